Source: an optimization exercise on an open RTL-to-GDS flow (aim: small area, a short achievable clock period and few clock cycles per item). Production flows keep margins and buffers that such runs may drop. At most, simulation tests tie the RTL to the original design; equivalence was not proved. Order is by start time. A run may have started before the one above it ended, and the first run may already hold edits. Some runs may be left out. An edit can pass the tests and still lose a function that they never use. Function not checked in runs 2 to 6 and 10: the RTL went through the layout flow alone. Power is estimated from default activity; no workload was simulated.

`flow/config.mk`:
```
export PLATFORM = sky130hd
export DESIGN_NAME = dual_axis_pid_with_error_weighting_top
export DESIGN_NICKNAME = dual_axis_pid_with_error_weighting_top
export VERILOG_FILES = /design/flow/design.v
export SDC_FILE = /design/flow/constraint.sdc
export NUM_CORES = 4
export LEC_CHECK = 0
export ABC_AREA = 1
export CAP_MARGIN = 20
export CORE_MARGIN = 2
export CORE_UTILIZATION = 40
export PLACE_DENSITY = 0.6
export SLEW_MARGIN = 20
```
`flow/constraint.sdc`:
```
create_clock -name core_clock -period 11.0 [get_ports {clock}]
set_input_delay 2.2000 -clock core_clock [delete_from_list [all_inputs] [get_ports {clock}]]
set_output_delay 2.2000 -clock core_clock [all_outputs]
set_load 0.01 [all_outputs]
```
`flow/design.v`:
```
`default_nettype none
package dapid_pkg;
   localparam int CONTROL_HZ_DEF = 50;
   localparam int ANGLE_BITS_DEF = 16;
   localparam logic signed [15:0] ROLL_P_RST = 16'sd4096;
   localparam logic signed [15:0] ROLL_I_RST = 16'sd41;
   localparam logic signed [15:0] ROLL_D_RST = 16'sd410;
   localparam logic signed [15:0] YAW_P_RST  = 16'sd3277;
   localparam logic signed [15:0] YAW_I_RST  = 16'sd41;
   localparam logic signed [15:0] YAW_D_RST  = 16'sd410;
   localparam logic [14:0]        ROLL_TOL_RST = 15'd522;
   localparam logic [14:0]        YAW_TOL_RST  = 15'd907;
   localparam logic signed [32:0] PI_Q29 = 33'sd1686629713;
   localparam logic signed [23:0] Q_K = 24'sd2108287;
endpackage
`default_nettype wire
`default_nettype none
module dapid_core (
   input  logic               clock,
   input  logic               reset,
   input  logic               entry,
   input  logic               adv,
   input  logic [5:1]         st,
   input  logic signed [15:0] target,
   input  logic signed [15:0] measured,
   input  logic signed [15:0] kp,
   input  logic signed [15:0] ki,
   input  logic signed [15:0] kd,
   input  logic [14:0]        tol,
   output logic signed [29:0] drive
);
   logic signed [15:0] e_prev;
   logic signed [16:0] dx;
   logic signed [19:0] rad, rad_in;
   logic signed [13:0] qreg, q_in;
   logic signed [17:0] integ;
   logic [1:0]         w1, w2;
   logic signed [25:0] mx;
   logic signed [15:0] gm;
   logic [29:0]        acc_s, acc_c;
   logic               k12;
   logic signed [15:0] e_now;
   logic signed [16:0] d_now;
   assign e_now = target - measured;
   assign d_now = 17'(e_now) - 17'(e_prev);
   always_ff @(posedge clock) begin
      if (reset) e_prev <= '0;
      else if (entry) e_prev <= e_now;
   end
   always_ff @(posedge clock) begin
      if (entry) dx <= d_now;
      else if (st[1] && adv) dx <= 17'(e_prev);
   end
   always_ff @(posedge clock) begin
      if ((st[1] || st[2]) && adv) rad <= rad_in;
   end
   always_ff @(posedge clock) begin
      if (st[1] && adv) qreg <= q_in;
   end
   logic signed [18:0] isum;
   assign isum = 19'(integ) + 19'(qreg);
   always_ff @(posedge clock) begin
      if (reset) integ <= '0;
      else if (st[2] && adv) begin
         if (isum > 19'sd65536) integ <= 18'sd65536;
         else if (isum < -19'sd65536) integ <= -18'sd65536;
         else integ <= isum[17:0];
      end
   end
   logic [15:0] abs_e;
   logic [16:0] tol3;
   logic        above, far;
   assign abs_e = e_prev[15] ? 16'(-e_prev) : 16'(e_prev);
   assign tol3  = 17'(tol) + {1'b0, tol, 1'b0};
   assign above = abs_e > 16'(tol);
   assign far   = {abs_e, 1'b0} > tol3;
   always_ff @(posedge clock) begin
      if (st[1] && adv) w1 <= {above && far, above && !far};
      if (st[4] && adv) w2 <= w1;
   end
   logic signed [25:0] r50;
   assign r50 = (26'(rad) <<< 5) + (26'(rad) <<< 4) + (26'(rad) <<< 1);
   always_ff @(posedge clock) begin
      if (adv) begin
         if (st[2]) begin
            mx <= r50;
            gm <= kd;
         end else if (st[3]) begin
            mx <= 26'(rad);
            gm <= kp;
         end else if (st[4]) begin
            mx <= 26'(integ);
            gm <= ki;
         end
      end
   end
   logic [29:0] acc_sg, acc_cg;
   logic        k12_g;
   assign acc_sg = st[3] ? '0 : acc_s;
   assign acc_cg = st[3] ? '0 : acc_c;
   assign k12_g  = !st[3] && k12;
   logic cm_s0, cm_c0;
   assign cm_s0 = 1'b1 ^ dx[12];
   assign cm_c0 = 1'b1 & dx[12];
   logic cm_s1, cm_c1;
   assign cm_s1 = dx[13] ^ dx[9];
   assign cm_c1 = dx[13] & dx[9];
   logic cm_s2, cm_c2;
   assign cm_s2 = dx[14] ^ dx[10];
   assign cm_c2 = dx[14] & dx[10];
   logic cm_s3, cm_c3;
   assign cm_s3 = dx[15] ^ dx[11];
   assign cm_c3 = dx[15] & dx[11];
   logic cm_s4, cm_c4;
   assign cm_s4 = 1'b1 ^ ~dx[16] ^ dx[12];
   assign cm_c4 = (1'b1 & ~dx[16]) | (1'b1 & dx[12]) | (~dx[16] & dx[12]);
   logic cm_s5, cm_c5;
   assign cm_s5 = 1'b1 ^ dx[13];
   assign cm_c5 = 1'b1 & dx[13];
   logic cm_s6, cm_c6;
   assign cm_s6 = 1'b1 ^ dx[14];
   assign cm_c6 = 1'b1 & dx[14];
   logic cm_s7, cm_c7;
   assign cm_s7 = 1'b1 ^ dx[15] ^ dx[13];
   assign cm_c7 = (1'b1 & dx[15]) | (1'b1 & dx[13]) | (dx[15] & dx[13]);
   logic cm_s8, cm_c8;
   assign cm_s8 = ~dx[16] ^ dx[14];
   assign cm_c8 = ~dx[16] & dx[14];
   logic cm_s9, cm_c9;
   assign cm_s9 = 1'b1 ^ dx[15];
   assign cm_c9 = 1'b1 & dx[15];
   logic cm_s10, cm_c10;
   assign cm_s10 = 1'b1 ^ dx[10] ^ dx[6];
   assign cm_c10 = (1'b1 & dx[10]) | (1'b1 & dx[6]) | (dx[10] & dx[6]);
   logic cm_s11, cm_c11;
   assign cm_s11 = dx[11] ^ dx[7] ^ dx[5];
   assign cm_c11 = (dx[11] & dx[7]) | (dx[11] & dx[5]) | (dx[7] & dx[5]);
   logic cm_s12, cm_c12;
   assign cm_s12 = dx[8] ^ dx[6] ^ dx[4];
   assign cm_c12 = (dx[8] & dx[6]) | (dx[8] & dx[4]) | (dx[6] & dx[4]);
   logic cm_s13, cm_c13;
   assign cm_s13 = ~dx[2] ^ ~dx[0];
   assign cm_c13 = ~dx[2] & ~dx[0];
   logic cm_s14, cm_c14;
   assign cm_s14 = dx[7] ^ dx[5] ^ ~dx[3];
   assign cm_c14 = (dx[7] & dx[5]) | (dx[7] & ~dx[3]) | (dx[5] & ~dx[3]);
   logic cm_s15, cm_c15;
   assign cm_s15 = ~dx[1] ^ cm_c0 ^ cm_s1;
   assign cm_c15 = (~dx[1] & cm_c0) | (~dx[1] & cm_s1) | (cm_c0 & cm_s1);
   logic cm_s16, cm_c16;
   assign cm_s16 = dx[8] ^ dx[6] ^ ~dx[4];
   assign cm_c16 = (dx[8] & dx[6]) | (dx[8] & ~dx[4]) | (dx[6] & ~dx[4]);
   logic cm_s17, cm_c17;
   assign cm_s17 = ~dx[2] ^ cm_c1 ^ cm_s2;
   assign cm_c17 = (~dx[2] & cm_c1) | (~dx[2] & cm_s2) | (cm_c1 & cm_s2);
   logic cm_s18, cm_c18;
   assign cm_s18 = dx[9] ^ dx[7] ^ ~dx[5];
   assign cm_c18 = (dx[9] & dx[7]) | (dx[9] & ~dx[5]) | (dx[7] & ~dx[5]);
   logic cm_s19, cm_c19;
   assign cm_s19 = ~dx[3] ^ cm_c2 ^ cm_s3;
   assign cm_c19 = (~dx[3] & cm_c2) | (~dx[3] & cm_s3) | (cm_c2 & cm_s3);
   logic cm_s20, cm_c20;
   assign cm_s20 = dx[10] ^ dx[8] ^ ~dx[6];
   assign cm_c20 = (dx[10] & dx[8]) | (dx[10] & ~dx[6]) | (dx[8] & ~dx[6]);
   logic cm_s21, cm_c21;
   assign cm_s21 = ~dx[4] ^ cm_c3 ^ cm_s4;
   assign cm_c21 = (~dx[4] & cm_c3) | (~dx[4] & cm_s4) | (cm_c3 & cm_s4);
   logic cm_s22, cm_c22;
   assign cm_s22 = dx[11] ^ dx[9] ^ ~dx[7];
   assign cm_c22 = (dx[11] & dx[9]) | (dx[11] & ~dx[7]) | (dx[9] & ~dx[7]);
   logic cm_s23, cm_c23;
   assign cm_s23 = ~dx[5] ^ cm_s5 ^ cm_c4;
   assign cm_c23 = (~dx[5] & cm_s5) | (~dx[5] & cm_c4) | (cm_s5 & cm_c4);
   logic cm_s24, cm_c24;
   assign cm_s24 = dx[12] ^ dx[10] ^ ~dx[8];
   assign cm_c24 = (dx[12] & dx[10]) | (dx[12] & ~dx[8]) | (dx[10] & ~dx[8]);
   logic cm_s25, cm_c25;
   assign cm_s25 = ~dx[6] ^ cm_c5 ^ cm_s6;
   assign cm_c25 = (~dx[6] & cm_c5) | (~dx[6] & cm_s6) | (cm_c5 & cm_s6);
   logic cm_s26, cm_c26;
   assign cm_s26 = dx[11] ^ ~dx[9] ^ ~dx[7];
   assign cm_c26 = (dx[11] & ~dx[9]) | (dx[11] & ~dx[7]) | (~dx[9] & ~dx[7]);
   logic cm_s27, cm_c27;
   assign cm_s27 = dx[0] ^ cm_c6 ^ cm_s7;
   assign cm_c27 = (dx[0] & cm_c6) | (dx[0] & cm_s7) | (cm_c6 & cm_s7);
   logic cm_s28, cm_c28;
   assign cm_s28 = dx[12] ^ ~dx[10] ^ ~dx[8];
   assign cm_c28 = (dx[12] & ~dx[10]) | (dx[12] & ~dx[8]) | (~dx[10] & ~dx[8]);
   logic cm_s29, cm_c29;
   assign cm_s29 = dx[1] ^ cm_s8 ^ cm_c7;
   assign cm_c29 = (dx[1] & cm_s8) | (dx[1] & cm_c7) | (cm_s8 & cm_c7);
   logic cm_s30, cm_c30;
   assign cm_s30 = dx[13] ^ ~dx[11] ^ ~dx[9];
   assign cm_c30 = (dx[13] & ~dx[11]) | (dx[13] & ~dx[9]) | (~dx[11] & ~dx[9]);
   logic cm_s31, cm_c31;
   assign cm_s31 = dx[2] ^ cm_c8 ^ cm_s9;
   assign cm_c31 = (dx[2] & cm_c8) | (dx[2] & cm_s9) | (cm_c8 & cm_s9);
   logic cm_s32, cm_c32;
   assign cm_s32 = ~dx[16] ^ dx[14] ^ ~dx[12];
   assign cm_c32 = (~dx[16] & dx[14]) | (~dx[16] & ~dx[12]) | (dx[14] & ~dx[12]);
   logic cm_s33, cm_c33;
   assign cm_s33 = ~dx[10] ^ dx[3] ^ cm_c9;
   assign cm_c33 = (~dx[10] & dx[3]) | (~dx[10] & cm_c9) | (dx[3] & cm_c9);
   logic cm_s34, cm_c34;
   assign cm_s34 = 1'b1 ^ dx[15] ^ ~dx[13];
   assign cm_c34 = (1'b1 & dx[15]) | (1'b1 & ~dx[13]) | (dx[15] & ~dx[13]);
   logic cm_s35, cm_c35;
   assign cm_s35 = ~dx[11] ^ dx[4] ^ dx[0];
   assign cm_c35 = (~dx[11] & dx[4]) | (~dx[11] & dx[0]) | (dx[4] & dx[0]);
   logic cm_s36, cm_c36;
   assign cm_s36 = ~dx[16] ^ ~dx[14] ^ ~dx[12];
   assign cm_c36 = (~dx[16] & ~dx[14]) | (~dx[16] & ~dx[12]) | (~dx[14] & ~dx[12]);
   logic cm_s37, cm_c37;
   assign cm_s37 = dx[5] ^ dx[1];
   assign cm_c37 = dx[5] & dx[1];
   logic cm_s38, cm_c38;
   assign cm_s38 = 1'b1 ^ ~dx[15] ^ ~dx[13];
   assign cm_c38 = (1'b1 & ~dx[15]) | (1'b1 & ~dx[13]) | (~dx[15] & ~dx[13]);
   logic cm_s39, cm_c39;
   assign cm_s39 = dx[6] ^ dx[2];
   assign cm_c39 = dx[6] & dx[2];
   logic cm_s40, cm_c40;
   assign cm_s40 = dx[16] ^ ~dx[14] ^ dx[7];
   assign cm_c40 = (dx[16] & ~dx[14]) | (dx[16] & dx[7]) | (~dx[14] & dx[7]);
   logic cm_s41, cm_c41;
   assign cm_s41 = dx[3] ^ dx[0];
   assign cm_c41 = dx[3] & dx[0];
   logic cm_s42, cm_c42;
   assign cm_s42 = ~dx[15] ^ dx[8] ^ dx[4];
   assign cm_c42 = (~dx[15] & dx[8]) | (~dx[15] & dx[4]) | (dx[8] & dx[4]);
   logic cm_s43, cm_c43;
   assign cm_s43 = 1'b1 ^ dx[16] ^ dx[9];
   assign cm_c43 = (1'b1 & dx[16]) | (1'b1 & dx[9]) | (dx[16] & dx[9]);
   logic cm_s44, cm_c44;
   assign cm_s44 = dx[10] ^ dx[6];
   assign cm_c44 = dx[10] & dx[6];
   logic cm_s45, cm_c45;
   assign cm_s45 = dx[11] ^ dx[7];
   assign cm_c45 = dx[11] & dx[7];
   logic cm_s46, cm_c46;
   assign cm_s46 = dx[12] ^ dx[8] ^ dx[5];
   assign cm_c46 = (dx[12] & dx[8]) | (dx[12] & dx[5]) | (dx[8] & dx[5]);
   logic cm_s47, cm_c47;
   assign cm_s47 = dx[13] ^ dx[9] ^ dx[6];
   assign cm_c47 = (dx[13] & dx[9]) | (dx[13] & dx[6]) | (dx[9] & dx[6]);
   logic cm_s48, cm_c48;
   assign cm_s48 = dx[14] ^ dx[10] ^ dx[7];
   assign cm_c48 = (dx[14] & dx[10]) | (dx[14] & dx[7]) | (dx[10] & dx[7]);
   logic cm_s49, cm_c49;
   assign cm_s49 = dx[15] ^ dx[11] ^ dx[8];
   assign cm_c49 = (dx[15] & dx[11]) | (dx[15] & dx[8]) | (dx[11] & dx[8]);
   logic cm_s50, cm_c50;
   assign cm_s50 = 1'b1 ^ ~dx[16] ^ dx[12];
   assign cm_c50 = (1'b1 & ~dx[16]) | (1'b1 & dx[12]) | (~dx[16] & dx[12]);
   logic cm_s51, cm_c51;
   assign cm_s51 = dx[9] ^ ~dx[6];
   assign cm_c51 = dx[9] & ~dx[6];
   logic cm_s52, cm_c52;
   assign cm_s52 = 1'b1 ^ dx[13] ^ dx[10];
   assign cm_c52 = (1'b1 & dx[13]) | (1'b1 & dx[10]) | (dx[13] & dx[10]);
   logic cm_s53, cm_c53;
   assign cm_s53 = ~dx[7] ^ dx[5];
   assign cm_c53 = ~dx[7] & dx[5];
   logic cm_s54, cm_c54;
   assign cm_s54 = 1'b1 ^ dx[14] ^ dx[11];
   assign cm_c54 = (1'b1 & dx[14]) | (1'b1 & dx[11]) | (dx[14] & dx[11]);
   logic cm_s55, cm_c55;
   assign cm_s55 = ~dx[8] ^ dx[6];
   assign cm_c55 = ~dx[8] & dx[6];
   logic cm_s56, cm_c56;
   assign cm_s56 = 1'b1 ^ dx[15] ^ dx[12];
   assign cm_c56 = (1'b1 & dx[15]) | (1'b1 & dx[12]) | (dx[15] & dx[12]);
   logic cm_s57, cm_c57;
   assign cm_s57 = ~dx[9] ^ dx[7];
   assign cm_c57 = ~dx[9] & dx[7];
   logic cm_s58, cm_c58;
   assign cm_s58 = ~dx[16] ^ dx[13] ^ ~dx[10];
   assign cm_c58 = (~dx[16] & dx[13]) | (~dx[16] & ~dx[10]) | (dx[13] & ~dx[10]);
   logic cm_s59, cm_c59;
   assign cm_s59 = 1'b1 ^ dx[14];
   assign cm_c59 = 1'b1 & dx[14];
   logic cm_s60, cm_c60;
   assign cm_s60 = 1'b1 ^ dx[15];
   assign cm_c60 = 1'b1 & dx[15];
   logic cm_s61, cm_c61;
   assign cm_s61 = dx[8] ^ dx[4];
   assign cm_c61 = dx[8] & dx[4];
   logic cm_s62, cm_c62;
   assign cm_s62 = dx[9] ^ dx[5] ^ dx[3];
   assign cm_c62 = (dx[9] & dx[5]) | (dx[9] & dx[3]) | (dx[5] & dx[3]);
   logic cm_s63, cm_c63;
   assign cm_s63 = dx[4] ^ dx[2] ^ ~dx[0];
   assign cm_c63 = (dx[4] & dx[2]) | (dx[4] & ~dx[0]) | (dx[2] & ~dx[0]);
   logic cm_s64, cm_c64;
   assign cm_s64 = dx[3] ^ ~dx[1] ^ cm_c10;
   assign cm_c64 = (dx[3] & ~dx[1]) | (dx[3] & cm_c10) | (~dx[1] & cm_c10);
   logic cm_s65, cm_c65;
   assign cm_s65 = cm_s13 ^ cm_s0 ^ cm_c11;
   assign cm_c65 = (cm_s13 & cm_s0) | (cm_s13 & cm_c11) | (cm_s0 & cm_c11);
   logic cm_s66, cm_c66;
   assign cm_s66 = cm_c13 ^ cm_c12 ^ cm_s14;
   assign cm_c66 = (cm_c13 & cm_c12) | (cm_c13 & cm_s14) | (cm_c12 & cm_s14);
   logic cm_s67, cm_c67;
   assign cm_s67 = cm_c14 ^ cm_s16 ^ cm_c15;
   assign cm_c67 = (cm_c14 & cm_s16) | (cm_c14 & cm_c15) | (cm_s16 & cm_c15);
   logic cm_s68, cm_c68;
   assign cm_s68 = cm_c16 ^ cm_s18 ^ cm_c17;
   assign cm_c68 = (cm_c16 & cm_s18) | (cm_c16 & cm_c17) | (cm_s18 & cm_c17);
   logic cm_s69, cm_c69;
   assign cm_s69 = cm_c18 ^ cm_s20 ^ cm_c19;
   assign cm_c69 = (cm_c18 & cm_s20) | (cm_c18 & cm_c19) | (cm_s20 & cm_c19);
   logic cm_s70, cm_c70;
   assign cm_s70 = cm_c20 ^ cm_s22 ^ cm_s23;
   assign cm_c70 = (cm_c20 & cm_s22) | (cm_c20 & cm_s23) | (cm_s22 & cm_s23);
   logic cm_s71, cm_c71;
   assign cm_s71 = cm_c22 ^ cm_s24 ^ cm_s25;
   assign cm_c71 = (cm_c22 & cm_s24) | (cm_c22 & cm_s25) | (cm_s24 & cm_s25);
   logic cm_s72, cm_c72;
   assign cm_s72 = cm_c24 ^ cm_s26 ^ cm_c25;
   assign cm_c72 = (cm_c24 & cm_s26) | (cm_c24 & cm_c25) | (cm_s26 & cm_c25);
   logic cm_s73, cm_c73;
   assign cm_s73 = cm_c26 ^ cm_s28 ^ cm_s29;
   assign cm_c73 = (cm_c26 & cm_s28) | (cm_c26 & cm_s29) | (cm_s28 & cm_s29);
   logic cm_s74, cm_c74;
   assign cm_s74 = cm_c28 ^ cm_s30 ^ cm_s31;
   assign cm_c74 = (cm_c28 & cm_s30) | (cm_c28 & cm_s31) | (cm_s30 & cm_s31);
   logic cm_s75, cm_c75;
   assign cm_s75 = cm_c30 ^ cm_s32 ^ cm_c31;
   assign cm_c75 = (cm_c30 & cm_s32) | (cm_c30 & cm_c31) | (cm_s32 & cm_c31);
   logic cm_s76, cm_c76;
   assign cm_s76 = cm_c32 ^ cm_s34 ^ cm_s35;
   assign cm_c76 = (cm_c32 & cm_s34) | (cm_c32 & cm_s35) | (cm_s34 & cm_s35);
   logic cm_s77, cm_c77;
   assign cm_s77 = cm_s37 ^ cm_c34 ^ cm_c35;
   assign cm_c77 = (cm_s37 & cm_c34) | (cm_s37 & cm_c35) | (cm_c34 & cm_c35);
   logic cm_s78, cm_c78;
   assign cm_s78 = cm_c37 ^ cm_s39 ^ cm_c36;
   assign cm_c78 = (cm_c37 & cm_s39) | (cm_c37 & cm_c36) | (cm_s39 & cm_c36);
   logic cm_s79, cm_c79;
   assign cm_s79 = cm_c39 ^ cm_s41 ^ cm_c38;
   assign cm_c79 = (cm_c39 & cm_s41) | (cm_c39 & cm_c38) | (cm_s41 & cm_c38);
   logic cm_s80, cm_c80;
   assign cm_s80 = dx[1] ^ cm_c41 ^ cm_c40;
   assign cm_c80 = (dx[1] & cm_c41) | (dx[1] & cm_c40) | (cm_c41 & cm_c40);
   logic cm_s81, cm_c81;
   assign cm_s81 = dx[5] ^ dx[2] ^ cm_c42;
   assign cm_c81 = (dx[5] & dx[2]) | (dx[5] & cm_c42) | (dx[2] & cm_c42);
   logic cm_s82, cm_c82;
   assign cm_s82 = dx[3] ^ ~dx[0] ^ cm_s44;
   assign cm_c82 = (dx[3] & ~dx[0]) | (dx[3] & cm_s44) | (~dx[0] & cm_s44);
   logic cm_s83, cm_c83;
   assign cm_s83 = dx[4] ^ ~dx[1] ^ cm_c44;
   assign cm_c83 = (dx[4] & ~dx[1]) | (dx[4] & cm_c44) | (~dx[1] & cm_c44);
   logic cm_s84, cm_c84;
   assign cm_s84 = ~dx[2] ^ dx[0] ^ cm_c45;
   assign cm_c84 = (~dx[2] & dx[0]) | (~dx[2] & cm_c45) | (dx[0] & cm_c45);
   logic cm_s85, cm_c85;
   assign cm_s85 = ~dx[3] ^ dx[1] ^ cm_c46;
   assign cm_c85 = (~dx[3] & dx[1]) | (~dx[3] & cm_c46) | (dx[1] & cm_c46);
   logic cm_s86, cm_c86;
   assign cm_s86 = ~dx[4] ^ dx[2] ^ cm_c47;
   assign cm_c86 = (~dx[4] & dx[2]) | (~dx[4] & cm_c47) | (dx[2] & cm_c47);
   logic cm_s87, cm_c87;
   assign cm_s87 = ~dx[5] ^ dx[3] ^ cm_c48;
   assign cm_c87 = (~dx[5] & dx[3]) | (~dx[5] & cm_c48) | (dx[3] & cm_c48);
   logic cm_s88, cm_c88;
   assign cm_s88 = dx[4] ^ cm_s51 ^ cm_c49;
   assign cm_c88 = (dx[4] & cm_s51) | (dx[4] & cm_c49) | (cm_s51 & cm_c49);
   logic cm_s89, cm_c89;
   assign cm_s89 = cm_c51 ^ cm_s53 ^ cm_c50;
   assign cm_c89 = (cm_c51 & cm_s53) | (cm_c51 & cm_c50) | (cm_s53 & cm_c50);
   logic cm_s90, cm_c90;
   assign cm_s90 = cm_c53 ^ cm_s55 ^ cm_c52;
   assign cm_c90 = (cm_c53 & cm_s55) | (cm_c53 & cm_c52) | (cm_s55 & cm_c52);
   logic cm_s91, cm_c91;
   assign cm_s91 = cm_c55 ^ cm_s57 ^ cm_c54;
   assign cm_c91 = (cm_c55 & cm_s57) | (cm_c55 & cm_c54) | (cm_s57 & cm_c54);
   logic cm_s92, cm_c92;
   assign cm_s92 = dx[8] ^ cm_c57 ^ cm_c56;
   assign cm_c92 = (dx[8] & cm_c57) | (dx[8] & cm_c56) | (cm_c57 & cm_c56);
   logic cm_s93, cm_c93;
   assign cm_s93 = ~dx[11] ^ dx[9] ^ cm_s59;
   assign cm_c93 = (~dx[11] & dx[9]) | (~dx[11] & cm_s59) | (dx[9] & cm_s59);
   logic cm_s94, cm_c94;
   assign cm_s94 = ~dx[12] ^ dx[10] ^ cm_c59;
   assign cm_c94 = (~dx[12] & dx[10]) | (~dx[12] & cm_c59) | (dx[10] & cm_c59);
   logic cm_s95, cm_c95;
   assign cm_s95 = ~dx[16] ^ ~dx[13] ^ dx[11];
   assign cm_c95 = (~dx[16] & ~dx[13]) | (~dx[16] & dx[11]) | (~dx[13] & dx[11]);
   logic cm_s96, cm_c96;
   assign cm_s96 = 1'b1 ^ ~dx[14];
   assign cm_c96 = 1'b1 & ~dx[14];
   logic cm_s97, cm_c97;
   assign cm_s97 = 1'b1 ^ ~dx[15];
   assign cm_c97 = 1'b1 & ~dx[15];
   logic cm_s98, cm_c98;
   assign cm_s98 = dx[6] ^ dx[2];
   assign cm_c98 = dx[6] & dx[2];
   logic cm_s99, cm_c99;
   assign cm_s99 = dx[7] ^ dx[3] ^ dx[1];
   assign cm_c99 = (dx[7] & dx[3]) | (dx[7] & dx[1]) | (dx[3] & dx[1]);
   logic cm_s100, cm_c100;
   assign cm_s100 = dx[2] ^ dx[0] ^ cm_s61;
   assign cm_c100 = (dx[2] & dx[0]) | (dx[2] & cm_s61) | (dx[0] & cm_s61);
   logic cm_s101, cm_c101;
   assign cm_s101 = dx[1] ^ cm_c61 ^ cm_s62;
   assign cm_c101 = (dx[1] & cm_c61) | (dx[1] & cm_s62) | (cm_c61 & cm_s62);
   logic cm_s102, cm_c102;
   assign cm_s102 = cm_c62 ^ cm_s63 ^ cm_s10;
   assign cm_c102 = (cm_c62 & cm_s63) | (cm_c62 & cm_s10) | (cm_s63 & cm_s10);
   logic cm_s103, cm_c103;
   assign cm_s103 = cm_c63 ^ cm_s11 ^ cm_s64;
   assign cm_c103 = (cm_c63 & cm_s11) | (cm_c63 & cm_s64) | (cm_s11 & cm_s64);
   logic cm_s104, cm_c104;
   assign cm_s104 = cm_s12 ^ cm_c64 ^ cm_s65;
   assign cm_c104 = (cm_s12 & cm_c64) | (cm_s12 & cm_s65) | (cm_c64 & cm_s65);
   logic cm_s105, cm_c105;
   assign cm_s105 = cm_s15 ^ cm_c65 ^ cm_s66;
   assign cm_c105 = (cm_s15 & cm_c65) | (cm_s15 & cm_s66) | (cm_c65 & cm_s66);
   logic cm_s106, cm_c106;
   assign cm_s106 = cm_s17 ^ cm_c66 ^ cm_s67;
   assign cm_c106 = (cm_s17 & cm_c66) | (cm_s17 & cm_s67) | (cm_c66 & cm_s67);
   logic cm_s107, cm_c107;
   assign cm_s107 = cm_s19 ^ cm_c67 ^ cm_s68;
   assign cm_c107 = (cm_s19 & cm_c67) | (cm_s19 & cm_s68) | (cm_c67 & cm_s68);
   logic cm_s108, cm_c108;
   assign cm_s108 = cm_s21 ^ cm_c68 ^ cm_s69;
   assign cm_c108 = (cm_s21 & cm_c68) | (cm_s21 & cm_s69) | (cm_c68 & cm_s69);
   logic cm_s109, cm_c109;
   assign cm_s109 = cm_c21 ^ cm_c69 ^ cm_s70;
   assign cm_c109 = (cm_c21 & cm_c69) | (cm_c21 & cm_s70) | (cm_c69 & cm_s70);
   logic cm_s110, cm_c110;
   assign cm_s110 = cm_c23 ^ cm_s71 ^ cm_c70;
   assign cm_c110 = (cm_c23 & cm_s71) | (cm_c23 & cm_c70) | (cm_s71 & cm_c70);
   logic cm_s111, cm_c111;
   assign cm_s111 = cm_s27 ^ cm_s72 ^ cm_c71;
   assign cm_c111 = (cm_s27 & cm_s72) | (cm_s27 & cm_c71) | (cm_s72 & cm_c71);
   logic cm_s112, cm_c112;
   assign cm_s112 = cm_c27 ^ cm_c72 ^ cm_s73;
   assign cm_c112 = (cm_c27 & cm_c72) | (cm_c27 & cm_s73) | (cm_c72 & cm_s73);
   logic cm_s113, cm_c113;
   assign cm_s113 = cm_c29 ^ cm_s74 ^ cm_c73;
   assign cm_c113 = (cm_c29 & cm_s74) | (cm_c29 & cm_c73) | (cm_s74 & cm_c73);
   logic cm_s114, cm_c114;
   assign cm_s114 = cm_s33 ^ cm_s75 ^ cm_c74;
   assign cm_c114 = (cm_s33 & cm_s75) | (cm_s33 & cm_c74) | (cm_s75 & cm_c74);
   logic cm_s115, cm_c115;
   assign cm_s115 = cm_c33 ^ cm_s76 ^ cm_c75;
   assign cm_c115 = (cm_c33 & cm_s76) | (cm_c33 & cm_c75) | (cm_s76 & cm_c75);
   logic cm_s116, cm_c116;
   assign cm_s116 = cm_s36 ^ cm_s77 ^ cm_c76;
   assign cm_c116 = (cm_s36 & cm_s77) | (cm_s36 & cm_c76) | (cm_s77 & cm_c76);
   logic cm_s117, cm_c117;
   assign cm_s117 = cm_s38 ^ cm_c77 ^ cm_s78;
   assign cm_c117 = (cm_s38 & cm_c77) | (cm_s38 & cm_s78) | (cm_c77 & cm_s78);
   logic cm_s118, cm_c118;
   assign cm_s118 = cm_s40 ^ cm_c78 ^ cm_s79;
   assign cm_c118 = (cm_s40 & cm_c78) | (cm_s40 & cm_s79) | (cm_c78 & cm_s79);
   logic cm_s119, cm_c119;
   assign cm_s119 = cm_s42 ^ cm_c79 ^ cm_s80;
   assign cm_c119 = (cm_s42 & cm_c79) | (cm_s42 & cm_s80) | (cm_c79 & cm_s80);
   logic cm_s120, cm_c120;
   assign cm_s120 = cm_s43 ^ cm_c80 ^ cm_s81;
   assign cm_c120 = (cm_s43 & cm_c80) | (cm_s43 & cm_s81) | (cm_c80 & cm_s81);
   logic cm_s121, cm_c121;
   assign cm_s121 = cm_c43 ^ cm_s82 ^ cm_c81;
   assign cm_c121 = (cm_c43 & cm_s82) | (cm_c43 & cm_c81) | (cm_s82 & cm_c81);
   logic cm_s122, cm_c122;
   assign cm_s122 = cm_s45 ^ cm_c82 ^ cm_s83;
   assign cm_c122 = (cm_s45 & cm_c82) | (cm_s45 & cm_s83) | (cm_c82 & cm_s83);
   logic cm_s123, cm_c123;
   assign cm_s123 = cm_s46 ^ cm_c83 ^ cm_s84;
   assign cm_c123 = (cm_s46 & cm_c83) | (cm_s46 & cm_s84) | (cm_c83 & cm_s84);
   logic cm_s124, cm_c124;
   assign cm_s124 = cm_s47 ^ cm_c84 ^ cm_s85;
   assign cm_c124 = (cm_s47 & cm_c84) | (cm_s47 & cm_s85) | (cm_c84 & cm_s85);
   logic cm_s125, cm_c125;
   assign cm_s125 = cm_s48 ^ cm_c85 ^ cm_s86;
   assign cm_c125 = (cm_s48 & cm_c85) | (cm_s48 & cm_s86) | (cm_c85 & cm_s86);
   logic cm_s126, cm_c126;
   assign cm_s126 = cm_s49 ^ cm_c86 ^ cm_s87;
   assign cm_c126 = (cm_s49 & cm_c86) | (cm_s49 & cm_s87) | (cm_c86 & cm_s87);
   logic cm_s127, cm_c127;
   assign cm_s127 = cm_s50 ^ cm_c87 ^ cm_s88;
   assign cm_c127 = (cm_s50 & cm_c87) | (cm_s50 & cm_s88) | (cm_c87 & cm_s88);
   logic cm_s128, cm_c128;
   assign cm_s128 = cm_s52 ^ cm_c88 ^ cm_s89;
   assign cm_c128 = (cm_s52 & cm_c88) | (cm_s52 & cm_s89) | (cm_c88 & cm_s89);
   logic cm_s129, cm_c129;
   assign cm_s129 = cm_s54 ^ cm_c89 ^ cm_s90;
   assign cm_c129 = (cm_s54 & cm_c89) | (cm_s54 & cm_s90) | (cm_c89 & cm_s90);
   logic cm_s130, cm_c130;
   assign cm_s130 = cm_s56 ^ cm_c90 ^ cm_s91;
   assign cm_c130 = (cm_s56 & cm_c90) | (cm_s56 & cm_s91) | (cm_c90 & cm_s91);
   logic cm_s131, cm_c131;
   assign cm_s131 = cm_s58 ^ cm_c91 ^ cm_s92;
   assign cm_c131 = (cm_s58 & cm_c91) | (cm_s58 & cm_s92) | (cm_c91 & cm_s92);
   logic cm_s132, cm_c132;
   assign cm_s132 = cm_c58 ^ cm_s93 ^ cm_c92;
   assign cm_c132 = (cm_c58 & cm_s93) | (cm_c58 & cm_c92) | (cm_s93 & cm_c92);
   logic cm_s133, cm_c133;
   assign cm_s133 = cm_s60 ^ cm_c93 ^ cm_s94;
   assign cm_c133 = (cm_s60 & cm_c93) | (cm_s60 & cm_s94) | (cm_c93 & cm_s94);
   logic cm_s134, cm_c134;
   assign cm_s134 = cm_c60 ^ cm_s95 ^ cm_c94;
   assign cm_c134 = (cm_c60 & cm_s95) | (cm_c60 & cm_c94) | (cm_s95 & cm_c94);
   logic cm_s135, cm_c135;
   assign cm_s135 = dx[12] ^ cm_s96 ^ cm_c95;
   assign cm_c135 = (dx[12] & cm_s96) | (dx[12] & cm_c95) | (cm_s96 & cm_c95);
   logic cm_s136, cm_c136;
   assign cm_s136 = dx[13] ^ cm_c96 ^ cm_s97;
   assign cm_c136 = (dx[13] & cm_c96) | (dx[13] & cm_s97) | (cm_c96 & cm_s97);
   logic cm_s137, cm_c137;
   assign cm_s137 = dx[16] ^ dx[14] ^ cm_c97;
   assign cm_c137 = (dx[16] & dx[14]) | (dx[16] & cm_c97) | (dx[14] & cm_c97);
   logic cm_s138, cm_c138;
   assign cm_s138 = 1'b1 ^ dx[15];
   assign cm_c138 = 1'b1 & dx[15];
   logic [47:0] cm_s, cm_c;
   assign cm_s = {cm_c138, cm_c137, cm_c136, cm_c135, cm_c134, cm_c133, cm_c132, cm_c131, cm_c130, cm_c129, cm_c128, cm_c127, cm_c126, cm_c125, cm_c124, cm_c123, cm_c122, cm_c121, cm_c120, cm_c119, cm_c118, cm_c117, cm_c116, cm_c115, cm_c114, cm_c113, cm_c112, cm_c111, cm_c110, cm_c109, cm_c108, cm_c107, cm_c106, cm_c105, cm_c104, cm_c103, cm_c102, cm_c101, cm_c100, cm_c99, cm_c98, cm_s98, dx[5], dx[4], dx[3], dx[2], dx[1], dx[0]};
   assign cm_c = {~dx[16], cm_s138, cm_s137, cm_s136, cm_s135, cm_s134, cm_s133, cm_s132, cm_s131, cm_s130, cm_s129, cm_s128, cm_s127, cm_s126, cm_s125, cm_s124, cm_s123, cm_s122, cm_s121, cm_s120, cm_s119, cm_s118, cm_s117, cm_s116, cm_s115, cm_s114, cm_s113, cm_s112, cm_s111, cm_s110, cm_s109, cm_s108, cm_s107, cm_s106, cm_s105, cm_s104, cm_s103, cm_s102, cm_s101, cm_s100, cm_s99, dx[0], dx[1], dx[0], 1'b0, 1'b0, 1'b0, 1'b0};
   logic [47:0] cm_sum;
   assign cm_sum = cm_s + cm_c;
   assign rad_in = cm_sum[47:28];
   logic qm_s0, qm_c0;
   assign qm_s0 = 1'b1 ^ ~e_prev[12];
   assign qm_c0 = 1'b1 & ~e_prev[12];
   logic qm_s1, qm_c1;
   assign qm_s1 = ~e_prev[13] ^ ~e_prev[6];
   assign qm_c1 = ~e_prev[13] & ~e_prev[6];
   logic qm_s2, qm_c2;
   assign qm_s2 = ~e_prev[14] ^ ~e_prev[7] ^ ~e_prev[4];
   assign qm_c2 = (~e_prev[14] & ~e_prev[7]) | (~e_prev[14] & ~e_prev[4]) | (~e_prev[7] & ~e_prev[4]);
   logic qm_s3, qm_c3;
   assign qm_s3 = 1'b1 ^ e_prev[15] ^ ~e_prev[8];
   assign qm_c3 = (1'b1 & e_prev[15]) | (1'b1 & ~e_prev[8]) | (e_prev[15] & ~e_prev[8]);
   logic qm_s4, qm_c4;
   assign qm_s4 = ~e_prev[5] ^ ~e_prev[3];
   assign qm_c4 = ~e_prev[5] & ~e_prev[3];
   logic qm_s5, qm_c5;
   assign qm_s5 = 1'b1 ^ ~e_prev[9] ^ ~e_prev[6];
   assign qm_c5 = (1'b1 & ~e_prev[9]) | (1'b1 & ~e_prev[6]) | (~e_prev[9] & ~e_prev[6]);
   logic qm_s6, qm_c6;
   assign qm_s6 = ~e_prev[4] ^ e_prev[2];
   assign qm_c6 = ~e_prev[4] & e_prev[2];
   logic qm_s7, qm_c7;
   assign qm_s7 = 1'b1 ^ ~e_prev[10] ^ ~e_prev[7];
   assign qm_c7 = (1'b1 & ~e_prev[10]) | (1'b1 & ~e_prev[7]) | (~e_prev[10] & ~e_prev[7]);
   logic qm_s8, qm_c8;
   assign qm_s8 = ~e_prev[5] ^ e_prev[3];
   assign qm_c8 = ~e_prev[5] & e_prev[3];
   logic qm_s9, qm_c9;
   assign qm_s9 = 1'b1 ^ ~e_prev[11] ^ ~e_prev[8];
   assign qm_c9 = (1'b1 & ~e_prev[11]) | (1'b1 & ~e_prev[8]) | (~e_prev[11] & ~e_prev[8]);
   logic qm_s10, qm_c10;
   assign qm_s10 = ~e_prev[6] ^ e_prev[4];
   assign qm_c10 = ~e_prev[6] & e_prev[4];
   logic qm_s11, qm_c11;
   assign qm_s11 = 1'b1 ^ ~e_prev[12] ^ ~e_prev[9];
   assign qm_c11 = (1'b1 & ~e_prev[12]) | (1'b1 & ~e_prev[9]) | (~e_prev[12] & ~e_prev[9]);
   logic qm_s12, qm_c12;
   assign qm_s12 = ~e_prev[7] ^ e_prev[5];
   assign qm_c12 = ~e_prev[7] & e_prev[5];
   logic qm_s13, qm_c13;
   assign qm_s13 = 1'b1 ^ ~e_prev[13] ^ ~e_prev[10];
   assign qm_c13 = (1'b1 & ~e_prev[13]) | (1'b1 & ~e_prev[10]) | (~e_prev[13] & ~e_prev[10]);
   logic qm_s14, qm_c14;
   assign qm_s14 = ~e_prev[8] ^ e_prev[6];
   assign qm_c14 = ~e_prev[8] & e_prev[6];
   logic qm_s15, qm_c15;
   assign qm_s15 = 1'b1 ^ ~e_prev[14] ^ ~e_prev[11];
   assign qm_c15 = (1'b1 & ~e_prev[14]) | (1'b1 & ~e_prev[11]) | (~e_prev[14] & ~e_prev[11]);
   logic qm_s16, qm_c16;
   assign qm_s16 = ~e_prev[9] ^ e_prev[7] ^ e_prev[0];
   assign qm_c16 = (~e_prev[9] & e_prev[7]) | (~e_prev[9] & e_prev[0]) | (e_prev[7] & e_prev[0]);
   logic qm_s17, qm_c17;
   assign qm_s17 = e_prev[15] ^ ~e_prev[12] ^ ~e_prev[10];
   assign qm_c17 = (e_prev[15] & ~e_prev[12]) | (e_prev[15] & ~e_prev[10]) | (~e_prev[12] & ~e_prev[10]);
   logic qm_s18, qm_c18;
   assign qm_s18 = e_prev[8] ^ e_prev[1];
   assign qm_c18 = e_prev[8] & e_prev[1];
   logic qm_s19, qm_c19;
   assign qm_s19 = 1'b1 ^ ~e_prev[13] ^ ~e_prev[11];
   assign qm_c19 = (1'b1 & ~e_prev[13]) | (1'b1 & ~e_prev[11]) | (~e_prev[13] & ~e_prev[11]);
   logic qm_s20, qm_c20;
   assign qm_s20 = e_prev[9] ^ e_prev[2];
   assign qm_c20 = e_prev[9] & e_prev[2];
   logic qm_s21, qm_c21;
   assign qm_s21 = 1'b1 ^ ~e_prev[14] ^ ~e_prev[12];
   assign qm_c21 = (1'b1 & ~e_prev[14]) | (1'b1 & ~e_prev[12]) | (~e_prev[14] & ~e_prev[12]);
   logic qm_s22, qm_c22;
   assign qm_s22 = e_prev[10] ^ e_prev[3] ^ e_prev[15];
   assign qm_c22 = (e_prev[10] & e_prev[3]) | (e_prev[10] & e_prev[15]) | (e_prev[3] & e_prev[15]);
   logic qm_s23, qm_c23;
   assign qm_s23 = e_prev[15] ^ ~e_prev[13] ^ e_prev[11];
   assign qm_c23 = (e_prev[15] & ~e_prev[13]) | (e_prev[15] & e_prev[11]) | (~e_prev[13] & e_prev[11]);
   logic qm_s24, qm_c24;
   assign qm_s24 = 1'b1 ^ ~e_prev[14];
   assign qm_c24 = 1'b1 & ~e_prev[14];
   logic qm_s25, qm_c25;
   assign qm_s25 = 1'b1 ^ ~e_prev[10];
   assign qm_c25 = 1'b1 & ~e_prev[10];
   logic qm_s26, qm_c26;
   assign qm_s26 = ~e_prev[11] ^ ~e_prev[4];
   assign qm_c26 = ~e_prev[11] & ~e_prev[4];
   logic qm_s27, qm_c27;
   assign qm_s27 = ~e_prev[5] ^ ~e_prev[2] ^ ~e_prev[0];
   assign qm_c27 = (~e_prev[5] & ~e_prev[2]) | (~e_prev[5] & ~e_prev[0]) | (~e_prev[2] & ~e_prev[0]);
   logic qm_s28, qm_c28;
   assign qm_s28 = ~e_prev[3] ^ ~e_prev[1] ^ qm_c0;
   assign qm_c28 = (~e_prev[3] & ~e_prev[1]) | (~e_prev[3] & qm_c0) | (~e_prev[1] & qm_c0);
   logic qm_s29, qm_c29;
   assign qm_s29 = ~e_prev[2] ^ e_prev[0] ^ qm_c1;
   assign qm_c29 = (~e_prev[2] & e_prev[0]) | (~e_prev[2] & qm_c1) | (e_prev[0] & qm_c1);
   logic qm_s30, qm_c30;
   assign qm_s30 = e_prev[1] ^ qm_s4 ^ qm_c2;
   assign qm_c30 = (e_prev[1] & qm_s4) | (e_prev[1] & qm_c2) | (qm_s4 & qm_c2);
   logic qm_s31, qm_c31;
   assign qm_s31 = qm_c4 ^ qm_s6 ^ qm_c3;
   assign qm_c31 = (qm_c4 & qm_s6) | (qm_c4 & qm_c3) | (qm_s6 & qm_c3);
   logic qm_s32, qm_c32;
   assign qm_s32 = qm_c6 ^ qm_s8 ^ qm_c5;
   assign qm_c32 = (qm_c6 & qm_s8) | (qm_c6 & qm_c5) | (qm_s8 & qm_c5);
   logic qm_s33, qm_c33;
   assign qm_s33 = qm_c8 ^ qm_s10 ^ qm_c7;
   assign qm_c33 = (qm_c8 & qm_s10) | (qm_c8 & qm_c7) | (qm_s10 & qm_c7);
   logic qm_s34, qm_c34;
   assign qm_s34 = qm_c10 ^ qm_s12 ^ qm_c9;
   assign qm_c34 = (qm_c10 & qm_s12) | (qm_c10 & qm_c9) | (qm_s12 & qm_c9);
   logic qm_s35, qm_c35;
   assign qm_s35 = qm_c12 ^ qm_s14 ^ qm_c11;
   assign qm_c35 = (qm_c12 & qm_s14) | (qm_c12 & qm_c11) | (qm_s14 & qm_c11);
   logic qm_s36, qm_c36;
   assign qm_s36 = qm_c14 ^ qm_c13 ^ qm_s15;
   assign qm_c36 = (qm_c14 & qm_c13) | (qm_c14 & qm_s15) | (qm_c13 & qm_s15);
   logic qm_s37, qm_c37;
   assign qm_s37 = qm_s18 ^ qm_c15 ^ qm_c16;
   assign qm_c37 = (qm_s18 & qm_c15) | (qm_s18 & qm_c16) | (qm_c15 & qm_c16);
   logic qm_s38, qm_c38;
   assign qm_s38 = qm_c18 ^ qm_s20 ^ qm_c17;
   assign qm_c38 = (qm_c18 & qm_s20) | (qm_c18 & qm_c17) | (qm_s20 & qm_c17);
   logic qm_s39, qm_c39;
   assign qm_s39 = qm_c20 ^ qm_c19 ^ qm_s21;
   assign qm_c39 = (qm_c20 & qm_c19) | (qm_c20 & qm_s21) | (qm_c19 & qm_s21);
   logic qm_s40, qm_c40;
   assign qm_s40 = e_prev[4] ^ qm_c21 ^ qm_c22;
   assign qm_c40 = (e_prev[4] & qm_c21) | (e_prev[4] & qm_c22) | (qm_c21 & qm_c22);
   logic qm_s41, qm_c41;
   assign qm_s41 = e_prev[12] ^ e_prev[5] ^ qm_s24;
   assign qm_c41 = (e_prev[12] & e_prev[5]) | (e_prev[12] & qm_s24) | (e_prev[5] & qm_s24);
   logic qm_s42, qm_c42;
   assign qm_s42 = e_prev[15] ^ e_prev[13] ^ e_prev[6];
   assign qm_c42 = (e_prev[15] & e_prev[13]) | (e_prev[15] & e_prev[6]) | (e_prev[13] & e_prev[6]);
   logic qm_s43, qm_c43;
   assign qm_s43 = 1'b1 ^ e_prev[14];
   assign qm_c43 = 1'b1 & e_prev[14];
   logic qm_s44, qm_c44;
   assign qm_s44 = 1'b1 ^ ~e_prev[7];
   assign qm_c44 = 1'b1 & ~e_prev[7];
   logic qm_s45, qm_c45;
   assign qm_s45 = ~e_prev[8] ^ ~e_prev[1];
   assign qm_c45 = ~e_prev[8] & ~e_prev[1];
   logic qm_s46, qm_c46;
   assign qm_s46 = ~e_prev[9] ^ ~e_prev[2];
   assign qm_c46 = ~e_prev[9] & ~e_prev[2];
   logic qm_s47, qm_c47;
   assign qm_s47 = ~e_prev[3] ^ ~e_prev[0] ^ qm_s25;
   assign qm_c47 = (~e_prev[3] & ~e_prev[0]) | (~e_prev[3] & qm_s25) | (~e_prev[0] & qm_s25);
   logic qm_s48, qm_c48;
   assign qm_s48 = ~e_prev[1] ^ qm_c25 ^ qm_s26;
   assign qm_c48 = (~e_prev[1] & qm_c25) | (~e_prev[1] & qm_s26) | (qm_c25 & qm_s26);
   logic qm_s49, qm_c49;
   assign qm_s49 = qm_c26 ^ qm_s0 ^ qm_s27;
   assign qm_c49 = (qm_c26 & qm_s0) | (qm_c26 & qm_s27) | (qm_s0 & qm_s27);
   logic qm_s50, qm_c50;
   assign qm_s50 = qm_s1 ^ qm_c27 ^ qm_s28;
   assign qm_c50 = (qm_s1 & qm_c27) | (qm_s1 & qm_s28) | (qm_c27 & qm_s28);
   logic qm_s51, qm_c51;
   assign qm_s51 = qm_s2 ^ qm_c28 ^ qm_s29;
   assign qm_c51 = (qm_s2 & qm_c28) | (qm_s2 & qm_s29) | (qm_c28 & qm_s29);
   logic qm_s52, qm_c52;
   assign qm_s52 = qm_s3 ^ qm_c29 ^ qm_s30;
   assign qm_c52 = (qm_s3 & qm_c29) | (qm_s3 & qm_s30) | (qm_c29 & qm_s30);
   logic qm_s53, qm_c53;
   assign qm_s53 = qm_s5 ^ qm_c30 ^ qm_s31;
   assign qm_c53 = (qm_s5 & qm_c30) | (qm_s5 & qm_s31) | (qm_c30 & qm_s31);
   logic qm_s54, qm_c54;
   assign qm_s54 = qm_s7 ^ qm_c31 ^ qm_s32;
   assign qm_c54 = (qm_s7 & qm_c31) | (qm_s7 & qm_s32) | (qm_c31 & qm_s32);
   logic qm_s55, qm_c55;
   assign qm_s55 = qm_s9 ^ qm_c32 ^ qm_s33;
   assign qm_c55 = (qm_s9 & qm_c32) | (qm_s9 & qm_s33) | (qm_c32 & qm_s33);
   logic qm_s56, qm_c56;
   assign qm_s56 = qm_s11 ^ qm_c33 ^ qm_s34;
   assign qm_c56 = (qm_s11 & qm_c33) | (qm_s11 & qm_s34) | (qm_c33 & qm_s34);
   logic qm_s57, qm_c57;
   assign qm_s57 = qm_s13 ^ qm_c34 ^ qm_s35;
   assign qm_c57 = (qm_s13 & qm_c34) | (qm_s13 & qm_s35) | (qm_c34 & qm_s35);
   logic qm_s58, qm_c58;
   assign qm_s58 = qm_s16 ^ qm_c35 ^ qm_s36;
   assign qm_c58 = (qm_s16 & qm_c35) | (qm_s16 & qm_s36) | (qm_c35 & qm_s36);
   logic qm_s59, qm_c59;
   assign qm_s59 = qm_s17 ^ qm_s37 ^ qm_c36;
   assign qm_c59 = (qm_s17 & qm_s37) | (qm_s17 & qm_c36) | (qm_s37 & qm_c36);
   logic qm_s60, qm_c60;
   assign qm_s60 = qm_s19 ^ qm_c37 ^ qm_s38;
   assign qm_c60 = (qm_s19 & qm_c37) | (qm_s19 & qm_s38) | (qm_c37 & qm_s38);
   logic qm_s61, qm_c61;
   assign qm_s61 = qm_s22 ^ qm_c38 ^ qm_s39;
   assign qm_c61 = (qm_s22 & qm_c38) | (qm_s22 & qm_s39) | (qm_c38 & qm_s39);
   logic qm_s62, qm_c62;
   assign qm_s62 = qm_s23 ^ qm_s40 ^ qm_c39;
   assign qm_c62 = (qm_s23 & qm_s40) | (qm_s23 & qm_c39) | (qm_s40 & qm_c39);
   logic qm_s63, qm_c63;
   assign qm_s63 = qm_c23 ^ qm_s41 ^ qm_c40;
   assign qm_c63 = (qm_c23 & qm_s41) | (qm_c23 & qm_c40) | (qm_s41 & qm_c40);
   logic qm_s64, qm_c64;
   assign qm_s64 = qm_c24 ^ qm_s42 ^ qm_c41;
   assign qm_c64 = (qm_c24 & qm_s42) | (qm_c24 & qm_c41) | (qm_s42 & qm_c41);
   logic qm_s65, qm_c65;
   assign qm_s65 = e_prev[7] ^ qm_s43 ^ qm_c42;
   assign qm_c65 = (e_prev[7] & qm_s43) | (e_prev[7] & qm_c42) | (qm_s43 & qm_c42);
   logic qm_s66, qm_c66;
   assign qm_s66 = ~e_prev[15] ^ e_prev[8] ^ qm_c43;
   assign qm_c66 = (~e_prev[15] & e_prev[8]) | (~e_prev[15] & qm_c43) | (e_prev[8] & qm_c43);
   logic qm_s67, qm_c67;
   assign qm_s67 = 1'b1 ^ e_prev[9];
   assign qm_c67 = 1'b1 & e_prev[9];
   logic qm_s68, qm_c68;
   assign qm_s68 = 1'b1 ^ e_prev[10];
   assign qm_c68 = 1'b1 & e_prev[10];
   logic qm_s69, qm_c69;
   assign qm_s69 = 1'b1 ^ e_prev[11];
   assign qm_c69 = 1'b1 & e_prev[11];
   logic qm_s70, qm_c70;
   assign qm_s70 = 1'b1 ^ e_prev[12];
   assign qm_c70 = 1'b1 & e_prev[12];
   logic qm_s71, qm_c71;
   assign qm_s71 = 1'b1 ^ e_prev[13];
   assign qm_c71 = 1'b1 & e_prev[13];
   logic qm_s72, qm_c72;
   assign qm_s72 = 1'b1 ^ e_prev[14];
   assign qm_c72 = 1'b1 & e_prev[14];
   logic [37:0] qm_s, qm_c;
   assign qm_s = {1'b1, qm_c72, qm_c71, qm_c70, qm_c69, qm_c68, qm_c67, qm_c66, qm_c65, qm_c64, qm_c63, qm_c62, qm_c61, qm_c60, qm_c59, qm_c58, qm_c57, qm_c56, qm_c55, qm_c54, qm_c53, qm_c52, qm_c51, qm_c50, qm_c49, qm_c48, qm_c47, qm_c46, qm_c45, qm_c44, qm_s44, ~e_prev[6], ~e_prev[5], ~e_prev[4], ~e_prev[3], ~e_prev[2], ~e_prev[1], ~e_prev[0]};
   assign qm_c = {1'b0, ~e_prev[15], qm_s72, qm_s71, qm_s70, qm_s69, qm_s68, qm_s67, qm_s66, qm_s65, qm_s64, qm_s63, qm_s62, qm_s61, qm_s60, qm_s59, qm_s58, qm_s57, qm_s56, qm_s55, qm_s54, qm_s53, qm_s52, qm_s51, qm_s50, qm_s49, qm_s48, qm_s47, qm_s46, qm_s45, ~e_prev[0], 1'b0, 1'b0, 1'b0, 1'b0, 1'b0, 1'b0, ~e_prev[15]};
   logic [37:0] qm_sum;
   assign qm_sum = qm_s + qm_c;
   assign q_in = qm_sum[37:24];
   logic bn0, bo0, bt0;
   assign bn0 = gm[1];
   assign bo0 = gm[0] ^ 1'b0;
   assign bt0 = (gm[1] & ~gm[0] & ~1'b0) | (~gm[1] & gm[0] & 1'b0);
   logic [26:0] pp0;
   assign pp0 = ({27{bo0}} & {mx[25], mx} | {27{bt0}} & {mx, 1'b0}) ^ {27{bn0}};
   logic bn1, bo1, bt1;
   assign bn1 = gm[3];
   assign bo1 = gm[2] ^ gm[1];
   assign bt1 = (gm[3] & ~gm[2] & ~gm[1]) | (~gm[3] & gm[2] & gm[1]);
   logic [26:0] pp1;
   assign pp1 = ({27{bo1}} & {mx[25], mx} | {27{bt1}} & {mx, 1'b0}) ^ {27{bn1}};
   logic bn2, bo2, bt2;
   assign bn2 = gm[5];
   assign bo2 = gm[4] ^ gm[3];
   assign bt2 = (gm[5] & ~gm[4] & ~gm[3]) | (~gm[5] & gm[4] & gm[3]);
   logic [26:0] pp2;
   assign pp2 = ({27{bo2}} & {mx[25], mx} | {27{bt2}} & {mx, 1'b0}) ^ {27{bn2}};
   logic bn3, bo3, bt3;
   assign bn3 = gm[7];
   assign bo3 = gm[6] ^ gm[5];
   assign bt3 = (gm[7] & ~gm[6] & ~gm[5]) | (~gm[7] & gm[6] & gm[5]);
   logic [26:0] pp3;
   assign pp3 = ({27{bo3}} & {mx[25], mx} | {27{bt3}} & {mx, 1'b0}) ^ {27{bn3}};
   logic bn4, bo4, bt4;
   assign bn4 = gm[9];
   assign bo4 = gm[8] ^ gm[7];
   assign bt4 = (gm[9] & ~gm[8] & ~gm[7]) | (~gm[9] & gm[8] & gm[7]);
   logic [26:0] pp4;
   assign pp4 = ({27{bo4}} & {mx[25], mx} | {27{bt4}} & {mx, 1'b0}) ^ {27{bn4}};
   logic bn5, bo5, bt5;
   assign bn5 = gm[11];
   assign bo5 = gm[10] ^ gm[9];
   assign bt5 = (gm[11] & ~gm[10] & ~gm[9]) | (~gm[11] & gm[10] & gm[9]);
   logic [26:0] pp5;
   assign pp5 = ({27{bo5}} & {mx[25], mx} | {27{bt5}} & {mx, 1'b0}) ^ {27{bn5}};
   logic bn6, bo6, bt6;
   assign bn6 = gm[13];
   assign bo6 = gm[12] ^ gm[11];
   assign bt6 = (gm[13] & ~gm[12] & ~gm[11]) | (~gm[13] & gm[12] & gm[11]);
   logic [26:0] pp6;
   assign pp6 = ({27{bo6}} & {mx[25], mx} | {27{bt6}} & {mx, 1'b0}) ^ {27{bn6}};
   logic bn7, bo7, bt7;
   assign bn7 = gm[15];
   assign bo7 = gm[14] ^ gm[13];
   assign bt7 = (gm[15] & ~gm[14] & ~gm[13]) | (~gm[15] & gm[14] & gm[13]);
   logic [26:0] pp7;
   assign pp7 = ({27{bo7}} & {mx[25], mx} | {27{bt7}} & {mx, 1'b0}) ^ {27{bn7}};
   logic mm_s0, mm_c0;
   assign mm_s0 = acc_sg[0] ^ acc_cg[0] ^ k12_g;
   assign mm_c0 = (acc_sg[0] & acc_cg[0]) | (acc_sg[0] & k12_g) | (acc_cg[0] & k12_g);
   logic mm_s1, mm_c1;
   assign mm_s1 = acc_sg[1] ^ acc_cg[1];
   assign mm_c1 = acc_sg[1] & acc_cg[1];
   logic mm_s2, mm_c2;
   assign mm_s2 = acc_sg[2] ^ acc_cg[2] ^ bn7;
   assign mm_c2 = (acc_sg[2] & acc_cg[2]) | (acc_sg[2] & bn7) | (acc_cg[2] & bn7);
   logic mm_s3, mm_c3;
   assign mm_s3 = pp0[14] ^ pp1[12];
   assign mm_c3 = pp0[14] & pp1[12];
   logic mm_s4, mm_c4;
   assign mm_s4 = acc_sg[3] ^ acc_cg[3] ^ pp0[15];
   assign mm_c4 = (acc_sg[3] & acc_cg[3]) | (acc_sg[3] & pp0[15]) | (acc_cg[3] & pp0[15]);
   logic mm_s5, mm_c5;
   assign mm_s5 = pp1[13] ^ pp2[11];
   assign mm_c5 = pp1[13] & pp2[11];
   logic mm_s6, mm_c6;
   assign mm_s6 = acc_sg[4] ^ acc_cg[4] ^ pp0[16];
   assign mm_c6 = (acc_sg[4] & acc_cg[4]) | (acc_sg[4] & pp0[16]) | (acc_cg[4] & pp0[16]);
   logic mm_s7, mm_c7;
   assign mm_s7 = pp1[14] ^ pp2[12];
   assign mm_c7 = pp1[14] & pp2[12];
   logic mm_s8, mm_c8;
   assign mm_s8 = acc_sg[5] ^ acc_cg[5] ^ pp0[17];
   assign mm_c8 = (acc_sg[5] & acc_cg[5]) | (acc_sg[5] & pp0[17]) | (acc_cg[5] & pp0[17]);
   logic mm_s9, mm_c9;
   assign mm_s9 = pp1[15] ^ pp2[13];
   assign mm_c9 = pp1[15] & pp2[13];
   logic mm_s10, mm_c10;
   assign mm_s10 = acc_sg[6] ^ acc_cg[6] ^ pp0[18];
   assign mm_c10 = (acc_sg[6] & acc_cg[6]) | (acc_sg[6] & pp0[18]) | (acc_cg[6] & pp0[18]);
   logic mm_s11, mm_c11;
   assign mm_s11 = pp1[16] ^ pp2[14];
   assign mm_c11 = pp1[16] & pp2[14];
   logic mm_s12, mm_c12;
   assign mm_s12 = acc_sg[7] ^ acc_cg[7] ^ pp0[19];
   assign mm_c12 = (acc_sg[7] & acc_cg[7]) | (acc_sg[7] & pp0[19]) | (acc_cg[7] & pp0[19]);
   logic mm_s13, mm_c13;
   assign mm_s13 = pp1[17] ^ pp2[15];
   assign mm_c13 = pp1[17] & pp2[15];
   logic mm_s14, mm_c14;
   assign mm_s14 = acc_sg[8] ^ acc_cg[8] ^ pp0[20];
   assign mm_c14 = (acc_sg[8] & acc_cg[8]) | (acc_sg[8] & pp0[20]) | (acc_cg[8] & pp0[20]);
   logic mm_s15, mm_c15;
   assign mm_s15 = pp1[18] ^ pp2[16];
   assign mm_c15 = pp1[18] & pp2[16];
   logic mm_s16, mm_c16;
   assign mm_s16 = acc_sg[9] ^ acc_cg[9] ^ pp0[21];
   assign mm_c16 = (acc_sg[9] & acc_cg[9]) | (acc_sg[9] & pp0[21]) | (acc_cg[9] & pp0[21]);
   logic mm_s17, mm_c17;
   assign mm_s17 = pp1[19] ^ pp2[17];
   assign mm_c17 = pp1[19] & pp2[17];
   logic mm_s18, mm_c18;
   assign mm_s18 = acc_sg[10] ^ acc_cg[10] ^ pp0[22];
   assign mm_c18 = (acc_sg[10] & acc_cg[10]) | (acc_sg[10] & pp0[22]) | (acc_cg[10] & pp0[22]);
   logic mm_s19, mm_c19;
   assign mm_s19 = pp1[20] ^ pp2[18];
   assign mm_c19 = pp1[20] & pp2[18];
   logic mm_s20, mm_c20;
   assign mm_s20 = acc_sg[11] ^ acc_cg[11] ^ pp0[23];
   assign mm_c20 = (acc_sg[11] & acc_cg[11]) | (acc_sg[11] & pp0[23]) | (acc_cg[11] & pp0[23]);
   logic mm_s21, mm_c21;
   assign mm_s21 = pp1[21] ^ pp2[19];
   assign mm_c21 = pp1[21] & pp2[19];
   logic mm_s22, mm_c22;
   assign mm_s22 = acc_sg[12] ^ acc_cg[12] ^ pp0[24];
   assign mm_c22 = (acc_sg[12] & acc_cg[12]) | (acc_sg[12] & pp0[24]) | (acc_cg[12] & pp0[24]);
   logic mm_s23, mm_c23;
   assign mm_s23 = pp1[22] ^ pp2[20];
   assign mm_c23 = pp1[22] & pp2[20];
   logic mm_s24, mm_c24;
   assign mm_s24 = acc_sg[13] ^ acc_cg[13] ^ pp0[25];
   assign mm_c24 = (acc_sg[13] & acc_cg[13]) | (acc_sg[13] & pp0[25]) | (acc_cg[13] & pp0[25]);
   logic mm_s25, mm_c25;
   assign mm_s25 = pp1[23] ^ pp2[21];
   assign mm_c25 = pp1[23] & pp2[21];
   logic mm_s26, mm_c26;
   assign mm_s26 = 1'b1 ^ acc_sg[14] ^ acc_cg[14];
   assign mm_c26 = (1'b1 & acc_sg[14]) | (1'b1 & acc_cg[14]) | (acc_sg[14] & acc_cg[14]);
   logic mm_s27, mm_c27;
   assign mm_s27 = ~pp0[26] ^ pp1[24] ^ pp2[22];
   assign mm_c27 = (~pp0[26] & pp1[24]) | (~pp0[26] & pp2[22]) | (pp1[24] & pp2[22]);
   logic mm_s28, mm_c28;
   assign mm_s28 = 1'b1 ^ acc_sg[15] ^ acc_cg[15];
   assign mm_c28 = (1'b1 & acc_sg[15]) | (1'b1 & acc_cg[15]) | (acc_sg[15] & acc_cg[15]);
   logic mm_s29, mm_c29;
   assign mm_s29 = pp1[25] ^ pp2[23];
   assign mm_c29 = pp1[25] & pp2[23];
   logic mm_s30, mm_c30;
   assign mm_s30 = acc_sg[16] ^ acc_cg[16] ^ ~pp1[26];
   assign mm_c30 = (acc_sg[16] & acc_cg[16]) | (acc_sg[16] & ~pp1[26]) | (acc_cg[16] & ~pp1[26]);
   logic mm_s31, mm_c31;
   assign mm_s31 = 1'b1 ^ acc_sg[17];
   assign mm_c31 = 1'b1 & acc_sg[17];
   logic mm_s32, mm_c32;
   assign mm_s32 = bn5 ^ pp0[10];
   assign mm_c32 = bn5 & pp0[10];
   logic mm_s33, mm_c33;
   assign mm_s33 = pp0[11] ^ pp1[9];
   assign mm_c33 = pp0[11] & pp1[9];
   logic mm_s34, mm_c34;
   assign mm_s34 = bn6 ^ mm_s0 ^ pp0[12];
   assign mm_c34 = (bn6 & mm_s0) | (bn6 & pp0[12]) | (mm_s0 & pp0[12]);
   logic mm_s35, mm_c35;
   assign mm_s35 = pp1[10] ^ pp2[8] ^ pp3[6];
   assign mm_c35 = (pp1[10] & pp2[8]) | (pp1[10] & pp3[6]) | (pp2[8] & pp3[6]);
   logic mm_s36, mm_c36;
   assign mm_s36 = mm_s1 ^ mm_c0 ^ pp0[13];
   assign mm_c36 = (mm_s1 & mm_c0) | (mm_s1 & pp0[13]) | (mm_c0 & pp0[13]);
   logic mm_s37, mm_c37;
   assign mm_s37 = pp1[11] ^ pp2[9] ^ pp3[7];
   assign mm_c37 = (pp1[11] & pp2[9]) | (pp1[11] & pp3[7]) | (pp2[9] & pp3[7]);
   logic mm_s38, mm_c38;
   assign mm_s38 = pp4[5] ^ pp5[3];
   assign mm_c38 = pp4[5] & pp5[3];
   logic mm_s39, mm_c39;
   assign mm_s39 = mm_c1 ^ pp2[10] ^ pp3[8];
   assign mm_c39 = (mm_c1 & pp2[10]) | (mm_c1 & pp3[8]) | (pp2[10] & pp3[8]);
   logic mm_s40, mm_c40;
   assign mm_s40 = pp4[6] ^ pp5[4] ^ pp6[2];
   assign mm_c40 = (pp4[6] & pp5[4]) | (pp4[6] & pp6[2]) | (pp5[4] & pp6[2]);
   logic mm_s41, mm_c41;
   assign mm_s41 = pp7[0] ^ mm_s2 ^ mm_s3;
   assign mm_c41 = (pp7[0] & mm_s2) | (pp7[0] & mm_s3) | (mm_s2 & mm_s3);
   logic mm_s42, mm_c42;
   assign mm_s42 = mm_c2 ^ pp3[9] ^ pp4[7];
   assign mm_c42 = (mm_c2 & pp3[9]) | (mm_c2 & pp4[7]) | (pp3[9] & pp4[7]);
   logic mm_s43, mm_c43;
   assign mm_s43 = pp5[5] ^ pp6[3] ^ pp7[1];
   assign mm_c43 = (pp5[5] & pp6[3]) | (pp5[5] & pp7[1]) | (pp6[3] & pp7[1]);
   logic mm_s44, mm_c44;
   assign mm_s44 = mm_c3 ^ mm_s5 ^ mm_s4;
   assign mm_c44 = (mm_c3 & mm_s5) | (mm_c3 & mm_s4) | (mm_s5 & mm_s4);
   logic mm_s45, mm_c45;
   assign mm_s45 = pp3[10] ^ pp4[8] ^ pp5[6];
   assign mm_c45 = (pp3[10] & pp4[8]) | (pp3[10] & pp5[6]) | (pp4[8] & pp5[6]);
   logic mm_s46, mm_c46;
   assign mm_s46 = pp6[4] ^ pp7[2] ^ mm_c5;
   assign mm_c46 = (pp6[4] & pp7[2]) | (pp6[4] & mm_c5) | (pp7[2] & mm_c5);
   logic mm_s47, mm_c47;
   assign mm_s47 = mm_s7 ^ mm_c4 ^ mm_s6;
   assign mm_c47 = (mm_s7 & mm_c4) | (mm_s7 & mm_s6) | (mm_c4 & mm_s6);
   logic mm_s48, mm_c48;
   assign mm_s48 = pp3[11] ^ pp4[9] ^ pp5[7];
   assign mm_c48 = (pp3[11] & pp4[9]) | (pp3[11] & pp5[7]) | (pp4[9] & pp5[7]);
   logic mm_s49, mm_c49;
   assign mm_s49 = pp6[5] ^ pp7[3] ^ mm_c7;
   assign mm_c49 = (pp6[5] & pp7[3]) | (pp6[5] & mm_c7) | (pp7[3] & mm_c7);
   logic mm_s50, mm_c50;
   assign mm_s50 = mm_s9 ^ mm_c6 ^ mm_s8;
   assign mm_c50 = (mm_s9 & mm_c6) | (mm_s9 & mm_s8) | (mm_c6 & mm_s8);
   logic mm_s51, mm_c51;
   assign mm_s51 = pp3[12] ^ pp4[10] ^ pp5[8];
   assign mm_c51 = (pp3[12] & pp4[10]) | (pp3[12] & pp5[8]) | (pp4[10] & pp5[8]);
   logic mm_s52, mm_c52;
   assign mm_s52 = pp6[6] ^ pp7[4] ^ mm_c9;
   assign mm_c52 = (pp6[6] & pp7[4]) | (pp6[6] & mm_c9) | (pp7[4] & mm_c9);
   logic mm_s53, mm_c53;
   assign mm_s53 = mm_s11 ^ mm_c8 ^ mm_s10;
   assign mm_c53 = (mm_s11 & mm_c8) | (mm_s11 & mm_s10) | (mm_c8 & mm_s10);
   logic mm_s54, mm_c54;
   assign mm_s54 = pp3[13] ^ pp4[11] ^ pp5[9];
   assign mm_c54 = (pp3[13] & pp4[11]) | (pp3[13] & pp5[9]) | (pp4[11] & pp5[9]);
   logic mm_s55, mm_c55;
   assign mm_s55 = pp6[7] ^ pp7[5] ^ mm_c11;
   assign mm_c55 = (pp6[7] & pp7[5]) | (pp6[7] & mm_c11) | (pp7[5] & mm_c11);
   logic mm_s56, mm_c56;
   assign mm_s56 = mm_s13 ^ mm_c10 ^ mm_s12;
   assign mm_c56 = (mm_s13 & mm_c10) | (mm_s13 & mm_s12) | (mm_c10 & mm_s12);
   logic mm_s57, mm_c57;
   assign mm_s57 = pp3[14] ^ pp4[12] ^ pp5[10];
   assign mm_c57 = (pp3[14] & pp4[12]) | (pp3[14] & pp5[10]) | (pp4[12] & pp5[10]);
   logic mm_s58, mm_c58;
   assign mm_s58 = pp6[8] ^ pp7[6] ^ mm_c13;
   assign mm_c58 = (pp6[8] & pp7[6]) | (pp6[8] & mm_c13) | (pp7[6] & mm_c13);
   logic mm_s59, mm_c59;
   assign mm_s59 = mm_s15 ^ mm_c12 ^ mm_s14;
   assign mm_c59 = (mm_s15 & mm_c12) | (mm_s15 & mm_s14) | (mm_c12 & mm_s14);
   logic mm_s60, mm_c60;
   assign mm_s60 = pp3[15] ^ pp4[13] ^ pp5[11];
   assign mm_c60 = (pp3[15] & pp4[13]) | (pp3[15] & pp5[11]) | (pp4[13] & pp5[11]);
   logic mm_s61, mm_c61;
   assign mm_s61 = pp6[9] ^ pp7[7] ^ mm_c15;
   assign mm_c61 = (pp6[9] & pp7[7]) | (pp6[9] & mm_c15) | (pp7[7] & mm_c15);
   logic mm_s62, mm_c62;
   assign mm_s62 = mm_s17 ^ mm_c14 ^ mm_s16;
   assign mm_c62 = (mm_s17 & mm_c14) | (mm_s17 & mm_s16) | (mm_c14 & mm_s16);
   logic mm_s63, mm_c63;
   assign mm_s63 = pp3[16] ^ pp4[14] ^ pp5[12];
   assign mm_c63 = (pp3[16] & pp4[14]) | (pp3[16] & pp5[12]) | (pp4[14] & pp5[12]);
   logic mm_s64, mm_c64;
   assign mm_s64 = pp6[10] ^ pp7[8] ^ mm_c17;
   assign mm_c64 = (pp6[10] & pp7[8]) | (pp6[10] & mm_c17) | (pp7[8] & mm_c17);
   logic mm_s65, mm_c65;
   assign mm_s65 = mm_s19 ^ mm_c16 ^ mm_s18;
   assign mm_c65 = (mm_s19 & mm_c16) | (mm_s19 & mm_s18) | (mm_c16 & mm_s18);
   logic mm_s66, mm_c66;
   assign mm_s66 = pp3[17] ^ pp4[15] ^ pp5[13];
   assign mm_c66 = (pp3[17] & pp4[15]) | (pp3[17] & pp5[13]) | (pp4[15] & pp5[13]);
   logic mm_s67, mm_c67;
   assign mm_s67 = pp6[11] ^ pp7[9] ^ mm_c19;
   assign mm_c67 = (pp6[11] & pp7[9]) | (pp6[11] & mm_c19) | (pp7[9] & mm_c19);
   logic mm_s68, mm_c68;
   assign mm_s68 = mm_s21 ^ mm_c18 ^ mm_s20;
   assign mm_c68 = (mm_s21 & mm_c18) | (mm_s21 & mm_s20) | (mm_c18 & mm_s20);
   logic mm_s69, mm_c69;
   assign mm_s69 = pp3[18] ^ pp4[16] ^ pp5[14];
   assign mm_c69 = (pp3[18] & pp4[16]) | (pp3[18] & pp5[14]) | (pp4[16] & pp5[14]);
   logic mm_s70, mm_c70;
   assign mm_s70 = pp6[12] ^ pp7[10] ^ mm_c21;
   assign mm_c70 = (pp6[12] & pp7[10]) | (pp6[12] & mm_c21) | (pp7[10] & mm_c21);
   logic mm_s71, mm_c71;
   assign mm_s71 = mm_s23 ^ mm_c20 ^ mm_s22;
   assign mm_c71 = (mm_s23 & mm_c20) | (mm_s23 & mm_s22) | (mm_c20 & mm_s22);
   logic mm_s72, mm_c72;
   assign mm_s72 = pp3[19] ^ pp4[17] ^ pp5[15];
   assign mm_c72 = (pp3[19] & pp4[17]) | (pp3[19] & pp5[15]) | (pp4[17] & pp5[15]);
   logic mm_s73, mm_c73;
   assign mm_s73 = pp6[13] ^ pp7[11] ^ mm_c23;
   assign mm_c73 = (pp6[13] & pp7[11]) | (pp6[13] & mm_c23) | (pp7[11] & mm_c23);
   logic mm_s74, mm_c74;
   assign mm_s74 = mm_s25 ^ mm_c22 ^ mm_s24;
   assign mm_c74 = (mm_s25 & mm_c22) | (mm_s25 & mm_s24) | (mm_c22 & mm_s24);
   logic mm_s75, mm_c75;
   assign mm_s75 = mm_s26 ^ pp3[20] ^ pp4[18];
   assign mm_c75 = (mm_s26 & pp3[20]) | (mm_s26 & pp4[18]) | (pp3[20] & pp4[18]);
   logic mm_s76, mm_c76;
   assign mm_s76 = pp5[16] ^ pp6[14] ^ pp7[12];
   assign mm_c76 = (pp5[16] & pp6[14]) | (pp5[16] & pp7[12]) | (pp6[14] & pp7[12]);
   logic mm_s77, mm_c77;
   assign mm_s77 = mm_c25 ^ mm_c24 ^ mm_s27;
   assign mm_c77 = (mm_c25 & mm_c24) | (mm_c25 & mm_s27) | (mm_c24 & mm_s27);
   logic mm_s78, mm_c78;
   assign mm_s78 = mm_c26 ^ mm_s28 ^ pp3[21];
   assign mm_c78 = (mm_c26 & mm_s28) | (mm_c26 & pp3[21]) | (mm_s28 & pp3[21]);
   logic mm_s79, mm_c79;
   assign mm_s79 = pp4[19] ^ pp5[17] ^ pp6[15];
   assign mm_c79 = (pp4[19] & pp5[17]) | (pp4[19] & pp6[15]) | (pp5[17] & pp6[15]);
   logic mm_s80, mm_c80;
   assign mm_s80 = pp7[13] ^ mm_s29 ^ mm_c27;
   assign mm_c80 = (pp7[13] & mm_s29) | (pp7[13] & mm_c27) | (mm_s29 & mm_c27);
   logic mm_s81, mm_c81;
   assign mm_s81 = mm_c28 ^ pp2[24] ^ pp3[22];
   assign mm_c81 = (mm_c28 & pp2[24]) | (mm_c28 & pp3[22]) | (pp2[24] & pp3[22]);
   logic mm_s82, mm_c82;
   assign mm_s82 = pp4[20] ^ pp5[18] ^ pp6[16];
   assign mm_c82 = (pp4[20] & pp5[18]) | (pp4[20] & pp6[16]) | (pp5[18] & pp6[16]);
   logic mm_s83, mm_c83;
   assign mm_s83 = pp7[14] ^ mm_c29 ^ mm_s30;
   assign mm_c83 = (pp7[14] & mm_c29) | (pp7[14] & mm_s30) | (mm_c29 & mm_s30);
   logic mm_s84, mm_c84;
   assign mm_s84 = acc_cg[17] ^ mm_s31 ^ pp2[25];
   assign mm_c84 = (acc_cg[17] & mm_s31) | (acc_cg[17] & pp2[25]) | (mm_s31 & pp2[25]);
   logic mm_s85, mm_c85;
   assign mm_s85 = pp3[23] ^ pp4[21] ^ pp5[19];
   assign mm_c85 = (pp3[23] & pp4[21]) | (pp3[23] & pp5[19]) | (pp4[21] & pp5[19]);
   logic mm_s86, mm_c86;
   assign mm_s86 = pp6[17] ^ pp7[15] ^ mm_c30;
   assign mm_c86 = (pp6[17] & pp7[15]) | (pp6[17] & mm_c30) | (pp7[15] & mm_c30);
   logic mm_s87, mm_c87;
   assign mm_s87 = acc_sg[18] ^ acc_cg[18] ^ mm_c31;
   assign mm_c87 = (acc_sg[18] & acc_cg[18]) | (acc_sg[18] & mm_c31) | (acc_cg[18] & mm_c31);
   logic mm_s88, mm_c88;
   assign mm_s88 = ~pp2[26] ^ pp3[24] ^ pp4[22];
   assign mm_c88 = (~pp2[26] & pp3[24]) | (~pp2[26] & pp4[22]) | (pp3[24] & pp4[22]);
   logic mm_s89, mm_c89;
   assign mm_s89 = pp5[20] ^ pp6[18] ^ pp7[16];
   assign mm_c89 = (pp5[20] & pp6[18]) | (pp5[20] & pp7[16]) | (pp6[18] & pp7[16]);
   logic mm_s90, mm_c90;
   assign mm_s90 = 1'b1 ^ acc_sg[19] ^ acc_cg[19];
   assign mm_c90 = (1'b1 & acc_sg[19]) | (1'b1 & acc_cg[19]) | (acc_sg[19] & acc_cg[19]);
   logic mm_s91, mm_c91;
   assign mm_s91 = pp3[25] ^ pp4[23] ^ pp5[21];
   assign mm_c91 = (pp3[25] & pp4[23]) | (pp3[25] & pp5[21]) | (pp4[23] & pp5[21]);
   logic mm_s92, mm_c92;
   assign mm_s92 = pp6[19] ^ pp7[17];
   assign mm_c92 = pp6[19] & pp7[17];
   logic mm_s93, mm_c93;
   assign mm_s93 = acc_sg[20] ^ acc_cg[20] ^ ~pp3[26];
   assign mm_c93 = (acc_sg[20] & acc_cg[20]) | (acc_sg[20] & ~pp3[26]) | (acc_cg[20] & ~pp3[26]);
   logic mm_s94, mm_c94;
   assign mm_s94 = pp4[24] ^ pp5[22] ^ pp6[20];
   assign mm_c94 = (pp4[24] & pp5[22]) | (pp4[24] & pp6[20]) | (pp5[22] & pp6[20]);
   logic mm_s95, mm_c95;
   assign mm_s95 = 1'b1 ^ acc_sg[21] ^ acc_cg[21];
   assign mm_c95 = (1'b1 & acc_sg[21]) | (1'b1 & acc_cg[21]) | (acc_sg[21] & acc_cg[21]);
   logic mm_s96, mm_c96;
   assign mm_s96 = pp4[25] ^ pp5[23];
   assign mm_c96 = pp4[25] & pp5[23];
   logic mm_s97, mm_c97;
   assign mm_s97 = acc_sg[22] ^ acc_cg[22] ^ ~pp4[26];
   assign mm_c97 = (acc_sg[22] & acc_cg[22]) | (acc_sg[22] & ~pp4[26]) | (acc_cg[22] & ~pp4[26]);
   logic mm_s98, mm_c98;
   assign mm_s98 = 1'b1 ^ acc_sg[23];
   assign mm_c98 = 1'b1 & acc_sg[23];
   logic mm_s99, mm_c99;
   assign mm_s99 = bn3 ^ pp0[6];
   assign mm_c99 = bn3 & pp0[6];
   logic mm_s100, mm_c100;
   assign mm_s100 = pp0[7] ^ pp1[5];
   assign mm_c100 = pp0[7] & pp1[5];
   logic mm_s101, mm_c101;
   assign mm_s101 = bn4 ^ pp0[8] ^ pp1[6];
   assign mm_c101 = (bn4 & pp0[8]) | (bn4 & pp1[6]) | (pp0[8] & pp1[6]);
   logic mm_s102, mm_c102;
   assign mm_s102 = pp2[4] ^ pp3[2];
   assign mm_c102 = pp2[4] & pp3[2];
   logic mm_s103, mm_c103;
   assign mm_s103 = pp0[9] ^ pp1[7] ^ pp2[5];
   assign mm_c103 = (pp0[9] & pp1[7]) | (pp0[9] & pp2[5]) | (pp1[7] & pp2[5]);
   logic mm_s104, mm_c104;
   assign mm_s104 = pp3[3] ^ pp4[1];
   assign mm_c104 = pp3[3] & pp4[1];
   logic mm_s105, mm_c105;
   assign mm_s105 = pp1[8] ^ pp2[6] ^ pp3[4];
   assign mm_c105 = (pp1[8] & pp2[6]) | (pp1[8] & pp3[4]) | (pp2[6] & pp3[4]);
   logic mm_s106, mm_c106;
   assign mm_s106 = pp4[2] ^ pp5[0] ^ mm_s32;
   assign mm_c106 = (pp4[2] & pp5[0]) | (pp4[2] & mm_s32) | (pp5[0] & mm_s32);
   logic mm_s107, mm_c107;
   assign mm_s107 = pp2[7] ^ pp3[5] ^ pp4[3];
   assign mm_c107 = (pp2[7] & pp3[5]) | (pp2[7] & pp4[3]) | (pp3[5] & pp4[3]);
   logic mm_s108, mm_c108;
   assign mm_s108 = pp5[1] ^ mm_c32 ^ mm_s33;
   assign mm_c108 = (pp5[1] & mm_c32) | (pp5[1] & mm_s33) | (mm_c32 & mm_s33);
   logic mm_s109, mm_c109;
   assign mm_s109 = pp4[4] ^ pp5[2] ^ pp6[0];
   assign mm_c109 = (pp4[4] & pp5[2]) | (pp4[4] & pp6[0]) | (pp5[2] & pp6[0]);
   logic mm_s110, mm_c110;
   assign mm_s110 = mm_c33 ^ mm_s34 ^ mm_s35;
   assign mm_c110 = (mm_c33 & mm_s34) | (mm_c33 & mm_s35) | (mm_s34 & mm_s35);
   logic mm_s111, mm_c111;
   assign mm_s111 = pp6[1] ^ mm_s38 ^ mm_c34;
   assign mm_c111 = (pp6[1] & mm_s38) | (pp6[1] & mm_c34) | (mm_s38 & mm_c34);
   logic mm_s112, mm_c112;
   assign mm_s112 = mm_c35 ^ mm_s36 ^ mm_s37;
   assign mm_c112 = (mm_c35 & mm_s36) | (mm_c35 & mm_s37) | (mm_s36 & mm_s37);
   logic mm_s113, mm_c113;
   assign mm_s113 = mm_c38 ^ mm_c36 ^ mm_c37;
   assign mm_c113 = (mm_c38 & mm_c36) | (mm_c38 & mm_c37) | (mm_c36 & mm_c37);
   logic mm_s114, mm_c114;
   assign mm_s114 = mm_s39 ^ mm_s40 ^ mm_s41;
   assign mm_c114 = (mm_s39 & mm_s40) | (mm_s39 & mm_s41) | (mm_s40 & mm_s41);
   logic mm_s115, mm_c115;
   assign mm_s115 = mm_c39 ^ mm_c40 ^ mm_s42;
   assign mm_c115 = (mm_c39 & mm_c40) | (mm_c39 & mm_s42) | (mm_c40 & mm_s42);
   logic mm_s116, mm_c116;
   assign mm_s116 = mm_s43 ^ mm_c41 ^ mm_s44;
   assign mm_c116 = (mm_s43 & mm_c41) | (mm_s43 & mm_s44) | (mm_c41 & mm_s44);
   logic mm_s117, mm_c117;
   assign mm_s117 = mm_c42 ^ mm_c43 ^ mm_s45;
   assign mm_c117 = (mm_c42 & mm_c43) | (mm_c42 & mm_s45) | (mm_c43 & mm_s45);
   logic mm_s118, mm_c118;
   assign mm_s118 = mm_s46 ^ mm_c44 ^ mm_s47;
   assign mm_c118 = (mm_s46 & mm_c44) | (mm_s46 & mm_s47) | (mm_c44 & mm_s47);
   logic mm_s119, mm_c119;
   assign mm_s119 = mm_c45 ^ mm_s48 ^ mm_c46;
   assign mm_c119 = (mm_c45 & mm_s48) | (mm_c45 & mm_c46) | (mm_s48 & mm_c46);
   logic mm_s120, mm_c120;
   assign mm_s120 = mm_s49 ^ mm_c47 ^ mm_s50;
   assign mm_c120 = (mm_s49 & mm_c47) | (mm_s49 & mm_s50) | (mm_c47 & mm_s50);
   logic mm_s121, mm_c121;
   assign mm_s121 = mm_c48 ^ mm_s51 ^ mm_c49;
   assign mm_c121 = (mm_c48 & mm_s51) | (mm_c48 & mm_c49) | (mm_s51 & mm_c49);
   logic mm_s122, mm_c122;
   assign mm_s122 = mm_s52 ^ mm_c50 ^ mm_s53;
   assign mm_c122 = (mm_s52 & mm_c50) | (mm_s52 & mm_s53) | (mm_c50 & mm_s53);
   logic mm_s123, mm_c123;
   assign mm_s123 = mm_c51 ^ mm_s54 ^ mm_c52;
   assign mm_c123 = (mm_c51 & mm_s54) | (mm_c51 & mm_c52) | (mm_s54 & mm_c52);
   logic mm_s124, mm_c124;
   assign mm_s124 = mm_s55 ^ mm_c53 ^ mm_s56;
   assign mm_c124 = (mm_s55 & mm_c53) | (mm_s55 & mm_s56) | (mm_c53 & mm_s56);
   logic mm_s125, mm_c125;
   assign mm_s125 = mm_c54 ^ mm_s57 ^ mm_c55;
   assign mm_c125 = (mm_c54 & mm_s57) | (mm_c54 & mm_c55) | (mm_s57 & mm_c55);
   logic mm_s126, mm_c126;
   assign mm_s126 = mm_s58 ^ mm_c56 ^ mm_s59;
   assign mm_c126 = (mm_s58 & mm_c56) | (mm_s58 & mm_s59) | (mm_c56 & mm_s59);
   logic mm_s127, mm_c127;
   assign mm_s127 = mm_c57 ^ mm_s60 ^ mm_c58;
   assign mm_c127 = (mm_c57 & mm_s60) | (mm_c57 & mm_c58) | (mm_s60 & mm_c58);
   logic mm_s128, mm_c128;
   assign mm_s128 = mm_s61 ^ mm_c59 ^ mm_s62;
   assign mm_c128 = (mm_s61 & mm_c59) | (mm_s61 & mm_s62) | (mm_c59 & mm_s62);
   logic mm_s129, mm_c129;
   assign mm_s129 = mm_c60 ^ mm_s63 ^ mm_c61;
   assign mm_c129 = (mm_c60 & mm_s63) | (mm_c60 & mm_c61) | (mm_s63 & mm_c61);
   logic mm_s130, mm_c130;
   assign mm_s130 = mm_s64 ^ mm_c62 ^ mm_s65;
   assign mm_c130 = (mm_s64 & mm_c62) | (mm_s64 & mm_s65) | (mm_c62 & mm_s65);
   logic mm_s131, mm_c131;
   assign mm_s131 = mm_c63 ^ mm_s66 ^ mm_c64;
   assign mm_c131 = (mm_c63 & mm_s66) | (mm_c63 & mm_c64) | (mm_s66 & mm_c64);
   logic mm_s132, mm_c132;
   assign mm_s132 = mm_s67 ^ mm_c65 ^ mm_s68;
   assign mm_c132 = (mm_s67 & mm_c65) | (mm_s67 & mm_s68) | (mm_c65 & mm_s68);
   logic mm_s133, mm_c133;
   assign mm_s133 = mm_c66 ^ mm_s69 ^ mm_c67;
   assign mm_c133 = (mm_c66 & mm_s69) | (mm_c66 & mm_c67) | (mm_s69 & mm_c67);
   logic mm_s134, mm_c134;
   assign mm_s134 = mm_s70 ^ mm_c68 ^ mm_s71;
   assign mm_c134 = (mm_s70 & mm_c68) | (mm_s70 & mm_s71) | (mm_c68 & mm_s71);
   logic mm_s135, mm_c135;
   assign mm_s135 = mm_c69 ^ mm_s72 ^ mm_c70;
   assign mm_c135 = (mm_c69 & mm_s72) | (mm_c69 & mm_c70) | (mm_s72 & mm_c70);
   logic mm_s136, mm_c136;
   assign mm_s136 = mm_s73 ^ mm_c71 ^ mm_s74;
   assign mm_c136 = (mm_s73 & mm_c71) | (mm_s73 & mm_s74) | (mm_c71 & mm_s74);
   logic mm_s137, mm_c137;
   assign mm_s137 = mm_c72 ^ mm_s75 ^ mm_s76;
   assign mm_c137 = (mm_c72 & mm_s75) | (mm_c72 & mm_s76) | (mm_s75 & mm_s76);
   logic mm_s138, mm_c138;
   assign mm_s138 = mm_c73 ^ mm_c74 ^ mm_s77;
   assign mm_c138 = (mm_c73 & mm_c74) | (mm_c73 & mm_s77) | (mm_c74 & mm_s77);
   logic mm_s139, mm_c139;
   assign mm_s139 = mm_c75 ^ mm_c76 ^ mm_s78;
   assign mm_c139 = (mm_c75 & mm_c76) | (mm_c75 & mm_s78) | (mm_c76 & mm_s78);
   logic mm_s140, mm_c140;
   assign mm_s140 = mm_s79 ^ mm_s80 ^ mm_c77;
   assign mm_c140 = (mm_s79 & mm_s80) | (mm_s79 & mm_c77) | (mm_s80 & mm_c77);
   logic mm_s141, mm_c141;
   assign mm_s141 = mm_c78 ^ mm_c79 ^ mm_s81;
   assign mm_c141 = (mm_c78 & mm_c79) | (mm_c78 & mm_s81) | (mm_c79 & mm_s81);
   logic mm_s142, mm_c142;
   assign mm_s142 = mm_s82 ^ mm_c80 ^ mm_s83;
   assign mm_c142 = (mm_s82 & mm_c80) | (mm_s82 & mm_s83) | (mm_c80 & mm_s83);
   logic mm_s143, mm_c143;
   assign mm_s143 = mm_c81 ^ mm_c82 ^ mm_s84;
   assign mm_c143 = (mm_c81 & mm_c82) | (mm_c81 & mm_s84) | (mm_c82 & mm_s84);
   logic mm_s144, mm_c144;
   assign mm_s144 = mm_s85 ^ mm_s86 ^ mm_c83;
   assign mm_c144 = (mm_s85 & mm_s86) | (mm_s85 & mm_c83) | (mm_s86 & mm_c83);
   logic mm_s145, mm_c145;
   assign mm_s145 = mm_s87 ^ mm_c84 ^ mm_c85;
   assign mm_c145 = (mm_s87 & mm_c84) | (mm_s87 & mm_c85) | (mm_c84 & mm_c85);
   logic mm_s146, mm_c146;
   assign mm_s146 = mm_s88 ^ mm_s89 ^ mm_c86;
   assign mm_c146 = (mm_s88 & mm_s89) | (mm_s88 & mm_c86) | (mm_s89 & mm_c86);
   logic mm_s147, mm_c147;
   assign mm_s147 = mm_s90 ^ mm_c87 ^ mm_s92;
   assign mm_c147 = (mm_s90 & mm_c87) | (mm_s90 & mm_s92) | (mm_c87 & mm_s92);
   logic mm_s148, mm_c148;
   assign mm_s148 = mm_c88 ^ mm_c89 ^ mm_s91;
   assign mm_c148 = (mm_c88 & mm_c89) | (mm_c88 & mm_s91) | (mm_c89 & mm_s91);
   logic mm_s149, mm_c149;
   assign mm_s149 = mm_c90 ^ pp7[18] ^ mm_c92;
   assign mm_c149 = (mm_c90 & pp7[18]) | (mm_c90 & mm_c92) | (pp7[18] & mm_c92);
   logic mm_s150, mm_c150;
   assign mm_s150 = mm_c91 ^ mm_s93 ^ mm_s94;
   assign mm_c150 = (mm_c91 & mm_s93) | (mm_c91 & mm_s94) | (mm_s93 & mm_s94);
   logic mm_s151, mm_c151;
   assign mm_s151 = mm_s95 ^ pp6[21] ^ pp7[19];
   assign mm_c151 = (mm_s95 & pp6[21]) | (mm_s95 & pp7[19]) | (pp6[21] & pp7[19]);
   logic mm_s152, mm_c152;
   assign mm_s152 = mm_s96 ^ mm_c93 ^ mm_c94;
   assign mm_c152 = (mm_s96 & mm_c93) | (mm_s96 & mm_c94) | (mm_c93 & mm_c94);
   logic mm_s153, mm_c153;
   assign mm_s153 = mm_c95 ^ pp5[24] ^ pp6[22];
   assign mm_c153 = (mm_c95 & pp5[24]) | (mm_c95 & pp6[22]) | (pp5[24] & pp6[22]);
   logic mm_s154, mm_c154;
   assign mm_s154 = pp7[20] ^ mm_c96 ^ mm_s97;
   assign mm_c154 = (pp7[20] & mm_c96) | (pp7[20] & mm_s97) | (mm_c96 & mm_s97);
   logic mm_s155, mm_c155;
   assign mm_s155 = acc_cg[23] ^ mm_s98 ^ pp5[25];
   assign mm_c155 = (acc_cg[23] & mm_s98) | (acc_cg[23] & pp5[25]) | (mm_s98 & pp5[25]);
   logic mm_s156, mm_c156;
   assign mm_s156 = pp6[23] ^ pp7[21] ^ mm_c97;
   assign mm_c156 = (pp6[23] & pp7[21]) | (pp6[23] & mm_c97) | (pp7[21] & mm_c97);
   logic mm_s157, mm_c157;
   assign mm_s157 = acc_sg[24] ^ acc_cg[24] ^ mm_c98;
   assign mm_c157 = (acc_sg[24] & acc_cg[24]) | (acc_sg[24] & mm_c98) | (acc_cg[24] & mm_c98);
   logic mm_s158, mm_c158;
   assign mm_s158 = ~pp5[26] ^ pp6[24] ^ pp7[22];
   assign mm_c158 = (~pp5[26] & pp6[24]) | (~pp5[26] & pp7[22]) | (pp6[24] & pp7[22]);
   logic mm_s159, mm_c159;
   assign mm_s159 = 1'b1 ^ acc_sg[25] ^ acc_cg[25];
   assign mm_c159 = (1'b1 & acc_sg[25]) | (1'b1 & acc_cg[25]) | (acc_sg[25] & acc_cg[25]);
   logic mm_s160, mm_c160;
   assign mm_s160 = pp6[25] ^ pp7[23];
   assign mm_c160 = pp6[25] & pp7[23];
   logic mm_s161, mm_c161;
   assign mm_s161 = acc_sg[26] ^ acc_cg[26] ^ ~pp6[26];
   assign mm_c161 = (acc_sg[26] & acc_cg[26]) | (acc_sg[26] & ~pp6[26]) | (acc_cg[26] & ~pp6[26]);
   logic mm_s162, mm_c162;
   assign mm_s162 = 1'b1 ^ acc_sg[27];
   assign mm_c162 = 1'b1 & acc_sg[27];
   logic mm_s163, mm_c163;
   assign mm_s163 = bn2 ^ pp0[4];
   assign mm_c163 = bn2 & pp0[4];
   logic mm_s164, mm_c164;
   assign mm_s164 = pp0[5] ^ pp1[3];
   assign mm_c164 = pp0[5] & pp1[3];
   logic mm_s165, mm_c165;
   assign mm_s165 = pp1[4] ^ pp2[2] ^ pp3[0];
   assign mm_c165 = (pp1[4] & pp2[2]) | (pp1[4] & pp3[0]) | (pp2[2] & pp3[0]);
   logic mm_s166, mm_c166;
   assign mm_s166 = pp2[3] ^ pp3[1] ^ mm_c99;
   assign mm_c166 = (pp2[3] & pp3[1]) | (pp2[3] & mm_c99) | (pp3[1] & mm_c99);
   logic mm_s167, mm_c167;
   assign mm_s167 = pp4[0] ^ mm_c100 ^ mm_s102;
   assign mm_c167 = (pp4[0] & mm_c100) | (pp4[0] & mm_s102) | (mm_c100 & mm_s102);
   logic mm_s168, mm_c168;
   assign mm_s168 = mm_c102 ^ mm_s104 ^ mm_c101;
   assign mm_c168 = (mm_c102 & mm_s104) | (mm_c102 & mm_c101) | (mm_s104 & mm_c101);
   logic mm_s169, mm_c169;
   assign mm_s169 = mm_c104 ^ mm_c103 ^ mm_s105;
   assign mm_c169 = (mm_c104 & mm_c103) | (mm_c104 & mm_s105) | (mm_c103 & mm_s105);
   logic mm_s170, mm_c170;
   assign mm_s170 = mm_c105 ^ mm_s107 ^ mm_c106;
   assign mm_c170 = (mm_c105 & mm_s107) | (mm_c105 & mm_c106) | (mm_s107 & mm_c106);
   logic mm_s171, mm_c171;
   assign mm_s171 = mm_c107 ^ mm_s109 ^ mm_c108;
   assign mm_c171 = (mm_c107 & mm_s109) | (mm_c107 & mm_c108) | (mm_s109 & mm_c108);
   logic mm_s172, mm_c172;
   assign mm_s172 = mm_c109 ^ mm_s111 ^ mm_c110;
   assign mm_c172 = (mm_c109 & mm_s111) | (mm_c109 & mm_c110) | (mm_s111 & mm_c110);
   logic mm_s173, mm_c173;
   assign mm_s173 = mm_c111 ^ mm_s113 ^ mm_c112;
   assign mm_c173 = (mm_c111 & mm_s113) | (mm_c111 & mm_c112) | (mm_s113 & mm_c112);
   logic mm_s174, mm_c174;
   assign mm_s174 = mm_c113 ^ mm_s115 ^ mm_c114;
   assign mm_c174 = (mm_c113 & mm_s115) | (mm_c113 & mm_c114) | (mm_s115 & mm_c114);
   logic mm_s175, mm_c175;
   assign mm_s175 = mm_c115 ^ mm_s117 ^ mm_c116;
   assign mm_c175 = (mm_c115 & mm_s117) | (mm_c115 & mm_c116) | (mm_s117 & mm_c116);
   logic mm_s176, mm_c176;
   assign mm_s176 = mm_c117 ^ mm_s119 ^ mm_c118;
   assign mm_c176 = (mm_c117 & mm_s119) | (mm_c117 & mm_c118) | (mm_s119 & mm_c118);
   logic mm_s177, mm_c177;
   assign mm_s177 = mm_c119 ^ mm_s121 ^ mm_c120;
   assign mm_c177 = (mm_c119 & mm_s121) | (mm_c119 & mm_c120) | (mm_s121 & mm_c120);
   logic mm_s178, mm_c178;
   assign mm_s178 = mm_c121 ^ mm_s123 ^ mm_c122;
   assign mm_c178 = (mm_c121 & mm_s123) | (mm_c121 & mm_c122) | (mm_s123 & mm_c122);
   logic mm_s179, mm_c179;
   assign mm_s179 = mm_c123 ^ mm_s125 ^ mm_c124;
   assign mm_c179 = (mm_c123 & mm_s125) | (mm_c123 & mm_c124) | (mm_s125 & mm_c124);
   logic mm_s180, mm_c180;
   assign mm_s180 = mm_c125 ^ mm_s127 ^ mm_c126;
   assign mm_c180 = (mm_c125 & mm_s127) | (mm_c125 & mm_c126) | (mm_s127 & mm_c126);
   logic mm_s181, mm_c181;
   assign mm_s181 = mm_c127 ^ mm_s129 ^ mm_c128;
   assign mm_c181 = (mm_c127 & mm_s129) | (mm_c127 & mm_c128) | (mm_s129 & mm_c128);
   logic mm_s182, mm_c182;
   assign mm_s182 = mm_c129 ^ mm_s131 ^ mm_c130;
   assign mm_c182 = (mm_c129 & mm_s131) | (mm_c129 & mm_c130) | (mm_s131 & mm_c130);
   logic mm_s183, mm_c183;
   assign mm_s183 = mm_c131 ^ mm_s133 ^ mm_c132;
   assign mm_c183 = (mm_c131 & mm_s133) | (mm_c131 & mm_c132) | (mm_s133 & mm_c132);
   logic mm_s184, mm_c184;
   assign mm_s184 = mm_c133 ^ mm_s135 ^ mm_c134;
   assign mm_c184 = (mm_c133 & mm_s135) | (mm_c133 & mm_c134) | (mm_s135 & mm_c134);
   logic mm_s185, mm_c185;
   assign mm_s185 = mm_s137 ^ mm_c135 ^ mm_c136;
   assign mm_c185 = (mm_s137 & mm_c135) | (mm_s137 & mm_c136) | (mm_c135 & mm_c136);
   logic mm_s186, mm_c186;
   assign mm_s186 = mm_c137 ^ mm_s139 ^ mm_c138;
   assign mm_c186 = (mm_c137 & mm_s139) | (mm_c137 & mm_c138) | (mm_s139 & mm_c138);
   logic mm_s187, mm_c187;
   assign mm_s187 = mm_c139 ^ mm_s141 ^ mm_c140;
   assign mm_c187 = (mm_c139 & mm_s141) | (mm_c139 & mm_c140) | (mm_s141 & mm_c140);
   logic mm_s188, mm_c188;
   assign mm_s188 = mm_c141 ^ mm_s143 ^ mm_c142;
   assign mm_c188 = (mm_c141 & mm_s143) | (mm_c141 & mm_c142) | (mm_s143 & mm_c142);
   logic mm_s189, mm_c189;
   assign mm_s189 = mm_s145 ^ mm_c143 ^ mm_c144;
   assign mm_c189 = (mm_s145 & mm_c143) | (mm_s145 & mm_c144) | (mm_c143 & mm_c144);
   logic mm_s190, mm_c190;
   assign mm_s190 = mm_s147 ^ mm_c145 ^ mm_s148;
   assign mm_c190 = (mm_s147 & mm_c145) | (mm_s147 & mm_s148) | (mm_c145 & mm_s148);
   logic mm_s191, mm_c191;
   assign mm_s191 = mm_c147 ^ mm_s149 ^ mm_c148;
   assign mm_c191 = (mm_c147 & mm_s149) | (mm_c147 & mm_c148) | (mm_s149 & mm_c148);
   logic mm_s192, mm_c192;
   assign mm_s192 = mm_s151 ^ mm_c149 ^ mm_s152;
   assign mm_c192 = (mm_s151 & mm_c149) | (mm_s151 & mm_s152) | (mm_c149 & mm_s152);
   logic mm_s193, mm_c193;
   assign mm_s193 = mm_c151 ^ mm_s153 ^ mm_c152;
   assign mm_c193 = (mm_c151 & mm_s153) | (mm_c151 & mm_c152) | (mm_s153 & mm_c152);
   logic mm_s194, mm_c194;
   assign mm_s194 = mm_c153 ^ mm_s155 ^ mm_s156;
   assign mm_c194 = (mm_c153 & mm_s155) | (mm_c153 & mm_s156) | (mm_s155 & mm_s156);
   logic mm_s195, mm_c195;
   assign mm_s195 = mm_s157 ^ mm_c155 ^ mm_s158;
   assign mm_c195 = (mm_s157 & mm_c155) | (mm_s157 & mm_s158) | (mm_c155 & mm_s158);
   logic mm_s196, mm_c196;
   assign mm_s196 = mm_s159 ^ mm_c157 ^ mm_s160;
   assign mm_c196 = (mm_s159 & mm_c157) | (mm_s159 & mm_s160) | (mm_c157 & mm_s160);
   logic mm_s197, mm_c197;
   assign mm_s197 = mm_c159 ^ pp7[24] ^ mm_c160;
   assign mm_c197 = (mm_c159 & pp7[24]) | (mm_c159 & mm_c160) | (pp7[24] & mm_c160);
   logic mm_s198, mm_c198;
   assign mm_s198 = acc_cg[27] ^ mm_s162 ^ pp7[25];
   assign mm_c198 = (acc_cg[27] & mm_s162) | (acc_cg[27] & pp7[25]) | (mm_s162 & pp7[25]);
   logic mm_s199, mm_c199;
   assign mm_s199 = acc_sg[28] ^ acc_cg[28] ^ mm_c162;
   assign mm_c199 = (acc_sg[28] & acc_cg[28]) | (acc_sg[28] & mm_c162) | (acc_cg[28] & mm_c162);
   logic mm_s200, mm_c200;
   assign mm_s200 = 1'b1 ^ acc_sg[29];
   assign mm_c200 = 1'b1 & acc_sg[29];
   logic mm_s201, mm_c201;
   assign mm_s201 = bn1 ^ pp0[2];
   assign mm_c201 = bn1 & pp0[2];
   logic mm_s202, mm_c202;
   assign mm_s202 = pp0[3] ^ pp1[1];
   assign mm_c202 = pp0[3] & pp1[1];
   logic mm_s203, mm_c203;
   assign mm_s203 = pp1[2] ^ pp2[0] ^ mm_s163;
   assign mm_c203 = (pp1[2] & pp2[0]) | (pp1[2] & mm_s163) | (pp2[0] & mm_s163);
   logic mm_s204, mm_c204;
   assign mm_s204 = pp2[1] ^ mm_c163 ^ mm_s164;
   assign mm_c204 = (pp2[1] & mm_c163) | (pp2[1] & mm_s164) | (mm_c163 & mm_s164);
   logic mm_s205, mm_c205;
   assign mm_s205 = mm_c164 ^ mm_s99 ^ mm_s165;
   assign mm_c205 = (mm_c164 & mm_s99) | (mm_c164 & mm_s165) | (mm_s99 & mm_s165);
   logic mm_s206, mm_c206;
   assign mm_s206 = mm_s100 ^ mm_c165 ^ mm_s166;
   assign mm_c206 = (mm_s100 & mm_c165) | (mm_s100 & mm_s166) | (mm_c165 & mm_s166);
   logic mm_s207, mm_c207;
   assign mm_s207 = mm_s101 ^ mm_c166 ^ mm_s167;
   assign mm_c207 = (mm_s101 & mm_c166) | (mm_s101 & mm_s167) | (mm_c166 & mm_s167);
   logic mm_s208, mm_c208;
   assign mm_s208 = mm_s103 ^ mm_c167 ^ mm_s168;
   assign mm_c208 = (mm_s103 & mm_c167) | (mm_s103 & mm_s168) | (mm_c167 & mm_s168);
   logic mm_s209, mm_c209;
   assign mm_s209 = mm_s106 ^ mm_c168 ^ mm_s169;
   assign mm_c209 = (mm_s106 & mm_c168) | (mm_s106 & mm_s169) | (mm_c168 & mm_s169);
   logic mm_s210, mm_c210;
   assign mm_s210 = mm_s108 ^ mm_c169 ^ mm_s170;
   assign mm_c210 = (mm_s108 & mm_c169) | (mm_s108 & mm_s170) | (mm_c169 & mm_s170);
   logic mm_s211, mm_c211;
   assign mm_s211 = mm_s110 ^ mm_c170 ^ mm_s171;
   assign mm_c211 = (mm_s110 & mm_c170) | (mm_s110 & mm_s171) | (mm_c170 & mm_s171);
   logic mm_s212, mm_c212;
   assign mm_s212 = mm_s112 ^ mm_c171 ^ mm_s172;
   assign mm_c212 = (mm_s112 & mm_c171) | (mm_s112 & mm_s172) | (mm_c171 & mm_s172);
   logic mm_s213, mm_c213;
   assign mm_s213 = mm_s114 ^ mm_c172 ^ mm_s173;
   assign mm_c213 = (mm_s114 & mm_c172) | (mm_s114 & mm_s173) | (mm_c172 & mm_s173);
   logic mm_s214, mm_c214;
   assign mm_s214 = mm_c173 ^ mm_s116 ^ mm_s174;
   assign mm_c214 = (mm_c173 & mm_s116) | (mm_c173 & mm_s174) | (mm_s116 & mm_s174);
   logic mm_s215, mm_c215;
   assign mm_s215 = mm_s118 ^ mm_c174 ^ mm_s175;
   assign mm_c215 = (mm_s118 & mm_c174) | (mm_s118 & mm_s175) | (mm_c174 & mm_s175);
   logic mm_s216, mm_c216;
   assign mm_s216 = mm_s120 ^ mm_c175 ^ mm_s176;
   assign mm_c216 = (mm_s120 & mm_c175) | (mm_s120 & mm_s176) | (mm_c175 & mm_s176);
   logic mm_s217, mm_c217;
   assign mm_s217 = mm_s122 ^ mm_c176 ^ mm_s177;
   assign mm_c217 = (mm_s122 & mm_c176) | (mm_s122 & mm_s177) | (mm_c176 & mm_s177);
   logic mm_s218, mm_c218;
   assign mm_s218 = mm_s124 ^ mm_c177 ^ mm_s178;
   assign mm_c218 = (mm_s124 & mm_c177) | (mm_s124 & mm_s178) | (mm_c177 & mm_s178);
   logic mm_s219, mm_c219;
   assign mm_s219 = mm_s126 ^ mm_c178 ^ mm_s179;
   assign mm_c219 = (mm_s126 & mm_c178) | (mm_s126 & mm_s179) | (mm_c178 & mm_s179);
   logic mm_s220, mm_c220;
   assign mm_s220 = mm_s128 ^ mm_c179 ^ mm_s180;
   assign mm_c220 = (mm_s128 & mm_c179) | (mm_s128 & mm_s180) | (mm_c179 & mm_s180);
   logic mm_s221, mm_c221;
   assign mm_s221 = mm_s130 ^ mm_c180 ^ mm_s181;
   assign mm_c221 = (mm_s130 & mm_c180) | (mm_s130 & mm_s181) | (mm_c180 & mm_s181);
   logic mm_s222, mm_c222;
   assign mm_s222 = mm_s132 ^ mm_c181 ^ mm_s182;
   assign mm_c222 = (mm_s132 & mm_c181) | (mm_s132 & mm_s182) | (mm_c181 & mm_s182);
   logic mm_s223, mm_c223;
   assign mm_s223 = mm_s134 ^ mm_c182 ^ mm_s183;
   assign mm_c223 = (mm_s134 & mm_c182) | (mm_s134 & mm_s183) | (mm_c182 & mm_s183);
   logic mm_s224, mm_c224;
   assign mm_s224 = mm_s136 ^ mm_c183 ^ mm_s184;
   assign mm_c224 = (mm_s136 & mm_c183) | (mm_s136 & mm_s184) | (mm_c183 & mm_s184);
   logic mm_s225, mm_c225;
   assign mm_s225 = mm_s138 ^ mm_c184 ^ mm_s185;
   assign mm_c225 = (mm_s138 & mm_c184) | (mm_s138 & mm_s185) | (mm_c184 & mm_s185);
   logic mm_s226, mm_c226;
   assign mm_s226 = mm_s140 ^ mm_c185 ^ mm_s186;
   assign mm_c226 = (mm_s140 & mm_c185) | (mm_s140 & mm_s186) | (mm_c185 & mm_s186);
   logic mm_s227, mm_c227;
   assign mm_s227 = mm_s142 ^ mm_c186 ^ mm_s187;
   assign mm_c227 = (mm_s142 & mm_c186) | (mm_s142 & mm_s187) | (mm_c186 & mm_s187);
   logic mm_s228, mm_c228;
   assign mm_s228 = mm_s144 ^ mm_c187 ^ mm_s188;
   assign mm_c228 = (mm_s144 & mm_c187) | (mm_s144 & mm_s188) | (mm_c187 & mm_s188);
   logic mm_s229, mm_c229;
   assign mm_s229 = mm_s146 ^ mm_c188 ^ mm_s189;
   assign mm_c229 = (mm_s146 & mm_c188) | (mm_s146 & mm_s189) | (mm_c188 & mm_s189);
   logic mm_s230, mm_c230;
   assign mm_s230 = mm_c146 ^ mm_s190 ^ mm_c189;
   assign mm_c230 = (mm_c146 & mm_s190) | (mm_c146 & mm_c189) | (mm_s190 & mm_c189);
   logic mm_s231, mm_c231;
   assign mm_s231 = mm_s150 ^ mm_c190 ^ mm_s191;
   assign mm_c231 = (mm_s150 & mm_c190) | (mm_s150 & mm_s191) | (mm_c190 & mm_s191);
   logic mm_s232, mm_c232;
   assign mm_s232 = mm_c150 ^ mm_c191 ^ mm_s192;
   assign mm_c232 = (mm_c150 & mm_c191) | (mm_c150 & mm_s192) | (mm_c191 & mm_s192);
   logic mm_s233, mm_c233;
   assign mm_s233 = mm_s154 ^ mm_c192 ^ mm_s193;
   assign mm_c233 = (mm_s154 & mm_c192) | (mm_s154 & mm_s193) | (mm_c192 & mm_s193);
   logic mm_s234, mm_c234;
   assign mm_s234 = mm_c154 ^ mm_c193 ^ mm_s194;
   assign mm_c234 = (mm_c154 & mm_c193) | (mm_c154 & mm_s194) | (mm_c193 & mm_s194);
   logic mm_s235, mm_c235;
   assign mm_s235 = mm_c156 ^ mm_s195 ^ mm_c194;
   assign mm_c235 = (mm_c156 & mm_s195) | (mm_c156 & mm_c194) | (mm_s195 & mm_c194);
   logic mm_s236, mm_c236;
   assign mm_s236 = mm_c158 ^ mm_s196 ^ mm_c195;
   assign mm_c236 = (mm_c158 & mm_s196) | (mm_c158 & mm_c195) | (mm_s196 & mm_c195);
   logic mm_s237, mm_c237;
   assign mm_s237 = mm_s161 ^ mm_c196 ^ mm_s197;
   assign mm_c237 = (mm_s161 & mm_c196) | (mm_s161 & mm_s197) | (mm_c196 & mm_s197);
   logic mm_s238, mm_c238;
   assign mm_s238 = mm_c161 ^ mm_s198 ^ mm_c197;
   assign mm_c238 = (mm_c161 & mm_s198) | (mm_c161 & mm_c197) | (mm_s198 & mm_c197);
   logic mm_s239, mm_c239;
   assign mm_s239 = ~pp7[26] ^ mm_s199 ^ mm_c198;
   assign mm_c239 = (~pp7[26] & mm_s199) | (~pp7[26] & mm_c198) | (mm_s199 & mm_c198);
   logic mm_s240, mm_c240;
   assign mm_s240 = acc_cg[29] ^ mm_s200 ^ mm_c199;
   assign mm_c240 = (acc_cg[29] & mm_s200) | (acc_cg[29] & mm_c199) | (mm_s200 & mm_c199);
   logic [41:0] mm_s, mm_c;
   assign mm_s = {mm_c239, mm_c238, mm_c237, mm_c236, mm_c235, mm_c234, mm_c233, mm_c232, mm_c231, mm_c230, mm_c229, mm_c228, mm_c227, mm_c226, mm_c225, mm_c224, mm_c223, mm_c222, mm_c221, mm_c220, mm_c219, mm_c218, mm_c217, mm_c216, mm_c215, mm_c214, mm_c213, mm_c212, mm_c211, mm_c210, mm_c209, mm_c208, mm_c207, mm_c206, mm_c205, mm_c204, mm_c203, mm_c202, mm_c201, mm_s201, pp0[1], bn0};
   assign mm_c = {mm_s240, mm_s239, mm_s238, mm_s237, mm_s236, mm_s235, mm_s234, mm_s233, mm_s232, mm_s231, mm_s230, mm_s229, mm_s228, mm_s227, mm_s226, mm_s225, mm_s224, mm_s223, mm_s222, mm_s221, mm_s220, mm_s219, mm_s218, mm_s217, mm_s216, mm_s215, mm_s214, mm_s213, mm_s212, mm_s211, mm_s210, mm_s209, mm_s208, mm_s207, mm_s206, mm_s205, mm_s204, mm_s203, mm_s202, pp1[0], 1'b0, pp0[0]};
   logic [12:0] mm_lo;
   assign mm_lo = {1'b0, mm_s[11:0]} + {1'b0, mm_c[11:0]};
   always_ff @(posedge clock) begin
      if ((st[3] || st[4] || st[5]) && adv) begin
         acc_s <= mm_s[41:12];
         acc_c <= mm_c[41:12];
         k12   <= mm_lo[12];
      end
   end
   logic [29:0] sum;
   assign sum = acc_s + acc_c + 30'(k12);
   always_comb begin
      case (w2)
         2'b01:   drive = {sum[28], sum[28:0]};
         2'b10:   drive = {sum[28:0], 1'b0};
         default: drive = '0;
      endcase
   end
endmodule
`default_nettype wire
`default_nettype none
module dual_axis_pid_with_error_weighting_top #(
   parameter int CONTROL_HZ = dapid_pkg::CONTROL_HZ_DEF,
   parameter int ANGLE_BITS = dapid_pkg::ANGLE_BITS_DEF
) (
   input  logic        clock,
   input  logic        reset,
   input  logic        req_tvalid,
   output logic        req_tready,
   input  logic [31:0] req_tdata,
   input  logic [1:0]  req_tuser,
   output logic        rsp_tvalid,
   input  logic        rsp_tready,
   output logic [63:0] rsp_tdata,
   input  logic        csr_psel,
   input  logic        csr_penable,
   input  logic        csr_pwrite,
   input  logic [4:0]  csr_paddr,
   input  logic [31:0] csr_pwdata,
   output logic [31:0] csr_prdata,
   output logic        csr_pready
);
   logic signed [15:0] roll_p, roll_i, roll_d, yaw_p, yaw_i, yaw_d;
   logic [14:0]        roll_tol, yaw_tol;
   logic signed [15:0] roll_meas, yaw_meas, roll_tgt, yaw_tgt;
   logic [2:0]         seen;
   logic               ready_ff, pend_ff, pready_ff;
   logic [15:0]        rdata_ff;
   logic [6:1]         st;
   logic               rsp_valid_ff;
   logic [29:0]        rsp_roll_ff, rsp_yaw_ff;
   logic       csr_wr;
   logic [2:0] idx;
   assign idx    = csr_paddr[4:2];
   assign csr_wr = csr_psel && csr_penable && csr_pwrite && pready_ff;
   always_ff @(posedge clock) begin
      if (reset) begin
         pready_ff <= 1'b0;
      end else begin
         pready_ff <= csr_psel || csr_penable;
      end
   end
   always_ff @(posedge clock) begin
      if (reset) begin
         roll_p   <= dapid_pkg::ROLL_P_RST;
         roll_i   <= dapid_pkg::ROLL_I_RST;
         roll_d   <= dapid_pkg::ROLL_D_RST;
         yaw_p    <= dapid_pkg::YAW_P_RST;
         yaw_i    <= dapid_pkg::YAW_I_RST;
         yaw_d    <= dapid_pkg::YAW_D_RST;
         roll_tol <= dapid_pkg::ROLL_TOL_RST;
         yaw_tol  <= dapid_pkg::YAW_TOL_RST;
      end else if (csr_wr) begin
         case (idx)
            3'd0: roll_p   <= csr_pwdata[15:0];
            3'd1: roll_i   <= csr_pwdata[15:0];
            3'd2: roll_d   <= csr_pwdata[15:0];
            3'd3: yaw_p    <= csr_pwdata[15:0];
            3'd4: yaw_i    <= csr_pwdata[15:0];
            3'd5: yaw_d    <= csr_pwdata[15:0];
            3'd6: roll_tol <= csr_pwdata[14:0];
            default: yaw_tol <= csr_pwdata[14:0];
         endcase
      end
   end
   logic [15:0] rd_mux;
   always_comb begin
      case (idx)
         3'd0: rd_mux = roll_p;
         3'd1: rd_mux = roll_i;
         3'd2: rd_mux = roll_d;
         3'd3: rd_mux = yaw_p;
         3'd4: rd_mux = yaw_i;
         3'd5: rd_mux = yaw_d;
         3'd6: rd_mux = {1'b0, roll_tol};
         default: rd_mux = {1'b0, yaw_tol};
      endcase
   end
   always_ff @(posedge clock) begin
      rdata_ff <= rd_mux;
   end
   assign csr_pready = pready_ff;
   assign csr_prdata = {{16{rdata_ff[15]}}, rdata_ff};
   logic req_acc, tick_acc, want, entry, adv, freeze, pend_in;
   assign req_tready = ready_ff;
   assign req_acc    = req_tvalid && ready_ff;
   assign tick_acc = req_acc && (req_tuser == 2'd3) && (seen == 3'b111);
   always_ff @(posedge clock) begin
      if (reset) begin
         roll_meas <= '0;
         yaw_meas  <= '0;
         roll_tgt  <= '0;
         yaw_tgt   <= '0;
         seen      <= '0;
      end else if (req_acc) begin
         case (req_tuser)
            2'd0: begin
               roll_meas <= req_tdata[15:0];
               seen[0]   <= 1'b1;
            end
            2'd1: begin
               yaw_meas <= req_tdata[15:0];
               seen[1]  <= 1'b1;
            end
            2'd2: begin
               roll_tgt <= req_tdata[15:0];
               yaw_tgt  <= req_tdata[31:16];
               seen[2]  <= 1'b1;
            end
            default: ;
         endcase
      end
   end
   assign freeze  = st[6] && rsp_valid_ff;
   assign adv     = !freeze;
   assign want    = tick_acc || pend_ff;
   assign entry   = want && adv && !st[1] && !st[2];
   assign pend_in = want && !entry;
   always_ff @(posedge clock) begin
      if (reset) begin
         pend_ff  <= 1'b0;
         ready_ff <= 1'b1;
         st       <= '0;
      end else begin
         pend_ff  <= pend_in;
         ready_ff <= !pend_in;
         if (adv) st <= {st[5:1], entry};
      end
   end
   logic signed [29:0] roll_drive, yaw_drive;
   dapid_core u_roll (
      .clock    (clock),
      .reset    (reset),
      .entry    (entry),
      .adv      (adv),
      .st       (st[5:1]),
      .target   (roll_tgt),
      .measured (roll_meas),
      .kp       (roll_p),
      .ki       (roll_i),
      .kd       (roll_d),
      .tol      (roll_tol),
      .drive    (roll_drive)
   );
   dapid_core u_yaw (
      .clock    (clock),
      .reset    (reset),
      .entry    (entry),
      .adv      (adv),
      .st       (st[5:1]),
      .target   (yaw_tgt),
      .measured (yaw_meas),
      .kp       (yaw_p),
      .ki       (yaw_i),
      .kd       (yaw_d),
      .tol      (yaw_tol),
      .drive    (yaw_drive)
   );
   always_ff @(posedge clock) begin
      if (reset) begin
         rsp_valid_ff <= 1'b0;
      end else if (st[6] && adv) begin
         rsp_valid_ff <= 1'b1;
      end else if (rsp_tready) begin
         rsp_valid_ff <= 1'b0;
      end
   end
   always_ff @(posedge clock) begin
      if (st[6] && adv) begin
         rsp_roll_ff <= roll_drive;
         rsp_yaw_ff  <= yaw_drive;
      end
   end
   assign rsp_tvalid = rsp_valid_ff;
   assign rsp_tdata  = {{2{rsp_yaw_ff[29]}}, rsp_yaw_ff, {2{rsp_roll_ff[29]}}, rsp_roll_ff};
endmodule
`default_nettype wire
```
`flow/run.sh`:
```
#!/bin/bash
# synth_recipe.tcl (not shown) runs the flow's synth.tcl, then flattens the netlist and writes it again
# the make line also repeats each setting of config.mk as NAME=value (left out here)
make -C /OpenROAD-flow-scripts/flow DESIGN_CONFIG=/design/flow/config.mk WORK_HOME=/design/flow/orfs CLKGATE_MAP_FILE= SYNTH_SCRIPT=/design/flow/synth_recipe.tcl finish
```
==> results of run 1 <==
path summary, 6_finish.rpt:
check	startpoint	to	slack, ns
setup / recovery	u_roll.gm[1]	u_roll.acc_c[6]	5.58
hold reg to reg	roll_meas[8]	roll_meas[8]	0.46
hold / removal	roll_meas[8]	roll_meas[8]	0.46
setup reg to reg	u_roll.gm[1]	u_roll.acc_c[6]	5.58
critical path: cells and delay by family (launching register included):
family,cells,cell delay [ns]
XOR/XNOR,1,0.33
buffers and inverters,4,0.77
AO/OA/AOI/OAI,1,0.45
adder cells (fa/ha/maj),5,2.18
flip-flops,1,0.91
AND/OR/NAND/NOR,1,0.51
stage by stage:
step | utilization, % | hold slack [ns] | setup WS [ns] | power (mW)
3_5_place_dp | 42.4 | 0.452 | 5.64 | 3.26
6_report | 43.9 | 0.460 | 5.58 | 6.07
5_1_grt | 43.9 | 0.476 | 5.29 | 6.29
2_1_floorplan | - | 0.400 | 3.11 | 3.08
4_1_cts | 43.9 | 0.462 | 5.62 | 6.13
3_3_place_gp | 42.4 | 0.448 | 5.67 | 3.26
power groups by stage:
stage / clock network (mW) / registers [mW] / logic [mW]
finish: 2.85 / 2.61 / 0.616
global route: 3.00 / 2.61 / 0.689
CTS: 2.91 / 2.61 / 0.606
detailed placement: 0 / 2.66 / 0.603
global placement: 0 / 2.66 / 0.597
floorplan: 0 / 2.66 / 0.422
layout make-up:
class	count	area share (%)
timing repair buffer	236	2.71
clock inverter	49	0.816
sequential	659	20.8
multi-input combinational	6486	61.2
inverter	1746	8.05
tap	2480	3.81
clock buffer	98	2.62
logic make-up after synthesis:
group / share of synthesized area, %
simple gates: 13.9
buf+inv: 10.7
compound gates: 15.2
fa+ha+maj: 30.7
flops: 22.7
xor+xnor: 6.99
layer usage:
| layer | part of all wire, % | wire, µm | GRT usage, % | vias to the layer above |
|---|---|---|---|---|
| met2 | 45 | 103000 | 37.8 | 2114 |
| met5 | 0 | 0 | 0 | - |
| met3 | 6.4 | 14600 | 3.26 | 364 |
| li1 | - | - | - | 30000 |
| met1 | 45 | 102000 | 32.5 | 30300 |
| met4 | 3.2 | 7250 | 7.35 | 0 |
flip-flops by register name, summed over array words and instances, names as in the netlist, 17 cells and up:
signal and count:
u_roll.rad 20, rsp_yaw_ff 30, u_roll.dx 17, u_yaw.acc_c 29
u_yaw.mx 26, u_yaw.acc_s 29, u_roll.acc_c 29, u_yaw.rad 20
u_yaw.integ 18, u_roll.integ 18, rsp_roll_ff 30, u_yaw.dx 17
u_roll.acc_s 29, u_roll.mx 26
cell usage in the layout, fill, tap and decap left out, types with 23 or more instances in the layout:
cell,n
nor4_1,24
or2_2,30
nor3_1,70
edfxtp_1,372
a221oi_1,23
a22oi_1,34
o22ai_1,404
xor2_1,538
nand2_1,1387
clkbuf_16,81
a21oi_1,698
clkdlybuf4s50_1,157
xnor2_1,58
nor2_1,675
buf_4,75
nand3_1,231
a21o_1,41
nand4_1,59
a211oi_1,26
o21ai_0,494
o211ai_1,79
a31oi_1,39
dfxtp_1,285
inv_1,1727
ha_1,644
o21bai_1,35
fa_1,742
==> impl_metrics.tcl, run 1 <==
set metrics [dict create \
    critPathSlowestCell "edfxtp_1" \
    syn-cell-area_um2 74700 \
    final_cells 11800 \
    nets 10700 \
    r2r_cells 12 \
    grt_max_degree 130 \
    fmaxAchievable_mhz 185 \
    io_pins 177 \
    skew_ns 0.0562 \
    synthToLayoutAreaGrowth_pct 9.07 \
    place_hpwl_um 177000 \
    antennaDiodeCount 0 \
    gp_congestion 0.923 \
    synth.most_common_cell "inv_1" \
    post_cts_resized 0 \
    path_common_cell "fa_1" \
    clockPowerShare_pct 46.9 \
    die_w_um 436 \
    routed_via_density 5.34 \
    ant_nets 0 \
    fin_setup_tns_ns 0 \
    powerDensity_nw_per_um2 74.6 \
    dp.cells 11600 \
    num-fill-cells 18700 \
    peakVddDrop_mv 0.108 \
    post_synth_num_cell_types 62 \
    htree_levels 3 \
    worstMarginPinSlew_ns 1.17 \
    coreArea_um2 185000 \
    first_pass_iters 6 \
    drc 0 \
    drive_gt1_share_pct 3.08 \
    hold_viol 0 \
    multi_input_area_um2 49800 \
    clk_latency_ns 0.73 \
    cp.required_ns 11.47 \
    synth_top_cell_area_share_pct 19.9 \
    sequentialPowerShare_pct 42.9 \
    cts_hold_buf 0 \
    intPower_mw 4.46 \
    path_clk_slew_ns 0.06 \
    wl_um 227000 \
    grt_pass1_vias 62100 \
    ys_seq_area_share_pct 22.7 \
    worstPathMaxFanout 29 \
    leakage_nw 38.1 \
    port_buffers 158 \
    crit_chain "inv_1 -> or2_2 -> o21ai_0 -> xor2_1 -> fa_1 -> fa_1 -> inv_1 -> fa_1 -> inv_1 -> fa_1 -> inv_1 -> fa_1" \
    synth_warnings 2 \
    drt-initial-drc-count 5012 \
    synth_cells 9234 \
    critPathLaunchType "flop" \
    hp-class "reg -> reg" \
    max_cap_violations 0 \
    setup_violations 0 \
    wire_per_inst_um 19.3 \
    synth_flop_cell "edfxtp_1" \
    async_reset_ff_share_pct 0 \
    cts_sinks 659 \
    clock_path_buffers 3 \
    start_util_pct 40.3 \
    seq_area_um2 16900 \
    min_path_cells 2 \
    placed_area_um2 78600 \
    path_class "reg -> reg" \
    clock_tree.root_cell "clkbuf_16" \
    rows 158 \
    slew_violations 0 \
    numCtsBuffers 81 \
    cts_tree "done" \
    synth-edff-count 372 \
    fp.dieH_um 436 \
    final.min_clock_period_ns 5.42 \
    synth_common_cells "inv_1 (1729), nand2_1 (1387), fa_1 (742)" \
    grt_pass1_wl_um 354000 \
    maxSlewHeadroom_pct 21.9 \
    combPwrFrac_pct 10.1 \
    grt_use_total_pct 23.5 \
    synth_area_leaders "fa_1 (20%), edfxtp_1 (15%), ha_1 (11%)" \
    postLayoutCellArea_um2 81400 \
    avgSynthCellArea_um2 8.09 \
    outcome "no timing/DRC/antenna violations" \
    synth-seq-cells 659 \
    rsz0062_at_grt "false" \
    power_switching_share_pct 26.5 \
    slowest_delay_ns 0.91 \
    die_area_um2 190000 \
    antenna_found_initial 1 \
    fin_crit_sh_pct 49.2 \
    p_sw_mw 1.61 \
    post_cts_buffers 0 \
    crit_arrival_ns 5.89 \
    cp-end-kind "flop" \
    yosysTopAreaCell "fa_1" \
    gr-total-overflow 0 \
    vias 62700 \
]
Testbench counts, summed over its fixed seeds: cycles 6,441, ticks 2,048.
==> run 2, diff against run 1 <==
--- a/flow/design.v
+++ b/flow/design.v
@@ -38,3 +38,3 @@
    logic signed [25:0] mx;
-   logic signed [15:0] gm;
+   logic [23:0]        gb;
    logic [29:0]        acc_s, acc_c;
@@ -81,3 +81,17 @@
    logic signed [25:0] r50;
-   assign r50 = (26'(rad) <<< 5) + (26'(rad) <<< 4) + (26'(rad) <<< 1);
+   logic signed [15:0] g_in;
+   logic [23:0]        gb_in;
+   assign r50  = (26'(rad) <<< 5) + (26'(rad) <<< 4) + (26'(rad) <<< 1);
+   assign g_in = st[2] ? kd : (st[3] ? kp : ki);
+   always_comb begin
+      for (int j = 0; j < 8; j++) begin
+         logic b2, b1, b0;
+         b2 = g_in[2*j+1];
+         b1 = g_in[2*j];
+         b0 = (j == 0) ? 1'b0 : g_in[2*j-1];
+         gb_in[3*j]   = b1 ^ b0;
+         gb_in[3*j+1] = (b2 && !b1 && !b0) || (!b2 && b1 && b0);
+         gb_in[3*j+2] = b2;
+      end
+   end
    always_ff @(posedge clock) begin
@@ -86,9 +100,9 @@
             mx <= r50;
-            gm <= kd;
+            gb <= gb_in;
          end else if (st[3]) begin
             mx <= 26'(rad);
-            gm <= kp;
+            gb <= gb_in;
          end else if (st[4]) begin
             mx <= 26'(integ);
-            gm <= ki;
+            gb <= gb_in;
          end
@@ -521,5 +535,366 @@
    assign cm_c = {~dx[16], cm_s138, cm_s137, cm_s136, cm_s135, cm_s134, cm_s133, cm_s132, cm_s131, cm_s130, cm_s129, cm_s128, cm_s127, cm_s126, cm_s125, cm_s124, cm_s123, cm_s122, cm_s121, cm_s120, cm_s119, cm_s118, cm_s117, cm_s116, cm_s115, cm_s114, cm_s113, cm_s112, cm_s111, cm_s110, cm_s109, cm_s108, cm_s107, cm_s106, cm_s105, cm_s104, cm_s103, cm_s102, cm_s101, cm_s100, cm_s99, dx[0], dx[1], dx[0], 1'b0, 1'b0, 1'b0, 1'b0};
-   logic [47:0] cm_sum;
-   assign cm_sum = cm_s + cm_c;
-   assign rad_in = cm_sum[47:28];
+   logic [47:0] ca_g, ca_p;
+   assign ca_g[0] = cm_s[0] & cm_c[0];
+   assign ca_p[0] = cm_s[0] ^ cm_c[0];
+   assign ca_g[1] = cm_s[1] & cm_c[1];
+   assign ca_p[1] = cm_s[1] ^ cm_c[1];
+   assign ca_g[2] = cm_s[2] & cm_c[2];
+   assign ca_p[2] = cm_s[2] ^ cm_c[2];
+   assign ca_g[3] = cm_s[3] & cm_c[3];
+   assign ca_p[3] = cm_s[3] ^ cm_c[3];
+   assign ca_g[4] = cm_s[4] & cm_c[4];
+   assign ca_p[4] = cm_s[4] ^ cm_c[4];
+   assign ca_g[5] = cm_s[5] & cm_c[5];
+   assign ca_p[5] = cm_s[5] ^ cm_c[5];
+   assign ca_g[6] = cm_s[6] & cm_c[6];
+   assign ca_p[6] = cm_s[6] ^ cm_c[6];
+   assign ca_g[7] = cm_s[7] & cm_c[7];
+   assign ca_p[7] = cm_s[7] ^ cm_c[7];
+   assign ca_g[8] = cm_s[8] & cm_c[8];
+   assign ca_p[8] = cm_s[8] ^ cm_c[8];
+   assign ca_g[9] = cm_s[9] & cm_c[9];
+   assign ca_p[9] = cm_s[9] ^ cm_c[9];
+   assign ca_g[10] = cm_s[10] & cm_c[10];
+   assign ca_p[10] = cm_s[10] ^ cm_c[10];
+   assign ca_g[11] = cm_s[11] & cm_c[11];
+   assign ca_p[11] = cm_s[11] ^ cm_c[11];
+   assign ca_g[12] = cm_s[12] & cm_c[12];
+   assign ca_p[12] = cm_s[12] ^ cm_c[12];
+   assign ca_g[13] = cm_s[13] & cm_c[13];
+   assign ca_p[13] = cm_s[13] ^ cm_c[13];
+   assign ca_g[14] = cm_s[14] & cm_c[14];
+   assign ca_p[14] = cm_s[14] ^ cm_c[14];
+   assign ca_g[15] = cm_s[15] & cm_c[15];
+   assign ca_p[15] = cm_s[15] ^ cm_c[15];
+   assign ca_g[16] = cm_s[16] & cm_c[16];
+   assign ca_p[16] = cm_s[16] ^ cm_c[16];
+   assign ca_g[17] = cm_s[17] & cm_c[17];
+   assign ca_p[17] = cm_s[17] ^ cm_c[17];
+   assign ca_g[18] = cm_s[18] & cm_c[18];
+   assign ca_p[18] = cm_s[18] ^ cm_c[18];
+   assign ca_g[19] = cm_s[19] & cm_c[19];
+   assign ca_p[19] = cm_s[19] ^ cm_c[19];
+   assign ca_g[20] = cm_s[20] & cm_c[20];
+   assign ca_p[20] = cm_s[20] ^ cm_c[20];
+   assign ca_g[21] = cm_s[21] & cm_c[21];
+   assign ca_p[21] = cm_s[21] ^ cm_c[21];
+   assign ca_g[22] = cm_s[22] & cm_c[22];
+   assign ca_p[22] = cm_s[22] ^ cm_c[22];
+   assign ca_g[23] = cm_s[23] & cm_c[23];
+   assign ca_p[23] = cm_s[23] ^ cm_c[23];
+   assign ca_g[24] = cm_s[24] & cm_c[24];
+   assign ca_p[24] = cm_s[24] ^ cm_c[24];
+   assign ca_g[25] = cm_s[25] & cm_c[25];
+   assign ca_p[25] = cm_s[25] ^ cm_c[25];
+   assign ca_g[26] = cm_s[26] & cm_c[26];
+   assign ca_p[26] = cm_s[26] ^ cm_c[26];
+   assign ca_g[27] = cm_s[27] & cm_c[27];
+   assign ca_p[27] = cm_s[27] ^ cm_c[27];
+   assign ca_g[28] = cm_s[28] & cm_c[28];
+   assign ca_p[28] = cm_s[28] ^ cm_c[28];
+   assign ca_g[29] = cm_s[29] & cm_c[29];
+   assign ca_p[29] = cm_s[29] ^ cm_c[29];
+   assign ca_g[30] = cm_s[30] & cm_c[30];
+   assign ca_p[30] = cm_s[30] ^ cm_c[30];
+   assign ca_g[31] = cm_s[31] & cm_c[31];
+   assign ca_p[31] = cm_s[31] ^ cm_c[31];
+   assign ca_g[32] = cm_s[32] & cm_c[32];
+   assign ca_p[32] = cm_s[32] ^ cm_c[32];
+   assign ca_g[33] = cm_s[33] & cm_c[33];
+   assign ca_p[33] = cm_s[33] ^ cm_c[33];
+   assign ca_g[34] = cm_s[34] & cm_c[34];
+   assign ca_p[34] = cm_s[34] ^ cm_c[34];
+   assign ca_g[35] = cm_s[35] & cm_c[35];
+   assign ca_p[35] = cm_s[35] ^ cm_c[35];
+   assign ca_g[36] = cm_s[36] & cm_c[36];
+   assign ca_p[36] = cm_s[36] ^ cm_c[36];
+   assign ca_g[37] = cm_s[37] & cm_c[37];
+   assign ca_p[37] = cm_s[37] ^ cm_c[37];
+   assign ca_g[38] = cm_s[38] & cm_c[38];
+   assign ca_p[38] = cm_s[38] ^ cm_c[38];
+   assign ca_g[39] = cm_s[39] & cm_c[39];
+   assign ca_p[39] = cm_s[39] ^ cm_c[39];
+   assign ca_g[40] = cm_s[40] & cm_c[40];
+   assign ca_p[40] = cm_s[40] ^ cm_c[40];
+   assign ca_g[41] = cm_s[41] & cm_c[41];
+   assign ca_p[41] = cm_s[41] ^ cm_c[41];
+   assign ca_g[42] = cm_s[42] & cm_c[42];
+   assign ca_p[42] = cm_s[42] ^ cm_c[42];
+   assign ca_g[43] = cm_s[43] & cm_c[43];
+   assign ca_p[43] = cm_s[43] ^ cm_c[43];
+   assign ca_g[44] = cm_s[44] & cm_c[44];
+   assign ca_p[44] = cm_s[44] ^ cm_c[44];
+   assign ca_g[45] = cm_s[45] & cm_c[45];
+   assign ca_p[45] = cm_s[45] ^ cm_c[45];
+   assign ca_g[46] = cm_s[46] & cm_c[46];
+   assign ca_p[46] = cm_s[46] ^ cm_c[46];
+   assign ca_g[47] = cm_s[47] & cm_c[47];
+   assign ca_p[47] = cm_s[47] ^ cm_c[47];
+   logic ca_G0, ca_P0;
+   assign ca_G0 = ca_g[1] | (ca_p[1] & ca_g[0]);
+   logic ca_G1, ca_P1;
+   assign ca_G1 = ca_g[3] | (ca_p[3] & ca_g[2]);
+   assign ca_P1 = ca_p[3] & ca_p[2];
+   logic ca_G2, ca_P2;
+   assign ca_G2 = ca_g[5] | (ca_p[5] & ca_g[4]);
+   assign ca_P2 = ca_p[5] & ca_p[4];
+   logic ca_G3, ca_P3;
+   assign ca_G3 = ca_g[7] | (ca_p[7] & ca_g[6]);
+   assign ca_P3 = ca_p[7] & ca_p[6];
+   logic ca_G4, ca_P4;
+   assign ca_G4 = ca_g[9] | (ca_p[9] & ca_g[8]);
+   assign ca_P4 = ca_p[9] & ca_p[8];
+   logic ca_G5, ca_P5;
+   assign ca_G5 = ca_g[11] | (ca_p[11] & ca_g[10]);
+   assign ca_P5 = ca_p[11] & ca_p[10];
+   logic ca_G6, ca_P6;
+   assign ca_G6 = ca_g[13] | (ca_p[13] & ca_g[12]);
+   assign ca_P6 = ca_p[13] & ca_p[12];
+   logic ca_G7, ca_P7;
+   assign ca_G7 = ca_g[15] | (ca_p[15] & ca_g[14]);
+   assign ca_P7 = ca_p[15] & ca_p[14];
+   logic ca_G8, ca_P8;
+   assign ca_G8 = ca_g[17] | (ca_p[17] & ca_g[16]);
+   assign ca_P8 = ca_p[17] & ca_p[16];
+   logic ca_G9, ca_P9;
+   assign ca_G9 = ca_g[19] | (ca_p[19] & ca_g[18]);
+   assign ca_P9 = ca_p[19] & ca_p[18];
+   logic ca_G10, ca_P10;
+   assign ca_G10 = ca_g[21] | (ca_p[21] & ca_g[20]);
+   assign ca_P10 = ca_p[21] & ca_p[20];
+   logic ca_G11, ca_P11;
+   assign ca_G11 = ca_g[23] | (ca_p[23] & ca_g[22]);
+   assign ca_P11 = ca_p[23] & ca_p[22];
+   logic ca_G12, ca_P12;
+   assign ca_G12 = ca_g[25] | (ca_p[25] & ca_g[24]);
+   assign ca_P12 = ca_p[25] & ca_p[24];
+   logic ca_G13, ca_P13;
+   assign ca_G13 = ca_g[27] | (ca_p[27] & ca_g[26]);
+   assign ca_P13 = ca_p[27] & ca_p[26];
+   logic ca_G14, ca_P14;
+   assign ca_G14 = ca_g[29] | (ca_p[29] & ca_g[28]);
+   assign ca_P14 = ca_p[29] & ca_p[28];
+   logic ca_G15, ca_P15;
+   assign ca_G15 = ca_g[31] | (ca_p[31] & ca_g[30]);
+   assign ca_P15 = ca_p[31] & ca_p[30];
+   logic ca_G16, ca_P16;
+   assign ca_G16 = ca_g[33] | (ca_p[33] & ca_g[32]);
+   assign ca_P16 = ca_p[33] & ca_p[32];
+   logic ca_G17, ca_P17;
+   assign ca_G17 = ca_g[35] | (ca_p[35] & ca_g[34]);
+   assign ca_P17 = ca_p[35] & ca_p[34];
+   logic ca_G18, ca_P18;
+   assign ca_G18 = ca_g[37] | (ca_p[37] & ca_g[36]);
+   assign ca_P18 = ca_p[37] & ca_p[36];
+   logic ca_G19, ca_P19;
+   assign ca_G19 = ca_g[39] | (ca_p[39] & ca_g[38]);
+   assign ca_P19 = ca_p[39] & ca_p[38];
+   logic ca_G20, ca_P20;
+   assign ca_G20 = ca_g[41] | (ca_p[41] & ca_g[40]);
+   assign ca_P20 = ca_p[41] & ca_p[40];
+   logic ca_G21, ca_P21;
+   assign ca_G21 = ca_g[43] | (ca_p[43] & ca_g[42]);
+   assign ca_P21 = ca_p[43] & ca_p[42];
+   logic ca_G22, ca_P22;
+   assign ca_G22 = ca_g[45] | (ca_p[45] & ca_g[44]);
+   assign ca_P22 = ca_p[45] & ca_p[44];
+   logic ca_G23, ca_P23;
+   assign ca_G23 = ca_g[47] | (ca_p[47] & ca_g[46]);
+   assign ca_P23 = ca_p[47] & ca_p[46];
+   logic ca_G24, ca_P24;
+   assign ca_G24 = ca_G1 | (ca_P1 & ca_G0);
+   logic ca_G25, ca_P25;
+   assign ca_G25 = ca_G3 | (ca_P3 & ca_G2);
+   assign ca_P25 = ca_P3 & ca_P2;
+   logic ca_G26, ca_P26;
+   assign ca_G26 = ca_G5 | (ca_P5 & ca_G4);
+   assign ca_P26 = ca_P5 & ca_P4;
+   logic ca_G27, ca_P27;
+   assign ca_G27 = ca_G7 | (ca_P7 & ca_G6);
+   assign ca_P27 = ca_P7 & ca_P6;
+   logic ca_G28, ca_P28;
+   assign ca_G28 = ca_G9 | (ca_P9 & ca_G8);
+   assign ca_P28 = ca_P9 & ca_P8;
+   logic ca_G29, ca_P29;
+   assign ca_G29 = ca_G11 | (ca_P11 & ca_G10);
+   assign ca_P29 = ca_P11 & ca_P10;
+   logic ca_G30, ca_P30;
+   assign ca_G30 = ca_G13 | (ca_P13 & ca_G12);
+   assign ca_P30 = ca_P13 & ca_P12;
+   logic ca_G31, ca_P31;
+   assign ca_G31 = ca_G15 | (ca_P15 & ca_G14);
+   assign ca_P31 = ca_P15 & ca_P14;
+   logic ca_G32, ca_P32;
+   assign ca_G32 = ca_G17 | (ca_P17 & ca_G16);
+   assign ca_P32 = ca_P17 & ca_P16;
+   logic ca_G33, ca_P33;
+   assign ca_G33 = ca_G19 | (ca_P19 & ca_G18);
+   assign ca_P33 = ca_P19 & ca_P18;
+   logic ca_G34, ca_P34;
+   assign ca_G34 = ca_G21 | (ca_P21 & ca_G20);
+   assign ca_P34 = ca_P21 & ca_P20;
+   logic ca_G35, ca_P35;
+   assign ca_G35 = ca_G23 | (ca_P23 & ca_G22);
+   assign ca_P35 = ca_P23 & ca_P22;
+   logic ca_G36, ca_P36;
+   assign ca_G36 = ca_G25 | (ca_P25 & ca_G24);
+   logic ca_G37, ca_P37;
+   assign ca_G37 = ca_G27 | (ca_P27 & ca_G26);
+   assign ca_P37 = ca_P27 & ca_P26;
+   logic ca_G38, ca_P38;
+   assign ca_G38 = ca_G29 | (ca_P29 & ca_G28);
+   assign ca_P38 = ca_P29 & ca_P28;
+   logic ca_G39, ca_P39;
+   assign ca_G39 = ca_G31 | (ca_P31 & ca_G30);
+   assign ca_P39 = ca_P31 & ca_P30;
+   logic ca_G40, ca_P40;
+   assign ca_G40 = ca_G33 | (ca_P33 & ca_G32);
+   assign ca_P40 = ca_P33 & ca_P32;
+   logic ca_G41, ca_P41;
+   assign ca_G41 = ca_G35 | (ca_P35 & ca_G34);
+   assign ca_P41 = ca_P35 & ca_P34;
+   logic ca_G42, ca_P42;
+   assign ca_G42 = ca_G37 | (ca_P37 & ca_G36);
+   logic ca_G43, ca_P43;
+   assign ca_G43 = ca_G39 | (ca_P39 & ca_G38);
+   assign ca_P43 = ca_P39 & ca_P38;
+   logic ca_G44, ca_P44;
+   assign ca_G44 = ca_G41 | (ca_P41 & ca_G40);
+   assign ca_P44 = ca_P41 & ca_P40;
+   logic ca_G45, ca_P45;
+   assign ca_G45 = ca_G43 | (ca_P43 & ca_G42);
+   logic ca_G46, ca_P46;
+   assign ca_G46 = ca_G44 | (ca_P44 & ca_G45);
+   logic ca_G47, ca_P47;
+   assign ca_G47 = ca_G38 | (ca_P38 & ca_G42);
+   logic ca_G48, ca_P48;
+   assign ca_G48 = ca_G40 | (ca_P40 & ca_G45);
+   logic ca_G49, ca_P49;
+   assign ca_G49 = ca_G26 | (ca_P26 & ca_G36);
+   logic ca_G50, ca_P50;
+   assign ca_G50 = ca_G28 | (ca_P28 & ca_G42);
+   logic ca_G51, ca_P51;
+   assign ca_G51 = ca_G30 | (ca_P30 & ca_G47);
+   logic ca_G52, ca_P52;
+   assign ca_G52 = ca_G32 | (ca_P32 & ca_G45);
+   logic ca_G53, ca_P53;
+   assign ca_G53 = ca_G34 | (ca_P34 & ca_G48);
+   logic ca_G54, ca_P54;
+   assign ca_G54 = ca_G2 | (ca_P2 & ca_G24);
+   logic ca_G55, ca_P55;
+   assign ca_G55 = ca_G4 | (ca_P4 & ca_G36);
+   logic ca_G56, ca_P56;
+   assign ca_G56 = ca_G6 | (ca_P6 & ca_G49);
+   logic ca_G57, ca_P57;
+   assign ca_G57 = ca_G8 | (ca_P8 & ca_G42);
+   logic ca_G58, ca_P58;
+   assign ca_G58 = ca_G10 | (ca_P10 & ca_G50);
+   logic ca_G59, ca_P59;
+   assign ca_G59 = ca_G12 | (ca_P12 & ca_G47);
+   logic ca_G60, ca_P60;
+   assign ca_G60 = ca_G14 | (ca_P14 & ca_G51);
+   logic ca_G61, ca_P61;
+   assign ca_G61 = ca_G16 | (ca_P16 & ca_G45);
+   logic ca_G62, ca_P62;
+   assign ca_G62 = ca_G18 | (ca_P18 & ca_G52);
+   logic ca_G63, ca_P63;
+   assign ca_G63 = ca_G20 | (ca_P20 & ca_G48);
+   logic ca_G64, ca_P64;
+   assign ca_G64 = ca_G22 | (ca_P22 & ca_G53);
+   logic ca_G65, ca_P65;
+   assign ca_G65 = ca_g[2] | (ca_p[2] & ca_G0);
+   logic ca_G66, ca_P66;
+   assign ca_G66 = ca_g[4] | (ca_p[4] & ca_G24);
+   logic ca_G67, ca_P67;
+   assign ca_G67 = ca_g[6] | (ca_p[6] & ca_G54);
+   logic ca_G68, ca_P68;
+   assign ca_G68 = ca_g[8] | (ca_p[8] & ca_G36);
+   logic ca_G69, ca_P69;
+   assign ca_G69 = ca_g[10] | (ca_p[10] & ca_G55);
+   logic ca_G70, ca_P70;
+   assign ca_G70 = ca_g[12] | (ca_p[12] & ca_G49);
+   logic ca_G71, ca_P71;
+   assign ca_G71 = ca_g[14] | (ca_p[14] & ca_G56);
+   logic ca_G72, ca_P72;
+   assign ca_G72 = ca_g[16] | (ca_p[16] & ca_G42);
+   logic ca_G73, ca_P73;
+   assign ca_G73 = ca_g[18] | (ca_p[18] & ca_G57);
+   logic ca_G74, ca_P74;
+   assign ca_G74 = ca_g[20] | (ca_p[20] & ca_G50);
+   logic ca_G75, ca_P75;
+   assign ca_G75 = ca_g[22] | (ca_p[22] & ca_G58);
+   logic ca_G76, ca_P76;
+   assign ca_G76 = ca_g[24] | (ca_p[24] & ca_G47);
+   logic ca_G77, ca_P77;
+   assign ca_G77 = ca_g[26] | (ca_p[26] & ca_G59);
+   logic ca_G78, ca_P78;
+   assign ca_G78 = ca_g[28] | (ca_p[28] & ca_G51);
+   logic ca_G79, ca_P79;
+   assign ca_G79 = ca_g[30] | (ca_p[30] & ca_G60);
+   logic ca_G80, ca_P80;
+   assign ca_G80 = ca_g[32] | (ca_p[32] & ca_G45);
+   logic ca_G81, ca_P81;
+   assign ca_G81 = ca_g[34] | (ca_p[34] & ca_G61);
+   logic ca_G82, ca_P82;
+   assign ca_G82 = ca_g[36] | (ca_p[36] & ca_G52);
+   logic ca_G83, ca_P83;
+   assign ca_G83 = ca_g[38] | (ca_p[38] & ca_G62);
+   logic ca_G84, ca_P84;
+   assign ca_G84 = ca_g[40] | (ca_p[40] & ca_G48);
+   logic ca_G85, ca_P85;
+   assign ca_G85 = ca_g[42] | (ca_p[42] & ca_G63);
+   logic ca_G86, ca_P86;
+   assign ca_G86 = ca_g[44] | (ca_p[44] & ca_G53);
+   logic ca_G87, ca_P87;
+   assign ca_G87 = ca_g[46] | (ca_p[46] & ca_G64);
+   logic [47:0] ca_sum;
+   assign ca_sum[0] = ca_p[0];
+   assign ca_sum[1] = ca_p[1] ^ ca_g[0];
+   assign ca_sum[2] = ca_p[2] ^ ca_G0;
+   assign ca_sum[3] = ca_p[3] ^ ca_G65;
+   assign ca_sum[4] = ca_p[4] ^ ca_G24;
+   assign ca_sum[5] = ca_p[5] ^ ca_G66;
+   assign ca_sum[6] = ca_p[6] ^ ca_G54;
+   assign ca_sum[7] = ca_p[7] ^ ca_G67;
+   assign ca_sum[8] = ca_p[8] ^ ca_G36;
+   assign ca_sum[9] = ca_p[9] ^ ca_G68;
+   assign ca_sum[10] = ca_p[10] ^ ca_G55;
+   assign ca_sum[11] = ca_p[11] ^ ca_G69;
+   assign ca_sum[12] = ca_p[12] ^ ca_G49;
+   assign ca_sum[13] = ca_p[13] ^ ca_G70;
+   assign ca_sum[14] = ca_p[14] ^ ca_G56;
+   assign ca_sum[15] = ca_p[15] ^ ca_G71;
+   assign ca_sum[16] = ca_p[16] ^ ca_G42;
+   assign ca_sum[17] = ca_p[17] ^ ca_G72;
+   assign ca_sum[18] = ca_p[18] ^ ca_G57;
+   assign ca_sum[19] = ca_p[19] ^ ca_G73;
+   assign ca_sum[20] = ca_p[20] ^ ca_G50;
+   assign ca_sum[21] = ca_p[21] ^ ca_G74;
+   assign ca_sum[22] = ca_p[22] ^ ca_G58;
+   assign ca_sum[23] = ca_p[23] ^ ca_G75;
+   assign ca_sum[24] = ca_p[24] ^ ca_G47;
+   assign ca_sum[25] = ca_p[25] ^ ca_G76;
+   assign ca_sum[26] = ca_p[26] ^ ca_G59;
+   assign ca_sum[27] = ca_p[27] ^ ca_G77;
+   assign ca_sum[28] = ca_p[28] ^ ca_G51;
+   assign ca_sum[29] = ca_p[29] ^ ca_G78;
+   assign ca_sum[30] = ca_p[30] ^ ca_G60;
+   assign ca_sum[31] = ca_p[31] ^ ca_G79;
+   assign ca_sum[32] = ca_p[32] ^ ca_G45;
+   assign ca_sum[33] = ca_p[33] ^ ca_G80;
+   assign ca_sum[34] = ca_p[34] ^ ca_G61;
+   assign ca_sum[35] = ca_p[35] ^ ca_G81;
+   assign ca_sum[36] = ca_p[36] ^ ca_G52;
+   assign ca_sum[37] = ca_p[37] ^ ca_G82;
+   assign ca_sum[38] = ca_p[38] ^ ca_G62;
+   assign ca_sum[39] = ca_p[39] ^ ca_G83;
+   assign ca_sum[40] = ca_p[40] ^ ca_G48;
+   assign ca_sum[41] = ca_p[41] ^ ca_G84;
+   assign ca_sum[42] = ca_p[42] ^ ca_G63;
+   assign ca_sum[43] = ca_p[43] ^ ca_G85;
+   assign ca_sum[44] = ca_p[44] ^ ca_G53;
+   assign ca_sum[45] = ca_p[45] ^ ca_G86;
+   assign ca_sum[46] = ca_p[46] ^ ca_G64;
+   assign ca_sum[47] = ca_p[47] ^ ca_G87;
+   assign rad_in = ca_sum[47:28];
    logic qm_s0, qm_c0;
@@ -746,56 +1121,302 @@
    assign qm_c = {1'b0, ~e_prev[15], qm_s72, qm_s71, qm_s70, qm_s69, qm_s68, qm_s67, qm_s66, qm_s65, qm_s64, qm_s63, qm_s62, qm_s61, qm_s60, qm_s59, qm_s58, qm_s57, qm_s56, qm_s55, qm_s54, qm_s53, qm_s52, qm_s51, qm_s50, qm_s49, qm_s48, qm_s47, qm_s46, qm_s45, ~e_prev[0], 1'b0, 1'b0, 1'b0, 1'b0, 1'b0, 1'b0, ~e_prev[15]};
-   logic [37:0] qm_sum;
-   assign qm_sum = qm_s + qm_c;
-   assign q_in = qm_sum[37:24];
-   logic bn0, bo0, bt0;
-   assign bn0 = gm[1];
-   assign bo0 = gm[0] ^ 1'b0;
-   assign bt0 = (gm[1] & ~gm[0] & ~1'b0) | (~gm[1] & gm[0] & 1'b0);
+   logic [37:0] qa_g, qa_p;
+   assign qa_g[0] = qm_s[0] & qm_c[0];
+   assign qa_p[0] = qm_s[0] ^ qm_c[0];
+   assign qa_g[1] = qm_s[1] & qm_c[1];
+   assign qa_p[1] = qm_s[1] ^ qm_c[1];
+   assign qa_g[2] = qm_s[2] & qm_c[2];
+   assign qa_p[2] = qm_s[2] ^ qm_c[2];
+   assign qa_g[3] = qm_s[3] & qm_c[3];
+   assign qa_p[3] = qm_s[3] ^ qm_c[3];
+   assign qa_g[4] = qm_s[4] & qm_c[4];
+   assign qa_p[4] = qm_s[4] ^ qm_c[4];
+   assign qa_g[5] = qm_s[5] & qm_c[5];
+   assign qa_p[5] = qm_s[5] ^ qm_c[5];
+   assign qa_g[6] = qm_s[6] & qm_c[6];
+   assign qa_p[6] = qm_s[6] ^ qm_c[6];
+   assign qa_g[7] = qm_s[7] & qm_c[7];
+   assign qa_p[7] = qm_s[7] ^ qm_c[7];
+   assign qa_g[8] = qm_s[8] & qm_c[8];
+   assign qa_p[8] = qm_s[8] ^ qm_c[8];
+   assign qa_g[9] = qm_s[9] & qm_c[9];
+   assign qa_p[9] = qm_s[9] ^ qm_c[9];
+   assign qa_g[10] = qm_s[10] & qm_c[10];
+   assign qa_p[10] = qm_s[10] ^ qm_c[10];
+   assign qa_g[11] = qm_s[11] & qm_c[11];
+   assign qa_p[11] = qm_s[11] ^ qm_c[11];
+   assign qa_g[12] = qm_s[12] & qm_c[12];
+   assign qa_p[12] = qm_s[12] ^ qm_c[12];
+   assign qa_g[13] = qm_s[13] & qm_c[13];
+   assign qa_p[13] = qm_s[13] ^ qm_c[13];
+   assign qa_g[14] = qm_s[14] & qm_c[14];
+   assign qa_p[14] = qm_s[14] ^ qm_c[14];
+   assign qa_g[15] = qm_s[15] & qm_c[15];
+   assign qa_p[15] = qm_s[15] ^ qm_c[15];
+   assign qa_g[16] = qm_s[16] & qm_c[16];
+   assign qa_p[16] = qm_s[16] ^ qm_c[16];
+   assign qa_g[17] = qm_s[17] & qm_c[17];
+   assign qa_p[17] = qm_s[17] ^ qm_c[17];
+   assign qa_g[18] = qm_s[18] & qm_c[18];
+   assign qa_p[18] = qm_s[18] ^ qm_c[18];
+   assign qa_g[19] = qm_s[19] & qm_c[19];
+   assign qa_p[19] = qm_s[19] ^ qm_c[19];
+   assign qa_g[20] = qm_s[20] & qm_c[20];
+   assign qa_p[20] = qm_s[20] ^ qm_c[20];
+   assign qa_g[21] = qm_s[21] & qm_c[21];
+   assign qa_p[21] = qm_s[21] ^ qm_c[21];
+   assign qa_g[22] = qm_s[22] & qm_c[22];
+   assign qa_p[22] = qm_s[22] ^ qm_c[22];
+   assign qa_g[23] = qm_s[23] & qm_c[23];
+   assign qa_p[23] = qm_s[23] ^ qm_c[23];
+   assign qa_g[24] = qm_s[24] & qm_c[24];
+   assign qa_p[24] = qm_s[24] ^ qm_c[24];
+   assign qa_g[25] = qm_s[25] & qm_c[25];
+   assign qa_p[25] = qm_s[25] ^ qm_c[25];
+   assign qa_g[26] = qm_s[26] & qm_c[26];
+   assign qa_p[26] = qm_s[26] ^ qm_c[26];
+   assign qa_g[27] = qm_s[27] & qm_c[27];
+   assign qa_p[27] = qm_s[27] ^ qm_c[27];
+   assign qa_g[28] = qm_s[28] & qm_c[28];
+   assign qa_p[28] = qm_s[28] ^ qm_c[28];
+   assign qa_g[29] = qm_s[29] & qm_c[29];
+   assign qa_p[29] = qm_s[29] ^ qm_c[29];
+   assign qa_g[30] = qm_s[30] & qm_c[30];
+   assign qa_p[30] = qm_s[30] ^ qm_c[30];
+   assign qa_g[31] = qm_s[31] & qm_c[31];
+   assign qa_p[31] = qm_s[31] ^ qm_c[31];
+   assign qa_g[32] = qm_s[32] & qm_c[32];
+   assign qa_p[32] = qm_s[32] ^ qm_c[32];
+   assign qa_g[33] = qm_s[33] & qm_c[33];
+   assign qa_p[33] = qm_s[33] ^ qm_c[33];
+   assign qa_g[34] = qm_s[34] & qm_c[34];
+   assign qa_p[34] = qm_s[34] ^ qm_c[34];
+   assign qa_g[35] = qm_s[35] & qm_c[35];
+   assign qa_p[35] = qm_s[35] ^ qm_c[35];
+   assign qa_g[36] = qm_s[36] & qm_c[36];
+   assign qa_p[36] = qm_s[36] ^ qm_c[36];
+   assign qa_g[37] = qm_s[37] & qm_c[37];
+   assign qa_p[37] = qm_s[37] ^ qm_c[37];
+   logic qa_G0, qa_P0;
+   assign qa_G0 = qa_g[1] | (qa_p[1] & qa_g[0]);
+   logic qa_G1, qa_P1;
+   assign qa_G1 = qa_g[3] | (qa_p[3] & qa_g[2]);
+   assign qa_P1 = qa_p[3] & qa_p[2];
+   logic qa_G2, qa_P2;
+   assign qa_G2 = qa_g[5] | (qa_p[5] & qa_g[4]);
+   assign qa_P2 = qa_p[5] & qa_p[4];
+   logic qa_G3, qa_P3;
+   assign qa_G3 = qa_g[7] | (qa_p[7] & qa_g[6]);
+   assign qa_P3 = qa_p[7] & qa_p[6];
+   logic qa_G4, qa_P4;
+   assign qa_G4 = qa_g[9] | (qa_p[9] & qa_g[8]);
+   assign qa_P4 = qa_p[9] & qa_p[8];
+   logic qa_G5, qa_P5;
+   assign qa_G5 = qa_g[11] | (qa_p[11] & qa_g[10]);
+   assign qa_P5 = qa_p[11] & qa_p[10];
+   logic qa_G6, qa_P6;
+   assign qa_G6 = qa_g[13] | (qa_p[13] & qa_g[12]);
+   assign qa_P6 = qa_p[13] & qa_p[12];
+   logic qa_G7, qa_P7;
+   assign qa_G7 = qa_g[15] | (qa_p[15] & qa_g[14]);
+   assign qa_P7 = qa_p[15] & qa_p[14];
+   logic qa_G8, qa_P8;
+   assign qa_G8 = qa_g[17] | (qa_p[17] & qa_g[16]);
+   assign qa_P8 = qa_p[17] & qa_p[16];
+   logic qa_G9, qa_P9;
+   assign qa_G9 = qa_g[19] | (qa_p[19] & qa_g[18]);
+   assign qa_P9 = qa_p[19] & qa_p[18];
+   logic qa_G10, qa_P10;
+   assign qa_G10 = qa_g[21] | (qa_p[21] & qa_g[20]);
+   assign qa_P10 = qa_p[21] & qa_p[20];
+   logic qa_G11, qa_P11;
+   assign qa_G11 = qa_g[23] | (qa_p[23] & qa_g[22]);
+   assign qa_P11 = qa_p[23] & qa_p[22];
+   logic qa_G12, qa_P12;
+   assign qa_G12 = qa_g[25] | (qa_p[25] & qa_g[24]);
+   assign qa_P12 = qa_p[25] & qa_p[24];
+   logic qa_G13, qa_P13;
+   assign qa_G13 = qa_g[27] | (qa_p[27] & qa_g[26]);
+   assign qa_P13 = qa_p[27] & qa_p[26];
+   logic qa_G14, qa_P14;
+   assign qa_G14 = qa_g[29] | (qa_p[29] & qa_g[28]);
+   assign qa_P14 = qa_p[29] & qa_p[28];
+   logic qa_G15, qa_P15;
+   assign qa_G15 = qa_g[31] | (qa_p[31] & qa_g[30]);
+   assign qa_P15 = qa_p[31] & qa_p[30];
+   logic qa_G16, qa_P16;
+   assign qa_G16 = qa_g[33] | (qa_p[33] & qa_g[32]);
+   assign qa_P16 = qa_p[33] & qa_p[32];
+   logic qa_G17, qa_P17;
+   assign qa_G17 = qa_g[35] | (qa_p[35] & qa_g[34]);
+   assign qa_P17 = qa_p[35] & qa_p[34];
+   logic qa_G18, qa_P18;
+   assign qa_G18 = qa_g[37] | (qa_p[37] & qa_g[36]);
+   assign qa_P18 = qa_p[37] & qa_p[36];
+   logic qa_G19, qa_P19;
+   assign qa_G19 = qa_G1 | (qa_P1 & qa_G0);
+   logic qa_G20, qa_P20;
+   assign qa_G20 = qa_G3 | (qa_P3 & qa_G2);
+   assign qa_P20 = qa_P3 & qa_P2;
+   logic qa_G21, qa_P21;
+   assign qa_G21 = qa_G5 | (qa_P5 & qa_G4);
+   assign qa_P21 = qa_P5 & qa_P4;
+   logic qa_G22, qa_P22;
+   assign qa_G22 = qa_G7 | (qa_P7 & qa_G6);
+   assign qa_P22 = qa_P7 & qa_P6;
+   logic qa_G23, qa_P23;
+   assign qa_G23 = qa_G9 | (qa_P9 & qa_G8);
+   assign qa_P23 = qa_P9 & qa_P8;
+   logic qa_G24, qa_P24;
+   assign qa_G24 = qa_G11 | (qa_P11 & qa_G10);
+   assign qa_P24 = qa_P11 & qa_P10;
+   logic qa_G25, qa_P25;
+   assign qa_G25 = qa_G13 | (qa_P13 & qa_G12);
+   assign qa_P25 = qa_P13 & qa_P12;
+   logic qa_G26, qa_P26;
+   assign qa_G26 = qa_G15 | (qa_P15 & qa_G14);
+   assign qa_P26 = qa_P15 & qa_P14;
+   logic qa_G27, qa_P27;
+   assign qa_G27 = qa_G17 | (qa_P17 & qa_G16);
+   assign qa_P27 = qa_P17 & qa_P16;
+   logic qa_G28, qa_P28;
+   assign qa_G28 = qa_G20 | (qa_P20 & qa_G19);
+   logic qa_G29, qa_P29;
+   assign qa_G29 = qa_G22 | (qa_P22 & qa_G21);
+   assign qa_P29 = qa_P22 & qa_P21;
+   logic qa_G30, qa_P30;
+   assign qa_G30 = qa_G24 | (qa_P24 & qa_G23);
+   assign qa_P30 = qa_P24 & qa_P23;
+   logic qa_G31, qa_P31;
+   assign qa_G31 = qa_G26 | (qa_P26 & qa_G25);
+   assign qa_P31 = qa_P26 & qa_P25;
+   logic qa_G32, qa_P32;
+   assign qa_G32 = qa_G29 | (qa_P29 & qa_G28);
+   logic qa_G33, qa_P33;
+   assign qa_G33 = qa_G31 | (qa_P31 & qa_G30);
+   assign qa_P33 = qa_P31 & qa_P30;
+   logic qa_G34, qa_P34;
+   assign qa_G34 = qa_G33 | (qa_P33 & qa_G32);
+   logic qa_G35, qa_P35;
+   assign qa_G35 = qa_G30 | (qa_P30 & qa_G32);
+   logic qa_G36, qa_P36;
+   assign qa_G36 = qa_G21 | (qa_P21 & qa_G28);
+   logic qa_G37, qa_P37;
+   assign qa_G37 = qa_G23 | (qa_P23 & qa_G32);
+   logic qa_G38, qa_P38;
+   assign qa_G38 = qa_G25 | (qa_P25 & qa_G35);
+   logic qa_G39, qa_P39;
+   assign qa_G39 = qa_G27 | (qa_P27 & qa_G34);
+   logic qa_G40, qa_P40;
+   assign qa_G40 = qa_G2 | (qa_P2 & qa_G19);
+   logic qa_G41, qa_P41;
+   assign qa_G41 = qa_G4 | (qa_P4 & qa_G28);
+   logic qa_G42, qa_P42;
+   assign qa_G42 = qa_G6 | (qa_P6 & qa_G36);
+   logic qa_G43, qa_P43;
+   assign qa_G43 = qa_G8 | (qa_P8 & qa_G32);
+   logic qa_G44, qa_P44;
+   assign qa_G44 = qa_G10 | (qa_P10 & qa_G37);
+   logic qa_G45, qa_P45;
+   assign qa_G45 = qa_G12 | (qa_P12 & qa_G35);
+   logic qa_G46, qa_P46;
+   assign qa_G46 = qa_G14 | (qa_P14 & qa_G38);
+   logic qa_G47, qa_P47;
+   assign qa_G47 = qa_G16 | (qa_P16 & qa_G34);
+   logic qa_G48, qa_P48;
+   assign qa_G48 = qa_G18 | (qa_P18 & qa_G39);
+   logic qa_G49, qa_P49;
+   assign qa_G49 = qa_g[2] | (qa_p[2] & qa_G0);
+   logic qa_G50, qa_P50;
+   assign qa_G50 = qa_g[4] | (qa_p[4] & qa_G19);
+   logic qa_G51, qa_P51;
+   assign qa_G51 = qa_g[6] | (qa_p[6] & qa_G40);
+   logic qa_G52, qa_P52;
+   assign qa_G52 = qa_g[8] | (qa_p[8] & qa_G28);
+   logic qa_G53, qa_P53;
+   assign qa_G53 = qa_g[10] | (qa_p[10] & qa_G41);
+   logic qa_G54, qa_P54;
+   assign qa_G54 = qa_g[12] | (qa_p[12] & qa_G36);
+   logic qa_G55, qa_P55;
+   assign qa_G55 = qa_g[14] | (qa_p[14] & qa_G42);
+   logic qa_G56, qa_P56;
+   assign qa_G56 = qa_g[16] | (qa_p[16] & qa_G32);
+   logic qa_G57, qa_P57;
+   assign qa_G57 = qa_g[18] | (qa_p[18] & qa_G43);
+   logic qa_G58, qa_P58;
+   assign qa_G58 = qa_g[20] | (qa_p[20] & qa_G37);
+   logic qa_G59, qa_P59;
+   assign qa_G59 = qa_g[22] | (qa_p[22] & qa_G44);
+   logic qa_G60, qa_P60;
+   assign qa_G60 = qa_g[24] | (qa_p[24] & qa_G35);
+   logic qa_G61, qa_P61;
+   assign qa_G61 = qa_g[26] | (qa_p[26] & qa_G45);
+   logic qa_G62, qa_P62;
+   assign qa_G62 = qa_g[28] | (qa_p[28] & qa_G38);
+   logic qa_G63, qa_P63;
+   assign qa_G63 = qa_g[30] | (qa_p[30] & qa_G46);
+   logic qa_G64, qa_P64;
+   assign qa_G64 = qa_g[32] | (qa_p[32] & qa_G34);
+   logic qa_G65, qa_P65;
+   assign qa_G65 = qa_g[34] | (qa_p[34] & qa_G47);
+   logic qa_G66, qa_P66;
+   assign qa_G66 = qa_g[36] | (qa_p[36] & qa_G39);
+   logic [37:0] qa_sum;
+   assign qa_sum[0] = qa_p[0];
+   assign qa_sum[1] = qa_p[1] ^ qa_g[0];
+   assign qa_sum[2] = qa_p[2] ^ qa_G0;
+   assign qa_sum[3] = qa_p[3] ^ qa_G49;
+   assign qa_sum[4] = qa_p[4] ^ qa_G19;
+   assign qa_sum[5] = qa_p[5] ^ qa_G50;
+   assign qa_sum[6] = qa_p[6] ^ qa_G40;
+   assign qa_sum[7] = qa_p[7] ^ qa_G51;
+   assign qa_sum[8] = qa_p[8] ^ qa_G28;
+   assign qa_sum[9] = qa_p[9] ^ qa_G52;
+   assign qa_sum[10] = qa_p[10] ^ qa_G41;
+   assign qa_sum[11] = qa_p[11] ^ qa_G53;
+   assign qa_sum[12] = qa_p[12] ^ qa_G36;
+   assign qa_sum[13] = qa_p[13] ^ qa_G54;
+   assign qa_sum[14] = qa_p[14] ^ qa_G42;
+   assign qa_sum[15] = qa_p[15] ^ qa_G55;
+   assign qa_sum[16] = qa_p[16] ^ qa_G32;
+   assign qa_sum[17] = qa_p[17] ^ qa_G56;
+   assign qa_sum[18] = qa_p[18] ^ qa_G43;
+   assign qa_sum[19] = qa_p[19] ^ qa_G57;
+   assign qa_sum[20] = qa_p[20] ^ qa_G37;
+   assign qa_sum[21] = qa_p[21] ^ qa_G58;
+   assign qa_sum[22] = qa_p[22] ^ qa_G44;
+   assign qa_sum[23] = qa_p[23] ^ qa_G59;
+   assign qa_sum[24] = qa_p[24] ^ qa_G35;
+   assign qa_sum[25] = qa_p[25] ^ qa_G60;
+   assign qa_sum[26] = qa_p[26] ^ qa_G45;
+   assign qa_sum[27] = qa_p[27] ^ qa_G61;
+   assign qa_sum[28] = qa_p[28] ^ qa_G38;
+   assign qa_sum[29] = qa_p[29] ^ qa_G62;
+   assign qa_sum[30] = qa_p[30] ^ qa_G46;
+   assign qa_sum[31] = qa_p[31] ^ qa_G63;
+   assign qa_sum[32] = qa_p[32] ^ qa_G34;
+   assign qa_sum[33] = qa_p[33] ^ qa_G64;
+   assign qa_sum[34] = qa_p[34] ^ qa_G47;
+   assign qa_sum[35] = qa_p[35] ^ qa_G65;
+   assign qa_sum[36] = qa_p[36] ^ qa_G39;
+   assign qa_sum[37] = qa_p[37] ^ qa_G66;
+   assign q_in = qa_sum[37:24];
    logic [26:0] pp0;
-   assign pp0 = ({27{bo0}} & {mx[25], mx} | {27{bt0}} & {mx, 1'b0}) ^ {27{bn0}};
-   logic bn1, bo1, bt1;
-   assign bn1 = gm[3];
-   assign bo1 = gm[2] ^ gm[1];
-   assign bt1 = (gm[3] & ~gm[2] & ~gm[1]) | (~gm[3] & gm[2] & gm[1]);
+   assign pp0 = ({27{gb[0]}} & {mx[25], mx} | {27{gb[1]}} & {mx, 1'b0}) ^ {27{gb[2]}};
    logic [26:0] pp1;
-   assign pp1 = ({27{bo1}} & {mx[25], mx} | {27{bt1}} & {mx, 1'b0}) ^ {27{bn1}};
-   logic bn2, bo2, bt2;
-   assign bn2 = gm[5];
-   assign bo2 = gm[4] ^ gm[3];
-   assign bt2 = (gm[5] & ~gm[4] & ~gm[3]) | (~gm[5] & gm[4] & gm[3]);
+   assign pp1 = ({27{gb[3]}} & {mx[25], mx} | {27{gb[4]}} & {mx, 1'b0}) ^ {27{gb[5]}};
    logic [26:0] pp2;
-   assign pp2 = ({27{bo2}} & {mx[25], mx} | {27{bt2}} & {mx, 1'b0}) ^ {27{bn2}};
-   logic bn3, bo3, bt3;
-   assign bn3 = gm[7];
-   assign bo3 = gm[6] ^ gm[5];
-   assign bt3 = (gm[7] & ~gm[6] & ~gm[5]) | (~gm[7] & gm[6] & gm[5]);
+   assign pp2 = ({27{gb[6]}} & {mx[25], mx} | {27{gb[7]}} & {mx, 1'b0}) ^ {27{gb[8]}};
    logic [26:0] pp3;
-   assign pp3 = ({27{bo3}} & {mx[25], mx} | {27{bt3}} & {mx, 1'b0}) ^ {27{bn3}};
-   logic bn4, bo4, bt4;
-   assign bn4 = gm[9];
-   assign bo4 = gm[8] ^ gm[7];
-   assign bt4 = (gm[9] & ~gm[8] & ~gm[7]) | (~gm[9] & gm[8] & gm[7]);
+   assign pp3 = ({27{gb[9]}} & {mx[25], mx} | {27{gb[10]}} & {mx, 1'b0}) ^ {27{gb[11]}};
    logic [26:0] pp4;
-   assign pp4 = ({27{bo4}} & {mx[25], mx} | {27{bt4}} & {mx, 1'b0}) ^ {27{bn4}};
-   logic bn5, bo5, bt5;
-   assign bn5 = gm[11];
-   assign bo5 = gm[10] ^ gm[9];
-   assign bt5 = (gm[11] & ~gm[10] & ~gm[9]) | (~gm[11] & gm[10] & gm[9]);
+   assign pp4 = ({27{gb[12]}} & {mx[25], mx} | {27{gb[13]}} & {mx, 1'b0}) ^ {27{gb[14]}};
    logic [26:0] pp5;
-   assign pp5 = ({27{bo5}} & {mx[25], mx} | {27{bt5}} & {mx, 1'b0}) ^ {27{bn5}};
-   logic bn6, bo6, bt6;
-   assign bn6 = gm[13];
-   assign bo6 = gm[12] ^ gm[11];
-   assign bt6 = (gm[13] & ~gm[12] & ~gm[11]) | (~gm[13] & gm[12] & gm[11]);
+   assign pp5 = ({27{gb[15]}} & {mx[25], mx} | {27{gb[16]}} & {mx, 1'b0}) ^ {27{gb[17]}};
    logic [26:0] pp6;
-   assign pp6 = ({27{bo6}} & {mx[25], mx} | {27{bt6}} & {mx, 1'b0}) ^ {27{bn6}};
-   logic bn7, bo7, bt7;
-   assign bn7 = gm[15];
-   assign bo7 = gm[14] ^ gm[13];
-   assign bt7 = (gm[15] & ~gm[14] & ~gm[13]) | (~gm[15] & gm[14] & gm[13]);
+   assign pp6 = ({27{gb[18]}} & {mx[25], mx} | {27{gb[19]}} & {mx, 1'b0}) ^ {27{gb[20]}};
    logic [26:0] pp7;
-   assign pp7 = ({27{bo7}} & {mx[25], mx} | {27{bt7}} & {mx, 1'b0}) ^ {27{bn7}};
+   assign pp7 = ({27{gb[21]}} & {mx[25], mx} | {27{gb[22]}} & {mx, 1'b0}) ^ {27{gb[23]}};
    logic mm_s0, mm_c0;
-   assign mm_s0 = acc_sg[0] ^ acc_cg[0] ^ k12_g;
-   assign mm_c0 = (acc_sg[0] & acc_cg[0]) | (acc_sg[0] & k12_g) | (acc_cg[0] & k12_g);
+   assign mm_s0 = gb[20] ^ acc_sg[0] ^ acc_cg[0];
+   assign mm_c0 = (gb[20] & acc_sg[0]) | (gb[20] & acc_cg[0]) | (acc_sg[0] & acc_cg[0]);
    logic mm_s1, mm_c1;
@@ -804,4 +1425,4 @@
    logic mm_s2, mm_c2;
-   assign mm_s2 = acc_sg[2] ^ acc_cg[2] ^ bn7;
-   assign mm_c2 = (acc_sg[2] & acc_cg[2]) | (acc_sg[2] & bn7) | (acc_cg[2] & bn7);
+   assign mm_s2 = gb[23] ^ acc_sg[2] ^ acc_cg[2];
+   assign mm_c2 = (gb[23] & acc_sg[2]) | (gb[23] & acc_cg[2]) | (acc_sg[2] & acc_cg[2]);
    logic mm_s3, mm_c3;
@@ -894,4 +1515,4 @@
    logic mm_s32, mm_c32;
-   assign mm_s32 = bn5 ^ pp0[10];
-   assign mm_c32 = bn5 & pp0[10];
+   assign mm_s32 = gb[17] ^ pp0[10];
+   assign mm_c32 = gb[17] & pp0[10];
    logic mm_s33, mm_c33;
@@ -900,4 +1521,4 @@
    logic mm_s34, mm_c34;
-   assign mm_s34 = bn6 ^ mm_s0 ^ pp0[12];
-   assign mm_c34 = (bn6 & mm_s0) | (bn6 & pp0[12]) | (mm_s0 & pp0[12]);
+   assign mm_s34 = k12_g ^ mm_s0 ^ pp0[12];
+   assign mm_c34 = (k12_g & mm_s0) | (k12_g & pp0[12]) | (mm_s0 & pp0[12]);
    logic mm_s35, mm_c35;
@@ -915,10 +1536,10 @@
    logic mm_s39, mm_c39;
-   assign mm_s39 = mm_c1 ^ pp2[10] ^ pp3[8];
-   assign mm_c39 = (mm_c1 & pp2[10]) | (mm_c1 & pp3[8]) | (pp2[10] & pp3[8]);
+   assign mm_s39 = mm_c1 ^ mm_s2 ^ pp2[10];
+   assign mm_c39 = (mm_c1 & mm_s2) | (mm_c1 & pp2[10]) | (mm_s2 & pp2[10]);
    logic mm_s40, mm_c40;
-   assign mm_s40 = pp4[6] ^ pp5[4] ^ pp6[2];
-   assign mm_c40 = (pp4[6] & pp5[4]) | (pp4[6] & pp6[2]) | (pp5[4] & pp6[2]);
+   assign mm_s40 = pp3[8] ^ pp4[6] ^ pp5[4];
+   assign mm_c40 = (pp3[8] & pp4[6]) | (pp3[8] & pp5[4]) | (pp4[6] & pp5[4]);
    logic mm_s41, mm_c41;
-   assign mm_s41 = pp7[0] ^ mm_s2 ^ mm_s3;
-   assign mm_c41 = (pp7[0] & mm_s2) | (pp7[0] & mm_s3) | (mm_s2 & mm_s3);
+   assign mm_s41 = pp6[2] ^ pp7[0] ^ mm_s3;
+   assign mm_c41 = (pp6[2] & pp7[0]) | (pp6[2] & mm_s3) | (pp7[0] & mm_s3);
    logic mm_s42, mm_c42;
@@ -1095,4 +1716,4 @@
    logic mm_s99, mm_c99;
-   assign mm_s99 = bn3 ^ pp0[6];
-   assign mm_c99 = bn3 & pp0[6];
+   assign mm_s99 = gb[11] ^ pp0[6];
+   assign mm_c99 = gb[11] & pp0[6];
    logic mm_s100, mm_c100;
@@ -1101,4 +1722,4 @@
    logic mm_s101, mm_c101;
-   assign mm_s101 = bn4 ^ pp0[8] ^ pp1[6];
-   assign mm_c101 = (bn4 & pp0[8]) | (bn4 & pp1[6]) | (pp0[8] & pp1[6]);
+   assign mm_s101 = gb[14] ^ pp0[8] ^ pp1[6];
+   assign mm_c101 = (gb[14] & pp0[8]) | (gb[14] & pp1[6]) | (pp0[8] & pp1[6]);
    logic mm_s102, mm_c102;
@@ -1287,4 +1908,4 @@
    logic mm_s163, mm_c163;
-   assign mm_s163 = bn2 ^ pp0[4];
-   assign mm_c163 = bn2 & pp0[4];
+   assign mm_s163 = gb[8] ^ pp0[4];
+   assign mm_c163 = gb[8] & pp0[4];
    logic mm_s164, mm_c164;
@@ -1401,4 +2022,4 @@
    logic mm_s201, mm_c201;
-   assign mm_s201 = bn1 ^ pp0[2];
-   assign mm_c201 = bn1 & pp0[2];
+   assign mm_s201 = gb[5] ^ pp0[2];
+   assign mm_c201 = gb[5] & pp0[2];
    logic mm_s202, mm_c202;
@@ -1521,6 +2142,87 @@
    logic [41:0] mm_s, mm_c;
-   assign mm_s = {mm_c239, mm_c238, mm_c237, mm_c236, mm_c235, mm_c234, mm_c233, mm_c232, mm_c231, mm_c230, mm_c229, mm_c228, mm_c227, mm_c226, mm_c225, mm_c224, mm_c223, mm_c222, mm_c221, mm_c220, mm_c219, mm_c218, mm_c217, mm_c216, mm_c215, mm_c214, mm_c213, mm_c212, mm_c211, mm_c210, mm_c209, mm_c208, mm_c207, mm_c206, mm_c205, mm_c204, mm_c203, mm_c202, mm_c201, mm_s201, pp0[1], bn0};
+   assign mm_s = {mm_c239, mm_c238, mm_c237, mm_c236, mm_c235, mm_c234, mm_c233, mm_c232, mm_c231, mm_c230, mm_c229, mm_c228, mm_c227, mm_c226, mm_c225, mm_c224, mm_c223, mm_c222, mm_c221, mm_c220, mm_c219, mm_c218, mm_c217, mm_c216, mm_c215, mm_c214, mm_c213, mm_c212, mm_c211, mm_c210, mm_c209, mm_c208, mm_c207, mm_c206, mm_c205, mm_c204, mm_c203, mm_c202, mm_c201, mm_s201, pp0[1], gb[2]};
    assign mm_c = {mm_s240, mm_s239, mm_s238, mm_s237, mm_s236, mm_s235, mm_s234, mm_s233, mm_s232, mm_s231, mm_s230, mm_s229, mm_s228, mm_s227, mm_s226, mm_s225, mm_s224, mm_s223, mm_s222, mm_s221, mm_s220, mm_s219, mm_s218, mm_s217, mm_s216, mm_s215, mm_s214, mm_s213, mm_s212, mm_s211, mm_s210, mm_s209, mm_s208, mm_s207, mm_s206, mm_s205, mm_s204, mm_s203, mm_s202, pp1[0], 1'b0, pp0[0]};
-   logic [12:0] mm_lo;
-   assign mm_lo = {1'b0, mm_s[11:0]} + {1'b0, mm_c[11:0]};
+   logic [11:0] ml_g, ml_p;
+   assign ml_g[0] = mm_s[0] & mm_c[0];
+   assign ml_p[0] = mm_s[0] ^ mm_c[0];
+   assign ml_g[1] = mm_s[1] & mm_c[1];
+   assign ml_p[1] = mm_s[1] ^ mm_c[1];
+   assign ml_g[2] = mm_s[2] & mm_c[2];
+   assign ml_p[2] = mm_s[2] ^ mm_c[2];
+   assign ml_g[3] = mm_s[3] & mm_c[3];
+   assign ml_p[3] = mm_s[3] ^ mm_c[3];
+   assign ml_g[4] = mm_s[4] & mm_c[4];
+   assign ml_p[4] = mm_s[4] ^ mm_c[4];
+   assign ml_g[5] = mm_s[5] & mm_c[5];
+   assign ml_p[5] = mm_s[5] ^ mm_c[5];
+   assign ml_g[6] = mm_s[6] & mm_c[6];
+   assign ml_p[6] = mm_s[6] ^ mm_c[6];
+   assign ml_g[7] = mm_s[7] & mm_c[7];
+   assign ml_p[7] = mm_s[7] ^ mm_c[7];
+   assign ml_g[8] = mm_s[8] & mm_c[8];
+   assign ml_p[8] = mm_s[8] ^ mm_c[8];
+   assign ml_g[9] = mm_s[9] & mm_c[9];
+   assign ml_p[9] = mm_s[9] ^ mm_c[9];
+   assign ml_g[10] = mm_s[10] & mm_c[10];
+   assign ml_p[10] = mm_s[10] ^ mm_c[10];
+   assign ml_g[11] = mm_s[11] & mm_c[11];
+   assign ml_p[11] = mm_s[11] ^ mm_c[11];
+   logic ml_G0, ml_P0;
+   assign ml_G0 = ml_g[1] | (ml_p[1] & ml_g[0]);
+   logic ml_G1, ml_P1;
+   assign ml_G1 = ml_g[3] | (ml_p[3] & ml_g[2]);
+   assign ml_P1 = ml_p[3] & ml_p[2];
+   logic ml_G2, ml_P2;
+   assign ml_G2 = ml_g[5] | (ml_p[5] & ml_g[4]);
+   assign ml_P2 = ml_p[5] & ml_p[4];
+   logic ml_G3, ml_P3;
+   assign ml_G3 = ml_g[7] | (ml_p[7] & ml_g[6]);
+   assign ml_P3 = ml_p[7] & ml_p[6];
+   logic ml_G4, ml_P4;
+   assign ml_G4 = ml_g[9] | (ml_p[9] & ml_g[8]);
+   assign ml_P4 = ml_p[9] & ml_p[8];
+   logic ml_G5, ml_P5;
+   assign ml_G5 = ml_g[11] | (ml_p[11] & ml_g[10]);
+   assign ml_P5 = ml_p[11] & ml_p[10];
+   logic ml_G6, ml_P6;
+   assign ml_G6 = ml_G1 | (ml_P1 & ml_G0);
+   logic ml_G7, ml_P7;
+   assign ml_G7 = ml_G3 | (ml_P3 & ml_G2);
+   assign ml_P7 = ml_P3 & ml_P2;
+   logic ml_G8, ml_P8;
+   assign ml_G8 = ml_G5 | (ml_P5 & ml_G4);
+   assign ml_P8 = ml_P5 & ml_P4;
+   logic ml_G9, ml_P9;
+   assign ml_G9 = ml_G7 | (ml_P7 & ml_G6);
+   logic ml_G10, ml_P10;
+   assign ml_G10 = ml_G8 | (ml_P8 & ml_G9);
+   logic ml_G11, ml_P11;
+   assign ml_G11 = ml_G2 | (ml_P2 & ml_G6);
+   logic ml_G12, ml_P12;
+   assign ml_G12 = ml_G4 | (ml_P4 & ml_G9);
+   logic ml_G13, ml_P13;
+   assign ml_G13 = ml_g[2] | (ml_p[2] & ml_G0);
+   logic ml_G14, ml_P14;
+   assign ml_G14 = ml_g[4] | (ml_p[4] & ml_G6);
+   logic ml_G15, ml_P15;
+   assign ml_G15 = ml_g[6] | (ml_p[6] & ml_G11);
+   logic ml_G16, ml_P16;
+   assign ml_G16 = ml_g[8] | (ml_p[8] & ml_G9);
+   logic ml_G17, ml_P17;
+   assign ml_G17 = ml_g[10] | (ml_p[10] & ml_G12);
+   logic [11:0] ml_sum;
+   assign ml_sum[0] = ml_p[0];
+   assign ml_sum[1] = ml_p[1] ^ ml_g[0];
+   assign ml_sum[2] = ml_p[2] ^ ml_G0;
+   assign ml_sum[3] = ml_p[3] ^ ml_G13;
+   assign ml_sum[4] = ml_p[4] ^ ml_G6;
+   assign ml_sum[5] = ml_p[5] ^ ml_G14;
+   assign ml_sum[6] = ml_p[6] ^ ml_G11;
+   assign ml_sum[7] = ml_p[7] ^ ml_G15;
+   assign ml_sum[8] = ml_p[8] ^ ml_G9;
+   assign ml_sum[9] = ml_p[9] ^ ml_G16;
+   assign ml_sum[10] = ml_p[10] ^ ml_G12;
+   assign ml_sum[11] = ml_p[11] ^ ml_G17;
+   logic mm_k;
+   assign mm_k = ml_G10;
    always_ff @(posedge clock) begin
@@ -1529,3 +2231,3 @@
          acc_c <= mm_c[41:12];
-         k12   <= mm_lo[12];
+         k12   <= mm_k;
       end
@@ -1574,6 +2276,6 @@
    logic [29:0]        rsp_roll_ff, rsp_yaw_ff;
-   logic       csr_wr;
-   logic [2:0] idx;
-   assign idx    = csr_paddr[4:2];
-   assign csr_wr = csr_psel && csr_penable && csr_pwrite && pready_ff;
+   logic [2:0]  idx, w_idx;
+   logic [15:0] w_data;
+   logic        w_go;
+   assign idx = csr_paddr[4:2];
    always_ff @(posedge clock) begin
@@ -1581,4 +2283,6 @@
          pready_ff <= 1'b0;
+         w_go      <= 1'b0;
       end else begin
          pready_ff <= csr_psel || csr_penable;
+         w_go      <= csr_psel && !csr_penable && csr_pwrite;
       end
@@ -1586,2 +2290,6 @@
    always_ff @(posedge clock) begin
+      w_idx  <= idx;
+      w_data <= csr_pwdata[15:0];
+   end
+   always_ff @(posedge clock) begin
       if (reset) begin
@@ -1595,12 +2303,12 @@
          yaw_tol  <= dapid_pkg::YAW_TOL_RST;
-      end else if (csr_wr) begin
-         case (idx)
-            3'd0: roll_p   <= csr_pwdata[15:0];
-            3'd1: roll_i   <= csr_pwdata[15:0];
-            3'd2: roll_d   <= csr_pwdata[15:0];
-            3'd3: yaw_p    <= csr_pwdata[15:0];
-            3'd4: yaw_i    <= csr_pwdata[15:0];
-            3'd5: yaw_d    <= csr_pwdata[15:0];
-            3'd6: roll_tol <= csr_pwdata[14:0];
-            default: yaw_tol <= csr_pwdata[14:0];
+      end else if (w_go) begin
+         case (w_idx)
+            3'd0: roll_p   <= w_data;
+            3'd1: roll_i   <= w_data;
+            3'd2: roll_d   <= w_data;
+            3'd3: yaw_p    <= w_data;
+            3'd4: yaw_i    <= w_data;
+            3'd5: yaw_d    <= w_data;
+            3'd6: roll_tol <= w_data[14:0];
+            default: yaw_tol <= w_data[14:0];
          endcase
@@ -1656,9 +2364,12 @@
    end
+   logic tick_ff, risk;
    assign freeze  = st[6] && rsp_valid_ff;
    assign adv     = !freeze;
-   assign want    = tick_acc || pend_ff;
+   assign want    = tick_ff || pend_ff;
    assign entry   = want && adv && !st[1] && !st[2];
    assign pend_in = want && !entry;
+   assign risk    = entry || st[1] || freeze || (st[5] && (rsp_valid_ff || st[6]));
    always_ff @(posedge clock) begin
       if (reset) begin
+         tick_ff  <= 1'b0;
          pend_ff  <= 1'b0;
@@ -1667,4 +2378,5 @@
       end else begin
+         tick_ff  <= tick_acc;
          pend_ff  <= pend_in;
-         ready_ff <= !pend_in;
+         ready_ff <= !pend_in && !(tick_acc && risk);
          if (adv) st <= {st[5:1], entry};
--- a/flow/config.mk
+++ b/flow/config.mk
@@ -10,4 +10,4 @@
 export CORE_MARGIN = 2
-export CORE_UTILIZATION = 40
-export PLACE_DENSITY = 0.6
+export CORE_UTILIZATION = 50
+export PLACE_DENSITY = 0.65
 export SLEW_MARGIN = 20
==> impl_metrics.tcl, run 2 <==
set metrics [dict create \
    cts_tree "done" \
    first_pass_iters 7 \
    synth-seq-cells 696 \
    clock_tree.root_cell "clkbuf_16" \
    hold_viol 0 \
    wire_per_inst_um 19.6 \
    slew_violations 0 \
    start_util_pct 50.2 \
    synthToLayoutAreaGrowth_pct 8.52 \
    fin_crit_sh_pct 51.0 \
    place_hpwl_um 152000 \
    synth_top_cell_area_share_pct 21.6 \
    outcome "no timing/DRC/antenna violations" \
    routed_via_density 5.57 \
    wl_met2_um 92900 \
    maxSlewHeadroom_pct 18.3 \
    syn-cell-area_um2 72000 \
    drc 0 \
    async_reset_ff_share_pct 0 \
    synth_warnings 2 \
    yosysTopAreaCell "fa_1" \
    rows 139 \
    cp.required_ns 11.43 \
    crit_arrival_ns 6.05 \
    skew_ns 0.0281 \
    top_layer_used "met4" \
    drive_gt1_share_pct 3.60 \
    drt-initial-drc-count 4597 \
    wl_um 200000 \
    layout_common_cells "inv_1 (1460), nand2_1 (1102), fa_1 (776), ha_1 (638), a21oi_1 (625)" \
    fp.dieH_um 383 \
    grt_pass1_vias 57300 \
    critPathLaunchType "flop" \
    coreArea_um2 143000 \
    clock_path_buffers 3 \
    path_class "reg -> reg" \
    rsz0062_at_grt "false" \
    post_synth_num_cell_types 58 \
    io_pins 177 \
    synthXorXnorAreaFrac_pct 7.42 \
    worstPathMaxFanout 8 \
    numCtsBuffers 84 \
    post_cts_buffers 0 \
    antennaDiodeCount 0 \
    cts_sinks 696 \
    synthMuxAreaShare_pct 0.111 \
    hp-class "reg -> reg" \
    gp_congestion 0.928 \
    grt_pass1_wl_um 316000 \
    max_cap_violations 0 \
    seq_area_um2 17800 \
    leakage_nw 35.4 \
    port_buffers 158 \
    die_w_um 383 \
    synth_comb_area_leader "adder cells" \
    drt-met1-wl_um 86600 \
    cts_hold_buf 0 \
    antenna_found_initial 0 \
    powerDensity_nw_per_um2 81.6 \
    mostFrequentLayoutCell "inv_1" \
    synth-edff-count 388 \
    synthSimpleGateAreaFrac_pct 11.4 \
    grt_max_degree 125 \
    synthAdderAreaFrac_pct 32.7 \
    worstMarginPinSlew_ns 1.23 \
    peakVddDrop_mv 0.121 \
    r2r_slack_ns 5.39 \
    cp-end-kind "flop" \
    synth_cells 8299 \
    post_cts_resized 0 \
    avgSynthCellArea_um2 8.67 \
    vias 57000 \
    gr-total-overflow 0 \
    grt_use_total_pct 27.2 \
    synth_compound_area_share_pct 13.8 \
    holdWs_ns 0.419 \
    ant_nets 0 \
    ys_seq_area_share_pct 24.8 \
    clk_latency_ns 0.72 \
    dr_wl_met3_um 13400 \
    synth_area_leaders "fa_1 (22%), edfxtp_1 (16%), ha_1 (11%)" \
    synth_flop_cell "edfxtp_1" \
    path_clk_slew_ns 0.06 \
    multi_input_area_um2 47200 \
    die_area_um2 147000 \
    setup_violations 0 \
    nets 9750 \
    num-fill-cells 13200 \
    fmaxAchievable_mhz 178 \
    final.min_clock_period_ns 5.61 \
    top_regs "rsp_roll_ff (30), rsp_yaw_ff (30)" \
    htree_levels 3 \
    synth.most_common_cell "inv_1" \
    synth_common_cells "inv_1 (1462), nand2_1 (1102), fa_1 (776)" \
    fin_setup_tns_ns 0 \
]
-- run 2: changes by cell type after synthesis, moves of 22 or more --
cell | before | now
fa_1 | 742 | 776
nor2_1 | 678 | 439
o21ai_0 | 494 | 429
inv_1 | 1729 | 1462
a21o_1 | 41 | 19
o22ai_1 | 404 | 443
nand2_1 | 1387 | 1102
a22oi_1 | 34 | 4
a21oi_1 | 698 | 625
a31oi_1 | 41 | 17
-- run 2: final cells by class --
class                           instances  area share (%)
Multi-Input combinational cell       5758            60.4
Timing Repair Buffer                  208            2.57
Tap cell                             1903            3.05
Clock buffer                          110            3.03
Clock inverter                         45           0.840
Inverter                             1510            7.26
Sequential cell                       696            22.8
-- run 2: worst paths after layout --
path	from	end	depth (start not counted)
hold reg to reg	u_roll.w1[0]	u_roll.w2[0]	0
setup / recovery	u_yaw.dx[14]	u_yaw.rad[18]	18
setup reg to reg	u_yaw.dx[14]	u_yaw.rad[18]	18
hold / removal	u_roll.w1[0]	u_roll.w2[0]	0
-- run 2: critical path, cell delays in order, from the launching register on --
cell and delay (ns):
edfxtp_1 0.75, inv_1 0.48, ha_1 0.41, inv_1 0.05
fa_1 0.51, fa_1 0.55, fa_1 0.43, ha_1 0.28
nand2_1 0.06, nor4_1 0.56, nand3_1 0.15, nand2_1 0.18
nand2_1 0.07, nand2_1 0.09, nand2_1 0.05, nand2_1 0.10
nand2_1 0.07, nand2_1 0.09, fa_1 0.42
-- run 2: kinds of logic (layout without fill, tap and decap cells) --
| family | Yosys count | in the layout |
|---|---|---|
| adder cells (fa/ha/maj) | 1414 | 1414 |
| multiplexers | 8 | 8 |
| buffers and inverters | 1845 | 1873 |
| XOR/XNOR | 610 | 610 |
| flip-flops | 696 | 696 |
| AO/OA/AOI/OAI | 1749 | 1749 |
| AND/OR/NAND/NOR | 1977 | 1977 |
-- run 2: report_power, final --
group          total (mW)  internal (mW)  switching [mW]  leakage (nW)
combinational       0.565          0.218           0.347          27.9
sequential           2.77           2.74          0.0231          6.03
clock                3.04           1.84            1.21          1.46
total                6.38           4.80            1.58          35.4
-- run 2: layer usage --
layer / global-route usage [%] / up-vias
li1: - / 27000
met1: 36.8 / 27600
met2: 44.4 / 1997
met3: 4.19 / 410
met4: 9.64 / 0
met5: 0 / -
-- run 2: metrics by stage --
| stage | utilization (%) | setup slack (ns) | instance area, µm² | instances | power, mW |
|---|---|---|---|---|---|
| 3_5_place_dp | 52.4 | 5.39 | 75100 | 10100 | 3.38 |
| 4_1_cts | 54.5 | 5.34 | 78100 | 10200 | 6.42 |
| 2_1_floorplan | - | 2.91 | 72000 | 8299 | 3.22 |
| 3_3_place_gp | 52.3 | 5.48 | 75000 | 10100 | 3.37 |
| 6_report | 54.5 | 5.39 | 78100 | 10200 | 6.38 |
| 5_1_grt | 54.5 | 5.12 | 78100 | 10200 | 6.60 |
==> run 3: too many edits to list; what changed since run 2 <==
flow/design.v: 2432 -> 2477 lines; modules unchanged: 0
  dapid_core: edited, 2227 -> 1753 lines, shown in part
  dapid_qstep: new, 508 lines
  dual_axis_pid_with_error_weighting_top: edited, 185 -> 195 lines
  code outside the modules changed too, not shown
==> module dapid_core, changes in run 3, first 56 of 1344 lines <==
@@ -1,2 +1,4 @@
-module dapid_core (
+module dapid_core #(
+   parameter int QST = 1           
+) (
    input  logic               clock,
@@ -5,3 +7,3 @@
    input  logic               adv,
-   input  logic [5:1]         st,
+   input  logic [6:1]         st,
    input  logic signed [15:0] target,
@@ -12,2 +14,4 @@
    input  logic [14:0]        tol,
+   input  logic signed [13:0] q_in,
+   output logic signed [15:0] e_out,
    output logic signed [29:0] drive
@@ -17,3 +21,5 @@
    logic signed [19:0] rad, rad_in;
-   logic signed [13:0] qreg, q_in;
+   logic [19:0]        cs_s, cs_c;
+   logic               cs_k;
+   logic signed [13:0] qreg;
    logic signed [17:0] integ;
@@ -37,6 +43,7 @@
    always_ff @(posedge clock) begin
-      if ((st[1] || st[2]) && adv) rad <= rad_in;
+      if ((st[2] || st[3]) && adv) rad <= rad_in;
    end
+   assign e_out = e_prev;
    always_ff @(posedge clock) begin
-      if (st[1] && adv) qreg <= q_in;
+      if (st[QST] && adv) qreg <= q_in;
    end
@@ -46,3 +53,3 @@
       if (reset) integ <= '0;
-      else if (st[2] && adv) begin
+      else if (st[QST+1] && adv) begin
          if (isum > 19'sd65536) integ <= 18'sd65536;
@@ -67,3 +74,3 @@
    assign r50  = (26'(rad) <<< 5) + (26'(rad) <<< 4) + (26'(rad) <<< 1);
-   assign g_in = st[2] ? kd : (st[3] ? kp : ki);
+   assign g_in = st[3] ? kd : (st[4] ? kp : ki);
    always_comb begin
@@ -76,3 +83,3 @@
          gb_in[3*j+1] = (b2 && !b1 && !b0) || (!b2 && b1 && b0);
-         gb_in[3*j+2] = b2;
+         gb_in[3*j+2] = b2 && !(b1 && b0);
       end
@@ -81,9 +88,9 @@
       if (adv) begin
-         if (st[2]) begin
+         if (st[3]) begin
             mx <= r50;
             gb <= gb_in;
-         end else if (st[3]) begin
+         end else if (st[4]) begin
==> module dapid_qstep as of run 3 <==
module dapid_qstep (
   input  logic signed [15:0] e,
   output logic signed [13:0] q_in
);
   logic qm_s0, qm_c0;
   assign qm_s0 = 1'b1 ^ ~e[12];
   assign qm_c0 = 1'b1 & ~e[12];
   logic qm_s1, qm_c1;
   assign qm_s1 = ~e[13] ^ ~e[6];
   assign qm_c1 = ~e[13] & ~e[6];
   logic qm_s2, qm_c2;
   assign qm_s2 = ~e[14] ^ ~e[7] ^ ~e[4];
   assign qm_c2 = (~e[14] & ~e[7]) | (~e[14] & ~e[4]) | (~e[7] & ~e[4]);
   logic qm_s3, qm_c3;
   assign qm_s3 = 1'b1 ^ e[15] ^ ~e[8];
   assign qm_c3 = (1'b1 & e[15]) | (1'b1 & ~e[8]) | (e[15] & ~e[8]);
   logic qm_s4, qm_c4;
   assign qm_s4 = ~e[5] ^ ~e[3];
   assign qm_c4 = ~e[5] & ~e[3];
   logic qm_s5, qm_c5;
   assign qm_s5 = 1'b1 ^ ~e[9] ^ ~e[6];
   assign qm_c5 = (1'b1 & ~e[9]) | (1'b1 & ~e[6]) | (~e[9] & ~e[6]);
   logic qm_s6, qm_c6;
   assign qm_s6 = ~e[4] ^ e[2];
   assign qm_c6 = ~e[4] & e[2];
   logic qm_s7, qm_c7;
   assign qm_s7 = 1'b1 ^ ~e[10] ^ ~e[7];
   assign qm_c7 = (1'b1 & ~e[10]) | (1'b1 & ~e[7]) | (~e[10] & ~e[7]);
   logic qm_s8, qm_c8;
   assign qm_s8 = ~e[5] ^ e[3];
   assign qm_c8 = ~e[5] & e[3];
   logic qm_s9, qm_c9;
   assign qm_s9 = 1'b1 ^ ~e[11] ^ ~e[8];
   assign qm_c9 = (1'b1 & ~e[11]) | (1'b1 & ~e[8]) | (~e[11] & ~e[8]);
   logic qm_s10, qm_c10;
   assign qm_s10 = ~e[6] ^ e[4];
   assign qm_c10 = ~e[6] & e[4];
   logic qm_s11, qm_c11;
   assign qm_s11 = 1'b1 ^ ~e[12] ^ ~e[9];
   assign qm_c11 = (1'b1 & ~e[12]) | (1'b1 & ~e[9]) | (~e[12] & ~e[9]);
   logic qm_s12, qm_c12;
   assign qm_s12 = ~e[7] ^ e[5];
   assign qm_c12 = ~e[7] & e[5];
   logic qm_s13, qm_c13;
   assign qm_s13 = 1'b1 ^ ~e[13] ^ ~e[10];
   assign qm_c13 = (1'b1 & ~e[13]) | (1'b1 & ~e[10]) | (~e[13] & ~e[10]);
   logic qm_s14, qm_c14;
   assign qm_s14 = ~e[8] ^ e[6];
   assign qm_c14 = ~e[8] & e[6];
   logic qm_s15, qm_c15;
   assign qm_s15 = 1'b1 ^ ~e[14] ^ ~e[11];
   assign qm_c15 = (1'b1 & ~e[14]) | (1'b1 & ~e[11]) | (~e[14] & ~e[11]);
   logic qm_s16, qm_c16;
   assign qm_s16 = ~e[9] ^ e[7] ^ e[0];
   assign qm_c16 = (~e[9] & e[7]) | (~e[9] & e[0]) | (e[7] & e[0]);
   logic qm_s17, qm_c17;
   assign qm_s17 = e[15] ^ ~e[12] ^ ~e[10];
   assign qm_c17 = (e[15] & ~e[12]) | (e[15] & ~e[10]) | (~e[12] & ~e[10]);
   logic qm_s18, qm_c18;
   assign qm_s18 = e[8] ^ e[1];
   assign qm_c18 = e[8] & e[1];
   logic qm_s19, qm_c19;
   assign qm_s19 = 1'b1 ^ ~e[13] ^ ~e[11];
   assign qm_c19 = (1'b1 & ~e[13]) | (1'b1 & ~e[11]) | (~e[13] & ~e[11]);
   logic qm_s20, qm_c20;
   assign qm_s20 = e[9] ^ e[2];
   assign qm_c20 = e[9] & e[2];
   logic qm_s21, qm_c21;
   assign qm_s21 = 1'b1 ^ ~e[14] ^ ~e[12];
   assign qm_c21 = (1'b1 & ~e[14]) | (1'b1 & ~e[12]) | (~e[14] & ~e[12]);
   logic qm_s22, qm_c22;
   assign qm_s22 = e[10] ^ e[3] ^ e[15];
   assign qm_c22 = (e[10] & e[3]) | (e[10] & e[15]) | (e[3] & e[15]);
   logic qm_s23, qm_c23;
   assign qm_s23 = e[15] ^ ~e[13] ^ e[11];
   assign qm_c23 = (e[15] & ~e[13]) | (e[15] & e[11]) | (~e[13] & e[11]);
   logic qm_s24, qm_c24;
   assign qm_s24 = 1'b1 ^ ~e[14];
   assign qm_c24 = 1'b1 & ~e[14];
   logic qm_s25, qm_c25;
   assign qm_s25 = 1'b1 ^ ~e[10];
   assign qm_c25 = 1'b1 & ~e[10];
   logic qm_s26, qm_c26;
   assign qm_s26 = ~e[11] ^ ~e[4];
   assign qm_c26 = ~e[11] & ~e[4];
   logic qm_s27, qm_c27;
   assign qm_s27 = ~e[5] ^ ~e[2] ^ ~e[0];
   assign qm_c27 = (~e[5] & ~e[2]) | (~e[5] & ~e[0]) | (~e[2] & ~e[0]);
   logic qm_s28, qm_c28;
   assign qm_s28 = ~e[3] ^ ~e[1] ^ qm_c0;
   assign qm_c28 = (~e[3] & ~e[1]) | (~e[3] & qm_c0) | (~e[1] & qm_c0);
   logic qm_s29, qm_c29;
   assign qm_s29 = ~e[2] ^ e[0] ^ qm_c1;
   assign qm_c29 = (~e[2] & e[0]) | (~e[2] & qm_c1) | (e[0] & qm_c1);
   logic qm_s30, qm_c30;
   assign qm_s30 = e[1] ^ qm_s4 ^ qm_c2;
   assign qm_c30 = (e[1] & qm_s4) | (e[1] & qm_c2) | (qm_s4 & qm_c2);
   logic qm_s31, qm_c31;
   assign qm_s31 = qm_c4 ^ qm_s6 ^ qm_c3;
   assign qm_c31 = (qm_c4 & qm_s6) | (qm_c4 & qm_c3) | (qm_s6 & qm_c3);
   logic qm_s32, qm_c32;
   assign qm_s32 = qm_c6 ^ qm_s8 ^ qm_c5;
   assign qm_c32 = (qm_c6 & qm_s8) | (qm_c6 & qm_c5) | (qm_s8 & qm_c5);
   logic qm_s33, qm_c33;
   assign qm_s33 = qm_c8 ^ qm_s10 ^ qm_c7;
   assign qm_c33 = (qm_c8 & qm_s10) | (qm_c8 & qm_c7) | (qm_s10 & qm_c7);
   logic qm_s34, qm_c34;
   assign qm_s34 = qm_c10 ^ qm_s12 ^ qm_c9;
   assign qm_c34 = (qm_c10 & qm_s12) | (qm_c10 & qm_c9) | (qm_s12 & qm_c9);
   logic qm_s35, qm_c35;
   assign qm_s35 = qm_c12 ^ qm_s14 ^ qm_c11;
   assign qm_c35 = (qm_c12 & qm_s14) | (qm_c12 & qm_c11) | (qm_s14 & qm_c11);
   logic qm_s36, qm_c36;
   assign qm_s36 = qm_c14 ^ qm_c13 ^ qm_s15;
   assign qm_c36 = (qm_c14 & qm_c13) | (qm_c14 & qm_s15) | (qm_c13 & qm_s15);
   logic qm_s37, qm_c37;
   assign qm_s37 = qm_s18 ^ qm_c15 ^ qm_c16;
   assign qm_c37 = (qm_s18 & qm_c15) | (qm_s18 & qm_c16) | (qm_c15 & qm_c16);
   logic qm_s38, qm_c38;
   assign qm_s38 = qm_c18 ^ qm_s20 ^ qm_c17;
   assign qm_c38 = (qm_c18 & qm_s20) | (qm_c18 & qm_c17) | (qm_s20 & qm_c17);
   logic qm_s39, qm_c39;
   assign qm_s39 = qm_c20 ^ qm_c19 ^ qm_s21;
   assign qm_c39 = (qm_c20 & qm_c19) | (qm_c20 & qm_s21) | (qm_c19 & qm_s21);
   logic qm_s40, qm_c40;
   assign qm_s40 = e[4] ^ qm_c21 ^ qm_c22;
   assign qm_c40 = (e[4] & qm_c21) | (e[4] & qm_c22) | (qm_c21 & qm_c22);
   logic qm_s41, qm_c41;
   assign qm_s41 = e[12] ^ e[5] ^ qm_s24;
   assign qm_c41 = (e[12] & e[5]) | (e[12] & qm_s24) | (e[5] & qm_s24);
   logic qm_s42, qm_c42;
   assign qm_s42 = e[15] ^ e[13] ^ e[6];
   assign qm_c42 = (e[15] & e[13]) | (e[15] & e[6]) | (e[13] & e[6]);
   logic qm_s43, qm_c43;
   assign qm_s43 = 1'b1 ^ e[14];
   assign qm_c43 = 1'b1 & e[14];
   logic qm_s44, qm_c44;
   assign qm_s44 = 1'b1 ^ ~e[7];
   assign qm_c44 = 1'b1 & ~e[7];
   logic qm_s45, qm_c45;
   assign qm_s45 = ~e[8] ^ ~e[1];
   assign qm_c45 = ~e[8] & ~e[1];
   logic qm_s46, qm_c46;
   assign qm_s46 = ~e[9] ^ ~e[2];
   assign qm_c46 = ~e[9] & ~e[2];
   logic qm_s47, qm_c47;
   assign qm_s47 = ~e[3] ^ ~e[0] ^ qm_s25;
   assign qm_c47 = (~e[3] & ~e[0]) | (~e[3] & qm_s25) | (~e[0] & qm_s25);
   logic qm_s48, qm_c48;
   assign qm_s48 = ~e[1] ^ qm_c25 ^ qm_s26;
   assign qm_c48 = (~e[1] & qm_c25) | (~e[1] & qm_s26) | (qm_c25 & qm_s26);
   logic qm_s49, qm_c49;
   assign qm_s49 = qm_c26 ^ qm_s0 ^ qm_s27;
   assign qm_c49 = (qm_c26 & qm_s0) | (qm_c26 & qm_s27) | (qm_s0 & qm_s27);
   logic qm_s50, qm_c50;
   assign qm_s50 = qm_s1 ^ qm_c27 ^ qm_s28;
   assign qm_c50 = (qm_s1 & qm_c27) | (qm_s1 & qm_s28) | (qm_c27 & qm_s28);
   logic qm_s51, qm_c51;
   assign qm_s51 = qm_s2 ^ qm_c28 ^ qm_s29;
   assign qm_c51 = (qm_s2 & qm_c28) | (qm_s2 & qm_s29) | (qm_c28 & qm_s29);
   logic qm_s52, qm_c52;
   assign qm_s52 = qm_s3 ^ qm_c29 ^ qm_s30;
   assign qm_c52 = (qm_s3 & qm_c29) | (qm_s3 & qm_s30) | (qm_c29 & qm_s30);
   logic qm_s53, qm_c53;
   assign qm_s53 = qm_s5 ^ qm_c30 ^ qm_s31;
   assign qm_c53 = (qm_s5 & qm_c30) | (qm_s5 & qm_s31) | (qm_c30 & qm_s31);
   logic qm_s54, qm_c54;
   assign qm_s54 = qm_s7 ^ qm_c31 ^ qm_s32;
   assign qm_c54 = (qm_s7 & qm_c31) | (qm_s7 & qm_s32) | (qm_c31 & qm_s32);
   logic qm_s55, qm_c55;
   assign qm_s55 = qm_s9 ^ qm_c32 ^ qm_s33;
   assign qm_c55 = (qm_s9 & qm_c32) | (qm_s9 & qm_s33) | (qm_c32 & qm_s33);
   logic qm_s56, qm_c56;
   assign qm_s56 = qm_s11 ^ qm_c33 ^ qm_s34;
   assign qm_c56 = (qm_s11 & qm_c33) | (qm_s11 & qm_s34) | (qm_c33 & qm_s34);
   logic qm_s57, qm_c57;
   assign qm_s57 = qm_s13 ^ qm_c34 ^ qm_s35;
   assign qm_c57 = (qm_s13 & qm_c34) | (qm_s13 & qm_s35) | (qm_c34 & qm_s35);
   logic qm_s58, qm_c58;
   assign qm_s58 = qm_s16 ^ qm_c35 ^ qm_s36;
   assign qm_c58 = (qm_s16 & qm_c35) | (qm_s16 & qm_s36) | (qm_c35 & qm_s36);
   logic qm_s59, qm_c59;
   assign qm_s59 = qm_s17 ^ qm_s37 ^ qm_c36;
   assign qm_c59 = (qm_s17 & qm_s37) | (qm_s17 & qm_c36) | (qm_s37 & qm_c36);
   logic qm_s60, qm_c60;
   assign qm_s60 = qm_s19 ^ qm_c37 ^ qm_s38;
   assign qm_c60 = (qm_s19 & qm_c37) | (qm_s19 & qm_s38) | (qm_c37 & qm_s38);
   logic qm_s61, qm_c61;
   assign qm_s61 = qm_s22 ^ qm_c38 ^ qm_s39;
   assign qm_c61 = (qm_s22 & qm_c38) | (qm_s22 & qm_s39) | (qm_c38 & qm_s39);
   logic qm_s62, qm_c62;
   assign qm_s62 = qm_s23 ^ qm_s40 ^ qm_c39;
   assign qm_c62 = (qm_s23 & qm_s40) | (qm_s23 & qm_c39) | (qm_s40 & qm_c39);
   logic qm_s63, qm_c63;
   assign qm_s63 = qm_c23 ^ qm_s41 ^ qm_c40;
   assign qm_c63 = (qm_c23 & qm_s41) | (qm_c23 & qm_c40) | (qm_s41 & qm_c40);
   logic qm_s64, qm_c64;
   assign qm_s64 = qm_c24 ^ qm_s42 ^ qm_c41;
   assign qm_c64 = (qm_c24 & qm_s42) | (qm_c24 & qm_c41) | (qm_s42 & qm_c41);
   logic qm_s65, qm_c65;
   assign qm_s65 = e[7] ^ qm_s43 ^ qm_c42;
   assign qm_c65 = (e[7] & qm_s43) | (e[7] & qm_c42) | (qm_s43 & qm_c42);
   logic qm_s66, qm_c66;
   assign qm_s66 = ~e[15] ^ e[8] ^ qm_c43;
   assign qm_c66 = (~e[15] & e[8]) | (~e[15] & qm_c43) | (e[8] & qm_c43);
   logic qm_s67, qm_c67;
   assign qm_s67 = 1'b1 ^ e[9];
   assign qm_c67 = 1'b1 & e[9];
   logic qm_s68, qm_c68;
   assign qm_s68 = 1'b1 ^ e[10];
   assign qm_c68 = 1'b1 & e[10];
   logic qm_s69, qm_c69;
   assign qm_s69 = 1'b1 ^ e[11];
   assign qm_c69 = 1'b1 & e[11];
   logic qm_s70, qm_c70;
   assign qm_s70 = 1'b1 ^ e[12];
   assign qm_c70 = 1'b1 & e[12];
   logic qm_s71, qm_c71;
   assign qm_s71 = 1'b1 ^ e[13];
   assign qm_c71 = 1'b1 & e[13];
   logic qm_s72, qm_c72;
   assign qm_s72 = 1'b1 ^ e[14];
   assign qm_c72 = 1'b1 & e[14];
   logic [37:0] qm_s, qm_c;
   assign qm_s = {1'b1, qm_c72, qm_c71, qm_c70, qm_c69, qm_c68, qm_c67, qm_c66, qm_c65, qm_c64, qm_c63, qm_c62, qm_c61, qm_c60, qm_c59, qm_c58, qm_c57, qm_c56, qm_c55, qm_c54, qm_c53, qm_c52, qm_c51, qm_c50, qm_c49, qm_c48, qm_c47, qm_c46, qm_c45, qm_c44, qm_s44, ~e[6], ~e[5], ~e[4], ~e[3], ~e[2], ~e[1], ~e[0]};
   assign qm_c = {1'b0, ~e[15], qm_s72, qm_s71, qm_s70, qm_s69, qm_s68, qm_s67, qm_s66, qm_s65, qm_s64, qm_s63, qm_s62, qm_s61, qm_s60, qm_s59, qm_s58, qm_s57, qm_s56, qm_s55, qm_s54, qm_s53, qm_s52, qm_s51, qm_s50, qm_s49, qm_s48, qm_s47, qm_s46, qm_s45, ~e[0], 1'b0, 1'b0, 1'b0, 1'b0, 1'b0, 1'b0, ~e[15]};
   logic [37:0] qa_g, qa_p;
   assign qa_g[0] = qm_s[0] & qm_c[0];
   assign qa_p[0] = qm_s[0] | qm_c[0];
   assign qa_g[1] = qm_s[1] & qm_c[1];
   assign qa_p[1] = qm_s[1] | qm_c[1];
   assign qa_g[2] = qm_s[2] & qm_c[2];
   assign qa_p[2] = qm_s[2] | qm_c[2];
   assign qa_g[3] = qm_s[3] & qm_c[3];
   assign qa_p[3] = qm_s[3] | qm_c[3];
   assign qa_g[4] = qm_s[4] & qm_c[4];
   assign qa_p[4] = qm_s[4] | qm_c[4];
   assign qa_g[5] = qm_s[5] & qm_c[5];
   assign qa_p[5] = qm_s[5] | qm_c[5];
   assign qa_g[6] = qm_s[6] & qm_c[6];
   assign qa_p[6] = qm_s[6] | qm_c[6];
   assign qa_g[7] = qm_s[7] & qm_c[7];
   assign qa_p[7] = qm_s[7] | qm_c[7];
   assign qa_g[8] = qm_s[8] & qm_c[8];
   assign qa_p[8] = qm_s[8] | qm_c[8];
   assign qa_g[9] = qm_s[9] & qm_c[9];
   assign qa_p[9] = qm_s[9] | qm_c[9];
   assign qa_g[10] = qm_s[10] & qm_c[10];
   assign qa_p[10] = qm_s[10] | qm_c[10];
   assign qa_g[11] = qm_s[11] & qm_c[11];
   assign qa_p[11] = qm_s[11] | qm_c[11];
   assign qa_g[12] = qm_s[12] & qm_c[12];
   assign qa_p[12] = qm_s[12] | qm_c[12];
   assign qa_g[13] = qm_s[13] & qm_c[13];
   assign qa_p[13] = qm_s[13] | qm_c[13];
   assign qa_g[14] = qm_s[14] & qm_c[14];
   assign qa_p[14] = qm_s[14] | qm_c[14];
   assign qa_g[15] = qm_s[15] & qm_c[15];
   assign qa_p[15] = qm_s[15] | qm_c[15];
   assign qa_g[16] = qm_s[16] & qm_c[16];
   assign qa_p[16] = qm_s[16] | qm_c[16];
   assign qa_g[17] = qm_s[17] & qm_c[17];
   assign qa_p[17] = qm_s[17] | qm_c[17];
   assign qa_g[18] = qm_s[18] & qm_c[18];
   assign qa_p[18] = qm_s[18] | qm_c[18];
   assign qa_g[19] = qm_s[19] & qm_c[19];
   assign qa_p[19] = qm_s[19] | qm_c[19];
   assign qa_g[20] = qm_s[20] & qm_c[20];
   assign qa_p[20] = qm_s[20] | qm_c[20];
   assign qa_g[21] = qm_s[21] & qm_c[21];
   assign qa_p[21] = qm_s[21] | qm_c[21];
   assign qa_g[22] = qm_s[22] & qm_c[22];
   assign qa_p[22] = qm_s[22] | qm_c[22];
   assign qa_g[23] = qm_s[23] & qm_c[23];
   assign qa_p[23] = qm_s[23] | qm_c[23];
   assign qa_g[24] = qm_s[24] & qm_c[24];
   assign qa_p[24] = qm_s[24] ^ qm_c[24];
   assign qa_g[25] = qm_s[25] & qm_c[25];
   assign qa_p[25] = qm_s[25] ^ qm_c[25];
   assign qa_g[26] = qm_s[26] & qm_c[26];
   assign qa_p[26] = qm_s[26] ^ qm_c[26];
   assign qa_g[27] = qm_s[27] & qm_c[27];
   assign qa_p[27] = qm_s[27] ^ qm_c[27];
   assign qa_g[28] = qm_s[28] & qm_c[28];
   assign qa_p[28] = qm_s[28] ^ qm_c[28];
   assign qa_g[29] = qm_s[29] & qm_c[29];
   assign qa_p[29] = qm_s[29] ^ qm_c[29];
   assign qa_g[30] = qm_s[30] & qm_c[30];
   assign qa_p[30] = qm_s[30] ^ qm_c[30];
   assign qa_g[31] = qm_s[31] & qm_c[31];
   assign qa_p[31] = qm_s[31] ^ qm_c[31];
   assign qa_g[32] = qm_s[32] & qm_c[32];
   assign qa_p[32] = qm_s[32] ^ qm_c[32];
   assign qa_g[33] = qm_s[33] & qm_c[33];
   assign qa_p[33] = qm_s[33] ^ qm_c[33];
   assign qa_g[34] = qm_s[34] & qm_c[34];
   assign qa_p[34] = qm_s[34] ^ qm_c[34];
   assign qa_g[35] = qm_s[35] & qm_c[35];
   assign qa_p[35] = qm_s[35] ^ qm_c[35];
   assign qa_g[36] = qm_s[36] & qm_c[36];
   assign qa_p[36] = qm_s[36] ^ qm_c[36];
   assign qa_g[37] = qm_s[37] & qm_c[37];
   assign qa_p[37] = qm_s[37] ^ qm_c[37];
   logic qa_G0, qa_P0;
   assign qa_G0 = qa_g[1] | (qa_p[1] & qa_g[0]);
   logic qa_G1, qa_P1;
   assign qa_G1 = qa_g[3] | (qa_p[3] & qa_g[2]);
   assign qa_P1 = qa_p[3] & qa_p[2];
   logic qa_G2, qa_P2;
   assign qa_G2 = qa_g[5] | (qa_p[5] & qa_g[4]);
   assign qa_P2 = qa_p[5] & qa_p[4];
   logic qa_G3, qa_P3;
   assign qa_G3 = qa_g[7] | (qa_p[7] & qa_g[6]);
   assign qa_P3 = qa_p[7] & qa_p[6];
   logic qa_G4, qa_P4;
   assign qa_G4 = qa_g[9] | (qa_p[9] & qa_g[8]);
   assign qa_P4 = qa_p[9] & qa_p[8];
   logic qa_G5, qa_P5;
   assign qa_G5 = qa_g[11] | (qa_p[11] & qa_g[10]);
   assign qa_P5 = qa_p[11] & qa_p[10];
   logic qa_G6, qa_P6;
   assign qa_G6 = qa_g[13] | (qa_p[13] & qa_g[12]);
   assign qa_P6 = qa_p[13] & qa_p[12];
   logic qa_G7, qa_P7;
   assign qa_G7 = qa_g[15] | (qa_p[15] & qa_g[14]);
   assign qa_P7 = qa_p[15] & qa_p[14];
   logic qa_G8, qa_P8;
   assign qa_G8 = qa_g[17] | (qa_p[17] & qa_g[16]);
   assign qa_P8 = qa_p[17] & qa_p[16];
   logic qa_G9, qa_P9;
   assign qa_G9 = qa_g[19] | (qa_p[19] & qa_g[18]);
   assign qa_P9 = qa_p[19] & qa_p[18];
   logic qa_G10, qa_P10;
   assign qa_G10 = qa_g[21] | (qa_p[21] & qa_g[20]);
   assign qa_P10 = qa_p[21] & qa_p[20];
   logic qa_G11, qa_P11;
   assign qa_G11 = qa_g[23] | (qa_p[23] & qa_g[22]);
   assign qa_P11 = qa_p[23] & qa_p[22];
   logic qa_G12, qa_P12;
   assign qa_G12 = qa_g[25] | (qa_p[25] & qa_g[24]);
   assign qa_P12 = qa_p[25] & qa_p[24];
   logic qa_G13, qa_P13;
   assign qa_G13 = qa_g[27] | (qa_p[27] & qa_g[26]);
   assign qa_P13 = qa_p[27] & qa_p[26];
   logic qa_G14, qa_P14;
   assign qa_G14 = qa_g[29] | (qa_p[29] & qa_g[28]);
   assign qa_P14 = qa_p[29] & qa_p[28];
   logic qa_G15, qa_P15;
   assign qa_G15 = qa_g[31] | (qa_p[31] & qa_g[30]);
   assign qa_P15 = qa_p[31] & qa_p[30];
   logic qa_G16, qa_P16;
   assign qa_G16 = qa_g[33] | (qa_p[33] & qa_g[32]);
   assign qa_P16 = qa_p[33] & qa_p[32];
   logic qa_G17, qa_P17;
   assign qa_G17 = qa_g[35] | (qa_p[35] & qa_g[34]);
   assign qa_P17 = qa_p[35] & qa_p[34];
   logic qa_G18, qa_P18;
   assign qa_G18 = qa_g[37] | (qa_p[37] & qa_g[36]);
   assign qa_P18 = qa_p[37] & qa_p[36];
   logic qa_G19, qa_P19;
   assign qa_G19 = qa_G1 | (qa_P1 & qa_G0);
   logic qa_G20, qa_P20;
   assign qa_G20 = qa_G3 | (qa_P3 & qa_G2);
   assign qa_P20 = qa_P3 & qa_P2;
   logic qa_G21, qa_P21;
   assign qa_G21 = qa_G5 | (qa_P5 & qa_G4);
   assign qa_P21 = qa_P5 & qa_P4;
   logic qa_G22, qa_P22;
   assign qa_G22 = qa_G7 | (qa_P7 & qa_G6);
   assign qa_P22 = qa_P7 & qa_P6;
   logic qa_G23, qa_P23;
   assign qa_G23 = qa_G9 | (qa_P9 & qa_G8);
   assign qa_P23 = qa_P9 & qa_P8;
   logic qa_G24, qa_P24;
   assign qa_G24 = qa_G11 | (qa_P11 & qa_G10);
   assign qa_P24 = qa_P11 & qa_P10;
   logic qa_G25, qa_P25;
   assign qa_G25 = qa_G13 | (qa_P13 & qa_G12);
   assign qa_P25 = qa_P13 & qa_P12;
   logic qa_G26, qa_P26;
   assign qa_G26 = qa_G15 | (qa_P15 & qa_G14);
   assign qa_P26 = qa_P15 & qa_P14;
   logic qa_G27, qa_P27;
   assign qa_G27 = qa_G17 | (qa_P17 & qa_G16);
   assign qa_P27 = qa_P17 & qa_P16;
   logic qa_G28, qa_P28;
   assign qa_G28 = qa_G20 | (qa_P20 & qa_G19);
   logic qa_G29, qa_P29;
   assign qa_G29 = qa_G22 | (qa_P22 & qa_G21);
   assign qa_P29 = qa_P22 & qa_P21;
   logic qa_G30, qa_P30;
   assign qa_G30 = qa_G24 | (qa_P24 & qa_G23);
   assign qa_P30 = qa_P24 & qa_P23;
   logic qa_G31, qa_P31;
   assign qa_G31 = qa_G26 | (qa_P26 & qa_G25);
   assign qa_P31 = qa_P26 & qa_P25;
   logic qa_G32, qa_P32;
   assign qa_G32 = qa_G29 | (qa_P29 & qa_G28);
   logic qa_G33, qa_P33;
   assign qa_G33 = qa_G31 | (qa_P31 & qa_G30);
   assign qa_P33 = qa_P31 & qa_P30;
   logic qa_G34, qa_P34;
   assign qa_G34 = qa_G33 | (qa_P33 & qa_G32);
   logic qa_G35, qa_P35;
   assign qa_G35 = qa_G30 | (qa_P30 & qa_G32);
   logic qa_G36, qa_P36;
   assign qa_G36 = qa_G21 | (qa_P21 & qa_G28);
   logic qa_G37, qa_P37;
   assign qa_G37 = qa_G23 | (qa_P23 & qa_G32);
   logic qa_G38, qa_P38;
   assign qa_G38 = qa_G25 | (qa_P25 & qa_G35);
   logic qa_G39, qa_P39;
   assign qa_G39 = qa_G27 | (qa_P27 & qa_G34);
   logic qa_G40, qa_P40;
   assign qa_G40 = qa_G2 | (qa_P2 & qa_G19);
   logic qa_G41, qa_P41;
   assign qa_G41 = qa_G4 | (qa_P4 & qa_G28);
   logic qa_G42, qa_P42;
   assign qa_G42 = qa_G6 | (qa_P6 & qa_G36);
   logic qa_G43, qa_P43;
   assign qa_G43 = qa_G8 | (qa_P8 & qa_G32);
   logic qa_G44, qa_P44;
   assign qa_G44 = qa_G10 | (qa_P10 & qa_G37);
   logic qa_G45, qa_P45;
   assign qa_G45 = qa_G12 | (qa_P12 & qa_G35);
   logic qa_G46, qa_P46;
   assign qa_G46 = qa_G14 | (qa_P14 & qa_G38);
   logic qa_G47, qa_P47;
   assign qa_G47 = qa_G16 | (qa_P16 & qa_G34);
   logic qa_G48, qa_P48;
   assign qa_G48 = qa_G18 | (qa_P18 & qa_G39);
   logic qa_G49, qa_P49;
   assign qa_G49 = qa_g[2] | (qa_p[2] & qa_G0);
   logic qa_G50, qa_P50;
   assign qa_G50 = qa_g[4] | (qa_p[4] & qa_G19);
   logic qa_G51, qa_P51;
   assign qa_G51 = qa_g[6] | (qa_p[6] & qa_G40);
   logic qa_G52, qa_P52;
   assign qa_G52 = qa_g[8] | (qa_p[8] & qa_G28);
   logic qa_G53, qa_P53;
   assign qa_G53 = qa_g[10] | (qa_p[10] & qa_G41);
   logic qa_G54, qa_P54;
   assign qa_G54 = qa_g[12] | (qa_p[12] & qa_G36);
   logic qa_G55, qa_P55;
   assign qa_G55 = qa_g[14] | (qa_p[14] & qa_G42);
   logic qa_G56, qa_P56;
   assign qa_G56 = qa_g[16] | (qa_p[16] & qa_G32);
   logic qa_G57, qa_P57;
   assign qa_G57 = qa_g[18] | (qa_p[18] & qa_G43);
   logic qa_G58, qa_P58;
   assign qa_G58 = qa_g[20] | (qa_p[20] & qa_G37);
   logic qa_G59, qa_P59;
   assign qa_G59 = qa_g[22] | (qa_p[22] & qa_G44);
   logic qa_G60, qa_P60;
   assign qa_G60 = qa_g[24] | (qa_p[24] & qa_G35);
   logic qa_G61, qa_P61;
   assign qa_G61 = qa_g[26] | (qa_p[26] & qa_G45);
   logic qa_G62, qa_P62;
   assign qa_G62 = qa_g[28] | (qa_p[28] & qa_G38);
   logic qa_G63, qa_P63;
   assign qa_G63 = qa_g[30] | (qa_p[30] & qa_G46);
   logic qa_G64, qa_P64;
   assign qa_G64 = qa_g[32] | (qa_p[32] & qa_G34);
   logic qa_G65, qa_P65;
   assign qa_G65 = qa_g[34] | (qa_p[34] & qa_G47);
   logic qa_G66, qa_P66;
   assign qa_G66 = qa_g[36] | (qa_p[36] & qa_G39);
   logic [37:0] qa_sum;
   assign qa_sum[0] = 1'b0;
   assign qa_sum[1] = 1'b0;
   assign qa_sum[2] = 1'b0;
   assign qa_sum[3] = 1'b0;
   assign qa_sum[4] = 1'b0;
   assign qa_sum[5] = 1'b0;
   assign qa_sum[6] = 1'b0;
   assign qa_sum[7] = 1'b0;
   assign qa_sum[8] = 1'b0;
   assign qa_sum[9] = 1'b0;
   assign qa_sum[10] = 1'b0;
   assign qa_sum[11] = 1'b0;
   assign qa_sum[12] = 1'b0;
   assign qa_sum[13] = 1'b0;
   assign qa_sum[14] = 1'b0;
   assign qa_sum[15] = 1'b0;
   assign qa_sum[16] = 1'b0;
   assign qa_sum[17] = 1'b0;
   assign qa_sum[18] = 1'b0;
   assign qa_sum[19] = 1'b0;
   assign qa_sum[20] = 1'b0;
   assign qa_sum[21] = 1'b0;
   assign qa_sum[22] = 1'b0;
   assign qa_sum[23] = 1'b0;
   assign qa_sum[24] = qa_p[24] ^ qa_G35;
   assign qa_sum[25] = qa_p[25] ^ qa_G60;
   assign qa_sum[26] = qa_p[26] ^ qa_G45;
   assign qa_sum[27] = qa_p[27] ^ qa_G61;
   assign qa_sum[28] = qa_p[28] ^ qa_G38;
   assign qa_sum[29] = qa_p[29] ^ qa_G62;
   assign qa_sum[30] = qa_p[30] ^ qa_G46;
   assign qa_sum[31] = qa_p[31] ^ qa_G63;
   assign qa_sum[32] = qa_p[32] ^ qa_G34;
   assign qa_sum[33] = qa_p[33] ^ qa_G64;
   assign qa_sum[34] = qa_p[34] ^ qa_G47;
   assign qa_sum[35] = qa_p[35] ^ qa_G65;
   assign qa_sum[36] = qa_p[36] ^ qa_G39;
   assign qa_sum[37] = qa_p[37] ^ qa_G66;
   assign q_in = qa_sum[37:24];
endmodule
==> module dual_axis_pid_with_error_weighting_top, changes in run 3 <==
@@ -27,3 +27,3 @@
    logic [15:0]        rdata_ff;
-   logic [6:1]         st;
+   logic [7:1]         st;
    logic               rsp_valid_ff;
@@ -119,3 +119,3 @@
    logic tick_ff, risk;
-   assign freeze  = st[6] && rsp_valid_ff;
+   assign freeze  = st[7] && rsp_valid_ff;
    assign adv     = !freeze;
@@ -124,3 +124,3 @@
    assign pend_in = want && !entry;
-   assign risk    = entry || st[1] || freeze || (st[5] && (rsp_valid_ff || st[6]));
+   assign risk    = entry || st[1] || freeze || (st[6] && (rsp_valid_ff || st[7]));
    always_ff @(posedge clock) begin
@@ -135,3 +135,3 @@
          ready_ff <= !pend_in && !(tick_acc && risk);
-         if (adv) st <= {st[5:1], entry};
+         if (adv) st <= {st[6:1], entry};
       end
@@ -139,3 +139,9 @@
    logic signed [29:0] roll_drive, yaw_drive;
-   dapid_core u_roll (
+   logic signed [15:0] roll_e, yaw_e;
+   logic signed [13:0] q_step;
+   dapid_qstep u_qstep (
+      .e    (st[1] ? roll_e : yaw_e),
+      .q_in (q_step)
+   );
+   dapid_core #(.QST(1)) u_roll (
       .clock    (clock),
@@ -144,3 +150,3 @@
       .adv      (adv),
-      .st       (st[5:1]),
+      .st       (st[6:1]),
       .target   (roll_tgt),
@@ -151,5 +157,7 @@
       .tol      (roll_tol),
+      .q_in     (q_step),
+      .e_out    (roll_e),
       .drive    (roll_drive)
    );
-   dapid_core u_yaw (
+   dapid_core #(.QST(2)) u_yaw (
       .clock    (clock),
@@ -158,3 +166,3 @@
       .adv      (adv),
-      .st       (st[5:1]),
+      .st       (st[6:1]),
       .target   (yaw_tgt),
@@ -165,2 +173,4 @@
       .tol      (yaw_tol),
+      .q_in     (q_step),
+      .e_out    (yaw_e),
       .drive    (yaw_drive)
@@ -170,3 +180,3 @@
          rsp_valid_ff <= 1'b0;
-      end else if (st[6] && adv) begin
+      end else if (st[7] && adv) begin
          rsp_valid_ff <= 1'b1;
@@ -177,3 +187,3 @@
    always_ff @(posedge clock) begin
-      if (st[6] && adv) begin
+      if (st[7] && adv) begin
          rsp_roll_ff <= roll_drive;
==> impl_metrics.tcl, run 3 <==
set metrics [dict create \
    worstPathMaxFanout 35 \
    fin_setup_tns_ns 0 \
    grt_pass1_vias 56800 \
    hp-class "reg -> reg" \
    place_hpwl_um 154000 \
    fin_crit_sh_pct 51.7 \
    dp.cells 10200 \
    syn-cell-area_um2 72700 \
    cts_hold_buf 0 \
    start_util_pct 50.5 \
    combPwrFrac_pct 8.4 \
    synth-edff-count 470 \
    yosysTopAreaCell "fa_1" \
    antennaDiodeCount 0 \
    leakage_nw 35.3 \
    critPathLaunchType "flop" \
    post_synth_num_cell_types 67 \
    post_cts_resized 0 \
    powerDensity_nw_per_um2 87.0 \
    path_clk_slew_ns 0.07 \
    crit_buf_inv 3 \
    grt_max_degree 90 \
    multi_input_area_um2 44900 \
    hold_path_end "u_yaw.w2[1]" \
    slew_violations 0 \
    nets 9722 \
    max_cap_violations 0 \
    clockPowerShare_pct 46.3 \
    r2r_cells 19 \
    routed_via_density 5.43 \
    min_from "u_yaw.w1[1]" \
    top_regs "rsp_roll_ff (30), rsp_yaw_ff (30)" \
    die_w_um 385 \
    grt_use_total_pct 26.1 \
    synth_area_leaders "fa_1 (20%), edfxtp_1 (19%), ha_1 (8.7%)" \
    maxSlewHeadroom_pct 19.3 \
    crit_chain "o21ai_0 -> inv_1 -> fa_1 -> fa_1 -> fa_1 -> nand2_1 -> inv_1 -> a21oi_1 -> inv_1 -> nor3_1 -> nand4_1 -> a21oi_1 -> nand2_1 -> nand2_1 -> nand2_1 -> nand2_1 -> a21boi_0 -> fa_1 -> xnor2_1" \
    crit_arrival_ns 6.21 \
    final_core_util_pct 54.8 \
    drc 0 \
    drt-initial-drc-count 3798 \
    antenna_found_initial 0 \
    num-fill-cells 13000 \
    sequentialPowerShare_pct 45.2 \
    synth_common_cells "inv_1 (1608), nand2_1 (1172), fa_1 (720)" \
    r2r_slack_ns 5.32 \
    cts_tree "done" \
    fp.dieH_um 385 \
    path_common_cell "nand2_1" \
    rsz0062_at_grt "false" \
    worstMarginPinSlew_ns 1.20 \
    critPathSlowestCell "o21ai_0" \
    wire_per_inst_um 18.6 \
    fmaxAchievable_mhz 176 \
    dp_slack_ns 5.25 \
    coreArea_um2 144000 \
    wl_um 194000 \
    post_cts_buffers 0 \
    clk_latency_ns 0.74 \
    drive_gt1_share_pct 3.86 \
    hold_viol 0 \
    power_switching_share_pct 24.8 \
    cts_sinks 779 \
    avgSynthCellArea_um2 8.61 \
    gp_congestion 0.926 \
    first_pass_iters 6 \
    seq_area_um2 20300 \
    synth_top_cell_area_share_pct 19.8 \
    p_sw_mw 1.71 \
    clock_tree.root_cell "clkbuf_16" \
    ant_nets 0 \
    peakVddDrop_mv 0.183 \
    synth_warnings 3 \
    path_delay_family "adder cells" \
    synth_flop_cell "edfxtp_1" \
    clock_path_buffers 3 \
    slowest_delay_ns 0.91 \
    skew_ns 0.0633 \
    synth_cells 8454 \
    mostFrequentLayoutCell "inv_1" \
    numCtsBuffers 88 \
    cp-end-kind "flop" \
    htree_levels 3 \
    rows 139 \
    finalWorstSetupSlack_ns 5.32 \
    min_path_cells 0 \
    outcome "no timing/DRC/antenna violations" \
    timing.rr.end "u_yaw.qreg[11]" \
    reg2reg_from "st[1]" \
    setup_violations 0 \
    gr-total-overflow 0 \
    final.min_clock_period_ns 5.68 \
    port_buffers 158 \
    layout_common_cells "inv_1 (1607), nand2_1 (1171), fa_1 (720), a21oi_1 (599), ha_1 (508)" \
    vias 56500 \
    io_pins 177 \
    die_area_um2 149000 \
    final_cells 10400 \
    synth.most_common_cell "inv_1" \
    path_class "reg -> reg" \
    intPower_mw 5.16 \
    async_reset_ff_share_pct 0 \
    synthToLayoutAreaGrowth_pct 8.54 \
    grt_pass1_wl_um 307000 \
    synth-seq-cells 779 \
    cp.required_ns 11.53 \
    ys_seq_area_share_pct 27.9 \
]
[run 3: worst max path at each step]
stage                            start              end  slack, ns  cells past startpoint
final                            st[1]   u_yaw.qreg[11]       5.32                     19
after global routing             st[1]  u_roll.qreg[11]       4.84                     19
after CTS                        st[1]   u_yaw.qreg[11]       5.23                     19
after detailed placement         st[1]  u_roll.qreg[11]       5.25                     19
after global placement           st[1]  u_roll.qreg[11]       5.32                     19
after floorplan           rsp_valid_ff  u_roll.acc_c[0]       2.60                      3
[run 3: kinds of logic after synthesis]
| family | count (synthesis) | share of synthesized area, % |
|---|---|---|
| flip-flops | 779 | 27.9 |
| adder cells (fa/ha/maj) | 1228 | 28.6 |
| AND/OR/NAND/NOR | 2095 | 11.9 |
| XOR/XNOR | 585 | 7.04 |
| AO/OA/AOI/OAI | 1791 | 14.1 |
| buffers and inverters | 1976 | 10.4 |
[run 3: power groups by stage]
stage | combinational [mW] | clock [mW] | sequential, mW
3_5_place_dp | 0.568 | 0 | 3.17
2_1_floorplan | 0.417 | 0 | 3.16
3_3_place_gp | 0.554 | 0 | 3.17
5_1_grt | 0.649 | 3.35 | 3.11
6_report | 0.578 | 3.18 | 3.11
4_1_cts | 0.572 | 3.24 | 3.11
[run 3: area by class of cell]
type                            count  area share [%]
Multi-Input combinational cell   5699            56.9
Clock buffer                      109            3.06
Clock inverter                     57           0.965
Timing Repair Buffer              213            2.57
Inverter                         1635            7.78
Tap cell                         1903            3.02
Sequential cell                   779            25.7
[run 3: per-layer routing]
| layer | up-vias | GRT usage (%) | routed length, µm |
|---|---|---|---|
| met2 | 1556 | 43.7 | 90900 |
| met1 | 27100 | 34.7 | 84600 |
| met5 | - | 0 | 0 |
| met3 | 403 | 3.65 | 10300 |
| met4 | 0 | 9.39 | 7730 |
| li1 | 27400 | - | - |
[run 3: stage by stage]
step	hold slack (ns)	power (mW)	instance area (µm²)
2_1_floorplan	0.400	3.58	72700
3_3_place_gp	0.408	3.72	75700
3_5_place_dp	0.405	3.74	75700
4_1_cts	0.421	6.92	78900
5_1_grt	0.433	7.10	79000
6_report	0.421	6.87	79000
==> run 4, diff against run 3 <==
--- a/flow/config.mk
+++ b/flow/config.mk
@@ -10,4 +10,4 @@
 export CORE_MARGIN = 2
-export CORE_UTILIZATION = 50
-export PLACE_DENSITY = 0.65
+export CORE_UTILIZATION = 60
+export PLACE_DENSITY = 0.72
 export SLEW_MARGIN = 20
==> impl_metrics.tcl, run 4 <==
set metrics [dict create \
    leakage_nw 35.4 \
    hold_viol 0 \
    grt_max_degree 122 \
    drive_gt1_share_pct 3.85 \
    dp_slack_ns 5.62 \
    clock_tree.root_cell "clkbuf_16" \
    top_layer_used "met4" \
    synth-seq-cells 779 \
    crit_buf_inv 4 \
    port_buffers 158 \
    fp.dieH_um 352 \
    post_cts_resized 0 \
    critPathLaunchType "flop" \
    die_w_um 352 \
    max_cap_violations 0 \
    synth_warnings 3 \
    die_area_um2 124000 \
    routed_via_density 5.69 \
    rsz0062_at_grt "false" \
    clock_path_buffers 3 \
    cp-end-kind "flop" \
    worstPathMaxFanout 35 \
    path_common_cell "nand2_1" \
    path_class "reg -> reg" \
    post_cts_buffers 0 \
    antenna_found_initial 0 \
    vias 57500 \
    num-fill-cells 10100 \
    antennaDiodeCount 0 \
    crit_chain "buf_4 -> o21ai_0 -> inv_1 -> fa_1 -> fa_1 -> fa_1 -> nand2_1 -> inv_1 -> a21oi_1 -> inv_1 -> nor3_1 -> nand4_1 -> a21oi_1 -> nand2_1 -> nand2_1 -> nand2_1 -> nand2_1 -> a21boi_0 -> fa_1 -> xnor2_1" \
    r2r_cells 20 \
    layout_common_cells "inv_1 (1607), nand2_1 (1171), fa_1 (720), a21oi_1 (599), ha_1 (508)" \
    slowest_delay_ns 0.80 \
    fin_setup_tns_ns 0 \
    first_pass_iters 6 \
    coreArea_um2 120000 \
    gp_congestion 0.964 \
    nets 9723 \
    synthToLayoutAreaGrowth_pct 8.14 \
    synth.most_common_cell "inv_1" \
    numCtsBuffers 91 \
    post_synth_num_cell_types 67 \
    cts_sinks 779 \
    synth_common_cells "inv_1 (1608), nand2_1 (1172), fa_1 (720)" \
    htree_levels 3 \
    min_path_cells 0 \
    cp.required_ns 11.43 \
    path_clk_slew_ns 0.06 \
    clk_latency_ns 0.74 \
    critPathSlowestCell "o21ai_0" \
    path_depth 20 \
    final.min_clock_period_ns 5.39 \
    wl_um 190000 \
    cts_tree "done" \
    top_regs "rsp_roll_ff (30), rsp_yaw_ff (30)" \
    crit_arrival_ns 5.82 \
    place_hpwl_um 150000 \
    setup_violations 0 \
    yosysTopAreaCell "fa_1" \
    avgSynthCellArea_um2 8.61 \
    cts_hold_buf 0 \
    synth_area_leaders "fa_1 (20%), edfxtp_1 (19%), ha_1 (8.7%)" \
    mostFrequentLayoutCell "inv_1" \
    powerDensity_nw_per_um2 88.6 \
    async_reset_ff_share_pct 0 \
    synth-edff-count 470 \
    synth_top_cell_area_share_pct 19.8 \
    maxSlewHeadroom_pct 22.3 \
    peakVddDrop_mv 0.136 \
    synth_flop_cell "edfxtp_1" \
    fin_crit_sh_pct 49.0 \
    drt-initial-drc-count 4174 \
    gr-total-overflow 0 \
    syn-cell-area_um2 72700 \
    outcome "no timing/DRC/antenna violations" \
    finalWorstSetupSlack_ns 5.61 \
    path_delay_family "adder cells" \
    fmaxAchievable_mhz 186 \
    skew_ns 0.0665 \
    grt_pass1_vias 57100 \
    rows 127 \
    grt_pass1_wl_um 306000 \
    ys_seq_area_share_pct 27.9 \
    ant_nets 0 \
    io_pins 177 \
    slew_violations 0 \
    synth_cells 8454 \
    wl_met2_um 89800 \
    wire_per_inst_um 18.8 \
    hp-class "reg -> reg" \
    grt_use_total_pct 30.7 \
    dr_wl_met3_um 11800 \
    start_util_pct 60.6 \
    worstMarginPinSlew_ns 1.17 \
    drt-met1-wl_um 80800 \
    drc 0 \
]
run 4: changes by cell type in the layout (fill, tap and decap cells not counted), sizes merged:
cell,change
buf,-2
bufinv,+4
clkbuf,+3
clkinv,-7
clkinvlp,-2
inv,+5
run 4: power by group:
part / leakage (nW) / switching [mW] / internal (mW)
sequential: 6.91 / 0.0227 / 3.09
combinational: 26.9 / 0.355 / 0.225
clock: 1.57 / 1.33 / 1.95
total: 35.4 / 1.71 / 5.26
run 4: path summary, 6_finish.rpt:
path                     from              end  slack, ns
setup / recovery        st[1]  u_roll.qreg[11]       5.61
hold / removal    u_yaw.w1[0]      u_yaw.w2[0]       0.42
setup reg to reg        st[1]  u_roll.qreg[11]       5.61
hold reg to reg   u_yaw.w1[0]      u_yaw.w2[0]       0.42
run 4: cell families (layout without fill, tap and decap cells):
group	Yosys count	after routing	share of synthesized area [%]
buffers and inverters	1976	2015	10.4
DFF	779	779	27.9
and+or+nand+nor	2095	2095	11.9
AOI/OAI and AO/OA	1791	1791	14.1
adders and majority gates	1228	1228	28.6
xor gates and xnor gates	585	585	7.04
run 4: metal layers:
layer / vias to the layer above / GRT usage (%)
met5: - / 0
met4: 0 / 11.5
met3: 438 / 4.27
met2: 1856 / 51.1
met1: 27800 / 41.0
li1: 27400 / -
run 4: final cells by class:
cell class | instances | area [µm²] | share of cell area [%]
flip-flops and latches | 779 | 20300 | 25.8
inverters | 1635 | 6140 | 7.81
clock inverters | 57 | 842 | 1.07
well taps | 1612 | 2020 | 2.56
multi-input cells | 5699 | 44900 | 57.1
clock buffers | 112 | 2430 | 3.09
repair buffers | 211 | 2010 | 2.56
run 4: metrics by stage:
step	cell area (µm²)	power [mW]	utilization, %	hold WS [ns]	std cells
6_report	78700	6.97	65.5	0.424	10100
5_1_grt	78700	7.19	65.5	0.440	10100
4_1_cts	78600	7.01	65.4	0.427	10100
3_5_place_dp	75300	3.74	62.7	0.412	9934
3_3_place_gp	75300	3.73	62.7	0.407	9934
2_1_floorplan	72700	3.58	-	0.400	8454
==> run 5, diff against run 4 <==
--- a/flow/design.v
+++ b/flow/design.v
@@ -18,3 +18,4 @@
 module dapid_core #(
-   parameter int QST = 1           
+   parameter int QST = 1,          
+   parameter bit POL = 1'b0        
 ) (
@@ -40,3 +41,2 @@
    logic               cs_k;
-   logic signed [13:0] qreg;
    logic signed [17:0] integ;
@@ -63,7 +63,4 @@
    assign e_out = e_prev;
-   always_ff @(posedge clock) begin
-      if (st[QST] && adv) qreg <= q_in;
-   end
    logic signed [18:0] isum;
-   assign isum = 19'(integ) + 19'(qreg);
+   assign isum = 19'(integ) + 19'(q_in);
    always_ff @(posedge clock) begin
@@ -119,3 +116,8 @@
    logic        k12_g;
-   assign acc_sg = st[4] ? '0 : acc_s;
+   logic clr_q, clr;
+   always_ff @(posedge clock) begin
+      if (adv) clr_q <= POL ? !st[3] : st[3];
+   end
+   assign clr    = POL ? !clr_q : clr_q;
+   assign acc_sg = clr ? '0 : acc_s;
    assign acc_cg = st[4] ? '0 : acc_c;
@@ -1772,2 +1774,4 @@
 module dapid_qstep (
+   input  logic               clock,
+   input  logic               adv,
    input  logic signed [15:0] e,
@@ -1997,81 +2001,218 @@
    assign qm_c = {1'b0, ~e[15], qm_s72, qm_s71, qm_s70, qm_s69, qm_s68, qm_s67, qm_s66, qm_s65, qm_s64, qm_s63, qm_s62, qm_s61, qm_s60, qm_s59, qm_s58, qm_s57, qm_s56, qm_s55, qm_s54, qm_s53, qm_s52, qm_s51, qm_s50, qm_s49, qm_s48, qm_s47, qm_s46, qm_s45, ~e[0], 1'b0, 1'b0, 1'b0, 1'b0, 1'b0, 1'b0, ~e[15]};
-   logic [37:0] qa_g, qa_p;
-   assign qa_g[0] = qm_s[0] & qm_c[0];
-   assign qa_p[0] = qm_s[0] | qm_c[0];
-   assign qa_g[1] = qm_s[1] & qm_c[1];
-   assign qa_p[1] = qm_s[1] | qm_c[1];
-   assign qa_g[2] = qm_s[2] & qm_c[2];
-   assign qa_p[2] = qm_s[2] | qm_c[2];
-   assign qa_g[3] = qm_s[3] & qm_c[3];
-   assign qa_p[3] = qm_s[3] | qm_c[3];
-   assign qa_g[4] = qm_s[4] & qm_c[4];
-   assign qa_p[4] = qm_s[4] | qm_c[4];
-   assign qa_g[5] = qm_s[5] & qm_c[5];
-   assign qa_p[5] = qm_s[5] | qm_c[5];
-   assign qa_g[6] = qm_s[6] & qm_c[6];
-   assign qa_p[6] = qm_s[6] | qm_c[6];
-   assign qa_g[7] = qm_s[7] & qm_c[7];
-   assign qa_p[7] = qm_s[7] | qm_c[7];
-   assign qa_g[8] = qm_s[8] & qm_c[8];
-   assign qa_p[8] = qm_s[8] | qm_c[8];
-   assign qa_g[9] = qm_s[9] & qm_c[9];
-   assign qa_p[9] = qm_s[9] | qm_c[9];
-   assign qa_g[10] = qm_s[10] & qm_c[10];
-   assign qa_p[10] = qm_s[10] | qm_c[10];
-   assign qa_g[11] = qm_s[11] & qm_c[11];
-   assign qa_p[11] = qm_s[11] | qm_c[11];
-   assign qa_g[12] = qm_s[12] & qm_c[12];
-   assign qa_p[12] = qm_s[12] | qm_c[12];
-   assign qa_g[13] = qm_s[13] & qm_c[13];
-   assign qa_p[13] = qm_s[13] | qm_c[13];
-   assign qa_g[14] = qm_s[14] & qm_c[14];
-   assign qa_p[14] = qm_s[14] | qm_c[14];
-   assign qa_g[15] = qm_s[15] & qm_c[15];
-   assign qa_p[15] = qm_s[15] | qm_c[15];
-   assign qa_g[16] = qm_s[16] & qm_c[16];
-   assign qa_p[16] = qm_s[16] | qm_c[16];
-   assign qa_g[17] = qm_s[17] & qm_c[17];
-   assign qa_p[17] = qm_s[17] | qm_c[17];
-   assign qa_g[18] = qm_s[18] & qm_c[18];
-   assign qa_p[18] = qm_s[18] | qm_c[18];
-   assign qa_g[19] = qm_s[19] & qm_c[19];
-   assign qa_p[19] = qm_s[19] | qm_c[19];
-   assign qa_g[20] = qm_s[20] & qm_c[20];
-   assign qa_p[20] = qm_s[20] | qm_c[20];
-   assign qa_g[21] = qm_s[21] & qm_c[21];
-   assign qa_p[21] = qm_s[21] | qm_c[21];
-   assign qa_g[22] = qm_s[22] & qm_c[22];
-   assign qa_p[22] = qm_s[22] | qm_c[22];
-   assign qa_g[23] = qm_s[23] & qm_c[23];
-   assign qa_p[23] = qm_s[23] | qm_c[23];
-   assign qa_g[24] = qm_s[24] & qm_c[24];
-   assign qa_p[24] = qm_s[24] ^ qm_c[24];
-   assign qa_g[25] = qm_s[25] & qm_c[25];
-   assign qa_p[25] = qm_s[25] ^ qm_c[25];
-   assign qa_g[26] = qm_s[26] & qm_c[26];
-   assign qa_p[26] = qm_s[26] ^ qm_c[26];
-   assign qa_g[27] = qm_s[27] & qm_c[27];
-   assign qa_p[27] = qm_s[27] ^ qm_c[27];
-   assign qa_g[28] = qm_s[28] & qm_c[28];
-   assign qa_p[28] = qm_s[28] ^ qm_c[28];
-   assign qa_g[29] = qm_s[29] & qm_c[29];
-   assign qa_p[29] = qm_s[29] ^ qm_c[29];
-   assign qa_g[30] = qm_s[30] & qm_c[30];
-   assign qa_p[30] = qm_s[30] ^ qm_c[30];
-   assign qa_g[31] = qm_s[31] & qm_c[31];
-   assign qa_p[31] = qm_s[31] ^ qm_c[31];
-   assign qa_g[32] = qm_s[32] & qm_c[32];
-   assign qa_p[32] = qm_s[32] ^ qm_c[32];
-   assign qa_g[33] = qm_s[33] & qm_c[33];
-   assign qa_p[33] = qm_s[33] ^ qm_c[33];
-   assign qa_g[34] = qm_s[34] & qm_c[34];
-   assign qa_p[34] = qm_s[34] ^ qm_c[34];
-   assign qa_g[35] = qm_s[35] & qm_c[35];
-   assign qa_p[35] = qm_s[35] ^ qm_c[35];
-   assign qa_g[36] = qm_s[36] & qm_c[36];
-   assign qa_p[36] = qm_s[36] ^ qm_c[36];
-   assign qa_g[37] = qm_s[37] & qm_c[37];
-   assign qa_p[37] = qm_s[37] ^ qm_c[37];
+   logic [23:0] ql_g, ql_p;
+   assign ql_g[0] = qm_s[0] & qm_c[0];
+   assign ql_p[0] = qm_s[0] | qm_c[0];
+   assign ql_g[1] = qm_s[1] & qm_c[1];
+   assign ql_p[1] = qm_s[1] | qm_c[1];
+   assign ql_g[2] = qm_s[2] & qm_c[2];
+   assign ql_p[2] = qm_s[2] | qm_c[2];
+   assign ql_g[3] = qm_s[3] & qm_c[3];
+   assign ql_p[3] = qm_s[3] | qm_c[3];
+   assign ql_g[4] = qm_s[4] & qm_c[4];
+   assign ql_p[4] = qm_s[4] | qm_c[4];
+   assign ql_g[5] = qm_s[5] & qm_c[5];
+   assign ql_p[5] = qm_s[5] | qm_c[5];
+   assign ql_g[6] = qm_s[6] & qm_c[6];
+   assign ql_p[6] = qm_s[6] | qm_c[6];
+   assign ql_g[7] = qm_s[7] & qm_c[7];
+   assign ql_p[7] = qm_s[7] | qm_c[7];
+   assign ql_g[8] = qm_s[8] & qm_c[8];
+   assign ql_p[8] = qm_s[8] | qm_c[8];
+   assign ql_g[9] = qm_s[9] & qm_c[9];
+   assign ql_p[9] = qm_s[9] | qm_c[9];
+   assign ql_g[10] = qm_s[10] & qm_c[10];
+   assign ql_p[10] = qm_s[10] | qm_c[10];
+   assign ql_g[11] = qm_s[11] & qm_c[11];
+   assign ql_p[11] = qm_s[11] | qm_c[11];
+   assign ql_g[12] = qm_s[12] & qm_c[12];
+   assign ql_p[12] = qm_s[12] | qm_c[12];
+   assign ql_g[13] = qm_s[13] & qm_c[13];
+   assign ql_p[13] = qm_s[13] | qm_c[13];
+   assign ql_g[14] = qm_s[14] & qm_c[14];
+   assign ql_p[14] = qm_s[14] | qm_c[14];
+   assign ql_g[15] = qm_s[15] & qm_c[15];
+   assign ql_p[15] = qm_s[15] | qm_c[15];
+   assign ql_g[16] = qm_s[16] & qm_c[16];
+   assign ql_p[16] = qm_s[16] | qm_c[16];
+   assign ql_g[17] = qm_s[17] & qm_c[17];
+   assign ql_p[17] = qm_s[17] | qm_c[17];
+   assign ql_g[18] = qm_s[18] & qm_c[18];
+   assign ql_p[18] = qm_s[18] | qm_c[18];
+   assign ql_g[19] = qm_s[19] & qm_c[19];
+   assign ql_p[19] = qm_s[19] | qm_c[19];
+   assign ql_g[20] = qm_s[20] & qm_c[20];
+   assign ql_p[20] = qm_s[20] | qm_c[20];
+   assign ql_g[21] = qm_s[21] & qm_c[21];
+   assign ql_p[21] = qm_s[21] | qm_c[21];
+   assign ql_g[22] = qm_s[22] & qm_c[22];
+   assign ql_p[22] = qm_s[22] | qm_c[22];
+   assign ql_g[23] = qm_s[23] & qm_c[23];
+   assign ql_p[23] = qm_s[23] | qm_c[23];
+   logic ql_G0, ql_P0;
+   assign ql_G0 = ql_g[1] | (ql_p[1] & ql_g[0]);
+   logic ql_G1, ql_P1;
+   assign ql_G1 = ql_g[3] | (ql_p[3] & ql_g[2]);
+   assign ql_P1 = ql_p[3] & ql_p[2];
+   logic ql_G2, ql_P2;
+   assign ql_G2 = ql_g[5] | (ql_p[5] & ql_g[4]);
+   assign ql_P2 = ql_p[5] & ql_p[4];
+   logic ql_G3, ql_P3;
+   assign ql_G3 = ql_g[7] | (ql_p[7] & ql_g[6]);
+   assign ql_P3 = ql_p[7] & ql_p[6];
+   logic ql_G4, ql_P4;
+   assign ql_G4 = ql_g[9] | (ql_p[9] & ql_g[8]);
+   assign ql_P4 = ql_p[9] & ql_p[8];
+   logic ql_G5, ql_P5;
+   assign ql_G5 = ql_g[11] | (ql_p[11] & ql_g[10]);
+   assign ql_P5 = ql_p[11] & ql_p[10];
+   logic ql_G6, ql_P6;
+   assign ql_G6 = ql_g[13] | (ql_p[13] & ql_g[12]);
+   assign ql_P6 = ql_p[13] & ql_p[12];
+   logic ql_G7, ql_P7;
+   assign ql_G7 = ql_g[15] | (ql_p[15] & ql_g[14]);
+   assign ql_P7 = ql_p[15] & ql_p[14];
+   logic ql_G8, ql_P8;
+   assign ql_G8 = ql_g[17] | (ql_p[17] & ql_g[16]);
+   assign ql_P8 = ql_p[17] & ql_p[16];
+   logic ql_G9, ql_P9;
+   assign ql_G9 = ql_g[19] | (ql_p[19] & ql_g[18]);
+   assign ql_P9 = ql_p[19] & ql_p[18];
+   logic ql_G10, ql_P10;
+   assign ql_G10 = ql_g[21] | (ql_p[21] & ql_g[20]);
+   assign ql_P10 = ql_p[21] & ql_p[20];
+   logic ql_G11, ql_P11;
+   assign ql_G11 = ql_g[23] | (ql_p[23] & ql_g[22]);
+   assign ql_P11 = ql_p[23] & ql_p[22];
+   logic ql_G12, ql_P12;
+   assign ql_G12 = ql_G1 | (ql_P1 & ql_G0);
+   logic ql_G13, ql_P13;
+   assign ql_G13 = ql_G3 | (ql_P3 & ql_G2);
+   assign ql_P13 = ql_P3 & ql_P2;
+   logic ql_G14, ql_P14;
+   assign ql_G14 = ql_G5 | (ql_P5 & ql_G4);
+   assign ql_P14 = ql_P5 & ql_P4;
+   logic ql_G15, ql_P15;
+   assign ql_G15 = ql_G7 | (ql_P7 & ql_G6);
+   assign ql_P15 = ql_P7 & ql_P6;
+   logic ql_G16, ql_P16;
+   assign ql_G16 = ql_G9 | (ql_P9 & ql_G8);
+   assign ql_P16 = ql_P9 & ql_P8;
+   logic ql_G17, ql_P17;
+   assign ql_G17 = ql_G11 | (ql_P11 & ql_G10);
+   assign ql_P17 = ql_P11 & ql_P10;
+   logic ql_G18, ql_P18;
+   assign ql_G18 = ql_G13 | (ql_P13 & ql_G12);
+   logic ql_G19, ql_P19;
+   assign ql_G19 = ql_G15 | (ql_P15 & ql_G14);
+   assign ql_P19 = ql_P15 & ql_P14;
+   logic ql_G20, ql_P20;
+   assign ql_G20 = ql_G17 | (ql_P17 & ql_G16);
+   assign ql_P20 = ql_P17 & ql_P16;
+   logic ql_G21, ql_P21;
+   assign ql_G21 = ql_G19 | (ql_P19 & ql_G18);
+   logic ql_G22, ql_P22;
+   assign ql_G22 = ql_G20 | (ql_P20 & ql_G21);
+   logic ql_G23, ql_P23;
+   assign ql_G23 = ql_G14 | (ql_P14 & ql_G18);
+   logic ql_G24, ql_P24;
+   assign ql_G24 = ql_G16 | (ql_P16 & ql_G21);
+   logic ql_G25, ql_P25;
+   assign ql_G25 = ql_G2 | (ql_P2 & ql_G12);
+   logic ql_G26, ql_P26;
+   assign ql_G26 = ql_G4 | (ql_P4 & ql_G18);
+   logic ql_G27, ql_P27;
+   assign ql_G27 = ql_G6 | (ql_P6 & ql_G23);
+   logic ql_G28, ql_P28;
+   assign ql_G28 = ql_G8 | (ql_P8 & ql_G21);
+   logic ql_G29, ql_P29;
+   assign ql_G29 = ql_G10 | (ql_P10 & ql_G24);
+   logic ql_G30, ql_P30;
+   assign ql_G30 = ql_g[2] | (ql_p[2] & ql_G0);
+   logic ql_G31, ql_P31;
+   assign ql_G31 = ql_g[4] | (ql_p[4] & ql_G12);
+   logic ql_G32, ql_P32;
+   assign ql_G32 = ql_g[6] | (ql_p[6] & ql_G25);
+   logic ql_G33, ql_P33;
+   assign ql_G33 = ql_g[8] | (ql_p[8] & ql_G18);
+   logic ql_G34, ql_P34;
+   assign ql_G34 = ql_g[10] | (ql_p[10] & ql_G26);
+   logic ql_G35, ql_P35;
+   assign ql_G35 = ql_g[12] | (ql_p[12] & ql_G23);
+   logic ql_G36, ql_P36;
+   assign ql_G36 = ql_g[14] | (ql_p[14] & ql_G27);
+   logic ql_G37, ql_P37;
+   assign ql_G37 = ql_g[16] | (ql_p[16] & ql_G21);
+   logic ql_G38, ql_P38;
+   assign ql_G38 = ql_g[18] | (ql_p[18] & ql_G28);
+   logic ql_G39, ql_P39;
+   assign ql_G39 = ql_g[20] | (ql_p[20] & ql_G24);
+   logic ql_G40, ql_P40;
+   assign ql_G40 = ql_g[22] | (ql_p[22] & ql_G29);
+   logic [23:0] ql_sum;
+   assign ql_sum[0] = 1'b0;
+   assign ql_sum[1] = 1'b0;
+   assign ql_sum[2] = 1'b0;
+   assign ql_sum[3] = 1'b0;
+   assign ql_sum[4] = 1'b0;
+   assign ql_sum[5] = 1'b0;
+   assign ql_sum[6] = 1'b0;
+   assign ql_sum[7] = 1'b0;
+   assign ql_sum[8] = 1'b0;
+   assign ql_sum[9] = 1'b0;
+   assign ql_sum[10] = 1'b0;
+   assign ql_sum[11] = 1'b0;
+   assign ql_sum[12] = 1'b0;
+   assign ql_sum[13] = 1'b0;
+   assign ql_sum[14] = 1'b0;
+   assign ql_sum[15] = 1'b0;
+   assign ql_sum[16] = 1'b0;
+   assign ql_sum[17] = 1'b0;
+   assign ql_sum[18] = 1'b0;
+   assign ql_sum[19] = 1'b0;
+   assign ql_sum[20] = 1'b0;
+   assign ql_sum[21] = 1'b0;
+   assign ql_sum[22] = 1'b0;
+   assign ql_sum[23] = 1'b0;
+   logic [13:0] qs_s, qs_c;
+   logic        qs_k;
+   always_ff @(posedge clock) begin
+      if (adv) begin
+         qs_s <= qm_s[37:24];
+         qs_c <= qm_c[37:24];
+         qs_k <= ql_G22;
+      end
+   end
+   logic [13:0] qa_g, qa_p;
+   assign qa_g[0] = qs_s[0] & qs_c[0];
+   assign qa_p[0] = qs_s[0] ^ qs_c[0];
+   assign qa_g[1] = qs_s[1] & qs_c[1];
+   assign qa_p[1] = qs_s[1] ^ qs_c[1];
+   assign qa_g[2] = qs_s[2] & qs_c[2];
+   assign qa_p[2] = qs_s[2] ^ qs_c[2];
+   assign qa_g[3] = qs_s[3] & qs_c[3];
+   assign qa_p[3] = qs_s[3] ^ qs_c[3];
+   assign qa_g[4] = qs_s[4] & qs_c[4];
+   assign qa_p[4] = qs_s[4] ^ qs_c[4];
+   assign qa_g[5] = qs_s[5] & qs_c[5];
+   assign qa_p[5] = qs_s[5] ^ qs_c[5];
+   assign qa_g[6] = qs_s[6] & qs_c[6];
+   assign qa_p[6] = qs_s[6] ^ qs_c[6];
+   assign qa_g[7] = qs_s[7] & qs_c[7];
+   assign qa_p[7] = qs_s[7] ^ qs_c[7];
+   assign qa_g[8] = qs_s[8] & qs_c[8];
+   assign qa_p[8] = qs_s[8] ^ qs_c[8];
+   assign qa_g[9] = qs_s[9] & qs_c[9];
+   assign qa_p[9] = qs_s[9] ^ qs_c[9];
+   assign qa_g[10] = qs_s[10] & qs_c[10];
+   assign qa_p[10] = qs_s[10] ^ qs_c[10];
+   assign qa_g[11] = qs_s[11] & qs_c[11];
+   assign qa_p[11] = qs_s[11] ^ qs_c[11];
+   assign qa_g[12] = qs_s[12] & qs_c[12];
+   assign qa_p[12] = qs_s[12] ^ qs_c[12];
+   assign qa_g[13] = qs_s[13] & qs_c[13];
+   assign qa_p[13] = qs_s[13] ^ qs_c[13];
+   logic qa_g0c;
+   assign qa_g0c = qa_g[0] | (qa_p[0] & qs_k);
    logic qa_G0, qa_P0;
-   assign qa_G0 = qa_g[1] | (qa_p[1] & qa_g[0]);
+   assign qa_G0 = qa_g[1] | (qa_p[1] & qa_g0c);
    logic qa_G1, qa_P1;
@@ -2095,185 +2236,59 @@
    logic qa_G7, qa_P7;
-   assign qa_G7 = qa_g[15] | (qa_p[15] & qa_g[14]);
-   assign qa_P7 = qa_p[15] & qa_p[14];
+   assign qa_G7 = qa_g[2] | (qa_p[2] & qa_G0);
    logic qa_G8, qa_P8;
-   assign qa_G8 = qa_g[17] | (qa_p[17] & qa_g[16]);
-   assign qa_P8 = qa_p[17] & qa_p[16];
+   assign qa_G8 = qa_G1 | (qa_P1 & qa_G0);
    logic qa_G9, qa_P9;
-   assign qa_G9 = qa_g[19] | (qa_p[19] & qa_g[18]);
-   assign qa_P9 = qa_p[19] & qa_p[18];
+   assign qa_G9 = qa_g[6] | (qa_p[6] & qa_G2);
+   assign qa_P9 = qa_p[6] & qa_P2;
    logic qa_G10, qa_P10;
-   assign qa_G10 = qa_g[21] | (qa_p[21] & qa_g[20]);
-   assign qa_P10 = qa_p[21] & qa_p[20];
+   assign qa_G10 = qa_G3 | (qa_P3 & qa_G2);
+   assign qa_P10 = qa_P3 & qa_P2;
    logic qa_G11, qa_P11;
-   assign qa_G11 = qa_g[23] | (qa_p[23] & qa_g[22]);
-   assign qa_P11 = qa_p[23] & qa_p[22];
+   assign qa_G11 = qa_g[10] | (qa_p[10] & qa_G4);
+   assign qa_P11 = qa_p[10] & qa_P4;
    logic qa_G12, qa_P12;
-   assign qa_G12 = qa_g[25] | (qa_p[25] & qa_g[24]);
-   assign qa_P12 = qa_p[25] & qa_p[24];
+   assign qa_G12 = qa_G5 | (qa_P5 & qa_G4);
+   assign qa_P12 = qa_P5 & qa_P4;
    logic qa_G13, qa_P13;
-   assign qa_G13 = qa_g[27] | (qa_p[27] & qa_g[26]);
-   assign qa_P13 = qa_p[27] & qa_p[26];
+   assign qa_G13 = qa_g[4] | (qa_p[4] & qa_G8);
    logic qa_G14, qa_P14;
-   assign qa_G14 = qa_g[29] | (qa_p[29] & qa_g[28]);
-   assign qa_P14 = qa_p[29] & qa_p[28];
+   assign qa_G14 = qa_G2 | (qa_P2 & qa_G8);
    logic qa_G15, qa_P15;
-   assign qa_G15 = qa_g[31] | (qa_p[31] & qa_g[30]);
-   assign qa_P15 = qa_p[31] & qa_p[30];
+   assign qa_G15 = qa_G9 | (qa_P9 & qa_G8);
    logic qa_G16, qa_P16;
-   assign qa_G16 = qa_g[33] | (qa_p[33] & qa_g[32]);
-   assign qa_P16 = qa_p[33] & qa_p[32];
+   assign qa_G16 = qa_G10 | (qa_P10 & qa_G8);
    logic qa_G17, qa_P17;
-   assign qa_G17 = qa_g[35] | (qa_p[35] & qa_g[34]);
-   assign qa_P17 = qa_p[35] & qa_p[34];
+   assign qa_G17 = qa_g[12] | (qa_p[12] & qa_G12);
+   assign qa_P17 = qa_p[12] & qa_P12;
    logic qa_G18, qa_P18;
-   assign qa_G18 = qa_g[37] | (qa_p[37] & qa_g[36]);
-   assign qa_P18 = qa_p[37] & qa_p[36];
+   assign qa_G18 = qa_G6 | (qa_P6 & qa_G12);
+   assign qa_P18 = qa_P6 & qa_P12;
    logic qa_G19, qa_P19;
-   assign qa_G19 = qa_G1 | (qa_P1 & qa_G0);
+   assign qa_G19 = qa_g[8] | (qa_p[8] & qa_G16);
    logic qa_G20, qa_P20;
-   assign qa_G20 = qa_G3 | (qa_P3 & qa_G2);
-   assign qa_P20 = qa_P3 & qa_P2;
+   assign qa_G20 = qa_G4 | (qa_P4 & qa_G16);
    logic qa_G21, qa_P21;
-   assign qa_G21 = qa_G5 | (qa_P5 & qa_G4);
-   assign qa_P21 = qa_P5 & qa_P4;
+   assign qa_G21 = qa_G11 | (qa_P11 & qa_G16);
    logic qa_G22, qa_P22;
-   assign qa_G22 = qa_G7 | (qa_P7 & qa_G6);
-   assign qa_P22 = qa_P7 & qa_P6;
+   assign qa_G22 = qa_G12 | (qa_P12 & qa_G16);
    logic qa_G23, qa_P23;
-   assign qa_G23 = qa_G9 | (qa_P9 & qa_G8);
-   assign qa_P23 = qa_P9 & qa_P8;
+   assign qa_G23 = qa_G17 | (qa_P17 & qa_G16);
    logic qa_G24, qa_P24;
-   assign qa_G24 = qa_G11 | (qa_P11 & qa_G10);
-   assign qa_P24 = qa_P11 & qa_P10;
-   logic qa_G25, qa_P25;
-   assign qa_G25 = qa_G13 | (qa_P13 & qa_G12);
-   assign qa_P25 = qa_P13 & qa_P12;
-   logic qa_G26, qa_P26;
-   assign qa_G26 = qa_G15 | (qa_P15 & qa_G14);
-   assign qa_P26 = qa_P15 & qa_P14;
-   logic qa_G27, qa_P27;
-   assign qa_G27 = qa_G17 | (qa_P17 & qa_G16);
-   assign qa_P27 = qa_P17 & qa_P16;
-   logic qa_G28, qa_P28;
-   assign qa_G28 = qa_G20 | (qa_P20 & qa_G19);
-   logic qa_G29, qa_P29;
-   assign qa_G29 = qa_G22 | (qa_P22 & qa_G21);
-   assign qa_P29 = qa_P22 & qa_P21;
-   logic qa_G30, qa_P30;
-   assign qa_G30 = qa_G24 | (qa_P24 & qa_G23);
-   assign qa_P30 = qa_P24 & qa_P23;
-   logic qa_G31, qa_P31;
-   assign qa_G31 = qa_G26 | (qa_P26 & qa_G25);
-   assign qa_P31 = qa_P26 & qa_P25;
-   logic qa_G32, qa_P32;
-   assign qa_G32 = qa_G29 | (qa_P29 & qa_G28);
-   logic qa_G33, qa_P33;
-   assign qa_G33 = qa_G31 | (qa_P31 & qa_G30);
-   assign qa_P33 = qa_P31 & qa_P30;
-   logic qa_G34, qa_P34;
-   assign qa_G34 = qa_G33 | (qa_P33 & qa_G32);
-   logic qa_G35, qa_P35;
-   assign qa_G35 = qa_G30 | (qa_P30 & qa_G32);
-   logic qa_G36, qa_P36;
-   assign qa_G36 = qa_G21 | (qa_P21 & qa_G28);
-   logic qa_G37, qa_P37;
-   assign qa_G37 = qa_G23 | (qa_P23 & qa_G32);
-   logic qa_G38, qa_P38;
-   assign qa_G38 = qa_G25 | (qa_P25 & qa_G35);
-   logic qa_G39, qa_P39;
-   assign qa_G39 = qa_G27 | (qa_P27 & qa_G34);
-   logic qa_G40, qa_P40;
-   assign qa_G40 = qa_G2 | (qa_P2 & qa_G19);
-   logic qa_G41, qa_P41;
-   assign qa_G41 = qa_G4 | (qa_P4 & qa_G28);
-   logic qa_G42, qa_P42;
-   assign qa_G42 = qa_G6 | (qa_P6 & qa_G36);
-   logic qa_G43, qa_P43;
-   assign qa_G43 = qa_G8 | (qa_P8 & qa_G32);
-   logic qa_G44, qa_P44;
-   assign qa_G44 = qa_G10 | (qa_P10 & qa_G37);
-   logic qa_G45, qa_P45;
-   assign qa_G45 = qa_G12 | (qa_P12 & qa_G35);
-   logic qa_G46, qa_P46;
-   assign qa_G46 = qa_G14 | (qa_P14 & qa_G38);
-   logic qa_G47, qa_P47;
-   assign qa_G47 = qa_G16 | (qa_P16 & qa_G34);
-   logic qa_G48, qa_P48;
-   assign qa_G48 = qa_G18 | (qa_P18 & qa_G39);
-   logic qa_G49, qa_P49;
-   assign qa_G49 = qa_g[2] | (qa_p[2] & qa_G0);
-   logic qa_G50, qa_P50;
-   assign qa_G50 = qa_g[4] | (qa_p[4] & qa_G19);
-   logic qa_G51, qa_P51;
-   assign qa_G51 = qa_g[6] | (qa_p[6] & qa_G40);
-   logic qa_G52, qa_P52;
-   assign qa_G52 = qa_g[8] | (qa_p[8] & qa_G28);
-   logic qa_G53, qa_P53;
-   assign qa_G53 = qa_g[10] | (qa_p[10] & qa_G41);
-   logic qa_G54, qa_P54;
-   assign qa_G54 = qa_g[12] | (qa_p[12] & qa_G36);
-   logic qa_G55, qa_P55;
-   assign qa_G55 = qa_g[14] | (qa_p[14] & qa_G42);
-   logic qa_G56, qa_P56;
-   assign qa_G56 = qa_g[16] | (qa_p[16] & qa_G32);
-   logic qa_G57, qa_P57;
-   assign qa_G57 = qa_g[18] | (qa_p[18] & qa_G43);
-   logic qa_G58, qa_P58;
-   assign qa_G58 = qa_g[20] | (qa_p[20] & qa_G37);
-   logic qa_G59, qa_P59;
-   assign qa_G59 = qa_g[22] | (qa_p[22] & qa_G44);
-   logic qa_G60, qa_P60;
-   assign qa_G60 = qa_g[24] | (qa_p[24] & qa_G35);
-   logic qa_G61, qa_P61;
-   assign qa_G61 = qa_g[26] | (qa_p[26] & qa_G45);
-   logic qa_G62, qa_P62;
-   assign qa_G62 = qa_g[28] | (qa_p[28] & qa_G38);
-   logic qa_G63, qa_P63;
-   assign qa_G63 = qa_g[30] | (qa_p[30] & qa_G46);
-   logic qa_G64, qa_P64;
-   assign qa_G64 = qa_g[32] | (qa_p[32] & qa_G34);
-   logic qa_G65, qa_P65;
-   assign qa_G65 = qa_g[34] | (qa_p[34] & qa_G47);
-   logic qa_G66, qa_P66;
-   assign qa_G66 = qa_g[36] | (qa_p[36] & qa_G39);
-   logic [37:0] qa_sum;
-   assign qa_sum[0] = 1'b0;
-   assign qa_sum[1] = 1'b0;
-   assign qa_sum[2] = 1'b0;
-   assign qa_sum[3] = 1'b0;
-   assign qa_sum[4] = 1'b0;
-   assign qa_sum[5] = 1'b0;
-   assign qa_sum[6] = 1'b0;
-   assign qa_sum[7] = 1'b0;
-   assign qa_sum[8] = 1'b0;
-   assign qa_sum[9] = 1'b0;
-   assign qa_sum[10] = 1'b0;
-   assign qa_sum[11] = 1'b0;
-   assign qa_sum[12] = 1'b0;
-   assign qa_sum[13] = 1'b0;
-   assign qa_sum[14] = 1'b0;
-   assign qa_sum[15] = 1'b0;
-   assign qa_sum[16] = 1'b0;
-   assign qa_sum[17] = 1'b0;
-   assign qa_sum[18] = 1'b0;
-   assign qa_sum[19] = 1'b0;
-   assign qa_sum[20] = 1'b0;
-   assign qa_sum[21] = 1'b0;
-   assign qa_sum[22] = 1'b0;
-   assign qa_sum[23] = 1'b0;
-   assign qa_sum[24] = qa_p[24] ^ qa_G35;
-   assign qa_sum[25] = qa_p[25] ^ qa_G60;
-   assign qa_sum[26] = qa_p[26] ^ qa_G45;
-   assign qa_sum[27] = qa_p[27] ^ qa_G61;
-   assign qa_sum[28] = qa_p[28] ^ qa_G38;
-   assign qa_sum[29] = qa_p[29] ^ qa_G62;
-   assign qa_sum[30] = qa_p[30] ^ qa_G46;
-   assign qa_sum[31] = qa_p[31] ^ qa_G63;
-   assign qa_sum[32] = qa_p[32] ^ qa_G34;
-   assign qa_sum[33] = qa_p[33] ^ qa_G64;
-   assign qa_sum[34] = qa_p[34] ^ qa_G47;
-   assign qa_sum[35] = qa_p[35] ^ qa_G65;
-   assign qa_sum[36] = qa_p[36] ^ qa_G39;
-   assign qa_sum[37] = qa_p[37] ^ qa_G66;
-   assign q_in = qa_sum[37:24];
+   assign qa_G24 = qa_G18 | (qa_P18 & qa_G16);
+   logic [13:0] qa_sum;
+   assign qa_sum[0] = qa_p[0] ^ qs_k;
+   assign qa_sum[1] = qa_p[1] ^ qa_g0c;
+   assign qa_sum[2] = qa_p[2] ^ qa_G0;
+   assign qa_sum[3] = qa_p[3] ^ qa_G7;
+   assign qa_sum[4] = qa_p[4] ^ qa_G8;
+   assign qa_sum[5] = qa_p[5] ^ qa_G13;
+   assign qa_sum[6] = qa_p[6] ^ qa_G14;
+   assign qa_sum[7] = qa_p[7] ^ qa_G15;
+   assign qa_sum[8] = qa_p[8] ^ qa_G16;
+   assign qa_sum[9] = qa_p[9] ^ qa_G19;
+   assign qa_sum[10] = qa_p[10] ^ qa_G20;
+   assign qa_sum[11] = qa_p[11] ^ qa_G21;
+   assign qa_sum[12] = qa_p[12] ^ qa_G22;
+   assign qa_sum[13] = qa_p[13] ^ qa_G23;
+   assign q_in = qa_sum;
 endmodule
@@ -2423,2 +2438,4 @@
    dapid_qstep u_qstep (
+      .clock (clock),
+      .adv   (adv),
       .e    (st[1] ? roll_e : yaw_e),
@@ -2442,3 +2459,3 @@
    );
-   dapid_core #(.QST(2)) u_yaw (
+   dapid_core #(.QST(2), .POL(1'b1)) u_yaw (
       .clock    (clock),
--- a/flow/config.mk
+++ b/flow/config.mk
@@ -10,4 +10,4 @@
 export CORE_MARGIN = 2
-export CORE_UTILIZATION = 60
-export PLACE_DENSITY = 0.72
+export CORE_UTILIZATION = 70
+export PLACE_DENSITY = 0.8
 export SLEW_MARGIN = 20
==> impl_metrics.tcl, run 5 <==
set metrics [dict create \
    synth.most_common_cell "inv_1" \
    peakVddDrop_mv 0.132 \
    synth-edff-count 471 \
    post_synth_num_cell_types 64 \
    clock_path_buffers 3 \
    async_reset_ff_share_pct 0 \
    clock_tree.root_cell "clkbuf_16" \
    rows 117 \
    hp-class "reg -> reg" \
    antenna_found_initial 0 \
    final.min_clock_period_ns 5.24 \
    grt_pass1_wl_um 306000 \
    leakage_nw 34.6 \
    clk_latency_ns 0.70 \
    final_cells 9707 \
    fin_crit_sh_pct 47.7 \
    wire_per_inst_um 19.7 \
    vias 57900 \
    endpoint "u_roll.integ[12]" \
    mostFrequentLayoutCell "inv_1" \
    port_buffers 158 \
    critPathLaunchType "flop" \
    r2r_slack_ns 5.76 \
    io_pins 177 \
    ys_seq_area_share_pct 28.2 \
    holdWs_ns 0.460 \
    crit_arrival_ns 5.76 \
    drc 0 \
    place_hpwl_um 149000 \
    path_clk_slew_ns 0.06 \
    cts_hold_buf 0 \
    rsz0062_at_grt "false" \
    grt_use_total_pct 36.3 \
    antennaDiodeCount 0 \
    synth_area_leaders "fa_1 (20%), edfxtp_1 (20%), ha_1 (8.8%)" \
    skew_ns 0.0288 \
    coreArea_um2 102000 \
    synth_cells 8301 \
    synth_top_cell_area_share_pct 19.9 \
    htree_levels 3 \
    fmaxAchievable_mhz 191 \
    synth_warnings 4 \
    yosysTopAreaCell "fa_1" \
    gp_congestion 0.967 \
    ant_nets 0 \
    wl_um 191000 \
    drive_gt1_share_pct 3.26 \
    setup_violations 0 \
    r2r_cells 27 \
    multi_input_area_um2 44600 \
    outcome "no timing/DRC/antenna violations" \
    maxSlewHeadroom_pct 18.2 \
    cts_sinks 780 \
    numCtsBuffers 87 \
    post_cts_buffers 0 \
    powerDensity_nw_per_um2 87.7 \
    critPathLaunch "u_qstep.qs_k" \
    cts_tree "done" \
    first_pass_iters 7 \
    timing.rr.end "u_roll.integ[12]" \
    layout_common_cells "inv_1 (1539), nand2_1 (1132), fa_1 (718), a21oi_1 (595), ha_1 (508)" \
    drt-initial-drc-count 5253 \
    synthToLayoutAreaGrowth_pct 7.47 \
    post_cts_resized 0 \
    cp-end-kind "flop" \
    worstMarginPinSlew_ns 1.21 \
    routed_via_density 5.96 \
    avgSynthCellArea_um2 8.69 \
    synth_flop_cell "edfxtp_1" \
    path_class "reg -> reg" \
    seq_area_um2 20300 \
    synth-seq-cells 780 \
    dp.cells 9541 \
    hold_viol 0 \
    grt_pass1_vias 57900 \
    top_regs "rsp_roll_ff (30), rsp_yaw_ff (30)" \
    die_area_um2 106000 \
    grt_max_degree 112 \
    die_w_um 325 \
    cp.required_ns 11.51 \
    syn-cell-area_um2 72100 \
    fp.dieH_um 325 \
    p_total_mw 6.80 \
    worstPathMaxFanout 14 \
    slew_violations 0 \
    start_util_pct 70.7 \
    reg2reg_from "u_qstep.qs_k" \
    gr-total-overflow 0 \
    num-fill-cells 7354 \
    synth_common_cells "inv_1 (1542), nand2_1 (1134), fa_1 (718)" \
    nets 9568 \
    max_cap_violations 0 \
    fin_setup_tns_ns 0 \
]
## run 5: layout make-up
type	count	share of cell area (%)
inverters	1562	7.57
clock buffers	110	3.00
flip-flops and latches	780	26.2
clock inverters	54	0.869
multi-input cells	5621	57.5
well taps	1368	2.21
repair buffers	212	2.61
## run 5: routing by layer
layer  track usage, %  vias up  routed length [µm]
met4             16.8        0                9850
met2             60.7     2543               91200
met3             5.21      554               14600
li1                 -    27100                   -
met5                0        -                   0
met1             47.0    27700               75700
## run 5: worst min-delay path by stage
stage | endpoint | start | cells past startpoint | slack, ns
2_1_floorplan | u_roll.w2[0] | u_roll.w1[0] | 0 | 0.40
3_3_place_gp | roll_tgt[0] | roll_tgt[0] | 2 | 0.45
3_5_place_dp | roll_meas[13] | roll_meas[13] | 2 | 0.45
4_1_cts | roll_meas[13] | roll_meas[13] | 2 | 0.46
5_1_grt | u_yaw.w2[0] | u_yaw.w1[0] | 0 | 0.48
6_report | roll_meas[11] | roll_meas[11] | 2 | 0.46
## run 5: kinds of logic (layout without fill, tap and decap cells)
| family | after synthesis | in the layout | synth area share [%] |
|---|---|---|---|
| and+or+nand+nor | 2005 | 2005 | 11.5 |
| buffers and inverters | 1900 | 1938 | 10.1 |
| AOI/OAI and AO/OA | 1797 | 1797 | 14.2 |
| adders and majority gates | 1226 | 1226 | 28.8 |
| DFF | 780 | 780 | 28.2 |
| xor gates and xnor gates | 593 | 593 | 7.21 |
## run 5: stage by stage
stage / setup slack, ns / utilization (%) / area (µm²)
after floorplan: 1.07 / - / 72100
after global placement: 6.01 / 72.9 / 74400
after detailed placement: 5.85 / 72.9 / 74400
after CTS: 5.86 / 75.9 / 77400
after global routing: 5.48 / 75.9 / 77500
final: 5.76 / 75.9 / 77500
## run 5: critical path, cell delays in order, from the launching register on
cell      delay, ns
edfxtp_1       0.39
fa_1           0.43
inv_1          0.10
fa_1           0.25
nor2_1         0.07
a211oi_1       0.40
o21ai_0        0.21
nand2_1        0.10
nand2_1        0.08
nand2_1        0.07
nand2_1        0.13
fa_1           0.45
xor2_1         0.46
ha_1           0.38
nand2_1        0.14
inv_1          0.05
a21oi_1        0.22
nand3_2        0.17
nand2_2        0.09
nand2_1        0.05
nand2_1        0.06
nand2_1        0.10
inv_1          0.18
nand2_1        0.09
inv_2          0.20
nor2_1         0.08
nand2_1        0.07
a21oi_1        0.07
## run 5: power breakdown
part	total, mW	leakage (nW)	switching [mW]	internal (mW)
clock	3.07	1.43	1.31	1.76
combinational	0.618	26.3	0.384	0.234
sequential	3.11	6.94	0.0234	3.09
total	6.80	34.6	1.72	5.08
==> run 6, diff against run 5 <==
--- a/flow/config.mk
+++ b/flow/config.mk
@@ -10,4 +10,4 @@
 export CORE_MARGIN = 2
-export CORE_UTILIZATION = 70
-export PLACE_DENSITY = 0.8
+export CORE_UTILIZATION = 60
+export PLACE_DENSITY = 0.72
 export SLEW_MARGIN = 20
==> impl_metrics.tcl, run 6 <==
set metrics [dict create \
    rows 127 \
    fp.dieH_um 351 \
    powerDensity_nw_per_um2 87.9 \
    reg2reg_from "u_qstep.qs_k" \
    leakage_nw 34.7 \
    synth_cells 8301 \
    fmaxAchievable_mhz 193 \
    wl_met2_um 88900 \
    vias 56600 \
    hp-class "reg -> reg" \
    grt_use_total_pct 31.2 \
    port_buffers 158 \
    cp-end-kind "flop" \
    drc 0 \
    gr-total-overflow 0 \
    wire_per_inst_um 19.1 \
    outcome "no timing/DRC/antenna violations" \
    final_cells 9958 \
    synthSimpleGateAreaFrac_pct 11.5 \
    r2r_slack_ns 5.82 \
    clockPowerShare_pct 45.4 \
    avgSynthCellArea_um2 8.69 \
    synthToLayoutAreaGrowth_pct 7.98 \
    dr_wl_met3_um 13000 \
    synth_warnings 4 \
    cts_sinks 780 \
    intPower_mw 5.11 \
    final_core_util_pct 65.2 \
    min_path_cells 2 \
    grt_pass1_vias 56300 \
    synthMuxAreaShare_pct 0 \
    synth-edff-count 471 \
    synth_common_cells "inv_1 (1542), nand2_1 (1134), fa_1 (718)" \
    fin_crit_sh_pct 47.1 \
    numCtsBuffers 88 \
    synth_flop_cell "edfxtp_1" \
    synth_area_leaders "fa_1 (20%), edfxtp_1 (20%), ha_1 (8.8%)" \
    worstPathMaxFanout 14 \
    first_pass_iters 7 \
    path_clk_slew_ns 0.07 \
    hold_viol 0 \
    die_area_um2 123000 \
    sequentialPowerShare_pct 45.5 \
    multi_input_area_um2 44500 \
    grt_pass1_wl_um 303000 \
    min_from "seen[1]" \
    grt_max_degree 109 \
    rsz0062_at_grt "false" \
    critPathLaunchType "flop" \
    die_w_um 351 \
    p_total_mw 6.84 \
    drive_gt1_share_pct 3.36 \
    synthXorXnorAreaFrac_pct 7.21 \
    layout_common_cells "inv_1 (1539), nand2_1 (1133), fa_1 (718), a21oi_1 (595), ha_1 (508)" \
    seq_area_um2 20300 \
    skew_ns 0.0399 \
    syn-cell-area_um2 72100 \
    final.min_clock_period_ns 5.18 \
    synthAdderAreaFrac_pct 28.8 \
    synth_compound_area_share_pct 14.2 \
    cp.required_ns 11.55 \
    clock_tree.root_cell "clkbuf_16" \
    slew_violations 0 \
    ant_nets 0 \
    yosysTopAreaCell "fa_1" \
    mostFrequentLayoutCell "inv_1" \
    num-fill-cells 10000 \
    start_util_pct 60.3 \
    top_layer_used "met5" \
    place_hpwl_um 150000 \
    crit_arrival_ns 5.73 \
    synth_comb_area_leader "adder cells" \
    routed_via_density 5.69 \
    io_pins 177 \
    path_class "reg -> reg" \
    p_sw_mw 1.73 \
    nets 9575 \
    top_regs "rsp_roll_ff (30), rsp_yaw_ff (30)" \
    post_cts_resized 0 \
    maxSlewHeadroom_pct 22.4 \
    synth.most_common_cell "inv_1" \
    synth_top_cell_area_share_pct 19.9 \
    ys_seq_area_share_pct 28.2 \
    postLayoutCellArea_um2 77900 \
    drt-met1-wl_um 80200 \
    htree_levels 3 \
    async_reset_ff_share_pct 0 \
    power_switching_share_pct 25.4 \
    coreArea_um2 119000 \
    peakVddDrop_mv 0.145 \
    max_cap_violations 0 \
    post_synth_num_cell_types 64 \
    combPwrFrac_pct 9.1 \
    dp.cells 9793 \
    placed_area_um2 74800 \
    fin_setup_tns_ns 0 \
    synth-seq-cells 780 \
    gp_congestion 0.959 \
    critPathLaunch "u_qstep.qs_k" \
    antenna_found_initial 2 \
    drt-initial-drc-count 4348 \
    cts_tree "done" \
    r2r_cells 27 \
    setup_violations 0 \
    cts_hold_buf 0 \
    worstMarginPinSlew_ns 1.15 \
    wl_um 191000 \
    clock_path_buffers 3 \
    clk_latency_ns 0.72 \
    post_cts_buffers 0 \
]
==> run 6: cell types whose count changed in the layout (fill, tap and decap cells not counted), moves of 3 or more <==
cell,change
buf_4,+9
clkinv_2,-3
clkbuf_1,-4
clkbuf_8,+3
==> run 6: cell type report <==
type | instances | share of cell area (%)
Clock inverter | 54 | 0.906
Multi-Input combinational cell | 5621 | 57.2
Antenna cell | 1 | 0.00321
Timing Repair Buffer | 218 | 2.60
Inverter | 1562 | 7.54
Clock buffer | 110 | 3.03
Sequential cell | 780 | 26.1
Tap cell | 1612 | 2.59
==> run 6: path summary, 6_finish.rpt <==
path                                   endpoint
worst min register to register          seen[1]
worst max register to register  u_roll.integ[8]
worst min-delay path                    seen[1]
worst max-delay path            u_roll.integ[8]
==> run 6: cell families (layout without fill, tap and decap cells) <==
group / Yosys count / after routing
compound gates: 1797 / 1797
fa+ha+maj: 1226 / 1226
flops: 780 / 780
xor+xnor: 593 / 593
buf+inv: 1900 / 1944
other cells: 0 / 1
simple gates: 2005 / 2005
==> run 6: power groups by stage <==
stage	sequential, mW	clock [mW]	combinational (mW)
5_1_grt	3.11	3.26	0.689
6_report	3.11	3.11	0.622
3_5_place_dp	3.17	0	0.610
2_1_floorplan	3.16	0	0.442
3_3_place_gp	3.17	0	0.600
4_1_cts	3.11	3.16	0.613
==> run 6: per-layer routing <==
metal  vias to the layer above  GRT usage (%)
li1                      27100              -
met1                     27100           41.4
met2                      1994           51.4
met3                       484           4.40
met4                         4           13.4
met5                         -              0
==> run 6: worst max-delay path, stage by stage (launching register included) <==
cell and delay, ns:
edfxtp_1 0.40, fa_1 0.43, inv_1 0.11, fa_1 0.26
nor2_1 0.07, a211oi_1 0.38, o21ai_0 0.21, nand2_1 0.10
nand2_1 0.07, nand2_1 0.07, nand2_1 0.12, fa_1 0.45
xor2_1 0.48, ha_1 0.38, nand2_1 0.14, inv_1 0.05
a21oi_1 0.25, nand3_2 0.18, nand2_2 0.09, nand2_1 0.05
nand2_1 0.06, nand2_1 0.08, inv_1 0.13, nand2_1 0.08
inv_2 0.19, nor2_1 0.07, nand2_1 0.08, a21oi_1 0.06
==> run 6: per-stage QoR <==
step / setup WS (ns) / hold slack, ns
5_1_grt: 5.34 / 0.466
2_1_floorplan: 1.07 / 0.400
6_report: 5.82 / 0.466
3_3_place_gp: 5.96 / 0.444
4_1_cts: 5.82 / 0.464
3_5_place_dp: 5.87 / 0.454
==> run 7, diff against run 6 <==
--- a/flow/design.v
+++ b/flow/design.v
@@ -32,3 +32,5 @@
    input  logic [14:0]        tol,
-   input  logic signed [13:0] q_in,
+   input  logic [18:0]        q_s,       
+   input  logic [18:0]        q_c,
+   input  logic               q_k,
    output logic signed [15:0] e_out,
@@ -64,3 +66,2 @@
    logic signed [18:0] isum;
-   assign isum = 19'(integ) + 19'(q_in);
    always_ff @(posedge clock) begin
@@ -1755,2 +1756,272 @@
    assign mm_k = ml_G10;
+   logic im_s0, im_c0;
+   assign im_s0 = integ[0] ^ q_s[0];
+   assign im_c0 = integ[0] & q_s[0];
+   logic im_s1, im_c1;
+   assign im_s1 = integ[1] ^ q_s[1];
+   assign im_c1 = integ[1] & q_s[1];
+   logic im_s2, im_c2;
+   assign im_s2 = integ[2] ^ q_s[2];
+   assign im_c2 = integ[2] & q_s[2];
+   logic im_s3, im_c3;
+   assign im_s3 = integ[3] ^ q_s[3];
+   assign im_c3 = integ[3] & q_s[3];
+   logic im_s4, im_c4;
+   assign im_s4 = integ[4] ^ q_s[4];
+   assign im_c4 = integ[4] & q_s[4];
+   logic im_s5, im_c5;
+   assign im_s5 = integ[5] ^ q_s[5];
+   assign im_c5 = integ[5] & q_s[5];
+   logic im_s6, im_c6;
+   assign im_s6 = integ[6] ^ q_s[6];
+   assign im_c6 = integ[6] & q_s[6];
+   logic im_s7, im_c7;
+   assign im_s7 = integ[7] ^ q_s[7];
+   assign im_c7 = integ[7] & q_s[7];
+   logic im_s8, im_c8;
+   assign im_s8 = integ[8] ^ q_s[8];
+   assign im_c8 = integ[8] & q_s[8];
+   logic im_s9, im_c9;
+   assign im_s9 = integ[9] ^ q_s[9];
+   assign im_c9 = integ[9] & q_s[9];
+   logic im_s10, im_c10;
+   assign im_s10 = integ[10] ^ q_s[10];
+   assign im_c10 = integ[10] & q_s[10];
+   logic im_s11, im_c11;
+   assign im_s11 = integ[11] ^ q_s[11];
+   assign im_c11 = integ[11] & q_s[11];
+   logic im_s12, im_c12;
+   assign im_s12 = integ[12] ^ q_s[12];
+   assign im_c12 = integ[12] & q_s[12];
+   logic im_s13, im_c13;
+   assign im_s13 = integ[13] ^ q_s[13];
+   assign im_c13 = integ[13] & q_s[13];
+   logic im_s14, im_c14;
+   assign im_s14 = integ[14] ^ q_s[14];
+   assign im_c14 = integ[14] & q_s[14];
+   logic im_s15, im_c15;
+   assign im_s15 = integ[15] ^ q_s[15];
+   assign im_c15 = integ[15] & q_s[15];
+   logic im_s16, im_c16;
+   assign im_s16 = integ[16] ^ q_s[16];
+   assign im_c16 = integ[16] & q_s[16];
+   logic im_s17, im_c17;
+   assign im_s17 = 1'b1 ^ ~integ[17] ^ q_s[17];
+   assign im_c17 = (1'b1 & ~integ[17]) | (1'b1 & q_s[17]) | (~integ[17] & q_s[17]);
+   logic im_s18, im_c18;
+   assign im_s18 = 1'b1 ^ q_s[18];
+   assign im_c18 = 1'b1 & q_s[18];
+   logic im_s19, im_c19;
+   assign im_s19 = q_c[0] ^ q_k;
+   assign im_c19 = q_c[0] & q_k;
+   logic im_s20, im_c20;
+   assign im_s20 = q_c[1] ^ im_c0 ^ im_s1;
+   assign im_c20 = (q_c[1] & im_c0) | (q_c[1] & im_s1) | (im_c0 & im_s1);
+   logic im_s21, im_c21;
+   assign im_s21 = q_c[2] ^ im_c1 ^ im_s2;
+   assign im_c21 = (q_c[2] & im_c1) | (q_c[2] & im_s2) | (im_c1 & im_s2);
+   logic im_s22, im_c22;
+   assign im_s22 = q_c[3] ^ im_c2 ^ im_s3;
+   assign im_c22 = (q_c[3] & im_c2) | (q_c[3] & im_s3) | (im_c2 & im_s3);
+   logic im_s23, im_c23;
+   assign im_s23 = q_c[4] ^ im_c3 ^ im_s4;
+   assign im_c23 = (q_c[4] & im_c3) | (q_c[4] & im_s4) | (im_c3 & im_s4);
+   logic im_s24, im_c24;
+   assign im_s24 = q_c[5] ^ im_c4 ^ im_s5;
+   assign im_c24 = (q_c[5] & im_c4) | (q_c[5] & im_s5) | (im_c4 & im_s5);
+   logic im_s25, im_c25;
+   assign im_s25 = q_c[6] ^ im_c5 ^ im_s6;
+   assign im_c25 = (q_c[6] & im_c5) | (q_c[6] & im_s6) | (im_c5 & im_s6);
+   logic im_s26, im_c26;
+   assign im_s26 = q_c[7] ^ im_c6 ^ im_s7;
+   assign im_c26 = (q_c[7] & im_c6) | (q_c[7] & im_s7) | (im_c6 & im_s7);
+   logic im_s27, im_c27;
+   assign im_s27 = q_c[8] ^ im_c7 ^ im_s8;
+   assign im_c27 = (q_c[8] & im_c7) | (q_c[8] & im_s8) | (im_c7 & im_s8);
+   logic im_s28, im_c28;
+   assign im_s28 = q_c[9] ^ im_c8 ^ im_s9;
+   assign im_c28 = (q_c[9] & im_c8) | (q_c[9] & im_s9) | (im_c8 & im_s9);
+   logic im_s29, im_c29;
+   assign im_s29 = q_c[10] ^ im_c9 ^ im_s10;
+   assign im_c29 = (q_c[10] & im_c9) | (q_c[10] & im_s10) | (im_c9 & im_s10);
+   logic im_s30, im_c30;
+   assign im_s30 = q_c[11] ^ im_c10 ^ im_s11;
+   assign im_c30 = (q_c[11] & im_c10) | (q_c[11] & im_s11) | (im_c10 & im_s11);
+   logic im_s31, im_c31;
+   assign im_s31 = q_c[12] ^ im_c11 ^ im_s12;
+   assign im_c31 = (q_c[12] & im_c11) | (q_c[12] & im_s12) | (im_c11 & im_s12);
+   logic im_s32, im_c32;
+   assign im_s32 = q_c[13] ^ im_c12 ^ im_s13;
+   assign im_c32 = (q_c[13] & im_c12) | (q_c[13] & im_s13) | (im_c12 & im_s13);
+   logic im_s33, im_c33;
+   assign im_s33 = q_c[14] ^ im_c13 ^ im_s14;
+   assign im_c33 = (q_c[14] & im_c13) | (q_c[14] & im_s14) | (im_c13 & im_s14);
+   logic im_s34, im_c34;
+   assign im_s34 = q_c[15] ^ im_c14 ^ im_s15;
+   assign im_c34 = (q_c[15] & im_c14) | (q_c[15] & im_s15) | (im_c14 & im_s15);
+   logic im_s35, im_c35;
+   assign im_s35 = q_c[16] ^ im_c15 ^ im_s16;
+   assign im_c35 = (q_c[16] & im_c15) | (q_c[16] & im_s16) | (im_c15 & im_s16);
+   logic im_s36, im_c36;
+   assign im_s36 = q_c[17] ^ im_c16 ^ im_s17;
+   assign im_c36 = (q_c[17] & im_c16) | (q_c[17] & im_s17) | (im_c16 & im_s17);
+   logic im_s37, im_c37;
+   assign im_s37 = q_c[18] ^ im_s18 ^ im_c17;
+   assign im_c37 = (q_c[18] & im_s18) | (q_c[18] & im_c17) | (im_s18 & im_c17);
+   logic [18:0] im_s, im_c;
+   assign im_s = {im_c36, im_c35, im_c34, im_c33, im_c32, im_c31, im_c30, im_c29, im_c28, im_c27, im_c26, im_c25, im_c24, im_c23, im_c22, im_c21, im_c20, im_c19, im_s19};
+   assign im_c = {im_s37, im_s36, im_s35, im_s34, im_s33, im_s32, im_s31, im_s30, im_s29, im_s28, im_s27, im_s26, im_s25, im_s24, im_s23, im_s22, im_s21, im_s20, im_s0};
+   logic [18:0] is_g, is_p;
+   assign is_g[0] = im_s[0] & im_c[0];
+   assign is_p[0] = im_s[0] ^ im_c[0];
+   assign is_g[1] = im_s[1] & im_c[1];
+   assign is_p[1] = im_s[1] ^ im_c[1];
+   assign is_g[2] = im_s[2] & im_c[2];
+   assign is_p[2] = im_s[2] ^ im_c[2];
+   assign is_g[3] = im_s[3] & im_c[3];
+   assign is_p[3] = im_s[3] ^ im_c[3];
+   assign is_g[4] = im_s[4] & im_c[4];
+   assign is_p[4] = im_s[4] ^ im_c[4];
+   assign is_g[5] = im_s[5] & im_c[5];
+   assign is_p[5] = im_s[5] ^ im_c[5];
+   assign is_g[6] = im_s[6] & im_c[6];
+   assign is_p[6] = im_s[6] ^ im_c[6];
+   assign is_g[7] = im_s[7] & im_c[7];
+   assign is_p[7] = im_s[7] ^ im_c[7];
+   assign is_g[8] = im_s[8] & im_c[8];
+   assign is_p[8] = im_s[8] ^ im_c[8];
+   assign is_g[9] = im_s[9] & im_c[9];
+   assign is_p[9] = im_s[9] ^ im_c[9];
+   assign is_g[10] = im_s[10] & im_c[10];
+   assign is_p[10] = im_s[10] ^ im_c[10];
+   assign is_g[11] = im_s[11] & im_c[11];
+   assign is_p[11] = im_s[11] ^ im_c[11];
+   assign is_g[12] = im_s[12] & im_c[12];
+   assign is_p[12] = im_s[12] ^ im_c[12];
+   assign is_g[13] = im_s[13] & im_c[13];
+   assign is_p[13] = im_s[13] ^ im_c[13];
+   assign is_g[14] = im_s[14] & im_c[14];
+   assign is_p[14] = im_s[14] ^ im_c[14];
+   assign is_g[15] = im_s[15] & im_c[15];
+   assign is_p[15] = im_s[15] ^ im_c[15];
+   assign is_g[16] = im_s[16] & im_c[16];
+   assign is_p[16] = im_s[16] ^ im_c[16];
+   assign is_g[17] = im_s[17] & im_c[17];
+   assign is_p[17] = im_s[17] ^ im_c[17];
+   assign is_g[18] = im_s[18] & im_c[18];
+   assign is_p[18] = im_s[18] ^ im_c[18];
+   logic is_G0, is_P0;
+   assign is_G0 = is_g[1] | (is_p[1] & is_g[0]);
+   logic is_G1, is_P1;
+   assign is_G1 = is_g[3] | (is_p[3] & is_g[2]);
+   assign is_P1 = is_p[3] & is_p[2];
+   logic is_G2, is_P2;
+   assign is_G2 = is_g[5] | (is_p[5] & is_g[4]);
+   assign is_P2 = is_p[5] & is_p[4];
+   logic is_G3, is_P3;
+   assign is_G3 = is_g[7] | (is_p[7] & is_g[6]);
+   assign is_P3 = is_p[7] & is_p[6];
+   logic is_G4, is_P4;
+   assign is_G4 = is_g[9] | (is_p[9] & is_g[8]);
+   assign is_P4 = is_p[9] & is_p[8];
+   logic is_G5, is_P5;
+   assign is_G5 = is_g[11] | (is_p[11] & is_g[10]);
+   assign is_P5 = is_p[11] & is_p[10];
+   logic is_G6, is_P6;
+   assign is_G6 = is_g[13] | (is_p[13] & is_g[12]);
+   assign is_P6 = is_p[13] & is_p[12];
+   logic is_G7, is_P7;
+   assign is_G7 = is_g[15] | (is_p[15] & is_g[14]);
+   assign is_P7 = is_p[15] & is_p[14];
+   logic is_G8, is_P8;
+   assign is_G8 = is_g[17] | (is_p[17] & is_g[16]);
+   assign is_P8 = is_p[17] & is_p[16];
+   logic is_G9, is_P9;
+   assign is_G9 = is_g[2] | (is_p[2] & is_G0);
+   logic is_G10, is_P10;
+   assign is_G10 = is_G1 | (is_P1 & is_G0);
+   logic is_G11, is_P11;
+   assign is_G11 = is_g[6] | (is_p[6] & is_G2);
+   assign is_P11 = is_p[6] & is_P2;
+   logic is_G12, is_P12;
+   assign is_G12 = is_G3 | (is_P3 & is_G2);
+   assign is_P12 = is_P3 & is_P2;
+   logic is_G13, is_P13;
+   assign is_G13 = is_g[10] | (is_p[10] & is_G4);
+   assign is_P13 = is_p[10] & is_P4;
+   logic is_G14, is_P14;
+   assign is_G14 = is_G5 | (is_P5 & is_G4);
+   assign is_P14 = is_P5 & is_P4;
+   logic is_G15, is_P15;
+   assign is_G15 = is_g[14] | (is_p[14] & is_G6);
+   assign is_P15 = is_p[14] & is_P6;
+   logic is_G16, is_P16;
+   assign is_G16 = is_G7 | (is_P7 & is_G6);
+   assign is_P16 = is_P7 & is_P6;
+   logic is_G17, is_P17;
+   assign is_G17 = is_g[18] | (is_p[18] & is_G8);
+   assign is_P17 = is_p[18] & is_P8;
+   logic is_G18, is_P18;
+   assign is_G18 = is_g[4] | (is_p[4] & is_G10);
+   logic is_G19, is_P19;
+   assign is_G19 = is_G2 | (is_P2 & is_G10);
+   logic is_G20, is_P20;
+   assign is_G20 = is_G11 | (is_P11 & is_G10);
+   logic is_G21, is_P21;
+   assign is_G21 = is_G12 | (is_P12 & is_G10);
+   logic is_G22, is_P22;
+   assign is_G22 = is_g[12] | (is_p[12] & is_G14);
+   assign is_P22 = is_p[12] & is_P14;
+   logic is_G23, is_P23;
+   assign is_G23 = is_G6 | (is_P6 & is_G14);
+   assign is_P23 = is_P6 & is_P14;
+   logic is_G24, is_P24;
+   assign is_G24 = is_G15 | (is_P15 & is_G14);
+   assign is_P24 = is_P15 & is_P14;
+   logic is_G25, is_P25;
+   assign is_G25 = is_G16 | (is_P16 & is_G14);
+   assign is_P25 = is_P16 & is_P14;
+   logic is_G26, is_P26;
+   assign is_G26 = is_g[8] | (is_p[8] & is_G21);
+   logic is_G27, is_P27;
+   assign is_G27 = is_G4 | (is_P4 & is_G21);
+   logic is_G28, is_P28;
+   assign is_G28 = is_G13 | (is_P13 & is_G21);
+   logic is_G29, is_P29;
+   assign is_G29 = is_G14 | (is_P14 & is_G21);
+   logic is_G30, is_P30;
+   assign is_G30 = is_G22 | (is_P22 & is_G21);
+   logic is_G31, is_P31;
+   assign is_G31 = is_G23 | (is_P23 & is_G21);
+   logic is_G32, is_P32;
+   assign is_G32 = is_G24 | (is_P24 & is_G21);
+   logic is_G33, is_P33;
+   assign is_G33 = is_G25 | (is_P25 & is_G21);
+   logic is_G34, is_P34;
+   assign is_G34 = is_g[16] | (is_p[16] & is_G33);
+   logic is_G35, is_P35;
+   assign is_G35 = is_G8 | (is_P8 & is_G33);
+   logic is_G36, is_P36;
+   assign is_G36 = is_G17 | (is_P17 & is_G33);
+   logic [18:0] is_sum;
+   assign is_sum[0] = is_p[0];
+   assign is_sum[1] = is_p[1] ^ is_g[0];
+   assign is_sum[2] = is_p[2] ^ is_G0;
+   assign is_sum[3] = is_p[3] ^ is_G9;
+   assign is_sum[4] = is_p[4] ^ is_G10;
+   assign is_sum[5] = is_p[5] ^ is_G18;
+   assign is_sum[6] = is_p[6] ^ is_G19;
+   assign is_sum[7] = is_p[7] ^ is_G20;
+   assign is_sum[8] = is_p[8] ^ is_G21;
+   assign is_sum[9] = is_p[9] ^ is_G26;
+   assign is_sum[10] = is_p[10] ^ is_G27;
+   assign is_sum[11] = is_p[11] ^ is_G28;
+   assign is_sum[12] = is_p[12] ^ is_G29;
+   assign is_sum[13] = is_p[13] ^ is_G30;
+   assign is_sum[14] = is_p[14] ^ is_G31;
+   assign is_sum[15] = is_p[15] ^ is_G32;
+   assign is_sum[16] = is_p[16] ^ is_G33;
+   assign is_sum[17] = is_p[17] ^ is_G34;
+   assign is_sum[18] = is_p[18] ^ is_G35;
+   assign isum = is_sum;
    always_ff @(posedge clock) begin
@@ -1777,3 +2048,5 @@
    input  logic signed [15:0] e,
-   output logic signed [13:0] q_in
+   output logic [18:0]        q_s,
+   output logic [18:0]        q_c,
+   output logic               q_k
 );
@@ -1998,5 +2271,5 @@
    assign qm_c72 = 1'b1 & e[14];
-   logic [37:0] qm_s, qm_c;
-   assign qm_s = {1'b1, qm_c72, qm_c71, qm_c70, qm_c69, qm_c68, qm_c67, qm_c66, qm_c65, qm_c64, qm_c63, qm_c62, qm_c61, qm_c60, qm_c59, qm_c58, qm_c57, qm_c56, qm_c55, qm_c54, qm_c53, qm_c52, qm_c51, qm_c50, qm_c49, qm_c48, qm_c47, qm_c46, qm_c45, qm_c44, qm_s44, ~e[6], ~e[5], ~e[4], ~e[3], ~e[2], ~e[1], ~e[0]};
-   assign qm_c = {1'b0, ~e[15], qm_s72, qm_s71, qm_s70, qm_s69, qm_s68, qm_s67, qm_s66, qm_s65, qm_s64, qm_s63, qm_s62, qm_s61, qm_s60, qm_s59, qm_s58, qm_s57, qm_s56, qm_s55, qm_s54, qm_s53, qm_s52, qm_s51, qm_s50, qm_s49, qm_s48, qm_s47, qm_s46, qm_s45, ~e[0], 1'b0, 1'b0, 1'b0, 1'b0, 1'b0, 1'b0, ~e[15]};
+   logic [42:0] qm_s, qm_c;
+   assign qm_s = {1'b1, 1'b1, 1'b1, 1'b1, 1'b1, 1'b1, qm_c72, qm_c71, qm_c70, qm_c69, qm_c68, qm_c67, qm_c66, qm_c65, qm_c64, qm_c63, qm_c62, qm_c61, qm_c60, qm_c59, qm_c58, qm_c57, qm_c56, qm_c55, qm_c54, qm_c53, qm_c52, qm_c51, qm_c50, qm_c49, qm_c48, qm_c47, qm_c46, qm_c45, qm_c44, qm_s44, ~e[6], ~e[5], ~e[4], ~e[3], ~e[2], ~e[1], ~e[0]};
+   assign qm_c = {1'b0, 1'b0, 1'b0, 1'b0, 1'b0, 1'b0, ~e[15], qm_s72, qm_s71, qm_s70, qm_s69, qm_s68, qm_s67, qm_s66, qm_s65, qm_s64, qm_s63, qm_s62, qm_s61, qm_s60, qm_s59, qm_s58, qm_s57, qm_s56, qm_s55, qm_s54, qm_s53, qm_s52, qm_s51, qm_s50, qm_s49, qm_s48, qm_s47, qm_s46, qm_s45, ~e[0], 1'b0, 1'b0, 1'b0, 1'b0, 1'b0, 1'b0, ~e[15]};
    logic [23:0] ql_g, ql_p;
@@ -2175,3 +2448,3 @@
    assign ql_sum[23] = 1'b0;
-   logic [13:0] qs_s, qs_c;
+   logic [18:0] qs_s, qs_c;
    logic        qs_k;
@@ -2179,4 +2452,4 @@
       if (adv) begin
-         qs_s <= qm_s[37:24];
-         qs_c <= qm_c[37:24];
+         qs_s <= qm_s[42:24];
+         qs_c <= qm_c[42:24];
          qs_k <= ql_G22;
@@ -2184,111 +2457,5 @@
    end
-   logic [13:0] qa_g, qa_p;
-   assign qa_g[0] = qs_s[0] & qs_c[0];
-   assign qa_p[0] = qs_s[0] ^ qs_c[0];
-   assign qa_g[1] = qs_s[1] & qs_c[1];
-   assign qa_p[1] = qs_s[1] ^ qs_c[1];
-   assign qa_g[2] = qs_s[2] & qs_c[2];
-   assign qa_p[2] = qs_s[2] ^ qs_c[2];
-   assign qa_g[3] = qs_s[3] & qs_c[3];
-   assign qa_p[3] = qs_s[3] ^ qs_c[3];
-   assign qa_g[4] = qs_s[4] & qs_c[4];
-   assign qa_p[4] = qs_s[4] ^ qs_c[4];
-   assign qa_g[5] = qs_s[5] & qs_c[5];
-   assign qa_p[5] = qs_s[5] ^ qs_c[5];
-   assign qa_g[6] = qs_s[6] & qs_c[6];
-   assign qa_p[6] = qs_s[6] ^ qs_c[6];
-   assign qa_g[7] = qs_s[7] & qs_c[7];
-   assign qa_p[7] = qs_s[7] ^ qs_c[7];
-   assign qa_g[8] = qs_s[8] & qs_c[8];
-   assign qa_p[8] = qs_s[8] ^ qs_c[8];
-   assign qa_g[9] = qs_s[9] & qs_c[9];
-   assign qa_p[9] = qs_s[9] ^ qs_c[9];
-   assign qa_g[10] = qs_s[10] & qs_c[10];
-   assign qa_p[10] = qs_s[10] ^ qs_c[10];
-   assign qa_g[11] = qs_s[11] & qs_c[11];
-   assign qa_p[11] = qs_s[11] ^ qs_c[11];
-   assign qa_g[12] = qs_s[12] & qs_c[12];
-   assign qa_p[12] = qs_s[12] ^ qs_c[12];
-   assign qa_g[13] = qs_s[13] & qs_c[13];
-   assign qa_p[13] = qs_s[13] ^ qs_c[13];
-   logic qa_g0c;
-   assign qa_g0c = qa_g[0] | (qa_p[0] & qs_k);
-   logic qa_G0, qa_P0;
-   assign qa_G0 = qa_g[1] | (qa_p[1] & qa_g0c);
-   logic qa_G1, qa_P1;
-   assign qa_G1 = qa_g[3] | (qa_p[3] & qa_g[2]);
-   assign qa_P1 = qa_p[3] & qa_p[2];
-   logic qa_G2, qa_P2;
-   assign qa_G2 = qa_g[5] | (qa_p[5] & qa_g[4]);
-   assign qa_P2 = qa_p[5] & qa_p[4];
-   logic qa_G3, qa_P3;
-   assign qa_G3 = qa_g[7] | (qa_p[7] & qa_g[6]);
-   assign qa_P3 = qa_p[7] & qa_p[6];
-   logic qa_G4, qa_P4;
-   assign qa_G4 = qa_g[9] | (qa_p[9] & qa_g[8]);
-   assign qa_P4 = qa_p[9] & qa_p[8];
-   logic qa_G5, qa_P5;
-   assign qa_G5 = qa_g[11] | (qa_p[11] & qa_g[10]);
-   assign qa_P5 = qa_p[11] & qa_p[10];
-   logic qa_G6, qa_P6;
-   assign qa_G6 = qa_g[13] | (qa_p[13] & qa_g[12]);
-   assign qa_P6 = qa_p[13] & qa_p[12];
-   logic qa_G7, qa_P7;
-   assign qa_G7 = qa_g[2] | (qa_p[2] & qa_G0);
-   logic qa_G8, qa_P8;
-   assign qa_G8 = qa_G1 | (qa_P1 & qa_G0);
-   logic qa_G9, qa_P9;
-   assign qa_G9 = qa_g[6] | (qa_p[6] & qa_G2);
-   assign qa_P9 = qa_p[6] & qa_P2;
-   logic qa_G10, qa_P10;
-   assign qa_G10 = qa_G3 | (qa_P3 & qa_G2);
-   assign qa_P10 = qa_P3 & qa_P2;
-   logic qa_G11, qa_P11;
-   assign qa_G11 = qa_g[10] | (qa_p[10] & qa_G4);
-   assign qa_P11 = qa_p[10] & qa_P4;
-   logic qa_G12, qa_P12;
-   assign qa_G12 = qa_G5 | (qa_P5 & qa_G4);
-   assign qa_P12 = qa_P5 & qa_P4;
-   logic qa_G13, qa_P13;
-   assign qa_G13 = qa_g[4] | (qa_p[4] & qa_G8);
-   logic qa_G14, qa_P14;
-   assign qa_G14 = qa_G2 | (qa_P2 & qa_G8);
-   logic qa_G15, qa_P15;
-   assign qa_G15 = qa_G9 | (qa_P9 & qa_G8);
-   logic qa_G16, qa_P16;
-   assign qa_G16 = qa_G10 | (qa_P10 & qa_G8);
-   logic qa_G17, qa_P17;
-   assign qa_G17 = qa_g[12] | (qa_p[12] & qa_G12);
-   assign qa_P17 = qa_p[12] & qa_P12;
-   logic qa_G18, qa_P18;
-   assign qa_G18 = qa_G6 | (qa_P6 & qa_G12);
-   assign qa_P18 = qa_P6 & qa_P12;
-   logic qa_G19, qa_P19;
-   assign qa_G19 = qa_g[8] | (qa_p[8] & qa_G16);
-   logic qa_G20, qa_P20;
-   assign qa_G20 = qa_G4 | (qa_P4 & qa_G16);
-   logic qa_G21, qa_P21;
-   assign qa_G21 = qa_G11 | (qa_P11 & qa_G16);
-   logic qa_G22, qa_P22;
-   assign qa_G22 = qa_G12 | (qa_P12 & qa_G16);
-   logic qa_G23, qa_P23;
-   assign qa_G23 = qa_G17 | (qa_P17 & qa_G16);
-   logic qa_G24, qa_P24;
-   assign qa_G24 = qa_G18 | (qa_P18 & qa_G16);
-   logic [13:0] qa_sum;
-   assign qa_sum[0] = qa_p[0] ^ qs_k;
-   assign qa_sum[1] = qa_p[1] ^ qa_g0c;
-   assign qa_sum[2] = qa_p[2] ^ qa_G0;
-   assign qa_sum[3] = qa_p[3] ^ qa_G7;
-   assign qa_sum[4] = qa_p[4] ^ qa_G8;
-   assign qa_sum[5] = qa_p[5] ^ qa_G13;
-   assign qa_sum[6] = qa_p[6] ^ qa_G14;
-   assign qa_sum[7] = qa_p[7] ^ qa_G15;
-   assign qa_sum[8] = qa_p[8] ^ qa_G16;
-   assign qa_sum[9] = qa_p[9] ^ qa_G19;
-   assign qa_sum[10] = qa_p[10] ^ qa_G20;
-   assign qa_sum[11] = qa_p[11] ^ qa_G21;
-   assign qa_sum[12] = qa_p[12] ^ qa_G22;
-   assign qa_sum[13] = qa_p[13] ^ qa_G23;
-   assign q_in = qa_sum;
+   assign q_s = qs_s;
+   assign q_c = qs_c;
+   assign q_k = qs_k;
 endmodule
@@ -2436,3 +2603,4 @@
    logic signed [15:0] roll_e, yaw_e;
-   logic signed [13:0] q_step;
+   logic [18:0]        q_s, q_c;
+   logic               q_k;
    dapid_qstep u_qstep (
@@ -2441,3 +2609,5 @@
       .e    (st[1] ? roll_e : yaw_e),
-      .q_in (q_step)
+      .q_s  (q_s),
+      .q_c  (q_c),
+      .q_k  (q_k)
    );
@@ -2455,3 +2625,5 @@
       .tol      (roll_tol),
-      .q_in     (q_step),
+      .q_s      (q_s),
+      .q_c      (q_c),
+      .q_k      (q_k),
       .e_out    (roll_e),
@@ -2471,3 +2643,5 @@
       .tol      (yaw_tol),
-      .q_in     (q_step),
+      .q_s      (q_s),
+      .q_c      (q_c),
+      .q_k      (q_k),
       .e_out    (yaw_e),
==> impl_metrics.tcl, run 7 <==
set metrics [dict create \
    outcome "no timing/DRC/antenna violations" \
    slew_violations 0 \
    final.min_clock_period_ns 4.54 \
    crit_chain "o21ai_0 -> inv_1 -> fa_1 -> fa_1 -> fa_1 -> nand2_1 -> o21ai_0 -> o221ai_1 -> a21oi_1 -> nand2_1 -> nand3_1 -> nand2_1" \
    intPower_mw 5.06 \
    rsz0062_at_grt "false" \
    maxSlewHeadroom_pct 19.5 \
    power_switching_share_pct 25.9 \
    powerDensity_nw_per_um2 86.8 \
    fin_crit_sh_pct 41.3 \
    path_clk_slew_ns 0.07 \
    postLayoutCellArea_um2 78700 \
    p_sw_mw 1.77 \
    clock_tree.root_cell "clkbuf_16" \
    vias 56500 \
    post_cts_resized 0 \
    path_delay_family "compound AO/OA/AOI/OAI gates" \
    numCtsBuffers 89 \
    htree_levels 3 \
    antenna_found_initial 2 \
    yosysTopAreaCell "fa_1" \
    post_cts_buffers 0 \
    fmaxAchievable_mhz 220 \
    drt-initial-drc-count 4964 \
    rows 127 \
    synth_warnings 4 \
    critPathLaunch "st[1]" \
    die_area_um2 124000 \
    slowest_delay_ns 1.04 \
    synth-edff-count 471 \
    setup_violations 0 \
    gp_congestion 0.969 \
    synthToLayoutAreaGrowth_pct 7.82 \
    cp-end-kind "flop" \
    worstPathMaxFanout 35 \
    synth_top_cell_area_share_pct 20.4 \
    synth.most_common_cell "inv_1" \
    path_class "reg -> reg" \
    die_w_um 353 \
    seq_area_um2 20300 \
    coreArea_um2 120000 \
    peakVddDrop_mv 0.115 \
    cts_tree "done" \
    worstMarginPinSlew_ns 1.19 \
    avgSynthCellArea_um2 8.79 \
    fp.dieH_um 353 \
    synth_area_leaders "fa_1 (20%), edfxtp_1 (19%), ha_1 (9.1%)" \
    grt_use_total_pct 30.9 \
    num-fill-cells 9948 \
    synth_common_cells "inv_1 (1628), nand2_1 (1022), fa_1 (745)" \
    min_from "u_yaw.w1[1]" \
    combPwrFrac_pct 9.1 \
    start_util_pct 60.7 \
    post_synth_num_cell_types 65 \
    leakage_nw 35.2 \
    port_buffers 158 \
    wl_um 192000 \
    grt_pass1_vias 56700 \
    synth-seq-cells 780 \
    clk_latency_ns 0.73 \
    nets 9623 \
    clock_path_buffers 3 \
    crit_buf_inv 1 \
    cp.required_ns 11.47 \
    top_regs "rsp_roll_ff (30), rsp_yaw_ff (30)" \
    ys_seq_area_share_pct 27.9 \
    grt_max_degree 118 \
    reg2reg_from "st[1]" \
    drc 0 \
    crit_arrival_ns 5.01 \
    mostFrequentLayoutCell "inv_1" \
    layout_common_cells "inv_1 (1625), nand2_1 (1020), fa_1 (745), a21oi_1 (583), ha_1 (532)" \
    critPathLaunchType "flop" \
    multi_input_area_um2 45000 \
    sequentialPowerShare_pct 45.6 \
    place_hpwl_um 152000 \
    max_cap_violations 0 \
    gr-total-overflow 0 \
    placed_area_um2 75600 \
    hp-class "reg -> reg" \
    routed_via_density 5.68 \
    clockPowerShare_pct 45.3 \
    grt_pass1_wl_um 307000 \
    ant_nets 0 \
    syn-cell-area_um2 73000 \
    fin_setup_tns_ns 0 \
    synth_flop_cell "edfxtp_1" \
    first_pass_iters 8 \
    synth_cells 8303 \
    async_reset_ff_share_pct 0 \
    wire_per_inst_um 19.3 \
    drive_gt1_share_pct 4.29 \
    cts_hold_buf 0 \
    hold_viol 0 \
    skew_ns 0.0631 \
    critPathSlowestCell "o21ai_0" \
    io_pins 177 \
    cts_sinks 780 \
]
==> run 7: final timing paths <==
| path | end | slack (ns) | cells after the start |
|---|---|---|---|
| min | u_yaw.w2[1] | 0.43 | 0 |
| max reg2reg | u_qstep.qs_k | 6.46 | 12 |
| max | u_qstep.qs_k | 6.46 | 12 |
| min reg2reg | u_yaw.w2[1] | 0.43 | 0 |
==> run 7: per-layer routing <==
metal	global-route usage [%]	share of wire, %	up-vias	wire length, µm
met1	41.5	42	27200	81400
li1	-	-	26900	-
met4	12.9	4.4	0	8550
met5	0	0	-	0
met2	50.5	47	2043	89500
met3	4.24	6.7	448	12900
==> run 7: area by class of cell <==
class	count	share of cell area (%)
multi-input cells	5518	57.2
flip-flops and latches	780	25.8
inverters	1666	7.96
clock buffers	114	3.08
repair buffers	213	2.57
well taps	1612	2.56
clock inverters	51	0.808
diodes	1	0.00318
==> run 7: metrics by stage <==
stage | worst slack, ns | instances | total power, mW | util, % | hold slack [ns]
after floorplan | 1.13 | 8303 | 3.61 | - | 0.400
after global placement | 6.23 | 9787 | 3.77 | 62.8 | 0.416
after detailed placement | 6.09 | 9787 | 3.78 | 62.8 | 0.419
after CTS | 6.53 | 9952 | 6.87 | 65.4 | 0.436
after global routing | 6.26 | 9954 | 7.05 | 65.4 | 0.452
final | 6.46 | 9955 | 6.83 | 65.4 | 0.435
==> run 7: power by group through the flow <==
stage	clock network, mW	registers (mW)	logic (mW)
floorplan	0	3.16	0.441
global placement	0	3.18	0.595
detailed placement	0	3.18	0.605
CTS	3.14	3.11	0.610
global route	3.25	3.11	0.689
finish	3.09	3.12	0.620
==> run 7: cells by family (layout without fill, tap and decap cells) <==
family | Yosys count | count (layout) | synth area share (%)
simple gates | 1917 | 1917 | 11.2
compound gates | 1736 | 1736 | 13.8
other cells | 0 | 1 | 0
flops | 780 | 780 | 27.9
xor+xnor | 588 | 588 | 7.06
buf+inv | 2005 | 2044 | 10.6
fa+ha+maj | 1277 | 1277 | 29.6
Testbench counts for the RTL of run 7, summed over its fixed seeds: cycles 6,457, ticks 2,048.
==> run 8: too many edits to list; what changed since run 7 <==
flow/design.v: 2668 -> 2221 lines; modules unchanged: 1
  dapid_core: edited, 2026 -> 1624 lines, shown in part
  dapid_qstep: edited, 417 -> 353 lines
  dapid_fa: new, 10 lines
  dapid_ha: new, 9 lines
==> module dapid_core, changes in run 8, first 44 of 1694 lines <==
@@ -109,418 +109,289 @@
    logic cm_s0, cm_c0;
-   assign cm_s0 = 1'b1 ^ dx[12];
-   assign cm_c0 = 1'b1 & dx[12];
+   dapid_ha u_cm_s0 (.a(1'b1), .b(dx[12]), .s(cm_s0), .co(cm_c0));
    logic cm_s1, cm_c1;
-   assign cm_s1 = dx[13] ^ dx[9];
-   assign cm_c1 = dx[13] & dx[9];
+   dapid_ha u_cm_s1 (.a(dx[13]), .b(dx[9]), .s(cm_s1), .co(cm_c1));
    logic cm_s2, cm_c2;
-   assign cm_s2 = dx[14] ^ dx[10];
-   assign cm_c2 = dx[14] & dx[10];
+   dapid_ha u_cm_s2 (.a(dx[14]), .b(dx[10]), .s(cm_s2), .co(cm_c2));
    logic cm_s3, cm_c3;
-   assign cm_s3 = dx[15] ^ dx[11];
-   assign cm_c3 = dx[15] & dx[11];
+   dapid_ha u_cm_s3 (.a(dx[15]), .b(dx[11]), .s(cm_s3), .co(cm_c3));
    logic cm_s4, cm_c4;
-   assign cm_s4 = 1'b1 ^ ~dx[16] ^ dx[12];
-   assign cm_c4 = (1'b1 & ~dx[16]) | (1'b1 & dx[12]) | (~dx[16] & dx[12]);
+   assign cm_s4 = ~(~dx[16] ^ dx[12]);
+   assign cm_c4 = ~dx[16] | dx[12];
    logic cm_s5, cm_c5;
-   assign cm_s5 = 1'b1 ^ dx[13];
-   assign cm_c5 = 1'b1 & dx[13];
+   dapid_ha u_cm_s5 (.a(1'b1), .b(dx[13]), .s(cm_s5), .co(cm_c5));
    logic cm_s6, cm_c6;
-   assign cm_s6 = 1'b1 ^ dx[14];
-   assign cm_c6 = 1'b1 & dx[14];
+   dapid_ha u_cm_s6 (.a(1'b1), .b(dx[14]), .s(cm_s6), .co(cm_c6));
    logic cm_s7, cm_c7;
-   assign cm_s7 = 1'b1 ^ dx[15] ^ dx[13];
-   assign cm_c7 = (1'b1 & dx[15]) | (1'b1 & dx[13]) | (dx[15] & dx[13]);
+   assign cm_s7 = ~(dx[15] ^ dx[13]);
+   assign cm_c7 = dx[15] | dx[13];
    logic cm_s8, cm_c8;
-   assign cm_s8 = ~dx[16] ^ dx[14];
-   assign cm_c8 = ~dx[16] & dx[14];
+   dapid_ha u_cm_s8 (.a(~dx[16]), .b(dx[14]), .s(cm_s8), .co(cm_c8));
    logic cm_s9, cm_c9;
-   assign cm_s9 = 1'b1 ^ dx[15];
-   assign cm_c9 = 1'b1 & dx[15];
+   dapid_ha u_cm_s9 (.a(1'b1), .b(dx[15]), .s(cm_s9), .co(cm_c9));
    logic cm_s10, cm_c10;
==> module dapid_qstep as of run 8 <==
module dapid_qstep (
   input  logic               clock,
   input  logic               adv,
   input  logic signed [15:0] e,
   output logic [18:0]        q_s,
   output logic [18:0]        q_c,
   output logic               q_k
);
   logic qm_s0, qm_c0;
   dapid_ha u_qm_s0 (.a(1'b1), .b(~e[12]), .s(qm_s0), .co(qm_c0));
   logic qm_s1, qm_c1;
   dapid_ha u_qm_s1 (.a(~e[13]), .b(~e[6]), .s(qm_s1), .co(qm_c1));
   logic qm_s2, qm_c2;
   dapid_fa u_qm_s2 (.a(~e[14]), .b(~e[7]), .c(~e[4]), .s(qm_s2), .co(qm_c2));
   logic qm_s3, qm_c3;
   assign qm_s3 = ~(e[15] ^ ~e[8]);
   assign qm_c3 = e[15] | ~e[8];
   logic qm_s4, qm_c4;
   dapid_ha u_qm_s4 (.a(~e[5]), .b(~e[3]), .s(qm_s4), .co(qm_c4));
   logic qm_s5, qm_c5;
   assign qm_s5 = ~(~e[9] ^ ~e[6]);
   assign qm_c5 = ~e[9] | ~e[6];
   logic qm_s6, qm_c6;
   dapid_ha u_qm_s6 (.a(~e[4]), .b(e[2]), .s(qm_s6), .co(qm_c6));
   logic qm_s7, qm_c7;
   assign qm_s7 = ~(~e[10] ^ ~e[7]);
   assign qm_c7 = ~e[10] | ~e[7];
   logic qm_s8, qm_c8;
   dapid_ha u_qm_s8 (.a(~e[5]), .b(e[3]), .s(qm_s8), .co(qm_c8));
   logic qm_s9, qm_c9;
   assign qm_s9 = ~(~e[11] ^ ~e[8]);
   assign qm_c9 = ~e[11] | ~e[8];
   logic qm_s10, qm_c10;
   dapid_ha u_qm_s10 (.a(~e[6]), .b(e[4]), .s(qm_s10), .co(qm_c10));
   logic qm_s11, qm_c11;
   assign qm_s11 = ~(~e[12] ^ ~e[9]);
   assign qm_c11 = ~e[12] | ~e[9];
   logic qm_s12, qm_c12;
   dapid_ha u_qm_s12 (.a(~e[7]), .b(e[5]), .s(qm_s12), .co(qm_c12));
   logic qm_s13, qm_c13;
   assign qm_s13 = ~(~e[13] ^ ~e[10]);
   assign qm_c13 = ~e[13] | ~e[10];
   logic qm_s14, qm_c14;
   dapid_ha u_qm_s14 (.a(~e[8]), .b(e[6]), .s(qm_s14), .co(qm_c14));
   logic qm_s15, qm_c15;
   assign qm_s15 = ~(~e[14] ^ ~e[11]);
   assign qm_c15 = ~e[14] | ~e[11];
   logic qm_s16, qm_c16;
   dapid_fa u_qm_s16 (.a(~e[9]), .b(e[7]), .c(e[0]), .s(qm_s16), .co(qm_c16));
   logic qm_s17, qm_c17;
   dapid_fa u_qm_s17 (.a(e[15]), .b(~e[12]), .c(~e[10]), .s(qm_s17), .co(qm_c17));
   logic qm_s18, qm_c18;
   dapid_ha u_qm_s18 (.a(e[8]), .b(e[1]), .s(qm_s18), .co(qm_c18));
   logic qm_s19, qm_c19;
   assign qm_s19 = ~(~e[13] ^ ~e[11]);
   assign qm_c19 = ~e[13] | ~e[11];
   logic qm_s20, qm_c20;
   dapid_ha u_qm_s20 (.a(e[9]), .b(e[2]), .s(qm_s20), .co(qm_c20));
   logic qm_s21, qm_c21;
   assign qm_s21 = ~(~e[14] ^ ~e[12]);
   assign qm_c21 = ~e[14] | ~e[12];
   logic qm_s22, qm_c22;
   dapid_fa u_qm_s22 (.a(e[10]), .b(e[3]), .c(e[15]), .s(qm_s22), .co(qm_c22));
   logic qm_s23, qm_c23;
   dapid_fa u_qm_s23 (.a(e[15]), .b(~e[13]), .c(e[11]), .s(qm_s23), .co(qm_c23));
   logic qm_s24, qm_c24;
   dapid_ha u_qm_s24 (.a(1'b1), .b(~e[14]), .s(qm_s24), .co(qm_c24));
   logic qm_s25, qm_c25;
   dapid_ha u_qm_s25 (.a(1'b1), .b(~e[10]), .s(qm_s25), .co(qm_c25));
   logic qm_s26, qm_c26;
   dapid_ha u_qm_s26 (.a(~e[11]), .b(~e[4]), .s(qm_s26), .co(qm_c26));
   logic qm_s27, qm_c27;
   dapid_fa u_qm_s27 (.a(~e[5]), .b(~e[2]), .c(~e[0]), .s(qm_s27), .co(qm_c27));
   logic qm_s28, qm_c28;
   dapid_fa u_qm_s28 (.a(~e[3]), .b(~e[1]), .c(qm_c0), .s(qm_s28), .co(qm_c28));
   logic qm_s29, qm_c29;
   dapid_fa u_qm_s29 (.a(~e[2]), .b(e[0]), .c(qm_c1), .s(qm_s29), .co(qm_c29));
   logic qm_s30, qm_c30;
   dapid_fa u_qm_s30 (.a(e[1]), .b(qm_s4), .c(qm_c2), .s(qm_s30), .co(qm_c30));
   logic qm_s31, qm_c31;
   dapid_fa u_qm_s31 (.a(qm_c4), .b(qm_s6), .c(qm_c3), .s(qm_s31), .co(qm_c31));
   logic qm_s32, qm_c32;
   dapid_fa u_qm_s32 (.a(qm_c6), .b(qm_s8), .c(qm_c5), .s(qm_s32), .co(qm_c32));
   logic qm_s33, qm_c33;
   dapid_fa u_qm_s33 (.a(qm_c8), .b(qm_s10), .c(qm_c7), .s(qm_s33), .co(qm_c33));
   logic qm_s34, qm_c34;
   dapid_fa u_qm_s34 (.a(qm_c10), .b(qm_s12), .c(qm_c9), .s(qm_s34), .co(qm_c34));
   logic qm_s35, qm_c35;
   dapid_fa u_qm_s35 (.a(qm_c12), .b(qm_s14), .c(qm_c11), .s(qm_s35), .co(qm_c35));
   logic qm_s36, qm_c36;
   dapid_fa u_qm_s36 (.a(qm_c14), .b(qm_c13), .c(qm_s15), .s(qm_s36), .co(qm_c36));
   logic qm_s37, qm_c37;
   dapid_fa u_qm_s37 (.a(qm_s18), .b(qm_c15), .c(qm_c16), .s(qm_s37), .co(qm_c37));
   logic qm_s38, qm_c38;
   dapid_fa u_qm_s38 (.a(qm_c18), .b(qm_s20), .c(qm_c17), .s(qm_s38), .co(qm_c38));
   logic qm_s39, qm_c39;
   dapid_fa u_qm_s39 (.a(qm_c20), .b(qm_c19), .c(qm_s21), .s(qm_s39), .co(qm_c39));
   logic qm_s40, qm_c40;
   dapid_fa u_qm_s40 (.a(e[4]), .b(qm_c21), .c(qm_c22), .s(qm_s40), .co(qm_c40));
   logic qm_s41, qm_c41;
   dapid_fa u_qm_s41 (.a(e[12]), .b(e[5]), .c(qm_s24), .s(qm_s41), .co(qm_c41));
   logic qm_s42, qm_c42;
   dapid_fa u_qm_s42 (.a(e[15]), .b(e[13]), .c(e[6]), .s(qm_s42), .co(qm_c42));
   logic qm_s43, qm_c43;
   dapid_ha u_qm_s43 (.a(1'b1), .b(e[14]), .s(qm_s43), .co(qm_c43));
   logic qm_s44, qm_c44;
   dapid_ha u_qm_s44 (.a(1'b1), .b(~e[7]), .s(qm_s44), .co(qm_c44));
   logic qm_s45, qm_c45;
   dapid_ha u_qm_s45 (.a(~e[8]), .b(~e[1]), .s(qm_s45), .co(qm_c45));
   logic qm_s46, qm_c46;
   dapid_ha u_qm_s46 (.a(~e[9]), .b(~e[2]), .s(qm_s46), .co(qm_c46));
   logic qm_s47, qm_c47;
   dapid_fa u_qm_s47 (.a(~e[3]), .b(~e[0]), .c(qm_s25), .s(qm_s47), .co(qm_c47));
   logic qm_s48, qm_c48;
   dapid_fa u_qm_s48 (.a(~e[1]), .b(qm_c25), .c(qm_s26), .s(qm_s48), .co(qm_c48));
   logic qm_s49, qm_c49;
   dapid_fa u_qm_s49 (.a(qm_c26), .b(qm_s0), .c(qm_s27), .s(qm_s49), .co(qm_c49));
   logic qm_s50, qm_c50;
   dapid_fa u_qm_s50 (.a(qm_s1), .b(qm_c27), .c(qm_s28), .s(qm_s50), .co(qm_c50));
   logic qm_s51, qm_c51;
   dapid_fa u_qm_s51 (.a(qm_s2), .b(qm_c28), .c(qm_s29), .s(qm_s51), .co(qm_c51));
   logic qm_s52, qm_c52;
   dapid_fa u_qm_s52 (.a(qm_s3), .b(qm_c29), .c(qm_s30), .s(qm_s52), .co(qm_c52));
   logic qm_s53, qm_c53;
   dapid_fa u_qm_s53 (.a(qm_s5), .b(qm_c30), .c(qm_s31), .s(qm_s53), .co(qm_c53));
   logic qm_s54, qm_c54;
   dapid_fa u_qm_s54 (.a(qm_s7), .b(qm_c31), .c(qm_s32), .s(qm_s54), .co(qm_c54));
   logic qm_s55, qm_c55;
   dapid_fa u_qm_s55 (.a(qm_s9), .b(qm_c32), .c(qm_s33), .s(qm_s55), .co(qm_c55));
   logic qm_s56, qm_c56;
   dapid_fa u_qm_s56 (.a(qm_s11), .b(qm_c33), .c(qm_s34), .s(qm_s56), .co(qm_c56));
   logic qm_s57, qm_c57;
   dapid_fa u_qm_s57 (.a(qm_s13), .b(qm_c34), .c(qm_s35), .s(qm_s57), .co(qm_c57));
   logic qm_s58, qm_c58;
   dapid_fa u_qm_s58 (.a(qm_s16), .b(qm_c35), .c(qm_s36), .s(qm_s58), .co(qm_c58));
   logic qm_s59, qm_c59;
   dapid_fa u_qm_s59 (.a(qm_s17), .b(qm_s37), .c(qm_c36), .s(qm_s59), .co(qm_c59));
   logic qm_s60, qm_c60;
   dapid_fa u_qm_s60 (.a(qm_s19), .b(qm_c37), .c(qm_s38), .s(qm_s60), .co(qm_c60));
   logic qm_s61, qm_c61;
   dapid_fa u_qm_s61 (.a(qm_s22), .b(qm_c38), .c(qm_s39), .s(qm_s61), .co(qm_c61));
   logic qm_s62, qm_c62;
   dapid_fa u_qm_s62 (.a(qm_s23), .b(qm_s40), .c(qm_c39), .s(qm_s62), .co(qm_c62));
   logic qm_s63, qm_c63;
   dapid_fa u_qm_s63 (.a(qm_c23), .b(qm_s41), .c(qm_c40), .s(qm_s63), .co(qm_c63));
   logic qm_s64, qm_c64;
   dapid_fa u_qm_s64 (.a(qm_c24), .b(qm_s42), .c(qm_c41), .s(qm_s64), .co(qm_c64));
   logic qm_s65, qm_c65;
   dapid_fa u_qm_s65 (.a(e[7]), .b(qm_s43), .c(qm_c42), .s(qm_s65), .co(qm_c65));
   logic qm_s66, qm_c66;
   dapid_fa u_qm_s66 (.a(~e[15]), .b(e[8]), .c(qm_c43), .s(qm_s66), .co(qm_c66));
   logic qm_s67, qm_c67;
   dapid_ha u_qm_s67 (.a(1'b1), .b(e[9]), .s(qm_s67), .co(qm_c67));
   logic qm_s68, qm_c68;
   dapid_ha u_qm_s68 (.a(1'b1), .b(e[10]), .s(qm_s68), .co(qm_c68));
   logic qm_s69, qm_c69;
   dapid_ha u_qm_s69 (.a(1'b1), .b(e[11]), .s(qm_s69), .co(qm_c69));
   logic qm_s70, qm_c70;
   dapid_ha u_qm_s70 (.a(1'b1), .b(e[12]), .s(qm_s70), .co(qm_c70));
   logic qm_s71, qm_c71;
   dapid_ha u_qm_s71 (.a(1'b1), .b(e[13]), .s(qm_s71), .co(qm_c71));
   logic qm_s72, qm_c72;
   dapid_ha u_qm_s72 (.a(1'b1), .b(e[14]), .s(qm_s72), .co(qm_c72));
   logic [42:0] qm_s, qm_c;
   assign qm_s = {1'b1, 1'b1, 1'b1, 1'b1, 1'b1, 1'b1, qm_c72, qm_c71, qm_c70, qm_c69, qm_c68, qm_c67, qm_c66, qm_c65, qm_c64, qm_c63, qm_c62, qm_c61, qm_c60, qm_c59, qm_c58, qm_c57, qm_c56, qm_c55, qm_c54, qm_c53, qm_c52, qm_c51, qm_c50, qm_c49, qm_c48, qm_c47, qm_c46, qm_c45, qm_c44, qm_s44, ~e[6], ~e[5], ~e[4], ~e[3], ~e[2], ~e[1], ~e[0]};
   assign qm_c = {1'b0, 1'b0, 1'b0, 1'b0, 1'b0, 1'b0, ~e[15], qm_s72, qm_s71, qm_s70, qm_s69, qm_s68, qm_s67, qm_s66, qm_s65, qm_s64, qm_s63, qm_s62, qm_s61, qm_s60, qm_s59, qm_s58, qm_s57, qm_s56, qm_s55, qm_s54, qm_s53, qm_s52, qm_s51, qm_s50, qm_s49, qm_s48, qm_s47, qm_s46, qm_s45, ~e[0], 1'b0, 1'b0, 1'b0, 1'b0, 1'b0, 1'b0, ~e[15]};
   logic [23:0] ql_g, ql_p;
   assign ql_g[0] = qm_s[0] & qm_c[0];
   assign ql_p[0] = qm_s[0] | qm_c[0];
   assign ql_g[1] = qm_s[1] & qm_c[1];
   assign ql_p[1] = qm_s[1] | qm_c[1];
   assign ql_g[2] = qm_s[2] & qm_c[2];
   assign ql_p[2] = qm_s[2] | qm_c[2];
   assign ql_g[3] = qm_s[3] & qm_c[3];
   assign ql_p[3] = qm_s[3] | qm_c[3];
   assign ql_g[4] = qm_s[4] & qm_c[4];
   assign ql_p[4] = qm_s[4] | qm_c[4];
   assign ql_g[5] = qm_s[5] & qm_c[5];
   assign ql_p[5] = qm_s[5] | qm_c[5];
   assign ql_g[6] = qm_s[6] & qm_c[6];
   assign ql_p[6] = qm_s[6] | qm_c[6];
   assign ql_g[7] = qm_s[7] & qm_c[7];
   assign ql_p[7] = qm_s[7] | qm_c[7];
   assign ql_g[8] = qm_s[8] & qm_c[8];
   assign ql_p[8] = qm_s[8] | qm_c[8];
   assign ql_g[9] = qm_s[9] & qm_c[9];
   assign ql_p[9] = qm_s[9] | qm_c[9];
   assign ql_g[10] = qm_s[10] & qm_c[10];
   assign ql_p[10] = qm_s[10] | qm_c[10];
   assign ql_g[11] = qm_s[11] & qm_c[11];
   assign ql_p[11] = qm_s[11] | qm_c[11];
   assign ql_g[12] = qm_s[12] & qm_c[12];
   assign ql_p[12] = qm_s[12] | qm_c[12];
   assign ql_g[13] = qm_s[13] & qm_c[13];
   assign ql_p[13] = qm_s[13] | qm_c[13];
   assign ql_g[14] = qm_s[14] & qm_c[14];
   assign ql_p[14] = qm_s[14] | qm_c[14];
   assign ql_g[15] = qm_s[15] & qm_c[15];
   assign ql_p[15] = qm_s[15] | qm_c[15];
   assign ql_g[16] = qm_s[16] & qm_c[16];
   assign ql_p[16] = qm_s[16] | qm_c[16];
   assign ql_g[17] = qm_s[17] & qm_c[17];
   assign ql_p[17] = qm_s[17] | qm_c[17];
   assign ql_g[18] = qm_s[18] & qm_c[18];
   assign ql_p[18] = qm_s[18] | qm_c[18];
   assign ql_g[19] = qm_s[19] & qm_c[19];
   assign ql_p[19] = qm_s[19] | qm_c[19];
   assign ql_g[20] = qm_s[20] & qm_c[20];
   assign ql_p[20] = qm_s[20] | qm_c[20];
   assign ql_g[21] = qm_s[21] & qm_c[21];
   assign ql_p[21] = qm_s[21] | qm_c[21];
   assign ql_g[22] = qm_s[22] & qm_c[22];
   assign ql_p[22] = qm_s[22] | qm_c[22];
   assign ql_g[23] = qm_s[23] & qm_c[23];
   assign ql_p[23] = qm_s[23] | qm_c[23];
   logic ql_G0, ql_P0;
   assign ql_G0 = ql_g[1] | (ql_p[1] & ql_g[0]);
   logic ql_G1, ql_P1;
   assign ql_G1 = ql_g[3] | (ql_p[3] & ql_g[2]);
   assign ql_P1 = ql_p[3] & ql_p[2];
   logic ql_G2, ql_P2;
   assign ql_G2 = ql_g[5] | (ql_p[5] & ql_g[4]);
   assign ql_P2 = ql_p[5] & ql_p[4];
   logic ql_G3, ql_P3;
   assign ql_G3 = ql_g[7] | (ql_p[7] & ql_g[6]);
   assign ql_P3 = ql_p[7] & ql_p[6];
   logic ql_G4, ql_P4;
   assign ql_G4 = ql_g[9] | (ql_p[9] & ql_g[8]);
   assign ql_P4 = ql_p[9] & ql_p[8];
   logic ql_G5, ql_P5;
   assign ql_G5 = ql_g[11] | (ql_p[11] & ql_g[10]);
   assign ql_P5 = ql_p[11] & ql_p[10];
   logic ql_G6, ql_P6;
   assign ql_G6 = ql_g[13] | (ql_p[13] & ql_g[12]);
   assign ql_P6 = ql_p[13] & ql_p[12];
   logic ql_G7, ql_P7;
   assign ql_G7 = ql_g[15] | (ql_p[15] & ql_g[14]);
   assign ql_P7 = ql_p[15] & ql_p[14];
   logic ql_G8, ql_P8;
   assign ql_G8 = ql_g[17] | (ql_p[17] & ql_g[16]);
   assign ql_P8 = ql_p[17] & ql_p[16];
   logic ql_G9, ql_P9;
   assign ql_G9 = ql_g[19] | (ql_p[19] & ql_g[18]);
   assign ql_P9 = ql_p[19] & ql_p[18];
   logic ql_G10, ql_P10;
   assign ql_G10 = ql_g[21] | (ql_p[21] & ql_g[20]);
   assign ql_P10 = ql_p[21] & ql_p[20];
   logic ql_G11, ql_P11;
   assign ql_G11 = ql_g[23] | (ql_p[23] & ql_g[22]);
   assign ql_P11 = ql_p[23] & ql_p[22];
   logic ql_G12, ql_P12;
   assign ql_G12 = ql_G1 | (ql_P1 & ql_G0);
   logic ql_G13, ql_P13;
   assign ql_G13 = ql_G3 | (ql_P3 & ql_G2);
   assign ql_P13 = ql_P3 & ql_P2;
   logic ql_G14, ql_P14;
   assign ql_G14 = ql_G5 | (ql_P5 & ql_G4);
   assign ql_P14 = ql_P5 & ql_P4;
   logic ql_G15, ql_P15;
   assign ql_G15 = ql_G7 | (ql_P7 & ql_G6);
   assign ql_P15 = ql_P7 & ql_P6;
   logic ql_G16, ql_P16;
   assign ql_G16 = ql_G9 | (ql_P9 & ql_G8);
   assign ql_P16 = ql_P9 & ql_P8;
   logic ql_G17, ql_P17;
   assign ql_G17 = ql_G11 | (ql_P11 & ql_G10);
   assign ql_P17 = ql_P11 & ql_P10;
   logic ql_G18, ql_P18;
   assign ql_G18 = ql_G13 | (ql_P13 & ql_G12);
   logic ql_G19, ql_P19;
   assign ql_G19 = ql_G15 | (ql_P15 & ql_G14);
   assign ql_P19 = ql_P15 & ql_P14;
   logic ql_G20, ql_P20;
   assign ql_G20 = ql_G17 | (ql_P17 & ql_G16);
   assign ql_P20 = ql_P17 & ql_P16;
   logic ql_G21, ql_P21;
   assign ql_G21 = ql_G19 | (ql_P19 & ql_G18);
   logic ql_G22, ql_P22;
   assign ql_G22 = ql_G20 | (ql_P20 & ql_G21);
   logic ql_G23, ql_P23;
   assign ql_G23 = ql_G14 | (ql_P14 & ql_G18);
   logic ql_G24, ql_P24;
   assign ql_G24 = ql_G16 | (ql_P16 & ql_G21);
   logic ql_G25, ql_P25;
   assign ql_G25 = ql_G2 | (ql_P2 & ql_G12);
   logic ql_G26, ql_P26;
   assign ql_G26 = ql_G4 | (ql_P4 & ql_G18);
   logic ql_G27, ql_P27;
   assign ql_G27 = ql_G6 | (ql_P6 & ql_G23);
   logic ql_G28, ql_P28;
   assign ql_G28 = ql_G8 | (ql_P8 & ql_G21);
   logic ql_G29, ql_P29;
   assign ql_G29 = ql_G10 | (ql_P10 & ql_G24);
   logic ql_G30, ql_P30;
   assign ql_G30 = ql_g[2] | (ql_p[2] & ql_G0);
   logic ql_G31, ql_P31;
   assign ql_G31 = ql_g[4] | (ql_p[4] & ql_G12);
   logic ql_G32, ql_P32;
   assign ql_G32 = ql_g[6] | (ql_p[6] & ql_G25);
   logic ql_G33, ql_P33;
   assign ql_G33 = ql_g[8] | (ql_p[8] & ql_G18);
   logic ql_G34, ql_P34;
   assign ql_G34 = ql_g[10] | (ql_p[10] & ql_G26);
   logic ql_G35, ql_P35;
   assign ql_G35 = ql_g[12] | (ql_p[12] & ql_G23);
   logic ql_G36, ql_P36;
   assign ql_G36 = ql_g[14] | (ql_p[14] & ql_G27);
   logic ql_G37, ql_P37;
   assign ql_G37 = ql_g[16] | (ql_p[16] & ql_G21);
   logic ql_G38, ql_P38;
   assign ql_G38 = ql_g[18] | (ql_p[18] & ql_G28);
   logic ql_G39, ql_P39;
   assign ql_G39 = ql_g[20] | (ql_p[20] & ql_G24);
   logic ql_G40, ql_P40;
   assign ql_G40 = ql_g[22] | (ql_p[22] & ql_G29);
   logic [23:0] ql_sum;
   assign ql_sum[0] = 1'b0;
   assign ql_sum[1] = 1'b0;
   assign ql_sum[2] = 1'b0;
   assign ql_sum[3] = 1'b0;
   assign ql_sum[4] = 1'b0;
   assign ql_sum[5] = 1'b0;
   assign ql_sum[6] = 1'b0;
   assign ql_sum[7] = 1'b0;
   assign ql_sum[8] = 1'b0;
   assign ql_sum[9] = 1'b0;
   assign ql_sum[10] = 1'b0;
   assign ql_sum[11] = 1'b0;
   assign ql_sum[12] = 1'b0;
   assign ql_sum[13] = 1'b0;
   assign ql_sum[14] = 1'b0;
   assign ql_sum[15] = 1'b0;
   assign ql_sum[16] = 1'b0;
   assign ql_sum[17] = 1'b0;
   assign ql_sum[18] = 1'b0;
   assign ql_sum[19] = 1'b0;
   assign ql_sum[20] = 1'b0;
   assign ql_sum[21] = 1'b0;
   assign ql_sum[22] = 1'b0;
   assign ql_sum[23] = 1'b0;
   logic [18:0] qs_s, qs_c;
   logic        qs_k;
   always_ff @(posedge clock) begin
      if (adv) begin
         qs_s <= qm_s[42:24];
         qs_c <= qm_c[42:24];
         qs_k <= ql_G22;
      end
   end
   assign q_s = qs_s;
   assign q_c = qs_c;
   assign q_k = qs_k;
endmodule
==> module dapid_fa as of run 8 <==
module dapid_fa (
   input  logic a,
   input  logic b,
   input  logic c,
   output logic s,
   output logic co
);
   assign s  = a ^ b ^ c;
   assign co = (a & b) | (a & c) | (b & c);
endmodule
==> module dapid_ha as of run 8 <==
module dapid_ha (
   input  logic a,
   input  logic b,
   output logic s,
   output logic co
);
   assign s  = a ^ b;
   assign co = a & b;
endmodule
--- a/flow/config.mk
+++ b/flow/config.mk
@@ -13 +13,2 @@
 export SLEW_MARGIN = 20
+export SYNTH_HIERARCHICAL = 1
==> impl_metrics.tcl, run 8 <==
set metrics [dict create \
    synth.most_common_cell "nand2_1" \
    fin_setup_tns_ns 0 \
    maxSlewHeadroom_pct 26.9 \
    mostFrequentLayoutCell "nand2_1" \
    rows 126 \
    synth_warnings 10 \
    htree_levels 3 \
    yosysTopAreaCell "fa_1" \
    max_cap_violations 0 \
    synth_cells 7775 \
    routed_via_density 5.92 \
    clock_tree.root_cell "clkbuf_16" \
    hp-class "reg -> reg" \
    path_clk_slew_ns 0.06 \
    start_util_pct 60.4 \
    coreArea_um2 118000 \
    die_area_um2 122000 \
    post_cts_buffers 0 \
    num-fill-cells 9717 \
    layout_common_cells "nand2_1 (1073), inv_1 (772), fa_1 (761), nor2_1 (733), ha_1 (550)" \
    wire_per_inst_um 20.1 \
    gp_congestion 0.957 \
    path_class "reg -> reg" \
    final_cells 9363 \
    powerDensity_nw_per_um2 91.1 \
    avgSynthCellArea_um2 9.16 \
    peakVddDrop_mv 0.107 \
    syn-cell-area_um2 71300 \
    numCtsBuffers 88 \
    ys_seq_area_share_pct 28.5 \
    gr-total-overflow 0 \
    ant_nets 0 \
    setup_violations 0 \
    worstMarginPinSlew_ns 1.09 \
    leakage_nw 32.5 \
    synth_area_leaders "fa_1 (21%), edfxtp_1 (20%), ha_1 (9.7%)" \
    place_hpwl_um 147000 \
    outcome "no timing/DRC/antenna violations" \
    first_pass_iters 7 \
    synth_common_cells "nand2_1 (1076), inv_1 (772), fa_1 (761)" \
    grt_pass1_vias 55800 \
    drc 0 \
    drt-met1-wl_um 78400 \
    grt_use_total_pct 31.3 \
    post_cts_resized 0 \
    reg2reg_from "st[4]" \
    synth_top_cell_area_share_pct 21.4 \
    drt-initial-drc-count 4678 \
    clock_path_buffers 3 \
    synth-seq-cells 780 \
    top_layer_used "met5" \
    wl_um 189000 \
    holdWs_ns 0.472 \
    port_buffers 158 \
    r2r_slack_ns 6.54 \
    cp.required_ns 11.44 \
    top_regs "rsp_roll_ff (30), rsp_yaw_ff (30)" \
    drive_gt1_share_pct 4.37 \
    nets 9143 \
    rsz0062_at_grt "false" \
    fin_crit_sh_pct 40.5 \
    final.min_clock_period_ns 4.46 \
    post_synth_num_cell_types 70 \
    grt_pass1_wl_um 302000 \
    cts_tree "done" \
    worstPathMaxFanout 55 \
    multi_input_area_um2 46500 \
    fp.dieH_um 349 \
    fmaxAchievable_mhz 224 \
    vias 55400 \
    die_w_um 349 \
    synth-edff-count 471 \
    dp.cells 9200 \
    cts_sinks 780 \
    timing.rr.end "u_roll.acc_c[14]" \
    synthToLayoutAreaGrowth_pct 7.55 \
    io_pins 177 \
    async_reset_ff_share_pct 0 \
    hold_viol 0 \
    clk_latency_ns 0.70 \
    cts_hold_buf 0 \
    critPathLaunch "st[4]" \
    dr_wl_met3_um 13600 \
    slew_violations 0 \
    critPathLaunchType "flop" \
    r2r_cells 9 \
    seq_area_um2 20300 \
    grt_max_degree 117 \
    antenna_found_initial 9 \
    skew_ns 0.0408 \
    endpoint "u_roll.acc_c[14]" \
    synth_flop_cell "edfxtp_1" \
    cp-end-kind "flop" \
    wl_met2_um 89000 \
    crit_arrival_ns 4.90 \
]
-- run 8: per-stage QoR --
step / utilization [%] / total power, mW / area, µm² / setup WS [ns]
2_1_floorplan: - / 3.80 / 71400 / 4.27
3_3_place_gp: 62.5 / 3.97 / 73700 / 6.63
3_5_place_dp: 62.5 / 3.98 / 73700 / 6.56
4_1_cts: 65.0 / 7.01 / 76600 / 6.57
5_1_grt: 65.0 / 7.25 / 76600 / 6.38
6_report: 65.0 / 6.98 / 76600 / 6.54
-- run 8: logic make-up (layout without fill, tap and decap cells) --
| family | after synthesis | in the layout | share of synthesized area (%) |
|---|---|---|---|
| AOI/OAI and AO/OA | 1542 | 1542 | 12.4 |
| and+or+nand+nor | 2392 | 2392 | 14.3 |
| adders and majority gates | 1311 | 1311 | 31.0 |
| other | 4 | 50 | 0.0211 |
| DFF | 780 | 780 | 28.5 |
| buffers and inverters | 1163 | 1169 | 6.58 |
| xor gates and xnor gates | 583 | 583 | 7.17 |
-- run 8: layout make-up --
cell class,instances,share of cell area (%)
antenna,1,0.00327
clock buffer,121,3.25
clock inverter,41,0.638
inverter,799,3.92
multi-input combinational,5877,60.6
sequential,780,26.5
tap,1536,2.51
timing repair buffer,208,2.53
-- run 8: how the worst min path moves through the flow --
stage            startpoint      endpoint  slack, ns  cells after the start
2_1_floorplan  u_roll.w1[0]  u_roll.w2[0]       0.40                      0
3_3_place_gp        seen[1]       seen[1]       0.45                      2
3_5_place_dp     roll_p[11]    roll_p[11]       0.46                      2
4_1_cts          roll_p[11]    roll_p[11]       0.47                      2
5_1_grt          roll_p[11]    roll_p[11]       0.49                      2
6_report          roll_p[7]     roll_p[7]       0.47                      2
-- run 8: routing by layer --
layer / global-route usage (%) / up-vias
met4: 12.4 / 12
met1: 41.5 / 26900
met5: 0 / -
met2: 51.8 / 2045
li1: - / 26100
met3: 4.92 / 389
-- run 8: where the power goes --
part	total, mW	internal [mW]	switching [mW]
clock network	3.05	1.75	1.30
registers	3.14	3.10	0.0339
logic	0.798	0.294	0.505
-- run 8: Yosys stat by module (local to each module, per instance), excerpt --
module	copies in the design	cells inside	flops+latches
dapid_qstep	1	165	27
dapid_fa	691	1	0
dual_axis_pid_with_error_weighting_top	1	1340	301
dapid_ha	173	1	0
-- run 8: critical path: stages, from the launching register on --
cell	delay, ns
dfxtp_4	0.63
buf_4	0.73
inv_1	0.39
nand2_1	0.15
ha_1	0.24
inv_1	0.09
fa_1	0.42
fa_1	0.51
fa_1	0.59
fa_1	0.41
Testbench counts for the RTL of run 8, summed over its fixed seeds: cycles 6,457, ticks 2,048.
==> run 9, diff against run 8 <==
--- a/flow/design.v
+++ b/flow/design.v
@@ -117,3 +117,3 @@
    logic        k12_g;
-   logic clr_q, clr;
+   logic clr_q, clr, clr2_q, clr2;
    always_ff @(posedge clock) begin
@@ -121,6 +121,11 @@
    end
+   always_ff @(posedge clock) begin
+      if (reset) clr2_q <= 1'b1;
+      else if (adv) clr2_q <= POL ? st[3] : !st[3];
+   end
    assign clr    = POL ? !clr_q : clr_q;
+   assign clr2   = POL ? clr2_q : !clr2_q;
    assign acc_sg = clr ? '0 : acc_s;
-   assign acc_cg = st[4] ? '0 : acc_c;
-   assign k12_g  = !st[4] && k12;
+   assign acc_cg = clr2 ? '0 : acc_c;
+   assign k12_g  = !clr2 && k12;
    logic cm_s0, cm_c0;
==> impl_metrics.tcl, run 9 <==
set metrics [dict create \
    die_w_um 349 \
    post_cts_buffers 0 \
    final.min_clock_period_ns 4.51 \
    rows 126 \
    path_delay_family "simple AND/OR/NAND/NOR gates" \
    min_from "roll_p[8]" \
    clock_path_buffers 3 \
    worstPathMaxFanout 6 \
    critPathLaunch "u_yaw.e_prev[0]" \
    place_hpwl_um 146000 \
    crit_buf_inv 1 \
    drt-initial-drc-count 4390 \
    outcome "no timing/DRC/antenna violations" \
    skew_ns 0.0449 \
    synth.most_common_cell "nand2_1" \
    avgSynthCellArea_um2 9.17 \
    fin_crit_sh_pct 41.0 \
    path_class "reg -> reg" \
    numCtsBuffers 88 \
    path_clk_slew_ns 0.06 \
    hold_viol 0 \
    ys_seq_area_share_pct 28.6 \
    first_pass_iters 8 \
    cts_tree "done" \
    nets 9135 \
    maxSlewHeadroom_pct 15.9 \
    crit_arrival_ns 4.91 \
    slew_violations 0 \
    sequentialPowerShare_pct 45.4 \
    fmaxAchievable_mhz 222 \
    synth_flop_cell "edfxtp_1" \
    gr-total-overflow 0 \
    intPower_mw 5.09 \
    wire_per_inst_um 20.1 \
    p_total_mw 6.94 \
    start_util_pct 60.4 \
    yosysTopAreaCell "fa_1" \
    synth_top_cell_area_share_pct 21.4 \
    routed_via_density 5.90 \
    port_buffers 158 \
    synth_common_cells "nand2_1 (1116), inv_1 (768), fa_1 (761)" \
    fin_setup_tns_ns 0 \
    drc 0 \
    cp-end-kind "flop" \
    gp_congestion 0.984 \
    async_reset_ff_share_pct 0 \
    synth_warnings 10 \
    critPathLaunchType "flop" \
    fp.dieH_um 349 \
    p_sw_mw 1.85 \
    post_cts_resized 0 \
    die_area_um2 122000 \
    synth-edff-count 471 \
    cts_hold_buf 0 \
    crit_chain "nor3_1 -> nand3_1 -> nor3_1 -> nand4_1 -> nor4_1 -> ha_1 -> nand2_1 -> inv_1 -> nand3_1 -> nor3_1 -> nand4_1 -> nand3_1 -> nand2_1 -> nor2_1" \
    critPathSlowestCell "nor4_1" \
    io_pins 177 \
    synth-seq-cells 782 \
    clk_latency_ns 0.69 \
    power_switching_share_pct 26.6 \
    hp-class "reg -> reg" \
    reg2reg_from "u_yaw.e_prev[0]" \
    clock_tree.root_cell "clkbuf_16" \
    leakage_nw 32.5 \
    syn-cell-area_um2 71200 \
    min_path_cells 2 \
    drive_gt1_share_pct 4.22 \
    antenna_found_initial 6 \
    synthToLayoutAreaGrowth_pct 7.44 \
    ant_nets 0 \
    setup_violations 0 \
    max_cap_violations 0 \
    top_regs "rsp_roll_ff (30), rsp_yaw_ff (30)" \
    wl_um 188000 \
    rsz0062_at_grt "false" \
    synth_cells 7767 \
    mostFrequentLayoutCell "nand2_1" \
    clockPowerShare_pct 42.6 \
    combPwrFrac_pct 12.0 \
    cp.required_ns 11.39 \
    hold_path_end "roll_p[8]" \
    layout_common_cells "nand2_1 (1113), inv_1 (767), fa_1 (761), nor2_1 (710), ha_1 (550)" \
    grt_pass1_vias 55600 \
    grt_max_degree 127 \
    grt_pass1_wl_um 300000 \
    peakVddDrop_mv 0.127 \
    powerDensity_nw_per_um2 90.7 \
    htree_levels 3 \
    coreArea_um2 118000 \
    r2r_slack_ns 6.49 \
    slowest_delay_ns 0.99 \
    grt_use_total_pct 31.2 \
    synth_area_leaders "fa_1 (21%), edfxtp_1 (20%), ha_1 (9.7%)" \
    r2r_cells 14 \
    post_synth_num_cell_types 69 \
    cts_sinks 782 \
    vias 55200 \
    worstMarginPinSlew_ns 1.25 \
    timing.rr.end "u_yaw.w1[1]" \
]
[run 9: layout make-up]
cell class	instances	area, µm²
Fill cell	9738	41400
Tap cell	1536	1920
Sequential cell	782	20400
Timing Repair Buffer	205	1920
Antenna cell	1	2.50
Clock inverter	43	390
Multi-Input combinational cell	5878	46400
Inverter	791	2970
Clock buffer	121	2530
[run 9: modules after synthesis, one instance, submodules excluded, excerpt]
module,cells,flops+latches
dapid_ha,1,0
dapid_fa,1,0
dapid_qstep,165,27
dual_axis_pid_with_error_weighting_top,1340,301
[run 9: cells by family (layout without fill, tap and decap cells)]
logic type | Yosys count | count (layout) | share of synthesized area [%]
adders and majority gates | 1311 | 1311 | 31.0
AOI/OAI and AO/OA | 1519 | 1519 | 12.2
DFF | 782 | 782 | 28.6
and+or+nand+nor | 2409 | 2409 | 14.4
other | 4 | 50 | 0.0211
buffers and inverters | 1152 | 1160 | 6.52
xor gates and xnor gates | 590 | 590 | 7.25
[run 9: through the flow]
stage / util [%] / instance area [µm²] / hold WS [ns] / worst slack [ns] / cells
after floorplan: - / 71400 / 0.400 / 5.58 / 7812
after global placement: 62.4 / 73600 / 0.452 / 6.50 / 9192
after detailed placement: 62.4 / 73600 / 0.461 / 6.42 / 9192
after CTS: 64.9 / 76500 / 0.471 / 6.73 / 9356
after global routing: 64.9 / 76500 / 0.485 / 6.37 / 9356
final: 64.9 / 76500 / 0.473 / 6.49 / 9357
[run 9: power groups by stage]
stage	sequential, mW	clock [mW]	combinational [mW]
floorplan	3.20	0	0.625
global placement	3.21	0	0.799
detailed placement	3.21	0	0.816
CTS	3.15	3.00	0.823
global route	3.15	3.12	0.940
finish	3.15	2.96	0.831
[run 9: layer usage]
| metal | track usage, % | routed length (µm) |
|---|---|---|
| met5 | 0 | 22 |
| met3 | 4.98 | 14000 |
| met4 | 13.3 | 8450 |
| met1 | 41.0 | 77500 |
| met2 | 51.2 | 87700 |
[run 9: worst max-delay path by stage]
stage / to / depth (start not counted)
CTS: u_yaw.integ[3] / 23
finish: u_yaw.w1[1] / 14
floorplan: u_roll.acc_c[0] / 3
global route: u_yaw.w1[1] / 21
global placement: roll_p[6] / 6
detailed placement: roll_p[5] / 6
[run 9: worst reg2reg max path: cells and delay by family (launching register included)]
family	cells	cell delay, ns
buffers and inverters	1	0.05
adder cells (fa/ha/maj)	1	0.27
AND/OR/NAND/NOR	12	3.41
flip-flops	1	0.47
Testbench counts for the RTL of run 9, summed over its fixed seeds: cycles 6,457, ticks 2,048.
==> run 10, diff against run 9 <==
--- a/flow/design.v
+++ b/flow/design.v
@@ -74,9 +74,10 @@
    end
-   logic [15:0] abs_e;
-   logic [16:0] tol3;
-   logic        above, far;
-   assign abs_e = e_prev[15] ? 16'(-e_prev) : 16'(e_prev);
-   assign tol3  = 17'(tol) + {1'b0, tol, 1'b0};
-   assign above = abs_e > 16'(tol);
-   assign far   = {abs_e, 1'b0} > tol3;
+   logic signed [18:0] ap, an, fp, fn;
+   logic               above, far;
+   assign ap    = 19'(e_prev) - 19'(tol) - 19'sd1;                        
+   assign an    = 19'(e_prev) + 19'(tol);                                 
+   assign fp    = (19'(e_prev) <<< 1) - 19'(tol) - (19'(tol) <<< 1) - 19'sd1;
+   assign fn    = (19'(e_prev) <<< 1) + 19'(tol) + (19'(tol) <<< 1);
+   assign above = e_prev[15] ? an[18] : !ap[18];
+   assign far   = e_prev[15] ? fn[18] : !fp[18];
    always_ff @(posedge clock) begin
==> impl_metrics.tcl, run 10 <==
set metrics [dict create \
    numCtsBuffers 90 \
    fmaxAchievable_mhz 232 \
    cp.required_ns 11.44 \
    vias 54500 \
    min_from "u_yaw.w1[1]" \
    outcome "no timing/DRC/antenna violations" \
    cts_hold_buf 0 \
    fp.dieH_um 349 \
    synthToLayoutAreaGrowth_pct 7.83 \
    synth_warnings 10 \
    combPwrFrac_pct 11.2 \
    htree_levels 3 \
    powerDensity_nw_per_um2 93.2 \
    post_synth_num_cell_types 67 \
    multi_input_area_um2 46500 \
    layout_common_cells "nand2_1 (1069), fa_1 (815), inv_1 (754), nor2_1 (686), ha_1 (566)" \
    cts_tree "done" \
    path_clk_slew_ns 0.07 \
    intPower_mw 5.30 \
    start_util_pct 60.4 \
    rows 126 \
    setup_violations 0 \
    grt_pass1_wl_um 298000 \
    reg2reg_from "st[1]" \
    num-fill-cells 9574 \
    cts_sinks 782 \
    grt_max_degree 117 \
    critPathLaunchType "flop" \
    yosysTopAreaCell "fa_1" \
    clock_tree.root_cell "clkbuf_16" \
    avgSynthCellArea_um2 9.37 \
    port_buffers 158 \
    p_sw_mw 1.86 \
    final.min_clock_period_ns 4.31 \
    coreArea_um2 118000 \
    synth.most_common_cell "nand2_1" \
    leakage_nw 32.9 \
    fin_crit_sh_pct 39.1 \
    post_cts_resized 0 \
    rsz0062_at_grt "false" \
    place_hpwl_um 144000 \
    min_path_cells 0 \
    grt_pass1_vias 55500 \
    worstMarginPinSlew_ns 1.17 \
    routed_via_density 5.93 \
    synth_flop_cell "edfxtp_1" \
    hp-class "reg -> reg" \
    seq_area_um2 20400 \
    ant_nets 0 \
    die_w_um 349 \
    gr-total-overflow 0 \
    hold_viol 0 \
    clock_path_buffers 3 \
    ys_seq_area_share_pct 28.6 \
    placed_area_um2 73600 \
    post_cts_buffers 0 \
    slew_violations 0 \
    first_pass_iters 8 \
    cp-end-kind "flop" \
    wl_um 185000 \
    synth_area_leaders "fa_1 (23%), edfxtp_1 (20%), ha_1 (9.9%)" \
    peakVddDrop_mv 0.187 \
    maxSlewHeadroom_pct 21.2 \
    syn-cell-area_um2 71200 \
    gp_congestion 0.938 \
    synth_common_cells "nand2_1 (1072), fa_1 (815), inv_1 (755)" \
    path_class "reg -> reg" \
    synth-seq-cells 782 \
    grt_use_total_pct 31.0 \
    hold_path_end "u_yaw.w2[1]" \
    max_cap_violations 0 \
    drive_gt1_share_pct 4.35 \
    postLayoutCellArea_um2 76800 \
    clk_latency_ns 0.71 \
    worstPathMaxFanout 20 \
    clockPowerShare_pct 44.8 \
    power_switching_share_pct 25.9 \
    critPathLaunch "st[1]" \
    drc 0 \
    synth_cells 7604 \
    sequentialPowerShare_pct 44.0 \
    skew_ns 0.0362 \
    synth-edff-count 471 \
    timing.rr.end "u_qstep.qs_k" \
    antenna_found_initial 5 \
    r2r_cells 12 \
    io_pins 177 \
    top_regs "rsp_roll_ff (30), rsp_yaw_ff (30)" \
    r2r_slack_ns 6.69 \
    drt-initial-drc-count 4696 \
    fin_setup_tns_ns 0 \
    antennaDiodeCount 0 \
    nets 9047 \
    synth_top_cell_area_share_pct 22.9 \
    die_area_um2 121000 \
    mostFrequentLayoutCell "nand2_1" \
    crit_arrival_ns 4.75 \
    async_reset_ff_share_pct 0 \
    wire_per_inst_um 20.2 \
]
==> run 10: cell count changes after synthesis, sizes merged, moves of 13 or more <==
| cell | change |
|---|---|
| o21ai | -14 |
| nor2 | -26 |
| a21oi | -42 |
| inv | -13 |
| o22ai | +15 |
| nor3 | -22 |
| nand3 | -22 |
| xnor2 | -16 |
| xor2 | -42 |
| fa | +54 |
| nand2 | -36 |
| ha | +16 |
==> run 10: power groups by stage <==
stage          registers (mW)  clock network (mW)  logic, mW
2_1_floorplan            3.20                   0      0.604
3_3_place_gp             3.21                   0      0.769
3_5_place_dp             3.21                   0      0.788
4_1_cts                  3.15                3.25      0.796
5_1_grt                  3.15                3.36      0.910
6_report                 3.15                3.20      0.805
==> run 10: metrics by stage <==
stage | power (mW) | std cells | utilization [%] | hold WS (ns) | setup WS, ns
floorplan | 3.80 | 7649 | - | 0.400 | 5.58
global placement | 3.98 | 9031 | 62.4 | 0.449 | 6.18
detailed placement | 4.00 | 9031 | 62.4 | 0.452 | 6.14
CTS | 7.20 | 9194 | 65.1 | 0.465 | 6.70
global route | 7.42 | 9195 | 65.1 | 0.475 | 6.30
finish | 7.16 | 9195 | 65.1 | 0.473 | 6.69
==> run 10: final cells by class <==
| cell class | instances | share of cell area (%) |
|---|---|---|
| clock buffers | 112 | 3.20 |
| clock inverters | 51 | 0.922 |
| inverters | 776 | 3.80 |
| multi-input cells | 5739 | 60.6 |
| flip-flops and latches | 782 | 26.5 |
| well taps | 1536 | 2.50 |
| repair buffers | 199 | 2.45 |
==> run 10: cell families (layout without fill, tap and decap cells) <==
family / after synthesis / count (layout) / synth area share (%)
xor+xnor: 532 / 532 / 6.54
buf+inv: 1128 / 1138 / 6.35
flops: 782 / 782 / 28.6
other cells: 4 / 49 / 0.0211
compound gates: 1481 / 1481 / 12.0
simple gates: 2296 / 2296 / 13.7
fa+ha+maj: 1381 / 1381 / 32.9
==> run 10: worst max path at each step <==
stage | to | depth (start not counted) | slack, ns
floorplan | u_roll.acc_c[0] | 3 | 5.58
global placement | yaw_tgt[12] | 7 | 6.18
detailed placement | yaw_tgt[10] | 7 | 6.14
CTS | u_qstep.qs_k | 12 | 6.70
global route | u_qstep.qs_k | 12 | 6.30
finish | u_qstep.qs_k | 12 | 6.69
==> run 10: critical path: stages (launching register included) <==
cell	delay, ns
dfxtp_1	0.76
clkinv_1	0.56
nand2_1	0.25
nand2_1	0.30
fa_1	0.55
fa_1	0.52
fa_1	0.44
nor2_1	0.18
nor2_1	0.06
a21oi_1	0.13
nand3_1	0.13
nor2_1	0.10
nand2_1	0.07
==> run 10: Yosys stat by module (local to each module, per instance), excerpt <==
module	copies in the design	flops+latches	area (µm²)
dapid_qstep	1	27	1490
dapid_fa	691	0	20.0
dual_axis_pid_with_error_weighting_top	1	301	11300
dapid_ha	173	0	12.5
==> run 10: layer usage <==
layer,GRT usage (%),up-vias,routed length (µm)
li1,-,25500,-
met5,0,-,21
met1,40.9,26400,76500
met4,11.2,4,7450
met3,6.17,458,14800
met2,50.8,2086,86600
==> run 11, diff against run 10 <==
--- a/flow/design.v
+++ b/flow/design.v
@@ -74,10 +74,9 @@
    end
-   logic signed [18:0] ap, an, fp, fn;
-   logic               above, far;
-   assign ap    = 19'(e_prev) - 19'(tol) - 19'sd1;                        
-   assign an    = 19'(e_prev) + 19'(tol);                                 
-   assign fp    = (19'(e_prev) <<< 1) - 19'(tol) - (19'(tol) <<< 1) - 19'sd1;
-   assign fn    = (19'(e_prev) <<< 1) + 19'(tol) + (19'(tol) <<< 1);
-   assign above = e_prev[15] ? an[18] : !ap[18];
-   assign far   = e_prev[15] ? fn[18] : !fp[18];
+   logic [15:0] abs_e;
+   logic [16:0] tol3;
+   logic        above, far;
+   assign abs_e = e_prev[15] ? 16'(-e_prev) : 16'(e_prev);
+   assign tol3  = 17'(tol) + {1'b0, tol, 1'b0};
+   assign above = abs_e > 16'(tol);
+   assign far   = {abs_e, 1'b0} > tol3;
    always_ff @(posedge clock) begin
--- a/flow/config.mk
+++ b/flow/config.mk
@@ -11,2 +11,3 @@
 export CORE_UTILIZATION = 60
+export CTS_BUF_LIST = sky130_fd_sc_hd__clkbuf_4 sky130_fd_sc_hd__clkbuf_8
 export PLACE_DENSITY = 0.72
==> impl_metrics.tcl, run 11 <==
set metrics [dict create \
    cts_hold_buf 0 \
    port_buffers 158 \
    die_w_um 349 \
    worstPathMaxFanout 6 \
    place_hpwl_um 146000 \
    wl_um 188000 \
    synth_area_leaders "fa_1 (21%), edfxtp_1 (20%), ha_1 (9.7%)" \
    critPathSlowestCell "nor4_1" \
    post_cts_resized 0 \
    maxSlewHeadroom_pct 14.4 \
    cts_tree "done" \
    final.min_clock_period_ns 4.43 \
    antenna_found_initial 4 \
    layout_common_cells "nand2_1 (1113), inv_1 (768), fa_1 (761), nor2_1 (710), ha_1 (550)" \
    skew_ns 0.0383 \
    post_synth_num_cell_types 69 \
    synth_common_cells "nand2_1 (1116), inv_1 (768), fa_1 (761)" \
    gp_congestion 0.984 \
    seq_area_um2 20400 \
    powerDensity_nw_per_um2 90.3 \
    first_pass_iters 6 \
    coreArea_um2 118000 \
    fin_setup_tns_ns 0 \
    grt_max_degree 127 \
    synth.most_common_cell "nand2_1" \
    p_total_mw 6.92 \
    io_pins 177 \
    rsz0062_at_grt "false" \
    cp-end-kind "flop" \
    grt_pass1_vias 55800 \
    setup_violations 0 \
    yosysTopAreaCell "fa_1" \
    max_cap_violations 0 \
    drc 0 \
    fin_crit_sh_pct 40.2 \
    outcome "no timing/DRC/antenna violations" \
    gr-usage-met1_pct 41.2 \
    syn-cell-area_um2 71200 \
    min_from "roll_p[9]" \
    post_cts_buffers 0 \
    numCtsBuffers 138 \
    finalWorstSetupSlack_ns 6.57 \
    critPathLaunchType "flop" \
    grt_pass1_wl_um 300000 \
    ys_seq_area_share_pct 28.6 \
    synth_cells 7767 \
    routed_via_density 5.88 \
    leakage_nw 32.7 \
    async_reset_ff_share_pct 0 \
    multi_input_area_um2 46400 \
    synth_top_cell_area_share_pct 21.4 \
    peakVddDrop_mv 0.122 \
    gr-usage-met2_pct 51.2 \
    fmaxAchievable_mhz 226 \
    path_clk_slew_ns 0.06 \
    path_class "reg -> reg" \
    fp.dieH_um 349 \
    mostFrequentLayoutCell "nand2_1" \
    slew_violations 0 \
    top_regs "rsp_roll_ff (30), rsp_yaw_ff (30)" \
    synth_flop_cell "edfxtp_1" \
    synthToLayoutAreaGrowth_pct 7.55 \
    reg2reg_from "u_yaw.e_prev[0]" \
    cp.required_ns 11.61 \
    dp_slack_ns 6.42 \
    grt.busiest_layer "met2" \
    grt_use_total_pct 31.3 \
    htree_levels 4 \
    clock_tree.root_cell "clkbuf_8" \
    nets 9186 \
    start_util_pct 60.4 \
    synth_warnings 10 \
    clock_path_buffers 3 \
    ant_nets 0 \
    vias 55500 \
    cts_sinks 782 \
    wire_per_inst_um 19.9 \
    num-fill-cells 9791 \
    synth-seq-cells 782 \
    drt-initial-drc-count 4424 \
    rows 126 \
    die_area_um2 122000 \
    clk_latency_ns 0.89 \
    hp-class "reg -> reg" \
    drive_gt1_share_pct 5.35 \
    critPathLaunch "u_yaw.e_prev[0]" \
    met3_usage_pct 5.49 \
    slowest_delay_ns 1.01 \
    worstMarginPinSlew_ns 1.27 \
    crit_arrival_ns 5.04 \
    postLayoutCellArea_um2 76600 \
    placed_area_um2 73600 \
    gr-total-overflow 0 \
    hold_viol 0 \
    synth-edff-count 471 \
    avgSynthCellArea_um2 9.17 \
    crit_chain "nor3_1 -> nand3_1 -> nor3_1 -> nand4_1 -> nor4_1 -> ha_1 -> nand2_1 -> inv_1 -> nand3_1 -> nor3_1 -> nand4_1 -> nand3_1 -> nand2_1 -> nor2_1" \
]
## run 11: power by group
group	internal, mW	leakage (nW)	switching [mW]
clock network	1.61	1.54	1.32
registers	3.12	7.03	0.0393
logic	0.304	24.1	0.526
total	5.03	32.7	1.88
## run 11: metal layers
metal / share of wire [%] / up-vias
met4: 4.2 / 4
li1: - / 26200
met3: 7.5 / 384
met1: 42 / 26800
met5: 0.0096 / -
met2: 47 / 2097
## run 11: per-module statistics from Yosys, one instance, submodules excluded, a selection
module / flip-flops and latches / times used / area [µm²] / cells
dapid_ha: 0 / 173 / 12.5 / 1
dual_axis_pid_with_error_weighting_top: 301 / 1 / 11300 / 1340
dapid_fa: 0 / 691 / 20.0 / 1
dapid_qstep: 27 / 1 / 1490 / 165
## run 11: worst paths after layout
path	to	slack, ns	cells after the start
setup / recovery	u_yaw.w1[1]	6.57	14
hold / removal	roll_p[9]	0.47	2
setup reg to reg	u_yaw.w1[1]	6.57	14
hold reg to reg	roll_p[9]	0.47	2
## run 11: kinds of logic (layout without fill, tap and decap cells)
kind of cell             after synthesis  count (layout)  share of synthesized area (%)
adder cells (fa/ha/maj)             1311            1311                           31.0
flip-flops                           782             782                           28.6
other                                  4              52                         0.0211
buffers and inverters               1152            1248                           6.52
AND/OR/NAND/NOR                     2409            2409                           14.4
AO/OA/AOI/OAI                       1519            1519                           12.2
XOR/XNOR                             590             590                           7.25
## run 11: layout make-up
cell class | count | area share, %
multi-input combinational | 5878 | 60.6
sequential | 782 | 26.6
inverter | 791 | 3.88
clock buffer | 191 | 3.11
timing repair buffer | 206 | 2.52
tap | 1536 | 2.51
clock inverter | 60 | 0.771
antenna | 3 | 0.00980
## run 11: critical path: cells and delay by family, from the launching register on
kind / cells / cell delay [ns]
and+or+nand+nor: 12 / 3.35
DFF: 1 / 0.47
buffers and inverters: 1 / 0.05
adders and majority gates: 1 / 0.27
## run 11: stage by stage
stage	hold WS, ns	instances	utilization, %
floorplan	0.400	7812	-
global placement	0.452	9192	62.4
detailed placement	0.461	9192	62.4
CTS	0.470	9443	64.9
global route	0.485	9446	65.0
finish	0.469	9447	65.0
Testbench counts for the RTL of run 11, summed over its fixed seeds: cycles 6,457, ticks 2,048.
==> run 12, diff against run 11 <==
--- a/flow/config.mk
+++ b/flow/config.mk
@@ -11,3 +11,4 @@
 export CORE_UTILIZATION = 60
-export CTS_BUF_LIST = sky130_fd_sc_hd__clkbuf_4 sky130_fd_sc_hd__clkbuf_8
+export CTS_BUF_LIST = sky130_fd_sc_hd__clkbuf_8
+export CTS_CLUSTER_SIZE = 30
 export PLACE_DENSITY = 0.72
==> impl_metrics.tcl, run 12 <==
set metrics [dict create \
    outcome "no timing/DRC/antenna violations" \
    nets 9186 \
    drt-initial-drc-count 4449 \
    fp.dieH_um 349 \
    powerDensity_nw_per_um2 88.8 \
    fmaxAchievable_mhz 223 \
    grt_pass1_wl_um 300000 \
    r2r_cells 14 \
    numCtsBuffers 138 \
    synth_warnings 10 \
    htree_levels 4 \
    syn-cell-area_um2 71200 \
    synthToLayoutAreaGrowth_pct 7.34 \
    path_class "reg -> reg" \
    clock_tree.root_cell "clkbuf_8" \
    grt_max_degree 127 \
    timing.rr.end "u_yaw.w1[1]" \
    met3_usage_pct 5.57 \
    cp.required_ns 11.60 \
    cts_tree "done" \
    synth_common_cells "nand2_1 (1116), inv_1 (768), fa_1 (761)" \
    synth_area_leaders "fa_1 (21%), edfxtp_1 (20%), ha_1 (9.7%)" \
    cts_sinks 782 \
    place_hpwl_um 146000 \
    synth_flop_cell "edfxtp_1" \
    final.min_clock_period_ns 4.48 \
    synth_cells 7767 \
    gr-usage-met1_pct 41.1 \
    clk_latency_ns 0.89 \
    antenna_found_initial 5 \
    hold_viol 0 \
    worstPathMaxFanout 6 \
    hold_path_end "roll_p[9]" \
    maxSlewHeadroom_pct 15.3 \
    cts_hold_buf 0 \
    wl_um 188000 \
    critPathLaunchType "flop" \
    rows 126 \
    avgSynthCellArea_um2 9.17 \
    fin_setup_tns_ns 0 \
    ys_seq_area_share_pct 28.6 \
    grt_use_total_pct 31.3 \
    synth-seq-cells 782 \
    post_synth_num_cell_types 69 \
    first_pass_iters 6 \
    post_cts_resized 0 \
    rsz0062_at_grt "false" \
    cp-end-kind "flop" \
    top_regs "rsp_roll_ff (30), rsp_yaw_ff (30)" \
    clock_path_buffers 3 \
    ant_nets 0 \
    fin_crit_sh_pct 40.7 \
    synth.most_common_cell "nand2_1" \
    gr-usage-met2_pct 51.1 \
    path_clk_slew_ns 0.06 \
    setup_violations 0 \
    post_cts_buffers 0 \
    leakage_nw 32.7 \
    grt_pass1_vias 55800 \
    wire_per_inst_um 19.9 \
    num-fill-cells 9806 \
    port_buffers 158 \
    r2r_slack_ns 6.52 \
    hp-class "reg -> reg" \
    start_util_pct 60.4 \
    vias 55600 \
    drive_gt1_share_pct 4.86 \
    gp_congestion 0.984 \
    io_pins 177 \
    reg2reg_from "u_yaw.e_prev[0]" \
    slew_violations 0 \
    worstMarginPinSlew_ns 1.26 \
    crit_arrival_ns 5.08 \
    routed_via_density 5.88 \
    async_reset_ff_share_pct 0 \
    die_area_um2 122000 \
    holdWs_ns 0.472 \
    yosysTopAreaCell "fa_1" \
    drc 0 \
    min_from "roll_p[9]" \
    coreArea_um2 118000 \
    max_cap_violations 0 \
    layout_common_cells "nand2_1 (1113), inv_1 (807), fa_1 (761), nor2_1 (710), ha_1 (550)" \
    min_path_cells 2 \
    die_w_um 349 \
    gr-total-overflow 0 \
    synth-edff-count 471 \
    synth_top_cell_area_share_pct 21.4 \
    mostFrequentLayoutCell "nand2_1" \
    grt.busiest_layer "met2" \
    skew_ns 0.0406 \
    peakVddDrop_mv 0.121 \
]
run 12: cell counts after synthesis:
No cell type changed its count.
run 12: worst max-delay path by stage:
stage	start	end	slack, ns	depth (start not counted)
after floorplan	rsp_valid_ff	u_roll.acc_c[0]	5.58	3
after global placement	reset	roll_p[6]	6.50	6
after detailed placement	reset	roll_p[5]	6.42	6
after CTS	rsp_valid_ff	rsp_tvalid	6.51	1
after global routing	u_yaw.e_prev[0]	u_yaw.w1[1]	6.39	21
final	u_yaw.e_prev[0]	u_yaw.w1[1]	6.52	14
run 12: routing by layer:
| layer | part of all wire, % | vias up |
|---|---|---|
| met3 | 7.3 | 393 |
| met1 | 42 | 27000 |
| met5 | 0.038 | - |
| li1 | - | 26200 |
| met2 | 47 | 2015 |
| met4 | 4.3 | 6 |
run 12: where the power goes:
| group | total [mW] | internal [mW] | switching [mW] |
|---|---|---|---|
| logic | 0.832 | 0.304 | 0.527 |
| clock network | 2.80 | 1.48 | 1.32 |
| registers | 3.15 | 3.12 | 0.0392 |
| total | 6.79 | 4.90 | 1.89 |
run 12: critical path: stages (launching register included):
cell     delay (ns)
dfxtp_1        0.47
nor3_1         0.44
nand3_1        0.22
nor3_1         0.37
nand4_1        0.23
nor4_1         1.00
ha_1           0.27
nand2_1        0.07
inv_1          0.05
nand3_1        0.08
nor3_1         0.27
nand4_1        0.13
nand3_1        0.11
nand2_1        0.08
nor2_1         0.40
run 12: kinds of logic (layout without fill, tap and decap cells):
group | count (synthesis) | in the layout | synth area share [%]
buf+inv | 1152 | 1248 | 6.52
compound gates | 1519 | 1519 | 12.2
xor+xnor | 590 | 590 | 7.25
other cells | 4 | 52 | 0.0211
simple gates | 2409 | 2409 | 14.4
flops | 782 | 782 | 28.6
fa+ha+maj | 1311 | 1311 | 31.0
run 12: final cells by class:
| type | instances | area (µm²) | share of cell area (%) |
|---|---|---|---|
| multi-input cells | 5878 | 46400 | 60.7 |
| diodes | 3 | 7.51 | 0.00982 |
| clock buffers | 152 | 2090 | 2.74 |
| repair buffers | 206 | 1930 | 2.53 |
| well taps | 1536 | 1920 | 2.51 |
| inverters | 791 | 2970 | 3.89 |
| flip-flops and latches | 782 | 20400 | 26.6 |
| clock inverters | 99 | 737 | 0.964 |
run 12: per-module statistics from Yosys (local to each module, per instance), a selection:
| module | flip-flops and latches | cells inside | area, µm² | times used |
|---|---|---|---|---|
| dapid_qstep | 27 | 165 | 1490 | 1 |
| dapid_ha | 0 | 1 | 12.5 | 173 |
| dual_axis_pid_with_error_weighting_top | 301 | 1340 | 11300 | 1 |
| dapid_fa | 0 | 1 | 20.0 | 691 |
run 12: through the flow:
stage / cells / utilization, % / setup WS [ns] / power, mW / area [µm²]
after CTS: 9443 / 64.8 / 6.51 / 6.84 / 76400
after global placement: 9192 / 62.4 / 6.50 / 4.01 / 73600
after global routing: 9446 / 64.8 / 6.39 / 7.08 / 76500
after detailed placement: 9192 / 62.4 / 6.42 / 4.03 / 73600
final: 9447 / 64.8 / 6.52 / 6.79 / 76500
after floorplan: 7812 / - / 5.58 / 3.82 / 71400

[re-timing with driven ports]
How much do the figures lean on ideal ports? The routed layouts below were timed once more, with nothing changed but the port constraints.
Step 1: set_driving_cell puts a clkbuf_16 on clock and a buf_2 on each other input, an assumption about the parent block.
Step 2 adds t to the input delays and takes it off the output delays; t is the mean of the earliest and latest rising clock arrival at the registers after step 1. Input paths then give back, and output paths get back, about the clock's delay inside the block.
a / b / c = ideal ports / drivers / drivers and shift; a / b = the first two.
| run | t (ns) | setup WS [ns] | worst setup path after step 2 | latest minus earliest clock arrival (ns) | pins driven straight from the clock port |
|---|---|---|---|---|---|
| run 1 | 0.788 | 5.583 / 5.583 / 5.583 | register to register | 0.063 / 0.062 | 1 |
| run 2 | 0.778 | 5.388 / 5.388 / 5.388 | register to register | 0.030 / 0.030 | 1 |
| run 3 | 0.789 | 5.317 / 5.317 / 5.317 | register to register | 0.067 / 0.067 | 1 |
| run 4 | 0.798 | 5.611 / 5.611 / 5.611 | register to register | 0.074 / 0.073 | 1 |
| run 5 | 0.757 | 5.757 / 5.757 / 5.757 | register to register | 0.032 / 0.032 | 1 |
| run 6 | 0.788 | 5.817 / 5.817 / 5.817 | register to register | 0.044 / 0.043 | 1 |
| run 7 | 0.791 | 6.455 / 6.455 / 6.430 | input to register | 0.075 / 0.075 | 1 |
| run 8 | 0.768 | 6.545 / 6.545 / 6.410 | input to register | 0.043 / 0.043 | 1 |
| run 9 | 0.760 | 6.487 / 6.487 / 6.487 | register to register | 0.049 / 0.049 | 1 |
| run 10 | 0.770 | 6.694 / 6.694 / 6.069 | input to register | 0.039 / 0.039 | 1 |
| run 11 | 0.948 | 6.573 / 6.558 / 6.485 | input to register | 0.044 / 0.044 | 1 |
| run 12 | 0.943 | 6.519 / 6.519 / 6.483 | input to register | 0.050 / 0.050 | 1 |
After both steps setup and hold are still met in every run listed. For run 10, which loses most, drivers alone change the setup slack by 0.000 ns; drivers and shift together by -0.625 ns.
